What follows belongs to an exercise in optimizing a design on an open flow for small area, a short achievable clock period and few clock cycles per item; a production flow would make more cautious choices. RTL that was checked went through simulation tests only; none was proved equivalent to the original. Runs are listed by start time; runs that overlapped did not see each other's results, and the first one shown may already differ from the original design. Not every run is shown, and edits may drop behaviour that the tests do not exercise. For runs 2 to 12, 26, 28 and 37, only the layout was checked, not whether the RTL still works.

==> flow/design.v <==
`timescale 1ns/1ps
module asconRound (
    input  logic [320-1:0] stateIn,
    input  logic [3:0]                   roundIdx,
    output logic [320-1:0] stateOut
);
    logic [64-1:0] x0, x1, x2, x3, x4;
    logic [64-1:0] t0, t1, t2, t3, t4;
    logic [64-1:0] y0, y1, y2, y3, y4;
    logic [7:0]                  rc;
    assign rc = 8'hF0 - 8'h0F * {4'b0000, roundIdx};
    always_comb begin
        x0 = stateIn[(320-1-64*(0)) -: 64];
        x1 = stateIn[(320-1-64*(1)) -: 64];
        x2 = stateIn[(320-1-64*(2)) -: 64];
        x3 = stateIn[(320-1-64*(3)) -: 64];
        x4 = stateIn[(320-1-64*(4)) -: 64];
        x2[7:0] = x2[7:0] ^ rc;
        x0 = x0 ^ x4;
        x4 = x4 ^ x3;
        x2 = x2 ^ x1;
        t0 = ~x0 & x1;
        t1 = ~x1 & x2;
        t2 = ~x2 & x3;
        t3 = ~x3 & x4;
        t4 = ~x4 & x0;
        x0 = x0 ^ t1;
        x1 = x1 ^ t2;
        x2 = x2 ^ t3;
        x3 = x3 ^ t4;
        x4 = x4 ^ t0;
        x1 = x1 ^ x0;
        x0 = x0 ^ x4;
        x3 = x3 ^ x2;
        x2 = ~x2;
        y0 = x0 ^ {x0[18:0], x0[63:19]} ^ {x0[27:0], x0[63:28]};
        y1 = x1 ^ {x1[60:0], x1[63:61]} ^ {x1[38:0], x1[63:39]};
        y2 = x2 ^ {x2[0:0],  x2[63:1]}  ^ {x2[5:0],  x2[63:6]};
        y3 = x3 ^ {x3[9:0],  x3[63:10]} ^ {x3[16:0], x3[63:17]};
        y4 = x4 ^ {x4[6:0],  x4[63:7]}  ^ {x4[40:0], x4[63:41]};
    end
    assign stateOut = {y0, y1, y2, y3, y4};
endmodule
`timescale 1ns/1ps
module asconPermutation #(
    parameter int roundsPerCycle = 2
) (
    input  logic                         clk,
    input  logic                         rst,
    input  logic                         load,
    input  logic [320-1:0] stateIn,
    input  logic [3:0]                   startRound,
    output logic [320-1:0] stateOut,
    output logic                         done
);
    localparam logic [3:0] roundEnd = 12;
    logic [320-1:0] stateReg;
    logic [3:0]                   roundIdx;
    logic [3:0]                   baseIdx;
    logic                         haveResult;
    logic                         running;
    logic [320-1:0] chain [0:roundsPerCycle];
    assign running  = (roundIdx < roundEnd);
    assign chain[0] = load ? stateIn : stateReg;
    assign baseIdx  = load ? startRound : roundIdx;
    for (genvar g = 0; g < roundsPerCycle; g++) begin : g_round
        asconRound u_round (
            .stateIn (chain[g]),
            .roundIdx(baseIdx + 4'(g)),
            .stateOut(chain[g+1])
        );
    end
    always_ff @(posedge clk or posedge rst) begin
        if (rst) begin
            roundIdx   <= roundEnd;
            haveResult <= 1'b0;
        end else if (load) begin
            roundIdx   <= startRound + 4'(roundsPerCycle);
            haveResult <= 1'b1;
        end else if (running) begin
            roundIdx <= roundIdx + 4'(roundsPerCycle);
        end
    end
    always_ff @(posedge clk) begin
        if (load || running) begin
            stateReg <= chain[roundsPerCycle];
        end
    end
    assign stateOut = stateReg;
    assign done     = haveResult && !running;
endmodule
`timescale 1ns/1ps
module asconPadding (
    input  logic [64-1:0] block,
    input  logic [4-1:0]  len,
    output logic [64-1:0] padded
);
    always_comb begin
        for (int b = 0; b < 8; b++) begin
            if (b < len) begin
                padded[64-1-8*b -: 8] = block[64-1-8*b -: 8];
            end else if (b == len) begin
                padded[64-1-8*b -: 8] = 8'h80;
            end else begin
                padded[64-1-8*b -: 8] = 8'h00;
            end
        end
    end
endmodule
`timescale 1ns/1ps
module asconController (
    input  logic                         clk,
    input  logic                         rst,
    input  logic                         start,
    input  logic                         hasAd,
    input  logic                         enc,
    input  logic [128-1:0]   key,
    input  logic [128-1:0]   nonce,
    input  logic [4-1:0]   adLen,
    input  logic [4-1:0]   textLen,
    input  logic [64-1:0]  adBlock,
    input  logic [64-1:0]  textBlock,
    input  logic [64-1:0]  padIn,
    input  logic [64-1:0]  padOut,
    input  logic [320-1:0] permState,
    input  logic                         permDone,
    output logic [64-1:0]  selBlock,
    output logic [4-1:0]   selLen,
    output logic                         load,
    output logic [320-1:0] stateIn,
    output logic [3:0]                   startRound,
    output logic                         read,
    output logic [64-1:0]  outBlock,
    output logic                         outValid,
    output logic [128-1:0]   tag,
    output logic                         tagValid
);
    localparam logic [2:0] stIdle  = 3'd0;
    localparam logic [2:0] stInit  = 3'd1;
    localparam logic [2:0] stAd    = 3'd2;
    localparam logic [2:0] stText  = 3'd3;
    localparam logic [2:0] stFinal = 3'd4;
    localparam logic [4-1:0] fullLen = 8;
    localparam logic [3:0] longRunStart  = 4'd0;
    localparam logic [3:0] shortRunStart = 12 - 6;
    logic [2:0]                   state;
    logic [2:0]                   nextState;
    logic [128-1:0]   keyReg;
    logic [64-1:0]  keyHi;
    logic [64-1:0]  keyLo;
    logic                         adLast;
    logic                         useAd;
    logic                         doAd;
    logic                         doText;
    logic [64-1:0]  rawOut;
    logic [64-1:0]  textMask;
    logic [64-1:0]  s0, s1, s2, s3, s4;
    assign {keyHi, keyLo} = keyReg;
    assign useAd = ((state == stInit) && hasAd) || ((state == stAd) && !adLast);
    assign selBlock = useAd ? adBlock : textBlock;
    assign selLen   = useAd ? adLen : textLen;
    always_comb begin
        textMask = '0;
        for (int b = 0; b < 8; b++) begin
            if (b < textLen) begin
                textMask[64-1-8*b -: 8] = 8'hFF;
            end
        end
    end
    assign rawOut   = permState[(320-1-64*(0)) -: 64] ^ (enc ? padIn : textBlock);
    assign outBlock = rawOut & textMask;
    assign tag = {permState[(320-1-64*(3)) -: 64], permState[(320-1-64*(4)) -: 64]} ^ keyReg;
    always_comb begin
        s0         = permState[(320-1-64*(0)) -: 64];
        s1         = permState[(320-1-64*(1)) -: 64];
        s2         = permState[(320-1-64*(2)) -: 64];
        s3         = permState[(320-1-64*(3)) -: 64];
        s4         = permState[(320-1-64*(4)) -: 64];
        nextState  = state;
        load       = 1'b0;
        read       = 1'b0;
        outValid   = 1'b0;
        tagValid   = 1'b0;
        startRound = longRunStart;
        doAd       = 1'b0;
        doText     = 1'b0;
        case (state)
            stIdle: begin
                if (start) begin
                    load      = 1'b1;
                    s0        = 64'h80400c0600000000;
                    {s1, s2}  = key;
                    {s3, s4}  = nonce;
                    nextState = stInit;
                end
            end
            stInit: begin
                if (permDone) begin
                    s3 = s3 ^ keyHi;
                    s4 = s4 ^ keyLo;
                    if (useAd) begin
                        doAd = 1'b1;
                    end else begin
                        s4     = s4 ^ 64'd1;
                        doText = 1'b1;
                    end
                end
            end
            stAd: begin
                if (permDone) begin
                    if (useAd) begin
                        doAd = 1'b1;
                    end else begin
                        s4     = s4 ^ 64'd1;
                        doText = 1'b1;
                    end
                end
            end
            stText: begin
                if (permDone) begin
                    doText = 1'b1;
                end
            end
            stFinal: begin
                if (permDone) begin
                    tagValid  = 1'b1;
                    nextState = stIdle;
                end
            end
            default: begin
                nextState = stIdle;
            end
        endcase
        if (doAd) begin
            read       = 1'b1;
            load       = 1'b1;
            s0         = s0 ^ padIn;
            startRound = shortRunStart;
            nextState  = stAd;
        end
        if (doText) begin
            read     = 1'b1;
            outValid = 1'b1;
            load     = 1'b1;
            s0       = enc ? (s0 ^ padIn) : (s0 ^ padOut);
            if (textLen == fullLen) begin
                startRound = shortRunStart;
                nextState  = stText;
            end else begin
                s1         = s1 ^ keyHi;
                s2         = s2 ^ keyLo;
                startRound = longRunStart;
                nextState  = stFinal;
            end
        end
    end
    assign stateIn = {s0, s1, s2, s3, s4};
    always_ff @(posedge clk or posedge rst) begin
        if (rst) begin
            state  <= stIdle;
            adLast <= 1'b0;
        end else begin
            state <= nextState;
            if (doAd) begin
                adLast <= (adLen != fullLen);
            end
        end
    end
    always_ff @(posedge clk) begin
        if ((state == stIdle) && start) begin
            keyReg <= key;
        end
    end
endmodule
`timescale 1ns/1ps
module asconTop (
    input  logic                         clk,
    input  logic                         rst,
    input  logic                         start,
    input  logic                         hasAd,
    input  logic                         enc,
    input  logic [128-1:0]   key,
    input  logic [128-1:0]   nonce,
    input  logic [64-1:0]  adBlock,
    input  logic [4-1:0]   adLen,
    input  logic [64-1:0]  textBlock,
    input  logic [4-1:0]   textLen,
    output logic                         read,
    output logic [64-1:0]  outBlock,
    output logic                         outValid,
    output logic [128-1:0]   tag,
    output logic                         tagValid
);
    logic [64-1:0]  selBlock;
    logic [4-1:0]   selLen;
    logic [64-1:0]  paddedIn;
    logic [64-1:0]  paddedOut;
    logic                         load;
    logic [320-1:0] stateIn;
    logic [3:0]                   startRound;
    logic [320-1:0] permState;
    logic                         permDone;
    asconController u_controller (
        .clk       (clk),
        .rst       (rst),
        .start     (start),
        .hasAd     (hasAd),
        .enc       (enc),
        .key       (key),
        .nonce     (nonce),
        .adLen     (adLen),
        .textLen   (textLen),
        .adBlock   (adBlock),
        .textBlock (textBlock),
        .padIn     (paddedIn),
        .padOut    (paddedOut),
        .permState (permState),
        .permDone  (permDone),
        .selBlock  (selBlock),
        .selLen    (selLen),
        .load      (load),
        .stateIn   (stateIn),
        .startRound(startRound),
        .read      (read),
        .outBlock  (outBlock),
        .outValid  (outValid),
        .tag       (tag),
        .tagValid  (tagValid)
    );
    asconPermutation #(
        .roundsPerCycle(2)
    ) u_permutation (
        .clk       (clk),
        .rst       (rst),
        .load      (load),
        .stateIn   (stateIn),
        .startRound(startRound),
        .stateOut  (permState),
        .done      (permDone)
    );
    asconPadding u_padIn (
        .block (selBlock),
        .len   (selLen),
        .padded(paddedIn)
    );
    asconPadding u_padOut (
        .block (outBlock),
        .len   (textLen),
        .padded(paddedOut)
    );
endmodule
==> flow/run.sh <==
#!/bin/bash
# synth_recipe.tcl (not shown) runs the flow's synth.tcl, then flattens the netlist and writes it again
# the make line also repeats each setting of config.mk as NAME=value (left out here)
make -C /OpenROAD-flow-scripts/flow DESIGN_CONFIG=/design/flow/config.mk WORK_HOME=/design/flow/orfs CLKGATE_MAP_FILE= SYNTH_SCRIPT=/design/flow/synth_recipe.tcl finish
==> flow/config.mk <==
export PLATFORM = sky130hd
export DESIGN_NAME = asconTop
export DESIGN_NICKNAME = asconTop
export VERILOG_FILES = /design/flow/design.v
export SDC_FILE = /design/flow/constraint.sdc
export NUM_CORES = 4
export LEC_CHECK = 0
export CAP_MARGIN = 20
export CORE_MARGIN = 2
export CORE_UTILIZATION = 40
export SLEW_MARGIN = 20
==> flow/constraint.sdc <==
create_clock -name core_clock -period 8.0 [get_ports {clk}]
set_input_delay 1.6000 -clock core_clock [delete_from_list [all_inputs] [get_ports {clk}]]
set_output_delay 1.6000 -clock core_clock [all_outputs]
set_load 0.01 [all_outputs]
==> results of run 1 <==
[layout by cell type (no fill, tap or decap), types with 66 or more instances in the layout]
master,netlist,layout
buf_4,26,1625
xnor2_1,1471,1460
xor2_1,745,744
clkdlybuf4s50_1,0,590
edfxtp_1,448,448
nand2_1,398,397
a21oi_1,268,268
nor2_1,267,267
ha_1,253,253
mux2i_1,238,238
buf_12,1,191
xnor2_2,167,178
inv_1,169,169
xnor3_1,135,135
o21ai_0,111,108
nor2b_1,102,102
a31oi_1,96,95
nand4_1,71,71
clkbuf_16,0,66
[synthesized netlist by cell type (all sizes together), types with 17 or more instances]
library cell | number | area, µm²
a211oi | 27 | 240
a21o | 28 | 210
a21oi | 279 | 1440
a221oi | 17 | 193
a22o | 22 | 193
a22oi | 28 | 210
a2bb2oi | 30 | 350
a31oi | 97 | 613
a32oi | 26 | 235
and2 | 36 | 225
and3 | 41 | 257
buf | 152 | 1070
clkbuf | 83 | 313
edfxtp | 448 | 13500
ha | 253 | 3170
inv | 171 | 642
maj3 | 65 | 657
mux2 | 20 | 225
mux2i | 239 | 2400
nand2 | 401 | 1530
nand2b | 41 | 257
nand3 | 67 | 340
nand4 | 71 | 444
nor2 | 270 | 1020
nor2b | 104 | 661
nor3 | 53 | 305
nor3b | 67 | 528
nor4 | 22 | 144
o211ai | 35 | 273
o21ai | 132 | 679
or3 | 28 | 185
xnor2 | 1640 | 15700
xnor3 | 138 | 3110
xor2 | 759 | 6760
xor3 | 45 | 1070
[through the flow]
step / cell area (µm²) / worst slack (ps) / std cells / hold slack (ps) / util, %
2_1_floorplan: 61700 / 623 / 6215 / 481 / -
3_3_place_gp: 85000 / -127 / 10400 / 501 / 55.3
5_1_grt: 87200 / 521 / 10500 / 546 / 56.7
3_5_place_dp: 85100 / -155 / 10400 / 504 / 55.4
4_1_cts: 87200 / 566 / 10500 / 517 / 56.7
6_report: 87200 / 560 / 10600 / 519 / 56.8
[routing by layer]
layer / share of wire [%] / track usage, %
met1: 35 / 62.8
met2: 40 / 75.9
met3: 14 / 19.6
met4: 12 / 49.8
met5: 0.085 / 0
[final cells by class]
type	instances	share of cell area (%)
Sequential cell	456	15.7
Clock buffer	79	1.95
Antenna cell	13	0.0373
Tap cell	2044	2.93
Multi-Input combinational cell	5351	53.0
Timing Repair Buffer	2408	25.2
Clock inverter	37	0.486
Inverter	173	0.780
[logic make-up (layout without fill, tap and decap cells)]
group | after synthesis | after routing | synth area share [%]
AO/OA/AOI/OAI | 915 | 915 | 10.3
adder cells (fa/ha/maj) | 320 | 320 | 6.26
buffers and inverters | 408 | 2697 | 3.30
XOR/XNOR | 2582 | 2582 | 43.1
flip-flops | 456 | 456 | 22.1
multiplexers | 259 | 259 | 4.25
other | 0 | 13 | 0
AND/OR/NAND/NOR | 1275 | 1275 | 10.6
[flip-flops by register name, indices dropped and copies added (netlist names)]
name	flops
u_permutation.haveResult	1
u_permutation.stateReg	320
u_permutation.roundIdx	3
u_controller.adLast	1
u_controller.keyReg	128
u_controller.state	3
[worst max-delay path: cells and delay by family]
family | cells | cell delay (ps)
adders and majority gates | 1 | 220
xor gates and xnor gates | 10 | 2610
buffers and inverters | 7 | 1630
and+or+nand+nor | 1 | 350
AOI/OAI and AO/OA | 2 | 1300
[final timing paths]
| check | from | endpoint | slack (ps) | cells past startpoint |
|---|---|---|---|---|
| setup / recovery | start | u_permutation.stateReg[212] | 560 | 21 |
| hold / removal | u_permutation.roundIdx[1] | u_permutation.roundIdx[1] | 520 | 1 |
| max in group asynchronous | rst | u_permutation.roundIdx[1] | 6200 | 2 |
| hold reg to reg | u_permutation.roundIdx[1] | u_permutation.roundIdx[1] | 520 | 1 |
| setup reg to reg | u_controller.state[0] | u_permutation.stateReg[3] | 800 | 21 |
| min in group asynchronous | rst | u_permutation.haveResult | 1330 | 2 |
==> reports/metrics.cfg, run 1 <==
[run_status]
status=timing/DRC/antenna clean

[timing]
rsz0062_at_grt=false
setup_viol=0
hold_violations=0
tns_ps=0
fmaxAchievable_mhz=134
finalCritPeriodShare_pct=93.0
report.final.slew_viol_count=0
layout_min_cycle_time_ps=7440
finalClockSkew_ps=42.9
max-slew-margin-rel_pct=19.8
max_slew.worst_pin.slew_ps=1190

[synth]
syn_area_um2=61700
synth_warnings=6
synth-edff-count=448
yosysSeqAreaShare_pct=22.1
synth_cell_types=136
synthCells=6215
yosys_register_bits=456
synth_fp_nets=6867
postSynth.asyncResetShare_pct=1.75
synth_area_per_cell_um2=9.92
synth_ff_type=edfxtp_1

[finish]
final_nets=9108
area_delta_synth_final_pct=41.4
regArea_um2=13700
fillers=13700
multi_input_area_um2=46200
drive_above_1_share_pct=26.8

[route]
drc=0
final_antenna_net_count=0
drtPass1Iterations=9
vias=64100
wl_per_cell_um=41.3
via_per_inst=6.07
drt_iter0_markers=10500
wl_um=436000

[setup_path]
worstPathCellList=clkdlybuf4s50_1, or4b_4, clkinv_16, a21oi_4, buf_12, a221o_1, xor2_1, xnor2_1, buf_4, xnor3_1, buf_12, xor2_1, xnor2_2, inv_1, ha_1, xor2_1, xnor2_1, xnor2_2, buf_12, xnor2_1, xnor2_1
end_kind=flop
cp.required_ps=8400
cpMostUsedCell=xnor2_1
crit_type=in -> reg
max_stage_delay_ps=660
cpMaxStageDelayCell=a221o_1
cp_max_fo=42
arrival_ps=7840
cp-start-kind=input pin

[clock_network]
cts_sinks=456
postCtsHoldBufs=0
clk_latency_ps=710
post_cts_resized=0
clk_pin_slew_ps=60
cts_inserted_buffers=66
clk_path_buf_depth=3
root_buffer=clkbuf_16
htree_levels=3
cts_setup_buffers=0
tritoncts=done

[global_routing]
grt_max_degree=88
track_usage_pct=53.7
grt_overflow_total=0
first_global_vias=60000
antenna_found_initial=38
grt_pass1_wl_um=555000

[place]
io_buffers=591
gp_congestion=1.19
dpl.hpwl_um=377000

[floorplan]
io_pins=592
die_area_um2=157000
die_y_um=397
row_count=144
coreArea_um2=154000
fp.dieW_um=397
start_util_pct=40.1

[worst_hold_path]
hold_path.class=reg -> reg

[run]
max-cap-violations=0

Testbench counts, summed over its fixed seeds: cycles 8,780, blocks 1,860.
Power of run 1 is not shown: default switching activity piles up to over one toggle a cycle in this logic, so the estimate is an artifact.
==> run 2: changes to the inputs <==
==> flow/design.v (replaced) <==
`timescale 1ns/1ps
module asconRound (
    input  logic [320-1:0] stateIn,
    input  logic [3:0]                   roundIdx,
    output logic [320-1:0] stateOut
);
    logic [64-1:0] x0, x1, x2, x3, x4;
    logic [64-1:0] t0, t1, t2, t3, t4;
    logic [64-1:0] y0, y1, y2, y3, y4;
    logic [7:0]                  rc;
    assign rc = 8'hF0 - 8'h0F * {4'b0000, roundIdx};
    always_comb begin
        x0 = stateIn[(320-1-64*(0)) -: 64];
        x1 = stateIn[(320-1-64*(1)) -: 64];
        x2 = stateIn[(320-1-64*(2)) -: 64];
        x3 = stateIn[(320-1-64*(3)) -: 64];
        x4 = stateIn[(320-1-64*(4)) -: 64];
        x2[7:0] = x2[7:0] ^ rc;
        x0 = x0 ^ x4;
        x4 = x4 ^ x3;
        x2 = x2 ^ x1;
        t0 = ~x0 & x1;
        t1 = ~x1 & x2;
        t2 = ~x2 & x3;
        t3 = ~x3 & x4;
        t4 = ~x4 & x0;
        x0 = x0 ^ t1;
        x1 = x1 ^ t2;
        x2 = x2 ^ t3;
        x3 = x3 ^ t4;
        x4 = x4 ^ t0;
        x1 = x1 ^ x0;
        x0 = x0 ^ x4;
        x3 = x3 ^ x2;
        x2 = ~x2;
        y0 = x0 ^ {x0[18:0], x0[63:19]} ^ {x0[27:0], x0[63:28]};
        y1 = x1 ^ {x1[60:0], x1[63:61]} ^ {x1[38:0], x1[63:39]};
        y2 = x2 ^ {x2[0:0],  x2[63:1]}  ^ {x2[5:0],  x2[63:6]};
        y3 = x3 ^ {x3[9:0],  x3[63:10]} ^ {x3[16:0], x3[63:17]};
        y4 = x4 ^ {x4[6:0],  x4[63:7]}  ^ {x4[40:0], x4[63:41]};
    end
    assign stateOut = {y0, y1, y2, y3, y4};
endmodule
`timescale 1ns/1ps
module asconPermutation #(
    parameter int roundsPerCycle = 1
) (
    input  logic [320-1:0] stateIn,
    input  logic [3:0]                   roundIdx,
    output logic [320-1:0] stateOut
);
    logic [320-1:0] chain [0:roundsPerCycle];
    assign chain[0] = stateIn;
    for (genvar g = 0; g < roundsPerCycle; g++) begin : g_round
        asconRound u_round (
            .stateIn (chain[g]),
            .roundIdx(roundIdx + 4'(g)),
            .stateOut(chain[g+1])
        );
    end
    assign stateOut = chain[roundsPerCycle];
endmodule
`timescale 1ns/1ps
module asconPadding (
    input  logic [64-1:0] block,
    input  logic [4-1:0]  len,
    output logic [64-1:0] padded,
    output logic [8-1:0] byteMask
);
    always_comb begin
        for (int b = 0; b < 8; b++) begin
            byteMask[8-1-b] = (b < len);
            if (b < len) begin
                padded[64-1-8*b -: 8] = block[64-1-8*b -: 8];
            end else if (b == len) begin
                padded[64-1-8*b -: 8] = 8'h80;
            end else begin
                padded[64-1-8*b -: 8] = 8'h00;
            end
        end
    end
endmodule
`timescale 1ns/1ps
module asconController (
    input  logic       clk,
    input  logic       rst,
    input  logic       start,
    input  logic       hasAd,
    input  logic       dLast,       
    output logic       startEff,
    output logic [3:0] roundIdx,
    output logic       adMode,      
    output logic       injAd,       
    output logic       injText,     
    output logic       injKey34,    
    output logic       injDs,       
    output logic       read,
    output logic       outValid,
    output logic       tagValid
);
    localparam int R = 1;
    localparam logic [3:0] lastIdx = 4'(12 - R);
    localparam logic [3:0] preIdx  = 4'(12 - 2 * R);
    localparam logic [3:0] shortRunStart = 12 - 6;
    localparam logic [2:0] phIdle  = 3'd0;
    localparam logic [2:0] phInit  = 3'd1;
    localparam logic [2:0] phAd    = 3'd2;
    localparam logic [2:0] phText  = 3'd3;
    localparam logic [2:0] phFinal = 3'd4;
    localparam logic [2:0] phTag   = 3'd5;
    logic [2:0] phase;
    logic       isLast;
    logic       isPre;
    logic       absorbing;
    assign startEff  = start && (phase == phIdle);
    assign isLast    = (roundIdx == lastIdx);
    assign isPre     = (roundIdx == preIdx);
    assign absorbing = (phase == phInit) || (phase == phAd) || (phase == phText);
    always_ff @(posedge clk or posedge rst) begin
        if (rst) begin
            phase    <= phIdle;
            roundIdx <= 4'd0;
            adMode   <= 1'b0;
            injAd    <= 1'b0;
            injText  <= 1'b0;
            injKey34 <= 1'b0;
            injDs    <= 1'b0;
            read     <= 1'b0;
            outValid <= 1'b0;
            tagValid <= 1'b0;
        end else begin
            injAd    <= absorbing && isPre && adMode;
            injText  <= absorbing && isPre && !adMode;
            injDs    <= ((phase == phInit) || (phase == phAd)) && isPre && !adMode;
            injKey34 <= ((phase == phInit) || (phase == phFinal)) && isPre;
            read     <= (absorbing && isPre && adMode) || injText;
            outValid <= injText;
            tagValid <= (phase == phFinal) && isLast;
            roundIdx <= roundIdx + 4'(R);
            case (phase)
                phIdle: begin
                    roundIdx <= 4'd0;
                    if (start) begin
                        phase  <= phInit;
                        adMode <= hasAd;
                    end
                end
                phInit, phAd, phText: begin
                    if (isLast) begin
                        roundIdx <= shortRunStart;
                        if (adMode) begin
                            phase  <= phAd;
                            adMode <= !dLast;
                        end else if (dLast) begin
                            phase    <= phFinal;
                            roundIdx <= 4'd0;
                        end else begin
                            phase <= phText;
                        end
                    end
                end
                phFinal: begin
                    if (isLast) begin
                        phase <= phTag;
                    end
                end
                default: begin
                    phase <= phIdle;
                end
            endcase
        end
    end
endmodule
`timescale 1ns/1ps
module asconTop (
    input  logic                         clk,
    input  logic                         rst,
    input  logic                         start,
    input  logic                         hasAd,
    input  logic                         enc,
    input  logic [128-1:0]   key,
    input  logic [128-1:0]   nonce,
    input  logic [64-1:0]  adBlock,
    input  logic [4-1:0]   adLen,
    input  logic [64-1:0]  textBlock,
    input  logic [4-1:0]   textLen,
    output logic                         read,
    output logic [64-1:0]  outBlock,
    output logic                         outValid,
    output logic [128-1:0]   tag,
    output logic                         tagValid
);
    localparam logic [4-1:0] fullLen = 8;
    logic                         startEff;
    logic [3:0]                   roundIdx;
    logic                         adMode;
    logic                         injAd;
    logic                         injText;
    logic                         injKey34;
    logic                         injDs;
    logic [320-1:0] stateReg;
    logic [320-1:0] permOut;
    logic [128-1:0]   keyReg;
    logic [64-1:0]  selBlock;
    logic [4-1:0]   selLen;
    logic [64-1:0]  padded;
    logic [8-1:0] byteMask;
    logic [64-1:0]  dReg;      
    logic [8-1:0] dMask;    
    logic                         dLast;     
    logic [64-1:0]  outReg;
    logic [64-1:0]  mask64;
    logic [64-1:0]  keep0;
    logic [64-1:0]  inj0;
    logic [128-1:0]   inj12;
    logic [128-1:0]   inj34;
    logic [320-1:0] nextState;
    logic [64-1:0]  y0;
    asconController u_controller (
        .clk     (clk),
        .rst     (rst),
        .start   (start),
        .hasAd   (hasAd),
        .dLast   (dLast),
        .startEff(startEff),
        .roundIdx(roundIdx),
        .adMode  (adMode),
        .injAd   (injAd),
        .injText (injText),
        .injKey34(injKey34),
        .injDs   (injDs),
        .read    (read),
        .outValid(outValid),
        .tagValid(tagValid)
    );
    asconPermutation #(
        .roundsPerCycle(1)
    ) u_permutation (
        .stateIn (stateReg),
        .roundIdx(roundIdx),
        .stateOut(permOut)
    );
    assign selBlock = adMode ? adBlock : textBlock;
    assign selLen   = adMode ? adLen : textLen;
    asconPadding u_pad (
        .block   (selBlock),
        .len     (selLen),
        .padded  (padded),
        .byteMask(byteMask)
    );
    always_ff @(posedge clk) begin
        dReg  <= padded;
        dMask <= byteMask;
        dLast <= (selLen != fullLen);
    end
    for (genvar b = 0; b < 8; b++) begin : g_mask
        assign mask64[8*b +: 8] = {8{dMask[b]}};
    end
    assign keep0 = (injText && !enc) ? ~mask64 : '1;
    assign inj0  = (injAd || injText) ? dReg : '0;
    assign inj12 = (injText && dLast) ? keyReg : '0;
    assign inj34 = (injKey34 ? keyReg : '0) ^ {127'd0, injDs};
    assign y0 = permOut[(320-1-64*(0)) -: 64];
    always_comb begin
        nextState = permOut ^ {inj0, inj12, inj34};
        nextState[(320-1-64*(0)) -: 64] = (y0 & keep0) ^ inj0;
        if (startEff) begin
            nextState = {64'h80400c0600000000, key, nonce};
        end
    end
    always_ff @(posedge clk) begin
        stateReg <= nextState;
        outReg   <= (y0 ^ dReg) & mask64;
        if (startEff) begin
            keyReg <= key;
        end
    end
    assign outBlock = outReg;
    assign tag      = stateReg[128-1:0];
endmodule
==> run 2 against run 1 <==
Net effect:
- global-route usage shrank 21 points
- die area shrank 35%
- clock skew shrank 10 ps
- wire length shrank 60%
- sequential cell count grew 144
- critical path type is now reg -> reg
- via count shrank 52%
- critical endpoint is now stateReg[71]
- final cell count shrank 44%
- non-clock buffer count shrank 1765
- count of clock-buffer cells in the layout grew 23
- maximum frequency grew 51%
==> reports/metrics.cfg, run 2 <==
[clock_network]
tritoncts=done
cts_inserted_buffers=72  ; +9.1%
root_buffer=clkbuf_16
htree_levels=3  ; unchanged
clk_latency_ps=660  ; -50 ps
clk_pin_slew_ps=60  ; about the same
post_cts_resized=0  ; unchanged
postCtsHoldBufs=0  ; unchanged
cts_sinks=600  ; +32%
cts_setup_buffers=0  ; unchanged
clk_path_buf_depth=3  ; unchanged

[timing]
fmaxAchievable_mhz=203  ; +51%
tns_ps=0  ; unchanged
max-slew-margin-rel_pct=10.3  ; -9.5 points
setup_viol=0  ; unchanged
rsz0062_at_grt=false
layout_min_cycle_time_ps=4920  ; -2520 ps
hold_violations=0  ; unchanged
setup_slack_ps=3080  ; +2520 ps
report.final.slew_viol_count=0  ; unchanged
max_slew.worst_pin.slew_ps=1340  ; +148 ps
finalClockSkew_ps=32.7  ; -10.3 ps
finalCritPeriodShare_pct=61.5  ; -32 points

[synth]
synth_fp_nets=4704  ; -31%
synth_most_common_cell=xnor2_1
synth_cell_types=53  ; -61%
yosys_register_bits=600  ; +32%
synth_ff_type=dfxtp_1
syn_area_um2=39900  ; -35%
ys_top_cells_by_count=xnor2_1, nand2_1, dfxtp_1
synth-edff-count=128  ; -71%
synth_top_area_share_pct=22.9  ; +1.1 points
synthCells=4156  ; -33%
synth_warnings=7  ; +1
synthTopCellsByArea=dfxtp_1, xnor2_1, edfxtp_1
postSynth.asyncResetShare_pct=2.50  ; +0.75 points
yosysTopAreaCell=dfxtp_1
synth_area_per_cell_um2=9.61  ; -3.2%
yosysSeqAreaShare_pct=33.5  ; +11 points

[global_routing]
track_usage_pct=33.0  ; -21 points
grt_pass1_wl_um=234000  ; -58%
grt_overflow_total=0  ; unchanged
antenna_found_initial=12  ; -68%
grt_max_degree=201  ; +130%
first_global_vias=29800  ; -50%

[route]
wl_um=173000  ; -60%
final_antenna_net_count=0  ; unchanged
vias=30700  ; -52%
drt_iter0_markers=2800  ; -73%
wl_per_cell_um=29.0  ; -30%
drtPass1Iterations=7  ; -2
drc=0  ; unchanged
via_per_inst=5.15  ; -15%

[finish]
area_delta_synth_final_pct=22.5
final_nets=5155  ; -43%
layout_commonest_cell=xnor2_1
largest_register_ffs=320  ; unchanged
final_cell_mix=xnor2_1, clkdlybuf4s50_1, nand2_1
drive_above_1_share_pct=6.07  ; -21 points
regMostFlops=stateReg
top_regs=stateReg: 320 flops, keyReg: 128 flops

[setup_path]
cp-start-kind=flop
reg2reg_slack_ps=3080  ; +2280 ps
cp-endpoint=stateReg[71]
critical_path.startpoint=u_controller.roundIdx[2]
r2r_end=stateReg[71]
end_kind=flop
cp_num_cells=17  ; -19%
r2r-start=u_controller.roundIdx[2]
critical-path-top-delay-family=adder cells
cpMaxStageDelayCell=xnor2_1
cp_max_fo=7  ; -83%
crit_type=reg -> reg
max_stage_delay_ps=640  ; -20 ps
worstPathCellList=inv_1, fa_1, fa_1, inv_1, ha_1, inv_1, ha_1, nand3_1, a211oi_1, nor2_1, xor2_1, ha_1, xnor2_1, xnor2_2, xor2_1, xnor2_1, a21oi_1
critPathBufInv=3  ; -4
ff2ff_path_depth=17  ; -19%
arrival_ps=5410  ; -2430 ps
cp.required_ps=8490  ; +90 ps

[floorplan]
die_y_um=320  ; -19%
row_count=115  ; -20%
io_pins=592  ; unchanged
coreArea_um2=98700  ; -36%
die_area_um2=102000  ; -35%
start_util_pct=40.5  ; +0.33 points
fp.dieW_um=320  ; -19%

[run]
max-cap-violations=0  ; unchanged

[place]
dp_slack_ps=2900  ; +3060 ps
dpl.hpwl_um=143000  ; -62%
io_buffers=591  ; unchanged
gp_congestion=1.04  ; -12%

[worst_hold_path]
hold_path.class=reg -> reg

[run_status]
status=timing/DRC/antenna clean

-- run 2: changes by cell type in the layout (fill, tap and decap cells not counted), moves of 62 or more --
cell,previous run,this run
xnor2_2,178,91
buf_12,191,2
xor2_1,744,298
mux2i_1,238,124
nor2b_1,102,3
a31oi_1,95,1
xnor3_1,135,73
dfxtp_1,0,457
edfxtp_1,448,128
nand4_1,71,0
buf_4,1625,50
xnor2_1,1460,937
ha_1,253,146
nand2_1,397,469
-- run 2: per-layer routing --
layer | GRT usage [%] | vias to the layer above | wire, µm | share of wire (%)
li1 | - | 14200 | - | -
met5 | 0 | - | 68 | 0.039
met2 | 52.7 | 1314 | 77900 | 45
met3 | 6.78 | 262 | 14100 | 8.2
met4 | 14.9 | 12 | 8430 | 4.9
met1 | 42.9 | 14900 | 72000 | 42
-- run 2: worst min-delay path by stage --
| stage | slack [ps] | end | startpoint | depth (start not counted) |
|---|---|---|---|---|
| after floorplan | 390 | u_controller.outValid | u_controller.injText | 0 |
| after global placement | 470 | u_controller.outValid | u_controller.injText | 0 |
| after detailed placement | 470 | u_controller.outValid | u_controller.injText | 0 |
| after CTS | 490 | u_controller.injKey34 | u_controller.phase[1] | 1 |
| after global routing | 500 | u_controller.outValid | u_controller.injText | 0 |
| final | 490 | u_controller.injKey34 | u_controller.phase[1] | 1 |
-- run 2: layout make-up --
cell class              instances  area [µm²]
well taps                    1287        1610
inverters                     222         841
diodes                          5        12.5
fillers                      9509       49800
clock inverters                30         295
flip-flops and latches        600       13400
clock buffers                 102        2190
multi-input cells            3068       24300
repair buffers                643        6330
-- run 2: cells by family after synthesis --
| family | Yosys count | synth area share (%) |
|---|---|---|
| buffers and inverters | 488 | 5.87 |
| multiplexers | 124 | 3.11 |
| XOR/XNOR | 1410 | 35.4 |
| adder cells (fa/ha/maj) | 215 | 6.43 |
| AND/OR/NAND/NOR | 838 | 8.53 |
| flip-flops | 600 | 33.5 |
| AO/OA/AOI/OAI | 481 | 7.23 |
-- run 2: metrics by stage --
step | utilization, % | hold WS [ps] | area, µm² | instances
after floorplan | - | 386 | 39900 | 4156
after global placement | 47.0 | 472 | 46400 | 5820
after detailed placement | 47.0 | 471 | 46400 | 5820
after CTS | 49.6 | 485 | 48900 | 5952
after global routing | 49.6 | 498 | 48900 | 5953
final | 49.6 | 492 | 48900 | 5957
Power of run 2 is left out for the same reason.
==> run 3: changes to the inputs <==
--- a/flow/design.v
+++ b/flow/design.v
@@ -8,7 +8,7 @@
     logic [64-1:0] t0, t1, t2, t3, t4;
     logic [64-1:0] y0, y1, y2, y3, y4;
     logic [7:0]                  rc;
-    assign rc = 8'hF0 - 8'h0F * {4'b0000, roundIdx};
+    assign rc = {~roundIdx, roundIdx};
     always_comb begin
         x0 = stateIn[(320-1-64*(0)) -: 64];
         x1 = stateIn[(320-1-64*(1)) -: 64];
@@ -54,7 +54,7 @@
     for (genvar g = 0; g < roundsPerCycle; g++) begin : g_round
         asconRound u_round (
             .stateIn (chain[g]),
-            .roundIdx(roundIdx + 4'(g)),
+            .roundIdx(roundIdx | 4'(g)),
             .stateOut(chain[g+1])
         );
     end
--- a/flow/config.mk
+++ b/flow/config.mk
@@ -8,4 +8,5 @@
 export CAP_MARGIN = 20
 export CORE_MARGIN = 2
 export CORE_UTILIZATION = 40
+export SETUP_SLACK_MARGIN = 5
 export SLEW_MARGIN = 20
==> run 3 against run 2 <==
Net effect:
- wire length grew 0.27%
- first-iteration DRC count grew 17%
- still clean on timing, DRC and antenna
- final cell count shrank 0.71%
==> reports/metrics.cfg, run 3 <==
[setup_path]
worstPathCellList=inv_1, ha_1, xnor2_1, xnor2_1, xnor2_1, xnor2_1, a21oi_1
max_stage_delay_ps=1000  ; +360 ps
arrival_ps=3630  ; -1780 ps
cpMaxStageDelayCell=xnor2_1
cp-start-kind=flop
cpMostUsedCell=xnor2_1
crit_type=reg -> reg
cp_max_fo=4  ; -3
cp.required_ps=8520  ; +30 ps
end_kind=flop

[clock_network]
root_buffer=clkbuf_16
tritoncts=done
clk_path_buf_depth=3  ; unchanged
cts_sinks=600  ; unchanged
htree_levels=3  ; unchanged
clk_latency_ps=680  ; +20 ps
cts_inserted_buffers=75  ; +4.2%
clk_pin_slew_ps=60  ; about the same

[timing]
fmaxAchievable_mhz=321  ; +58%
finalCritPeriodShare_pct=38.9  ; -23 points
max-slew-margin-rel_pct=16.9  ; +6.6 points
hold_violations=0  ; unchanged
tns_ps=0  ; unchanged
layout_min_cycle_time_ps=3110  ; -1810 ps
max_slew.worst_pin.slew_ps=1240  ; -103 ps
finalClockSkew_ps=41.4  ; +8.70 ps
report.final.slew_viol_count=0  ; unchanged
setup_viol=0  ; unchanged
rsz0062_at_grt=true

[run]
max-cap-violations=0  ; unchanged

[finish]
stdcell_count=5915  ; -0.71%
regMostFlops=stateReg
layout_commonest_cell=xnor2_1
fillers=9190  ; -3.4%
drive_above_1_share_pct=8.56  ; +2.5 points
largest_register_ffs=320  ; unchanged
area_delta_synth_final_pct=24.0
top_regs=stateReg: 320 flops, keyReg: 128 flops
final_nets=5090  ; -1.3%
final_cell_mix=xnor2_1, nand2_1, clkdlybuf4s50_1

[route]
drc=0  ; unchanged
drt_iter0_markers=3284  ; +17%
wl_met2_um=77200  ; -0.85%
via_per_inst=5.25  ; +1.9%
top_layer_used=met5
vias=31000  ; +1.1%
drtPass1Iterations=6  ; -1
wl_um=173000  ; +0.27%
final_antenna_net_count=0  ; unchanged
wl_per_cell_um=29.2  ; +0.98%
wl_met3_um=18400  ; +30%
wl_met1_um=68300  ; -5.1%

[synth]
synth-edff-count=128  ; unchanged
synth_ff_type=dfxtp_1
ys_top_cells_by_count=xnor2_1, nand2_1, dfxtp_1
synth_cell_types=44  ; -17%
synthTopCellsByArea=dfxtp_1, xnor2_1, edfxtp_1
synthCells=4106  ; -1.2%
yosys_register_bits=600  ; unchanged
syn_area_um2=39200  ; -1.9%
synth_warnings=7  ; unchanged
postSynth.asyncResetShare_pct=2.50  ; unchanged
yosysSeqAreaShare_pct=34.1  ; +0.63 points
synth_most_common_cell=xnor2_1
synth_fp_nets=4633  ; -1.5%
yosysTopAreaCell=dfxtp_1
synth_top_area_share_pct=23.3  ; +0.43 points
synth_area_per_cell_um2=9.55  ; -0.66%

[global_routing]
first_global_vias=29400  ; -1.2%
antenna_found_initial=23  ; +11
grt_max_degree=105  ; -48%
grt_overflow_total=0  ; unchanged
grt_pass1_wl_um=230000  ; -1.4%
track_usage_pct=33.4  ; +0.46 points

[place]
dpl.hpwl_um=139000  ; -2.9%
dp.cells=5752  ; -1.2%
io_buffers=591  ; unchanged
gp_congestion=1.03  ; -1.1%

[run_status]
status=timing/DRC/antenna clean

[floorplan]
row_count=114  ; -0.87%
die_area_um2=101000  ; -1.8%
fp.dieW_um=317  ; -0.92%
coreArea_um2=96900  ; -1.9%
start_util_pct=40.5  ; about the same
die_y_um=317  ; -0.92%
io_pins=592  ; unchanged

[worst_hold_path]
hold_path.class=reg -> reg

[run 3: cell count changes in the layout (fill, tap and decap cells not counted), sizes merged, moves of 6 or more]
cell | previous run | this run
a21oi | 235 | 229
inv | 231 | 212
clkbuf | 102 | 109
clkdlybuf4s50 | 591 | 396
clkinv | 15 | 22
dlygate4sd2 | 0 | 176
clkdlybuf4s15 | 0 | 14
diode | 5 | 14
ha | 146 | 130
nor2 | 260 | 249
xor2 | 304 | 324
nand2 | 469 | 477
xnor3 | 74 | 61
o21ai | 97 | 106
[run 3: what timing repair did]
action                                  4_1_cts  5_1_grt
endpoints found under the setup margin      482      211
gates resized for setup                     354       24
cloned                                        5        3
setup buffers                                 2        0
hold buffers                                  0        0
[run 3: area by class of cell]
class	instances	area, µm²	area share [%]
sequential	600	13500	27.8
timing repair buffer	642	6290	12.9
clock buffer	105	2260	4.64
clock inverter	34	290	0.597
inverter	204	782	1.61
antenna	14	35.0	0.0720
tap	1276	1600	3.28
multi-input combinational	3040	23900	49.1
[run 3: per-stage QoR]
stage          area, µm²  util, %  setup slack, ps  hold slack, ps
6_report           48600     50.2             4890             456
5_1_grt            48600     50.2             4990             468
4_1_cts            48400     49.9             5000             462
3_5_place_dp       45600     47.1             3470             447
3_3_place_gp       45600     47.1             3550             453
2_1_floorplan      39200        -             4920             386
[run 3: logic make-up (layout without fill, tap and decap cells)]
| family | after synthesis | in the layout | synth area share, % |
|---|---|---|---|
| xor gates and xnor gates | 1421 | 1421 | 35.5 |
| buffers and inverters | 468 | 985 | 5.79 |
| muxes | 122 | 122 | 3.11 |
| AOI/OAI and AO/OA | 473 | 473 | 7.14 |
| DFF | 600 | 600 | 34.1 |
| and+or+nand+nor | 828 | 830 | 8.56 |
| other | 0 | 14 | 0 |
| adders and majority gates | 194 | 194 | 5.78 |
[run 3: metal layers]
layer / global-route usage (%) / vias to the layer above
met3: 7.45 / 313
met1: 43.4 / 15000
met4: 15.7 / 14
li1: - / 14100
met2: 52.8 / 1627
met5: 0 / -
[run 3: critical path: cells and delay by family (launching register included)]
kind | cells | cell delay [ps]
xor gates and xnor gates | 4 | 1990
DFF | 1 | 420
adders and majority gates | 1 | 290
AOI/OAI and AO/OA | 1 | 140
buffers and inverters | 1 | 100
[run 3: path summary, 6_finish.rpt]
path / startpoint / end / slack [ps] / cells past startpoint
setup / recovery: stateReg[236] / stateReg[108] / 4890 / 7
hold / removal: u_controller.injText / u_controller.outValid / 460 / 0
setup reg to reg: stateReg[236] / stateReg[108] / 4890 / 7
hold reg to reg: u_controller.injText / u_controller.outValid / 460 / 0
max in group asynchronous: rst / u_controller.injKey34 / 6240 / 2
min in group asynchronous: rst / u_controller.roundIdx[0] / 1320 / 2
Power of run 3 is left out for the same reason.
==> run 4: changes to the inputs <==
--- a/flow/design.v
+++ b/flow/design.v
@@ -43,7 +43,7 @@
 endmodule
 `timescale 1ns/1ps
 module asconPermutation #(
-    parameter int roundsPerCycle = 1
+    parameter int roundsPerCycle = 2
 ) (
     input  logic [320-1:0] stateIn,
     input  logic [3:0]                   roundIdx,
@@ -98,7 +98,7 @@
     output logic       outValid,
     output logic       tagValid
 );
-    localparam int R = 1;
+    localparam int R = 2;
     localparam logic [3:0] lastIdx = 4'(12 - R);
     localparam logic [3:0] preIdx  = 4'(12 - 2 * R);
     localparam logic [3:0] shortRunStart = 12 - 6;
@@ -234,7 +234,7 @@
         .tagValid(tagValid)
     );
     asconPermutation #(
-        .roundsPerCycle(1)
+        .roundsPerCycle(2)
     ) u_permutation (
         .stateIn (stateReg),
         .roundIdx(roundIdx),
==> run 4 against run 3 <==
Net effect:
- still clean on timing, DRC and antenna
- first-iteration DRC count increased by 130%
- global-route usage up 19 points
- final cell count is 64% higher
- sequential share of layout area shrank 15 points
==> reports/metrics.cfg, run 4 <==
[floorplan]
coreArea_um2=137000  ; +42%
die_y_um=375  ; +18%
io_pins=592  ; unchanged
die_area_um2=141000  ; +40%
start_util_pct=40.2  ; -0.29 points
row_count=136  ; +19%
fp.dieW_um=375  ; +18%

[synth]
synth_fp_nets=6347  ; +37%
yosysSeqAreaShare_pct=24.2  ; -9.9 points
synth_area_per_cell_um2=9.68  ; +1.4%
yosys_register_bits=599  ; -0.17%
synth_most_common_cell=xnor2_1
synth_cell_types=54  ; +23%
synth-edff-count=128  ; unchanged
synth_warnings=7  ; unchanged
synth_top_area_share_pct=24.9  ; +1.5 points
synthCells=5693  ; +39%
ys_top_cells_by_count=xnor2_1, xor2_1, nand2_1
synth_ff_type=dfxtp_1
synthTopCellsByArea=xnor2_1, dfxtp_1, xor2_1
syn_area_um2=55100  ; +41%
yosysTopAreaCell=xnor2_1
postSynth.asyncResetShare_pct=2.34  ; -0.16 points

[run_status]
status=timing/DRC/antenna clean

[setup_path]
crit_type=reg -> reg
arrival_ps=5000  ; +1370 ps
ff2ff_path_depth=20  ; +13
cpMostUsedCell=xnor2_4
cpMaxStageDelayCell=xnor2_4
cp_num_cells=20  ; +13
critPathBufInv=8  ; +7
critical-path-top-delay-family=XOR/XNOR gates
max_stage_delay_ps=510  ; -490 ps
cp.required_ps=8690  ; +170 ps
cp_max_fo=3  ; -1
worstPathCellList=buf_6, buf_6, buf_12, xnor2_4, ha_4, buf_6, buf_6, xnor2_4, xnor2_4, buf_12, buf_12, xnor2_4, ha_4, xnor2_4, xor2_4, buf_4, xnor2_2, xnor2_4, mux2i_1, nor2_1
cp-start-kind=flop
end_kind=flop

[worst_hold_path]
whs_path_depth=0  ; unchanged
hold_path.class=reg -> reg

[finish]
stdcell_count=9686  ; +64%
largest_register_ffs=320  ; unchanged
regMostFlops=stateReg
final_nets=8469  ; +66%
final_cell_mix=buf_4, xnor2_4, buf_6
top_regs=stateReg: 320 flops, keyReg: 128 flops
layout_commonest_cell=buf_4
drive_above_1_share_pct=59.9  ; +51 points
area_delta_synth_final_pct=103

[route]
final_antenna_net_count=0  ; unchanged
drtPass1Iterations=6  ; unchanged
via_per_inst=5.97  ; +14%
wl_per_cell_um=41.8  ; +43%
drc=0  ; unchanged
wl_um=405000  ; +130%
drt_iter0_markers=7420  ; +130%
vias=57800  ; +86%

[clock_network]
root_buffer=clkbuf_16
htree_levels=3  ; unchanged
cts_inserted_buffers=77  ; +2.7%
clk_path_buf_depth=3  ; unchanged
postCtsHoldBufs=0  ; unchanged
clk_pin_slew_ps=60  ; about the same
tritoncts=done
cts_sinks=599  ; -0.17%
clk_latency_ps=810  ; +130 ps

[place]
io_buffers=591  ; unchanged
dpl.hpwl_um=281000  ; +100%
dp.cells=7978  ; +39%
gp_congestion=1.13  ; +10%

[timing]
timing.hold.ws_ps=487  ; +31.2 ps
layout_min_cycle_time_ps=4310  ; +1200 ps
max_slew.worst_pin.slew_ps=1120  ; -117 ps
finalCritPeriodShare_pct=53.9  ; +15 points
tns_ps=0  ; unchanged
setup_viol=0  ; unchanged
rsz0062_at_grt=true
fmaxAchievable_mhz=232  ; -28%
finalClockSkew_ps=78.3  ; +37.0 ps
max-slew-margin-rel_pct=25.3  ; +8.4 points
report.final.slew_viol_count=0  ; unchanged
hold_violations=0  ; unchanged

[run]
max-cap-violations=0  ; unchanged

[global_routing]
grt_util_met2_pct=74.1  ; +21 points
grtUsageMet1_pct=59.5  ; +16 points
grt_pass1_wl_um=488000  ; +110%
grt_overflow_total=0  ; unchanged
grt_use_met3_pct=22.3  ; +15 points
antenna_found_initial=32  ; +39%
first_global_vias=54500  ; +85%
grt_max_degree=97  ; -7.6%
track_usage_pct=52.4  ; +19 points
grt-busiest-layer=met2

run 4: cell count changes after synthesis, sizes merged, moves of 53 or more:
cell | previous run | this run
ha | 130 | 257
xnor3 | 61 | 177
xor2 | 324 | 584
mux2i | 122 | 175
xnor2 | 1033 | 1688
inv | 204 | 297
nand2 | 477 | 556
run 4: per-layer routing:
layer	vias to the layer above	share of wire, %
met5	-	0.21
met4	40	13
met3	2017	15
met2	5050	40
met1	28400	32
li1	22300	-
run 4: area by class of cell:
type,count,area (µm²)
Sequential cell,599,13900
Clock inverter,33,519
Multi-Input combinational cell,4532,66300
Timing Repair Buffer,2307,25500
Clock buffer,108,2180
Inverter,297,1170
Timing Repair inverter,1,16.3
Antenna cell,15,37.5
Fill cell,6823,25200
Tap cell,1794,2240
run 4: kinds of logic (layout without fill, tap and decap cells):
logic type,count (synthesis),after routing,synth area share [%]
xor gates and xnor gates,2470,2470,46.8
and+or+nand+nor,1009,1010,7.71
DFF,599,599,24.2
buffers and inverters,563,2746,4.84
AOI/OAI and AO/OA,506,506,5.39
adders and majority gates,368,368,7.86
muxes,178,178,3.24
other,0,15,0
run 4: repair_timing:
action                     in CTS  in global routing
setup endpoints to repair     728                471
setup buffers                1233                316
gates cloned                    3                  0
gates resized for setup      3574                942
pin swaps                    1331                860
run 4: path summary, 6_finish.rpt:
check / start / endpoint / slack (ps)
max: u_controller.roundIdx[2] / stateReg[127] / 3690
min: u_controller.injText / u_controller.outValid / 490
max reg2reg: u_controller.roundIdx[2] / stateReg[127] / 3690
min reg2reg: u_controller.injText / u_controller.outValid / 490
max in group asynchronous: rst / u_controller.injKey34 / 6420
min in group asynchronous: rst / u_controller.read / 1160
run 4: stage by stage:
stage / cell area [µm²] / utilization (%) / setup WS (ps)
3_3_place_gp: 68000 / 49.6 / 1930
5_1_grt: 112000 / 81.6 / 3700
4_1_cts: 104000 / 75.8 / 4060
6_report: 112000 / 81.6 / 3690
2_1_floorplan: 59600 / - / 4630
3_5_place_dp: 68200 / 49.7 / 2030
Power of run 4 is left out for the same reason.
==> run 5: changes to the inputs <==
--- a/flow/design.v
+++ b/flow/design.v
@@ -43,7 +43,7 @@
 endmodule
 `timescale 1ns/1ps
 module asconPermutation #(
-    parameter int roundsPerCycle = 2
+    parameter int roundsPerCycle = 1
 ) (
     input  logic [320-1:0] stateIn,
     input  logic [3:0]                   roundIdx,
@@ -98,7 +98,7 @@
     output logic       outValid,
     output logic       tagValid
 );
-    localparam int R = 2;
+    localparam int R = 1;
     localparam logic [3:0] lastIdx = 4'(12 - R);
     localparam logic [3:0] preIdx  = 4'(12 - 2 * R);
     localparam logic [3:0] shortRunStart = 12 - 6;
@@ -203,10 +203,8 @@
     logic [128-1:0]   keyReg;
     logic [64-1:0]  selBlock;
     logic [4-1:0]   selLen;
-    logic [64-1:0]  padded;
-    logic [8-1:0] byteMask;
-    logic [64-1:0]  dReg;      
-    logic [8-1:0] dMask;    
+    logic [64-1:0]  dPad;      
+    logic [8-1:0] dBytes;    
     logic                         dLast;     
     logic [64-1:0]  outReg;
     logic [64-1:0]  mask64;
@@ -234,7 +232,7 @@
         .tagValid(tagValid)
     );
     asconPermutation #(
-        .roundsPerCycle(2)
+        .roundsPerCycle(1)
     ) u_permutation (
         .stateIn (stateReg),
         .roundIdx(roundIdx),
@@ -245,19 +243,15 @@
     asconPadding u_pad (
         .block   (selBlock),
         .len     (selLen),
-        .padded  (padded),
-        .byteMask(byteMask)
+        .padded  (dPad),
+        .byteMask(dBytes)
     );
-    always_ff @(posedge clk) begin
-        dReg  <= padded;
-        dMask <= byteMask;
-        dLast <= (selLen != fullLen);
-    end
+    assign dLast = (selLen != fullLen);
     for (genvar b = 0; b < 8; b++) begin : g_mask
-        assign mask64[8*b +: 8] = {8{dMask[b]}};
+        assign mask64[8*b +: 8] = {8{dBytes[b]}};
     end
     assign keep0 = (injText && !enc) ? ~mask64 : '1;
-    assign inj0  = (injAd || injText) ? dReg : '0;
+    assign inj0  = (injAd || injText) ? dPad : '0;
     assign inj12 = (injText && dLast) ? keyReg : '0;
     assign inj34 = (injKey34 ? keyReg : '0) ^ {127'd0, injDs};
     assign y0 = permOut[(320-1-64*(0)) -: 64];
@@ -270,7 +264,7 @@
     end
     always_ff @(posedge clk) begin
         stateReg <= nextState;
-        outReg   <= (y0 ^ dReg) & mask64;
+        outReg   <= (y0 ^ dPad) & mask64;
         if (startEff) begin
             keyReg <= key;
         end
==> flow/flow/run.sh (new file) <==
#!/bin/bash
# Standard ORFS layout, with plain buf_1 cells as the port buffers instead of
# the delay cells buffer_ports picks by default.
set -euo pipefail
export BUFFER_PORTS_ARGS="-buffer_cell sky130_fd_sc_hd__buf_1"
bash standard.sh > standard.log 2>&1
==> flow/standard.sh (new file) <==
#!/bin/bash
# synth_recipe.tcl (not shown) runs the flow's synth.tcl, then flattens the netlist and writes it again
# the make line also repeats each setting of config.mk as NAME=value (left out here)
make -C /OpenROAD-flow-scripts/flow DESIGN_CONFIG=/design/flow/config.mk WORK_HOME=/design/flow/orfs CLKGATE_MAP_FILE= SYNTH_SCRIPT=/design/flow/synth_recipe.tcl "${@:-finish}"
removed: flow/run.sh
==> run 5 against run 4 <==
Net effect:
- largest cell class unchanged
- wire length down 57%
- register-to-register slack better by 1200 ps
- count of clock-buffer cells in the layout down 11
- still clean on timing, DRC and antenna
- worst hold slack improved by 100 ps
- clock skew is 41 ps lower
- design area decreased by 61%
- synthesized area decreased by 31%
==> reports/metrics.cfg, run 5 <==
[run_status]
status=timing/DRC/antenna clean

[route]
via_per_inst=5.48  ; -8.2%
drtPass1Iterations=6  ; unchanged
final_antenna_net_count=0  ; unchanged
vias=32400  ; -44%
wl_um=175000  ; -57%
drt_iter0_markers=4228  ; -43%
drc=0  ; unchanged
wl_per_cell_um=29.6  ; -29%

[clock_network]
cts_inserted_buffers=66  ; -14%
cts_sinks=527  ; -12%
htree_levels=3  ; unchanged
clk_latency_ps=660  ; -150 ps
postCtsHoldBufs=0  ; unchanged
tritoncts=done
root_buffer=clkbuf_16
clk_pin_slew_ps=60  ; about the same
clk_path_buf_depth=3  ; unchanged

[global_routing]
track_usage_pct=34.7  ; -18 points
grt_pass1_wl_um=236000  ; -52%
first_global_vias=30100  ; -45%
grt_overflow_total=0  ; unchanged
grt_max_degree=104  ; +7.2%
antenna_found_initial=32  ; unchanged

[finish]
final_nets=5106  ; -40%
largest_register_ffs=320  ; unchanged
drive_above_1_share_pct=7.10  ; -53 points
layout_commonest_cell=xnor2_1
regMostFlops=stateReg
area_delta_synth_final_pct=14.7
fillers=9233  ; +35%
final_cell_mix=xnor2_1, buf_1, nand2_1
top_regs=stateReg: 320 flops, keyReg: 128 flops, outReg: 64 flops

[setup_path]
crit_type=reg -> reg
cp_max_fo=3  ; unchanged
arrival_ps=3610  ; -1390 ps
end_kind=flop
cp-start-kind=flop
cp.required_ps=8550  ; -140 ps

[timing]
tns_ps=0  ; unchanged
max_slew.worst_pin.slew_ps=1310  ; +185 ps
report.final.slew_viol_count=0  ; unchanged
hold_violations=0  ; unchanged
finalClockSkew_ps=36.9  ; -41.4 ps
layout_min_cycle_time_ps=3060  ; -1250 ps
finalCritPeriodShare_pct=38.3  ; -16 points
max-slew-margin-rel_pct=12.3  ; -13 points
setup_viol=0  ; unchanged
fmaxAchievable_mhz=327  ; +41%
rsz0062_at_grt=true

[synth]
ys_top_cells_by_count=xnor2_1, nand2_1, xor2_1
yosys_register_bits=527  ; -12%
postSynth.asyncResetShare_pct=2.85  ; +0.51 points
synth_top_area_share_pct=20.7  ; -4.2 points
synth_most_common_cell=xnor2_1
synthCells=4137  ; -27%
synthTopCellsByArea=xnor2_1, dfxtp_1, edfxtp_1
synth_area_per_cell_um2=9.18  ; -5.2%
yosysTopAreaCell=xnor2_1
synth_cell_types=65  ; +20%
synth-edff-count=128  ; unchanged
synth_ff_type=dfxtp_1
syn_area_um2=38000  ; -31%
synth_warnings=7  ; unchanged
yosysSeqAreaShare_pct=31.4  ; +7.2 points
synth_fp_nets=4664  ; -27%

[worst_hold_path]
hold_path.class=reg -> reg

[floorplan]
die_y_um=312  ; -17%
start_util_pct=40.5  ; +0.30 points
coreArea_um2=93700  ; -32%
io_pins=592  ; unchanged
die_area_um2=97400  ; -31%
row_count=112  ; -18%
fp.dieW_um=312  ; -17%

[place]
dpl.hpwl_um=140000  ; -50%
io_buffers=591  ; unchanged
gp_congestion=1.07  ; -5.9%

[run]
max-cap-violations=0  ; unchanged

## run 5: cell count changes after synthesis, sizes merged, moves of 60 or more
cell and change:
a211o -61, and2 -72, dfxtp -73, ha -127, inv -100, mux2i -101, nand2 -104, nand3 +61
o2111ai +60, o21ai +152, xnor2 -779, xnor3 -115, xor2 -159
## run 5: repair_timing
| action | 4_1_cts | 5_1_grt |
|---|---|---|
| pin swaps | 1 | 2 |
| resized for setup | 41 | 35 |
| setup endpoints to repair | 343 | 249 |
| hold endpoints to repair | 0 | 0 |
| cloned | 7 | 2 |
| setup buffers | 3 | 4 |
## run 5: worst paths after layout
path                                       start                    end  slack, ps  cells past startpoint
max                                stateReg[111]          stateReg[303]       4940                      7
min                        u_controller.phase[1]  u_controller.injKey34        590                      1
max reg2reg                        stateReg[111]          stateReg[303]       4940                      7
min reg2reg                u_controller.phase[1]  u_controller.injKey34        590                      1
max in group asynchronous                    rst  u_controller.injKey34       6530                      2
min in group asynchronous                    rst    u_controller.adMode       1010                      2
## run 5: cell families (layout without fill, tap and decap cells)
logic type,after synthesis,count (layout),share of synthesized area [%]
and+or+nand+nor,836,841,9.02
DFF,527,527,31.4
muxes,128,129,3.55
buffers and inverters,479,969,6.27
AOI/OAI and AO/OA,570,570,8.64
other,0,21,0
adders and majority gates,194,194,5.97
xor gates and xnor gates,1403,1403,35.2
## run 5: through the flow
stage	instances	hold WS [ps]	utilization, %	setup WS [ps]	area, µm²
2_1_floorplan	4137	447	-	4920	38000
3_3_place_gp	5748	565	43.3	3650	40600
3_5_place_dp	5749	574	43.3	3550	40600
4_1_cts	5881	585	46.1	5000	43200
5_1_grt	5896	624	46.4	4970	43500
6_report	5908	590	46.4	4940	43500
## run 5: critical path, cell delays in order (launching register included)
cell and delay, ps:
dfxtp_1 430, inv_1 110, ha_1 320, xnor2_1 170, xnor2_2 760, xnor3_1 560, or3_1 400, a21oi_1 180
## run 5: per-layer routing
metal | part of all wire [%] | GRT usage, % | up-vias
met5 | 0.064 | 0 | -
met4 | 6.7 | 20.8 | 18
li1 | - | - | 14400
met3 | 11 | 8.04 | 387
met1 | 38 | 44.5 | 15600
met2 | 44 | 53.1 | 1934
## run 5: cell type report
cell class	count	area (µm²)	area share [%]
repair inverters	1	8.76	0.0201
repair buffers	649	2840	6.53
multi-input cells	3137	24000	55.2
inverters	197	756	1.74
diodes	21	52.6	0.121
clock inverters	25	240	0.552
clock buffers	97	2100	4.82
well taps	1254	1570	3.60
flip-flops and latches	527	11900	27.4
Power of run 5 is left out for the same reason.
==> run 6: changes to the inputs <==
--- a/flow/design.v
+++ b/flow/design.v
@@ -87,7 +87,7 @@
     input  logic       start,
     input  logic       hasAd,
     input  logic       dLast,       
-    output logic       startEff,
+    output logic       idle,
     output logic [3:0] roundIdx,
     output logic       adMode,      
     output logic       injAd,       
@@ -112,7 +112,7 @@
     logic       isLast;
     logic       isPre;
     logic       absorbing;
-    assign startEff  = start && (phase == phIdle);
+    assign idle      = (phase == phIdle);
     assign isLast    = (roundIdx == lastIdx);
     assign isPre     = (roundIdx == preIdx);
     assign absorbing = (phase == phInit) || (phase == phAd) || (phase == phText);
@@ -191,7 +191,7 @@
     output logic                         tagValid
 );
     localparam logic [4-1:0] fullLen = 8;
-    logic                         startEff;
+    logic                         idle;
     logic [3:0]                   roundIdx;
     logic                         adMode;
     logic                         injAd;
@@ -220,7 +220,7 @@
         .start   (start),
         .hasAd   (hasAd),
         .dLast   (dLast),
-        .startEff(startEff),
+        .idle    (idle),
         .roundIdx(roundIdx),
         .adMode  (adMode),
         .injAd   (injAd),
@@ -258,14 +258,14 @@
     always_comb begin
         nextState = permOut ^ {inj0, inj12, inj34};
         nextState[(320-1-64*(0)) -: 64] = (y0 & keep0) ^ inj0;
-        if (startEff) begin
+        if (idle) begin
             nextState = {64'h80400c0600000000, key, nonce};
         end
     end
     always_ff @(posedge clk) begin
         stateReg <= nextState;
         outReg   <= (y0 ^ dPad) & mask64;
-        if (startEff) begin
+        if (idle) begin
             keyReg <= key;
         end
     end
==> flow/flow/run.sh (replaced) <==
#!/bin/bash
# Standard ORFS layout, with plain buf_1 cells as the port buffers instead of
# the delay cells buffer_ports picks by default, and timing repair aiming
# below the clock period.
set -euo pipefail
export BUFFER_PORTS_ARGS="-buffer_cell sky130_fd_sc_hd__buf_1"
export SETUP_SLACK_MARGIN=5.6
bash standard.sh > standard.log 2>&1
--- a/flow/config.mk
+++ b/flow/config.mk
@@ -8,5 +8,4 @@
 export CAP_MARGIN = 20
 export CORE_MARGIN = 2
 export CORE_UTILIZATION = 40
-export SETUP_SLACK_MARGIN = 5
 export SLEW_MARGIN = 20
==> run 6 against run 5 <==
Net effect:
- clock skew is 5.4 ps lower
- final cell count increased by 7.2%
- still clean on timing, DRC and antenna
- setup slack better by 200 ps
- first-iteration DRC count is 2.1% higher
- synthesized cell count increased by 0.41%
- count of clock-buffer cells in the layout up 3
- core utilization increased by 13 points
- global-route usage is 3.7 points higher
- sequential share of layout area decreased by 5.2 points
- sequential cell count did not move
- die area rose by 0.13%
- critical path type is now in -> reg
- register-to-register slack improved by 350 ps
==> reports/metrics.cfg, run 6 <==
[run_status]
status=timing/DRC/antenna clean

[setup_path]
critical_path.startpoint=adLen[3]
critPathBufInv=6  ; +5
worstPathCellList=buf_12, and3b_2, o22ai_4, buf_12, buf_12, buf_4, buf_12, buf_16, nand3_2, xor2_2, xnor2_1, a21oi_1
cp-endpoint=stateReg[225]
cp_max_fo=6  ; +3
max_stage_delay_ps=220  ; -540 ps
crit_type=in -> reg
arrival_ps=3380  ; -230 ps
r2r_end=stateReg[206]
r2r-start=stateReg[53]
cpMostUsedCell=buf_12
reg2reg_slack_ps=5290  ; +350 ps
ff2ff_path_depth=7  ; unchanged
cpMaxStageDelayCell=and3b_2
cp_num_cells=12  ; +5
critical-path-top-delay-family=buffers and inverters
cp-start-kind=input pin
end_kind=flop
cp.required_ps=8520  ; -30 ps

[finish]
regMostFlops=stateReg
area_delta_synth_final_pct=47.2
final_core_util_pct=59.1  ; +13 points
top_regs=stateReg: 320 flops, keyReg: 128 flops, outReg: 64 flops
final_nets=5519  ; +8.1%
fillers=7921  ; -14%
largest_register_ffs=320  ; unchanged
final_cell_mix=xnor2_1, nand2_1, buf_1
layout_commonest_cell=xnor2_1
drive_above_1_share_pct=35.8  ; +29 points

[global_routing]
grt_max_degree=94  ; -9.6%
grt_overflow_total=0  ; unchanged
grt-busiest-layer=met2
first_global_vias=33100  ; +10%
track_usage_pct=38.3  ; +3.7 points
grtUsageMet1_pct=47.3  ; +2.9 points
grt_use_met3_pct=11.9  ; +3.9 points
grt_pass1_wl_um=260000  ; +10%
antenna_found_initial=38  ; +19%
grt_util_met2_pct=57.6  ; +4.5 points

[run]
max-cap-violations=0  ; unchanged

[synth]
syn_area_um2=38000  ; +0.13%
synth-edff-count=128  ; unchanged
synth_cell_types=73  ; +12%
yosysSeqAreaShare_pct=31.3  ; -0.040 points
yosys_register_bits=527  ; unchanged
synth_most_common_cell=xnor2_1
synthTopCellsByArea=xnor2_1, dfxtp_1, edfxtp_1
synth_ff_type=dfxtp_1
synth_area_per_cell_um2=9.15  ; -0.28%
synth_top_area_share_pct=21.6  ; +0.94 points
synth_warnings=7  ; unchanged
postSynth.asyncResetShare_pct=2.85  ; unchanged
synth_fp_nets=4681  ; +0.36%
yosysTopAreaCell=xnor2_1
synthCells=4154  ; +0.41%
ys_top_cells_by_count=xnor2_1, nand2_1, xor2_1

[place]
dpl.hpwl_um=142000  ; +1.2%
gp_congestion=1.05  ; -1.1%
io_buffers=591  ; unchanged
dp_slack_ps=3270  ; -277 ps

[route]
vias=35100  ; +8.5%
drtPass1Iterations=6  ; unchanged
drt_iter0_markers=4316  ; +2.1%
wl_per_cell_um=30.9  ; +4.4%
final_antenna_net_count=0  ; unchanged
via_per_inst=5.55  ; +1.2%
wl_um=196000  ; +12%
drc=0  ; unchanged

[floorplan]
fp.dieW_um=312  ; about the same
die_area_um2=97500  ; +0.13%
row_count=113  ; +0.89%
die_y_um=312  ; about the same
io_pins=592  ; unchanged
coreArea_um2=94600  ; +0.89%
start_util_pct=40.2  ; -0.31 points

[timing]
max_slew.worst_pin.slew_ps=1370  ; +68.4 ps
layout_min_cycle_time_ps=2860  ; -205 ps
fmaxAchievable_mhz=350  ; +7.2%
setup_viol=0  ; unchanged
finalCritPeriodShare_pct=35.7  ; -2.6 points
finalClockSkew_ps=31.6  ; -5.35 ps
setup_slack_ps=5140  ; +205 ps
max-slew-margin-rel_pct=7.71  ; -4.6 points
rsz0062_at_grt=true
report.final.slew_viol_count=0  ; unchanged
hold_violations=0  ; unchanged
tns_ps=0  ; unchanged

[clock_network]
htree_levels=3  ; unchanged
root_buffer=clkbuf_16
clk_latency_ps=660  ; about the same
clk_pin_slew_ps=70  ; about the same
cts_sinks=527  ; unchanged
clk_path_buf_depth=3  ; unchanged
tritoncts=done
cts_inserted_buffers=66  ; unchanged
postCtsHoldBufs=0  ; unchanged

[worst_hold_path]
hold_path.class=reg -> reg
min_from=keyReg[59]

-- run 6: cell types whose count changed in the layout (fill, tap and decap cells not counted), moves of 79 or more --
cell / before / now
xnor2_4: 0 / 79
o21ai_1: 7 / 143
dfxtp_2: 4 / 84
xor2_1: 420 / 304
buf_1: 586 / 388
buf_4: 43 / 283
dfxtp_1: 380 / 206
xnor2_2: 35 / 209
dfxtp_4: 0 / 94
buf_6: 4 / 231
xnor2_1: 874 / 667
o21ai_0: 267 / 89
-- run 6: repair_timing --
action,4_1_cts,5_1_grt
gates resized for setup,1245,468
endpoints found under the setup margin,675,530
cloned,29,5
setup buffers,294,79
pin swaps,184,202
-- run 6: worst min-delay path by stage --
stage                                     endpoint  slack, ps  cells after the start
after floorplan              u_controller.outValid        350                      0
after global placement       u_controller.injKey34        520                      1
after detailed placement     u_controller.injKey34        530                      1
after CTS                 u_controller.roundIdx[0]        590                      1
after global routing                 stateReg[161]        670                      3
final                                stateReg[187]        650                      3
-- run 6: area by class of cell --
class / instances / area [µm²] / share of cell area [%]
diodes: 24 / 60.1 / 0.107
clock buffers: 100 / 2160 / 3.87
clock inverters: 19 / 185 / 0.331
inverters: 197 / 756 / 1.35
multi-input cells: 3161 / 30200 / 53.9
flip-flops and latches: 527 / 12400 / 22.1
well taps: 1265 / 1580 / 2.83
repair buffers: 1038 / 8620 / 15.4
repair inverters: 1 / 8.76 / 0.0157
-- run 6: logic make-up (layout without fill, tap and decap cells) --
group           count (synthesis)  count (layout)  synth area share (%)
compound gates                564             566                  8.49
xor+xnor                     1409            1409                  35.2
fa+ha+maj                     194             194                  5.97
buf+inv                       477            1355                  6.15
flops                         527             527                  31.3
mux                           129             130                  3.59
other cells                     0              24                     0
simple gates                  854             862                  9.23
-- run 6: worst min-delay path, stage by stage, from the launching register on --
cell	delay [ps]
edfxtp_1	370
nand2_2	60
xnor2_1	130
o21ai_1	50
-- run 6: per-stage QoR --
step | instance area, µm² | instances | hold slack (ps)
3_3_place_gp | 41500 | 5782 | 525
4_1_cts | 52400 | 6224 | 589
2_1_floorplan | 39100 | 4154 | 352
5_1_grt | 55900 | 6320 | 673
6_report | 55900 | 6332 | 648
3_5_place_dp | 41500 | 5782 | 533
-- run 6: layer usage --
metal | part of all wire (%) | vias up
met1 | 36 | 17100
met5 | 0.098 | -
met2 | 43 | 2221
li1 | - | 15200
met3 | 13 | 599
met4 | 8.3 | 30
Power of run 6 is left out for the same reason.
==> run 7: changes to the inputs <==
--- a/flow/flow/run.sh
+++ b/flow/flow/run.sh
@@ -4,5 +4,4 @@
 # below the clock period.
 set -euo pipefail
 export BUFFER_PORTS_ARGS="-buffer_cell sky130_fd_sc_hd__buf_1"
-export SETUP_SLACK_MARGIN=5.6
 bash standard.sh > standard.log 2>&1
==> run 7 against run 6 <==
Net effect:
- sequential share of layout area is 5.5 points higher
- die area stayed put
- register-to-register slack worse by 1400 ps
- clock skew is 13 ps higher
- maximum frequency is 30% lower
- count of clock-buffer cells in the layout down 7
- sequential cell count unchanged
- via count fell by 9.7%
- wire length shrank 11%
- critical path depth is 4 lower
- synthesized cell count unchanged
- first-iteration DRC count decreased by 25%
- highest routed layer unchanged
==> reports/metrics.cfg, run 7 <==
[synth]
synth_area_per_cell_um2=9.15  ; unchanged
synthCells=4154  ; unchanged
synth_fp_nets=4681  ; unchanged
yosys_register_bits=527  ; unchanged
yosysSeqAreaShare_pct=31.3  ; unchanged
postSynth.asyncResetShare_pct=2.85  ; unchanged
syn_area_um2=38000  ; unchanged
yosysTopAreaCell=xnor2_1
synth_top_area_share_pct=21.6  ; unchanged
synth_cell_types=73  ; unchanged
synth_ff_type=dfxtp_1
synthTopCellsByArea=xnor2_1, dfxtp_1, edfxtp_1
synth-edff-count=128  ; unchanged
synth_most_common_cell=xnor2_1
synth_warnings=7  ; unchanged
ys_top_cells_by_count=xnor2_1, nand2_1, xor2_1

[floorplan]
row_count=113  ; unchanged
die_y_um=312  ; unchanged
die_area_um2=97500  ; unchanged
io_pins=592  ; unchanged
start_util_pct=40.2  ; unchanged
coreArea_um2=94600  ; unchanged
fp.dieW_um=312  ; unchanged

[timing]
hold_violations=0  ; unchanged
finalCritPeriodShare_pct=51.1  ; +15 points
setup_viol=0  ; unchanged
rsz0062_at_grt=false
max_slew.worst_pin.slew_ps=1380  ; +4.47 ps
max-slew-margin-rel_pct=7.41  ; -0.30 points
report.final.slew_viol_count=0  ; unchanged
finalClockSkew_ps=45.0  ; +13.5 ps
fmaxAchievable_mhz=245  ; -30%
tns_ps=0  ; unchanged
layout_min_cycle_time_ps=4090  ; +1230 ps

[clock_network]
clk_pin_slew_ps=60  ; about the same
cts_inserted_buffers=66  ; unchanged
htree_levels=3  ; unchanged
clk_path_buf_depth=3  ; unchanged
postCtsHoldBufs=0  ; unchanged
cts_setup_buffers=0  ; -100%
post_cts_resized=0  ; -100%
root_buffer=clkbuf_16
cts_sinks=527  ; unchanged
clk_latency_ps=650  ; about the same
tritoncts=done

[setup_path]
cp-start-kind=flop
end_kind=flop
crit_type=reg -> reg
ff2ff_path_depth=8  ; +1
arrival_ps=4570  ; +1190 ps
cp.required_ps=8490  ; -30 ps
cp_max_fo=55  ; +49

[run_status]
status=timing/DRC/antenna clean

[finish]
largest_register_ffs=320  ; unchanged
final_cell_mix=xnor2_1, buf_1, nand2_1
top_regs=stateReg: 320 flops, keyReg: 128 flops, outReg: 64 flops
regMostFlops=stateReg
layout_commonest_cell=xnor2_1
final_nets=5116  ; -7.3%
fillers=9410  ; +19%
area_delta_synth_final_pct=13.5
drive_above_1_share_pct=6.02  ; -30 points

[global_routing]
antenna_found_initial=39  ; +2.6%
grt_overflow_total=0  ; unchanged
grt_pass1_wl_um=233000  ; -10%
grt_max_degree=181  ; +93%
first_global_vias=29900  ; -9.8%
track_usage_pct=34.6  ; -3.8 points

[route]
wl_per_cell_um=29.2  ; -5.4%
vias=31700  ; -9.7%
via_per_inst=5.35  ; -3.5%
drc=0  ; unchanged
wl_um=173000  ; -11%
drtPass1Iterations=6  ; unchanged
drt_iter0_markers=3255  ; -25%
final_antenna_net_count=0  ; unchanged

[place]
dpl.hpwl_um=142000  ; +0.14%
io_buffers=591  ; unchanged
gp_congestion=1.02  ; -3.3%

[worst_hold_path]
whs_path_depth=1  ; -2
hold_path.class=reg -> reg

[run]
max-cap-violations=0  ; unchanged

## run 7: per-layer routing
layer,track usage (%),vias up,wire [µm]
met1,43.5,15300,68700
met2,52.4,1630,75500
met3,10.4,338,18200
li1,-,14400,-
met4,20.1,16,10900
met5,0,-,99
## run 7: area by class of cell
| class | instances | area, µm² | area share (%) |
|---|---|---|---|
| multi-input cells | 3150 | 23900 | 55.3 |
| clock buffers | 93 | 2070 | 4.79 |
| flip-flops and latches | 527 | 11900 | 27.6 |
| repair buffers | 647 | 2650 | 6.14 |
| inverters | 197 | 747 | 1.73 |
| well taps | 1265 | 1580 | 3.67 |
| clock inverters | 24 | 253 | 0.586 |
| diodes | 26 | 65.1 | 0.151 |
## run 7: kinds of logic after synthesis
logic type	synth area share, %
simple gates	9.23
compound gates	8.49
mux	3.59
fa+ha+maj	5.97
xor+xnor	35.2
buf+inv	6.15
flops	31.3
## run 7: per-stage QoR
step | area [µm²] | instances | setup slack, ps | hold slack, ps | utilization (%)
floorplan | 38000 | 4154 | 4970 | 352 | -
global placement | 40700 | 5785 | 3760 | 529 | 43.0
detailed placement | 40700 | 5785 | 3720 | 531 | 43.1
CTS | 43100 | 5902 | 3890 | 550 | 45.5
global route | 43100 | 5915 | 3580 | 608 | 45.6
finish | 43100 | 5929 | 3910 | 555 | 45.6
## run 7: path summary, 6_finish.rpt
kind | from | endpoint | slack (ps)
worst max-delay path | u_controller.adMode | stateReg[316] | 3910
worst max register to register | u_controller.adMode | stateReg[316] | 3910
worst min-delay path | u_controller.phase[1] | u_controller.injKey34 | 550
max in group asynchronous | rst | u_controller.adMode | 6550
worst min register to register | u_controller.phase[1] | u_controller.injKey34 | 550
min in group asynchronous | rst | u_controller.tagValid | 1000
## run 7: worst max-delay path: stages, from the launching register on
cell and delay, ps:
dfrtp_4 710, buf_4 630, inv_1 510, o41ai_4 450, buf_4 320, and2_0 650
nor2_1 300, o2111ai_1 180, o21ai_0 120
Power of run 7 is left out for the same reason.
==> run 8: changes to the inputs <==
--- a/flow/config.mk
+++ b/flow/config.mk
@@ -8,4 +8,5 @@
 export CAP_MARGIN = 20
 export CORE_MARGIN = 2
 export CORE_UTILIZATION = 40
+export SETUP_SLACK_MARGIN = 4.5
 export SLEW_MARGIN = 20
==> run 8 against run 7 <==
Net effect:
- first-iteration DRC count up 7.1%
- synthesized cell count stayed put
- via count is 0.33% higher
- count of clock-buffer cells in the layout unchanged
- setup slack better by 640 ps
- global-route usage up 0.12 points
- core utilization is 0.086 points higher
- critical path type unchanged
- critical endpoint is now stateReg[105]
==> reports/metrics.cfg, run 8 <==
[run_status]
status=timing/DRC/antenna clean

[finish]
fillers=9410  ; unchanged
largest_register_ffs=320  ; unchanged
layout_commonest_cell=xnor2_1
top_regs=stateReg: 320 flops, keyReg: 128 flops, outReg: 64 flops
regMostFlops=stateReg
final_cell_mix=xnor2_1, buf_1, nand2_1
area_delta_synth_final_pct=13.7
stdcell_count=5932  ; +0.051%
regArea_um2=11900  ; unchanged
multi_input_area_um2=23900  ; about the same
final_nets=5122  ; +0.12%
drive_above_1_share_pct=6.20  ; +0.19 points

[global_routing]
grt_pass1_wl_um=234000  ; +0.43%
track_usage_pct=34.7  ; +0.12 points
first_global_vias=30000  ; +0.25%
antenna_found_initial=34  ; -13%
grt_overflow_total=0  ; unchanged
grt_max_degree=181  ; unchanged

[floorplan]
fp.dieW_um=312  ; unchanged
coreArea_um2=94600  ; unchanged
start_util_pct=40.2  ; unchanged
die_y_um=312  ; unchanged
die_area_um2=97500  ; unchanged
row_count=113  ; unchanged
io_pins=592  ; unchanged

[setup_path]
max_stage_delay_ps=810  ; +100 ps
cpMaxStageDelayCell=xnor2_1
end_kind=flop
crit_type=reg -> reg
arrival_ps=3910  ; -660 ps
worstPathCellList=inv_1, ha_1, xnor2_1, xnor2_1, xor2_1, xnor2_1, o21ai_0
cp_max_fo=4  ; -93%
cpMostUsedCell=xnor2_1
cp.required_ps=8460  ; -30 ps
cp-start-kind=flop

[synth]
yosysSeqAreaShare_pct=31.3  ; unchanged
ys_top_cells_by_count=xnor2_1, nand2_1, xor2_1
synthCells=4154  ; unchanged
synth_cell_types=73  ; unchanged
synth_ff_type=dfxtp_1
postSynth.asyncResetShare_pct=2.85  ; unchanged
synth_fp_nets=4681  ; unchanged
synth_warnings=7  ; unchanged
synth-edff-count=128  ; unchanged
syn_area_um2=38000  ; unchanged
synth_top_area_share_pct=21.6  ; unchanged
synth_area_per_cell_um2=9.15  ; unchanged
yosysTopAreaCell=xnor2_1
yosys_register_bits=527  ; unchanged
synthTopCellsByArea=xnor2_1, dfxtp_1, edfxtp_1
synth_most_common_cell=xnor2_1

[run]
max-cap-violations=0  ; unchanged

[worst_hold_path]
hold_path.class=reg -> reg

[clock_network]
root_buffer=clkbuf_16
postCtsHoldBufs=0  ; unchanged
cts_inserted_buffers=66  ; unchanged
clk_pin_slew_ps=60  ; about the same
htree_levels=3  ; unchanged
cts_sinks=527  ; unchanged
clk_path_buf_depth=3  ; unchanged
tritoncts=done
clk_latency_ps=660  ; about the same

[timing]
fmaxAchievable_mhz=291  ; +19%
finalCritPeriodShare_pct=43.0  ; -8.1 points
layout_min_cycle_time_ps=3440  ; -645 ps
rsz0062_at_grt=false
setup_viol=0  ; unchanged
tns_ps=0  ; unchanged
max-slew-margin-rel_pct=13.9  ; +6.5 points
finalClockSkew_ps=43.7  ; -1.31 ps
report.final.slew_viol_count=0  ; unchanged
hold_violations=0  ; unchanged
max_slew.worst_pin.slew_ps=1280  ; -96.4 ps

[route]
via_per_inst=5.36  ; +0.28%
final_antenna_net_count=0  ; unchanged
drt_iter0_markers=3487  ; +7.1%
vias=31800  ; +0.33%
wl_per_cell_um=29.4  ; +0.53%
wl_um=174000  ; +0.58%
drc=0  ; unchanged
drtPass1Iterations=6  ; unchanged

[place]
io_buffers=591  ; unchanged
gp_congestion=1.02  ; unchanged
dp.cells=5785  ; unchanged
dpl.hpwl_um=142000  ; unchanged

[run 8: cell types whose count changed in the layout (fill, tap and decap cells not counted), sizes merged]
cell	delta
and2	+1
nor2b	+1
diode	-3
buf	+4
[run 8: repair_timing]
item | CTS | global route
gates resized for setup | 6 | 4
gates cloned | 1 | 1
pin swaps | 0 | 1
setup buffers | 0 | 4
endpoints found under the setup margin | 149 | 76
[run 8: final cells by class]
cell class	count	area share (%)
multi-input combinational	3152	55.3
sequential	527	27.6
timing repair buffer	651	6.28
clock buffer	93	4.78
tap	1265	3.66
inverter	197	1.73
clock inverter	24	0.585
antenna	23	0.133
[run 8: per-layer routing]
layer | routed length, µm | track usage (%) | part of all wire (%) | up-vias
met5 | 104 | 0 | 0.060 | -
met2 | 75600 | 52.7 | 43 | 1717
met1 | 69200 | 44.5 | 40 | 15300
met3 | 18500 | 9.04 | 11 | 354
li1 | - | - | - | 14400
met4 | 11100 | 20.0 | 6.3 | 18
[run 8: through the flow]
step | hold slack [ps] | cell area [µm²] | utilization, % | setup slack [ps]
2_1_floorplan | 352 | 38000 | - | 4970
3_3_place_gp | 529 | 40700 | 43.0 | 3760
3_5_place_dp | 531 | 40700 | 43.1 | 3720
4_1_cts | 550 | 43100 | 45.5 | 4530
5_1_grt | 608 | 43200 | 45.7 | 4530
6_report | 564 | 43200 | 45.7 | 4560
[run 8: final timing paths]
path | from | end | slack [ps] | depth (start not counted)
setup / recovery | stateReg[115] | stateReg[105] | 4560 | 7
hold / removal | u_controller.phase[1] | u_controller.injKey34 | 560 | 1
setup reg to reg | stateReg[115] | stateReg[105] | 4560 | 7
hold reg to reg | u_controller.phase[1] | u_controller.injKey34 | 560 | 1
max in group asynchronous | rst | u_controller.injKey34 | 6550 | 2
min in group asynchronous | rst | u_controller.tagValid | 1000 | 2
[run 8: worst max-delay path: cells and delay by family, from the launching register on]
kind,cells,cell delay (ps)
flops,1,540
fa+ha+maj,1,230
compound gates,1,190
buf+inv,1,170
xor+xnor,4,2120
[run 8: logic make-up after synthesis]
| kind of cell | count (synthesis) | synth area share, % |
|---|---|---|
| muxes | 129 | 3.59 |
| buffers and inverters | 477 | 6.15 |
| adders and majority gates | 194 | 5.97 |
| and+or+nand+nor | 854 | 9.23 |
| DFF | 527 | 31.3 |
| AOI/OAI and AO/OA | 564 | 8.49 |
| xor gates and xnor gates | 1409 | 35.2 |
Power of run 8 is left out for the same reason.
==> run 9: changes to the inputs <==
--- a/flow/design.v
+++ b/flow/design.v
@@ -190,7 +190,6 @@
     output logic [128-1:0]   tag,
     output logic                         tagValid
 );
-    localparam logic [4-1:0] fullLen = 8;
     logic                         idle;
     logic [3:0]                   roundIdx;
     logic                         adMode;
@@ -203,8 +202,10 @@
     logic [128-1:0]   keyReg;
     logic [64-1:0]  selBlock;
     logic [4-1:0]   selLen;
+    logic [8-1:0] lenBytes;
     logic [64-1:0]  dPad;      
     logic [8-1:0] dBytes;    
+    logic [8-1:0] padBytes;  
     logic                         dLast;     
     logic [64-1:0]  outReg;
     logic [64-1:0]  mask64;
@@ -240,13 +241,19 @@
     );
     assign selBlock = adMode ? adBlock : textBlock;
     assign selLen   = adMode ? adLen : textLen;
-    asconPadding u_pad (
-        .block   (selBlock),
-        .len     (selLen),
-        .padded  (dPad),
-        .byteMask(dBytes)
-    );
-    assign dLast = (selLen != fullLen);
+    always_comb begin
+        for (int b = 0; b < 8; b++) begin
+            lenBytes[8-1-b] = (b < selLen);
+        end
+    end
+    always_ff @(posedge clk) begin
+        dBytes <= lenBytes;
+    end
+    assign padBytes = {1'b1, dBytes[8-1:1]} & ~dBytes;
+    assign dLast    = !dBytes[0];
+    for (genvar b = 0; b < 8; b++) begin : g_pad
+        assign dPad[8*b +: 8] = (selBlock[8*b +: 8] & {8{dBytes[b]}}) | {padBytes[b], 7'd0};
+    end
     for (genvar b = 0; b < 8; b++) begin : g_mask
         assign mask64[8*b +: 8] = {8{dBytes[b]}};
     end
==> flow/flow/run.sh (replaced) <==
#!/bin/bash
# Standard ORFS layout, with plain buf_1 cells as the port buffers instead of
# the delay cells buffer_ports picks by default.
set -euo pipefail
export BUFFER_PORTS_ARGS="-buffer_cell sky130_fd_sc_hd__buf_1"
bash standard.sh > standard.log 2>&1
--- a/flow/config.mk
+++ b/flow/config.mk
@@ -8,5 +8,5 @@
 export CAP_MARGIN = 20
 export CORE_MARGIN = 2
 export CORE_UTILIZATION = 40
-export SETUP_SLACK_MARGIN = 4.5
+export SETUP_SLACK_MARGIN = 5
 export SLEW_MARGIN = 20
==> run 9 against run 8 <==
Net effect:
- critical endpoint is now stateReg[126]
- setup slack improved by 340 ps
- critical path depth did not move
- critical path type unchanged
- wire length fell by 5.5%
- synthesized cell count fell by 1.2%
- first-iteration DRC count rose by 1.1%
- via count fell by 3.4%
- register-to-register slack improved by 340 ps
- count of clock-buffer cells in the layout fell by 9
- core utilization rose by 0.51 points
- sequential share of layout area rose by 0.37 points
==> reports/metrics.cfg, run 9 <==
[global_routing]
antenna_found_initial=32  ; -5.9%
track_usage_pct=32.9  ; -1.8 points
grt_pass1_wl_um=224000  ; -4.6%
first_global_vias=28900  ; -3.4%
grt_max_degree=196  ; +8.3%
grt_overflow_total=0  ; unchanged

[clock_network]
clk_path_buf_depth=3  ; unchanged
clk_pin_slew_ps=60  ; about the same
htree_levels=3  ; unchanged
tritoncts=done
postCtsHoldBufs=0  ; unchanged
clk_latency_ps=670  ; about the same
root_buffer=clkbuf_16
cts_sinks=535  ; +1.5%
cts_setup_buffers=0  ; unchanged
cts_inserted_buffers=66  ; unchanged

[synth]
yosysTopAreaCell=dfxtp_1
ys_top_cells_by_count=xnor2_1, nand2_1, dfxtp_1
synthTopCellsByArea=dfxtp_1, xnor2_1, edfxtp_1
synth_warnings=6  ; -1
synth_area_per_cell_um2=9.24  ; +1.0%
synth_fp_nets=4631  ; -1.1%
synth_top_area_share_pct=20.7  ; -0.91 points
syn_area_um2=37900  ; -0.19%
yosysSeqAreaShare_pct=31.8  ; +0.48 points
synth_ff_type=dfxtp_1
postSynth.asyncResetShare_pct=2.80  ; -0.043 points
synthCells=4104  ; -1.2%
synth_most_common_cell=xnor2_1
synth-edff-count=128  ; unchanged
synth_cell_types=46  ; -37%
yosys_register_bits=535  ; +1.5%

[finish]
final_core_util_pct=46.2  ; +0.51 points
largest_register_ffs=320  ; unchanged
drive_above_1_share_pct=7.28  ; +1.1 points
layout_commonest_cell=xnor2_1
top_regs=stateReg: 320 flops, keyReg: 128 flops, outReg: 64 flops
regMostFlops=stateReg
stdcell_count=5858  ; -1.2%
area_delta_synth_final_pct=14.0
final_cell_mix=xnor2_1, buf_1, nand2_1
final_nets=5062  ; -1.2%
finish.instance_area_um2=43300  ; about the same

[timing]
layout_min_cycle_time_ps=3110  ; -336 ps
report.final.slew_viol_count=0  ; unchanged
max_slew.worst_pin.slew_ps=1320  ; +40.1 ps
hold_violations=0  ; unchanged
rsz0062_at_grt=true
fmaxAchievable_mhz=322  ; +11%
setup_viol=0  ; unchanged
max-slew-margin-rel_pct=11.5  ; -2.4 points
tns_ps=0  ; unchanged
finalCritPeriodShare_pct=38.8  ; -4.2 points
finalClockSkew_ps=38.4  ; -5.36 ps

[route]
wl_per_cell_um=28.1  ; -4.3%
vias=30700  ; -3.4%
final_antenna_net_count=0  ; unchanged
wl_um=165000  ; -5.5%
drc=0  ; unchanged
drt_iter0_markers=3526  ; +1.1%
drtPass1Iterations=8  ; +2
via_per_inst=5.25  ; -2.2%

[run]
max-cap-violations=0  ; unchanged

[floorplan]
fp.dieW_um=312  ; about the same
start_util_pct=40.5  ; +0.34 points
row_count=112  ; -0.88%
die_y_um=312  ; about the same
die_area_um2=97300  ; -0.19%
coreArea_um2=93600  ; -1.0%
io_pins=592  ; unchanged

[setup_path]
cp.required_ps=8510  ; +50 ps
critical_path.startpoint=stateReg[72]
crit_type=reg -> reg
r2r-start=stateReg[72]
cp_max_fo=4  ; unchanged
end_kind=flop
arrival_ps=3620  ; -290 ps
cp-start-kind=flop

[worst_hold_path]
hold_path.class=reg -> reg
min_from=u_controller.phase[1]

[place]
io_buffers=591  ; unchanged
gp_congestion=1.05  ; +3.4%
postPlaceCellArea_um2=40600  ; -0.36%
dpl.hpwl_um=137000  ; -3.9%
dp.cells=5721  ; -1.1%

[run_status]
status=timing/DRC/antenna clean

==> run 9: changes by cell type after synthesis, sizes merged, moves of 19 or more <==
cell	delta
a21oi	+38
nand2	+78
o21ai	-116
and2	+64
nand3	-55
buf	-35
clkbuf	+19
o2111ai	-58
or3	+43
==> run 9: layout make-up <==
class,count,area (µm²)
fill,9267,50300
multi-input combinational,3108,23900
sequential,535,12100
timing repair buffer,627,2550
clock buffer,84,1940
tap,1254,1570
inverter,197,752
clock inverter,37,403
antenna,16,40.0
==> run 9: kinds of logic after synthesis <==
family	Yosys count	share of synthesized area (%)
xor+xnor	1420	36.7
simple gates	962	10.6
flops	535	31.8
buf+inv	461	5.85
compound gates	411	5.65
fa+ha+maj	194	5.98
mux	121	3.38
==> run 9: metrics by stage <==
step                hold slack (ps)  worst slack [ps]
detailed placement              533              4230
finish                          548              4890
floorplan                       406              5170
global placement                520              4270
CTS                             549              4880
global route                    589              4970
==> run 9: metal layers <==
metal	up-vias	wire, µm	track usage [%]
met5	-	187	0
met4	30	9020	17.0
met3	311	17300	8.49
met2	1645	73100	51.2
met1	14800	65100	42.0
li1	13900	-	-
==> run 9: critical path, stage by stage, from the launching register on <==
cell	delay, ps
dfxtp_1	430
inv_1	110
ha_1	200
xnor2_1	270
xnor2_1	960
xor2_1	340
xnor2_1	490
a21oi_1	130
==> run 9: path summary, 6_finish.rpt <==
| check | endpoint | slack [ps] | depth (start not counted) |
|---|---|---|---|
| setup / recovery | stateReg[126] | 4890 | 7 |
| hold / removal | u_controller.injKey34 | 550 | 1 |
| setup reg to reg | stateReg[126] | 4890 | 7 |
| hold reg to reg | u_controller.injKey34 | 550 | 1 |
| max in group asynchronous | u_controller.injKey34 | 6540 | 2 |
| min in group asynchronous | u_controller.roundIdx[3] | 1000 | 2 |
==> run 9: timing repair <==
action / 4_1_cts / 5_1_grt
endpoints found under the setup margin: 130 / 167
pin swaps: 1 / 0
resized for setup: 28 / 26
Power of run 9 is left out for the same reason.
==> run 10: changes to the inputs <==
--- a/flow/config.mk
+++ b/flow/config.mk
@@ -8,5 +8,7 @@
 export CAP_MARGIN = 20
 export CORE_MARGIN = 2
 export CORE_UTILIZATION = 40
+export CTS_CLUSTER_DIAMETER = 100
+export CTS_CLUSTER_SIZE = 30
 export SETUP_SLACK_MARGIN = 5
 export SLEW_MARGIN = 20
==> run 10 against run 9 <==
Net effect:
- final cell count fell by 1.1%
- register-to-register slack improved by 60 ps
- highest routed layer unchanged
- count of clock-buffer cells in the layout fell by 50
- synthesized area did not move
- sequential cell count did not move
- core utilization fell by 1.3 points
- clock skew fell by 4.3 ps
- design area fell by 2.8%
- global-route usage fell by 0.52 points
==> reports/metrics.cfg, run 10 <==
[clock_network]
clk_latency_ps=680  ; about the same
clk_path_buf_depth=3  ; unchanged
tritoncts=done
clk_pin_slew_ps=120  ; +60 ps
htree_levels=1  ; -2
postCtsHoldBufs=0  ; unchanged
root_buffer=clkbuf_16
cts_inserted_buffers=29  ; -56%
cts_sinks=535  ; unchanged

[synth]
synth_cell_types=46  ; unchanged
synth_top_area_share_pct=20.7  ; unchanged
synthCells=4104  ; unchanged
synth-edff-count=128  ; unchanged
synth_warnings=6  ; unchanged
ys_top_cells_by_count=xnor2_1, nand2_1, dfxtp_1
syn_area_um2=37900  ; unchanged
yosys_register_bits=535  ; unchanged
synth_area_per_cell_um2=9.24  ; unchanged
synthTopCellsByArea=dfxtp_1, xnor2_1, edfxtp_1
yosysSeqAreaShare_pct=31.8  ; unchanged
postSynth.asyncResetShare_pct=2.80  ; unchanged
synth_fp_nets=4631  ; unchanged
yosysTopAreaCell=dfxtp_1
synth_most_common_cell=xnor2_1
synth_ff_type=dfxtp_1

[finish]
regArea_um2=12100  ; +0.22%
finish.instance_area_um2=42000  ; -2.8%
stdcell_count=5791  ; -1.1%
layout_commonest_cell=xnor2_1
drive_above_1_share_pct=6.68  ; -0.60 points
final_nets=5027  ; -0.69%
regMostFlops=stateReg
final_cell_mix=xnor2_1, buf_1, nand2_1
largest_register_ffs=320  ; unchanged
fillers=9387  ; +1.3%
area_delta_synth_final_pct=10.8
multi_input_area_um2=23900  ; +0.13%
top_regs=stateReg: 320 flops, keyReg: 128 flops, outReg: 64 flops

[place]
io_buffers=591  ; unchanged
postPlaceCellArea_um2=40600  ; unchanged
dp.cells=5721  ; unchanged
dpl.hpwl_um=137000  ; unchanged
gp_congestion=1.05  ; unchanged

[setup_path]
cp_max_fo=4  ; unchanged
end_kind=flop
cpMaxStageDelayCell=xnor2_1
cpMostUsedCell=xnor2_1
critPathBufInv=1  ; unchanged
critical-path-top-delay-family=XOR/XNOR gates
crit_type=reg -> reg
max_stage_delay_ps=930  ; -30 ps
arrival_ps=3580  ; -40 ps
worstPathCellList=inv_1, ha_1, xnor2_1, xnor2_1, xor2_1, xnor2_1, a21oi_1
cp-start-kind=flop
cp.required_ps=8540  ; +30 ps

[floorplan]
start_util_pct=40.5  ; unchanged
io_pins=592  ; unchanged
row_count=112  ; unchanged
die_area_um2=97300  ; unchanged
coreArea_um2=93600  ; unchanged
die_y_um=312  ; unchanged
fp.dieW_um=312  ; unchanged

[timing]
layout_min_cycle_time_ps=3050  ; -60.6 ps
timing.hold.ws_ps=558  ; +10.5 ps
rsz0062_at_grt=false
finalClockSkew_ps=34.1  ; -4.27 ps
report.final.slew_viol_count=0  ; unchanged
max-slew-margin-rel_pct=11.3  ; -0.19 points
tns_ps=0  ; unchanged
max_slew.worst_pin.slew_ps=1330  ; +2.87 ps
hold_violations=0  ; unchanged
setup_viol=0  ; unchanged
finalCritPeriodShare_pct=38.1  ; -0.76 points
fmaxAchievable_mhz=328  ; +2.0%

[route]
drt_iter0_markers=3586  ; +1.7%
wl_per_cell_um=28.2  ; +0.19%
drtPass1Iterations=5  ; -3
via_per_inst=5.25  ; about the same
drc=0  ; unchanged
final_antenna_net_count=0  ; unchanged
wl_um=163000  ; -0.96%
vias=30400  ; -1.1%

[global_routing]
grt_pass1_wl_um=221000  ; -0.96%
antenna_found_initial=25  ; -22%
track_usage_pct=32.4  ; -0.52 points
grt_max_degree=196  ; unchanged
first_global_vias=28500  ; -1.6%
grt_overflow_total=0  ; unchanged

[worst_hold_path]
hold_path.class=reg -> reg

[run_status]
status=timing/DRC/antenna clean

[run]
max-cap-violations=0  ; unchanged

[run 10: cell counts after synthesis]
No cell type changed its count.
[run 10: path summary, 6_finish.rpt]
check,start,to,cells past startpoint,slack [ps]
worst min-delay path,u_controller.injText,u_controller.outValid,0,560
worst max-delay path,stateReg[72],stateReg[126],7,4950
max in group asynchronous,rst,u_controller.injKey34,2,6600
worst max register to register,stateReg[72],stateReg[126],7,4950
worst min register to register,u_controller.injText,u_controller.outValid,0,560
min in group asynchronous,rst,u_controller.tagValid,2,950
[run 10: per-layer routing]
metal	track usage, %	part of all wire, %	vias up
li1	-	-	13800
met1	42.2	40	14700
met2	50.4	44	1539
met3	7.27	10	296
met4	16.4	5.9	22
met5	0	0.086	-
[run 10: what timing repair did]
| item | 4_1_cts | 5_1_grt |
|---|---|---|
| pin swaps | 1 | 1 |
| gates resized for setup | 52 | 32 |
| gates cloned | 0 | 0 |
| setup buffers | 0 | 2 |
| setup endpoints to repair | 210 | 225 |
[run 10: metrics by stage]
stage	util [%]	setup slack, ps
floorplan	-	5170
global placement	43.3	4270
detailed placement	43.4	4230
CTS	44.7	4840
global route	44.9	4990
finish	44.9	4950
[run 10: cell families after synthesis]
| family | count (synthesis) | share of synthesized area (%) |
|---|---|---|
| AO/OA/AOI/OAI | 411 | 5.65 |
| XOR/XNOR | 1420 | 36.7 |
| adder cells (fa/ha/maj) | 194 | 5.98 |
| buffers and inverters | 461 | 5.85 |
| flip-flops | 535 | 31.8 |
| multiplexers | 121 | 3.38 |
| AND/OR/NAND/NOR | 962 | 10.6 |
[run 10: area by class of cell]
class	instances	share of cell area [%]
sequential	535	28.8
timing repair buffer	629	6.12
multi-input combinational	3108	57.0
tap	1254	3.73
antenna	14	0.0833
clock buffer	34	1.82
clock inverter	20	0.690
inverter	197	1.79
Power of run 10 is left out for the same reason.
==> run 11: changes to the inputs <==
==> flow/flow/run.sh (replaced) <==
#!/bin/bash
# Standard ORFS layout, with plain buf_1 cells as the port buffers instead of
# the delay cells buffer_ports picks by default, a clock tree with larger
# sink clusters and no dummy loads, and timing repair aiming below the period.
set -euo pipefail
export BUFFER_PORTS_ARGS="-buffer_cell sky130_fd_sc_hd__buf_1"
export CTS_ARGS="-sink_clustering_enable -repair_clock_nets -dont_use_dummy_load -sink_clustering_size 20 -sink_clustering_max_diameter 80"
export SETUP_SLACK_MARGIN=5.5
bash standard.sh > standard.log 2>&1
--- a/flow/config.mk
+++ b/flow/config.mk
@@ -8,7 +8,4 @@
 export CAP_MARGIN = 20
 export CORE_MARGIN = 2
 export CORE_UTILIZATION = 40
-export CTS_CLUSTER_DIAMETER = 100
-export CTS_CLUSTER_SIZE = 30
-export SETUP_SLACK_MARGIN = 5
 export SLEW_MARGIN = 20
==> run 11 against run 10 <==
Net effect:
- synthesized area is the same
- register-to-register slack gained 360 ps
- setup slack gained 290 ps
- synthesized cell count is the same
- maximum frequency grew 10%
- core utilization grew 7.8 points
- first-iteration DRC count shrank 9.0%
- critical path depth shrank 6
- global-route usage grew 2.3 points
- final cell count grew 4.3%
- highest routed layer unchanged
==> reports/metrics.cfg, run 11 <==
[run_status]
status=timing/DRC/antenna clean

[worst_hold_path]
hold_path.class=reg -> reg
min_from=u_controller.phase[1]

[finish]
final_cell_mix=xnor2_1, nand2_1, buf_1
largest_register_ffs=320  ; unchanged
final_nets=5298  ; +5.4%
area_delta_synth_final_pct=30.0
drive_above_1_share_pct=27.3  ; +21 points
regMostFlops=stateReg
layout_commonest_cell=xnor2_1
stdcell_count=6041  ; +4.3%
finish.instance_area_um2=49300  ; +17%
top_regs=stateReg: 320 flops, keyReg: 128 flops, outReg: 64 flops

[setup_path]
end_kind=output pin
critPathBufInv=1  ; unchanged
cp.required_ps=6400  ; -2140 ps
critical_path.startpoint=stateReg[118]
cp_max_fo=2  ; -2
cp-start-kind=flop
r2r-start=stateReg[26]
crit_type=reg -> out
critical-path-top-delay-family=flip-flops
max_stage_delay_ps=420  ; -510 ps
arrival_ps=1160  ; -2420 ps
worstPathCellList=buf_6
cpMaxStageDelayCell=dfxtp_4

[place]
postPlaceCellArea_um2=40600  ; +0.13%
gp_congestion=1.07  ; +1.3%
dp.cells=5724  ; +0.052%
dpl.hpwl_um=139000  ; +1.7%
io_buffers=591  ; unchanged

[timing]
rsz0062_at_grt=true
setup_viol=0  ; unchanged
layout_min_cycle_time_ps=2760  ; -289 ps
max_slew.worst_pin.slew_ps=1160  ; -167 ps
finalClockSkew_ps=41.5  ; +7.38 ps
hold_violations=0  ; unchanged
finalCritPeriodShare_pct=34.5  ; -3.6 points
fmaxAchievable_mhz=363  ; +10%
tns_ps=0  ; unchanged
report.final.slew_viol_count=0  ; unchanged
max-slew-margin-rel_pct=22.2  ; +11 points

[clock_network]
cts_sinks=535  ; unchanged
tritoncts=done
postCtsHoldBufs=0  ; unchanged
htree_levels=2  ; +1
clk_pin_slew_ps=90  ; -30 ps
cts_inserted_buffers=40  ; +38%
clk_latency_ps=620  ; -60 ps
clk_path_buf_depth=3  ; unchanged
root_buffer=clkbuf_16

[synth]
syn_area_um2=37900  ; unchanged
synthCells=4104  ; unchanged
synth_area_per_cell_um2=9.24  ; unchanged
postSynth.asyncResetShare_pct=2.80  ; unchanged
ys_top_cells_by_count=xnor2_1, nand2_1, dfxtp_1
synth_compound_area_share_pct=5.65  ; unchanged
synth_cell_types=46  ; unchanged
yosysTopAreaCell=dfxtp_1
synth_fp_nets=4631  ; unchanged
synth_mux_area_share_pct=3.38  ; unchanged
yosysSeqAreaShare_pct=31.8  ; unchanged
synth-xor-area-share_pct=36.7  ; unchanged
synth_top_area_share_pct=20.7  ; unchanged
synth-edff-count=128  ; unchanged
synth_ff_type=dfxtp_1
synth_most_common_cell=xnor2_1
yosys_register_bits=535  ; unchanged
synthTopCellsByArea=dfxtp_1, xnor2_1, edfxtp_1
synth_warnings=6  ; unchanged
synthSimpleGateAreaFrac_pct=10.6  ; unchanged
synth_comb_area_leader=XOR/XNOR gates
synth_fa_ha_area_share_pct=5.98  ; unchanged

[route]
drc=0  ; unchanged
vias=32100  ; +5.6%
via_per_inst=5.31  ; +1.3%
final_antenna_net_count=0  ; unchanged
drtPass1Iterations=5  ; unchanged
wl_um=176000  ; +7.7%
wl_per_cell_um=29.1  ; +3.3%
drt_iter0_markers=3262  ; -9.0%

[run]
max-cap-violations=0  ; unchanged

[floorplan]
io_pins=592  ; unchanged
start_util_pct=40.5  ; unchanged
die_area_um2=97300  ; unchanged
die_y_um=312  ; unchanged
coreArea_um2=93600  ; unchanged
row_count=112  ; unchanged
fp.dieW_um=312  ; unchanged

[global_routing]
first_global_vias=30300  ; +6.5%
grt_pass1_wl_um=235000  ; +6.3%
antenna_found_initial=32  ; +28%
grt_overflow_total=0  ; unchanged
grt_max_degree=101  ; -48%
track_usage_pct=34.6  ; +2.3 points

## run 11: worst paths after layout
| path | to | slack [ps] | cells after the start |
|---|---|---|---|
| min | u_controller.injKey34 | 590 | 1 |
| max in group asynchronous | u_controller.injKey34 | 6480 | 2 |
| min reg2reg | u_controller.injKey34 | 590 | 1 |
| max reg2reg | stateReg[49] | 5310 | 8 |
| min in group asynchronous | u_controller.outValid | 1040 | 2 |
| max | tag[118] | 5240 | 1 |
## run 11: cell families after synthesis
| group | Yosys count |
|---|---|
| XOR/XNOR | 1420 |
| AND/OR/NAND/NOR | 962 |
| flip-flops | 535 |
| buffers and inverters | 461 |
| AO/OA/AOI/OAI | 411 |
| adder cells (fa/ha/maj) | 194 |
| multiplexers | 121 |
## run 11: layer usage
layer | share of wire (%) | vias to the layer above | wire length (µm) | GRT usage [%]
met5 | 0.071 | - | 124 | 0
met4 | 7.2 | 20 | 12700 | 21.2
met3 | 12 | 436 | 21300 | 9.80
met2 | 44 | 1850 | 76900 | 53.2
met1 | 37 | 15500 | 64700 | 43.0
li1 | - | 14300 | - | -
## run 11: layout make-up
| type | count | area [µm²] |
|---|---|---|
| Multi-Input combinational cell | 3110 | 27100 |
| Fill cell | 8626 | 44300 |
| Tap cell | 1254 | 1570 |
| Antenna cell | 18 | 45.0 |
| Timing Repair inverter | 1 | 8.76 |
| Timing Repair Buffer | 886 | 6290 |
| Inverter | 197 | 768 |
| Clock buffer | 40 | 1000 |
| Sequential cell | 535 | 12500 |
## run 11: timing repair
action,CTS,global route
setup buffers,175,80
resized for setup,910,312
cloned,4,0
pin swaps,81,140
setup endpoints to repair,629,456
## run 11: stage by stage
step	setup WS [ps]	utilization [%]	hold WS, ps
3_3_place_gp	4440	43.4	535
4_1_cts	5240	49.9	590
5_1_grt	5240	52.7	610
6_report	5240	52.7	592
3_5_place_dp	4440	43.4	527
2_1_floorplan	5480	-	413
Power of run 11 is left out for the same reason.
==> run 12: changes to the inputs <==
==> flow/flow/run.sh (replaced) <==
#!/bin/bash
# Standard ORFS layout, with plain buf_1 cells as the port buffers instead of
# the delay cells buffer_ports picks by default, a clock tree with larger
# sink clusters and no dummy loads..
set -euo pipefail
export BUFFER_PORTS_ARGS="-buffer_cell sky130_fd_sc_hd__buf_1"
export CTS_ARGS="-sink_clustering_enable -repair_clock_nets -dont_use_dummy_load -sink_clustering_size 20 -sink_clustering_max_diameter 80"
bash standard.sh > standard.log 2>&1
--- a/flow/config.mk
+++ b/flow/config.mk
@@ -8,4 +8,5 @@
 export CAP_MARGIN = 20
 export CORE_MARGIN = 2
 export CORE_UTILIZATION = 40
+export SETUP_SLACK_MARGIN = 5
 export SLEW_MARGIN = 20
==> run 12 against run 11 <==
Net effect:
- still clean on timing, DRC and antenna
- non-clock buffer count down 259
- highest routed layer unchanged
- global-route usage shrank 2.1 points
- synthesized area stayed put
- critical endpoint is now stateReg[126]
- register-to-register slack got worse by 380 ps
- design area shrank 15%
- largest cell class unchanged
- synthesized cell count unchanged
- sequential cell count stayed put
- via count decreased by 5.3%
- final cell count decreased by 4.4%
==> reports/metrics.cfg, run 12 <==
[run_status]
status=timing/DRC/antenna clean

[timing]
timing.hold.ws_ps=560  ; -31.7 ps
setup_viol=0  ; unchanged
setup_slack_ps=4930  ; -314 ps
rsz0062_at_grt=true
finalCritPeriodShare_pct=38.4  ; +3.9 points
hold_violations=0  ; unchanged
report.final.slew_viol_count=0  ; unchanged
tns_ps=0  ; unchanged
layout_min_cycle_time_ps=3070  ; +314 ps
max_slew.worst_pin.slew_ps=1360  ; +201 ps
max-slew-margin-rel_pct=8.70  ; -14 points
finalClockSkew_ps=60.7  ; +19.2 ps
fmaxAchievable_mhz=326  ; -10%

[finish]
final_core_util_pct=44.7  ; -7.9 points
layout_commonest_cell=xnor2_1
regMostFlops=stateReg
top_regs=stateReg: 320 flops, keyReg: 128 flops, outReg: 64 flops
final_cell_mix=xnor2_1, buf_1, nand2_1
area_delta_synth_final_pct=10.4
largest_register_ffs=320  ; unchanged
drive_above_1_share_pct=5.64  ; -22 points
fillers=9406  ; +9.0%
final_nets=5034  ; -5.0%
regArea_um2=12100  ; -3.7%
multi_input_area_um2=23900  ; -12%

[synth]
synth_warnings=6  ; unchanged
synthCells=4104  ; unchanged
ys_top_cells_by_count=xnor2_1, nand2_1, dfxtp_1
synth_ff_type=dfxtp_1
syn_area_um2=37900  ; unchanged
yosys_register_bits=535  ; unchanged
synthTopCellsByArea=dfxtp_1, xnor2_1, edfxtp_1
synth-edff-count=128  ; unchanged
synth_most_common_cell=xnor2_1
synth_fp_nets=4631  ; unchanged
synth_cell_types=46  ; unchanged
synth_area_per_cell_um2=9.24  ; unchanged
postSynth.asyncResetShare_pct=2.80  ; unchanged
yosysSeqAreaShare_pct=31.8  ; unchanged
yosysTopAreaCell=dfxtp_1
synth_top_area_share_pct=20.7  ; unchanged

[global_routing]
grt_pass1_wl_um=222000  ; -5.7%
first_global_vias=28500  ; -6.1%
grt_max_degree=196  ; +94%
antenna_found_initial=26  ; -19%
grt_overflow_total=0  ; unchanged
track_usage_pct=32.6  ; -2.1 points

[setup_path]
worstPathCellList=inv_1, ha_1, xnor2_1, xnor2_1, xor2_1, xnor2_1, a21oi_1
cp.required_ps=8460  ; +2060 ps
critPathBufInv=1  ; unchanged
end_kind=flop
critical-path-top-delay-family=XOR/XNOR gates
arrival_ps=3530  ; +2370 ps
crit_type=reg -> reg
max_stage_delay_ps=970  ; +550 ps
cpMostUsedCell=xnor2_1
cpMaxStageDelayCell=xnor2_1
cp_max_fo=4  ; +2
cp-start-kind=flop

[route]
drtPass1Iterations=6  ; +1
wl_um=164000  ; -6.8%
wl_met3_um=17900  ; -16%
top_layer_used=met5
wl_met1_um=64000  ; -1.0%
wl_met2_um=72800  ; -5.4%
drc=0  ; unchanged
drt_iter0_markers=3626  ; +11%
wl_per_cell_um=28.4  ; -2.5%
via_per_inst=5.26  ; -0.98%
vias=30400  ; -5.3%
final_antenna_net_count=0  ; unchanged

[clock_network]
cts_inserted_buffers=38  ; -5.0%
tritoncts=done
clk_path_buf_depth=3  ; unchanged
clk_pin_slew_ps=90  ; about the same
cts_setup_buffers=0  ; -100%
clk_latency_ps=630  ; about the same
htree_levels=2  ; unchanged
cts_sinks=535  ; unchanged
root_buffer=clkbuf_16

[place]
dp_slack_ps=4230  ; -208 ps
io_buffers=591  ; unchanged
dpl.hpwl_um=137000  ; -1.7%
gp_congestion=1.05  ; -1.3%

[floorplan]
row_count=112  ; unchanged
die_y_um=312  ; unchanged
start_util_pct=40.5  ; unchanged
io_pins=592  ; unchanged
fp.dieW_um=312  ; unchanged
die_area_um2=97300  ; unchanged
coreArea_um2=93600  ; unchanged

[run]
max-cap-violations=0  ; unchanged

[worst_hold_path]
hold_path.class=reg -> reg

run 12: cell counts after synthesis:
No cell type changed its count.
run 12: cell families after synthesis:
group,share of synthesized area [%]
adder cells (fa/ha/maj),5.98
AND/OR/NAND/NOR,10.6
AO/OA/AOI/OAI,5.65
flip-flops,31.8
buffers and inverters,5.85
multiplexers,3.38
XOR/XNOR,36.7
run 12: worst paths after layout:
| check | from | cells past startpoint | end | slack (ps) |
|---|---|---|---|---|
| min in group asynchronous | rst | 2 | u_controller.read | 1030 |
| setup / recovery | stateReg[72] | 7 | stateReg[126] | 4930 |
| hold reg to reg | u_controller.phase[1] | 1 | u_controller.injKey34 | 560 |
| max in group asynchronous | rst | 2 | u_controller.adMode | 6510 |
| setup reg to reg | stateReg[72] | 7 | stateReg[126] | 4930 |
| hold / removal | u_controller.phase[1] | 1 | u_controller.injKey34 | 560 |
run 12: metrics by stage:
stage               instances  instance area, µm²
finish                   5776               41900
global route             5767               41900
floorplan                4104               37900
detailed placement       5721               40600
CTS                      5759               41700
global placement         5718               40500
run 12: layer usage:
layer  GRT usage, %  vias up
met4           16.4       24
met1           42.2    14700
li1               -    13800
met3           7.74      284
met2           50.7     1597
met5              0        -
run 12: final cells by class:
class / count / area share, %
sequential: 535 / 28.8
antenna: 17 / 0.102
tap: 1254 / 3.75
inverter: 197 / 1.80
clock buffer: 38 / 2.27
timing repair buffer: 627 / 6.09
multi-input combinational: 3108 / 57.2
run 12: what timing repair did:
action / 4_1_cts / 5_1_grt
cloned: 0 / 0
setup endpoints to repair: 155 / 174
hold buffers: 0 / 0
hold endpoints to repair: 0 / 0
pin swaps: 1 / 1
resized for setup: 22 / 27
run 12: worst reg2reg max path, cell delays in order, from the launching register on:
cell,delay [ps]
dfxtp_1,440
inv_1,120
ha_1,200
xnor2_1,270
xnor2_1,970
xor2_1,360
xnor2_1,440
a21oi_1,120
Power of run 12 is left out for the same reason.
==> run 13: changes to the inputs <==
--- a/flow/design.v
+++ b/flow/design.v
@@ -86,12 +86,14 @@
     input  logic       rst,
     input  logic       start,
     input  logic       hasAd,
+    input  logic       enc,
     input  logic       dLast,       
     output logic       idle,
     output logic [3:0] roundIdx,
     output logic       adMode,      
     output logic       injAd,       
     output logic       injText,     
+    output logic       injDec,      
     output logic       injKey34,    
     output logic       injDs,       
     output logic       read,
@@ -123,6 +125,7 @@
             adMode   <= 1'b0;
             injAd    <= 1'b0;
             injText  <= 1'b0;
+            injDec   <= 1'b0;
             injKey34 <= 1'b0;
             injDs    <= 1'b0;
             read     <= 1'b0;
@@ -131,6 +134,7 @@
         end else begin
             injAd    <= absorbing && isPre && adMode;
             injText  <= absorbing && isPre && !adMode;
+            injDec   <= absorbing && isPre && !adMode && !enc;
             injDs    <= ((phase == phInit) || (phase == phAd)) && isPre && !adMode;
             injKey34 <= ((phase == phInit) || (phase == phFinal)) && isPre;
             read     <= (absorbing && isPre && adMode) || injText;
@@ -195,6 +199,7 @@
     logic                         adMode;
     logic                         injAd;
     logic                         injText;
+    logic                         injDec;
     logic                         injKey34;
     logic                         injDs;
     logic [320-1:0] stateReg;
@@ -220,12 +225,14 @@
         .rst     (rst),
         .start   (start),
         .hasAd   (hasAd),
+        .enc     (enc),
         .dLast   (dLast),
         .idle    (idle),
         .roundIdx(roundIdx),
         .adMode  (adMode),
         .injAd   (injAd),
         .injText (injText),
+        .injDec  (injDec),
         .injKey34(injKey34),
         .injDs   (injDs),
         .read    (read),
@@ -257,7 +264,7 @@
     for (genvar b = 0; b < 8; b++) begin : g_mask
         assign mask64[8*b +: 8] = {8{dBytes[b]}};
     end
-    assign keep0 = (injText && !enc) ? ~mask64 : '1;
+    assign keep0 = injDec ? ~mask64 : '1;
     assign inj0  = (injAd || injText) ? dPad : '0;
     assign inj12 = (injText && dLast) ? keyReg : '0;
     assign inj34 = (injKey34 ? keyReg : '0) ^ {127'd0, injDs};
==> run 13 against run 12 <==
Net effect:
- global-route usage is 0.21 points higher
- sequential share of layout area is 0.20 points lower
- worst hold slack better by 3.9 ps
- still clean on timing, DRC and antenna
- count of clock-buffer cells in the layout is 2 higher
==> reports/metrics.cfg, run 13 <==
[run_status]
status=timing/DRC/antenna clean

[floorplan]
die_area_um2=98900  ; +1.6%
die_y_um=314  ; +0.79%
row_count=113  ; +0.89%
coreArea_um2=95300  ; +1.8%
fp.dieW_um=314  ; +0.79%
start_util_pct=40.4  ; -0.078 points
io_pins=592  ; unchanged

[clock_network]
cts_inserted_buffers=40  ; +5.3%
root_buffer=clkbuf_16
htree_levels=2  ; unchanged
cts_sinks=536  ; +0.19%
clk_pin_slew_ps=100  ; about the same
postCtsHoldBufs=0  ; unchanged
clk_path_buf_depth=3  ; unchanged
clk_latency_ps=640  ; about the same
tritoncts=done

[route]
drtPass1Iterations=5  ; -1
via_per_inst=5.23  ; -0.71%
vias=30500  ; +0.44%
wl_um=167000  ; +1.8%
wl_per_cell_um=28.5  ; +0.59%
drc=0  ; unchanged
drt_iter0_markers=3576  ; -1.4%
final_antenna_net_count=0  ; unchanged

[synth]
ys_top_cells_by_count=xnor2_1, nand2_1, dfxtp_1
postSynth.asyncResetShare_pct=2.99  ; +0.18 points
synth_most_common_cell=xnor2_1
yosysTopAreaCell=dfxtp_1
synth-edff-count=128  ; unchanged
yosys_register_bits=536  ; +0.19%
synth_warnings=6  ; unchanged
synth_ff_type=dfxtp_1
syn_area_um2=38500  ; +1.6%
synth_top_area_share_pct=20.4  ; -0.33 points
synth_fp_nets=4692  ; +1.3%
yosysSeqAreaShare_pct=31.4  ; -0.44 points
synth_area_per_cell_um2=9.25  ; +0.11%
synthCells=4165  ; +1.5%
synth_cell_types=47  ; +2.2%
synthTopCellsByArea=dfxtp_1, xnor2_1, edfxtp_1

[setup_path]
worstPathCellList=buf_1
arrival_ps=1420  ; -2110 ps
cp_max_fo=2  ; -2
crit_type=reg -> out
cpMaxStageDelayCell=dfxtp_1
max_stage_delay_ps=590  ; -380 ps
cp.required_ps=6400  ; -2060 ps
critPathBufInv=1  ; unchanged
end_kind=output pin
critical-path-top-delay-family=flip-flops
cp-start-kind=flop

[finish]
final_cell_mix=xnor2_1, buf_1, nand2_1
top_regs=stateReg: 320 flops, keyReg: 128 flops, outReg: 64 flops
layout_commonest_cell=xnor2_1
final_nets=5090  ; +1.1%
regMostFlops=stateReg
largest_register_ffs=320  ; unchanged
area_delta_synth_final_pct=9.74
drive_above_1_share_pct=5.90  ; +0.26 points

[timing]
tns_ps=0  ; unchanged
fmaxAchievable_mhz=331  ; +1.8%
max-slew-margin-rel_pct=17.4  ; +8.7 points
setup_viol=0  ; unchanged
finalCritPeriodShare_pct=37.7  ; -0.67 points
finalClockSkew_ps=64.8  ; +4.09 ps
setup_slack_ps=4980  ; +53.5 ps
layout_min_cycle_time_ps=3020  ; -53.5 ps
hold_violations=0  ; unchanged
max_slew.worst_pin.slew_ps=1230  ; -130 ps
report.final.slew_viol_count=0  ; unchanged
rsz0062_at_grt=true

[global_routing]
first_global_vias=28900  ; +1.4%
grt_pass1_wl_um=225000  ; +1.2%
antenna_found_initial=24  ; -7.7%
grt_overflow_total=0  ; unchanged
track_usage_pct=32.8  ; +0.21 points
grt_max_degree=136  ; -31%

[place]
dpl.hpwl_um=139000  ; +1.7%
gp_congestion=1.06  ; +0.27%
io_buffers=591  ; unchanged
dp_slack_ps=4780  ; +557 ps

[worst_hold_path]
hold_path.class=reg -> reg

[run]
max-cap-violations=0  ; unchanged

[run 13: changes by cell type in the layout (fill, tap and decap cells not counted), moves of 8 or more]
cell	before	now
o21ai_1	0	99
mux2i_1	65	122
mux2_2	56	0
nor3_1	2	55
xnor2_2	84	137
or3_1	52	3
xnor2_1	876	833
a21oi_1	221	180
maj3_1	64	51
maj3_2	0	13
and2_1	73	64
o21ai_0	159	167
[run 13: what timing repair did]
action | CTS | global route
resized for setup | 19 | 16
setup endpoints to repair | 205 | 122
gates cloned | 0 | 1
setup buffers | 0 | 0
[run 13: logic make-up after synthesis]
group	after synthesis	synth area share, %
AO/OA/AOI/OAI	475	6.40
XOR/XNOR	1420	37.1
adder cells (fa/ha/maj)	194	5.92
buffers and inverters	472	6.07
flip-flops	536	31.4
multiplexers	122	3.17
AND/OR/NAND/NOR	946	9.98
[run 13: routing by layer]
| layer | vias to the layer above | wire length [µm] | track usage, % |
|---|---|---|---|
| met5 | - | 105 | 0 |
| met4 | 18 | 8780 | 15.4 |
| met3 | 280 | 15800 | 5.49 |
| met2 | 1543 | 74500 | 51.8 |
| met1 | 14700 | 67400 | 43.7 |
| li1 | 14000 | - | - |
[run 13: metrics by stage]
| step | cells | hold WS [ps] | utilization [%] | area [µm²] |
|---|---|---|---|---|
| after floorplan | 4165 | 394 | - | 38500 |
| after global placement | 5785 | 478 | 43.1 | 41100 |
| after detailed placement | 5785 | 494 | 43.1 | 41100 |
| after CTS | 5825 | 505 | 44.2 | 42200 |
| after global routing | 5833 | 581 | 44.4 | 42300 |
| final | 5843 | 564 | 44.4 | 42300 |
[run 13: final cells by class]
class | count | area [µm²]
repair buffers | 627 | 2530
clock buffers | 40 | 1000
inverters | 200 | 763
multi-input cells | 3158 | 24300
flip-flops and latches | 536 | 12100
diodes | 17 | 42.5
well taps | 1265 | 1580
fillers | 9608 | 53000
[run 13: path summary, 6_finish.rpt]
| kind | to | slack [ps] | cells after the start | from |
|---|---|---|---|---|
| hold / removal | u_controller.injDs | 560 | 1 | u_controller.phase[1] |
| hold reg to reg | u_controller.injDs | 560 | 1 | u_controller.phase[1] |
| min in group asynchronous | u_controller.outValid | 1060 | 2 | rst |
| max in group asynchronous | u_controller.adMode | 6430 | 2 | rst |
| setup / recovery | tag[77] | 4980 | 1 | stateReg[77] |
| setup reg to reg | stateReg[83] | 5000 | 7 | stateReg[211] |
Testbench counts for the RTL of run 13, summed over its fixed seeds: cycles 17,560, blocks 1,860.
Power of run 13 is left out for the same reason.
==> run 14: changes to the inputs <==
--- a/flow/config.mk
+++ b/flow/config.mk
@@ -7,6 +7,6 @@
 export LEC_CHECK = 0
 export CAP_MARGIN = 20
 export CORE_MARGIN = 2
-export CORE_UTILIZATION = 40
+export CORE_UTILIZATION = 60
 export SETUP_SLACK_MARGIN = 5
 export SLEW_MARGIN = 20
==> run 14 against run 13 <==
Net effect:
- worst hold slack lost 60 ps
- via count up 0.28%
- synthesized area is the same
- critical endpoint is now stateReg[79]
- non-clock buffer count decreased by 8
- register-to-register slack lost 110 ps
==> reports/metrics.cfg, run 14 <==
[run_status]
status=timing/DRC/antenna clean

[clock_network]
cts_sinks=536  ; unchanged
clk_pin_slew_ps=90  ; about the same
cts_inserted_buffers=39  ; -2.5%
root_buffer=clkbuf_16
cts_setup_buffers=0  ; unchanged
clk_latency_ps=610  ; -30 ps
htree_levels=2  ; unchanged
tritoncts=done
clk_path_buf_depth=3  ; unchanged

[synth]
synthCells=4165  ; unchanged
synth_top_area_share_pct=20.4  ; unchanged
synth_ff_type=dfxtp_1
yosys_register_bits=536  ; unchanged
ys_top_cells_by_count=xnor2_1, nand2_1, dfxtp_1
synth_area_per_cell_um2=9.25  ; unchanged
postSynth.asyncResetShare_pct=2.99  ; unchanged
synth_fp_nets=4692  ; unchanged
synth_cell_types=47  ; unchanged
synth-edff-count=128  ; unchanged
yosysTopAreaCell=dfxtp_1
synth_most_common_cell=xnor2_1
yosysSeqAreaShare_pct=31.4  ; unchanged
synth_warnings=6  ; unchanged
syn_area_um2=38500  ; unchanged
synthTopCellsByArea=dfxtp_1, xnor2_1, edfxtp_1

[setup_path]
end_kind=flop
crit_type=reg -> reg
cp.required_ps=8470  ; +2070 ps
arrival_ps=3580  ; +2160 ps
cp_max_fo=4  ; +2
cp-start-kind=flop

[floorplan]
io_pins=592  ; unchanged
fp.dieW_um=257  ; -18%
coreArea_um2=63300  ; -34%
die_y_um=257  ; -18%
die_area_um2=66300  ; -33%
row_count=92  ; -19%
start_util_pct=60.9  ; +20 points

[route]
via_per_inst=5.67  ; +8.5%
vias=30600  ; +0.28%
wl_per_cell_um=27.5  ; -3.6%
drc=0  ; unchanged
drt_iter0_markers=3780  ; +5.7%
drtPass1Iterations=5  ; unchanged
final_antenna_net_count=0  ; unchanged
wl_um=148000  ; -11%

[timing]
layout_min_cycle_time_ps=3110  ; +92.5 ps
fmaxAchievable_mhz=322  ; -3.0%
rsz0062_at_grt=false
max-slew-margin-rel_pct=16.1  ; -1.3 points
max_slew.worst_pin.slew_ps=1250  ; +19.6 ps
finalCritPeriodShare_pct=38.9  ; +1.2 points
tns_ps=0  ; unchanged
setup_viol=0  ; unchanged
timing.hold.ws_ps=504  ; -59.5 ps
report.final.slew_viol_count=0  ; unchanged
finalClockSkew_ps=62.4  ; -2.42 ps
hold_violations=0  ; unchanged

[finish]
layout_commonest_cell=xnor2_1
drive_above_1_share_pct=5.12  ; -0.78 points
final_cell_mix=xnor2_1, buf_1, nand2_1
top_regs=stateReg: 320 flops, keyReg: 128 flops, outReg: 64 flops
largest_register_ffs=320  ; unchanged
area_delta_synth_final_pct=7.77
regMostFlops=stateReg
final_nets=5080  ; -0.20%

[run]
max-cap-violations=0  ; unchanged

[global_routing]
antenna_found_initial=10  ; -58%
grt_overflow_total=0  ; unchanged
first_global_vias=28000  ; -3.0%
grt_max_degree=199  ; +46%
grt_pass1_wl_um=203000  ; -9.4%
track_usage_pct=43.6  ; +11 points

[place]
gp_congestion=1.05  ; -0.53%
dpl.hpwl_um=122000  ; -12%
io_buffers=591  ; unchanged

[worst_hold_path]
hold_path.class=reg -> reg

-- run 14: final cells by class --
cell class                      instances  area, µm²
Tap cell                              846       1060
Multi-Input combinational cell       3157      24100
Inverter                              200        767
Sequential cell                       536      12100
Clock buffer                           39        976
Fill cell                            5480      21800
Timing Repair Buffer                  619       2480
Antenna cell                            4       10.0
-- run 14: stage by stage --
step	util, %	instance area [µm²]	cells	worst slack [ps]
detailed placement	64.0	40500	5357	4920
global placement	63.9	40500	5357	4980
floorplan	-	38500	4165	5320
global route	65.6	41500	5399	5000
CTS	65.5	41500	5396	5010
finish	65.6	41500	5401	4890
-- run 14: cell families after synthesis --
group,Yosys count,synth area share (%)
xor+xnor,1420,37.1
compound gates,475,6.40
simple gates,946,9.98
mux,122,3.17
buf+inv,472,6.07
fa+ha+maj,194,5.92
flops,536,31.4
-- run 14: final timing paths --
path	startpoint	to	slack, ps	depth (start not counted)
max	stateReg[96]	stateReg[79]	4890	7
min	u_controller.phase[1]	u_controller.injKey34	500	1
max reg2reg	stateReg[96]	stateReg[79]	4890	7
min reg2reg	u_controller.phase[1]	u_controller.injKey34	500	1
max in group asynchronous	rst	u_controller.injKey34	6500	2
min in group asynchronous	rst	u_controller.tagValid	1050	2
-- run 14: metal layers --
metal	vias up	wire length (µm)	GRT usage, %
met5	-	80	0
li1	14000	-	-
met4	12	9440	23.6
met1	14500	57000	58.2
met2	1784	64300	65.8
met3	328	17700	9.42
-- run 14: what timing repair did --
item / 4_1_cts / 5_1_grt
setup endpoints to repair: 83 / 233
gates resized for setup: 2 / 7
hold endpoints to repair: 0 / 0
hold buffers: 0 / 0
cloned: 0 / 1
-- run 14: critical path, cell delays in order, from the launching register on --
cell	delay (ps)
dfxtp_1	480
inv_1	140
ha_1	210
xnor2_1	760
xnor2_1	500
xnor2_1	250
xnor2_1	480
a21oi_1	130
Power of run 14 is left out for the same reason.
==> run 15: changes to the inputs <==
==> flow/flow/run.sh (replaced) <==
#!/bin/bash
# Standard ORFS layout, with plain buf_1 cells as the port buffers instead of
# the delay cells buffer_ports picks by default, a clock tree with larger
# sink clusters and no dummy loads, and timing repair aiming below the period.
set -euo pipefail
export BUFFER_PORTS_ARGS="-buffer_cell sky130_fd_sc_hd__buf_1"
export CTS_ARGS="-sink_clustering_enable -repair_clock_nets -dont_use_dummy_load -sink_clustering_size 20 -sink_clustering_max_diameter 80"
export SETUP_SLACK_MARGIN=5.2
bash standard.sh > standard.log 2>&1
--- a/flow/config.mk
+++ b/flow/config.mk
@@ -7,6 +7,5 @@
 export LEC_CHECK = 0
 export CAP_MARGIN = 20
 export CORE_MARGIN = 2
-export CORE_UTILIZATION = 60
-export SETUP_SLACK_MARGIN = 5
+export CORE_UTILIZATION = 40
 export SLEW_MARGIN = 20
==> run 15 against run 14 <==
Net effect:
- die area is 49% higher
- worst hold slack better by 130 ps
- highest routed layer unchanged
- first-iteration DRC count is 13% lower
- critical path type unchanged
- core utilization down 20 points
- synthesized area unchanged
==> reports/metrics.cfg, run 15 <==
[synth]
synth_cell_types=47  ; unchanged
synth_ff_type=dfxtp_1
synth_comb_area_leader=XOR/XNOR gates
postSynth.asyncResetShare_pct=2.99  ; unchanged
synthSimpleGateAreaFrac_pct=9.98  ; unchanged
synth-xor-area-share_pct=37.1  ; unchanged
synth_area_per_cell_um2=9.25  ; unchanged
synth_compound_area_share_pct=6.40  ; unchanged
synth_fp_nets=4692  ; unchanged
synth-edff-count=128  ; unchanged
synth_most_common_cell=xnor2_1
yosys_register_bits=536  ; unchanged
synth_fa_ha_area_share_pct=5.92  ; unchanged
syn_area_um2=38500  ; unchanged
yosysSeqAreaShare_pct=31.4  ; unchanged
synth_warnings=6  ; unchanged
synth_top_area_share_pct=20.4  ; unchanged
synth_mux_area_share_pct=3.17  ; unchanged
ys_top_cells_by_count=xnor2_1, nand2_1, dfxtp_1
synthCells=4165  ; unchanged
yosysTopAreaCell=dfxtp_1
synthTopCellsByArea=dfxtp_1, xnor2_1, edfxtp_1

[clock_network]
postCtsHoldBufs=0  ; unchanged
clk_path_buf_depth=3  ; unchanged
cts_sinks=536  ; unchanged
clk_pin_slew_ps=90  ; about the same
cts_inserted_buffers=40  ; +2.6%
htree_levels=2  ; unchanged
tritoncts=done
root_buffer=clkbuf_16
clk_latency_ps=640  ; +30 ps

[route]
drt_iter0_markers=3287  ; -13%
wl_per_cell_um=28.6  ; +4.2%
vias=30600  ; +0.046%
drtPass1Iterations=6  ; +1
via_per_inst=5.22  ; -7.9%
drc=0  ; unchanged
final_antenna_net_count=0  ; unchanged
wl_um=168000  ; +13%

[finish]
multi_input_area_um2=24500  ; +1.5%
final_cell_mix=xnor2_1, nand2_1, buf_1
area_delta_synth_final_pct=11.9
fillers=9527  ; +74%
layout_commonest_cell=xnor2_1
drive_above_1_share_pct=10.7  ; +5.6 points
top_regs=stateReg: 320 flops, keyReg: 128 flops, outReg: 64 flops
regMostFlops=stateReg
largest_register_ffs=320  ; unchanged
regArea_um2=12400  ; +2.2%
final_nets=5112  ; +0.63%

[floorplan]
row_count=113  ; +23%
fp.dieW_um=314  ; +22%
die_y_um=314  ; +22%
coreArea_um2=95300  ; +51%
die_area_um2=98900  ; +49%
start_util_pct=40.4  ; -20 points
io_pins=592  ; unchanged

[timing]
layout_min_cycle_time_ps=2840  ; -268 ps
report.final.slew_viol_count=0  ; unchanged
setup_viol=0  ; unchanged
hold_violations=0  ; unchanged
rsz0062_at_grt=true
fmaxAchievable_mhz=352  ; +9.4%
finalClockSkew_ps=63.3  ; +0.923 ps
max-slew-margin-rel_pct=16.5  ; +0.36 points
finalCritPeriodShare_pct=35.5  ; -3.3 points
max_slew.worst_pin.slew_ps=1240  ; -5.37 ps
tns_ps=0  ; unchanged

[setup_path]
r2r_end=stateReg[10]
arrival_ps=3310  ; -270 ps
r2r-start=stateReg[307]
ff2ff_path_depth=6  ; -1
crit_type=reg -> reg
cp.required_ps=8460  ; about the same
cp_max_fo=3  ; -1
end_kind=flop
critical_path.startpoint=stateReg[307]
reg2reg_slack_ps=5160  ; +270 ps
cp-start-kind=flop

[place]
gp_congestion=1.06  ; +0.53%
io_buffers=591  ; unchanged
dpl.hpwl_um=139000  ; +14%

[global_routing]
grt_overflow_total=0  ; unchanged
antenna_found_initial=23  ; +13
grt_pass1_wl_um=226000  ; +11%
track_usage_pct=33.0  ; -11 points
first_global_vias=29000  ; +3.5%
grt_max_degree=136  ; -32%

[worst_hold_path]
whs_path_depth=2  ; +1
min_from=u_controller.injDec
hold_path.class=reg -> reg
hold_path_end=stateReg[258]

[run]
max-cap-violations=0  ; unchanged

[run_status]
status=timing/DRC/antenna clean

## run 15: cell counts after synthesis
No cell type changed its count.
## run 15: worst max path at each step
stage / depth (start not counted) / slack, ps / to
after floorplan: 7 / 5320 / keyReg[0]
after global placement: 5 / 4850 / stateReg[231]
after detailed placement: 4 / 4780 / stateReg[106]
after CTS: 5 / 5180 / stateReg[204]
after global routing: 1 / 5180 / outValid
final: 6 / 5160 / stateReg[10]
## run 15: worst max-delay path, stage by stage, from the launching register on
cell,delay (ps)
dfxtp_1,640
xnor2_2,200
nand2_1,90
xor2_1,930
xor2_1,210
xnor2_1,500
a21oi_1,120
## run 15: final cells by class
class                      instances  area share [%]
antenna                           16          0.0928
multi-input combinational       3160            56.8
timing repair buffer             647            6.63
clock buffer                      40            2.32
inverter                         200            1.80
tap                             1265            3.67
sequential                       536            28.7
## run 15: stage by stage
stage | area, µm² | utilization, % | setup slack [ps] | hold WS, ps | cells
after floorplan | 38500 | - | 5320 | 394 | 4165
after global placement | 41100 | 43.1 | 4850 | 478 | 5785
after detailed placement | 41100 | 43.1 | 4780 | 494 | 5785
after CTS | 42800 | 44.9 | 5180 | 554 | 5837
after global routing | 43100 | 45.2 | 5180 | 647 | 5853
final | 43100 | 45.3 | 5160 | 634 | 5864
## run 15: per-layer routing
| metal | up-vias | part of all wire, % | routed length [µm] | global-route usage, % |
|---|---|---|---|---|
| li1 | 14100 | - | - | - |
| met1 | 14700 | 40 | 67600 | 43.4 |
| met2 | 1514 | 45 | 75300 | 52.2 |
| met3 | 291 | 9.5 | 16000 | 6.56 |
| met4 | 28 | 5.2 | 8810 | 14.9 |
| met5 | - | 0.099 | 167 | 0 |
## run 15: kinds of logic after synthesis
family,count (synthesis)
flip-flops,536
XOR/XNOR,1420
buffers and inverters,472
multiplexers,122
AND/OR/NAND/NOR,946
AO/OA/AOI/OAI,475
adder cells (fa/ha/maj),194
## run 15: timing repair
| action | 4_1_cts | 5_1_grt |
|---|---|---|
| setup endpoints to repair | 440 | 137 |
| setup buffers | 11 | 9 |
| gates resized for setup | 272 | 46 |
| cloned | 1 | 2 |
| pin swaps | 0 | 4 |
Power of run 15 is left out for the same reason.
==> run 16: changes to the inputs <==
--- a/flow/flow/run.sh
+++ b/flow/flow/run.sh
@@ -5,5 +5,5 @@
 set -euo pipefail
 export BUFFER_PORTS_ARGS="-buffer_cell sky130_fd_sc_hd__buf_1"
 export CTS_ARGS="-sink_clustering_enable -repair_clock_nets -dont_use_dummy_load -sink_clustering_size 20 -sink_clustering_max_diameter 80"
-export SETUP_SLACK_MARGIN=5.2
+export SETUP_SLACK_MARGIN=5.35
 bash standard.sh > standard.log 2>&1
==> run 16 against run 15 <==
Net effect:
- worst hold slack improved by 14 ps
- wire length increased by 1.8%
- sequential cell count did not move
- count of clock-buffer cells in the layout grew 3
- still clean on timing, DRC and antenna
- die area unchanged
- synthesized area unchanged
- final cell count is 2.2% higher
- global-route usage up 0.62 points
- highest routed layer unchanged
- maximum frequency up 1.9%
- via count up 1.9%
==> reports/metrics.cfg, run 16 <==
[route]
wl_per_cell_um=28.5  ; -0.39%
vias=31200  ; +1.9%
wl_met1_um=68800  ; +1.7%
via_per_inst=5.21  ; -0.35%
final_antenna_net_count=0  ; unchanged
wl_met3_um=15900  ; -0.46%
drtPass1Iterations=7  ; +1
top_layer_used=met5
wl_um=171000  ; +1.8%
drc=0  ; unchanged
wl_met2_um=75600  ; +0.42%
drt_iter0_markers=3370  ; +2.5%

[synth]
synth_fp_nets=4692  ; unchanged
synth_warnings=6  ; unchanged
ys_top_cells_by_count=xnor2_1, nand2_1, dfxtp_1
synth_most_common_cell=xnor2_1
synth_cell_types=47  ; unchanged
yosysSeqAreaShare_pct=31.4  ; unchanged
synthCells=4165  ; unchanged
yosys_register_bits=536  ; unchanged
synth_area_per_cell_um2=9.25  ; unchanged
synth-edff-count=128  ; unchanged
yosysTopAreaCell=dfxtp_1
postSynth.asyncResetShare_pct=2.99  ; unchanged
synth_top_area_share_pct=20.4  ; unchanged
syn_area_um2=38500  ; unchanged
synthTopCellsByArea=dfxtp_1, xnor2_1, edfxtp_1
synth_ff_type=dfxtp_1

[clock_network]
htree_levels=2  ; unchanged
cts_sinks=536  ; unchanged
tritoncts=done
clk_pin_slew_ps=80  ; about the same
clk_path_buf_depth=3  ; unchanged
clk_latency_ps=640  ; about the same
root_buffer=clkbuf_16
cts_inserted_buffers=43  ; +7.5%

[finish]
area_delta_synth_final_pct=20.8
regMostFlops=stateReg
drive_above_1_share_pct=18.8  ; +8.1 points
top_regs=stateReg: 320 flops, keyReg: 128 flops, outReg: 64 flops
layout_commonest_cell=xnor2_1
final_nets=5244  ; +2.6%
final_cell_mix=xnor2_1, nand2_1, buf_1
stdcell_count=5995  ; +2.2%
largest_register_ffs=320  ; unchanged

[place]
io_buffers=591  ; unchanged
gp_congestion=1.05  ; -0.44%
dp.cells=5787  ; +0.035%
dpl.hpwl_um=138000  ; -0.34%

[setup_path]
cp-start-kind=flop
cpMaxStageDelayCell=dfxtp_4
r2r-start=stateReg[74]
critical-path-top-delay-family=flip-flops
reg2reg_slack_ps=5310  ; +150 ps
worstPathCellList=buf_6
cp_max_fo=2  ; -1
arrival_ps=1190  ; -2120 ps
critical_path.startpoint=stateReg[76]
cp.required_ps=6400  ; -2060 ps
crit_type=reg -> out
critPathBufInv=1  ; +1
max_stage_delay_ps=430  ; -500 ps
end_kind=output pin

[run]
max-cap-violations=0  ; unchanged

[timing]
layout_min_cycle_time_ps=2790  ; -52.2 ps
fmaxAchievable_mhz=358  ; +1.9%
finalClockSkew_ps=70.5  ; +7.21 ps
tns_ps=0  ; unchanged
report.final.slew_viol_count=0  ; unchanged
max-slew-margin-rel_pct=19.5  ; +3.0 points
max_slew.worst_pin.slew_ps=1200  ; -45.3 ps
finalCritPeriodShare_pct=34.9  ; -0.65 points
rsz0062_at_grt=true
hold_violations=0  ; unchanged
setup_viol=0  ; unchanged

[floorplan]
die_area_um2=98900  ; unchanged
coreArea_um2=95300  ; unchanged
io_pins=592  ; unchanged
die_y_um=314  ; unchanged
row_count=113  ; unchanged
fp.dieW_um=314  ; unchanged
start_util_pct=40.4  ; unchanged

[global_routing]
grt_pass1_wl_um=230000  ; +1.7%
track_usage_pct=33.6  ; +0.62 points
grt_overflow_total=0  ; unchanged
grt_max_degree=104  ; -24%
first_global_vias=29700  ; +2.4%
antenna_found_initial=29  ; +26%

[run_status]
status=timing/DRC/antenna clean

[worst_hold_path]
hold_path.class=reg -> reg
min_from=u_controller.roundIdx[0]

[run 16: cell counts after synthesis]
Identical to the previous run, type by type.
[run 16: layout make-up]
cell class	count	area [µm²]
Fill cell	9178	48700
Multi-Input combinational cell	3160	25300
Sequential cell	536	12600
Timing Repair Buffer	775	5200
Tap cell	1265	1580
Clock buffer	43	1080
Inverter	200	767
Antenna cell	15	37.5
Timing Repair inverter	1	8.76
[run 16: path summary, 6_finish.rpt]
kind | to | depth (start not counted)
setup reg to reg | stateReg[74] | 8
hold reg to reg | u_controller.roundIdx[0] | 1
min in group asynchronous | u_controller.phase[2] | 2
hold / removal | u_controller.roundIdx[0] | 1
max in group asynchronous | u_controller.injDec | 2
setup / recovery | tag[76] | 1
[run 16: timing repair]
action	4_1_cts	5_1_grt
gates cloned	4	0
endpoints found under the setup margin	585	282
hold buffers	0	0
pin swaps	11	9
gates resized for setup	768	82
setup buffers	120	26
[run 16: logic make-up (layout without fill, tap and decap cells)]
family,count (synthesis),after routing,synth area share (%)
compound gates,475,475,6.40
xor+xnor,1420,1420,37.1
fa+ha+maj,194,194,5.92
buf+inv,472,1019,6.07
flops,536,536,31.4
mux,122,122,3.17
other cells,0,15,0
simple gates,946,949,9.98
[run 16: through the flow]
step / setup WS (ps) / utilization (%) / hold slack, ps / cell area, µm²
finish: 5210 / 48.9 / 648 / 46600
global route: 5210 / 48.9 / 672 / 46600
CTS: 5200 / 48.1 / 597 / 45800
detailed placement: 4580 / 43.1 / 494 / 41100
global placement: 4660 / 43.1 / 497 / 41100
floorplan: 5570 / - / 394 / 38500
[run 16: per-layer routing]
| layer | track usage [%] | vias up |
|---|---|---|
| li1 | - | 14300 |
| met1 | 43.6 | 15000 |
| met2 | 52.4 | 1541 |
| met3 | 6.98 | 324 |
| met4 | 17.9 | 20 |
| met5 | 0 | - |
Power of run 16 is left out for the same reason.
==> run 17: changes to the inputs <==
--- a/flow/design.v
+++ b/flow/design.v
@@ -91,8 +91,8 @@
     output logic       idle,
     output logic [3:0] roundIdx,
     output logic       adMode,      
-    output logic       injAd,       
     output logic       injText,     
+    output logic       injAny,      
     output logic       injDec,      
     output logic       injKey34,    
     output logic       injDs,       
@@ -123,8 +123,8 @@
             phase    <= phIdle;
             roundIdx <= 4'd0;
             adMode   <= 1'b0;
-            injAd    <= 1'b0;
             injText  <= 1'b0;
+            injAny   <= 1'b0;
             injDec   <= 1'b0;
             injKey34 <= 1'b0;
             injDs    <= 1'b0;
@@ -132,8 +132,8 @@
             outValid <= 1'b0;
             tagValid <= 1'b0;
         end else begin
-            injAd    <= absorbing && isPre && adMode;
             injText  <= absorbing && isPre && !adMode;
+            injAny   <= absorbing && isPre;
             injDec   <= absorbing && isPre && !adMode && !enc;
             injDs    <= ((phase == phInit) || (phase == phAd)) && isPre && !adMode;
             injKey34 <= ((phase == phInit) || (phase == phFinal)) && isPre;
@@ -197,8 +197,8 @@
     logic                         idle;
     logic [3:0]                   roundIdx;
     logic                         adMode;
-    logic                         injAd;
     logic                         injText;
+    logic                         injAny;
     logic                         injDec;
     logic                         injKey34;
     logic                         injDs;
@@ -208,9 +208,11 @@
     logic [64-1:0]  selBlock;
     logic [4-1:0]   selLen;
     logic [8-1:0] lenBytes;
-    logic [64-1:0]  dPad;      
     logic [8-1:0] dBytes;    
     logic [8-1:0] padBytes;  
+    logic [8-1:0] injBytes;
+    logic [8-1:0] injPads;
+    logic [8-1:0] decBytes;
     logic                         dLast;     
     logic [64-1:0]  outReg;
     logic [64-1:0]  mask64;
@@ -230,8 +232,8 @@
         .idle    (idle),
         .roundIdx(roundIdx),
         .adMode  (adMode),
-        .injAd   (injAd),
         .injText (injText),
+        .injAny  (injAny),
         .injDec  (injDec),
         .injKey34(injKey34),
         .injDs   (injDs),
@@ -258,14 +260,14 @@
     end
     assign padBytes = {1'b1, dBytes[8-1:1]} & ~dBytes;
     assign dLast    = !dBytes[0];
+    assign injBytes = dBytes & {8{injAny}};
+    assign injPads  = padBytes & {8{injAny}};
+    assign decBytes = dBytes & {8{injDec}};
     for (genvar b = 0; b < 8; b++) begin : g_pad
-        assign dPad[8*b +: 8] = (selBlock[8*b +: 8] & {8{dBytes[b]}}) | {padBytes[b], 7'd0};
-    end
-    for (genvar b = 0; b < 8; b++) begin : g_mask
-        assign mask64[8*b +: 8] = {8{dBytes[b]}};
-    end
-    assign keep0 = injDec ? ~mask64 : '1;
-    assign inj0  = (injAd || injText) ? dPad : '0;
+        assign inj0[8*b +: 8]   = (selBlock[8*b +: 8] & {8{injBytes[b]}}) | {injPads[b], 7'd0};
+        assign mask64[8*b +: 8] = {8{injBytes[b]}};
+        assign keep0[8*b +: 8]  = {8{!decBytes[b]}};
+    end
     assign inj12 = (injText && dLast) ? keyReg : '0;
     assign inj34 = (injKey34 ? keyReg : '0) ^ {127'd0, injDs};
     assign y0 = permOut[(320-1-64*(0)) -: 64];
@@ -278,7 +280,7 @@
     end
     always_ff @(posedge clk) begin
         stateReg <= nextState;
-        outReg   <= (y0 ^ dPad) & mask64;
+        outReg   <= (y0 ^ inj0) & mask64;
         if (idle) begin
             keyReg <= key;
         end
--- a/flow/flow/run.sh
+++ b/flow/flow/run.sh
@@ -5,5 +5,5 @@
 set -euo pipefail
 export BUFFER_PORTS_ARGS="-buffer_cell sky130_fd_sc_hd__buf_1"
 export CTS_ARGS="-sink_clustering_enable -repair_clock_nets -dont_use_dummy_load -sink_clustering_size 20 -sink_clustering_max_diameter 80"
-export SETUP_SLACK_MARGIN=5.35
+export SETUP_SLACK_MARGIN=5.2
 bash standard.sh > standard.log 2>&1
==> run 17 against run 16 <==
Net effect:
- die area fell by 2.4%
- critical path depth grew 5
- register-to-register slack got worse by 190 ps
- sequential cell count stayed put
==> reports/metrics.cfg, run 17 <==
[run_status]
status=timing/DRC/antenna clean

[route]
drc=0  ; unchanged
drt_iter0_markers=3499  ; +3.8%
vias=30800  ; -1.4%
wl_per_cell_um=29.2  ; +2.3%
drtPass1Iterations=6  ; -1
wl_um=168000  ; -2.0%
via_per_inst=5.35  ; +2.8%
final_antenna_net_count=0  ; unchanged

[clock_network]
root_buffer=clkbuf_16
clk_pin_slew_ps=80  ; about the same
cts_inserted_buffers=42  ; -2.3%
clk_path_buf_depth=3  ; unchanged
htree_levels=2  ; unchanged
tritoncts=done
clk_latency_ps=630  ; about the same
cts_sinks=536  ; unchanged

[floorplan]
die_y_um=311  ; -1.2%
io_pins=592  ; unchanged
fp.dieW_um=311  ; -1.2%
die_area_um2=96500  ; -2.4%
row_count=112  ; -0.88%
start_util_pct=40.4  ; -0.086 points
coreArea_um2=93200  ; -2.2%

[global_routing]
grt-busiest-layer=met2
first_global_vias=28800  ; -3.1%
grtUsageMet1_pct=43.8  ; +0.24 points
track_usage_pct=33.4  ; -0.12 points
grt_pass1_wl_um=226000  ; -1.6%
grt_use_met3_pct=6.74  ; -0.24 points
grt_overflow_total=0  ; unchanged
grt_util_met2_pct=52.1  ; -0.22 points
grt_max_degree=100  ; -3.8%
antenna_found_initial=32  ; +10%

[finish]
top_regs=stateReg: 320 flops, keyReg: 128 flops, outReg: 64 flops
drive_above_1_share_pct=9.03  ; -9.8 points
regMostFlops=stateReg
final_cell_mix=xnor2_1, buf_1, nand2_1
layout_commonest_cell=xnor2_1
area_delta_synth_final_pct=12.3
largest_register_ffs=320  ; unchanged
final_nets=5004  ; -4.6%

[synth]
synthCells=4064  ; -2.4%
synth_area_per_cell_um2=9.26  ; about the same
synth_most_common_cell=xnor2_1
synth_warnings=6  ; unchanged
ys_top_cells_by_count=xnor2_1, nand2_1, xor2_1
yosysTopAreaCell=xnor2_1
synth_top_area_share_pct=21.2  ; +0.85 points
synth_fp_nets=4591  ; -2.2%
yosys_register_bits=536  ; unchanged
syn_area_um2=37600  ; -2.4%
yosysSeqAreaShare_pct=32.1  ; +0.78 points
synthTopCellsByArea=xnor2_1, dfxtp_1, edfxtp_1
synth-edff-count=128  ; unchanged
synth_ff_type=dfxtp_1
synth_cell_types=53  ; +13%
postSynth.asyncResetShare_pct=2.99  ; unchanged

[setup_path]
worstPathCellList=ha_1, xnor2_1, xnor2_1, xnor2_1, xnor2_1, a21oi_1
end_kind=flop
cpMostUsedCell=xnor2_1
cp_max_fo=4  ; +2
cp-start-kind=flop
max_stage_delay_ps=710  ; +280 ps
crit_type=reg -> reg
cp.required_ps=8440  ; +2040 ps
arrival_ps=3320  ; +2130 ps
cpMaxStageDelayCell=xnor2_1

[timing]
report.final.slew_viol_count=0  ; unchanged
layout_min_cycle_time_ps=2880  ; +90.8 ps
finalClockSkew_ps=81.3  ; +10.8 ps
fmaxAchievable_mhz=347  ; -3.2%
hold_violations=0  ; unchanged
finalCritPeriodShare_pct=36.0  ; +1.1 points
max-slew-margin-rel_pct=19.6  ; +0.027 points
rsz0062_at_grt=false
setup_viol=0  ; unchanged
tns_ps=0  ; unchanged
max_slew.worst_pin.slew_ps=1200  ; -0.408 ps
setup_slack_ps=5120  ; -90.8 ps

[run]
max-cap-violations=0  ; unchanged

[place]
dp_slack_ps=4410  ; -166 ps
gp_congestion=1.07  ; +1.6%
dpl.hpwl_um=137000  ; -0.86%
io_buffers=591  ; unchanged

[worst_hold_path]
hold_path.class=reg -> reg

-- run 17: layer usage --
layer  routed length, µm  vias to the layer above
met5                 149                        -
met4                9280                       22
met3               17300                      298
met2               74800                     1679
met1               66100                    14900
li1                    -                    13900
-- run 17: logic make-up after synthesis --
kind of cell / count (synthesis) / share of synthesized area [%]
adder cells (fa/ha/maj): 194 / 6.03
multiplexers: 122 / 3.42
AO/OA/AOI/OAI: 524 / 7.74
buffers and inverters: 470 / 6.05
AND/OR/NAND/NOR: 798 / 8.24
XOR/XNOR: 1420 / 36.4
flip-flops: 536 / 32.1
-- run 17: cell type report --
cell class	instances	area (µm²)
sequential	536	12300
antenna	19	47.5
tap	1254	1570
timing repair buffer	629	2720
clock buffer	42	1050
inverter	208	793
multi-input combinational	3060	23700
fill	9222	51000
-- run 17: final timing paths --
path                                 startpoint                        to  slack (ps)  depth (start not counted)
setup / recovery                  stateReg[150]              stateReg[86]        5120                          6
hold / removal             u_controller.injText     u_controller.outValid         430                          0
setup reg to reg                  stateReg[150]              stateReg[86]        5120                          6
hold reg to reg            u_controller.injText     u_controller.outValid         430                          0
max in group asynchronous                   rst     u_controller.injKey34        6460                          2
min in group asynchronous                   rst  u_controller.roundIdx[1]        1030                          2
-- run 17: repair_timing --
item | 4_1_cts | 5_1_grt
endpoints found under the setup margin | 406 | 188
pin swaps | 1 | 5
hold buffers | 0 | 0
setup buffers | 2 | 2
gates cloned | 2 | 2
resized for setup | 208 | 59
-- run 17: worst max-delay path: cells and delay by family, from the launching register on --
family / cells / cell delay, ps
AO/OA/AOI/OAI: 1 / 130
flip-flops: 1 / 460
adder cells (fa/ha/maj): 1 / 290
XOR/XNOR: 4 / 1860
-- run 17: metrics by stage --
step	cells	utilization [%]	cell area [µm²]	hold slack, ps
floorplan	4064	-	37600	368
global placement	5679	43.1	40200	409
detailed placement	5679	43.2	40200	400
CTS	5725	44.9	41900	425
global route	5744	45.3	42200	452
finish	5748	45.3	42200	430
Testbench counts for the RTL of run 17, summed over its fixed seeds: cycles 17,560, blocks 1,860.
Power of run 17 is left out for the same reason.
==> run 18: changes to the inputs <==
--- a/flow/config.mk
+++ b/flow/config.mk
@@ -7,5 +7,6 @@
 export LEC_CHECK = 0
 export CAP_MARGIN = 20
 export CORE_MARGIN = 2
-export CORE_UTILIZATION = 40
+export CORE_UTILIZATION = 55
+export PLACE_DENSITY = 0.8
 export SLEW_MARGIN = 20
==> run 18 against run 17 <==
Net effect:
- sequential cell count did not move
- die area down 27%
- synthesized area unchanged
- synthesized cell count is the same
- core utilization grew 16 points
- via count increased by 1.8%
- still clean on timing, DRC and antenna
- non-clock buffer count shrank 2
==> reports/metrics.cfg, run 18 <==
[timing]
max_slew.worst_pin.slew_ps=1260  ; +64.8 ps
finalClockSkew_ps=91.0  ; +9.70 ps
hold_violations=0  ; unchanged
setup_viol=0  ; unchanged
finalCritPeriodShare_pct=36.7  ; +0.73 points
layout_min_cycle_time_ps=2940  ; +58.7 ps
report.final.slew_viol_count=0  ; unchanged
fmaxAchievable_mhz=340  ; -2.0%
max-slew-margin-rel_pct=15.5  ; -4.0 points
rsz0062_at_grt=true
tns_ps=0  ; unchanged

[finish]
final_cell_mix=xnor2_1, buf_1, nand2_1
area_delta_synth_final_pct=10.0
layout_commonest_cell=xnor2_1
regArea_um2=12200  ; -0.56%
drive_above_1_share_pct=7.95  ; -1.1 points
multi_input_area_um2=23600  ; -0.57%
largest_register_ffs=320  ; unchanged
final_nets=4997  ; -0.14%
top_regs=stateReg: 320 flops, keyReg: 128 flops, outReg: 64 flops
fillers=5936  ; -36%
regMostFlops=stateReg

[clock_network]
cts_inserted_buffers=39  ; -7.1%
tritoncts=done
cts_sinks=536  ; unchanged
htree_levels=2  ; unchanged
root_buffer=clkbuf_16
clk_pin_slew_ps=80  ; about the same
clk_latency_ps=630  ; about the same
clk_path_buf_depth=3  ; unchanged

[setup_path]
cp_max_fo=65  ; +61
cp.required_ps=8450  ; about the same
cp-start-kind=flop
crit_type=reg -> reg
end_kind=flop
arrival_ps=3390  ; +70 ps
worstPathCellList=buf_6, nand2_1, xor2_1, xnor2_1, a21oi_1
max_stage_delay_ps=810  ; +100 ps
cpMaxStageDelayCell=dfrtp_4

[run_status]
status=timing/DRC/antenna clean

[floorplan]
coreArea_um2=67400  ; -28%
io_pins=592  ; unchanged
fp.dieW_um=266  ; -15%
die_area_um2=70500  ; -27%
start_util_pct=55.8  ; +15 points
row_count=95  ; -15%
die_y_um=266  ; -15%

[global_routing]
track_usage_pct=43.5  ; +10 points
first_global_vias=29600  ; +2.9%
antenna_found_initial=11  ; -66%
grt_max_degree=123  ; +23%
grt_overflow_total=0  ; unchanged
grt_pass1_wl_um=215000  ; -4.7%

[run]
max-cap-violations=0  ; unchanged

[synth]
postSynth.asyncResetShare_pct=2.99  ; unchanged
yosysSeqAreaShare_pct=32.1  ; unchanged
synth_cell_types=53  ; unchanged
ys_top_cells_by_count=xnor2_1, nand2_1, xor2_1
synth-edff-count=128  ; unchanged
syn_area_um2=37600  ; unchanged
synth_ff_type=dfxtp_1
synth_fp_nets=4591  ; unchanged
synth_most_common_cell=xnor2_1
synthTopCellsByArea=xnor2_1, dfxtp_1, edfxtp_1
synth_warnings=6  ; unchanged
yosys_register_bits=536  ; unchanged
yosysTopAreaCell=xnor2_1
synth_area_per_cell_um2=9.26  ; unchanged
synthCells=4064  ; unchanged
synth_top_area_share_pct=21.2  ; unchanged

[route]
wl_um=157000  ; -6.4%
via_per_inst=5.86  ; +9.5%
final_antenna_net_count=0  ; unchanged
drt_iter0_markers=4053  ; +16%
vias=31300  ; +1.8%
drtPass1Iterations=8  ; +2
wl_per_cell_um=29.3  ; +0.59%
drc=0  ; unchanged

[place]
dpl.hpwl_um=128000  ; -7.0%
io_buffers=591  ; unchanged
gp_congestion=1.09  ; +2.4%

[worst_hold_path]
hold_path.class=reg -> reg

==> run 18: cell counts after synthesis <==
No cell type changed its count.
==> run 18: repair_timing <==
item	in CTS	in global routing
setup buffers	2	0
gates resized for setup	153	41
pin swaps	0	1
endpoints found under the setup margin	369	149
cloned	1	0
hold buffers	0	0
==> run 18: final cells by class <==
cell class | count | area share [%]
repair buffers | 627 | 6.41
well taps | 873 | 2.64
clock buffers | 39 | 2.36
inverters | 208 | 1.93
diodes | 6 | 0.0363
multi-input cells | 3058 | 57.0
flip-flops and latches | 536 | 29.6
==> run 18: critical path: cells and delay by family (launching register included) <==
family,cells,cell delay [ps]
buf+inv,1,560
xor+xnor,2,760
compound gates,1,140
simple gates,1,370
flops,1,810
==> run 18: final timing paths <==
kind,from,end,slack [ps],cells past startpoint
setup / recovery,u_controller.injKey34,stateReg[15],5060,5
hold / removal,u_controller.injText,u_controller.outValid,430,0
setup reg to reg,u_controller.injKey34,stateReg[15],5060,5
hold reg to reg,u_controller.injText,u_controller.outValid,430,0
max in group asynchronous,rst,u_controller.injKey34,6460,2
min in group asynchronous,rst,u_controller.roundIdx[2],1050,2
==> run 18: cells by family after synthesis <==
group                      synth area share (%)
buffers and inverters                      6.05
muxes                                      3.42
xor gates and xnor gates                   36.4
adders and majority gates                  6.03
DFF                                        32.1
AOI/OAI and AO/OA                          7.74
and+or+nand+nor                            8.24
==> run 18: through the flow <==
step	cells	setup slack, ps	hold slack (ps)	area (µm²)	utilization (%)
6_report	5347	5060	433	41400	61.4
5_1_grt	5345	5180	441	41400	61.4
4_1_cts	5340	5120	439	41100	61.0
3_5_place_dp	5298	4780	416	39700	59.0
3_3_place_gp	5298	4780	400	39700	58.9
2_1_floorplan	4064	5370	368	37600	-
==> run 18: routing by layer <==
layer	part of all wire, %	track usage, %	vias to the layer above
met5	0.036	0	-
met2	43	66.6	2121
met1	37	55.2	14900
met4	7.7	28.2	8
met3	13	10.1	433
li1	-	-	13800
Power of run 18 is left out for the same reason.
==> run 19: changes to the inputs <==
--- a/flow/config.mk
+++ b/flow/config.mk
@@ -7,6 +7,6 @@
 export LEC_CHECK = 0
 export CAP_MARGIN = 20
 export CORE_MARGIN = 2
-export CORE_UTILIZATION = 55
-export PLACE_DENSITY = 0.8
+export CORE_UTILIZATION = 40
+export PLACE_DENSITY = 0.75
 export SLEW_MARGIN = 20
==> run 19 against run 18 <==
Net effect:
- clock skew decreased by 14 ps
- wire length increased by 5.7%
- worst hold slack got worse by 8.0 ps
- die area increased by 37%
- design area increased by 1.6%
- sequential share of layout area decreased by 0.34 points
- core utilization decreased by 16 points
- maximum frequency increased by 1.1%
==> reports/metrics.cfg, run 19 <==
[clock_network]
tritoncts=done
root_buffer=clkbuf_16
cts_sinks=536  ; unchanged
htree_levels=2  ; unchanged
cts_inserted_buffers=40  ; +2.6%
clk_latency_ps=620  ; about the same
clk_path_buf_depth=3  ; unchanged
clk_pin_slew_ps=100  ; +20 ps
postCtsHoldBufs=0  ; unchanged

[route]
drt_iter0_markers=3923  ; -3.2%
via_per_inst=5.45  ; -6.9%
wl_per_cell_um=28.9  ; -1.7%
drtPass1Iterations=6  ; -2
final_antenna_net_count=0  ; unchanged
drc=0  ; unchanged
wl_um=166000  ; +5.7%
vias=31300  ; -0.0064%

[worst_hold_path]
hold_path.class=reg -> reg
whs_path_depth=0  ; unchanged

[finish]
fillers=9119  ; +54%
largest_register_ffs=320  ; unchanged
top_regs=stateReg: 320 flops, keyReg: 128 flops, outReg: 64 flops
layout_commonest_cell=xnor2_1
area_delta_synth_final_pct=11.8
final_cell_mix=xnor2_1, buf_1, nand2_1
regMostFlops=stateReg
drive_above_1_share_pct=9.21  ; +1.3 points
final_nets=4992  ; -0.10%

[synth]
synth_cell_types=53  ; unchanged
synth_most_common_cell=xnor2_1
synthTopCellsByArea=xnor2_1, dfxtp_1, edfxtp_1
synth_area_per_cell_um2=9.26  ; unchanged
syn_area_um2=37600  ; unchanged
synthCells=4064  ; unchanged
synth_warnings=6  ; unchanged
ys_top_cells_by_count=xnor2_1, nand2_1, xor2_1
synth_fp_nets=4591  ; unchanged
postSynth.asyncResetShare_pct=2.99  ; unchanged
synth-edff-count=128  ; unchanged
yosysTopAreaCell=xnor2_1
yosysSeqAreaShare_pct=32.1  ; unchanged
yosys_register_bits=536  ; unchanged
synth_ff_type=dfxtp_1
synth_top_area_share_pct=21.2  ; unchanged

[timing]
hold_violations=0  ; unchanged
finalCritPeriodShare_pct=36.4  ; -0.39 points
tns_ps=0  ; unchanged
layout_min_cycle_time_ps=2910  ; -31.0 ps
max_slew.worst_pin.slew_ps=1340  ; +76.4 ps
fmaxAchievable_mhz=344  ; +1.1%
finalClockSkew_ps=76.8  ; -14.2 ps
rsz0062_at_grt=true
max-slew-margin-rel_pct=10.1  ; -5.5 points
setup_viol=0  ; unchanged
report.final.slew_viol_count=0  ; unchanged

[run]
max-cap-violations=0  ; unchanged

[floorplan]
row_count=112  ; +18%
fp.dieW_um=311  ; +17%
die_y_um=311  ; +17%
start_util_pct=40.4  ; -15 points
io_pins=592  ; unchanged
die_area_um2=96500  ; +37%
coreArea_um2=93200  ; +38%

[place]
io_buffers=591  ; unchanged
gp_congestion=1.15  ; +5.3%
dpl.hpwl_um=136000  ; +6.8%

[global_routing]
grt_overflow_total=0  ; unchanged
grt_pass1_wl_um=226000  ; +4.8%
track_usage_pct=33.1  ; -10 points
first_global_vias=29900  ; +0.82%
grt_max_degree=148  ; +20%
antenna_found_initial=43  ; +32

[setup_path]
end_kind=flop
cp_num_cells=7  ; +2
cpMaxStageDelayCell=xnor2_1
ff2ff_path_depth=7  ; +2
worstPathCellList=inv_1, ha_1, xnor2_1, xnor2_1, xor2_1, xnor2_1, a21oi_1
cp.required_ps=8490  ; +40 ps
critical-path-top-delay-family=XOR/XNOR gates
cpMostUsedCell=xnor2_1
cp_max_fo=4  ; -94%
cp-start-kind=flop
critPathBufInv=1  ; unchanged
max_stage_delay_ps=850  ; +40 ps
crit_type=reg -> reg
arrival_ps=3390  ; about the same

[run_status]
status=timing/DRC/antenna clean

==> run 19: kinds of logic (layout without fill, tap and decap cells) <==
kind of cell / count (synthesis) / in the layout / share of synthesized area, %
other cells: 0 / 28 / 0
flops: 536 / 536 / 32.1
simple gates: 798 / 799 / 8.24
buf+inv: 470 / 868 / 6.05
mux: 122 / 122 / 3.42
compound gates: 524 / 524 / 7.74
fa+ha+maj: 194 / 194 / 6.03
xor+xnor: 1420 / 1420 / 36.4
==> run 19: area by class of cell <==
class	instances	area (µm²)	area share, %
multi-input cells	3059	23700	56.2
flip-flops and latches	536	12300	29.3
repair buffers	620	2670	6.35
well taps	1254	1570	3.73
clock buffers	40	1000	2.38
inverters	208	797	1.89
diodes	28	70.1	0.167
==> run 19: layer usage <==
layer / share of wire (%) / track usage (%) / vias up
met5: 0.11 / 0 / -
met3: 13 / 10.9 / 484
met2: 43 / 49.8 / 1946
met1: 36 / 39.6 / 15000
met4: 8.4 / 23.8 / 24
li1: - / - / 13900
==> run 19: worst paths after layout <==
kind	slack [ps]	from	to
max	5090	stateReg[244]	stateReg[116]
min	420	u_controller.injText	u_controller.outValid
max reg2reg	5090	stateReg[244]	stateReg[116]
min reg2reg	420	u_controller.injText	u_controller.outValid
max in group asynchronous	6470	rst	u_controller.injDec
min in group asynchronous	1060	rst	u_controller.adMode
==> run 19: timing repair <==
item | 4_1_cts | 5_1_grt
setup endpoints to repair | 365 | 134
pin swaps | 0 | 1
gates cloned | 2 | 1
setup buffers | 2 | 2
gates resized for setup | 210 | 62
==> run 19: stage by stage <==
stage	hold WS (ps)	area [µm²]	util, %	instances	worst slack (ps)
after floorplan	368	37600	-	4064	5370
after global placement	407	40100	43.1	5670	4900
after detailed placement	403	40200	43.1	5670	4790
after CTS	427	41700	44.7	5714	5200
after global routing	433	42000	45.1	5733	5130
final	425	42100	45.1	5745	5090
Power of run 19 is left out for the same reason.
==> run 20: changes to the inputs <==
--- a/flow/flow/run.sh
+++ b/flow/flow/run.sh
@@ -5,5 +5,5 @@
 set -euo pipefail
 export BUFFER_PORTS_ARGS="-buffer_cell sky130_fd_sc_hd__buf_1"
 export CTS_ARGS="-sink_clustering_enable -repair_clock_nets -dont_use_dummy_load -sink_clustering_size 20 -sink_clustering_max_diameter 80"
-export SETUP_SLACK_MARGIN=5.2
+export SETUP_SLACK_MARGIN=5.3
 bash standard.sh > standard.log 2>&1
--- a/flow/config.mk
+++ b/flow/config.mk
@@ -8,5 +8,5 @@
 export CAP_MARGIN = 20
 export CORE_MARGIN = 2
 export CORE_UTILIZATION = 40
-export PLACE_DENSITY = 0.75
 export SLEW_MARGIN = 20
+export TNS_END_PERCENT = 10
==> run 20 against run 19 <==
Net effect:
- still clean on timing, DRC and antenna
- maximum frequency is 0.47% lower
- via count is 2.2% lower
- synthesized area stayed put
==> reports/metrics.cfg, run 20 <==
[run_status]
status=timing/DRC/antenna clean

[route]
drc=0  ; unchanged
drtPass1Iterations=7  ; +1
final_antenna_net_count=0  ; unchanged
via_per_inst=5.34  ; -2.1%
drt_iter0_markers=3635  ; -7.3%
wl_um=167000  ; +1.0%
vias=30600  ; -2.2%
wl_per_cell_um=29.2  ; +1.1%

[synth]
synth_area_per_cell_um2=9.26  ; unchanged
yosysSeqAreaShare_pct=32.1  ; unchanged
synth_most_common_cell=xnor2_1
synthSimpleGateAreaFrac_pct=8.24  ; unchanged
synth_mux_area_share_pct=3.42  ; unchanged
yosys_register_bits=536  ; unchanged
synthCells=4064  ; unchanged
synth-xor-area-share_pct=36.4  ; unchanged
ys_top_cells_by_count=xnor2_1, nand2_1, xor2_1
synth_fa_ha_area_share_pct=6.03  ; unchanged
postSynth.asyncResetShare_pct=2.99  ; unchanged
synth_ff_type=dfxtp_1
synth_warnings=6  ; unchanged
synthTopCellsByArea=xnor2_1, dfxtp_1, edfxtp_1
synth_cell_types=53  ; unchanged
synth_fp_nets=4591  ; unchanged
synth_top_area_share_pct=21.2  ; unchanged
syn_area_um2=37600  ; unchanged
synth-edff-count=128  ; unchanged
synth_compound_area_share_pct=7.74  ; unchanged
synth_comb_area_leader=XOR/XNOR gates
yosysTopAreaCell=xnor2_1

[timing]
rsz0062_at_grt=true
timing.hold.ws_ps=428  ; +3.50 ps
finalClockSkew_ps=84.4  ; +7.64 ps
setup_slack_ps=5080  ; -13.6 ps
tns_ps=0  ; unchanged
report.final.slew_viol_count=0  ; unchanged
fmaxAchievable_mhz=342  ; -0.47%
finalCritPeriodShare_pct=36.5  ; +0.17 points
hold_violations=0  ; unchanged
max-slew-margin-rel_pct=20.9  ; +11 points
max_slew.worst_pin.slew_ps=1180  ; -162 ps
layout_min_cycle_time_ps=2920  ; +13.6 ps
setup_viol=0  ; unchanged

[finish]
final_nets=5001  ; +0.18%
area_delta_synth_final_pct=11.7
final_cell_mix=xnor2_1, buf_1, nand2_1
regMostFlops=stateReg
fillers=9260  ; +1.5%
largest_register_ffs=320  ; unchanged
top_regs=stateReg: 320 flops, keyReg: 128 flops, outReg: 64 flops
drive_above_1_share_pct=6.51  ; -2.7 points
layout_commonest_cell=xnor2_1

[global_routing]
first_global_vias=28800  ; -3.5%
grt_overflow_total=0  ; unchanged
antenna_found_initial=34  ; -21%
grt_pass1_wl_um=227000  ; +0.51%
track_usage_pct=33.6  ; +0.46 points
grt_max_degree=100  ; -32%

[worst_hold_path]
hold_path_end=u_controller.outValid
whs_path_depth=0  ; unchanged
hold_path.class=reg -> reg
min_from=u_controller.injText

[floorplan]
start_util_pct=40.4  ; unchanged
row_count=112  ; unchanged
coreArea_um2=93200  ; unchanged
fp.dieW_um=311  ; unchanged
die_area_um2=96500  ; unchanged
io_pins=592  ; unchanged
die_y_um=311  ; unchanged

[setup_path]
critical_path.startpoint=stateReg[265]
max_stage_delay_ps=690  ; -160 ps
cp-start-kind=flop
r2r-start=stateReg[265]
r2r_end=stateReg[310]
worstPathCellList=xnor2_2, nand2_2, xnor2_2, xnor3_1, and3_1, or3_1
crit_type=reg -> reg
ff2ff_path_depth=6  ; -1
reg2reg_slack_ps=5080  ; about the same
cp_max_fo=4  ; unchanged
cpMaxStageDelayCell=xnor2_2
end_kind=flop
arrival_ps=3420  ; +30 ps
cp.required_ps=8490  ; about the same
cpMostUsedCell=xnor2_2

[place]
io_buffers=591  ; unchanged
dp_slack_ps=4410  ; -380 ps
dpl.hpwl_um=137000  ; +0.74%
gp_congestion=1.07  ; -7.3%

[clock_network]
htree_levels=2  ; unchanged
root_buffer=clkbuf_16
tritoncts=done
cts_sinks=536  ; unchanged
clk_pin_slew_ps=80  ; -20 ps
clk_path_buf_depth=3  ; unchanged
clk_latency_ps=630  ; about the same
cts_inserted_buffers=42  ; +5.0%

[run]
max-cap-violations=0  ; unchanged

[run 20: cell counts after synthesis]
No cell type changed its count.
[run 20: what timing repair did]
action                     in CTS  in global routing
setup buffers                   0                  1
cloned                          3                  1
hold buffers                    0                  0
gates resized for setup        67                 43
setup endpoints to repair     547                381
pin swaps                       3                  2
[run 20: worst max path at each step]
stage	cells past startpoint	end
after floorplan	6	keyReg[0]
after global placement	7	stateReg[279]
after detailed placement	7	stateReg[279]
after CTS	1	tag[124]
after global routing	1	tag[50]
final	6	stateReg[310]
[run 20: cells by family after synthesis]
group	after synthesis
xor gates and xnor gates	1420
and+or+nand+nor	798
DFF	536
AOI/OAI and AO/OA	524
buffers and inverters	470
adders and majority gates	194
muxes	122
[run 20: cell type report]
class / count / area [µm²] / share of cell area, %
inverters: 208 / 793 / 1.89
well taps: 1254 / 1570 / 3.74
repair buffers: 626 / 2610 / 6.22
clock buffers: 42 / 1050 / 2.50
multi-input cells: 3060 / 23800 / 56.7
diodes: 17 / 42.5 / 0.101
flip-flops and latches: 536 / 12100 / 28.9
[run 20: critical path, delay by kind of cell, from the launching register on]
family / cells / cell delay, ps
AND/OR/NAND/NOR: 3 / 670
XOR/XNOR: 3 / 1470
flip-flops: 1 / 630
[run 20: per-layer routing]
| metal | track usage [%] | vias to the layer above | wire length, µm |
|---|---|---|---|
| li1 | - | 13800 | - |
| met1 | 43.9 | 14800 | 66700 |
| met2 | 52.2 | 1666 | 74000 |
| met3 | 7.01 | 327 | 16600 |
| met4 | 17.2 | 26 | 10000 |
| met5 | 0 | - | 181 |
[run 20: stage by stage]
step                      instance area, µm²  cells  utilization, %
final                                  42000   5743            45.1
after global routing                   42000   5740            45.1
after CTS                              41700   5724            44.7
after detailed placement               40200   5679            43.2
after global placement                 40200   5679            43.1
after floorplan                        37600   4064               -
Power of run 20 is left out for the same reason.
==> run 21: changes to the inputs <==
--- a/flow/flow/run.sh
+++ b/flow/flow/run.sh
@@ -5,5 +5,5 @@
 set -euo pipefail
 export BUFFER_PORTS_ARGS="-buffer_cell sky130_fd_sc_hd__buf_1"
 export CTS_ARGS="-sink_clustering_enable -repair_clock_nets -dont_use_dummy_load -sink_clustering_size 20 -sink_clustering_max_diameter 80"
-export SETUP_SLACK_MARGIN=5.3
+export SETUP_SLACK_MARGIN=5.2
 bash standard.sh > standard.log 2>&1
==> run 21 against run 20 <==
Net effect:
- critical path type unchanged
- critical endpoint is now stateReg[86]
- synthesized cell count stayed put
- highest routed layer unchanged
- final cell count about the same
- still clean on timing, DRC and antenna
- maximum frequency shrank 2.2%
- global-route usage shrank 0.14 points
- critical path depth up 1
- first-iteration DRC count is 0.66% lower
==> reports/metrics.cfg, run 21 <==
[route]
drc=0  ; unchanged
via_per_inst=5.31  ; -0.43%
drtPass1Iterations=6  ; -1
final_antenna_net_count=0  ; unchanged
vias=30500  ; -0.41%
drt_iter0_markers=3611  ; -0.66%
wl_per_cell_um=29.1  ; about the same
wl_um=167000  ; about the same

[global_routing]
grt_pass1_wl_um=226000  ; -0.43%
grt_overflow_total=0  ; unchanged
track_usage_pct=33.4  ; -0.14 points
antenna_found_initial=32  ; -5.9%
first_global_vias=28700  ; -0.32%
grt_max_degree=100  ; unchanged

[clock_network]
postCtsHoldBufs=0  ; unchanged
cts_inserted_buffers=42  ; unchanged
root_buffer=clkbuf_16
tritoncts=done
cts_sinks=536  ; unchanged
clk_latency_ps=640  ; about the same
clk_path_buf_depth=3  ; unchanged
cts_setup_buffers=0  ; unchanged
clk_pin_slew_ps=80  ; about the same
htree_levels=2  ; unchanged

[synth]
syn_area_um2=37600  ; unchanged
synth_warnings=6  ; unchanged
yosys_register_bits=536  ; unchanged
synth_top_area_share_pct=21.2  ; unchanged
synth_area_per_cell_um2=9.26  ; unchanged
postSynth.asyncResetShare_pct=2.99  ; unchanged
synth_compound_area_share_pct=7.74  ; unchanged
yosysTopAreaCell=xnor2_1
synth-edff-count=128  ; unchanged
synth_fp_nets=4591  ; unchanged
synth_most_common_cell=xnor2_1
synth_cell_types=53  ; unchanged
synthCells=4064  ; unchanged
yosysSeqAreaShare_pct=32.1  ; unchanged
ys_top_cells_by_count=xnor2_1, nand2_1, xor2_1
synthTopCellsByArea=xnor2_1, dfxtp_1, edfxtp_1
synth_ff_type=dfxtp_1
synth_comb_area_leader=XOR/XNOR gates
synth_fa_ha_area_share_pct=6.03  ; unchanged
synth_mux_area_share_pct=3.42  ; unchanged
synth-xor-area-share_pct=36.4  ; unchanged
synthSimpleGateAreaFrac_pct=8.24  ; unchanged

[timing]
report.final.slew_viol_count=0  ; unchanged
timing.hold.ws_ps=429  ; +0.464 ps
layout_min_cycle_time_ps=2990  ; +66.1 ps
finalClockSkew_ps=81.1  ; -3.30 ps
rsz0062_at_grt=true
fmaxAchievable_mhz=335  ; -2.2%
max_slew.worst_pin.slew_ps=1270  ; +90.7 ps
finalCritPeriodShare_pct=37.4  ; +0.83 points
tns_ps=0  ; unchanged
setup_viol=0  ; unchanged
max-slew-margin-rel_pct=15.2  ; -5.8 points
hold_violations=0  ; unchanged

[setup_path]
critPathBufInv=1  ; +1
reg2reg_slack_ps=5010  ; -70 ps
critical_path.startpoint=stateReg[86]
arrival_ps=3440  ; +20 ps
cp_max_fo=4  ; unchanged
critical-path-top-delay-family=XOR/XNOR gates
cp-start-kind=flop
worstPathCellList=inv_1, ha_1, xnor2_1, xnor2_1, xnor2_1, xnor2_1, a21oi_1
cpMostUsedCell=xnor2_1
r2r-start=stateReg[86]
end_kind=flop
crit_type=reg -> reg
cp.required_ps=8450  ; -40 ps
cpMaxStageDelayCell=xnor2_1
max_stage_delay_ps=710  ; +20 ps

[finish]
final_cell_mix=xnor2_1, buf_1, nand2_1
regArea_um2=12100  ; about the same
regMostFlops=stateReg
largest_register_ffs=320  ; unchanged
final_nets=5000  ; -0.020%
area_delta_synth_final_pct=11.0
fillers=9288  ; +0.30%
multi_input_area_um2=23600  ; -1.0%
top_regs=stateReg: 320 flops, keyReg: 128 flops, outReg: 64 flops
final_core_util_pct=44.8  ; -0.27 points
stdcell_count=5744  ; +0.017%
layout_commonest_cell=xnor2_1
drive_above_1_share_pct=5.48  ; -1.0 points

[floorplan]
coreArea_um2=93200  ; unchanged
die_y_um=311  ; unchanged
io_pins=592  ; unchanged
die_area_um2=96500  ; unchanged
fp.dieW_um=311  ; unchanged
start_util_pct=40.4  ; unchanged
row_count=112  ; unchanged

[place]
io_buffers=591  ; unchanged
gp_congestion=1.07  ; unchanged
dpl.hpwl_um=137000  ; unchanged
dp.cells=5679  ; unchanged

[run_status]
status=timing/DRC/antenna clean

[worst_hold_path]
min_from=u_controller.injText
hold_path.class=reg -> reg

[run]
max-cap-violations=0  ; unchanged

## run 21: routing by layer
metal | wire length (µm) | up-vias | global-route usage [%]
li1 | - | 13800 | -
met1 | 66600 | 14700 | 43.5
met2 | 74200 | 1613 | 51.9
met3 | 16900 | 298 | 7.30
met4 | 9600 | 24 | 17.6
met5 | 163 | - | 0
## run 21: cells by family (layout without fill, tap and decap cells)
| logic type | Yosys count | after routing |
|---|---|---|
| compound gates | 524 | 524 |
| xor+xnor | 1420 | 1420 |
| fa+ha+maj | 194 | 194 |
| buf+inv | 470 | 875 |
| flops | 536 | 536 |
| mux | 122 | 122 |
| other cells | 0 | 19 |
| simple gates | 798 | 800 |
## run 21: path summary, 6_finish.rpt
check | to | cells past startpoint
worst min register to register | u_controller.outValid | 0
worst max register to register | stateReg[86] | 7
max in group asynchronous | u_controller.injKey34 | 2
worst max-delay path | stateReg[86] | 7
min in group asynchronous | u_controller.roundIdx[1] | 2
worst min-delay path | u_controller.outValid | 0
## run 21: layout make-up
cell class	count	share of cell area, %
multi-input cells	3060	56.4
inverters	208	1.90
diodes	19	0.114
flip-flops and latches	536	29.1
well taps	1254	3.76
repair buffers	625	6.24
clock buffers	42	2.52
## run 21: stage by stage
| step | area [µm²] | setup WS [ps] |
|---|---|---|
| 2_1_floorplan | 37600 | 5370 |
| 3_3_place_gp | 40200 | 4530 |
| 3_5_place_dp | 40200 | 4410 |
| 4_1_cts | 41400 | 4990 |
| 5_1_grt | 41700 | 5060 |
| 6_report | 41700 | 5010 |
## run 21: worst reg2reg max path, delay by kind of cell (launching register included)
kind / cells / cell delay [ps]
AO/OA/AOI/OAI: 1 / 130
buffers and inverters: 1 / 130
XOR/XNOR: 4 / 1880
adder cells (fa/ha/maj): 1 / 210
flip-flops: 1 / 500
## run 21: timing repair
| item | 4_1_cts | 5_1_grt |
|---|---|---|
| gates cloned | 2 | 2 |
| resized for setup | 15 | 53 |
| pin swaps | 1 | 2 |
| endpoints found under the hold margin | 0 | 0 |
| endpoints found under the setup margin | 406 | 378 |
Power of run 21 is left out for the same reason.
==> run 22: changes to the inputs <==
--- a/flow/config.mk
+++ b/flow/config.mk
@@ -8,5 +8,4 @@
 export CAP_MARGIN = 20
 export CORE_MARGIN = 2
 export CORE_UTILIZATION = 40
-export SLEW_MARGIN = 20
-export TNS_END_PERCENT = 10
+export SLEW_MARGIN = 75
==> run 22 against run 21 <==
Net effect:
- critical path depth shrank 6
- worst hold slack gained 11 ps
- synthesized area is the same
- maximum frequency grew 6.9%
- die area is the same
- setup slack gained 190 ps
- count of clock-buffer cells in the layout shrank 1
- global-route usage grew 0.56 points
- clock skew shrank 29 ps
==> reports/metrics.cfg, run 22 <==
[run_status]
status=timing/DRC/antenna clean

[finish]
multi_input_area_um2=27500  ; +17%
fillers=8512  ; -8.4%
drive_above_1_share_pct=24.5  ; +19 points
regMostFlops=stateReg
stdcell_count=6115  ; +6.5%
final_cell_mix=xnor2_1, buf_1, nand2_1
finish.instance_area_um2=48800  ; +17%
largest_register_ffs=320  ; unchanged
layout_commonest_cell=xnor2_1
top_regs=stateReg: 320 flops, keyReg: 128 flops, outReg: 64 flops
final_nets=5369  ; +7.4%
area_delta_synth_final_pct=29.8
regArea_um2=12400  ; +2.1%

[setup_path]
reg2reg_slack_ps=5240  ; +230 ps
r2r-start=u_controller.roundIdx[1]
cpMaxStageDelayCell=dfxtp_4
crit_type=reg -> out
cp-endpoint=tag[56]
max_stage_delay_ps=430  ; -280 ps
worstPathCellList=buf_2
cp.required_ps=6400  ; -2050 ps
r2r_end=stateReg[112]
cp-start-kind=flop
cp_num_cells=1  ; -6
end_kind=output pin
critPathBufInv=1  ; unchanged
cp_max_fo=4  ; unchanged
arrival_ps=1200  ; -2240 ps
critical_path.startpoint=stateReg[56]
critical-path-top-delay-family=flip-flops
ff2ff_path_depth=10  ; +3

[global_routing]
grt_pass1_wl_um=232000  ; +2.8%
grt_overflow_total=0  ; unchanged
antenna_found_initial=34  ; +6.3%
track_usage_pct=34.0  ; +0.56 points
first_global_vias=31000  ; +8.0%
grt_max_degree=60  ; -40%

[synth]
synth_ff_type=dfxtp_1
yosysTopAreaCell=xnor2_1
synthSimpleGateAreaFrac_pct=8.24  ; unchanged
synth_compound_area_share_pct=7.74  ; unchanged
synth_most_common_cell=xnor2_1
synthTopCellsByArea=xnor2_1, dfxtp_1, edfxtp_1
ys_top_cells_by_count=xnor2_1, nand2_1, xor2_1
synth_warnings=6  ; unchanged
yosys_register_bits=536  ; unchanged
synth-xor-area-share_pct=36.4  ; unchanged
synth_mux_area_share_pct=3.42  ; unchanged
yosysSeqAreaShare_pct=32.1  ; unchanged
postSynth.asyncResetShare_pct=2.99  ; unchanged
syn_area_um2=37600  ; unchanged
synth_comb_area_leader=XOR/XNOR gates
synth_cell_types=53  ; unchanged
synth_fp_nets=4591  ; unchanged
synth_top_area_share_pct=21.2  ; unchanged
synth_area_per_cell_um2=9.26  ; unchanged
synth-edff-count=128  ; unchanged
synthCells=4064  ; unchanged
synth_fa_ha_area_share_pct=6.03  ; unchanged

[floorplan]
io_pins=592  ; unchanged
row_count=112  ; unchanged
die_area_um2=96500  ; unchanged
start_util_pct=40.4  ; unchanged
coreArea_um2=93200  ; unchanged
die_y_um=311  ; unchanged
fp.dieW_um=311  ; unchanged

[timing]
max_slew.worst_pin.slew_ps=421  ; -847 ps
finalCritPeriodShare_pct=34.9  ; -2.4 points
fmaxAchievable_mhz=358  ; +6.9%
rsz0062_at_grt=true
hold_violations=0  ; unchanged
timing.hold.ws_ps=440  ; +11.3 ps
setup_viol=0  ; unchanged
layout_min_cycle_time_ps=2800  ; -192 ps
report.final.slew_viol_count=0  ; unchanged
max-slew-margin-rel_pct=71.7  ; +57 points
finalClockSkew_ps=52.3  ; -28.9 ps
tns_ps=0  ; unchanged

[place]
dpl.hpwl_um=144000  ; +4.6%
dp.cells=6042  ; +6.4%
gp_congestion=1.07  ; unchanged
io_buffers=591  ; unchanged
postPlaceCellArea_um2=46900  ; +17%

[route]
wl_per_cell_um=27.6  ; -5.3%
drt_iter0_markers=3717  ; +2.9%
wl_um=169000  ; +0.79%
final_antenna_net_count=0  ; unchanged
drc=0  ; unchanged
via_per_inst=5.23  ; -1.6%
drtPass1Iterations=6  ; unchanged
vias=32000  ; +4.8%

[clock_network]
clk_path_buf_depth=3  ; unchanged
clk_latency_ps=610  ; -30 ps
htree_levels=2  ; unchanged
cts_sinks=536  ; unchanged
postCtsHoldBufs=0  ; unchanged
root_buffer=clkbuf_16
clk_pin_slew_ps=90  ; about the same
cts_inserted_buffers=41  ; -2.4%
tritoncts=done

[worst_hold_path]
hold_path.class=reg -> reg
min_from=u_controller.injText

[run]
max-cap-violations=0  ; unchanged

-- run 22: cell types whose count changed in the layout (fill, tap and decap cells not counted), sizes merged --
cell,before,now
inv,207,208
clkdlybuf4s18,0,35
clkdlybuf4s15,0,32
diode,19,21
dlymetal6s2s,0,2
bufbuf,2,0
clkbuf,45,74
buf,620,895
clkinv,1,0
or3,5,3
-- run 22: metrics by stage --
| step | utilization [%] | setup WS (ps) |
|---|---|---|
| 2_1_floorplan | - | 5370 |
| 3_3_place_gp | 43.1 | 4530 |
| 3_5_place_dp | 50.3 | 5170 |
| 4_1_cts | 51.7 | 5140 |
| 5_1_grt | 52.4 | 5170 |
| 6_report | 52.4 | 5200 |
-- run 22: how the worst min path moves through the flow --
stage / to / slack, ps / cells after the start
floorplan: u_controller.outValid / 370 / 0
global placement: u_controller.outValid / 410 / 0
detailed placement: u_controller.outValid / 410 / 0
CTS: u_controller.outValid / 430 / 0
global route: u_controller.outValid / 450 / 0
finish: u_controller.outValid / 440 / 0
-- run 22: layout make-up --
cell class,count,area share (%)
Clock buffer,41,2.10
Multi-Input combinational cell,3058,56.4
Tap cell,1254,3.21
Inverter,208,1.64
Timing Repair Buffer,997,11.2
Sequential cell,536,25.4
Antenna cell,21,0.108
-- run 22: per-layer routing --
| layer | up-vias | wire (µm) | track usage, % | part of all wire, % |
|---|---|---|---|---|
| met3 | 377 | 17300 | 8.00 | 10 |
| li1 | 14600 | - | - | - |
| met1 | 15300 | 65300 | 43.4 | 39 |
| met4 | 20 | 11300 | 19.6 | 6.7 |
| met2 | 1707 | 74700 | 52.5 | 44 |
| met5 | - | 139 | 0 | 0.082 |
-- run 22: what timing repair did --
item | in CTS | in global routing
cloned | 0 | 0
gates resized for setup | 173 | 62
pin swaps | 0 | 1
setup buffers | 0 | 3
hold endpoints to repair | 0 | 0
setup endpoints to repair | 107 | 67
-- run 22: kinds of logic after synthesis --
group	Yosys count
AND/OR/NAND/NOR	798
flip-flops	536
adder cells (fa/ha/maj)	194
AO/OA/AOI/OAI	524
multiplexers	122
XOR/XNOR	1420
buffers and inverters	470
Power of run 22 is left out for the same reason.
==> run 23: changes to the inputs <==
--- a/flow/config.mk
+++ b/flow/config.mk
@@ -8,4 +8,4 @@
 export CAP_MARGIN = 20
 export CORE_MARGIN = 2
 export CORE_UTILIZATION = 40
-export SLEW_MARGIN = 75
+export SLEW_MARGIN = 60
==> run 23 against run 22 <==
Net effect:
- die area did not move
- critical path depth did not move
- count of clock-buffer cells in the layout is 2 higher
- setup slack got worse by 6.5 ps
- still clean
- synthesized area is the same
- core utilization shrank 4.7 points
- worst hold slack got worse by 12 ps
- critical path type unchanged
- register-to-register slack better by 30 ps
- largest cell class unchanged
- via count shrank 3.3%
- final cell count fell by 5.3%
- highest routed layer unchanged
- first-iteration DRC count up 1.7%
- critical endpoint is now tag[110]
- design area fell by 8.9%
==> reports/metrics.cfg, run 23 <==
[floorplan]
die_y_um=311  ; unchanged
io_pins=592  ; unchanged
fp.dieW_um=311  ; unchanged
die_area_um2=96500  ; unchanged
row_count=112  ; unchanged
start_util_pct=40.4  ; unchanged
coreArea_um2=93200  ; unchanged

[finish]
layout_commonest_cell=xnor2_1
largest_register_ffs=320  ; unchanged
drive_above_1_share_pct=14.8  ; -9.7 points
regMostFlops=stateReg
final_nets=5043  ; -6.1%
top_regs=stateReg: 320 flops, keyReg: 128 flops, outReg: 64 flops
area_delta_synth_final_pct=18.3
final_cell_mix=xnor2_1, buf_1, nand2_1

[clock_network]
clk_path_buf_depth=3  ; unchanged
cts_inserted_buffers=43  ; +4.9%
clk_latency_ps=630  ; +20 ps
htree_levels=2  ; unchanged
tritoncts=done
cts_sinks=536  ; unchanged
clk_pin_slew_ps=80  ; about the same
root_buffer=clkbuf_16

[global_routing]
antenna_found_initial=32  ; -5.9%
track_usage_pct=33.4  ; -0.60 points
first_global_vias=29100  ; -6.1%
grt_use_met3_pct=6.21  ; -1.8 points
grt_overflow_total=0  ; unchanged
grt-busiest-layer=met2
grt_max_degree=94  ; +57%
grtUsageMet1_pct=43.9  ; +0.47 points
grt_util_met2_pct=52.5  ; -0.076 points
grt_pass1_wl_um=226000  ; -2.6%

[timing]
max_slew.worst_pin.slew_ps=682  ; +260 ps
tns_ps=0  ; unchanged
finalClockSkew_ps=73.5  ; +21.3 ps
rsz0062_at_grt=true
report.final.slew_viol_count=0  ; unchanged
setup_viol=0  ; unchanged
max-slew-margin-rel_pct=54.3  ; -17 points
fmaxAchievable_mhz=357  ; -0.23%
hold_violations=0  ; unchanged
finalCritPeriodShare_pct=35.0  ; +0.081 points
layout_min_cycle_time_ps=2800  ; +6.47 ps

[route]
final_antenna_net_count=0  ; unchanged
vias=30900  ; -3.3%
via_per_inst=5.35  ; +2.2%
drtPass1Iterations=7  ; +1
drt_iter0_markers=3781  ; +1.7%
wl_per_cell_um=28.9  ; +4.8%
wl_um=167000  ; -0.80%
drc=0  ; unchanged

[synth]
yosys_register_bits=536  ; unchanged
synth_warnings=6  ; unchanged
synth-edff-count=128  ; unchanged
synthTopCellsByArea=xnor2_1, dfxtp_1, edfxtp_1
synth_most_common_cell=xnor2_1
synth_top_area_share_pct=21.2  ; unchanged
ys_top_cells_by_count=xnor2_1, nand2_1, xor2_1
synth_ff_type=dfxtp_1
synth_fp_nets=4591  ; unchanged
syn_area_um2=37600  ; unchanged
synth_area_per_cell_um2=9.26  ; unchanged
yosysSeqAreaShare_pct=32.1  ; unchanged
postSynth.asyncResetShare_pct=2.99  ; unchanged
synthCells=4064  ; unchanged
yosysTopAreaCell=xnor2_1
synth_cell_types=53  ; unchanged

[worst_hold_path]
hold_path.class=reg -> reg
min_from=u_controller.injText

[setup_path]
crit_type=reg -> out
cp-start-kind=flop
end_kind=output pin
cpMaxStageDelayCell=dfxtp_2
critical_path.startpoint=stateReg[110]
cp_max_fo=2  ; -2
cp.required_ps=6400  ; about the same
critPathBufInv=1  ; unchanged
worstPathCellList=buf_1
r2r-start=stateReg[73]
arrival_ps=1200  ; about the same
max_stage_delay_ps=420  ; about the same
critical-path-top-delay-family=flip-flops

[place]
gp_congestion=1.07  ; unchanged
io_buffers=591  ; unchanged
dpl.hpwl_um=139000  ; -2.9%

[run]
max-cap-violations=0  ; unchanged

[run_status]
status=timing/DRC/antenna clean

run 23: cells by family (layout without fill, tap and decap cells):
logic type,after synthesis,count (layout),synth area share [%]
xor+xnor,1420,1420,36.4
simple gates,798,798,8.24
flops,536,536,32.1
compound gates,524,524,7.74
buf+inv,470,920,6.05
fa+ha+maj,194,194,6.03
mux,122,122,3.42
other cells,0,21,0
run 23: cell type report:
class,count,area (µm²)
Timing Repair Buffer,669,3130
Antenna cell,21,52.6
Inverter,208,793
Fill cell,9014,48700
Tap cell,1254,1570
Clock buffer,43,1080
Multi-Input combinational cell,3058,25500
Sequential cell,536,12300
run 23: through the flow:
stage                     setup WS (ps)  instance area (µm²)  std cells  util, %  hold WS (ps)
after floorplan                    5370                37600       4064        -           368
after global placement             4530                40200       5679     43.1           409
after detailed placement           5000                42700       5714     45.8           405
after CTS                          5200                44100       5763     47.3           430
after global routing               5190                44500       5781     47.7           451
final                              5200                44500       5789     47.7           428
run 23: worst paths after layout:
| path | endpoint | slack, ps | cells past startpoint |
|---|---|---|---|
| setup / recovery | tag[110] | 5200 | 1 |
| hold / removal | u_controller.outValid | 430 | 0 |
| setup reg to reg | stateReg[310] | 5270 | 7 |
| hold reg to reg | u_controller.outValid | 430 | 0 |
| max in group asynchronous | u_controller.adMode | 6740 | 2 |
| min in group asynchronous | u_controller.injDs | 950 | 2 |
run 23: what timing repair did:
| action | in CTS | in global routing |
|---|---|---|
| setup buffers | 6 | 2 |
| pin swaps | 2 | 1 |
| cloned | 0 | 2 |
| endpoints found under the hold margin | 0 | 0 |
| hold buffers | 0 | 0 |
| setup endpoints to repair | 156 | 60 |
| gates resized for setup | 189 | 29 |
run 23: layer usage:
layer  vias up  routed length [µm]
met5         -                  86
met4        12                9600
met3       308               17300
met2      1742               74800
met1     15000               65700
li1      13900                   -
Power of run 23 is left out for the same reason.
==> run 24: changes to the inputs <==
--- a/flow/config.mk
+++ b/flow/config.mk
@@ -8,4 +8,4 @@
 export CAP_MARGIN = 20
 export CORE_MARGIN = 2
 export CORE_UTILIZATION = 40
-export SLEW_MARGIN = 60
+export SLEW_MARGIN = 50
==> run 24 against run 23 <==
Net effect:
- still clean
- count of clock-buffer cells in the layout stayed put
- die area is the same
- sequential share of layout area rose by 0.56 points
- non-clock buffer count is 36 lower
- core utilization decreased by 0.93 points
==> reports/metrics.cfg, run 24 <==
[run]
max-cap-violations=0  ; unchanged

[synth]
synth_ff_type=dfxtp_1
synth_warnings=6  ; unchanged
synth_area_per_cell_um2=9.26  ; unchanged
synth-edff-count=128  ; unchanged
synthTopCellsByArea=xnor2_1, dfxtp_1, edfxtp_1
synth_top_area_share_pct=21.2  ; unchanged
postSynth.asyncResetShare_pct=2.99  ; unchanged
yosysSeqAreaShare_pct=32.1  ; unchanged
synth_fp_nets=4591  ; unchanged
synth_cell_types=53  ; unchanged
synthCells=4064  ; unchanged
yosys_register_bits=536  ; unchanged
syn_area_um2=37600  ; unchanged
ys_top_cells_by_count=xnor2_1, nand2_1, xor2_1
synth_most_common_cell=xnor2_1
yosysTopAreaCell=xnor2_1

[timing]
fmaxAchievable_mhz=358  ; +0.25%
finalClockSkew_ps=74.4  ; +0.925 ps
max-slew-margin-rel_pct=44.9  ; -9.4 points
max_slew.worst_pin.slew_ps=820  ; +139 ps
rsz0062_at_grt=true
report.final.slew_viol_count=0  ; unchanged
layout_min_cycle_time_ps=2800  ; -6.85 ps
setup_slack_ps=5200  ; +6.85 ps
finalCritPeriodShare_pct=34.9  ; -0.086 points
hold_violations=0  ; unchanged
setup_viol=0  ; unchanged
tns_ps=0  ; unchanged

[place]
dp_slack_ps=4860  ; -140 ps
dpl.hpwl_um=138000  ; -0.74%
gp_congestion=1.07  ; unchanged
io_buffers=591  ; unchanged

[setup_path]
r2r_end=stateReg[120]
cp_max_fo=2  ; unchanged
max_stage_delay_ps=440  ; +20 ps
cpMaxStageDelayCell=dfxtp_4
cp.required_ps=6400  ; about the same
r2r-start=u_controller.phase[1]
crit_type=reg -> out
critical-path-top-delay-family=flip-flops
cp-start-kind=flop
critPathBufInv=1  ; unchanged
reg2reg_slack_ps=5240  ; -30 ps
end_kind=output pin
ff2ff_path_depth=6  ; -1
arrival_ps=1200  ; about the same
worstPathCellList=buf_6

[clock_network]
clk_latency_ps=630  ; about the same
clk_pin_slew_ps=90  ; about the same
tritoncts=done
root_buffer=clkbuf_16
cts_sinks=536  ; unchanged
htree_levels=2  ; unchanged
cts_inserted_buffers=43  ; unchanged
postCtsHoldBufs=0  ; unchanged
clk_path_buf_depth=3  ; unchanged

[global_routing]
grt_overflow_total=0  ; unchanged
antenna_found_initial=33  ; +3.1%
grt_pass1_wl_um=226000  ; -0.16%
track_usage_pct=33.5  ; +0.090 points
grt_max_degree=108  ; +15%
first_global_vias=28900  ; -0.92%

[route]
via_per_inst=5.30  ; -0.84%
drtPass1Iterations=7  ; unchanged
final_antenna_net_count=0  ; unchanged
drc=0  ; unchanged
wl_per_cell_um=29.0  ; +0.23%
drt_iter0_markers=3494  ; -7.6%
wl_um=167000  ; -0.36%
vias=30500  ; -1.4%

[finish]
layout_commonest_cell=xnor2_1
regMostFlops=stateReg
final_nets=5010  ; -0.65%
area_delta_synth_final_pct=16.0
regArea_um2=12300  ; about the same
top_regs=stateReg: 320 flops, keyReg: 128 flops, outReg: 64 flops
final_cell_mix=xnor2_1, buf_1, nand2_1
fillers=9094  ; +0.89%
drive_above_1_share_pct=13.3  ; -1.5 points
multi_input_area_um2=25000  ; -2.2%
largest_register_ffs=320  ; unchanged

[floorplan]
die_y_um=311  ; unchanged
start_util_pct=40.4  ; unchanged
row_count=112  ; unchanged
coreArea_um2=93200  ; unchanged
die_area_um2=96500  ; unchanged
fp.dieW_um=311  ; unchanged
io_pins=592  ; unchanged

[run_status]
status=timing/DRC/antenna clean

[worst_hold_path]
whs_path_depth=0  ; unchanged
hold_path.class=reg -> reg
min_from=u_controller.injText
hold_path_end=u_controller.outValid

==> run 24: cell count changes in the layout (fill, tap and decap cells not counted), moves of 6 or more <==
cell and delta:
xnor2_2 -34, xnor2_1 +40, xor2_1 +11, buf_4 -17, xor2_4 -11, xnor2_4 -6
buf_1 -12
==> run 24: cells by family (layout without fill, tap and decap cells) <==
kind of cell,after synthesis,in the layout,share of synthesized area (%)
AND/OR/NAND/NOR,798,801,8.24
AO/OA/AOI/OAI,524,524,7.74
multiplexers,122,122,3.42
other,0,20,0
XOR/XNOR,1420,1420,36.4
flip-flops,536,536,32.1
buffers and inverters,470,884,6.05
adder cells (fa/ha/maj),194,194,6.03
==> run 24: stage by stage <==
stage	cells	hold WS (ps)	cell area, µm²	util, %
final	5755	412	43600	46.8
after global routing	5747	433	43600	46.8
after CTS	5729	416	43200	46.3
after detailed placement	5681	396	41700	44.8
after global placement	5679	409	40200	43.1
after floorplan	4064	368	37600	-
==> run 24: layout make-up <==
cell class / instances / area share, %
multi-input cells: 3061 / 57.3
flip-flops and latches: 536 / 28.3
repair buffers: 633 / 6.45
well taps: 1254 / 3.60
clock buffers: 43 / 2.47
inverters: 208 / 1.83
diodes: 20 / 0.115
==> run 24: worst max-delay path by stage <==
stage	start	end	slack, ps	cells past startpoint
2_1_floorplan	u_controller.phase[2]	keyReg[0]	5370	6
6_report	stateReg[113]	tag[113]	5200	1
3_5_place_dp	u_controller.phase[2]	stateReg[248]	4860	5
4_1_cts	stateReg[108]	tag[108]	5200	1
5_1_grt	u_controller.phase[1]	stateReg[120]	5150	6
3_3_place_gp	stateReg[87]	stateReg[279]	4530	7
==> run 24: repair_timing <==
| action | 4_1_cts | 5_1_grt |
|---|---|---|
| setup buffers | 3 | 3 |
| pin swaps | 4 | 1 |
| gates resized for setup | 200 | 47 |
| gates cloned | 2 | 1 |
| setup endpoints to repair | 264 | 179 |
==> run 24: routing by layer <==
| metal | routed length, µm | track usage, % | vias to the layer above |
|---|---|---|---|
| met1 | 65000 | 42.8 | 14600 |
| met3 | 18000 | 8.86 | 320 |
| li1 | - | - | 13800 |
| met5 | 114 | 0 | - |
| met2 | 73500 | 51.6 | 1679 |
| met4 | 10100 | 18.0 | 18 |
==> run 24: worst reg2reg max path: stages, from the launching register on <==
cell and delay [ps]:
dfrtp_1 540, or3_4 590, inv_16 290, buf_16 420
buf_16 390, nand2_1 380, o21ai_1 130
Power of run 24 is left out for the same reason.
==> run 25: changes to the inputs <==
--- a/flow/flow/run.sh
+++ b/flow/flow/run.sh
@@ -5,5 +5,5 @@
 set -euo pipefail
 export BUFFER_PORTS_ARGS="-buffer_cell sky130_fd_sc_hd__buf_1"
 export CTS_ARGS="-sink_clustering_enable -repair_clock_nets -dont_use_dummy_load -sink_clustering_size 20 -sink_clustering_max_diameter 80"
-export SETUP_SLACK_MARGIN=5.2
+export SETUP_SLACK_MARGIN=5.3
 bash standard.sh > standard.log 2>&1
==> run 25 against run 24 <==
Net effect:
- core utilization rose by 2.1 points
- critical path depth is the same
- die area unchanged
- synthesized cell count did not move
- wire length increased by 1.3%
- maximum frequency grew 0.24%
- final cell count rose by 2.0%
- critical path type unchanged
==> reports/metrics.cfg, run 25 <==
[clock_network]
htree_levels=2  ; unchanged
clk_latency_ps=630  ; about the same
tritoncts=done
postCtsHoldBufs=0  ; unchanged
clk_pin_slew_ps=90  ; about the same
cts_inserted_buffers=43  ; unchanged
cts_sinks=536  ; unchanged
root_buffer=clkbuf_16
clk_path_buf_depth=3  ; unchanged

[synth]
postSynth.asyncResetShare_pct=2.99  ; unchanged
synth_warnings=6  ; unchanged
synthCells=4064  ; unchanged
yosysTopAreaCell=xnor2_1
synth_cell_types=53  ; unchanged
ys_top_cells_by_count=xnor2_1, nand2_1, xor2_1
synth-edff-count=128  ; unchanged
synth_most_common_cell=xnor2_1
synthTopCellsByArea=xnor2_1, dfxtp_1, edfxtp_1
syn_area_um2=37600  ; unchanged
yosys_register_bits=536  ; unchanged
yosysSeqAreaShare_pct=32.1  ; unchanged
synth_ff_type=dfxtp_1
synth_area_per_cell_um2=9.26  ; unchanged
synth_top_area_share_pct=21.2  ; unchanged
synth_fp_nets=4591  ; unchanged

[route]
drtPass1Iterations=6  ; -1
drt_iter0_markers=3762  ; +7.7%
final_antenna_net_count=0  ; unchanged
via_per_inst=5.32  ; +0.32%
wl_um=169000  ; +1.3%
vias=31200  ; +2.3%
drc=0  ; unchanged
wl_per_cell_um=28.8  ; -0.66%

[timing]
max-slew-margin-rel_pct=43.6  ; -1.3 points
finalClockSkew_ps=76.5  ; +2.07 ps
hold_violations=0  ; unchanged
tns_ps=0  ; unchanged
finalCritPeriodShare_pct=34.9  ; -0.083 points
setup_slack_ps=5210  ; +6.62 ps
layout_min_cycle_time_ps=2790  ; -6.62 ps
report.final.slew_viol_count=0  ; unchanged
setup_viol=0  ; unchanged
rsz0062_at_grt=true
fmaxAchievable_mhz=359  ; +0.24%
max_slew.worst_pin.slew_ps=843  ; +23.2 ps

[floorplan]
die_area_um2=96500  ; unchanged
coreArea_um2=93200  ; unchanged
die_y_um=311  ; unchanged
io_pins=592  ; unchanged
start_util_pct=40.4  ; unchanged
fp.dieW_um=311  ; unchanged
row_count=112  ; unchanged

[finish]
finish.instance_area_um2=45600  ; +4.6%
top_regs=stateReg: 320 flops, keyReg: 128 flops, outReg: 64 flops
regMostFlops=stateReg
final_nets=5126  ; +2.3%
final_cell_mix=xnor2_1, nand2_1, buf_1
drive_above_1_share_pct=18.8  ; +5.5 points
largest_register_ffs=320  ; unchanged
area_delta_synth_final_pct=21.3
layout_commonest_cell=xnor2_1

[global_routing]
grt_max_degree=108  ; unchanged
grt_overflow_total=0  ; unchanged
antenna_found_initial=30  ; -9.1%
grt_pass1_wl_um=229000  ; +1.4%
track_usage_pct=33.8  ; +0.30 points
first_global_vias=29600  ; +2.4%

[setup_path]
crit_type=reg -> out
cp-start-kind=flop
cp.required_ps=6400  ; about the same
worstPathCellList=buf_6
critPathBufInv=1  ; unchanged
max_stage_delay_ps=430  ; about the same
end_kind=output pin
cp_max_fo=2  ; unchanged
arrival_ps=1190  ; about the same
cpMaxStageDelayCell=dfxtp_4
critical-path-top-delay-family=flip-flops

[worst_hold_path]
hold_path.class=reg -> reg

[place]
dp_slack_ps=4860  ; unchanged
gp_congestion=1.07  ; unchanged
dpl.hpwl_um=138000  ; unchanged
io_buffers=591  ; unchanged
postPlaceCellArea_um2=41700  ; unchanged

[run]
max-cap-violations=0  ; unchanged

[run_status]
status=timing/DRC/antenna clean

-- run 25: cell types whose count changed in the layout (fill, tap and decap cells not counted), moves of 7 or more --
cell	previous run	this run
buf_1	509	409
dfxtp_2	54	47
dfxtp_1	298	257
buf_6	6	98
buf_4	32	149
buf_12	1	8
dfxtp_4	40	88
-- run 25: layout make-up --
type	instances	area, µm²
Antenna cell	19	47.5
Clock buffer	43	1080
Fill cell	8889	47600
Inverter	208	797
Multi-Input combinational cell	3060	25100
Sequential cell	536	12500
Tap cell	1254	1570
Timing Repair Buffer	750	4530
-- run 25: kinds of logic after synthesis --
family | after synthesis | share of synthesized area, %
xor gates and xnor gates | 1420 | 36.4
AOI/OAI and AO/OA | 524 | 7.74
adders and majority gates | 194 | 6.03
DFF | 536 | 32.1
muxes | 122 | 3.42
buffers and inverters | 470 | 6.05
and+or+nand+nor | 798 | 8.24
-- run 25: timing repair --
item	4_1_cts	5_1_grt
pin swaps	5	9
resized for setup	512	63
setup buffers	103	18
endpoints found under the setup margin	384	239
cloned	3	2
-- run 25: per-layer routing --
metal | part of all wire [%] | GRT usage [%] | wire [µm] | vias up
met1 | 39 | 43.9 | 65600 | 15000
met3 | 11 | 7.39 | 18200 | 329
li1 | - | - | - | 14100
met2 | 44 | 52.5 | 74900 | 1757
met5 | 0.067 | 0 | 113 | -
met4 | 6.0 | 17.8 | 10100 | 16
-- run 25: metrics by stage --
step | utilization (%) | cells | hold WS [ps]
global placement | 43.1 | 5679 | 409
CTS | 48.1 | 5830 | 416
detailed placement | 44.8 | 5681 | 396
global route | 48.9 | 5862 | 434
floorplan | - | 4064 | 368
finish | 49.0 | 5870 | 415
-- run 25: path summary, 6_finish.rpt --
path | startpoint | endpoint | slack, ps | depth (start not counted)
setup / recovery | stateReg[113] | tag[113] | 5210 | 1
hold / removal | u_controller.injText | u_controller.outValid | 420 | 0
setup reg to reg | stateReg[21] | stateReg[277] | 5310 | 7
hold reg to reg | u_controller.injText | u_controller.outValid | 420 | 0
max in group asynchronous | rst | u_controller.injKey34 | 6680 | 2
min in group asynchronous | rst | u_controller.injDs | 970 | 2
Power of run 25 is left out for the same reason.
==> run 26: changes to the inputs <==
--- a/flow/design.v
+++ b/flow/design.v
@@ -114,13 +114,13 @@
     logic       isLast;
     logic       isPre;
     logic       absorbing;
-    assign idle      = (phase == phIdle);
     assign isLast    = (roundIdx == lastIdx);
     assign isPre     = (roundIdx == preIdx);
     assign absorbing = (phase == phInit) || (phase == phAd) || (phase == phText);
     always_ff @(posedge clk or posedge rst) begin
         if (rst) begin
             phase    <= phIdle;
+            idle     <= 1'b1;
             roundIdx <= 4'd0;
             adMode   <= 1'b0;
             injText  <= 1'b0;
@@ -132,6 +132,7 @@
             outValid <= 1'b0;
             tagValid <= 1'b0;
         end else begin
+            idle     <= ((phase == phIdle) && !start) || (phase >= phTag);
             injText  <= absorbing && isPre && !adMode;
             injAny   <= absorbing && isPre;
             injDec   <= absorbing && isPre && !adMode && !enc;
--- a/flow/flow/run.sh
+++ b/flow/flow/run.sh
@@ -5,5 +5,5 @@
 set -euo pipefail
 export BUFFER_PORTS_ARGS="-buffer_cell sky130_fd_sc_hd__buf_1"
 export CTS_ARGS="-sink_clustering_enable -repair_clock_nets -dont_use_dummy_load -sink_clustering_size 20 -sink_clustering_max_diameter 80"
-export SETUP_SLACK_MARGIN=5.3
+export SETUP_SLACK_MARGIN=5.2
 bash standard.sh > standard.log 2>&1
==> run 26 against run 25 <==
Net effect:
- critical path depth up 5
- count of clock-buffer cells in the layout down 1
- still clean
- highest routed layer unchanged
- synthesized cell count down 1.9%
- sequential share of layout area up 0.72 points
==> reports/metrics.cfg, run 26 <==
[finish]
final_nets=4946  ; -3.5%
layout_commonest_cell=xnor2_1
regMostFlops=stateReg
final_cell_mix=xnor2_1, nand2_1, buf_1
top_regs=stateReg: 320 flops, keyReg: 128 flops, outReg: 64 flops
stdcell_count=5695  ; -3.0%
largest_register_ffs=320  ; unchanged
drive_above_1_share_pct=15.4  ; -3.4 points
area_delta_synth_final_pct=14.3
fillers=9407  ; +5.8%

[floorplan]
io_pins=592  ; unchanged
die_y_um=314  ; +1.0%
row_count=113  ; +0.89%
start_util_pct=40.4  ; +0.056 points
coreArea_um2=95000  ; +2.0%
die_area_um2=98500  ; +2.1%
fp.dieW_um=314  ; +1.0%

[clock_network]
clk_latency_ps=640  ; about the same
clk_path_buf_depth=3  ; unchanged
cts_inserted_buffers=42  ; -2.3%
tritoncts=done
cts_sinks=537  ; +0.19%
postCtsHoldBufs=0  ; unchanged
htree_levels=2  ; unchanged
clk_pin_slew_ps=90  ; about the same
root_buffer=clkbuf_16

[route]
wl_met1_um=67100  ; +2.2%
wl_met2_um=75300  ; +0.44%
wl_um=168000  ; -0.53%
drt_iter0_markers=3151  ; -16%
drtPass1Iterations=5  ; -1
via_per_inst=5.28  ; -0.72%
wl_per_cell_um=29.5  ; +2.5%
drc=0  ; unchanged
final_antenna_net_count=0  ; unchanged
wl_met3_um=16000  ; -12%
top_layer_used=met5
vias=30100  ; -3.7%

[setup_path]
cp_max_fo=3  ; +1
critical-path-top-delay-family=XOR/XNOR gates
cpMaxStageDelayCell=dfxtp_1
max_stage_delay_ps=640  ; +210 ps
arrival_ps=3340  ; +2150 ps
worstPathCellList=xnor2_1, xor2_1, xnor2_1, xor2_1, xnor2_1, mux2_2
cpMostUsedCell=xnor2_1
end_kind=flop
crit_type=reg -> reg
cp.required_ps=8520  ; +2120 ps
cp-start-kind=flop
critPathBufInv=0  ; -1

[place]
io_buffers=591  ; unchanged
dpl.hpwl_um=140000  ; +1.2%
gp_congestion=1.03  ; -3.3%
dp.cells=5633  ; -0.84%

[run_status]
status=timing/DRC/antenna clean

[timing]
report.final.slew_viol_count=0  ; unchanged
max-slew-margin-rel_pct=43.1  ; -0.48 points
rsz0062_at_grt=true
max_slew.worst_pin.slew_ps=849  ; +5.94 ps
tns_ps=0  ; unchanged
fmaxAchievable_mhz=355  ; -1.0%
layout_min_cycle_time_ps=2820  ; +29.0 ps
hold_violations=0  ; unchanged
setup_viol=0  ; unchanged
finalClockSkew_ps=82.1  ; +5.61 ps
finalCritPeriodShare_pct=35.2  ; +0.36 points

[synth]
yosysTopAreaCell=dfxtp_1
synth_top_area_share_pct=20.4  ; -0.78 points
yosysSeqAreaShare_pct=31.6  ; -0.59 points
synth_ff_type=dfxtp_1
postSynth.asyncResetShare_pct=3.17  ; +0.18 points
synth_most_common_cell=xnor2_1
synth_cell_types=57  ; +7.5%
synth_fp_nets=4513  ; -1.7%
synthCells=3986  ; -1.9%
synth_warnings=6  ; unchanged
synth_area_per_cell_um2=9.63  ; +4.1%
syn_area_um2=38400  ; +2.1%
synth-edff-count=128  ; unchanged
ys_top_cells_by_count=xnor2_1, nand2_1, xor2_1
yosys_register_bits=537  ; +0.19%
synthTopCellsByArea=dfxtp_1, xnor2_1, xor2_1

[global_routing]
antenna_found_initial=29  ; -3.3%
grt_max_degree=148  ; +37%
track_usage_pct=33.4  ; -0.42 points
first_global_vias=28900  ; -2.1%
grt_pass1_wl_um=228000  ; -0.39%
grt_overflow_total=0  ; unchanged

[run]
max-cap-violations=0  ; unchanged

[worst_hold_path]
hold_path.class=reg -> reg

==> run 26: changes by cell type after synthesis, moves of 63 or more <==
cell / before / now
a21oi_1: 225 / 33
xnor2_1: 911 / 796
nor2_1: 269 / 159
o21ai_0: 115 / 198
mux2_2: 51 / 128
o21ai_1: 99 / 31
xor2_1: 400 / 463
==> run 26: cells by family after synthesis <==
group | after synthesis | synth area share [%]
buffers and inverters | 459 | 5.80
XOR/XNOR | 1420 | 36.7
AO/OA/AOI/OAI | 366 | 5.52
adder cells (fa/ha/maj) | 194 | 5.96
multiplexers | 236 | 6.60
AND/OR/NAND/NOR | 774 | 7.87
flip-flops | 537 | 31.6
==> run 26: through the flow <==
stage               cell area (µm²)  hold slack [ps]  util [%]  worst slack, ps
finish                        43900              424      46.2             5180
global placement              41100              387      43.3             4820
floorplan                     38400              368         -             5250
detailed placement            42200              404      44.5             5200
global route                  43900              446      46.2             5180
CTS                           43600              425      45.9             5120
==> run 26: worst paths after layout <==
check,start,cells past startpoint,slack (ps),to
min in group asynchronous,rst,2,930,u_controller.tagValid
worst max register to register,stateReg[283],6,5180,stateReg[244]
worst min register to register,u_controller.injText,0,420,u_controller.outValid
worst min-delay path,u_controller.injText,0,420,u_controller.outValid
max in group asynchronous,rst,2,6720,u_controller.injKey34
worst max-delay path,stateReg[283],6,5180,stateReg[244]
==> run 26: cell type report <==
cell class / count / area [µm²] / share of cell area (%)
clock buffer: 42 / 1050 / 2.39
inverter: 202 / 771 / 1.76
multi-input combinational: 2990 / 25300 / 57.5
timing repair buffer: 646 / 2860 / 6.52
tap: 1265 / 1580 / 3.61
antenna: 13 / 32.5 / 0.0741
sequential: 537 / 12300 / 28.1
==> run 26: repair_timing <==
action / 4_1_cts / 5_1_grt
setup buffers: 3 / 3
endpoints found under the setup margin: 102 / 36
pin swaps: 0 / 0
hold endpoints to repair: 0 / 0
resized for setup: 196 / 23
==> run 26: metal layers <==
| layer | GRT usage, % | vias up |
|---|---|---|
| met5 | 0 | - |
| met3 | 7.19 | 312 |
| li1 | - | 13600 |
| met2 | 52.8 | 1535 |
| met4 | 16.8 | 28 |
| met1 | 42.9 | 14600 |
Power of run 26 is left out for the same reason.
==> run 27: changes to the inputs <==
--- a/flow/design.v
+++ b/flow/design.v
@@ -114,13 +114,13 @@
     logic       isLast;
     logic       isPre;
     logic       absorbing;
+    assign idle      = (phase == phIdle);
     assign isLast    = (roundIdx == lastIdx);
     assign isPre     = (roundIdx == preIdx);
     assign absorbing = (phase == phInit) || (phase == phAd) || (phase == phText);
     always_ff @(posedge clk or posedge rst) begin
         if (rst) begin
             phase    <= phIdle;
-            idle     <= 1'b1;
             roundIdx <= 4'd0;
             adMode   <= 1'b0;
             injText  <= 1'b0;
@@ -132,7 +132,6 @@
             outValid <= 1'b0;
             tagValid <= 1'b0;
         end else begin
-            idle     <= ((phase == phIdle) && !start) || (phase >= phTag);
             injText  <= absorbing && isPre && !adMode;
             injAny   <= absorbing && isPre;
             injDec   <= absorbing && isPre && !adMode && !enc;
--- a/flow/config.mk
+++ b/flow/config.mk
@@ -8,4 +8,4 @@
 export CAP_MARGIN = 20
 export CORE_MARGIN = 2
 export CORE_UTILIZATION = 40
-export SLEW_MARGIN = 50
+export SLEW_MARGIN = 45
==> run 27 against run 26 <==
Net effect:
- via count grew 2.9%
- sequential share of layout area increased by 0.55 points
- register-to-register slack hardly changed
- die area fell by 2.0%
- critical path type unchanged
- largest cell class unchanged
- highest routed layer unchanged
==> reports/metrics.cfg, run 27 <==
[global_routing]
first_global_vias=28900  ; -0.041%
track_usage_pct=33.5  ; +0.14 points
grt_overflow_total=0  ; unchanged
antenna_found_initial=37  ; +28%
grt_max_degree=108  ; -27%
grt_pass1_wl_um=227000  ; -0.49%

[timing]
finalCritPeriodShare_pct=35.2  ; about the same
fmaxAchievable_mhz=355  ; about the same
report.final.slew_viol_count=0  ; unchanged
max-slew-margin-rel_pct=37.0  ; -6.1 points
layout_min_cycle_time_ps=2820  ; -0.570 ps
hold_violations=0  ; unchanged
tns_ps=0  ; unchanged
max_slew.worst_pin.slew_ps=941  ; +92.1 ps
finalClockSkew_ps=63.5  ; -18.6 ps
rsz0062_at_grt=true
setup_viol=0  ; unchanged

[synth]
synth_area_per_cell_um2=9.26  ; -3.9%
postSynth.asyncResetShare_pct=2.99  ; -0.18 points
synthTopCellsByArea=xnor2_1, dfxtp_1, edfxtp_1
synth-edff-count=128  ; unchanged
synth_cell_types=53  ; -7.0%
syn_area_um2=37600  ; -2.1%
synth_most_common_cell=xnor2_1
ys_top_cells_by_count=xnor2_1, nand2_1, xor2_1
synth_top_area_share_pct=21.2  ; +0.78 points
synthCells=4064  ; +2.0%
yosysSeqAreaShare_pct=32.1  ; +0.59 points
synth_warnings=6  ; unchanged
synth_fp_nets=4591  ; +1.7%
yosysTopAreaCell=xnor2_1
yosys_register_bits=536  ; -0.19%
synth_ff_type=dfxtp_1

[route]
vias=30900  ; +2.9%
drt_iter0_markers=3809  ; +21%
drtPass1Iterations=6  ; +1
wl_per_cell_um=29.2  ; -1.2%
drc=0  ; unchanged
wl_um=168000  ; -0.21%
via_per_inst=5.38  ; +1.8%
final_antenna_net_count=0  ; unchanged

[place]
io_buffers=591  ; unchanged
dpl.hpwl_um=138000  ; -1.5%
gp_congestion=1.07  ; +3.4%

[floorplan]
fp.dieW_um=311  ; -1.0%
die_area_um2=96500  ; -2.0%
row_count=112  ; -0.88%
coreArea_um2=93200  ; -1.9%
start_util_pct=40.4  ; -0.056 points
io_pins=592  ; unchanged
die_y_um=311  ; -1.0%

[run]
max-cap-violations=0  ; unchanged

[setup_path]
end_kind=flop
reg2reg_slack_ps=5180  ; about the same
cp_max_fo=3  ; unchanged
cp.required_ps=8490  ; -30 ps
ff2ff_path_depth=7  ; +1
arrival_ps=3300  ; -40 ps
r2r-start=stateReg[56]
crit_type=reg -> reg
cp-start-kind=flop
r2r_end=stateReg[56]

[finish]
layout_commonest_cell=xnor2_1
final_cell_mix=xnor2_1, buf_1, nand2_1
fillers=9180  ; -2.4%
largest_register_ffs=320  ; unchanged
final_nets=5004  ; +1.2%
drive_above_1_share_pct=11.5  ; -3.9 points
regMostFlops=stateReg
area_delta_synth_final_pct=14.3  ; about the same
top_regs=stateReg: 320 flops, keyReg: 128 flops, outReg: 64 flops

[worst_hold_path]
min_from=u_controller.injText
hold_path.class=reg -> reg
whs_path_depth=0  ; unchanged
hold_path_end=u_controller.outValid

[clock_network]
htree_levels=2  ; unchanged
clk_pin_slew_ps=90  ; about the same
tritoncts=done
cts_inserted_buffers=42  ; unchanged
postCtsHoldBufs=0  ; unchanged
clk_latency_ps=620  ; -20 ps
clk_path_buf_depth=3  ; unchanged
cts_sinks=536  ; -0.19%
root_buffer=clkbuf_16

[run_status]
status=timing/DRC/antenna clean

run 27: worst max-delay path by stage:
| stage | start | end | slack [ps] | cells past startpoint |
|---|---|---|---|---|
| global route | u_controller.phase[0] | stateReg[120] | 5180 | 5 |
| global placement | stateReg[87] | stateReg[279] | 4530 | 7 |
| detailed placement | u_controller.phase[2] | stateReg[300] | 4680 | 6 |
| CTS | stateReg[51] | tag[51] | 5200 | 1 |
| finish | stateReg[56] | stateReg[56] | 5180 | 7 |
| floorplan | u_controller.phase[2] | keyReg[0] | 5370 | 6 |
run 27: per-layer routing:
metal | GRT usage (%) | vias up | wire (µm)
met5 | 0 | - | 128
met4 | 17.3 | 20 | 10100
met3 | 7.11 | 329 | 17600
met2 | 52.2 | 1754 | 73900
met1 | 43.7 | 15000 | 66000
li1 | - | 13900 | -
run 27: stage by stage:
stage	std cells	worst slack [ps]	util [%]	hold WS (ps)	area [µm²]
6_report	5752	5180	46.1	580	43000
5_1_grt	5744	5180	46.1	574	43000
4_1_cts	5726	5200	45.8	423	42700
3_5_place_dp	5680	4680	44.2	399	41200
3_3_place_gp	5679	4530	43.1	409	40200
2_1_floorplan	4064	5370	-	368	37600
run 27: worst max-delay path, stage by stage (launching register included):
cell     delay [ps]
dfxtp_4         350
buf_4           160
xnor2_1         290
nand2_1         110
xor2_1          750
xnor2_1         280
xnor2_1         590
a21oi_1         150
run 27: final cells by class:
class | instances | area, µm² | share of cell area (%)
multi-input combinational | 3061 | 24500 | 56.9
inverter | 208 | 788 | 1.83
clock buffer | 42 | 1050 | 2.44
tap | 1254 | 1570 | 3.65
timing repair buffer | 628 | 2750 | 6.39
antenna | 23 | 57.6 | 0.134
sequential | 536 | 12300 | 28.7
run 27: what timing repair did:
item                       in CTS  in global routing
gates cloned                    3                  2
gates resized for setup       204                 31
setup buffers                   1                  1
pin swaps                       2                  2
setup endpoints to repair     339                102
hold endpoints to repair        0                  0
run 27: logic make-up after synthesis:
| family | synth area share, % |
|---|---|
| AOI/OAI and AO/OA | 7.74 |
| buffers and inverters | 6.05 |
| muxes | 3.42 |
| DFF | 32.1 |
| xor gates and xnor gates | 36.4 |
| and+or+nand+nor | 8.24 |
| adders and majority gates | 6.03 |
Testbench counts for the RTL of run 27, summed over its fixed seeds: cycles 17,560, blocks 1,860.
Power of run 27 is left out for the same reason.
==> run 28: changes to the inputs <==
--- a/flow/design.v
+++ b/flow/design.v
@@ -114,13 +114,13 @@
     logic       isLast;
     logic       isPre;
     logic       absorbing;
-    assign idle      = (phase == phIdle);
     assign isLast    = (roundIdx == lastIdx);
     assign isPre     = (roundIdx == preIdx);
     assign absorbing = (phase == phInit) || (phase == phAd) || (phase == phText);
     always_ff @(posedge clk or posedge rst) begin
         if (rst) begin
             phase    <= phIdle;
+            idle     <= 1'b1;
             roundIdx <= 4'd0;
             adMode   <= 1'b0;
             injText  <= 1'b0;
@@ -132,6 +132,7 @@
             outValid <= 1'b0;
             tagValid <= 1'b0;
         end else begin
+            idle     <= ((phase == phIdle) && !start) || (phase >= phTag);
             injText  <= absorbing && isPre && !adMode;
             injAny   <= absorbing && isPre;
             injDec   <= absorbing && isPre && !adMode && !enc;
--- a/flow/config.mk
+++ b/flow/config.mk
@@ -8,4 +8,4 @@
 export CAP_MARGIN = 20
 export CORE_MARGIN = 2
 export CORE_UTILIZATION = 40
-export SLEW_MARGIN = 45
+export SLEW_MARGIN = 40
==> run 28 against run 27 <==
Net effect:
- die area is 2.1% higher
- sequential cell count rose by 1
- register-to-register slack barely moved
- critical endpoint is now tag[123]
- largest cell class unchanged
==> reports/metrics.cfg, run 28 <==
[timing]
max-slew-margin-rel_pct=37.5  ; +0.48 points
finalCritPeriodShare_pct=35.8  ; +0.54 points
tns_ps=0  ; unchanged
hold_violations=0  ; unchanged
rsz0062_at_grt=true
layout_min_cycle_time_ps=2860  ; +43.1 ps
report.final.slew_viol_count=0  ; unchanged
setup_viol=0  ; unchanged
max_slew.worst_pin.slew_ps=931  ; -10.7 ps
finalClockSkew_ps=69.2  ; +5.69 ps
timing.hold.ws_ps=422  ; -158 ps
fmaxAchievable_mhz=350  ; -1.5%

[finish]
final_cell_mix=xnor2_1, nand2_1, buf_1
fillers=9371  ; +2.1%
regMostFlops=stateReg
final_nets=4954  ; -1.0%
drive_above_1_share_pct=14.6  ; +3.2 points
largest_register_ffs=320  ; unchanged
top_regs=stateReg: 320 flops, keyReg: 128 flops, outReg: 64 flops
layout_commonest_cell=xnor2_1
area_delta_synth_final_pct=13.1

[setup_path]
end_kind=output pin
cp-start-kind=flop
critical_path.startpoint=stateReg[123]
critPathBufInv=1  ; unchanged
crit_type=reg -> out
worstPathCellList=clkbuf_4
cpMaxStageDelayCell=dfxtp_2
reg2reg_slack_ps=5180  ; about the same
cp_max_fo=4  ; +1
cp.required_ps=6400  ; -2090 ps
r2r-start=stateReg[245]
arrival_ps=1260  ; -2040 ps
max_stage_delay_ps=400  ; -350 ps
critical-path-top-delay-family=flip-flops

[synth]
synth_cell_types=57  ; +7.5%
synthCells=3986  ; -1.9%
synth_warnings=6  ; unchanged
postSynth.asyncResetShare_pct=3.17  ; +0.18 points
syn_area_um2=38400  ; +2.1%
synthTopCellsByArea=dfxtp_1, xnor2_1, xor2_1
synth_most_common_cell=xnor2_1
ys_top_cells_by_count=xnor2_1, nand2_1, xor2_1
synth-edff-count=128  ; unchanged
synth_top_area_share_pct=20.4  ; -0.78 points
yosysSeqAreaShare_pct=31.6  ; -0.59 points
synth_ff_type=dfxtp_1
synth_fp_nets=4513  ; -1.7%
synth_area_per_cell_um2=9.63  ; +4.1%
yosysTopAreaCell=dfxtp_1
yosys_register_bits=537  ; +0.19%

[global_routing]
grt_pass1_wl_um=228000  ; +0.49%
grt_max_degree=148  ; +37%
antenna_found_initial=27  ; -27%
track_usage_pct=33.4  ; -0.14 points
grt_overflow_total=0  ; unchanged
first_global_vias=29000  ; +0.27%

[worst_hold_path]
min_from=u_controller.injText
hold_path.class=reg -> reg

[floorplan]
die_area_um2=98500  ; +2.1%
coreArea_um2=95000  ; +2.0%
io_pins=592  ; unchanged
start_util_pct=40.4  ; +0.056 points
die_y_um=314  ; +1.0%
row_count=113  ; +0.89%
fp.dieW_um=314  ; +1.0%

[route]
via_per_inst=5.31  ; -1.3%
top_layer_used=met5
drc=0  ; unchanged
drt_iter0_markers=3042  ; -20%
wl_um=168000  ; +0.42%
wl_met1_um=68300  ; +3.4%
drtPass1Iterations=8  ; +2
wl_per_cell_um=29.5  ; +1.3%
vias=30300  ; -2.1%
final_antenna_net_count=0  ; unchanged
wl_met2_um=75200  ; +1.8%
wl_met3_um=15100  ; -14%

[run_status]
status=timing/DRC/antenna clean

[place]
io_buffers=591  ; unchanged
dpl.hpwl_um=140000  ; +1.3%
gp_congestion=1.03  ; -3.3%

[clock_network]
clk_path_buf_depth=3  ; unchanged
tritoncts=done
clk_latency_ps=640  ; +20 ps
cts_inserted_buffers=42  ; unchanged
cts_sinks=537  ; +0.19%
clk_pin_slew_ps=90  ; about the same
root_buffer=clkbuf_16
htree_levels=2  ; unchanged

[run]
max-cap-violations=0  ; unchanged

## run 28: kinds of logic after synthesis
group | share of synthesized area, %
compound gates | 5.52
simple gates | 7.87
xor+xnor | 36.7
flops | 31.6
fa+ha+maj | 5.96
mux | 6.60
buf+inv | 5.80
## run 28: cell type report
class | count | area [µm²] | share of cell area, %
clock buffer | 42 | 1050 | 2.42
antenna | 14 | 35.0 | 0.0806
sequential | 537 | 12400 | 28.5
inverter | 202 | 766 | 1.76
multi-input combinational | 2990 | 24700 | 56.8
timing repair buffer | 654 | 2950 | 6.80
tap | 1265 | 1580 | 3.64
## run 28: what timing repair did
item | in CTS | in global routing
setup buffers | 14 | 2
gates resized for setup | 250 | 29
hold buffers | 0 | 0
pin swaps | 0 | 1
cloned | 0 | 0
endpoints found under the hold margin | 0 | 0
setup endpoints to repair | 159 | 39
## run 28: final timing paths
| path | endpoint | depth (start not counted) |
|---|---|---|
| max | tag[123] | 1 |
| min | u_controller.outValid | 0 |
| max reg2reg | stateReg[107] | 7 |
| min reg2reg | u_controller.outValid | 0 |
| max in group asynchronous | u_controller.injKey34 | 2 |
| min in group asynchronous | u_controller.tagValid | 2 |
## run 28: through the flow
step | area, µm² | utilization, % | setup WS, ps | std cells
4_1_cts | 43300 | 45.5 | 5030 | 5687
2_1_floorplan | 38400 | - | 5250 | 3986
6_report | 43400 | 45.7 | 5140 | 5704
5_1_grt | 43400 | 45.7 | 5120 | 5695
3_5_place_dp | 41600 | 43.8 | 5040 | 5631
3_3_place_gp | 41100 | 43.3 | 4820 | 5631
## run 28: layer usage
layer	global-route usage [%]	vias to the layer above
li1	-	13600
met1	43.8	14700
met2	52.7	1558
met3	6.16	346
met4	16.4	24
met5	0	-
Power of run 28 is left out for the same reason.
==> run 29: changes to the inputs <==
--- a/flow/design.v
+++ b/flow/design.v
@@ -114,13 +114,13 @@
     logic       isLast;
     logic       isPre;
     logic       absorbing;
+    assign idle      = (phase == phIdle);
     assign isLast    = (roundIdx == lastIdx);
     assign isPre     = (roundIdx == preIdx);
     assign absorbing = (phase == phInit) || (phase == phAd) || (phase == phText);
     always_ff @(posedge clk or posedge rst) begin
         if (rst) begin
             phase    <= phIdle;
-            idle     <= 1'b1;
             roundIdx <= 4'd0;
             adMode   <= 1'b0;
             injText  <= 1'b0;
@@ -132,7 +132,6 @@
             outValid <= 1'b0;
             tagValid <= 1'b0;
         end else begin
-            idle     <= ((phase == phIdle) && !start) || (phase >= phTag);
             injText  <= absorbing && isPre && !adMode;
             injAny   <= absorbing && isPre;
             injDec   <= absorbing && isPre && !adMode && !enc;
==> run 29 against run 28 <==
Net effect:
- worst hold slack improved by 170 ps
- sequential share of layout area increased by 0.30 points
- die area decreased by 2.0%
- via count increased by 1.8%
- first-iteration DRC count increased by 29%
- design area decreased by 1.7%
- core utilization increased by 0.084 points
==> reports/metrics.cfg, run 29 <==
[run_status]
status=timing/DRC/antenna clean

[route]
wl_um=168000  ; -0.25%
final_antenna_net_count=0  ; unchanged
drc=0  ; unchanged
drtPass1Iterations=6  ; -2
vias=30800  ; +1.8%
drt_iter0_markers=3937  ; +29%
wl_per_cell_um=29.2  ; -1.1%
via_per_inst=5.35  ; +0.91%

[synth]
synthTopCellsByArea=xnor2_1, dfxtp_1, edfxtp_1
synthSimpleGateAreaFrac_pct=8.24  ; +0.37 points
syn_area_um2=37600  ; -2.1%
yosysSeqAreaShare_pct=32.1  ; +0.59 points
synth_area_per_cell_um2=9.26  ; -3.9%
synth_mux_area_share_pct=3.42  ; -3.2 points
yosysTopAreaCell=xnor2_1
synth_fa_ha_area_share_pct=6.03  ; +0.065 points
synth-edff-count=128  ; unchanged
synthCells=4064  ; +2.0%
ys_top_cells_by_count=xnor2_1, nand2_1, xor2_1
synth-xor-area-share_pct=36.4  ; -0.33 points
synth_comb_area_leader=XOR/XNOR gates
yosys_register_bits=536  ; -0.19%
postSynth.asyncResetShare_pct=2.99  ; -0.18 points
synth_compound_area_share_pct=7.74  ; +2.2 points
synth_fp_nets=4591  ; +1.7%
synth_warnings=6  ; unchanged
synth_most_common_cell=xnor2_1
synth_cell_types=53  ; -7.0%
synth_top_area_share_pct=21.2  ; +0.78 points
synth_ff_type=dfxtp_1

[setup_path]
cp_num_cells=6  ; +5
critical-path-top-delay-family=XOR/XNOR gates
max_stage_delay_ps=660  ; +260 ps
end_kind=flop
arrival_ps=3320  ; +2060 ps
cp_max_fo=3  ; -1
r2r-start=stateReg[289]
ff2ff_path_depth=6  ; -1
cpMaxStageDelayCell=dfxtp_1
cpMostUsedCell=xnor2_1
cp-start-kind=flop
cp.required_ps=8500  ; +2100 ps
worstPathCellList=xnor2_1, nand2_1, xor2_1, xnor2_1, xnor2_1, a21oi_1
reg2reg_slack_ps=5180  ; about the same
crit_type=reg -> reg
critPathBufInv=0  ; -1
r2r_end=stateReg[56]

[clock_network]
postCtsHoldBufs=0  ; unchanged
root_buffer=clkbuf_16
clk_latency_ps=630  ; about the same
htree_levels=2  ; unchanged
cts_inserted_buffers=41  ; -2.4%
tritoncts=done
clk_path_buf_depth=3  ; unchanged
clk_pin_slew_ps=90  ; about the same
cts_sinks=536  ; -0.19%

[finish]
largest_register_ffs=320  ; unchanged
drive_above_1_share_pct=10.6  ; -4.1 points
layout_commonest_cell=xnor2_1
final_nets=5005  ; +1.0%
area_delta_synth_final_pct=13.5
final_cell_mix=xnor2_1, buf_1, nand2_1
top_regs=stateReg: 320 flops, keyReg: 128 flops, outReg: 64 flops
regMostFlops=stateReg

[run]
max-cap-violations=0  ; unchanged

[place]
dpl.hpwl_um=138000  ; -1.6%
gp_congestion=1.07  ; +3.4%
io_buffers=591  ; unchanged

[timing]
rsz0062_at_grt=false
tns_ps=0  ; unchanged
report.final.slew_viol_count=0  ; unchanged
finalCritPeriodShare_pct=35.3  ; -0.48 points
fmaxAchievable_mhz=354  ; +1.4%
max_slew.worst_pin.slew_ps=1010  ; +75.4 ps
finalClockSkew_ps=84.5  ; +15.4 ps
setup_viol=0  ; unchanged
hold_violations=0  ; unchanged
layout_min_cycle_time_ps=2820  ; -38.6 ps
max-slew-margin-rel_pct=32.7  ; -4.8 points

[worst_hold_path]
hold_path.class=reg -> reg
min_from=u_controller.injText
whs_path_depth=0  ; unchanged
hold_path_end=u_controller.outValid

[floorplan]
fp.dieW_um=311  ; -1.0%
start_util_pct=40.4  ; -0.056 points
io_pins=592  ; unchanged
die_y_um=311  ; -1.0%
coreArea_um2=93200  ; -1.9%
row_count=112  ; -0.88%
die_area_um2=96500  ; -2.0%

[global_routing]
grt_pass1_wl_um=226000  ; -0.76%
grt_overflow_total=0  ; unchanged
track_usage_pct=33.5  ; +0.096 points
first_global_vias=28900  ; -0.31%
grt_max_degree=100  ; -32%
antenna_found_initial=32  ; +19%

-- run 29: worst max-delay path by stage --
stage,startpoint,to,slack [ps]
final,stateReg[289],stateReg[56],5180
after global routing,stateReg[27],tag[27],5200
after CTS,u_controller.phase[2],stateReg[286],5180
after detailed placement,u_controller.phase[2],stateReg[300],4760
after global placement,stateReg[87],stateReg[279],4530
after floorplan,u_controller.phase[2],keyReg[0],5370
-- run 29: cells by family after synthesis --
logic type,count (synthesis)
xor gates and xnor gates,1420
and+or+nand+nor,798
DFF,536
AOI/OAI and AO/OA,524
buffers and inverters,470
adders and majority gates,194
muxes,122
-- run 29: repair_timing --
| action | CTS | global route |
|---|---|---|
| setup endpoints to repair | 377 | 169 |
| setup buffers | 3 | 0 |
| resized for setup | 192 | 42 |
| endpoints found under the hold margin | 0 | 0 |
| pin swaps | 2 | 4 |
| gates cloned | 2 | 3 |
-- run 29: area by class of cell --
class,instances,area [µm²]
antenna,25,62.6
clock buffer,41,1030
fill,9222,50500
inverter,208,793
multi-input combinational,3061,24200
sequential,536,12300
tap,1254,1570
timing repair buffer,630,2760
-- run 29: per-stage QoR --
step                setup WS (ps)  utilization (%)  instances  hold slack (ps)  instance area, µm²
finish                       5180             45.8       5755              594               42700
global route                 5200             45.8       5744              574               42700
CTS                          5180             45.4       5725              423               42400
detailed placement           4760             43.8       5679              404               40800
global placement             4530             43.1       5679              409               40200
floorplan                    5370                -       4064              368               37600
-- run 29: per-layer routing --
layer | wire length, µm | vias up | track usage (%)
met3 | 17700 | 319 | 6.91
li1 | - | 13900 | -
met1 | 65900 | 14900 | 43.6
met5 | 92 | - | 0
met4 | 9950 | 12 | 17.6
met2 | 74400 | 1776 | 52.2
Testbench counts for the RTL of run 29, summed over its fixed seeds: cycles 17,560, blocks 1,860.
Power of run 29 is left out for the same reason.
==> run 30: changes to the inputs <==
==> flow/flow/run.sh (replaced) <==
#!/bin/bash
# Standard ORFS layout, with plain buf_1 cells as the port buffers instead of
# the delay cells buffer_ports picks by default, a clock tree with larger
# sink clusters and no dummy loads, and timing repair aiming below the period.
set -euo pipefail
export BUFFER_PORTS_ARGS="-buffer_cell sky130_fd_sc_hd__buf_1"
export CTS_ARGS="-sink_clustering_enable -repair_clock_nets -dont_use_dummy_load -sink_clustering_size 24 -sink_clustering_max_diameter 100"
export SETUP_SLACK_MARGIN=5.2
bash standard.sh > standard.log 2>&1
==> run 30 against run 29 <==
Net effect:
- final cell count fell by 0.16%
- still clean
- maximum frequency fell by 3.3%
- wire length fell by 0.18%
- register-to-register slack got worse by 96 ps
- synthesized area did not move
==> reports/metrics.cfg, run 30 <==
[synth]
synth_ff_type=dfxtp_1
synth_top_area_share_pct=21.2  ; unchanged
yosys_register_bits=536  ; unchanged
synth_most_common_cell=xnor2_1
postSynth.asyncResetShare_pct=2.99  ; unchanged
yosysSeqAreaShare_pct=32.1  ; unchanged
synth-edff-count=128  ; unchanged
yosysTopAreaCell=xnor2_1
synth_area_per_cell_um2=9.26  ; unchanged
synth_warnings=6  ; unchanged
synthCells=4064  ; unchanged
syn_area_um2=37600  ; unchanged
ys_top_cells_by_count=xnor2_1, nand2_1, xor2_1
synth_fp_nets=4591  ; unchanged
synthTopCellsByArea=xnor2_1, dfxtp_1, edfxtp_1
synth_cell_types=53  ; unchanged

[timing]
fmaxAchievable_mhz=343  ; -3.3%
hold_violations=0  ; unchanged
report.final.slew_viol_count=0  ; unchanged
rsz0062_at_grt=false
setup_viol=0  ; unchanged
setup_slack_ps=5080  ; -96.3 ps
finalClockSkew_ps=65.0  ; -19.6 ps
max_slew.worst_pin.slew_ps=985  ; -21.4 ps
max-slew-margin-rel_pct=33.9  ; +1.2 points
tns_ps=0  ; unchanged
layout_min_cycle_time_ps=2920  ; +96.3 ps
finalCritPeriodShare_pct=36.5  ; +1.2 points

[finish]
final_cell_mix=xnor2_1, buf_1, nand2_1
top_regs=stateReg: 320 flops, keyReg: 128 flops, outReg: 64 flops
largest_register_ffs=320  ; unchanged
final_nets=5002  ; -0.060%
area_delta_synth_final_pct=13.2
layout_commonest_cell=xnor2_1
regMostFlops=stateReg
drive_above_1_share_pct=10.6  ; about the same

[clock_network]
clk_latency_ps=630  ; about the same
root_buffer=clkbuf_16
cts_inserted_buffers=34  ; -17%
clk_pin_slew_ps=100  ; about the same
htree_levels=2  ; unchanged
postCtsHoldBufs=0  ; unchanged
cts_sinks=536  ; unchanged
clk_path_buf_depth=3  ; unchanged
tritoncts=done

[setup_path]
cpMaxStageDelayCell=dfxtp_1
cp_max_fo=3  ; unchanged
worstPathCellList=xnor2_1, nand2_1, xor2_1, xnor2_1, xnor2_1, a21oi_1
end_kind=flop
max_stage_delay_ps=700  ; +40 ps
arrival_ps=3410  ; +90 ps
cp-start-kind=flop
cp.required_ps=8490  ; about the same
cpMostUsedCell=xnor2_1
crit_type=reg -> reg
reg2reg_slack_ps=5080  ; -100 ps

[run]
max-cap-violations=0  ; unchanged

[place]
gp_congestion=1.07  ; unchanged
dpl.hpwl_um=138000  ; unchanged
dp_slack_ps=4760  ; unchanged
io_buffers=591  ; unchanged

[floorplan]
row_count=112  ; unchanged
coreArea_um2=93200  ; unchanged
fp.dieW_um=311  ; unchanged
io_pins=592  ; unchanged
die_area_um2=96500  ; unchanged
die_y_um=311  ; unchanged
start_util_pct=40.4  ; unchanged

[route]
drtPass1Iterations=5  ; -1
final_antenna_net_count=0  ; unchanged
wl_um=168000  ; -0.18%
drt_iter0_markers=3647  ; -7.4%
via_per_inst=5.35  ; -0.17%
drc=0  ; unchanged
wl_per_cell_um=29.2  ; about the same
vias=30700  ; -0.32%

[worst_hold_path]
hold_path.class=reg -> reg

[global_routing]
grt_overflow_total=0  ; unchanged
first_global_vias=28800  ; -0.46%
track_usage_pct=33.3  ; -0.14 points
antenna_found_initial=26  ; -19%
grt_max_degree=198  ; +98%
grt_pass1_wl_um=225000  ; -0.49%

[run_status]
status=timing/DRC/antenna clean

## run 30: cell counts after synthesis
No cell type changed its count.
## run 30: repair_timing
action	4_1_cts	5_1_grt
setup endpoints to repair	378	275
setup buffers	3	4
pin swaps	2	3
cloned	1	4
gates resized for setup	202	49
## run 30: metrics by stage
stage	cells	utilization (%)	area (µm²)	hold slack, ps
2_1_floorplan	4064	-	37600	368
3_3_place_gp	5679	43.1	40200	409
3_5_place_dp	5679	43.8	40800	404
4_1_cts	5717	45.2	42200	426
5_1_grt	5739	45.7	42600	587
6_report	5746	45.7	42600	582
## run 30: worst max-delay path, delay by kind of cell, from the launching register on
kind             cells  cell delay, ps
AO/OA/AOI/OAI        1             140
XOR/XNOR             4            1810
AND/OR/NAND/NOR      1             110
flip-flops           1             700
## run 30: cell type report
cell class                      count  area [µm²]
Tap cell                         1254        1570
Clock buffer                       34         851
Timing Repair Buffer              634        2820
Inverter                          208         788
Sequential cell                   536       12300
Multi-Input combinational cell   3061       24200
Fill cell                        9222       50600
Antenna cell                       19        47.5
## run 30: final timing paths
| path | depth (start not counted) | start | end |
|---|---|---|---|
| hold reg to reg | 0 | u_controller.injText | u_controller.outValid |
| hold / removal | 0 | u_controller.injText | u_controller.outValid |
| min in group asynchronous | 2 | rst | u_controller.read |
| setup / recovery | 6 | stateReg[289] | stateReg[56] |
| max in group asynchronous | 2 | rst | u_controller.injKey34 |
| setup reg to reg | 6 | stateReg[289] | stateReg[56] |
## run 30: logic make-up after synthesis
logic type                 share of synthesized area, %
DFF                                                32.1
AOI/OAI and AO/OA                                  7.74
adders and majority gates                          6.03
xor gates and xnor gates                           36.4
and+or+nand+nor                                    8.24
buffers and inverters                              6.05
muxes                                              3.42
## run 30: layer usage
metal,GRT usage (%),wire length [µm]
met1,43.4,65800
met2,52.0,74100
met5,0,54
met3,6.88,17700
met4,17.3,10100
Power of run 30 is left out for the same reason.
==> run 31: changes to the inputs <==
==> flow/flow/run.sh (replaced) <==
#!/bin/bash
# Standard ORFS layout, with plain buf_1 cells as the port buffers instead of
# the delay cells buffer_ports picks by default, a clock tree with larger
# sink clusters and no dummy loads, and timing repair aiming below the period.
set -euo pipefail
export BUFFER_PORTS_ARGS="-buffer_cell sky130_fd_sc_hd__buf_1"
export CTS_ARGS="-sink_clustering_enable -repair_clock_nets -dont_use_dummy_load -sink_clustering_size 20 -sink_clustering_max_diameter 80"
export SETUP_SLACK_MARGIN=5.1
bash standard.sh > standard.log 2>&1
==> run 31 against run 30 <==
Net effect:
- still clean
- synthesized area did not move
- design area decreased by 0.59%
- sequential share of layout area is 0.26 points lower
- critical path depth shrank 5
- non-clock buffer count fell by 8
- register-to-register slack better by 30 ps
- via count up 0.35%
- synthesized cell count stayed put
- die area unchanged
- largest cell class unchanged
==> reports/metrics.cfg, run 31 <==
[run_status]
status=timing/DRC/antenna clean

[synth]
synth_warnings=6  ; unchanged
postSynth.asyncResetShare_pct=2.99  ; unchanged
syn_area_um2=37600  ; unchanged
synth-edff-count=128  ; unchanged
synthCells=4064  ; unchanged
synth_cell_types=53  ; unchanged
synth_most_common_cell=xnor2_1
synth_ff_type=dfxtp_1
yosys_register_bits=536  ; unchanged
synth_top_area_share_pct=21.2  ; unchanged
yosysTopAreaCell=xnor2_1
yosysSeqAreaShare_pct=32.1  ; unchanged
ys_top_cells_by_count=xnor2_1, nand2_1, xor2_1
synthTopCellsByArea=xnor2_1, dfxtp_1, edfxtp_1
synth_area_per_cell_um2=9.26  ; unchanged
synth_fp_nets=4591  ; unchanged

[clock_network]
root_buffer=clkbuf_16
cts_inserted_buffers=41  ; +21%
clk_pin_slew_ps=80  ; -20 ps
cts_setup_buffers=0  ; -3
tritoncts=done
cts_sinks=536  ; unchanged
clk_latency_ps=630  ; about the same
htree_levels=2  ; unchanged
clk_path_buf_depth=3  ; unchanged

[setup_path]
reg2reg_slack_ps=5110  ; +30 ps
critPathBufInv=1  ; +1
arrival_ps=1300  ; -2110 ps
cpMaxStageDelayCell=dfxtp_2
crit_type=reg -> out
critical-path-top-delay-family=flip-flops
end_kind=output pin
cp.required_ps=6400  ; -2090 ps
cp_max_fo=2  ; -1
max_stage_delay_ps=460  ; -240 ps
worstPathCellList=buf_1
cp-start-kind=flop

[finish]
fillers=9255  ; +0.36%
stdcell_count=5749  ; +0.052%
top_regs=stateReg: 320 flops, keyReg: 128 flops, outReg: 64 flops
final_cell_mix=xnor2_1, buf_1, nand2_1
area_delta_synth_final_pct=12.5
layout_commonest_cell=xnor2_1
drive_above_1_share_pct=7.85  ; -2.7 points
final_nets=5001  ; -0.020%
largest_register_ffs=320  ; unchanged
regMostFlops=stateReg

[global_routing]
grt_util_met2_pct=52.0  ; about the same
grt_pass1_wl_um=225000  ; about the same
grt_overflow_total=0  ; unchanged
grt_max_degree=198  ; unchanged
grt_use_met3_pct=6.62  ; -0.26 points
antenna_found_initial=30  ; +15%
first_global_vias=28800  ; +0.069%
track_usage_pct=33.3  ; -0.052 points
grt-busiest-layer=met2
grtUsageMet1_pct=43.7  ; +0.22 points

[timing]
timing.hold.ws_ps=579  ; -3.40 ps
tns_ps=0  ; unchanged
report.final.slew_viol_count=0  ; unchanged
setup_viol=0  ; unchanged
layout_min_cycle_time_ps=2900  ; -16.7 ps
hold_violations=0  ; unchanged
rsz0062_at_grt=false
max_slew.worst_pin.slew_ps=1010  ; +21.7 ps
finalCritPeriodShare_pct=36.3  ; -0.21 points
fmaxAchievable_mhz=345  ; +0.58%
finalClockSkew_ps=84.2  ; +19.2 ps
max-slew-margin-rel_pct=32.4  ; -1.5 points
setup_slack_ps=5100  ; +16.7 ps

[floorplan]
start_util_pct=40.4  ; unchanged
die_y_um=311  ; unchanged
io_pins=592  ; unchanged
coreArea_um2=93200  ; unchanged
die_area_um2=96500  ; unchanged
row_count=112  ; unchanged
fp.dieW_um=311  ; unchanged

[place]
gp_congestion=1.07  ; unchanged
dpl.hpwl_um=138000  ; unchanged
io_buffers=591  ; unchanged
dp_slack_ps=4760  ; unchanged
dp.cells=5679  ; unchanged

[route]
via_per_inst=5.36  ; +0.30%
drt_iter0_markers=3911  ; +7.2%
wl_um=167000  ; -0.39%
drc=0  ; unchanged
final_antenna_net_count=0  ; unchanged
drtPass1Iterations=6  ; +1
vias=30800  ; +0.35%
wl_per_cell_um=29.1  ; -0.44%

[worst_hold_path]
hold_path.class=reg -> reg

[run]
max-cap-violations=0  ; unchanged

==> run 31: final cells by class <==
cell class	count	area (µm²)	area share (%)
clock buffer	41	1030	2.42
multi-input combinational	3061	24100	57.0
timing repair buffer	626	2630	6.20
antenna	23	57.6	0.136
tap	1254	1570	3.71
sequential	536	12100	28.7
inverter	208	788	1.86
==> run 31: metal layers <==
metal,routed length [µm],part of all wire [%],vias to the layer above
met5,89,0.053,-
met4,9120,5.5,12
met3,17200,10,300
met2,74600,45,1751
met1,66200,40,14900
li1,-,-,13800
==> run 31: path summary, 6_finish.rpt <==
path | startpoint | endpoint | depth (start not counted)
worst max-delay path | stateReg[113] | tag[113] | 1
max in group asynchronous | rst | u_controller.injKey34 | 2
min in group asynchronous | rst | u_controller.roundIdx[1] | 2
worst min-delay path | u_controller.injText | u_controller.outValid | 0
worst max register to register | stateReg[125] | stateReg[115] | 7
worst min register to register | u_controller.injText | u_controller.outValid | 0
==> run 31: cells by family (layout without fill, tap and decap cells) <==
group,Yosys count,after routing,share of synthesized area (%)
xor gates and xnor gates,1420,1420,36.4
and+or+nand+nor,798,801,8.24
DFF,536,536,32.1
AOI/OAI and AO/OA,524,524,7.74
buffers and inverters,470,875,6.05
adders and majority gates,194,194,6.03
muxes,122,122,3.42
other,0,23,0
==> run 31: stage by stage <==
stage / area (µm²) / util, %
after floorplan: 37600 / -
after global placement: 40200 / 43.1
after detailed placement: 40800 / 43.8
after CTS: 42000 / 45.1
after global routing: 42300 / 45.4
final: 42300 / 45.4
==> run 31: repair_timing <==
| action | CTS | global route |
|---|---|---|
| pin swaps | 1 | 2 |
| hold buffers | 0 | 0 |
| hold endpoints to repair | 0 | 0 |
| gates resized for setup | 44 | 30 |
| cloned | 1 | 3 |
| setup endpoints to repair | 236 | 165 |
Power of run 31 is left out for the same reason.
==> run 32: changes to the inputs <==
--- a/flow/flow/run.sh
+++ b/flow/flow/run.sh
@@ -5,5 +5,5 @@
 set -euo pipefail
 export BUFFER_PORTS_ARGS="-buffer_cell sky130_fd_sc_hd__buf_1"
 export CTS_ARGS="-sink_clustering_enable -repair_clock_nets -dont_use_dummy_load -sink_clustering_size 20 -sink_clustering_max_diameter 80"
-export SETUP_SLACK_MARGIN=5.1
+export SETUP_SLACK_MARGIN=5.25
 bash standard.sh > standard.log 2>&1
==> run 32 against run 31 <==
Net effect:
- still clean on timing, DRC and antenna
- sequential share of layout area is 0.12 points lower
- first-iteration DRC count is 2.7% higher
- core utilization is 1.3 points higher
- count of clock-buffer cells in the layout stayed put
- via count is 0.53% higher
- maximum frequency is 3.2% higher
- final cell count is 0.96% higher
- critical path depth is 6 higher
- setup slack better by 91 ps
- design area is 2.8% higher
- clock skew is 3.1 ps higher
- die area stayed put
- highest routed layer unchanged
==> reports/metrics.cfg, run 32 <==
[setup_path]
critPathBufInv=1  ; unchanged
worstPathCellList=inv_1, ha_1, xnor2_2, xnor2_1, xnor2_1, xnor2_1, a21oi_1
cp.required_ps=8380  ; +1980 ps
end_kind=flop
cpMaxStageDelayCell=xnor2_1
max_stage_delay_ps=780  ; +320 ps
critical-path-top-delay-family=XOR/XNOR gates
crit_type=reg -> reg
arrival_ps=3190  ; +1890 ps
cp_max_fo=4  ; +2
cpMostUsedCell=xnor2_1
cp-start-kind=flop

[synth]
synth_cell_types=53  ; unchanged
postSynth.asyncResetShare_pct=2.99  ; unchanged
syn_area_um2=37600  ; unchanged
yosysSeqAreaShare_pct=32.1  ; unchanged
synthTopCellsByArea=xnor2_1, dfxtp_1, edfxtp_1
synth_most_common_cell=xnor2_1
synth-edff-count=128  ; unchanged
synth_fp_nets=4591  ; unchanged
synth_warnings=6  ; unchanged
ys_top_cells_by_count=xnor2_1, nand2_1, xor2_1
synth_top_area_share_pct=21.2  ; unchanged
synth_ff_type=dfxtp_1
synthCells=4064  ; unchanged
yosys_register_bits=536  ; unchanged
synth_area_per_cell_um2=9.26  ; unchanged
yosysTopAreaCell=xnor2_1

[route]
wl_per_cell_um=29.0  ; -0.14%
via_per_inst=5.34  ; -0.42%
wl_um=168000  ; +0.82%
drc=0  ; unchanged
drtPass1Iterations=5  ; -1
final_antenna_net_count=0  ; unchanged
vias=31000  ; +0.53%
drt_iter0_markers=4017  ; +2.7%

[global_routing]
track_usage_pct=33.6  ; +0.35 points
grt_pass1_wl_um=227000  ; +0.96%
antenna_found_initial=36  ; +20%
grt_max_degree=100  ; -49%
first_global_vias=29200  ; +1.3%
grt_overflow_total=0  ; unchanged

[clock_network]
clk_latency_ps=630  ; about the same
postCtsHoldBufs=0  ; unchanged
tritoncts=done
cts_sinks=536  ; unchanged
clk_path_buf_depth=3  ; unchanged
cts_inserted_buffers=41  ; unchanged
root_buffer=clkbuf_16
htree_levels=2  ; unchanged
clk_pin_slew_ps=80  ; about the same

[finish]
area_delta_synth_final_pct=15.7
regMostFlops=stateReg
drive_above_1_share_pct=13.6  ; +5.8 points
stdcell_count=5804  ; +0.96%
largest_register_ffs=320  ; unchanged
final_cell_mix=xnor2_1, nand2_1, buf_1
final_core_util_pct=46.7  ; +1.3 points
layout_commonest_cell=xnor2_1
top_regs=stateReg: 320 flops, keyReg: 128 flops, outReg: 64 flops
finish.instance_area_um2=43500  ; +2.8%
final_nets=5054  ; +1.1%

[place]
io_buffers=591  ; unchanged
dpl.hpwl_um=138000  ; unchanged
postPlaceCellArea_um2=40800  ; unchanged
gp_congestion=1.07  ; unchanged
dp.cells=5679  ; unchanged

[run_status]
status=timing/DRC/antenna clean

[timing]
max-slew-margin-rel_pct=35.9  ; +3.4 points
tns_ps=0  ; unchanged
setup_viol=0  ; unchanged
hold_violations=0  ; unchanged
rsz0062_at_grt=true
max_slew.worst_pin.slew_ps=955  ; -51.3 ps
fmaxAchievable_mhz=356  ; +3.2%
layout_min_cycle_time_ps=2810  ; -90.7 ps
report.final.slew_viol_count=0  ; unchanged
finalClockSkew_ps=87.3  ; +3.14 ps
finalCritPeriodShare_pct=35.1  ; -1.1 points

[floorplan]
io_pins=592  ; unchanged
coreArea_um2=93200  ; unchanged
die_area_um2=96500  ; unchanged
start_util_pct=40.4  ; unchanged
fp.dieW_um=311  ; unchanged
die_y_um=311  ; unchanged
row_count=112  ; unchanged

[run]
max-cap-violations=0  ; unchanged

[worst_hold_path]
hold_path.class=reg -> reg

-- run 32: area by class of cell --
type | instances | area [µm²]
Timing Repair Buffer | 679 | 3350
Fill cell | 9153 | 49700
Multi-Input combinational cell | 3061 | 24300
Tap cell | 1254 | 1570
Antenna cell | 25 | 62.6
Sequential cell | 536 | 12400
Clock buffer | 41 | 1030
Inverter | 208 | 793
-- run 32: cells by family (layout without fill, tap and decap cells) --
| logic type | after synthesis | count (layout) | synth area share, % |
|---|---|---|---|
| XOR/XNOR | 1420 | 1420 | 36.4 |
| AND/OR/NAND/NOR | 798 | 801 | 8.24 |
| flip-flops | 536 | 536 | 32.1 |
| AO/OA/AOI/OAI | 524 | 524 | 7.74 |
| buffers and inverters | 470 | 928 | 6.05 |
| adder cells (fa/ha/maj) | 194 | 194 | 6.03 |
| multiplexers | 122 | 122 | 3.42 |
| other | 0 | 25 | 0 |
-- run 32: final timing paths --
kind                                 startpoint                  endpoint  slack [ps]  cells past startpoint
hold / removal             u_controller.injText     u_controller.outValid         580                      0
setup reg to reg                  stateReg[246]             stateReg[108]        5190                      7
hold reg to reg            u_controller.injText     u_controller.outValid         580                      0
max in group asynchronous                   rst     u_controller.injKey34        6460                      2
setup / recovery                  stateReg[246]             stateReg[108]        5190                      7
min in group asynchronous                   rst  u_controller.roundIdx[1]        1030                      2
-- run 32: worst register-to-register path: stages (launching register included) --
cell and delay [ps]:
dfxtp_1 360, inv_1 90, ha_1 310, xnor2_2 230, xnor2_1 780, xnor2_1 190, xnor2_1 400, a21oi_1 200
-- run 32: per-layer routing --
| metal | global-route usage [%] | share of wire [%] |
|---|---|---|
| met1 | 43.9 | 39 |
| met5 | 0 | 0.050 |
| met2 | 52.6 | 44 |
| met3 | 6.61 | 11 |
| met4 | 17.5 | 6.0 |
-- run 32: repair_timing --
item | in CTS | in global routing
pin swaps | 3 | 8
resized for setup | 354 | 52
setup buffers | 36 | 17
setup endpoints to repair | 423 | 154
cloned | 3 | 2
-- run 32: per-stage QoR --
| step | hold WS (ps) | setup slack, ps |
|---|---|---|
| 6_report | 581 | 5190 |
| 5_1_grt | 595 | 5200 |
| 4_1_cts | 423 | 5210 |
| 3_5_place_dp | 404 | 4760 |
| 3_3_place_gp | 409 | 4530 |
| 2_1_floorplan | 368 | 5370 |
Power of run 32 is left out for the same reason.
==> run 33: changes to the inputs <==
==> flow/flow/run.sh (replaced) <==
#!/bin/bash
# Standard ORFS layout, with plain buf_1 cells as the port buffers instead of
# the delay cells buffer_ports picks by default, a clock tree with larger
# sink clusters and no dummy loads, and timing repair aiming below the period.
set -euo pipefail
export BUFFER_PORTS_ARGS="-buffer_cell sky130_fd_sc_hd__buf_1"
export CTS_ARGS="-sink_clustering_enable -repair_clock_nets -sink_clustering_size 20 -sink_clustering_max_diameter 80"
export SETUP_SLACK_MARGIN=5.2
bash standard.sh > standard.log 2>&1
==> run 33 against run 32 <==
Net effect:
- synthesized area stayed put
- setup slack lost 53 ps
- critical endpoint is now stateReg[56]
- register-to-register slack worse by 50 ps
- still clean on timing, DRC and antenna
- core utilization fell by 0.35 points
- sequential cell count unchanged
- highest routed layer unchanged
- largest cell class unchanged
- critical path depth is the same
- maximum frequency down 1.8%
- synthesized cell count is the same
- wire length fell by 0.33%
- design area is 0.75% lower
- non-clock buffer count decreased by 45
==> reports/metrics.cfg, run 33 <==
[clock_network]
clk_path_buf_depth=3  ; unchanged
root_buffer=clkbuf_16
cts_sinks=536  ; unchanged
postCtsHoldBufs=0  ; unchanged
tritoncts=done
htree_levels=2  ; unchanged
clk_pin_slew_ps=90  ; about the same
clk_latency_ps=630  ; about the same
cts_inserted_buffers=41  ; unchanged

[timing]
hold_violations=0  ; unchanged
layout_min_cycle_time_ps=2860  ; +52.6 ps
report.final.slew_viol_count=0  ; unchanged
max_slew.worst_pin.slew_ps=980  ; +24.7 ps
setup_viol=0  ; unchanged
tns_ps=0  ; unchanged
finalCritPeriodShare_pct=35.8  ; +0.66 points
fmaxAchievable_mhz=349  ; -1.8%
setup_slack_ps=5140  ; -52.6 ps
rsz0062_at_grt=false
max-slew-margin-rel_pct=34.2  ; -1.7 points
finalClockSkew_ps=29.5  ; -57.8 ps
timing.hold.ws_ps=584  ; +2.37 ps

[floorplan]
die_y_um=311  ; unchanged
die_area_um2=96500  ; unchanged
coreArea_um2=93200  ; unchanged
fp.dieW_um=311  ; unchanged
start_util_pct=40.4  ; unchanged
io_pins=592  ; unchanged
row_count=112  ; unchanged

[setup_path]
end_kind=flop
r2r-start=stateReg[56]
reg2reg_slack_ps=5140  ; -50 ps
r2r_end=stateReg[56]
cp.required_ps=8490  ; +110 ps
arrival_ps=3350  ; +160 ps
cp-start-kind=flop
crit_type=reg -> reg
ff2ff_path_depth=7  ; unchanged
cp_max_fo=3  ; -1

[route]
via_per_inst=5.34  ; about the same
drc=0  ; unchanged
vias=30900  ; -0.34%
drt_iter0_markers=4040  ; +0.57%
wl_um=168000  ; -0.33%
drtPass1Iterations=6  ; +1
wl_per_cell_um=29.0  ; about the same
final_antenna_net_count=0  ; unchanged

[synth]
synth_warnings=6  ; unchanged
postSynth.asyncResetShare_pct=2.99  ; unchanged
syn_area_um2=37600  ; unchanged
synth_ff_type=dfxtp_1
yosysSeqAreaShare_pct=32.1  ; unchanged
synth_area_per_cell_um2=9.26  ; unchanged
synth_fp_nets=4591  ; unchanged
synth-edff-count=128  ; unchanged
synth_most_common_cell=xnor2_1
synthCells=4064  ; unchanged
yosysTopAreaCell=xnor2_1
ys_top_cells_by_count=xnor2_1, nand2_1, xor2_1
synthTopCellsByArea=xnor2_1, dfxtp_1, edfxtp_1
synth_cell_types=53  ; unchanged
synth_top_area_share_pct=21.2  ; unchanged
yosys_register_bits=536  ; unchanged

[finish]
area_delta_synth_final_pct=14.9
finish.instance_area_um2=43200  ; -0.75%
final_cell_mix=xnor2_1, nand2_1, buf_1
largest_register_ffs=320  ; unchanged
regMostFlops=stateReg
top_regs=stateReg: 320 flops, keyReg: 128 flops, outReg: 64 flops
fillers=9188  ; +0.38%
drive_above_1_share_pct=12.0  ; -1.6 points
final_nets=5009  ; -0.89%
layout_commonest_cell=xnor2_1

[place]
gp_congestion=1.07  ; unchanged
postPlaceCellArea_um2=40800  ; unchanged
io_buffers=591  ; unchanged
dp_slack_ps=4760  ; unchanged
dpl.hpwl_um=138000  ; unchanged

[run]
max-cap-violations=0  ; unchanged

[run_status]
status=timing/DRC/antenna clean

[global_routing]
grt_pass1_wl_um=226000  ; -0.61%
grt_overflow_total=0  ; unchanged
first_global_vias=28900  ; -0.81%
antenna_found_initial=29  ; -19%
track_usage_pct=33.3  ; -0.27 points
grt_max_degree=198  ; +98%

[worst_hold_path]
hold_path.class=reg -> reg
whs_path_depth=0  ; unchanged
min_from=u_controller.injText
hold_path_end=u_controller.outValid

[run 33: changes by cell type in the layout (fill, tap and decap cells not counted), sizes merged]
cell and change:
clkbuf +16, buf -52, clkinv +11, bufbuf -1, bufinv +2, diode -6, inv +12
[run 33: final cells by class]
cell class / instances / area, µm² / area share [%]
clock inverters: 25 / 319 / 0.739
inverters: 208 / 788 / 1.82
flip-flops and latches: 536 / 12400 / 28.6
well taps: 1254 / 1570 / 3.63
diodes: 19 / 47.5 / 0.110
repair buffers: 634 / 2860 / 6.62
multi-input cells: 3061 / 24200 / 56.0
clock buffers: 49 / 1080 / 2.49
[run 33: layer usage]
| metal | share of wire (%) | track usage, % |
|---|---|---|
| met5 | 0.042 | 0 |
| met4 | 5.6 | 16.4 |
| met1 | 39 | 43.6 |
| met2 | 45 | 52.4 |
| met3 | 10 | 6.82 |
[run 33: repair_timing]
| item | CTS | global route |
|---|---|---|
| gates cloned | 1 | 4 |
| endpoints found under the setup margin | 385 | 250 |
| pin swaps | 2 | 1 |
| setup buffers | 6 | 1 |
| gates resized for setup | 244 | 60 |
[run 33: worst max path at each step]
stage                     slack, ps                   from       endpoint
final                          5140           stateReg[56]   stateReg[56]
after global routing           5200             outReg[25]   outBlock[25]
after CTS                      5020  u_controller.phase[2]  stateReg[300]
after detailed placement       4760  u_controller.phase[2]  stateReg[300]
after global placement         4530           stateReg[87]  stateReg[279]
after floorplan                5370  u_controller.phase[2]      keyReg[0]
[run 33: metrics by stage]
stage / std cells / utilization (%)
finish: 5786 / 46.4
global route: 5780 / 46.3
CTS: 5760 / 45.9
detailed placement: 5679 / 43.8
global placement: 5679 / 43.1
floorplan: 4064 / -
[run 33: cells by family (layout without fill, tap and decap cells)]
logic type,count (synthesis),after routing,share of synthesized area (%)
AOI/OAI and AO/OA,524,524,7.74
adders and majority gates,194,194,6.03
xor gates and xnor gates,1420,1420,36.4
DFF,536,536,32.1
and+or+nand+nor,798,801,8.24
other,0,19,0
buffers and inverters,470,916,6.05
muxes,122,122,3.42
[run 33: worst max-delay path: stages (launching register included)]
cell and delay, ps:
dfxtp_4 350, buf_4 160, xnor2_1 280, nand2_1 110, xor2_1 750, xnor2_1 260, xnor2_1 660, a21oi_1 140
Power of run 33 is left out for the same reason.
==> run 34: changes to the inputs <==
==> flow/flow/run.sh (replaced) <==
#!/bin/bash
# Standard ORFS layout, with plain buf_1 cells as the port buffers instead of
# the delay cells buffer_ports picks by default, a clock tree with larger
# sink clusters and no dummy loads, and timing repair aiming below the period.
set -euo pipefail
export BUFFER_PORTS_ARGS="-buffer_cell sky130_fd_sc_hd__buf_1"
export SETUP_SLACK_MARGIN=5.2
bash standard.sh > standard.log 2>&1
==> run 34 against run 33 <==
Net effect:
- synthesized area is the same
- wire length grew 0.69%
- sequential share of layout area shrank 0.62 points
- sequential cell count is the same
- core utilization grew 1.0 points
- die area is the same
==> reports/metrics.cfg, run 34 <==
[synth]
synth_warnings=6  ; unchanged
synth_comb_area_leader=XOR/XNOR gates
synth_cell_types=53  ; unchanged
synth-xor-area-share_pct=36.4  ; unchanged
postSynth.asyncResetShare_pct=2.99  ; unchanged
yosysTopAreaCell=xnor2_1
synth_top_area_share_pct=21.2  ; unchanged
synth_mux_area_share_pct=3.42  ; unchanged
synthCells=4064  ; unchanged
synthTopCellsByArea=xnor2_1, dfxtp_1, edfxtp_1
synth_ff_type=dfxtp_1
synthSimpleGateAreaFrac_pct=8.24  ; unchanged
ys_top_cells_by_count=xnor2_1, nand2_1, xor2_1
yosysSeqAreaShare_pct=32.1  ; unchanged
yosys_register_bits=536  ; unchanged
synth_area_per_cell_um2=9.26  ; unchanged
synth-edff-count=128  ; unchanged
synth_fa_ha_area_share_pct=6.03  ; unchanged
syn_area_um2=37600  ; unchanged
synth_most_common_cell=xnor2_1
synth_fp_nets=4591  ; unchanged
synth_compound_area_share_pct=7.74  ; unchanged

[clock_network]
cts_sinks=536  ; unchanged
tritoncts=done
clk_path_buf_depth=3  ; unchanged
htree_levels=3  ; +1
clk_latency_ps=650  ; +20 ps
cts_inserted_buffers=67  ; +63%
postCtsHoldBufs=0  ; unchanged
root_buffer=clkbuf_16
clk_pin_slew_ps=70  ; -20 ps

[setup_path]
ff2ff_path_depth=7  ; unchanged
critical-path-top-delay-family=XOR/XNOR gates
cp.required_ps=8490  ; about the same
r2r_end=stateReg[56]
reg2reg_slack_ps=5180  ; +40 ps
cpMaxStageDelayCell=xor2_1
cpMostUsedCell=xnor2_1
cp-start-kind=flop
r2r-start=stateReg[120]
max_stage_delay_ps=740  ; about the same
cp_max_fo=3  ; unchanged
end_kind=flop
critPathBufInv=2  ; +1
crit_type=reg -> reg
worstPathCellList=buf_4, inv_1, ha_1, xor2_1, xnor2_1, xnor2_1, a21oi_1
arrival_ps=3320  ; -30 ps

[global_routing]
antenna_found_initial=29  ; unchanged
grt_overflow_total=0  ; unchanged
track_usage_pct=33.9  ; +0.51 points
first_global_vias=29400  ; +1.7%
grt_pass1_wl_um=228000  ; +1.2%
grt_max_degree=100  ; -49%

[floorplan]
row_count=112  ; unchanged
fp.dieW_um=311  ; unchanged
coreArea_um2=93200  ; unchanged
die_area_um2=96500  ; unchanged
io_pins=592  ; unchanged
die_y_um=311  ; unchanged
start_util_pct=40.4  ; unchanged

[route]
wl_per_cell_um=28.9  ; -0.33%
final_antenna_net_count=0  ; unchanged
drtPass1Iterations=6  ; unchanged
via_per_inst=5.30  ; -0.64%
wl_um=169000  ; +0.69%
vias=31000  ; +0.37%
drc=0  ; unchanged
drt_iter0_markers=3692  ; -8.6%

[worst_hold_path]
hold_path.class=reg -> reg
whs_path_depth=0  ; unchanged
hold_path_end=u_controller.outValid
min_from=u_controller.injText

[timing]
finalClockSkew_ps=25.3  ; -4.20 ps
max_slew.worst_pin.slew_ps=993  ; +13.3 ps
timing.hold.ws_ps=576  ; -7.44 ps
max-slew-margin-rel_pct=33.3  ; -0.89 points
report.final.slew_viol_count=0  ; unchanged
hold_violations=0  ; unchanged
tns_ps=0  ; unchanged
setup_viol=0  ; unchanged
finalCritPeriodShare_pct=35.3  ; -0.49 points
fmaxAchievable_mhz=354  ; +1.4%
layout_min_cycle_time_ps=2820  ; -39.4 ps
rsz0062_at_grt=false

[finish]
regArea_um2=12400  ; about the same
area_delta_synth_final_pct=17.3
layout_commonest_cell=xnor2_1
multi_input_area_um2=24100  ; -0.12%
fillers=9083  ; -1.1%
largest_register_ffs=320  ; unchanged
final_core_util_pct=47.4  ; +1.0 points
stdcell_count=5845  ; +1.0%
final_cell_mix=xnor2_1, nand2_1, buf_1
drive_above_1_share_pct=13.0  ; +0.97 points
regMostFlops=stateReg
top_regs=stateReg: 320 flops, keyReg: 128 flops, outReg: 64 flops
final_nets=5039  ; +0.60%

[run_status]
status=timing/DRC/antenna clean

[place]
io_buffers=591  ; unchanged
gp_congestion=1.07  ; unchanged
dp.cells=5679  ; unchanged
dpl.hpwl_um=138000  ; unchanged

[run]
max-cap-violations=0  ; unchanged

-- run 34: cell counts after synthesis --
No cell type changed its count.
-- run 34: routing by layer --
metal	global-route usage, %	vias up	routed length, µm
li1	-	14000	-
met1	43.6	14900	66000
met2	52.2	1716	74600
met3	7.75	318	17900
met4	19.3	10	10500
met5	0	-	69
-- run 34: timing repair --
| action | in CTS | in global routing |
|---|---|---|
| setup endpoints to repair | 385 | 102 |
| setup buffers | 12 | 1 |
| gates resized for setup | 289 | 25 |
| pin swaps | 2 | 1 |
| gates cloned | 2 | 2 |
-- run 34: per-stage QoR --
step           worst slack, ps  area [µm²]
6_report                  5180       44100
5_1_grt                   5180       44100
4_1_cts                   5190       43800
3_5_place_dp              4760       40800
3_3_place_gp              4530       40200
2_1_floorplan             5370       37600
-- run 34: logic make-up (layout without fill, tap and decap cells) --
logic type | Yosys count | after routing
buf+inv | 470 | 971
flops | 536 | 536
other cells | 0 | 24
mux | 122 | 122
compound gates | 524 | 524
simple gates | 798 | 800
fa+ha+maj | 194 | 194
xor+xnor | 1420 | 1420
-- run 34: final cells by class --
type,instances,area share [%]
diodes,24,0.136
well taps,1254,3.56
multi-input cells,3060,54.7
clock buffers,96,4.54
repair buffers,639,6.60
flip-flops and latches,536,28.0
inverters,208,1.80
clock inverters,28,0.649
-- run 34: worst register-to-register path: stages, from the launching register on --
cell and delay, ps:
dfxtp_4 410, buf_4 140, inv_1 70, ha_1 320, xor2_1 740, xnor2_1 260
xnor2_1 590, a21oi_1 140
-- run 34: worst max path at each step --
stage,start,end,slack [ps],cells past startpoint
detailed placement,u_controller.phase[2],stateReg[300],4760,5
global route,dBytes[0],stateReg[153],5180,6
global placement,stateReg[87],stateReg[279],4530,7
finish,stateReg[120],stateReg[56],5180,7
CTS,stateReg[113],tag[113],5190,1
floorplan,u_controller.phase[2],keyReg[0],5370,6
Power of run 34 is left out for the same reason.
==> run 35: changes to the inputs <==
--- a/flow/flow/run.sh
+++ b/flow/flow/run.sh
@@ -4,5 +4,6 @@
 # sink clusters and no dummy loads, and timing repair aiming below the period.
 set -euo pipefail
 export BUFFER_PORTS_ARGS="-buffer_cell sky130_fd_sc_hd__buf_1"
+export CTS_ARGS="-sink_clustering_enable -repair_clock_nets -dont_use_dummy_load -sink_clustering_size 20 -sink_clustering_max_diameter 80"
 export SETUP_SLACK_MARGIN=5.2
 bash standard.sh > standard.log 2>&1
--- a/flow/config.mk
+++ b/flow/config.mk
@@ -8,4 +8,4 @@
 export CAP_MARGIN = 20
 export CORE_MARGIN = 2
 export CORE_UTILIZATION = 40
-export SLEW_MARGIN = 40
+export SLEW_MARGIN = 35
==> run 35 against run 34 <==
Net effect:
- still clean
- worst hold slack worse by 1.3 ps
- critical path depth unchanged
- register-to-register slack about the same
- synthesized area unchanged
- non-clock buffer count down 12
- core utilization down 1.8 points
- final cell count down 1.7%
- sequential cell count unchanged
- design area down 3.7%
- die area unchanged
- critical path type unchanged
==> reports/metrics.cfg, run 35 <==
[run_status]
status=timing/DRC/antenna clean

[finish]
multi_input_area_um2=24000  ; -0.76%
layout_commonest_cell=xnor2_1
final_nets=5002  ; -0.73%
regArea_um2=12300  ; -0.18%
largest_register_ffs=320  ; unchanged
drive_above_1_share_pct=10.1  ; -2.9 points
top_regs=stateReg: 320 flops, keyReg: 128 flops, outReg: 64 flops
final_cell_mix=xnor2_1, buf_1, nand2_1
fillers=9222  ; +1.5%
area_delta_synth_final_pct=13.0
regMostFlops=stateReg

[synth]
synth_top_area_share_pct=21.2  ; unchanged
synth_ff_type=dfxtp_1
synth_area_per_cell_um2=9.26  ; unchanged
synth_warnings=6  ; unchanged
synth-edff-count=128  ; unchanged
postSynth.asyncResetShare_pct=2.99  ; unchanged
yosysSeqAreaShare_pct=32.1  ; unchanged
ys_top_cells_by_count=xnor2_1, nand2_1, xor2_1
synth_fp_nets=4591  ; unchanged
yosys_register_bits=536  ; unchanged
synth_cell_types=53  ; unchanged
syn_area_um2=37600  ; unchanged
synth_most_common_cell=xnor2_1
synthTopCellsByArea=xnor2_1, dfxtp_1, edfxtp_1
synthCells=4064  ; unchanged
yosysTopAreaCell=xnor2_1

[route]
drt_iter0_markers=3540  ; -4.1%
drtPass1Iterations=9  ; +3
wl_um=168000  ; -0.83%
wl_met2_um=74200  ; -0.62%
drc=0  ; unchanged
vias=30700  ; -1.1%
top_layer_used=met5
wl_per_cell_um=29.2  ; +0.86%
final_antenna_net_count=0  ; unchanged
via_per_inst=5.33  ; +0.57%
wl_met1_um=65400  ; -0.90%
wl_met3_um=18000  ; +0.82%

[setup_path]
crit_type=reg -> reg
cp-start-kind=flop
r2r-start=stateReg[81]
reg2reg_slack_ps=5170  ; about the same
cp_max_fo=3  ; unchanged
ff2ff_path_depth=7  ; unchanged
end_kind=flop
arrival_ps=3300  ; -20 ps
cp.required_ps=8470  ; -20 ps
r2r_end=stateReg[273]

[timing]
report.final.slew_viol_count=0  ; unchanged
tns_ps=0  ; unchanged
layout_min_cycle_time_ps=2830  ; +3.71 ps
fmaxAchievable_mhz=354  ; -0.13%
max_slew.worst_pin.slew_ps=1120  ; +131 ps
setup_viol=0  ; unchanged
max-slew-margin-rel_pct=24.5  ; -8.8 points
hold_violations=0  ; unchanged
finalCritPeriodShare_pct=35.3  ; +0.046 points
finalClockSkew_ps=64.6  ; +39.3 ps
rsz0062_at_grt=true

[global_routing]
grt_overflow_total=0  ; unchanged
first_global_vias=28800  ; -2.2%
antenna_found_initial=40  ; +38%
grt_pass1_wl_um=226000  ; -1.1%
grt_max_degree=100  ; unchanged
track_usage_pct=33.5  ; -0.39 points

[clock_network]
postCtsHoldBufs=0  ; unchanged
clk_path_buf_depth=3  ; unchanged
htree_levels=2  ; -1
cts_inserted_buffers=42  ; -37%
root_buffer=clkbuf_16
clk_latency_ps=630  ; -20 ps
clk_pin_slew_ps=80  ; about the same
tritoncts=done
cts_sinks=536  ; unchanged

[worst_hold_path]
min_from=u_controller.injText
hold_path_end=u_controller.outValid
hold_path.class=reg -> reg
whs_path_depth=0  ; unchanged

[run]
max-cap-violations=0  ; unchanged

[place]
gp_congestion=1.07  ; unchanged
dpl.hpwl_um=137000  ; about the same
io_buffers=591  ; unchanged

[floorplan]
coreArea_um2=93200  ; unchanged
io_pins=592  ; unchanged
fp.dieW_um=311  ; unchanged
die_area_um2=96500  ; unchanged
row_count=112  ; unchanged
die_y_um=311  ; unchanged
start_util_pct=40.4  ; unchanged

-- run 35: changes by cell type in the layout (fill, tap and decap cells not counted), sizes merged --
cell and delta:
inv -4, bufinv -4, clkbuf -42, clkinvlp -4, clkinv -16, diode -4
buf -24
-- run 35: kinds of logic after synthesis --
group           count (synthesis)  synth area share [%]
mux                           122                  3.42
fa+ha+maj                     194                  6.03
buf+inv                       470                  6.05
simple gates                  798                  8.24
compound gates                524                  7.74
flops                         536                  32.1
xor+xnor                     1420                  36.4
-- run 35: per-stage QoR --
stage	instance area [µm²]	cells	utilization (%)	hold WS [ps]	setup WS, ps
2_1_floorplan	37600	4064	-	368	5370
3_3_place_gp	40200	5679	43.1	409	4530
3_5_place_dp	40500	5679	43.5	399	4740
4_1_cts	42100	5724	45.2	423	5200
5_1_grt	42500	5744	45.6	591	5120
6_report	42500	5747	45.6	575	5170
-- run 35: how the worst max path moves through the flow --
stage / from / endpoint / cells past startpoint
after detailed placement: adBlock[23] / stateReg[279] / 6
after CTS: stateReg[8] / tag[8] / 1
final: stateReg[81] / stateReg[273] / 7
after floorplan: u_controller.phase[2] / keyReg[0] / 6
after global placement: stateReg[87] / stateReg[279] / 7
after global routing: u_controller.phase[2] / stateReg[309] / 5
-- run 35: cell type report --
type | instances | area share [%]
antenna | 20 | 0.118
clock buffer | 42 | 2.47
inverter | 208 | 1.87
multi-input combinational | 3060 | 56.4
sequential | 536 | 29.0
tap | 1254 | 3.69
timing repair buffer | 627 | 6.41
-- run 35: layer usage --
metal / up-vias / global-route usage [%]
met1: 14800 / 43.4
met3: 319 / 7.52
met4: 24 / 17.1
met2: 1685 / 52.2
li1: 13900 / -
met5: - / 0
-- run 35: critical path: stages (launching register included) --
cell,delay (ps)
dfxtp_2,400
inv_1,80
ha_1,320
xor2_1,170
xnor2_1,750
xnor3_1,620
o2111ai_1,230
o21ai_1,90
-- run 35: repair_timing --
item,in CTS,in global routing
gates resized for setup,218,55
setup buffers,1,1
pin swaps,2,1
setup endpoints to repair,377,172
gates cloned,2,2
Power of run 35 is left out for the same reason.
==> run 36: changes to the inputs <==
--- a/flow/config.mk
+++ b/flow/config.mk
@@ -5,7 +5,7 @@
 export SDC_FILE = /design/flow/constraint.sdc
 export NUM_CORES = 4
 export LEC_CHECK = 0
-export CAP_MARGIN = 20
+export CAP_MARGIN = 40
 export CORE_MARGIN = 2
 export CORE_UTILIZATION = 40
-export SLEW_MARGIN = 35
+export SLEW_MARGIN = 40
==> run 36 against run 35 <==
Net effect:
- still clean on timing, DRC and antenna
- final cell count is 0.14% higher
- die area stayed put
- synthesized area stayed put
- setup slack better by 5.8 ps
- register-to-register slack hardly changed
- count of clock-buffer cells in the layout is 1 lower
- global-route usage hardly changed
- design area is 0.48% higher
- worst hold slack better by 19 ps
- wire length is 0.23% higher
==> reports/metrics.cfg, run 36 <==
[run_status]
status=timing/DRC/antenna clean

[place]
dp.cells=5679  ; unchanged
dpl.hpwl_um=138000  ; about the same
io_buffers=591  ; unchanged
gp_congestion=1.07  ; unchanged

[timing]
finalCritPeriodShare_pct=35.3  ; -0.072 points
layout_min_cycle_time_ps=2820  ; -5.80 ps
rsz0062_at_grt=false
hold_violations=0  ; unchanged
max_slew.worst_pin.slew_ps=1010  ; -118 ps
tns_ps=0  ; unchanged
report.final.slew_viol_count=0  ; unchanged
setup_viol=0  ; unchanged
max-slew-margin-rel_pct=32.7  ; +8.2 points
fmaxAchievable_mhz=354  ; +0.21%
finalClockSkew_ps=84.5  ; +20.0 ps

[synth]
synth_fp_nets=4591  ; unchanged
postSynth.asyncResetShare_pct=2.99  ; unchanged
yosys_register_bits=536  ; unchanged
synth_cell_types=53  ; unchanged
synth_warnings=6  ; unchanged
synth_most_common_cell=xnor2_1
synth_top_area_share_pct=21.2  ; unchanged
yosysTopAreaCell=xnor2_1
synth-edff-count=128  ; unchanged
synth_ff_type=dfxtp_1
yosysSeqAreaShare_pct=32.1  ; unchanged
synth_area_per_cell_um2=9.26  ; unchanged
synthTopCellsByArea=xnor2_1, dfxtp_1, edfxtp_1
synthCells=4064  ; unchanged
ys_top_cells_by_count=xnor2_1, nand2_1, xor2_1
syn_area_um2=37600  ; unchanged

[clock_network]
clk_pin_slew_ps=90  ; about the same
root_buffer=clkbuf_16
htree_levels=2  ; unchanged
clk_path_buf_depth=3  ; unchanged
cts_inserted_buffers=41  ; -2.4%
cts_sinks=536  ; unchanged
tritoncts=done
postCtsHoldBufs=0  ; unchanged
clk_latency_ps=630  ; about the same

[floorplan]
start_util_pct=40.4  ; unchanged
row_count=112  ; unchanged
io_pins=592  ; unchanged
coreArea_um2=93200  ; unchanged
fp.dieW_um=311  ; unchanged
die_y_um=311  ; unchanged
die_area_um2=96500  ; unchanged

[global_routing]
antenna_found_initial=32  ; -20%
grt_pass1_wl_um=226000  ; about the same
grt_use_met3_pct=6.91  ; -0.61 points
grtUsageMet1_pct=43.6  ; +0.15 points
grt_util_met2_pct=52.2  ; about the same
grt-busiest-layer=met2
track_usage_pct=33.5  ; about the same
grt_max_degree=100  ; unchanged
first_global_vias=28900  ; +0.47%
grt_overflow_total=0  ; unchanged

[setup_path]
r2r-start=stateReg[289]
cp.required_ps=8500  ; +30 ps
end_kind=flop
r2r_end=stateReg[56]
cp-start-kind=flop
reg2reg_slack_ps=5180  ; about the same
crit_type=reg -> reg
arrival_ps=3320  ; +20 ps
ff2ff_path_depth=6  ; -1
cp_max_fo=3  ; unchanged

[finish]
final_nets=5005  ; +0.060%
final_cell_mix=xnor2_1, buf_1, nand2_1
drive_above_1_share_pct=10.6  ; +0.48 points
layout_commonest_cell=xnor2_1
largest_register_ffs=320  ; unchanged
regMostFlops=stateReg
top_regs=stateReg: 320 flops, keyReg: 128 flops, outReg: 64 flops
stdcell_count=5755  ; +0.14%
final_core_util_pct=45.8  ; +0.22 points
area_delta_synth_final_pct=13.5

[worst_hold_path]
hold_path_end=u_controller.outValid
hold_path.class=reg -> reg
whs_path_depth=0  ; unchanged
min_from=u_controller.injText

[route]
drtPass1Iterations=6  ; -3
drc=0  ; unchanged
wl_um=168000  ; +0.23%
drt_iter0_markers=3937  ; +11%
vias=30800  ; +0.54%
wl_per_cell_um=29.2  ; about the same
final_antenna_net_count=0  ; unchanged
via_per_inst=5.35  ; +0.40%

[run]
max-cap-violations=0  ; unchanged

run 36: logic make-up (layout without fill, tap and decap cells):
| family | Yosys count | after routing | share of synthesized area (%) |
|---|---|---|---|
| xor+xnor | 1420 | 1420 | 36.4 |
| simple gates | 798 | 801 | 8.24 |
| flops | 536 | 536 | 32.1 |
| compound gates | 524 | 524 | 7.74 |
| buf+inv | 470 | 879 | 6.05 |
| fa+ha+maj | 194 | 194 | 6.03 |
| mux | 122 | 122 | 3.42 |
| other cells | 0 | 25 | 0 |
run 36: area by class of cell:
class	instances	area (µm²)
diodes	25	62.6
clock buffers	41	1030
fillers	9222	50500
inverters	208	793
multi-input cells	3061	24200
flip-flops and latches	536	12300
well taps	1254	1570
repair buffers	630	2760
run 36: stage by stage:
stage / worst slack, ps / hold WS, ps / area (µm²)
finish: 5180 / 594 / 42700
global route: 5200 / 574 / 42700
CTS: 5180 / 423 / 42400
detailed placement: 4760 / 404 / 40800
global placement: 4530 / 409 / 40200
floorplan: 5370 / 368 / 37600
run 36: worst max-delay path: stages, from the launching register on:
cell,delay [ps]
dfxtp_1,660
xnor2_1,250
nand2_1,110
xor2_1,630
xnor2_1,240
xnor2_1,650
a21oi_1,140
run 36: what timing repair did:
action | in CTS | in global routing
pin swaps | 2 | 4
gates resized for setup | 192 | 42
endpoints found under the setup margin | 377 | 169
gates cloned | 2 | 3
setup buffers | 3 | 0
run 36: worst max path at each step:
stage | start | endpoint | depth (start not counted)
floorplan | u_controller.phase[2] | keyReg[0] | 6
global placement | stateReg[87] | stateReg[279] | 7
detailed placement | u_controller.phase[2] | stateReg[300] | 5
CTS | u_controller.phase[2] | stateReg[286] | 5
global route | stateReg[27] | tag[27] | 1
finish | stateReg[289] | stateReg[56] | 6
run 36: routing by layer:
| metal | share of wire, % | routed length, µm | vias to the layer above |
|---|---|---|---|
| li1 | - | - | 13900 |
| met1 | 39 | 65900 | 14900 |
| met2 | 44 | 74400 | 1776 |
| met3 | 11 | 17700 | 319 |
| met4 | 5.9 | 9950 | 12 |
| met5 | 0.055 | 92 | - |
Power of run 36 is left out for the same reason.
==> run 37: changes to the inputs <==
--- a/flow/design.v
+++ b/flow/design.v
@@ -114,13 +114,13 @@
     logic       isLast;
     logic       isPre;
     logic       absorbing;
-    assign idle      = (phase == phIdle);
     assign isLast    = (roundIdx == lastIdx);
     assign isPre     = (roundIdx == preIdx);
     assign absorbing = (phase == phInit) || (phase == phAd) || (phase == phText);
     always_ff @(posedge clk or posedge rst) begin
         if (rst) begin
             phase    <= phIdle;
+            idle     <= 1'b1;
             roundIdx <= 4'd0;
             adMode   <= 1'b0;
             injText  <= 1'b0;
@@ -132,6 +132,7 @@
             outValid <= 1'b0;
             tagValid <= 1'b0;
         end else begin
+            idle     <= ((phase == phIdle) && !start) || (phase >= phTag);
             injText  <= absorbing && isPre && !adMode;
             injAny   <= absorbing && isPre;
             injDec   <= absorbing && isPre && !adMode && !enc;
--- a/flow/config.mk
+++ b/flow/config.mk
@@ -5,7 +5,7 @@
 export SDC_FILE = /design/flow/constraint.sdc
 export NUM_CORES = 4
 export LEC_CHECK = 0
-export CAP_MARGIN = 40
+export CAP_MARGIN = 20
 export CORE_MARGIN = 2
 export CORE_UTILIZATION = 40
-export SLEW_MARGIN = 40
+export SLEW_MARGIN = 35
==> run 37 against run 36 <==
Net effect:
- via count down 2.0%
- synthesized cell count down 1.9%
- die area up 2.1%
- setup slack worse by 10 ps
- synthesized area up 2.1%
- register-to-register slack about the same
- clock skew down 15 ps
==> reports/metrics.cfg, run 37 <==
[clock_network]
postCtsHoldBufs=0  ; unchanged
clk_latency_ps=630  ; about the same
htree_levels=2  ; unchanged
clk_path_buf_depth=3  ; unchanged
clk_pin_slew_ps=90  ; about the same
root_buffer=clkbuf_16
cts_sinks=537  ; +0.19%
tritoncts=done
cts_inserted_buffers=43  ; +4.9%

[finish]
finish.instance_area_um2=43300  ; +1.4%
largest_register_ffs=320  ; unchanged
final_core_util_pct=45.6  ; -0.25 points
final_cell_mix=xnor2_1, nand2_1, buf_1
layout_commonest_cell=xnor2_1
regMostFlops=stateReg
final_nets=4949  ; -1.1%
top_regs=stateReg: 320 flops, keyReg: 128 flops, outReg: 64 flops
fillers=9449  ; +2.5%
area_delta_synth_final_pct=12.7
multi_input_area_um2=24600  ; +1.7%
regArea_um2=12300  ; +0.41%
drive_above_1_share_pct=13.8  ; +3.2 points

[timing]
hold_violations=0  ; unchanged
tns_ps=0  ; unchanged
layout_min_cycle_time_ps=2830  ; +10.1 ps
fmaxAchievable_mhz=353  ; -0.36%
max_slew.worst_pin.slew_ps=1040  ; +38.1 ps
finalCritPeriodShare_pct=35.4  ; +0.13 points
rsz0062_at_grt=true
setup_viol=0  ; unchanged
report.final.slew_viol_count=0  ; unchanged
finalClockSkew_ps=70.0  ; -14.6 ps
max-slew-margin-rel_pct=29.9  ; -2.8 points

[place]
io_buffers=591  ; unchanged
dpl.hpwl_um=140000  ; +1.6%
gp_congestion=1.03  ; -3.3%
postPlaceCellArea_um2=41400  ; +1.5%

[global_routing]
antenna_found_initial=28  ; -13%
first_global_vias=28600  ; -0.95%
grt_max_degree=148  ; +48%
track_usage_pct=33.3  ; -0.20 points
grt_pass1_wl_um=227000  ; +0.35%
grt_overflow_total=0  ; unchanged

[worst_hold_path]
hold_path.class=reg -> reg
hold_path_end=u_controller.outValid
min_from=u_controller.injText
whs_path_depth=0  ; unchanged

[floorplan]
die_y_um=314  ; +1.0%
row_count=113  ; +0.89%
coreArea_um2=95000  ; +2.0%
start_util_pct=40.4  ; +0.056 points
fp.dieW_um=314  ; +1.0%
die_area_um2=98500  ; +2.1%
io_pins=592  ; unchanged

[synth]
syn_area_um2=38400  ; +2.1%
synth_ff_type=dfxtp_1
synth_fp_nets=4513  ; -1.7%
synth_area_per_cell_um2=9.63  ; +4.1%
synth-edff-count=128  ; unchanged
ys_top_cells_by_count=xnor2_1, nand2_1, xor2_1
synthTopCellsByArea=dfxtp_1, xnor2_1, xor2_1
synth_warnings=6  ; unchanged
synth_most_common_cell=xnor2_1
yosysTopAreaCell=dfxtp_1
synthCells=3986  ; -1.9%
yosysSeqAreaShare_pct=31.6  ; -0.59 points
synth_top_area_share_pct=20.4  ; -0.78 points
yosys_register_bits=537  ; +0.19%
postSynth.asyncResetShare_pct=3.17  ; +0.18 points
synth_cell_types=57  ; +7.5%

[setup_path]
crit_type=reg -> reg
cp_max_fo=3  ; unchanged
arrival_ps=3300  ; -20 ps
cp-start-kind=flop
r2r_end=stateReg[243]
r2r-start=stateReg[282]
reg2reg_slack_ps=5170  ; about the same
end_kind=flop
ff2ff_path_depth=6  ; unchanged
cp.required_ps=8470  ; -30 ps

[route]
wl_met2_um=75600  ; +1.7%
wl_per_cell_um=29.5  ; +1.0%
drtPass1Iterations=5  ; -1
drt_iter0_markers=3210  ; -18%
vias=30200  ; -2.0%
via_per_inst=5.30  ; -1.0%
drc=0  ; unchanged
wl_um=168000  ; about the same
final_antenna_net_count=0  ; unchanged
wl_met1_um=67400  ; +2.2%
top_layer_used=met5
wl_met3_um=15800  ; -10%

[run]
max-cap-violations=0  ; unchanged

[run_status]
status=timing/DRC/antenna clean

[run 37: layout make-up]
type / instances / share of cell area (%)
multi-input cells: 2990 / 56.8
flip-flops and latches: 537 / 28.5
repair buffers: 648 / 6.65
well taps: 1265 / 3.66
clock buffers: 43 / 2.49
inverters: 202 / 1.77
diodes: 16 / 0.0925
[run 37: how the worst max path moves through the flow]
stage | start | end | slack [ps] | cells after the start
floorplan | u_controller.idle | stateReg[269] | 5250 | 7
global placement | stateReg[251] | stateReg[113] | 4820 | 7
detailed placement | dBytes[0] | stateReg[243] | 4900 | 7
CTS | stateReg[89] | tag[89] | 5140 | 1
global route | stateReg[255] | stateReg[127] | 5160 | 7
finish | stateReg[282] | stateReg[243] | 5170 | 6
[run 37: layer usage]
layer	track usage (%)	up-vias
li1	-	13600
met1	43.5	14700
met2	52.8	1574
met3	6.26	297
met4	16.0	26
met5	0	-
[run 37: what timing repair did]
action	4_1_cts	5_1_grt
resized for setup	196	62
endpoints found under the setup margin	213	90
setup buffers	4	5
pin swaps	0	1
[run 37: worst max-delay path: stages, from the launching register on]
cell,delay [ps]
dfxtp_1,690
xnor2_1,250
xor2_1,210
xnor2_2,550
xor2_1,530
xnor2_1,140
mux2_2,280
[run 37: kinds of logic after synthesis]
group                      count (synthesis)  synth area share, %
AOI/OAI and AO/OA                        366                 5.52
xor gates and xnor gates                1420                 36.7
and+or+nand+nor                          774                 7.87
buffers and inverters                    459                 5.80
DFF                                      537                 31.6
muxes                                    236                 6.60
adders and majority gates                194                 5.96
[run 37: stage by stage]
stage / hold WS, ps / setup slack (ps) / cells
CTS: 428 / 5140 / 5678
detailed placement: 394 / 4900 / 5631
global route: 444 / 5160 / 5692
finish: 427 / 5170 / 5701
global placement: 387 / 4820 / 5631
floorplan: 368 / 5250 / 3986
Power of run 37 is left out for the same reason.
==> run 38: changes to the inputs <==
--- a/flow/design.v
+++ b/flow/design.v
@@ -114,13 +114,13 @@
     logic       isLast;
     logic       isPre;
     logic       absorbing;
+    assign idle      = (phase == phIdle);
     assign isLast    = (roundIdx == lastIdx);
     assign isPre     = (roundIdx == preIdx);
     assign absorbing = (phase == phInit) || (phase == phAd) || (phase == phText);
     always_ff @(posedge clk or posedge rst) begin
         if (rst) begin
             phase    <= phIdle;
-            idle     <= 1'b1;
             roundIdx <= 4'd0;
             adMode   <= 1'b0;
             injText  <= 1'b0;
@@ -132,7 +132,6 @@
             outValid <= 1'b0;
             tagValid <= 1'b0;
         end else begin
-            idle     <= ((phase == phIdle) && !start) || (phase >= phTag);
             injText  <= absorbing && isPre && !adMode;
             injAny   <= absorbing && isPre;
             injDec   <= absorbing && isPre && !adMode && !enc;
--- a/flow/config.mk
+++ b/flow/config.mk
@@ -5,7 +5,8 @@
 export SDC_FILE = /design/flow/constraint.sdc
 export NUM_CORES = 4
 export LEC_CHECK = 0
+export ABC_AREA = 1
 export CAP_MARGIN = 20
 export CORE_MARGIN = 2
 export CORE_UTILIZATION = 40
-export SLEW_MARGIN = 35
+export SLEW_MARGIN = 40
==> run 38 against run 37 <==
Net effect:
- global-route usage is 5.0 points higher
- core utilization is 0.31 points lower
- final cell count up 54%
- clock skew shrank 8.7 ps
- setup slack lost 3.4 ps
- synthesized cell count is 71% higher
- via count increased by 56%
- synthesized area is 15% higher
==> reports/metrics.cfg, run 38 <==
[run_status]
status=timing/DRC/antenna clean

[setup_path]
max_stage_delay_ps=570  ; -120 ps
critical-path-top-delay-family=XOR/XNOR gates
cp.required_ps=8500  ; +30 ps
arrival_ps=3330  ; +30 ps
crit_type=reg -> reg
cp-start-kind=flop
reg2reg_slack_ps=5160  ; about the same
worstPathCellList=inv_1, ha_1, xnor2_2, xor2_2, xor2_1, or2_1, nand3_1, nand2_1
r2r-start=stateReg[214]
critPathBufInv=1  ; +1
cpMaxStageDelayCell=xor2_2
end_kind=flop
r2r_end=stateReg[76]
ff2ff_path_depth=8  ; +2
cp_max_fo=5  ; +2

[global_routing]
first_global_vias=41300  ; +44%
antenna_found_initial=18  ; -36%
grt_overflow_total=0  ; unchanged
grt_max_degree=137  ; -7.4%
grt_pass1_wl_um=302000  ; +33%
track_usage_pct=38.2  ; +5.0 points

[timing]
report.final.slew_viol_count=0  ; unchanged
fmaxAchievable_mhz=353  ; -0.12%
max-slew-margin-rel_pct=36.1  ; +6.2 points
layout_min_cycle_time_ps=2840  ; +3.38 ps
tns_ps=0  ; unchanged
hold_violations=0  ; unchanged
finalClockSkew_ps=61.3  ; -8.68 ps
max_slew.worst_pin.slew_ps=958  ; -86.1 ps
rsz0062_at_grt=true
setup_viol=0  ; unchanged
finalCritPeriodShare_pct=35.4  ; +0.042 points

[clock_network]
htree_levels=2  ; unchanged
cts_sinks=536  ; -0.19%
clk_pin_slew_ps=90  ; about the same
clk_latency_ps=670  ; +40 ps
tritoncts=done
postCtsHoldBufs=0  ; unchanged
cts_inserted_buffers=44  ; +2.3%
root_buffer=clkbuf_16
clk_path_buf_depth=3  ; unchanged

[route]
top_layer_used=met5
wl_met1_um=85600  ; +27%
vias=47300  ; +56%
drtPass1Iterations=6  ; +1
via_per_inst=5.39  ; +1.8%
drc=0  ; unchanged
wl_met2_um=95000  ; +26%
drt_iter0_markers=6178  ; +92%
wl_per_cell_um=25.7  ; -13%
final_antenna_net_count=0  ; unchanged
wl_met3_um=25500  ; +61%
wl_um=225000  ; +34%

[synth]
synth_top_area_share_pct=21.6  ; +1.1 points
synth_warnings=6  ; unchanged
ys_top_cells_by_count=nand2_1, inv_1, nand3_1
synth_cell_types=46  ; -19%
syn_area_um2=44300  ; +15%
synthTopCellsByArea=nand2_1, dfxtp_1, nand3_1
synth_area_per_cell_um2=6.50  ; -32%
yosysSeqAreaShare_pct=27.3  ; -4.3 points
yosysTopAreaCell=nand2_1
synth_fp_nets=7343  ; +63%
synth_most_common_cell=nand2_1
postSynth.asyncResetShare_pct=2.99  ; -0.18 points
synthCells=6816  ; +71%
synth_ff_type=dfxtp_1
yosys_register_bits=536  ; -0.19%
synth-edff-count=128  ; unchanged

[floorplan]
coreArea_um2=110000  ; +16%
fp.dieW_um=337  ; +7.4%
start_util_pct=40.2  ; -0.25 points
die_area_um2=114000  ; +15%
row_count=122  ; +8.0%
io_pins=592  ; unchanged
die_y_um=337  ; +7.4%

[run]
max-cap-violations=0  ; unchanged

[finish]
final_cell_mix=nand2_1, inv_1, nand3_1
fillers=11600  ; +23%
layout_commonest_cell=nand2_1
area_delta_synth_final_pct=12.7  ; about the same
drive_above_1_share_pct=9.04  ; -4.8 points
final_nets=7795  ; +58%
multi_input_area_um2=28100  ; +14%
regArea_um2=12500  ; +0.93%
largest_register_ffs=320  ; unchanged
regMostFlops=stateReg
top_regs=stateReg: 320 flops, keyReg: 128 flops, outReg: 64 flops

[place]
io_buffers=591  ; unchanged
dpl.hpwl_um=187000  ; +34%
gp_congestion=1.08  ; +4.3%

[worst_hold_path]
whs_path_depth=1  ; +1
hold_path_end=u_controller.injDs
hold_path.class=reg -> reg
min_from=u_controller.phase[1]

## run 38: changes by cell type in the layout (fill, tap and decap cells not counted), sizes merged, moves of 42 or more
| cell | delta |
|---|---|
| xnor2 | -431 |
| maj3 | -64 |
| nor2 | +181 |
| xor2 | -123 |
| or2 | +42 |
| xnor3 | -56 |
| mux2 | -129 |
| nand3 | +799 |
| mux2i | -106 |
| inv | +646 |
| nand2 | +2043 |
## run 38: cell families (layout without fill, tap and decap cells)
kind of cell | Yosys count | after routing | share of synthesized area (%)
XOR/XNOR | 802 | 802 | 17.9
other | 0 | 10 | 0
flip-flops | 536 | 536 | 27.3
AO/OA/AOI/OAI | 348 | 348 | 4.09
adder cells (fa/ha/maj) | 130 | 130 | 3.67
buffers and inverters | 1106 | 1556 | 10.8
AND/OR/NAND/NOR | 3893 | 3893 | 36.3
multiplexers | 1 | 1 | 0.0226
## run 38: through the flow
step | hold WS [ps] | area (µm²) | std cells | setup slack [ps] | utilization, %
4_1_cts | 502 | 49500 | 8754 | 5150 | 44.9
6_report | 497 | 49900 | 8764 | 5160 | 45.3
3_5_place_dp | 513 | 47300 | 8665 | 4740 | 42.8
3_3_place_gp | 501 | 47100 | 8663 | 4680 | 42.6
2_1_floorplan | 352 | 44300 | 6816 | 5470 | -
5_1_grt | 535 | 49900 | 8762 | 5180 | 45.2
## run 38: per-layer routing
metal  vias to the layer above  global-route usage [%]
met4                         6                    28.3
met5                         -                       0
met3                       513                    8.11
met1                     22100                    48.2
met2                      2736                    57.5
li1                      21900                       -
## run 38: area by class of cell
cell class	count	share of cell area (%)
antenna	10	0.0501
clock buffer	44	2.20
inverter	848	6.38
multi-input combinational	5174	56.2
sequential	536	25.0
tap	1488	3.73
timing repair buffer	664	6.44
## run 38: timing repair
action,CTS,global route
pin swaps,0,0
setup buffers,44,0
setup endpoints to repair,226,92
gates resized for setup,405,79
gates cloned,1,0
## run 38: how the worst max path moves through the flow
stage                             startpoint             to  slack, ps  cells after the start
finish                         stateReg[214]   stateReg[76]       5160                      8
global route        u_controller.roundIdx[0]  stateReg[256]       5180                     14
CTS                    u_controller.injKey34   stateReg[24]       5150                      5
detailed placement     u_controller.injKey34   stateReg[24]       4740                      5
global placement       u_controller.injKey34   stateReg[24]       4680                      5
floorplan              u_controller.phase[0]      keyReg[0]       5470                      7
Testbench counts for the RTL of run 38, summed over its fixed seeds: cycles 17,560, blocks 1,860.
Power of run 38 is left out for the same reason.
==> run 39: changes to the inputs <==
--- a/flow/config.mk
+++ b/flow/config.mk
@@ -5,8 +5,8 @@
 export SDC_FILE = /design/flow/constraint.sdc
 export NUM_CORES = 4
 export LEC_CHECK = 0
-export ABC_AREA = 1
 export CAP_MARGIN = 20
 export CORE_MARGIN = 2
 export CORE_UTILIZATION = 40
+export GPL_ROUTABILITY_DRIVEN = 0
 export SLEW_MARGIN = 40
==> run 39 against run 38 <==
Net effect:
- still clean
- die area down 15%
- global-route usage down 5.1 points
- worst hold slack worse by 78 ps
- core utilization up 0.41 points
- sequential cell count unchanged
- final cell count down 34%
- sequential share of layout area up 4.0 points
- non-clock buffer count down 37
- clock skew down 5.1 ps
- critical path type unchanged
- critical endpoint is now stateReg[85]
==> reports/metrics.cfg, run 39 <==
[clock_network]
clk_pin_slew_ps=90  ; about the same
postCtsHoldBufs=0  ; unchanged
cts_sinks=536  ; unchanged
clk_path_buf_depth=3  ; unchanged
cts_inserted_buffers=41  ; -6.8%
tritoncts=done
root_buffer=clkbuf_16
htree_levels=2  ; unchanged
clk_latency_ps=620  ; -50 ps

[floorplan]
die_y_um=311  ; -7.8%
die_area_um2=96500  ; -15%
coreArea_um2=93200  ; -16%
start_util_pct=40.4  ; +0.19 points
io_pins=592  ; unchanged
fp.dieW_um=311  ; -7.8%
row_count=112  ; -8.2%

[setup_path]
r2r-start=stateReg[223]
cp.required_ps=8460  ; -40 ps
critical_path.startpoint=stateReg[223]
ff2ff_path_depth=7  ; -1
end_kind=flop
cp-endpoint=stateReg[85]
r2r_end=stateReg[85]
cp_max_fo=4  ; -1
arrival_ps=3350  ; +20 ps
cp-start-kind=flop
crit_type=reg -> reg
reg2reg_slack_ps=5110  ; -50 ps

[place]
dpl.hpwl_um=135000  ; -28%
dp_slack_ps=4780  ; +38.3 ps
io_buffers=591  ; unchanged
postPlaceCellArea_um2=40700  ; -14%

[run_status]
status=timing/DRC/antenna clean

[synth]
synth_warnings=6  ; unchanged
yosys_register_bits=536  ; unchanged
synth_most_common_cell=xnor2_1
synth_ff_type=dfxtp_1
ys_top_cells_by_count=xnor2_1, nand2_1, xor2_1
synth_area_per_cell_um2=9.26  ; +42%
yosysTopAreaCell=xnor2_1
yosysSeqAreaShare_pct=32.1  ; +4.9 points
synth-edff-count=128  ; unchanged
synthCells=4064  ; -40%
synth_top_area_share_pct=21.2  ; -0.36 points
synthTopCellsByArea=xnor2_1, dfxtp_1, edfxtp_1
synth_fp_nets=4591  ; -37%
syn_area_um2=37600  ; -15%
postSynth.asyncResetShare_pct=2.99  ; unchanged
synth_cell_types=53  ; +15%

[worst_hold_path]
hold_path.class=reg -> reg

[run]
max-cap-violations=0  ; unchanged

[global_routing]
grt_max_degree=176  ; +28%
antenna_found_initial=37  ; +19
first_global_vias=29200  ; -29%
grt_pass1_wl_um=225000  ; -25%
track_usage_pct=33.1  ; -5.1 points
grt_overflow_total=0  ; unchanged

[finish]
regMostFlops=stateReg
finish.instance_area_um2=42600  ; -15%
drive_above_1_share_pct=9.91  ; +0.87 points
top_regs=stateReg: 320 flops, keyReg: 128 flops, outReg: 64 flops
final_cell_mix=xnor2_1, buf_1, nand2_1
final_nets=5000  ; -36%
largest_register_ffs=320  ; unchanged
area_delta_synth_final_pct=13.1
layout_commonest_cell=xnor2_1
final_core_util_pct=45.7  ; +0.41 points

[timing]
fmaxAchievable_mhz=346  ; -1.8%
max-slew-margin-rel_pct=32.4  ; -3.7 points
rsz0062_at_grt=true
finalClockSkew_ps=56.2  ; -5.12 ps
report.final.slew_viol_count=0  ; unchanged
setup_viol=0  ; unchanged
finalCritPeriodShare_pct=36.1  ; +0.64 points
layout_min_cycle_time_ps=2890  ; +51.2 ps
tns_ps=0  ; unchanged
hold_violations=0  ; unchanged
setup_slack_ps=5110  ; -51.2 ps
max_slew.worst_pin.slew_ps=1010  ; +52.3 ps

[route]
vias=31100  ; -34%
wl_per_cell_um=28.8  ; +12%
wl_um=166000  ; -26%
drtPass1Iterations=6  ; unchanged
drc=0  ; unchanged
final_antenna_net_count=0  ; unchanged
drt_iter0_markers=4068  ; -34%
via_per_inst=5.40  ; +0.17%

[run 39: changes by cell type in the layout (fill, tap and decap cells not counted), sizes merged, moves of 54 or more]
cell	before	now
mux2i	1	71
nor3	57	3
nand2	2594	498
xnor3	0	55
inv	848	207
a21oi	60	225
maj3	0	64
xor2	341	402
nor2	340	271
nand3	803	10
xnor2	461	954
[run 39: worst max-delay path, cell delays in order, from the launching register on]
cell and delay (ps):
dfxtp_1 360, inv_1 80, ha_1 290, xnor2_1 660, xnor2_1 500, xnor2_1 260, xnor2_1 480, a21oi_1 130
[run 39: repair_timing]
item	in CTS	in global routing
setup buffers	4	1
pin swaps	3	0
hold endpoints to repair	0	0
gates resized for setup	183	37
cloned	2	0
setup endpoints to repair	329	45
[run 39: cell type report]
type                    instances  area [µm²]
multi-input cells            3059       24100
repair buffers                627        2700
well taps                    1254        1570
flip-flops and latches        536       12300
clock buffers                  41        1030
fillers                      9160       50600
diodes                         29        72.6
inverters                     208         807
[run 39: how the worst min path moves through the flow]
stage | startpoint | end | depth (start not counted)
after global placement | u_controller.injText | u_controller.outValid | 0
after detailed placement | u_controller.injText | u_controller.outValid | 0
after global routing | u_controller.injText | u_controller.outValid | 0
after CTS | u_controller.injText | u_controller.outValid | 0
after floorplan | u_controller.injText | u_controller.outValid | 0
final | u_controller.injText | u_controller.outValid | 0
[run 39: metal layers]
metal	up-vias	GRT usage [%]	share of wire [%]
met5	-	0	0.064
met4	18	19.4	6.9
met3	391	8.50	12
met2	1957	50.8	43
met1	14900	42.1	38
li1	13800	-	-
[run 39: cells by family (layout without fill, tap and decap cells)]
family | after synthesis | after routing | synth area share, %
compound gates | 524 | 524 | 7.74
xor+xnor | 1420 | 1420 | 36.4
fa+ha+maj | 194 | 194 | 6.03
buf+inv | 470 | 876 | 6.05
flops | 536 | 536 | 32.1
mux | 122 | 122 | 3.42
other cells | 0 | 29 | 0
simple gates | 798 | 799 | 8.24
[run 39: through the flow]
step / cells / hold slack (ps)
floorplan: 4064 / 368
global placement: 5675 / 405
detailed placement: 5676 / 395
CTS: 5723 / 420
global route: 5742 / 429
finish: 5754 / 419
Power of run 39 is left out for the same reason.
==> run 40: changes to the inputs <==
--- a/flow/config.mk
+++ b/flow/config.mk
@@ -9,4 +9,5 @@
 export CORE_MARGIN = 2
 export CORE_UTILIZATION = 40
 export GPL_ROUTABILITY_DRIVEN = 0
+export PLACE_DENSITY = 0.7
 export SLEW_MARGIN = 40
==> run 40 against run 39 <==
Net effect:
- register-to-register slack better by 40 ps
- critical path depth down 1
- core utilization down 0.27 points
- sequential share of layout area up 0.12 points
- global-route usage down 0.056 points
- final cell count down 0.31%
- wire length up 0.13%
- critical endpoint is now stateReg[257]
==> reports/metrics.cfg, run 40 <==
[run_status]
status=timing/DRC/antenna clean

[clock_network]
root_buffer=clkbuf_16
clk_latency_ps=610  ; about the same
cts_sinks=536  ; unchanged
cts_inserted_buffers=38  ; -7.3%
clk_path_buf_depth=3  ; unchanged
clk_pin_slew_ps=80  ; about the same
tritoncts=done
htree_levels=2  ; unchanged

[route]
via_per_inst=5.49  ; +1.7%
top_layer_used=met5
wl_met3_um=23600  ; +22%
wl_per_cell_um=29.0  ; +0.44%
drt_iter0_markers=4135  ; +1.6%
drc=0  ; unchanged
final_antenna_net_count=0  ; unchanged
wl_met2_um=69400  ; -3.9%
wl_um=166000  ; +0.13%
wl_met1_um=58100  ; -7.9%
vias=31500  ; +1.4%
drtPass1Iterations=6  ; unchanged

[floorplan]
coreArea_um2=93200  ; unchanged
start_util_pct=40.4  ; unchanged
row_count=112  ; unchanged
fp.dieW_um=311  ; unchanged
die_area_um2=96500  ; unchanged
die_y_um=311  ; unchanged
io_pins=592  ; unchanged

[synth]
syn_area_um2=37600  ; unchanged
synth_cell_types=53  ; unchanged
synth_fp_nets=4591  ; unchanged
synth-edff-count=128  ; unchanged
yosysSeqAreaShare_pct=32.1  ; unchanged
synth_mux_area_share_pct=3.42  ; unchanged
synth_ff_type=dfxtp_1
synthTopCellsByArea=xnor2_1, dfxtp_1, edfxtp_1
ys_top_cells_by_count=xnor2_1, nand2_1, xor2_1
yosysTopAreaCell=xnor2_1
yosys_register_bits=536  ; unchanged
synthCells=4064  ; unchanged
synth_area_per_cell_um2=9.26  ; unchanged
synth_compound_area_share_pct=7.74  ; unchanged
synth_warnings=6  ; unchanged
synth_comb_area_leader=XOR/XNOR gates
synth_top_area_share_pct=21.2  ; unchanged
synth_fa_ha_area_share_pct=6.03  ; unchanged
synth_most_common_cell=xnor2_1
synthSimpleGateAreaFrac_pct=8.24  ; unchanged
synth-xor-area-share_pct=36.4  ; unchanged
postSynth.asyncResetShare_pct=2.99  ; unchanged

[finish]
area_delta_synth_final_pct=12.5
final_cell_mix=xnor2_1, buf_1, nand2_1
final_core_util_pct=45.4  ; -0.27 points
top_regs=stateReg: 320 flops, keyReg: 128 flops, outReg: 64 flops
layout_commonest_cell=xnor2_1
drive_above_1_share_pct=9.47  ; -0.44 points
fillers=9127  ; -0.36%
final_nets=4987  ; -0.26%
regMostFlops=stateReg
largest_register_ffs=320  ; unchanged

[place]
dpl.hpwl_um=135000  ; +0.11%
io_buffers=591  ; unchanged
dp_slack_ps=4790  ; +18.1 ps

[timing]
layout_min_cycle_time_ps=2850  ; -35.8 ps
setup_viol=0  ; unchanged
fmaxAchievable_mhz=351  ; +1.3%
max-slew-margin-rel_pct=33.6  ; +1.2 points
hold_violations=0  ; unchanged
finalClockSkew_ps=67.8  ; +11.6 ps
finalCritPeriodShare_pct=35.6  ; -0.45 points
tns_ps=0  ; unchanged
report.final.slew_viol_count=0  ; unchanged
setup_slack_ps=5150  ; +35.8 ps
max_slew.worst_pin.slew_ps=993  ; -17.9 ps
rsz0062_at_grt=true

[setup_path]
crit_type=reg -> reg
cp_max_fo=3  ; -1
end_kind=flop
cp-start-kind=flop
arrival_ps=3320  ; -30 ps
cp.required_ps=8470  ; about the same

[run]
max-cap-violations=0  ; unchanged

[global_routing]
grt_max_degree=142  ; -19%
first_global_vias=30200  ; +3.4%
grt_overflow_total=0  ; unchanged
track_usage_pct=33.1  ; -0.056 points
grt_pass1_wl_um=226000  ; +0.25%
antenna_found_initial=39  ; +5.4%

[worst_hold_path]
hold_path.class=reg -> reg

run 40: cell types whose count changed in the layout (fill, tap and decap cells not counted), moves of 4 or more:
cell,change
xnor2_1,+4
buf_4,-12
dfxtp_4,-11
diode_2,-5
dfxtp_2,+16
dfxtp_1,-5
buf_1,+12
buf_2,-11
xor2_2,+4
xor2_1,-4
run 40: logic make-up after synthesis:
| family | after synthesis |
|---|---|
| adders and majority gates | 194 |
| xor gates and xnor gates | 1420 |
| and+or+nand+nor | 798 |
| DFF | 536 |
| muxes | 122 |
| AOI/OAI and AO/OA | 524 |
| buffers and inverters | 470 |
run 40: final timing paths:
kind	slack (ps)	startpoint	end	cells after the start
max	5150	stateReg[276]	stateReg[257]	6
min	420	u_controller.injText	u_controller.outValid	0
max reg2reg	5150	stateReg[276]	stateReg[257]	6
min reg2reg	420	u_controller.injText	u_controller.outValid	0
max in group asynchronous	6420	rst	u_controller.injKey34	2
min in group asynchronous	1080	rst	u_controller.injDec	2
run 40: critical path: stages, from the launching register on:
cell	delay, ps
dfxtp_1	690
xnor2_1	260
nand2_1	140
xnor2_2	600
xnor3_1	680
o2111ai_1	250
o21ai_1	100
run 40: per-layer routing:
layer / GRT usage [%] / vias up
met4: 24.9 / 30
met2: 49.0 / 2172
met3: 13.1 / 575
li1: - / 13800
met1: 38.5 / 14900
met5: 0 / -
run 40: per-stage QoR:
| stage | std cells | area, µm² | hold WS (ps) |
|---|---|---|---|
| floorplan | 4064 | 37600 | 368 |
| detailed placement | 5667 | 40500 | 401 |
| global placement | 5667 | 40100 | 404 |
| finish | 5736 | 42300 | 421 |
| global route | 5727 | 42300 | 453 |
| CTS | 5707 | 41900 | 424 |
run 40: area by class of cell:
| type | count | area (µm²) | share of cell area, % |
|---|---|---|---|
| antenna | 24 | 60.1 | 0.142 |
| sequential | 536 | 12300 | 29.1 |
| clock buffer | 38 | 951 | 2.25 |
| timing repair buffer | 616 | 2570 | 6.08 |
| multi-input combinational | 3060 | 24100 | 56.9 |
| inverter | 208 | 797 | 1.88 |
| tap | 1254 | 1570 | 3.71 |
run 40: what timing repair did:
item | 4_1_cts | 5_1_grt
setup buffers | 0 | 4
pin swaps | 1 | 5
hold buffers | 0 | 0
cloned | 2 | 1
gates resized for setup | 168 | 47
endpoints found under the setup margin | 350 | 188
endpoints found under the hold margin | 0 | 0
Power of run 40 is left out for the same reason.
==> run 41: changes to the inputs <==
--- a/flow/config.mk
+++ b/flow/config.mk
@@ -8,6 +8,5 @@
 export CAP_MARGIN = 20
 export CORE_MARGIN = 2
 export CORE_UTILIZATION = 40
-export GPL_ROUTABILITY_DRIVEN = 0
-export PLACE_DENSITY = 0.7
+export PLACE_DENSITY = 0.65
 export SLEW_MARGIN = 40
==> run 41 against run 40 <==
Net effect:
- still clean
- global-route usage rose by 0.051 points
- die area did not move
- first-iteration DRC count fell by 15%
- synthesized area did not move
- maximum frequency rose by 1.6%
- sequential cell count did not move
- critical path depth did not move
- synthesized cell count did not move
- clock skew fell by 17 ps
- wire length fell by 0.27%
- largest cell class unchanged
==> reports/metrics.cfg, run 41 <==
[global_routing]
first_global_vias=29100  ; -3.6%
grtUsageMet1_pct=41.9  ; +3.4 points
grt_util_met2_pct=51.5  ; +2.5 points
grt-busiest-layer=met2
grt_use_met3_pct=8.27  ; -4.9 points
antenna_found_initial=38  ; -2.6%
grt_pass1_wl_um=224000  ; -0.59%
grt_overflow_total=0  ; unchanged
track_usage_pct=33.1  ; +0.051 points
grt_max_degree=193  ; +36%

[setup_path]
ff2ff_path_depth=6  ; unchanged
cp_max_fo=3  ; unchanged
r2r_end=outReg[7]
cp-start-kind=flop
crit_type=reg -> reg
end_kind=flop
cp.required_ps=8470  ; about the same
reg2reg_slack_ps=5190  ; +40 ps
arrival_ps=3280  ; -40 ps
r2r-start=stateReg[282]

[timing]
finalClockSkew_ps=51.0  ; -16.8 ps
setup_viol=0  ; unchanged
max_slew.worst_pin.slew_ps=965  ; -27.4 ps
fmaxAchievable_mhz=356  ; +1.6%
max-slew-margin-rel_pct=35.2  ; +1.6 points
hold_violations=0  ; unchanged
tns_ps=0  ; unchanged
finalCritPeriodShare_pct=35.1  ; -0.56 points
rsz0062_at_grt=true
report.final.slew_viol_count=0  ; unchanged
layout_min_cycle_time_ps=2810  ; -44.9 ps

[finish]
area_delta_synth_final_pct=13.8
drive_above_1_share_pct=10.7  ; +1.3 points
final_cell_mix=xnor2_1, buf_1, nand2_1
layout_commonest_cell=xnor2_1
top_regs=stateReg: 320 flops, keyReg: 128 flops, outReg: 64 flops
largest_register_ffs=320  ; unchanged
final_nets=5005  ; +0.36%
regMostFlops=stateReg

[place]
gp_congestion=1.09
io_buffers=591  ; unchanged
dpl.hpwl_um=136000  ; +0.39%

[floorplan]
die_area_um2=96500  ; unchanged
die_y_um=311  ; unchanged
coreArea_um2=93200  ; unchanged
start_util_pct=40.4  ; unchanged
row_count=112  ; unchanged
io_pins=592  ; unchanged
fp.dieW_um=311  ; unchanged

[synth]
yosysSeqAreaShare_pct=32.1  ; unchanged
synth_most_common_cell=xnor2_1
synth_cell_types=53  ; unchanged
synth_warnings=6  ; unchanged
postSynth.asyncResetShare_pct=2.99  ; unchanged
synthCells=4064  ; unchanged
syn_area_um2=37600  ; unchanged
synth_fp_nets=4591  ; unchanged
synth_ff_type=dfxtp_1
yosys_register_bits=536  ; unchanged
synthTopCellsByArea=xnor2_1, dfxtp_1, edfxtp_1
synth_area_per_cell_um2=9.26  ; unchanged
yosysTopAreaCell=xnor2_1
synth-edff-count=128  ; unchanged
synth_top_area_share_pct=21.2  ; unchanged
ys_top_cells_by_count=xnor2_1, nand2_1, xor2_1

[route]
drtPass1Iterations=6  ; unchanged
via_per_inst=5.36  ; -2.4%
drc=0  ; unchanged
final_antenna_net_count=0  ; unchanged
wl_per_cell_um=28.8  ; -0.51%
drt_iter0_markers=3499  ; -15%
wl_um=166000  ; -0.27%
vias=30800  ; -2.2%

[clock_network]
tritoncts=done
clk_pin_slew_ps=80  ; about the same
clk_path_buf_depth=3  ; unchanged
cts_inserted_buffers=43  ; +13%
htree_levels=2  ; unchanged
cts_sinks=536  ; unchanged
postCtsHoldBufs=0  ; unchanged
root_buffer=clkbuf_16
clk_latency_ps=620  ; about the same

[run]
max-cap-violations=0  ; unchanged

[run_status]
status=timing/DRC/antenna clean

[worst_hold_path]
min_from=u_controller.injText
hold_path_end=u_controller.outValid
hold_path.class=reg -> reg
whs_path_depth=0  ; unchanged

-- run 41: cell counts after synthesis --
No cell type changed its count.
-- run 41: cells by family after synthesis --
family                   Yosys count  share of synthesized area [%]
buffers and inverters            470                           6.05
multiplexers                     122                           3.42
AND/OR/NAND/NOR                  798                           8.24
AO/OA/AOI/OAI                    524                           7.74
adder cells (fa/ha/maj)          194                           6.03
flip-flops                       536                           32.1
XOR/XNOR                        1420                           36.4
-- run 41: layout make-up --
class,instances,area [µm²]
fillers,9116,50400
multi-input cells,3058,24200
flip-flops and latches,536,12300
repair buffers,631,2760
well taps,1254,1570
clock buffers,43,1080
inverters,208,807
diodes,20,50.0
-- run 41: worst max-delay path: stages (launching register included) --
cell	delay, ps
dfxtp_1	440
xnor2_1	390
nand2_1	150
xnor2_2	680
xnor3_1	640
xor2_1	280
nor2_1	80
-- run 41: what timing repair did --
action	in CTS	in global routing
gates cloned	1	0
setup buffers	1	6
gates resized for setup	193	58
pin swaps	0	3
setup endpoints to repair	296	91
-- run 41: metal layers --
layer | wire, µm | up-vias
met5 | 201 | -
met4 | 10900 | 28
met3 | 18600 | 372
met2 | 72900 | 1821
met1 | 63100 | 14800
li1 | - | 13800
-- run 41: per-stage QoR --
| stage | instances | hold WS (ps) | util [%] | instance area, µm² | worst slack [ps] |
|---|---|---|---|---|---|
| CTS | 5723 | 406 | 45.5 | 42400 | 5090 |
| global placement | 5678 | 396 | 43.1 | 40200 | 4900 |
| detailed placement | 5678 | 387 | 43.9 | 40900 | 5000 |
| finish | 5750 | 408 | 45.9 | 42800 | 5190 |
| floorplan | 4064 | 368 | - | 37600 | 5370 |
| global route | 5741 | 420 | 45.9 | 42800 | 5100 |
-- run 41: worst max-delay path by stage --
stage	startpoint	to	slack (ps)	depth (start not counted)
floorplan	u_controller.phase[2]	keyReg[0]	5370	6
CTS	u_controller.roundIdx[2]	stateReg[124]	5090	7
detailed placement	u_controller.roundIdx[2]	stateReg[124]	5000	7
global route	u_controller.roundIdx[2]	stateReg[298]	5100	8
global placement	u_controller.phase[2]	keyReg[39]	4900	3
finish	stateReg[282]	outReg[7]	5190	6
Power of run 41 is left out for the same reason.
==> run 42: changes to the inputs <==
--- a/flow/config.mk
+++ b/flow/config.mk
@@ -8,5 +8,5 @@
 export CAP_MARGIN = 20
 export CORE_MARGIN = 2
 export CORE_UTILIZATION = 40
-export PLACE_DENSITY = 0.65
 export SLEW_MARGIN = 40
+export TNS_END_PERCENT = 50
==> run 42 against run 41 <==
Net effect:
- setup slack lost 95 ps
- count of clock-buffer cells in the layout is 2 lower
- global-route usage increased by 0.30 points
- non-clock buffer count fell by 1
- critical path depth grew 1
==> reports/metrics.cfg, run 42 <==
[route]
drt_iter0_markers=3790  ; +8.3%
wl_per_cell_um=29.2  ; +1.5%
drc=0  ; unchanged
via_per_inst=5.36  ; about the same
vias=30800  ; -0.049%
drtPass1Iterations=6  ; unchanged
final_antenna_net_count=0  ; unchanged
wl_um=168000  ; +1.5%

[floorplan]
row_count=112  ; unchanged
die_area_um2=96500  ; unchanged
coreArea_um2=93200  ; unchanged
io_pins=592  ; unchanged
fp.dieW_um=311  ; unchanged
die_y_um=311  ; unchanged
start_util_pct=40.4  ; unchanged

[run]
max-cap-violations=0  ; unchanged

[setup_path]
cp-start-kind=flop
crit_type=reg -> reg
cp.required_ps=8460  ; about the same
reg2reg_slack_ps=5100  ; -90 ps
cp_max_fo=4  ; +1
end_kind=flop
arrival_ps=3360  ; +80 ps

[synth]
synthTopCellsByArea=xnor2_1, dfxtp_1, edfxtp_1
synth_ff_type=dfxtp_1
synth_most_common_cell=xnor2_1
synthSimpleGateAreaFrac_pct=8.24  ; unchanged
synth_cell_types=53  ; unchanged
synth_compound_area_share_pct=7.74  ; unchanged
synth_mux_area_share_pct=3.42  ; unchanged
synth-xor-area-share_pct=36.4  ; unchanged
synth_fp_nets=4591  ; unchanged
yosysTopAreaCell=xnor2_1
synth_fa_ha_area_share_pct=6.03  ; unchanged
synth_comb_area_leader=XOR/XNOR gates
synthCells=4064  ; unchanged
ys_top_cells_by_count=xnor2_1, nand2_1, xor2_1
synth_area_per_cell_um2=9.26  ; unchanged
synth-edff-count=128  ; unchanged
yosys_register_bits=536  ; unchanged
yosysSeqAreaShare_pct=32.1  ; unchanged
syn_area_um2=37600  ; unchanged
postSynth.asyncResetShare_pct=2.99  ; unchanged
synth_top_area_share_pct=21.2  ; unchanged
synth_warnings=6  ; unchanged

[timing]
finalClockSkew_ps=82.2  ; +31.2 ps
report.final.slew_viol_count=0  ; unchanged
layout_min_cycle_time_ps=2900  ; +94.6 ps
hold_violations=0  ; unchanged
max_slew.worst_pin.slew_ps=979  ; +13.6 ps
finalCritPeriodShare_pct=36.3  ; +1.2 points
timing.hold.ws_ps=579  ; +172 ps
setup_viol=0  ; unchanged
max-slew-margin-rel_pct=34.3  ; -0.91 points
rsz0062_at_grt=true
fmaxAchievable_mhz=345  ; -3.3%
tns_ps=0  ; unchanged

[worst_hold_path]
hold_path.class=reg -> reg

[finish]
fillers=9234  ; +1.3%
drive_above_1_share_pct=9.63  ; -1.1 points
regMostFlops=stateReg
largest_register_ffs=320  ; unchanged
top_regs=stateReg: 320 flops, keyReg: 128 flops, outReg: 64 flops
layout_commonest_cell=xnor2_1
finish.instance_area_um2=42600  ; -0.37%
final_nets=5005  ; unchanged
final_core_util_pct=45.8  ; -0.17 points
area_delta_synth_final_pct=13.4
regArea_um2=12300  ; -0.58%
final_cell_mix=xnor2_1, buf_1, nand2_1
multi_input_area_um2=24200  ; about the same

[clock_network]
clk_pin_slew_ps=80  ; about the same
clk_path_buf_depth=3  ; unchanged
cts_sinks=536  ; unchanged
clk_latency_ps=630  ; about the same
tritoncts=done
cts_inserted_buffers=41  ; -4.7%
root_buffer=clkbuf_16
htree_levels=2  ; unchanged

[global_routing]
grt_pass1_wl_um=226000  ; +0.67%
grt_max_degree=100  ; -48%
antenna_found_initial=28  ; -26%
grt_overflow_total=0  ; unchanged
first_global_vias=28900  ; -0.81%
track_usage_pct=33.4  ; +0.30 points

[run_status]
status=timing/DRC/antenna clean

[place]
io_buffers=591  ; unchanged
gp_congestion=1.07  ; -1.8%
dpl.hpwl_um=138000  ; +1.2%
postPlaceCellArea_um2=40800  ; -0.13%

==> run 42: cell counts after synthesis <==
Identical to the previous run, type by type.
==> run 42: kinds of logic after synthesis <==
| family | after synthesis |
|---|---|
| muxes | 122 |
| buffers and inverters | 470 |
| and+or+nand+nor | 798 |
| DFF | 536 |
| xor gates and xnor gates | 1420 |
| adders and majority gates | 194 |
| AOI/OAI and AO/OA | 524 |
==> run 42: worst paths after layout <==
check                                      endpoint                  from  depth (start not counted)
hold / removal                u_controller.outValid  u_controller.injText                          0
setup reg to reg                      stateReg[114]         stateReg[124]                          7
max in group asynchronous     u_controller.injKey34                   rst                          2
setup / recovery                      stateReg[114]         stateReg[124]                          7
hold reg to reg               u_controller.outValid  u_controller.injText                          0
min in group asynchronous  u_controller.roundIdx[0]                   rst                          2
==> run 42: repair_timing <==
item / in CTS / in global routing
pin swaps: 2 / 4
resized for setup: 59 / 137
hold buffers: 0 / 0
setup buffers: 3 / 0
endpoints found under the setup margin: 377 / 257
gates cloned: 2 / 3
==> run 42: layer usage <==
layer	wire length [µm]	up-vias	track usage (%)
met3	17300	320	6.95
met1	66300	14900	43.5
met5	77	-	0
met4	9380	10	16.9
met2	75100	1722	52.5
li1	-	13900	-
==> run 42: metrics by stage <==
stage,setup WS [ps],cells
global route,5080,5744
finish,5100,5750
floorplan,5370,4064
global placement,4530,5679
detailed placement,4760,5679
CTS,5080,5725
==> run 42: cell type report <==
class	count	area share, %
tap	1254	3.68
antenna	20	0.117
clock buffer	41	2.41
timing repair buffer	630	6.41
multi-input combinational	3061	56.7
inverter	208	1.86
sequential	536	28.8
==> run 42: critical path: stages (launching register included) <==
cell	delay (ps)
dfxtp_1	480
inv_1	140
ha_1	210
xor2_1	660
xnor2_2	350
xnor2_1	560
xnor2_1	260
o21ai_1	90
Power of run 42 is left out for the same reason.
==> run 43: changes to the inputs <==
==> flow/flow/run.sh (replaced) <==
#!/bin/bash
# Standard ORFS layout, with plain buf_1 cells as the port buffers instead of
# the delay cells buffer_ports picks by default, a clock tree with larger
# sink clusters and no dummy loads, and timing repair aiming below the period.
set -euo pipefail
export BUFFER_PORTS_ARGS="-buffer_cell sky130_fd_sc_hd__buf_1"
export CTS_ARGS="-sink_clustering_enable -repair_clock_nets -dont_use_dummy_load -sink_clustering_size 20 -sink_clustering_max_diameter 80 -root_buf sky130_fd_sc_hd__clkbuf_16 -buf_list {sky130_fd_sc_hd__clkbuf_8 sky130_fd_sc_hd__clkbuf_16}"
export SETUP_SLACK_MARGIN=5.2
bash standard.sh > standard.log 2>&1
--- a/flow/config.mk
+++ b/flow/config.mk
@@ -9,4 +9,3 @@
 export CORE_MARGIN = 2
 export CORE_UTILIZATION = 40
 export SLEW_MARGIN = 40
-export TNS_END_PERCENT = 50
==> run 43 against run 42 <==
Net effect:
- synthesized cell count stayed put
- first-iteration DRC count increased by 3.9%
- critical path depth fell by 1
- global-route usage hardly changed
- critical path type unchanged
- largest cell class unchanged
- highest routed layer unchanged
==> reports/metrics.cfg, run 43 <==
[route]
wl_um=168000  ; about the same
vias=30800  ; +0.032%
final_antenna_net_count=0  ; unchanged
drc=0  ; unchanged
via_per_inst=5.35  ; about the same
drt_iter0_markers=3937  ; +3.9%
drtPass1Iterations=6  ; unchanged
wl_per_cell_um=29.2  ; -0.13%

[finish]
largest_register_ffs=320  ; unchanged
regArea_um2=12300  ; +0.22%
top_regs=stateReg: 320 flops, keyReg: 128 flops, outReg: 64 flops
drive_above_1_share_pct=10.6  ; +0.94 points
final_cell_mix=xnor2_1, buf_1, nand2_1
area_delta_synth_final_pct=13.5
layout_commonest_cell=xnor2_1
multi_input_area_um2=24200  ; about the same
fillers=9222  ; -0.13%
finish.instance_area_um2=42700  ; +0.13%
final_nets=5005  ; unchanged
regMostFlops=stateReg

[global_routing]
grt_pass1_wl_um=226000  ; about the same
grt-busiest-layer=met2
grt_overflow_total=0  ; unchanged
grt_max_degree=100  ; unchanged
grt_util_met2_pct=52.2  ; -0.28 points
first_global_vias=28900  ; +0.11%
grt_use_met3_pct=6.91  ; -0.040 points
track_usage_pct=33.5  ; about the same
grtUsageMet1_pct=43.6  ; about the same
antenna_found_initial=32  ; +14%

[setup_path]
r2r-start=stateReg[289]
cp_max_fo=3  ; -1
r2r_end=stateReg[56]
reg2reg_slack_ps=5180  ; +80 ps
cp-start-kind=flop
arrival_ps=3320  ; -40 ps
cp.required_ps=8500  ; +40 ps
ff2ff_path_depth=6  ; -1
end_kind=flop
crit_type=reg -> reg

[synth]
synth_ff_type=dfxtp_1
synth_most_common_cell=xnor2_1
synth_warnings=6  ; unchanged
synth-xor-area-share_pct=36.4  ; unchanged
synth-edff-count=128  ; unchanged
yosys_register_bits=536  ; unchanged
synth_area_per_cell_um2=9.26  ; unchanged
postSynth.asyncResetShare_pct=2.99  ; unchanged
synth_fa_ha_area_share_pct=6.03  ; unchanged
yosysTopAreaCell=xnor2_1
synth_compound_area_share_pct=7.74  ; unchanged
yosysSeqAreaShare_pct=32.1  ; unchanged
synth_cell_types=53  ; unchanged
syn_area_um2=37600  ; unchanged
synthCells=4064  ; unchanged
synth_fp_nets=4591  ; unchanged
synth_mux_area_share_pct=3.42  ; unchanged
synthSimpleGateAreaFrac_pct=8.24  ; unchanged
synthTopCellsByArea=xnor2_1, dfxtp_1, edfxtp_1
synth_top_area_share_pct=21.2  ; unchanged
ys_top_cells_by_count=xnor2_1, nand2_1, xor2_1
synth_comb_area_leader=XOR/XNOR gates

[run_status]
status=timing/DRC/antenna clean

[timing]
setup_slack_ps=5180  ; +78.6 ps
layout_min_cycle_time_ps=2820  ; -78.6 ps
max_slew.worst_pin.slew_ps=1010  ; +27.4 ps
fmaxAchievable_mhz=354  ; +2.8%
setup_viol=0  ; unchanged
finalCritPeriodShare_pct=35.3  ; -0.98 points
rsz0062_at_grt=false
hold_violations=0  ; unchanged
report.final.slew_viol_count=0  ; unchanged
max-slew-margin-rel_pct=32.7  ; -1.6 points
finalClockSkew_ps=84.5  ; +2.32 ps
tns_ps=0  ; unchanged

[clock_network]
htree_levels=2  ; unchanged
clk_pin_slew_ps=90  ; about the same
root_buffer=clkbuf_16
cts_sinks=536  ; unchanged
clk_path_buf_depth=3  ; unchanged
clk_latency_ps=630  ; about the same
tritoncts=done
cts_inserted_buffers=41  ; unchanged
postCtsHoldBufs=0  ; unchanged

[worst_hold_path]
hold_path_end=u_controller.outValid
min_from=u_controller.injText
whs_path_depth=0  ; unchanged
hold_path.class=reg -> reg

[place]
dp_slack_ps=4760  ; unchanged
postPlaceCellArea_um2=40800  ; unchanged
dpl.hpwl_um=138000  ; unchanged
gp_congestion=1.07  ; unchanged
io_buffers=591  ; unchanged

[floorplan]
start_util_pct=40.4  ; unchanged
io_pins=592  ; unchanged
die_y_um=311  ; unchanged
fp.dieW_um=311  ; unchanged
die_area_um2=96500  ; unchanged
coreArea_um2=93200  ; unchanged
row_count=112  ; unchanged

[run]
max-cap-violations=0  ; unchanged

[run 43: cell counts after synthesis]
Identical to the previous run, type by type.
[run 43: cells by family after synthesis]
group,count (synthesis)
fa+ha+maj,194
buf+inv,470
simple gates,798
flops,536
mux,122
xor+xnor,1420
compound gates,524
[run 43: final cells by class]
class                           count  share of cell area (%)
Sequential cell                   536                    28.8
Inverter                          208                    1.86
Tap cell                         1254                    3.68
Multi-Input combinational cell   3061                    56.6
Antenna cell                       25                   0.147
Clock buffer                       41                    2.40
Timing Repair Buffer              630                    6.47
[run 43: how the worst max path moves through the flow]
stage	depth (start not counted)	start	slack, ps	to
after floorplan	6	u_controller.phase[2]	5370	keyReg[0]
after global placement	7	stateReg[87]	4530	stateReg[279]
after detailed placement	5	u_controller.phase[2]	4760	stateReg[300]
after CTS	5	u_controller.phase[2]	5180	stateReg[286]
after global routing	1	stateReg[27]	5200	tag[27]
final	6	stateReg[289]	5180	stateReg[56]
[run 43: stage by stage]
step                      cells  util, %  hold slack [ps]
after global routing       5744     45.8              574
after detailed placement   5679     43.8              404
after CTS                  5725     45.4              423
after global placement     5679     43.1              409
after floorplan            4064        -              368
final                      5755     45.8              594
[run 43: routing by layer]
metal	wire (µm)	vias up
li1	-	13900
met1	65900	14900
met2	74400	1776
met3	17700	319
met4	9950	12
met5	92	-
[run 43: worst max-delay path: stages, from the launching register on]
cell     delay (ps)
dfxtp_1         660
xnor2_1         250
nand2_1         110
xor2_1          630
xnor2_1         240
xnor2_1         650
a21oi_1         140
[run 43: what timing repair did]
item                                    in CTS  in global routing
hold endpoints to repair                     0                  0
pin swaps                                    2                  4
endpoints found under the setup margin     377                169
gates resized for setup                    192                 42
gates cloned                                 2                  3
setup buffers                                3                  0
Power of run 43 is left out for the same reason.

afterwards: timing with drivers on the ports:
In the flow no input, the clock included, has a driving cell. The finished layouts below were timed again as built, in two steps.
Step 1 assumes that a clkbuf_16 drives the clock port and a buf_2 every other input.
Step 2, shift: input delay + t, output delay - t, t = (earliest + latest rising clock arrival at the registers) / 2. This alone moves slack from input paths to output paths.
a / b / c = no drivers / after step 1 / after step 2; a / b = the first two.
| run | shift t [ns] | slack for setup (ns) | hold WS [ns] | worst data-port slew with drivers (ns) | pins driven straight from the clock port |
|---|---|---|---|---|---|
| run 1 | 0.780 | 0.560 / 0.614 / -0.166 | 0.519 / 0.519 / 0.519 | 0.27 | 1 |
| run 2 | 0.717 | 3.080 / 3.080 / 2.794 | 0.492 / 0.492 / 0.492 | 0.17 | 1 |
| run 3 | 0.728 | 4.888 / 4.888 / 4.315 | 0.456 / 0.456 / 0.456 | 0.17 | 1 |
| run 4 | 0.861 | 3.690 / 3.690 / 3.690 | 0.487 / 0.487 / 0.487 | 0.09 | 1 |
| run 5 | 0.712 | 4.939 / 4.939 / 4.398 | 0.590 / 0.590 / 0.590 | 0.18 | 1 |
| run 6 | 0.716 | 5.144 / 5.140 / 4.446 | 0.648 / 0.648 / 0.648 | 0.19 | 1 |
| run 7 | 0.702 | 3.914 / 3.914 / 3.611 | 0.555 / 0.555 / 0.555 | 0.18 | 1 |
| run 8 | 0.706 | 4.558 / 4.558 / 4.009 | 0.564 / 0.564 / 0.564 | 0.18 | 1 |
| run 9 | 0.720 | 4.894 / 4.894 / 4.894 | 0.548 / 0.548 / 0.548 | 0.19 | 1 |
| run 10 | 0.732 | 4.954 / 4.922 / 4.932 | 0.558 / 0.558 / 0.558 | 0.20 | 1 |
| run 11 | 0.670 | 5.243 / 5.170 / 4.714 | 0.592 / 0.592 / 0.592 | 0.20 | 1 |
| run 12 | 0.664 | 4.929 / 4.916 / 4.929 | 0.560 / 0.560 / 0.560 | 0.20 | 1 |
| run 13 | 0.675 | 4.982 / 4.911 / 4.997 | 0.564 / 0.564 / 0.564 | 0.16 | 1 |
| run 14 | 0.651 | 4.890 / 4.890 / 4.890 | 0.504 / 0.504 / 0.504 | 0.13 | 1 |
| run 15 | 0.677 | 5.158 / 5.092 / 5.158 | 0.634 / 0.634 / 0.634 | 0.17 | 1 |
| run 16 | 0.680 | 5.210 / 5.135 / 5.202 | 0.648 / 0.648 / 0.648 | 0.16 | 1 |
| run 17 | 0.664 | 5.119 / 5.119 / 5.101 | 0.430 / 0.430 / 0.430 | 0.18 | 1 |
| run 18 | 0.655 | 5.061 / 5.061 / 5.061 | 0.433 / 0.433 / 0.433 | 0.17 | 1 |
| run 19 | 0.651 | 5.092 / 5.092 / 5.092 | 0.425 / 0.425 / 0.425 | 0.17 | 1 |
| run 20 | 0.666 | 5.078 / 5.034 / 4.991 | 0.428 / 0.428 / 0.428 | 0.18 | 1 |
| run 21 | 0.672 | 5.012 / 5.011 / 5.012 | 0.429 / 0.429 / 0.429 | 0.19 | 1 |
| run 22 | 0.659 | 5.204 / 5.132 / 5.153 | 0.440 / 0.440 / 0.440 | 0.17 | 1 |
| run 23 | 0.662 | 5.198 / 5.126 / 5.089 | 0.428 / 0.428 / 0.428 | 0.18 | 1 |
| run 24 | 0.671 | 5.204 / 5.125 / 5.115 | 0.412 / 0.412 / 0.412 | 0.18 | 1 |
| run 25 | 0.665 | 5.211 / 5.136 / 5.125 | 0.415 / 0.415 / 0.415 | 0.18 | 1 |
| run 26 | 0.674 | 5.182 / 5.115 / 5.182 | 0.424 / 0.424 / 0.424 | 0.17 | 1 |
| run 27 | 0.664 | 5.183 / 5.126 / 5.093 | 0.580 / 0.580 / 0.580 | 0.18 | 1 |
| run 28 | 0.677 | 5.140 / 5.068 / 5.177 | 0.422 / 0.422 / 0.422 | 0.17 | 1 |
| run 29 | 0.661 | 5.178 / 5.142 / 5.120 | 0.594 / 0.594 / 0.594 | 0.18 | 1 |
| run 30 | 0.671 | 5.082 / 5.082 / 5.082 | 0.582 / 0.582 / 0.582 | 0.18 | 1 |
| run 31 | 0.665 | 5.099 / 5.026 / 4.985 | 0.579 / 0.579 / 0.579 | 0.18 | 1 |
| run 32 | 0.661 | 5.189 / 5.148 / 5.119 | 0.581 / 0.581 / 0.581 | 0.17 | 1 |
| run 33 | 0.686 | 5.137 / 5.137 / 5.077 | 0.584 / 0.584 / 0.584 | 0.17 | 1 |
| run 34 | 0.712 | 5.176 / 5.127 / 5.107 | 0.576 / 0.576 / 0.576 | 0.17 | 1 |
| run 35 | 0.669 | 5.172 / 5.128 / 5.068 | 0.575 / 0.575 / 0.575 | 0.17 | 1 |
| run 36 | 0.661 | 5.178 / 5.142 / 5.120 | 0.594 / 0.594 / 0.594 | 0.18 | 1 |
| run 37 | 0.662 | 5.168 / 5.145 / 5.168 | 0.427 / 0.427 / 0.427 | 0.17 | 1 |
| run 38 | 0.720 | 5.165 / 5.132 / 4.927 | 0.497 / 0.497 / 0.497 | 0.15 | 1 |
| run 39 | 0.673 | 5.113 / 5.113 / 5.059 | 0.419 / 0.419 / 0.419 | 0.17 | 1 |
| run 40 | 0.649 | 5.149 / 5.126 / 5.132 | 0.421 / 0.421 / 0.421 | 0.17 | 1 |
| run 41 | 0.661 | 5.194 / 5.133 / 5.171 | 0.408 / 0.408 / 0.408 | 0.18 | 1 |
| run 42 | 0.662 | 5.099 / 5.070 / 5.088 | 0.579 / 0.579 / 0.579 | 0.17 | 1 |
| run 43 | 0.661 | 5.178 / 5.142 / 5.120 | 0.594 / 0.594 / 0.594 | 0.18 | 1 |
Met with ideal ports but missed after step 2: setup timing in run 1. For run 1, which loses most, drivers alone change the setup slack by +0.054 ns; drivers and shift together by -0.726 ns.
